From an optimization exercise on the open Yosys and OpenROAD flow, aimed at small area, a short achievable clock period and few clock cycles per item; shortcuts taken in it are not production practice. RTL that was checked went through simulation tests only; none was proved equivalent to the original. Runs are listed by start time; runs that overlapped did not see each other's results, and the first one shown may already differ from the original design. Some runs may be left out. An edit can pass the tests and still lose a function that they never use. For runs 2 to 13, 16 to 19, 22, 23, 28, 29 and 34 to 37, only the layout was checked, not whether the RTL still works. Power figures rest on the tool's default switching activity, not on a simulated workload.

## flow/design.v

```verilog
package conv3x3_pkg;
  localparam int NTAPS = 9;
  function automatic int def_kernel(input int k);
    if (k == 4)
      def_kernel = 4;
    else if (k == 1 || k == 3 || k == 5 || k == 7)
      def_kernel = 2;
    else
      def_kernel = 1;
  endfunction
  function automatic int prod_w(input int data_w, input int coef_w);
    prod_w = data_w + coef_w + 1;
  endfunction
  function automatic int sum_w(input int data_w, input int coef_w);
    sum_w = data_w + coef_w + 1 + 4;
  endfunction
  typedef struct packed {
    logic        sat;
    logic [31:0] val;
  } clip_t;
  function automatic logic [32:0] clip_u(input logic signed [63:0] v, input int data_w);
    logic signed [63:0] maxv;
    logic               sat;
    logic [31:0]        val;
    maxv = (64'sd1 <<< data_w) - 64'sd1;
    sat  = 1'b0;
    val  = 32'(v);
    if (v < 64'sd0) begin
      sat = 1'b1;
      val = '0;
    end else if (v > maxv) begin
      sat = 1'b1;
      val = 32'(maxv);
    end
    clip_u = {sat, val};
  endfunction
endpackage
module conv3x3_coef_bank
#(
  parameter int COEF_W = 8
) (
  input  logic                    i_clk,
  input  logic                    i_rst,
  input  logic                    coef_we_i,
  input  logic [3:0]              coef_addr_i,
  input  logic [COEF_W-1:0]       coef_data_i,
  input  logic                    coef_commit_i,
  input  logic                    beat_acc_i,
  input  logic                    beat_last_i,
  output logic [conv3x3_pkg::NTAPS*COEF_W-1:0] active_o,
  output logic                    cfg_pending_o
);
  logic [conv3x3_pkg::NTAPS-1:0][COEF_W-1:0] shadow_q;
  logic [conv3x3_pkg::NTAPS-1:0][COEF_W-1:0] shadow_d;
  logic [conv3x3_pkg::NTAPS-1:0][COEF_W-1:0] active_q;
  logic [conv3x3_pkg::NTAPS-1:0][COEF_W-1:0] active_d;
  logic              in_frame_q, in_frame_d;
  logic              pending_q, pending_d;
  logic              pend_req;
  logic              apply;
  always_comb begin
    shadow_d = shadow_q;
    if (coef_we_i && (coef_addr_i <= 4'd8)) begin
      shadow_d[coef_addr_i] = coef_data_i;
    end
    pend_req = pending_q | coef_commit_i;
    apply    = pend_req & ((beat_acc_i & beat_last_i) | (~in_frame_q & ~beat_acc_i));
    active_d   = apply ? shadow_d : active_q;
    pending_d  = pend_req & ~apply;
    in_frame_d = beat_acc_i ? ~beat_last_i : in_frame_q;
  end
  always_ff @(posedge i_clk) begin
    if (i_rst) begin
      for (int k = 0; k < conv3x3_pkg::NTAPS; k++) begin
        shadow_q[k] <= COEF_W'(conv3x3_pkg::def_kernel(k));
        active_q[k] <= COEF_W'(conv3x3_pkg::def_kernel(k));
      end
      in_frame_q <= 1'b0;
      pending_q  <= 1'b0;
    end else begin
      shadow_q   <= shadow_d;
      active_q   <= active_d;
      in_frame_q <= in_frame_d;
      pending_q  <= pending_d;
    end
  end
  for (genvar k = 0; k < conv3x3_pkg::NTAPS; k++) begin : g_flat
    assign active_o[k*COEF_W +: COEF_W] = active_q[k];
  end
  assign cfg_pending_o = pending_q;
endmodule
module conv3x3_stream
#(
  parameter int DATA_W     = 8,
  parameter int COEF_W     = 8,
  parameter int NORM_SHIFT = 4
) (
  input  logic                  i_clk,
  input  logic                  i_rst,
  input  logic [9*DATA_W-1:0]   i_pixel_data,
  input  logic                  i_pixel_data_valid,
  input  logic                  i_pixel_data_last,
  output logic                  o_pixel_data_ready,
  output logic [DATA_W-1:0]     o_convolved_data,
  output logic                  o_convolved_data_valid,
  output logic                  o_convolved_data_last,
  output logic                  o_convolved_sat,
  input  logic                  i_out_ready,
  input  logic                  i_coef_we,
  input  logic [3:0]            i_coef_addr,
  input  logic [COEF_W-1:0]     i_coef_data,
  input  logic                  i_coef_commit,
  output logic                  o_cfg_pending
);
  localparam int PROD_W = conv3x3_pkg::prod_w(DATA_W, COEF_W);
  localparam int SUM_W  = conv3x3_pkg::sum_w(DATA_W, COEF_W);
  logic                      en;
  logic                      acc;
  logic [conv3x3_pkg::NTAPS*COEF_W-1:0]   coef_flat;
  logic [conv3x3_pkg::NTAPS-1:0][PROD_W-1:0] prod_d;
  logic [conv3x3_pkg::NTAPS-1:0][PROD_W-1:0] prod_q;
  logic                      v1_q, l1_q;
  logic signed [SUM_W-1:0]   sum_d, sum_q;
  logic                      v2_q, l2_q;
  logic signed [SUM_W-1:0]   rounded;
  logic signed [SUM_W-1:0]   norm;
  conv3x3_pkg::clip_t                     clip_r;
  logic [DATA_W-1:0]         data_q;
  logic                      valid_q, last_q, sat_q;
  assign en                 = ~valid_q | i_out_ready;
  assign acc                = i_pixel_data_valid & en;
  assign o_pixel_data_ready = en;
  conv3x3_coef_bank #(
    .COEF_W (COEF_W)
  ) u_coef_bank (
    .i_clk         (i_clk),
    .i_rst         (i_rst),
    .coef_we_i     (i_coef_we),
    .coef_addr_i   (i_coef_addr),
    .coef_data_i   (i_coef_data),
    .coef_commit_i (i_coef_commit),
    .beat_acc_i    (acc),
    .beat_last_i   (i_pixel_data_last),
    .active_o      (coef_flat),
    .cfg_pending_o (o_cfg_pending)
  );
  always_comb begin
    for (int k = 0; k < conv3x3_pkg::NTAPS; k++) begin
      prod_d[k] = PROD_W'($signed({1'b0, i_pixel_data[k*DATA_W +: DATA_W]}))
                * PROD_W'($signed(coef_flat[k*COEF_W +: COEF_W]));
    end
  end
  always_comb begin
    sum_d = '0;
    for (int k = 0; k < conv3x3_pkg::NTAPS; k++) begin
      sum_d = sum_d + SUM_W'($signed(prod_q[k]));
    end
  end
  always_comb begin
    rounded = sum_q;
    norm   = rounded >>> NORM_SHIFT;
    clip_r = conv3x3_pkg::clip_u(64'(norm), DATA_W);
  end
  if (DATA_W < 32) begin : g_clip_hi
    logic unused_clip_hi;
    assign unused_clip_hi = ^clip_r.val[31:DATA_W];
  end
  always_ff @(posedge i_clk) begin
    if (i_rst) begin
      for (int k = 0; k < conv3x3_pkg::NTAPS; k++) begin
        prod_q[k] <= '0;
      end
      v1_q    <= 1'b0;
      l1_q    <= 1'b0;
      sum_q   <= '0;
      v2_q    <= 1'b0;
      l2_q    <= 1'b0;
      data_q  <= '0;
      valid_q <= 1'b0;
      last_q  <= 1'b0;
      sat_q   <= 1'b0;
    end else if (en) begin
      prod_q  <= prod_d;
      v1_q    <= acc;
      l1_q    <= acc & i_pixel_data_last;
      sum_q   <= sum_d;
      v2_q    <= v1_q;
      l2_q    <= l1_q;
      data_q  <= clip_r.val[DATA_W-1:0];
      valid_q <= v2_q;
      last_q  <= l2_q;
      sat_q   <= v2_q & clip_r.sat;
    end
  end
  assign o_convolved_data       = data_q;
  assign o_convolved_data_valid = valid_q;
  assign o_convolved_data_last  = last_q;
  assign o_convolved_sat        = sat_q;
endmodule
```

## flow/run.sh

```bash
#!/bin/bash
# synth_recipe.tcl (not shown) runs the flow's synth.tcl, then flattens the netlist and writes it again
# the make line also repeats each setting of config.mk as NAME=value (left out here)
make -C /OpenROAD-flow-scripts/flow DESIGN_CONFIG=/design/flow/config.mk WORK_HOME=/design/flow/orfs CLKGATE_MAP_FILE= SYNTH_SCRIPT=/design/flow/synth_recipe.tcl finish
```

## flow/config.mk

```make
export PLATFORM = sky130hd
export DESIGN_NAME = conv3x3_stream
export DESIGN_NICKNAME = conv3x3_stream
export VERILOG_FILES = /design/flow/design.v
export SDC_FILE = /design/flow/constraint.sdc
export NUM_CORES = 4
export LEC_CHECK = 0
export CAP_MARGIN = 20
export CORE_MARGIN = 2
export CORE_UTILIZATION = 40
export SLEW_MARGIN = 20
```

## flow/constraint.sdc

```tcl
create_clock -name core_clock -period 5.0 [get_ports {i_clk}]
set_input_delay 1.0000 -clock core_clock [delete_from_list [all_inputs] [get_ports {i_clk}]]
set_output_delay 1.0000 -clock core_clock [all_outputs]
set_load 0.01 [all_outputs]
```

==> impl_metrics.csv, run 1 <==
group,metric,value,unit
clock_network,cts_tree,"built",
clock_network,clock-sinks,331,
routing,drt-total-wl,90200,um
routing,routedWlPerCell,16.3,um
synth,synth_top_flop_cell,"dfxtp_1",
worst_setup_path,slowest_stage,"fa_1",
run_status,status,"no timing/DRC/antenna violations",
power,swShare,46.1,%
synth,yosysMostFrequentCell,"inv_1",
worst_setup_path,regToRegSetupSlack,0.24,ns
synth,yosys_warnings,2,
global_route,grt_max_degree,118,
synth,syn_inst,4013,
global_route,grt.total_usage,20.6,%
cells_and_area,regArea,6630,sq um
cells_and_area,final_layout_size_suffix_gt1_share,11.1,%
synth,synth.distinct_cells,66,
routing,via_count,27000,
worst_setup_path,slowest_delay,0.54,ns
sta,holdWs,0.449,ns
synth,synth-edff-count,0,
place,dpl.hpwl,72600,um
worst_hold_path,hold_path_depth,2,
worst_setup_path,critPathRequiredTime,5.42,ns
sta,final_hold_viol_count,0,
clock_network,htreeDepth,2,
run,drv_cap,0,
worst_setup_path,cp_data_arrival_time,5.29,ns
worst_setup_path,crit_buf_inv,5,
place,dp.cells,5461,
cells_and_area,multiInputGateArea,25200,sq um
routing,drtAntennaViolNets,0,
sta,grt_setup_unrepaired,"yes",
worst_setup_path,cp_cell_sequence,"dlygate4sd2_1 > and2_4 > fa_1 > inv_1 > fa_1 > inv_1 > fa_1 > inv_1 > fa_1 > inv_1 > ha_2 > or3_4 > o311a_4 > o31ai_4 > nand2b_1 > nor4_2 > a2111oi_2",
floorplan,dieArea,89100,sq um
place,port-buffer-count,103,
synth,post_synth.cell_area_avg,8.65,sq um
power,total_leakage_power,20.7,nW
power,p_switching,9.63,mW
floorplan,coreArea,86300,sq um
global_route,antenna_found_initial,3,
floorplan,start_util,40.2,%
worst_setup_path,crit_path_end_kind,"flop",
sta,skew,0.0210,ns
power,p_clk_share,14.2,%
synth,ys_seq_elements,331,
synth,yosys.area.top_type_share,26.2,%
synth,synth_area,34700,sq um
cells_and_area,fin_nets,5305,
clock_network,numCtsBuffers,39,
sta,finalSetupViolCount,0,
floorplan,ios,104,
clock_network,clockRootBuffer,"clkbuf_16",
worst_setup_path,critPathMaxFanout,3,
place,gp_congestion,0.860,
global_route,grt_pass1_vias,27500,
cells_and_area,instances_no_fill,5537,
worst_hold_path,hold_path_startpoint,"last_q$_SDFFE_PP0N_",
clock_network,cts_buffer_depth,3,
synth,yosys-top-cells-area,"fa_1, dfxtp_1, ha_1",
floorplan,chipHeight,299,um
floorplan,rows,108,
worst_setup_path,rr_startpoint,"prod_q[90]$_SDFFE_PP0N_",
synth,ys_async_sr_fraction,0,%
sta,slew_viol_final,0,
synth,netlist_top_cells_count,"inv_1, nand2_1, fa_1",
floorplan,die_x,299,um
clock_network,clk_latency,0.57,ns
sta,tightest_slew,1.11,ns
routing,drtIter0Drc,1364,
cells_and_area,area_growth_syn_to_layout,18.1,%
routing,drcViolationCount,0,
sta,finalCriticalPeriod,4.87,ns
worst_setup_path,startpoint_type,"input pin",
worst_setup_path,worstRegToRegCells,14,
power,p_int,11.3,mW
worst_hold_path,hold-path-endpoint,"last_q$_SDFFE_PP0N_",
power,powerDensity,510,nW/um^2
sta,post-route-period-util,97.4,%
power,power_frac_comb,68.9,%
synth,yosysSeqAreaShare,19.1,%
sta,maxSlewHeadroom,25.5,%
worst_setup_path,rr_endpoint,"sum_q[20]$_SDFFE_PP0N_",
power,p_seq_share,16.9,%
power,ir_worst_vdd,1.18,mV
synth,synth_top_area_cell,"fa_1",
routing,first_pass_iters,5,
global_route,overflow,0,
cells_and_area,fillers,8454,
clock_network,clk_pin_slew,0.06,ns
routing,vias_per_cell,4.88,
worst_hold_path,hold_path_class,"flop to flop",
worst_setup_path,crit_type,"input pin to flop",
sta,maxClockFrequency,0.205,GHz
worst_setup_path,cp_top_family,"adder cells",
global_route,grt_pass1_wl,147000,um
[registers in the layout, indices dropped and copies added (netlist names)]
name / flops
prod_q: 153
u_coef_bank.active_q: 72
u_coef_bank.shadow_q: 72
sum_q: 17
data_q: 8
l1_q: 1
l2_q: 1
last_q: 1
sat_q: 1
u_coef_bank.in_frame_q: 1
u_coef_bank.pending_q: 1
v1_q: 1
v2_q: 1
valid_q: 1
[metal layers]
metal	track usage (%)	share of wire, %	up-vias
met5	0	0.014	-
met4	6.58	3.6	2
met3	2.28	3.4	111
li1	-	-	13400
met2	35.2	48	414
met1	27.4	45	13100
[cell type report]
class	instances	area share, %
antenna	1	0.00611
clock inverter	20	0.537
inverter	730	6.70
sequential	331	16.2
multi-input combinational	2809	61.5
tap	1155	3.53
timing repair buffer	442	8.94
clock buffer	49	2.65
[timing repair]
item,4_1_cts,5_1_grt
gates resized for setup,51,107
endpoints found under the hold margin,0,0
setup endpoints to repair,25,42
pin swaps,14,40
gates cloned,0,0
hold buffers,0,0
setup buffers,3,3
[power groups by stage]
stage | sequential, mW | combinational, mW | clock [mW]
2_1_floorplan | 3.40 | 10.6 | 0
3_3_place_gp | 3.59 | 14.0 | 0
3_5_place_dp | 3.60 | 14.2 | 0
4_1_cts | 3.55 | 14.3 | 3.03
5_1_grt | 3.59 | 16.4 | 3.12
6_report | 3.54 | 14.4 | 2.96
[worst register-to-register path: stages (launching register included)]
cell and delay [ns]:
dfxtp_1 0.46, fa_1 0.49, fa_1 0.54, fa_1 0.52
inv_1 0.05, fa_1 0.49, inv_1 0.04, ha_1 0.34
nand2_1 0.07, or4_4 0.41, and4b_4 0.26, a31o_1 0.27
a21oi_1 0.20, mux2i_1 0.35, a21oi_1 0.11
[kinds of logic (layout without fill, tap and decap cells)]
| kind of cell | Yosys count | in the layout | share of synthesized area, % |
|---|---|---|---|
| buffers and inverters | 873 | 1241 | 9.47 |
| and+or+nand+nor | 1257 | 1257 | 16.9 |
| adders and majority gates | 861 | 861 | 40.9 |
| AOI/OAI and AO/OA | 555 | 555 | 10.0 |
| other | 0 | 1 | 0 |
| muxes | 52 | 52 | 1.50 |
| DFF | 331 | 331 | 19.1 |
| xor gates and xnor gates | 84 | 84 | 2.12 |
[worst max-delay path by stage]
stage / slack [ns] / endpoint / depth (start not counted) / startpoint
after floorplan: -0.02 / prod_q[49]$_SDFFE_PP0N_ / 17 / i_pixel_data[19]
after global placement: -0.75 / prod_q[84]$_SDFFE_PP0N_ / 18 / i_pixel_data[35]
after detailed placement: -0.77 / prod_q[84]$_SDFFE_PP0N_ / 16 / i_pixel_data[36]
after CTS: 0.001 / prod_q[114]$_SDFFE_PP0N_ / 17 / i_pixel_data[53]
after global routing: 0.001 / prod_q[152]$_SDFFE_PP0N_ / 17 / i_pixel_data[66]
final: 0.13 / prod_q[152]$_SDFFE_PP0N_ / 17 / i_pixel_data[70]
[stage by stage]
| step | total power [mW] | setup WS (ns) | area [sq um] | utilization [%] | TNS [ns] |
|---|---|---|---|---|---|
| floorplan | 14.0 | -0.0169 | 34700 | - | -0.0169 |
| global placement | 17.6 | -0.746 | 39200 | 45.4 | -33.17 |
| detailed placement | 17.8 | -0.769 | 39200 | 45.4 | -35.02 |
| CTS | 20.9 | 0.00121 | 40600 | 47.0 | 0 |
| global route | 23.1 | 0.00125 | 41000 | 47.4 | 0 |
| finish | 20.9 | 0.128 | 41000 | 47.4 | 0 |
[cells in the final DEF, fill, tap and decap left out, types with 28 or more instances in the layout]
cell             instances
buf_4                  329
and2_1                 282
nand2b_1                55
clkbuf_16               40
nand3_1                 28
fa_1                   451
a21oi_1                192
xor2_1                  34
dfxtp_1                331
o21ai_0                 73
ha_1                   399
mux2i_1                 52
dlymetal6s2s_1          35
nand2_1                489
clkdlybuf4s50_1         35
nor3_1                  31
nor2_1                 295
a211oi_1                90
xnor2_1                 49
inv_1                  728
Testbench counts, summed over its fixed seeds: cycles 4,120, items 4,096.
--- run 2: outline of the changes from run 1 ---
flow/design.v: 199 -> 2446 lines; modules unchanged: 0
  conv3x3_fa: new, 10 lines
  conv3x3_ha: new, 9 lines
  conv3x3_stream: edited, 108 -> 2416 lines, shown in part
  removed: conv3x3_coef_bank
  code outside the modules changed too, not shown
==> module conv3x3_fa as of run 2 <==
module conv3x3_fa (
  input  logic a,
  input  logic b,
  input  logic c,
  output logic s,
  output logic co
);
  assign s  = a ^ b ^ c;
  assign co = (a & b) | (a & c) | (b & c);
endmodule
==> module conv3x3_ha as of run 2 <==
module conv3x3_ha (
  input  logic a,
  input  logic b,
  output logic s,
  output logic co
);
  assign s  = a ^ b;
  assign co = a & b;
endmodule
==> module conv3x3_stream as of run 2, first 32 of 2416 lines <==
module conv3x3_stream
#(
  parameter int DATA_W     = 8,
  parameter int COEF_W     = 8,
  parameter int NORM_SHIFT = 4
) (
  input  logic                  i_clk,
  input  logic                  i_rst,
  input  logic [9*DATA_W-1:0]   i_pixel_data,
  input  logic                  i_pixel_data_valid,
  input  logic                  i_pixel_data_last,
  output logic                  o_pixel_data_ready,
  output logic [DATA_W-1:0]     o_convolved_data,
  output logic                  o_convolved_data_valid,
  output logic                  o_convolved_data_last,
  output logic                  o_convolved_sat,
  input  logic                  i_out_ready,
  input  logic                  i_coef_we,
  input  logic [3:0]            i_coef_addr,
  input  logic [COEF_W-1:0]     i_coef_data,
  input  logic                  i_coef_commit,
  output logic                  o_cfg_pending
);
  localparam int CAP = 5;    
  localparam int NQ  = 4;    
  localparam int CW  = $clog2(CAP + 1);
  localparam int PW  = (NQ > 1) ? $clog2(NQ) : 1;
  logic        acc;
  logic [71:0] px_q;
  logic [71:0] kq;
  logic [2:0] vq;    
  logic [2:0] lq;    
--- a/flow/config.mk
+++ b/flow/config.mk
@@ -10,2 +10,3 @@
 export CORE_UTILIZATION = 40
 export SLEW_MARGIN = 20
+export SYNTH_HIERARCHICAL = 1
==> run 2 against run 1 <==
Effect of this change:
- sequential share of layout area rose by 15 points
- cell area fell by 15%
- flip-flop and latch count rose by 190
- synthesized area fell by 11%
- setup slack improved by 1.0 ns
- still clean
- largest cell class unchanged
- register-to-register slack improved by 0.93 ns
- critical path type is now flop to flop
- via count fell by 27%
==> impl_metrics.csv, run 2 <==
group,metric,value,unit
worst_setup_path,regToRegSetupSlack,1.17,ns
routing,drcViolationCount,0,
cells_and_area,final_common_cell,"fa_1",
routing,drtIter0Drc,1641,
worst_hold_path,hold_path_class,"flop to flop",
clock_network,htreeDepth,2,
worst_setup_path,rr_startpoint,"st2_q[10]$_DFF_P_",
sta,finalCriticalPeriod,3.83,ns
worst_setup_path,cp_data_arrival_time,4.18,ns
sta,maxClockFrequency,0.261,GHz
routing,vias_per_cell,5.34,
routing,first_pass_iters,8,
routing,routedWlPerCell,25.9,um
synth,yosysSeqAreaShare,35.4,%
worst_setup_path,rr_endpoint,"mem_q[16]$_DFFE_PP_",
worst_setup_path,slowest_stage,"o211ai_1",
worst_setup_path,startpoint_type,"flop",
sta,finalSetupViolCount,0,
cells_and_area,instances_no_fill,3682,
cells_and_area,top_register,"st1_q",
sta,grt_setup_unrepaired,"no",
sta,skew,0.0358,ns
sta,holdWs,0.324,ns
routing,via_count,19600,
place,gp_congestion,0.937,
power,ir_worst_vdd,0.312,mV
worst_setup_path,critPathRequiredTime,5.35,ns
power,total_leakage_power,14.6,nW
routing,route.met3.wl,5190,um
sta,tightest_slew,1.05,ns
routing,met2_length,46400,um
global_route,grt.total_usage,24.7,%
synth,synth_top_flop_cell,"dfxtp_1",
cells_and_area,area_growth_syn_to_layout,13.4,%
power,powerDensity,388,nW/um^2
run_status,status,"no timing/DRC/antenna violations",
global_route,antenna_found_initial,4,
synth,yosys.area.top_type_share,35.1,%
floorplan,coreArea,76200,sq um
clock_network,post_cts_buffers,0,
clock_network,clk_latency,0.65,ns
sta,slew_viol_final,0,
synth,synth_area,30900,sq um
synth,ys_async_sr_fraction,0,%
synth,synth-edff-count,50,
run,drv_cap,0,
worst_setup_path,cp_cell_sequence,"ha_1 > a211o_1 > a21oi_2 > a21oi_2 > or4_1 > a222oi_1 > buf_4 > nand3_1 > o211ai_1 > o221ai_1",
sta,final_hold_viol_count,0,
worst_setup_path,critPathMaxFanout,14,
clock_network,clockRootBuffer,"clkbuf_16",
synth,ys_seq_elements,521,
synth,synth_top_area_cell,"fa_1",
routing,wl_met1,40400,um
worst_setup_path,crit_type,"flop to flop",
global_route,grt_pass1_vias,21200,
synth,yosys_warnings,7,
cells_and_area,final_cell_mix,"fa_1, and2_1, dfxtp_1",
global_route,overflow,0,
worst_setup_path,crit_buf_inv,1,
place,dpl.hpwl,77900,um
global_route,grt_max_degree,81,
cells_and_area,final_layout_size_suffix_gt1_share,5.54,%
global_route,grt_pass1_wl,142000,um
floorplan,chipHeight,282,um
cells_and_area,diodes,0,
synth,synth.distinct_cells,73,
sta,fin_setup_tns,0,ns
synth,post_synth.cell_area_avg,12.3,sq um
routing,drt-total-wl,95500,um
routing,dr.max_layer_used,"met4",
clock_network,hold_buffers,0,
cells_and_area,fin_area,35000,sq um
sta,maxSlewHeadroom,29.7,%
worst_setup_path,worstRegToRegCells,10,
clock_network,cts_tree,"built",
place,port-buffer-count,103,
clock_network,cts_buffer_depth,3,
synth,netlist_top_cells_count,"fa_1, and2_1, dfxtp_1",
clock_network,clock-sinks,521,
floorplan,start_util,40.5,%
floorplan,die_x,282,um
place,dpl-instance-area,33100,sq um
synth,syn_inst,2502,
worst_hold_path,hold-path-endpoint,"lq[2]$_DFF_P_",
worst_setup_path,slowest_delay,0.52,ns
place,dp.cells,3579,
worst_setup_path,cpMostUsedCell,"a21oi_2",
worst_hold_path,hold_path_startpoint,"lq[1]$_DFF_P_",
worst_hold_path,hold_path_depth,0,
cells_and_area,fin_nets,3292,
floorplan,dieArea,79400,sq um
floorplan,rows,101,
synth,yosys-top-cells-area,"fa_1, dfxtp_1, and2_1",
worst_setup_path,path_depth,10,
clock_network,cts_resized,0,
worst_setup_path,crit_path_end_kind,"flop",
worst_setup_path,cp_top_family,"compound AO/OA/AOI/OAI gates",
sta,post-route-period-util,76.6,%
cells_and_area,largest_reg_flops,196,
clock_network,clk_pin_slew,0.06,ns
floorplan,ios,104,
routing,drtAntennaViolNets,0,
synth,yosysMostFrequentCell,"fa_1",
clock_network,numCtsBuffers,56,
==> run 2: cell types whose count changed after synthesis, sizes merged, moves of 140 or more <==
cell   before  now
nand2     489  146
inv       730   38
a21oi     197   40
and2      288  508
dfxtp     331  471
ha        407   52
==> run 2: how the worst max path moves through the flow <==
stage                            startpoint                  end  slack, ns
final                     st2_q[10]$_DFF_P_  mem_q[16]$_DFFE_PP_       1.17
after detailed placement  st2_q[10]$_DFF_P_  mem_q[16]$_DFFE_PP_       1.26
after global placement    st2_q[10]$_DFF_P_  mem_q[16]$_DFFE_PP_       1.29
after floorplan           st2_q[10]$_DFF_P_  mem_q[29]$_DFFE_PP_       1.81
after CTS                 st2_q[10]$_DFF_P_  mem_q[16]$_DFFE_PP_       1.24
after global routing      st2_q[10]$_DFF_P_  mem_q[16]$_DFFE_PP_       1.03
==> run 2: cell type report <==
type / instances / area [sq um]
flip-flops and latches: 521 / 10900
inverters: 42 / 158
well taps: 1030 / 1290
fillers: 6857 / 41200
multi-input cells: 1864 / 19500
clock buffers: 80 / 1670
clock inverters: 23 / 279
repair buffers: 122 / 1170
==> run 2: worst register-to-register path, cell delays in order, from the launching register on <==
cell	delay [ns]
dfxtp_1	0.30
ha_1	0.37
a211o_1	0.34
a21oi_2	0.20
a21oi_2	0.11
or4_1	0.50
a222oi_1	0.31
buf_4	0.27
nand3_1	0.45
o211ai_1	0.52
o221ai_1	0.20
==> run 2: power by group <==
part	internal, mW	switching, mW
Combinational	1.79	2.51
Clock	2.50	1.80
Sequential	4.67	0.309
==> run 2: cell families (layout without fill, tap and decap cells) <==
family / after synthesis / count (layout) / synth area share [%]
adder cells (fa/ha/maj): 594 / 594 / 37.2
buffers and inverters: 117 / 267 / 1.44
flip-flops: 521 / 521 / 35.4
AO/OA/AOI/OAI: 195 / 195 / 4.50
XOR/XNOR: 10 / 10 / 0.284
AND/OR/NAND/NOR: 923 / 923 / 16.1
multiplexers: 142 / 142 / 5.01
==> run 2: per-module statistics from Yosys (local to each module, per instance) <==
module | cells inside | copies in the design
conv3x3_stream | 1942 | 1
conv3x3_ha | 1 | 20
conv3x3_fa | 1 | 540
==> run 2: stage by stage <==
step                power, mW  worst slack, ns  utilization, %
finish                   13.6             1.17            46.0
global route             14.4             1.03            46.0
floorplan                7.83             1.81               -
detailed placement       9.41             1.26            43.4
CTS                      13.8             1.24            46.0
global placement         9.37             1.29            43.4
==> run 2: layer usage <==
metal | track usage, % | vias to the layer above
li1 | - | 8427
met2 | 41.9 | 694
met4 | 8.48 | 0
met5 | 0 | -
met3 | 3.68 | 190
met1 | 32.4 | 10300
==> inputs of run 3 (changes only) <==
--- a/flow/design.v
+++ b/flow/design.v
@@ -61,5 +61,5 @@
   logic [2:0] vq;    
   logic [2:0] lq;    
-  logic [195:0] st1_q;
+  logic [99:0] st1_q;
   logic [37:0] st2_q;
   logic pp1;
@@ -1237,5 +1237,5 @@
   always_ff @(posedge i_clk) begin
     px_q <= i_pixel_data;
-    st1_q <= {c1366, c1364, c1362, c1360, c1358, c1356, c1354, c1352, c1350, c1348, c1346, s1365, s1363, s1361, s1359, s1357, c1208, c1206, c1344, c1342, c1340, c1338, c1336, c1334, s1355, s1353, s1351, s1349, s1347, s1345, c1192, c1332, c1330, c1328, c1326, c1324, c1322, s1343, s1341, s1339, s1337, s1335, s1333, c1174, c1320, c1318, c1316, c1314, c1312, c1310, s1331, s1329, s1327, s1325, s1323, s1321, c1156, c1308, c1306, c1304, c1302, c1300, c1298, s1319, s1317, s1315, s1313, s1311, s1309, c1138, c1296, c1294, c1292, c1290, c1288, c1286, s1307, s1305, s1303, s1301, s1299, s1297, c1120, c1284, c1282, c1280, c1278, c1276, c1274, s1295, s1293, s1291, s1289, s1287, s1285, c1102, c1272, c1270, c1268, c1266, c1264, c1262, s1283, s1281, s1279, s1277, s1275, s1273, c1084, c1260, c1258, c1256, c1254, c1252, c1250, s1271, s1269, s1267, s1265, s1263, s1261, c1066, c1248, c1246, c1244, c1242, c1240, c1238, s1259, s1257, s1255, s1253, s1251, s1249, c1048, c1236, c1234, c1232, c1230, c1228, c1226, s1247, s1245, s1243, s1241, s1239, s1237, c1032, c1224, c1222, c1220, c1218, c1216, s1235, s1233, s1231, s1229, s1227, s1225, c1018, c1016, c1214, c1212, c1210, s1223, s1221, s1219, s1217, s1215, s1017, s1015, s1013, s1011, pp529, s1213, s1211, s1209, pp521, pp514, pp457, pp450, pp393, pp386, pp329, pp322, pp265, pp258, pp513, pp449, pp385, pp321, pp257, pp193, pp129, pp65, pp1};
+    st1_q <= {c1568, c1566, c1564, c1474, c1562, c1560, c1558, s1567, s1565, s1563, c1556, c1554, c1552, s1561, s1559, s1557, c1550, c1548, c1546, s1555, s1553, s1551, c1544, c1542, c1540, s1549, s1547, s1545, c1538, c1536, c1534, s1543, s1541, s1539, c1532, c1530, c1528, s1537, s1535, s1533, c1526, c1524, c1522, s1531, s1529, s1527, c1520, c1518, c1516, s1525, s1523, s1521, c1514, c1512, c1510, s1519, s1517, s1515, c1508, c1506, c1504, s1513, s1511, s1509, c1502, c1500, c1498, s1507, s1505, s1503, c1496, c1494, c1492, s1501, s1499, s1497, c1490, c1488, c1486, s1495, s1493, s1491, c1484, c1482, c1480, s1489, s1487, s1485, c1478, c1476, s1483, s1481, s1479, s1369, s1477, s1475, pp513, pp449, pp385, pp321};
     st2_q <= {c1706, c1670, c1704, s1705, c1702, s1703, c1700, s1701, c1698, s1699, c1696, s1697, c1694, s1695, c1692, s1693, c1690, s1691, c1688, s1689, c1686, s1687, c1684, s1685, c1682, s1683, c1680, s1681, c1678, s1679, c1676, s1677, c1674, s1675, c1672, s1673, s1671, s1635};
   end
@@ -2218,142 +2218,142 @@
   conv3x3_fa u_fa378 (.a(c1194), .b(c1196), .c(c1198), .s(s1363), .co(c1364));
   conv3x3_fa u_fa379 (.a(c1200), .b(c1202), .c(c1204), .s(s1365), .co(c1366));
-  conv3x3_fa u_fa380 (.a(st1_q[9]), .b(st1_q[10]), .c(st1_q[11]), .s(s1367), .co(c1368));
-  conv3x3_fa u_fa381 (.a(st1_q[12]), .b(st1_q[13]), .c(st1_q[14]), .s(s1369), .co(c1370));
-  conv3x3_fa u_fa382 (.a(st1_q[22]), .b(st1_q[23]), .c(st1_q[24]), .s(s1371), .co(c1372));
-  conv3x3_fa u_fa383 (.a(st1_q[25]), .b(st1_q[26]), .c(st1_q[27]), .s(s1373), .co(c1374));
-  conv3x3_fa u_fa384 (.a(st1_q[28]), .b(st1_q[29]), .c(st1_q[30]), .s(s1375), .co(c1376));
-  conv3x3_fa u_fa385 (.a(st1_q[35]), .b(st1_q[36]), .c(st1_q[37]), .s(s1377), .co(c1378));
-  conv3x3_fa u_fa386 (.a(st1_q[38]), .b(st1_q[39]), .c(st1_q[40]), .s(s1379), .co(c1380));
-  conv3x3_fa u_fa387 (.a(st1_q[41]), .b(st1_q[42]), .c(st1_q[43]), .s(s1381), .co(c1382));
-  conv3x3_ha u_ha13 (.a(st1_q[44]), .b(st1_q[45]), .s(s1383), .co(c1384));
-  conv3x3_fa u_fa388 (.a(st1_q[48]), .b(st1_q[49]), .c(st1_q[50]), .s(s1385), .co(c1386));
-  conv3x3_fa u_fa389 (.a(st1_q[51]), .b(st1_q[52]), .c(st1_q[53]), .s(s1387), .co(c1388));
-  conv3x3_fa u_fa390 (.a(st1_q[54]), .b(st1_q[55]), .c(st1_q[56]), .s(s1389), .co(c1390));
-  conv3x3_fa u_fa391 (.a(st1_q[57]), .b(st1_q[58]), .c(st1_q[59]), .s(s1391), .co(c1392));
-  conv3x3_fa u_fa392 (.a(st1_q[61]), .b(st1_q[62]), .c(st1_q[63]), .s(s1393), .co(c1394));
-  conv3x3_fa u_fa393 (.a(st1_q[64]), .b(st1_q[65]), .c(st1_q[66]), .s(s1395), .co(c1396));
-  conv3x3_fa u_fa394 (.a(st1_q[67]), .b(st1_q[68]), .c(st1_q[69]), .s(s1397), .co(c1398));
-  conv3x3_fa u_fa395 (.a(st1_q[70]), .b(st1_q[71]), .c(st1_q[72]), .s(s1399), .co(c1400));
-  conv3x3_fa u_fa396 (.a(st1_q[74]), .b(st1_q[75]), .c(st1_q[76]), .s(s1401), .co(c1402));
-  conv3x3_fa u_fa397 (.a(st1_q[77]), .b(st1_q[78]), .c(st1_q[79]), .s(s1403), .co(c1404));
-  conv3x3_fa u_fa398 (.a(st1_q[80]), .b(st1_q[81]), .c(st1_q[82]), .s(s1405), .co(c1406));
-  conv3x3_fa u_fa399 (.a(st1_q[83]), .b(st1_q[84]), .c(st1_q[85]), .s(s1407), .co(c1408));
-  conv3x3_fa u_fa400 (.a(st1_q[87]), .b(st1_q[88]), .c(st1_q[89]), .s(s1409), .co(c1410));
-  conv3x3_fa u_fa401 (.a(st1_q[90]), .b(st1_q[91]), .c(st1_q[92]), .s(s1411), .co(c1412));
-  conv3x3_fa u_fa402 (.a(st1_q[93]), .b(st1_q[94]), .c(st1_q[95]), .s(s1413), .co(c1414));
-  conv3x3_fa u_fa403 (.a(st1_q[96]), .b(st1_q[97]), .c(st1_q[98]), .s(s1415), .co(c1416));
-  conv3x3_fa u_fa404 (.a(st1_q[100]), .b(st1_q[101]), .c(st1_q[102]), .s(s1417), .co(c1418));
-  conv3x3_fa u_fa405 (.a(st1_q[103]), .b(st1_q[104]), .c(st1_q[105]), .s(s1419), .co(c1420));
-  conv3x3_fa u_fa406 (.a(st1_q[106]), .b(st1_q[107]), .c(st1_q[108]), .s(s1421), .co(c1422));
-  conv3x3_fa u_fa407 (.a(st1_q[109]), .b(st1_q[110]), .c(st1_q[111]), .s(s1423), .co(c1424));
-  conv3x3_fa u_fa408 (.a(st1_q[113]), .b(st1_q[114]), .c(st1_q[115]), .s(s1425), .co(c1426));
-  conv3x3_fa u_fa409 (.a(st1_q[116]), .b(st1_q[117]), .c(st1_q[118]), .s(s1427), .co(c1428));
-  conv3x3_fa u_fa410 (.a(st1_q[119]), .b(st1_q[120]), .c(st1_q[121]), .s(s1429), .co(c1430));
-  conv3x3_fa u_fa411 (.a(st1_q[122]), .b(st1_q[123]), .c(st1_q[124]), .s(s1431), .co(c1432));
-  conv3x3_fa u_fa412 (.a(st1_q[126]), .b(st1_q[127]), .c(st1_q[128]), .s(s1433), .co(c1434));
-  conv3x3_fa u_fa413 (.a(st1_q[129]), .b(st1_q[130]), .c(st1_q[131]), .s(s1435), .co(c1436));
-  conv3x3_fa u_fa414 (.a(st1_q[132]), .b(st1_q[133]), .c(st1_q[134]), .s(s1437), .co(c1438));
-  conv3x3_fa u_fa415 (.a(st1_q[135]), .b(st1_q[136]), .c(st1_q[137]), .s(s1439), .co(c1440));
-  conv3x3_fa u_fa416 (.a(st1_q[139]), .b(st1_q[140]), .c(st1_q[141]), .s(s1441), .co(c1442));
-  conv3x3_fa u_fa417 (.a(st1_q[142]), .b(st1_q[143]), .c(st1_q[144]), .s(s1443), .co(c1444));
-  conv3x3_fa u_fa418 (.a(st1_q[145]), .b(st1_q[146]), .c(st1_q[147]), .s(s1445), .co(c1446));
-  conv3x3_fa u_fa419 (.a(st1_q[148]), .b(st1_q[149]), .c(st1_q[150]), .s(s1447), .co(c1448));
-  conv3x3_fa u_fa420 (.a(st1_q[152]), .b(st1_q[153]), .c(st1_q[154]), .s(s1449), .co(c1450));
-  conv3x3_fa u_fa421 (.a(st1_q[155]), .b(st1_q[156]), .c(st1_q[157]), .s(s1451), .co(c1452));
-  conv3x3_fa u_fa422 (.a(st1_q[158]), .b(st1_q[159]), .c(st1_q[160]), .s(s1453), .co(c1454));
-  conv3x3_fa u_fa423 (.a(st1_q[161]), .b(st1_q[162]), .c(st1_q[163]), .s(s1455), .co(c1456));
-  conv3x3_fa u_fa424 (.a(st1_q[165]), .b(st1_q[166]), .c(st1_q[167]), .s(s1457), .co(c1458));
-  conv3x3_fa u_fa425 (.a(st1_q[168]), .b(st1_q[169]), .c(st1_q[170]), .s(s1459), .co(c1460));
-  conv3x3_fa u_fa426 (.a(st1_q[171]), .b(st1_q[172]), .c(st1_q[173]), .s(s1461), .co(c1462));
-  conv3x3_fa u_fa427 (.a(st1_q[174]), .b(st1_q[175]), .c(st1_q[176]), .s(s1463), .co(c1464));
-  conv3x3_fa u_fa428 (.a(st1_q[178]), .b(st1_q[179]), .c(st1_q[180]), .s(s1465), .co(c1466));
-  conv3x3_fa u_fa429 (.a(st1_q[181]), .b(st1_q[182]), .c(st1_q[183]), .s(s1467), .co(c1468));
-  conv3x3_fa u_fa430 (.a(st1_q[184]), .b(st1_q[185]), .c(st1_q[186]), .s(s1469), .co(c1470));
-  conv3x3_fa u_fa431 (.a(st1_q[187]), .b(st1_q[188]), .c(st1_q[189]), .s(s1471), .co(c1472));
-  assign s1473 = ~st1_q[191];
-  assign c1474 = st1_q[191];
-  conv3x3_fa u_fa432 (.a(st1_q[0]), .b(st1_q[1]), .c(st1_q[2]), .s(s1475), .co(c1476));
-  conv3x3_ha u_ha14 (.a(st1_q[3]), .b(st1_q[4]), .s(s1477), .co(c1478));
-  conv3x3_fa u_fa433 (.a(st1_q[15]), .b(st1_q[16]), .c(st1_q[17]), .s(s1479), .co(c1480));
-  conv3x3_fa u_fa434 (.a(st1_q[18]), .b(st1_q[19]), .c(st1_q[20]), .s(s1481), .co(c1482));
-  conv3x3_ha u_ha15 (.a(st1_q[21]), .b(s1367), .s(s1483), .co(c1484));
-  conv3x3_fa u_fa435 (.a(st1_q[31]), .b(st1_q[32]), .c(st1_q[33]), .s(s1485), .co(c1486));
-  conv3x3_fa u_fa436 (.a(st1_q[34]), .b(s1371), .c(s1373), .s(s1487), .co(c1488));
+  conv3x3_fa u_fa380 (.a(pp258), .b(pp265), .c(pp322), .s(s1367), .co(c1368));
+  conv3x3_fa u_fa381 (.a(pp329), .b(pp386), .c(pp393), .s(s1369), .co(c1370));
+  conv3x3_fa u_fa382 (.a(pp529), .b(s1011), .c(s1013), .s(s1371), .co(c1372));
+  conv3x3_fa u_fa383 (.a(s1015), .b(s1017), .c(s1215), .s(s1373), .co(c1374));
+  conv3x3_fa u_fa384 (.a(s1217), .b(s1219), .c(s1221), .s(s1375), .co(c1376));
+  conv3x3_fa u_fa385 (.a(c1016), .b(c1018), .c(s1225), .s(s1377), .co(c1378));
+  conv3x3_fa u_fa386 (.a(s1227), .b(s1229), .c(s1231), .s(s1379), .co(c1380));
+  conv3x3_fa u_fa387 (.a(s1233), .b(s1235), .c(c1216), .s(s1381), .co(c1382));
+  conv3x3_ha u_ha13 (.a(c1218), .b(c1220), .s(s1383), .co(c1384));
+  conv3x3_fa u_fa388 (.a(c1032), .b(s1237), .c(s1239), .s(s1385), .co(c1386));
+  conv3x3_fa u_fa389 (.a(s1241), .b(s1243), .c(s1245), .s(s1387), .co(c1388));
+  conv3x3_fa u_fa390 (.a(s1247), .b(c1226), .c(c1228), .s(s1389), .co(c1390));
+  conv3x3_fa u_fa391 (.a(c1230), .b(c1232), .c(c1234), .s(s1391), .co(c1392));
+  conv3x3_fa u_fa392 (.a(c1048), .b(s1249), .c(s1251), .s(s1393), .co(c1394));
+  conv3x3_fa u_fa393 (.a(s1253), .b(s1255), .c(s1257), .s(s1395), .co(c1396));
+  conv3x3_fa u_fa394 (.a(s1259), .b(c1238), .c(c1240), .s(s1397), .co(c1398));
+  conv3x3_fa u_fa395 (.a(c1242), .b(c1244), .c(c1246), .s(s1399), .co(c1400));
+  conv3x3_fa u_fa396 (.a(c1066), .b(s1261), .c(s1263), .s(s1401), .co(c1402));
+  conv3x3_fa u_fa397 (.a(s1265), .b(s1267), .c(s1269), .s(s1403), .co(c1404));
+  conv3x3_fa u_fa398 (.a(s1271), .b(c1250), .c(c1252), .s(s1405), .co(c1406));
+  conv3x3_fa u_fa399 (.a(c1254), .b(c1256), .c(c1258), .s(s1407), .co(c1408));
+  conv3x3_fa u_fa400 (.a(c1084), .b(s1273), .c(s1275), .s(s1409), .co(c1410));
+  conv3x3_fa u_fa401 (.a(s1277), .b(s1279), .c(s1281), .s(s1411), .co(c1412));
+  conv3x3_fa u_fa402 (.a(s1283), .b(c1262), .c(c1264), .s(s1413), .co(c1414));
+  conv3x3_fa u_fa403 (.a(c1266), .b(c1268), .c(c1270), .s(s1415), .co(c1416));
+  conv3x3_fa u_fa404 (.a(c1102), .b(s1285), .c(s1287), .s(s1417), .co(c1418));
+  conv3x3_fa u_fa405 (.a(s1289), .b(s1291), .c(s1293), .s(s1419), .co(c1420));
+  conv3x3_fa u_fa406 (.a(s1295), .b(c1274), .c(c1276), .s(s1421), .co(c1422));
+  conv3x3_fa u_fa407 (.a(c1278), .b(c1280), .c(c1282), .s(s1423), .co(c1424));
+  conv3x3_fa u_fa408 (.a(c1120), .b(s1297), .c(s1299), .s(s1425), .co(c1426));
+  conv3x3_fa u_fa409 (.a(s1301), .b(s1303), .c(s1305), .s(s1427), .co(c1428));
+  conv3x3_fa u_fa410 (.a(s1307), .b(c1286), .c(c1288), .s(s1429), .co(c1430));
+  conv3x3_fa u_fa411 (.a(c1290), .b(c1292), .c(c1294), .s(s1431), .co(c1432));
+  conv3x3_fa u_fa412 (.a(c1138), .b(s1309), .c(s1311), .s(s1433), .co(c1434));
+  conv3x3_fa u_fa413 (.a(s1313), .b(s1315), .c(s1317), .s(s1435), .co(c1436));
+  conv3x3_fa u_fa414 (.a(s1319), .b(c1298), .c(c1300), .s(s1437), .co(c1438));
+  conv3x3_fa u_fa415 (.a(c1302), .b(c1304), .c(c1306), .s(s1439), .co(c1440));
+  conv3x3_fa u_fa416 (.a(c1156), .b(s1321), .c(s1323), .s(s1441), .co(c1442));
+  conv3x3_fa u_fa417 (.a(s1325), .b(s1327), .c(s1329), .s(s1443), .co(c1444));
+  conv3x3_fa u_fa418 (.a(s1331), .b(c1310), .c(c1312), .s(s1445), .co(c1446));
+  conv3x3_fa u_fa419 (.a(c1314), .b(c1316), .c(c1318), .s(s1447), .co(c1448));
+  conv3x3_fa u_fa420 (.a(c1174), .b(s1333), .c(s1335), .s(s1449), .co(c1450));
+  conv3x3_fa u_fa421 (.a(s1337), .b(s1339), .c(s1341), .s(s1451), .co(c1452));
+  conv3x3_fa u_fa422 (.a(s1343), .b(c1322), .c(c1324), .s(s1453), .co(c1454));
+  conv3x3_fa u_fa423 (.a(c1326), .b(c1328), .c(c1330), .s(s1455), .co(c1456));
+  conv3x3_fa u_fa424 (.a(c1192), .b(s1345), .c(s1347), .s(s1457), .co(c1458));
+  conv3x3_fa u_fa425 (.a(s1349), .b(s1351), .c(s1353), .s(s1459), .co(c1460));
+  conv3x3_fa u_fa426 (.a(s1355), .b(c1334), .c(c1336), .s(s1461), .co(c1462));
+  conv3x3_fa u_fa427 (.a(c1338), .b(c1340), .c(c1342), .s(s1463), .co(c1464));
+  conv3x3_fa u_fa428 (.a(c1206), .b(c1208), .c(s1357), .s(s1465), .co(c1466));
+  conv3x3_fa u_fa429 (.a(s1359), .b(s1361), .c(s1363), .s(s1467), .co(c1468));
+  conv3x3_fa u_fa430 (.a(s1365), .b(c1346), .c(c1348), .s(s1469), .co(c1470));
+  conv3x3_fa u_fa431 (.a(c1350), .b(c1352), .c(c1354), .s(s1471), .co(c1472));
+  assign s1473 = ~c1358;
+  assign c1474 = c1358;
+  conv3x3_fa u_fa432 (.a(pp1), .b(pp65), .c(pp129), .s(s1475), .co(c1476));
+  conv3x3_ha u_ha14 (.a(pp193), .b(pp257), .s(s1477), .co(c1478));
+  conv3x3_fa u_fa433 (.a(pp450), .b(pp457), .c(pp514), .s(s1479), .co(c1480));
+  conv3x3_fa u_fa434 (.a(pp521), .b(s1209), .c(s1211), .s(s1481), .co(c1482));
+  conv3x3_ha u_ha15 (.a(s1213), .b(s1367), .s(s1483), .co(c1484));
+  conv3x3_fa u_fa435 (.a(s1223), .b(c1210), .c(c1212), .s(s1485), .co(c1486));
+  conv3x3_fa u_fa436 (.a(c1214), .b(s1371), .c(s1373), .s(s1487), .co(c1488));
   conv3x3_fa u_fa437 (.a(s1375), .b(c1368), .c(c1370), .s(s1489), .co(c1490));
-  conv3x3_fa u_fa438 (.a(st1_q[46]), .b(st1_q[47]), .c(s1377), .s(s1491), .co(c1492));
+  conv3x3_fa u_fa438 (.a(c1222), .b(c1224), .c(s1377), .s(s1491), .co(c1492));
   conv3x3_fa u_fa439 (.a(s1379), .b(s1381), .c(s1383), .s(s1493), .co(c1494));
   conv3x3_fa u_fa440 (.a(c1372), .b(c1374), .c(c1376), .s(s1495), .co(c1496));
-  conv3x3_fa u_fa441 (.a(st1_q[60]), .b(s1385), .c(s1387), .s(s1497), .co(c1498));
+  conv3x3_fa u_fa441 (.a(c1236), .b(s1385), .c(s1387), .s(s1497), .co(c1498));
   conv3x3_fa u_fa442 (.a(s1389), .b(s1391), .c(c1378), .s(s1499), .co(c1500));
   conv3x3_fa u_fa443 (.a(c1380), .b(c1382), .c(c1384), .s(s1501), .co(c1502));
-  conv3x3_fa u_fa444 (.a(st1_q[73]), .b(s1393), .c(s1395), .s(s1503), .co(c1504));
+  conv3x3_fa u_fa444 (.a(c1248), .b(s1393), .c(s1395), .s(s1503), .co(c1504));
   conv3x3_fa u_fa445 (.a(s1397), .b(s1399), .c(c1386), .s(s1505), .co(c1506));
   conv3x3_fa u_fa446 (.a(c1388), .b(c1390), .c(c1392), .s(s1507), .co(c1508));
-  conv3x3_fa u_fa447 (.a(st1_q[86]), .b(s1401), .c(s1403), .s(s1509), .co(c1510));
+  conv3x3_fa u_fa447 (.a(c1260), .b(s1401), .c(s1403), .s(s1509), .co(c1510));
   conv3x3_fa u_fa448 (.a(s1405), .b(s1407), .c(c1394), .s(s1511), .co(c1512));
   conv3x3_fa u_fa449 (.a(c1396), .b(c1398), .c(c1400), .s(s1513), .co(c1514));
-  conv3x3_fa u_fa450 (.a(st1_q[99]), .b(s1409), .c(s1411), .s(s1515), .co(c1516));
+  conv3x3_fa u_fa450 (.a(c1272), .b(s1409), .c(s1411), .s(s1515), .co(c1516));
   conv3x3_fa u_fa451 (.a(s1413), .b(s1415), .c(c1402), .s(s1517), .co(c1518));
   conv3x3_fa u_fa452 (.a(c1404), .b(c1406), .c(c1408), .s(s1519), .co(c1520));
-  conv3x3_fa u_fa453 (.a(st1_q[112]), .b(s1417), .c(s1419), .s(s1521), .co(c1522));
+  conv3x3_fa u_fa453 (.a(c1284), .b(s1417), .c(s1419), .s(s1521), .co(c1522));
   conv3x3_fa u_fa454 (.a(s1421), .b(s1423), .c(c1410), .s(s1523), .co(c1524));
   conv3x3_fa u_fa455 (.a(c1412), .b(c1414), .c(c1416), .s(s1525), .co(c1526));
-  conv3x3_fa u_fa456 (.a(st1_q[125]), .b(s1425), .c(s1427), .s(s1527), .co(c1528));
+  conv3x3_fa u_fa456 (.a(c1296), .b(s1425), .c(s1427), .s(s1527), .co(c1528));
   conv3x3_fa u_fa457 (.a(s1429), .b(s1431), .c(c1418), .s(s1529), .co(c1530));
   conv3x3_fa u_fa458 (.a(c1420), .b(c1422), .c(c1424), .s(s1531), .co(c1532));
-  conv3x3_fa u_fa459 (.a(st1_q[138]), .b(s1433), .c(s1435), .s(s1533), .co(c1534));
+  conv3x3_fa u_fa459 (.a(c1308), .b(s1433), .c(s1435), .s(s1533), .co(c1534));
   conv3x3_fa u_fa460 (.a(s1437), .b(s1439), .c(c1426), .s(s1535), .co(c1536));
   conv3x3_fa u_fa461 (.a(c1428), .b(c1430), .c(c1432), .s(s1537), .co(c1538));
-  conv3x3_fa u_fa462 (.a(st1_q[151]), .b(s1441), .c(s1443), .s(s1539), .co(c1540));
+  conv3x3_fa u_fa462 (.a(c1320), .b(s1441), .c(s1443), .s(s1539), .co(c1540));
   conv3x3_fa u_fa463 (.a(s1445), .b(s1447), .c(c1434), .s(s1541), .co(c1542));
   conv3x3_fa u_fa464 (.a(c1436), .b(c1438), .c(c1440), .s(s1543), .co(c1544));
-  conv3x3_fa u_fa465 (.a(st1_q[164]), .b(s1449), .c(s1451), .s(s1545), .co(c1546));
+  conv3x3_fa u_fa465 (.a(c1332), .b(s1449), .c(s1451), .s(s1545), .co(c1546));
   conv3x3_fa u_fa466 (.a(s1453), .b(s1455), .c(c1442), .s(s1547), .co(c1548));
   conv3x3_fa u_fa467 (.a(c1444), .b(c1446), .c(c1448), .s(s1549), .co(c1550));
-  conv3x3_fa u_fa468 (.a(st1_q[177]), .b(s1457), .c(s1459), .s(s1551), .co(c1552));
+  conv3x3_fa u_fa468 (.a(c1344), .b(s1457), .c(s1459), .s(s1551), .co(c1552));
   conv3x3_fa u_fa469 (.a(s1461), .b(s1463), .c(c1450), .s(s1553), .co(c1554));
   conv3x3_fa u_fa470 (.a(c1452), .b(c1454), .c(c1456), .s(s1555), .co(c1556));
-  conv3x3_fa u_fa471 (.a(st1_q[190]), .b(s1465), .c(s1467), .s(s1557), .co(c1558));
+  conv3x3_fa u_fa471 (.a(c1356), .b(s1465), .c(s1467), .s(s1557), .co(c1558));
   conv3x3_fa u_fa472 (.a(s1469), .b(s1471), .c(c1458), .s(s1559), .co(c1560));
   conv3x3_fa u_fa473 (.a(c1460), .b(c1462), .c(c1464), .s(s1561), .co(c1562));
-  conv3x3_fa u_fa474 (.a(st1_q[192]), .b(st1_q[193]), .c(st1_q[194]), .s(s1563), .co(c1564));
-  conv3x3_fa u_fa475 (.a(st1_q[195]), .b(s1473), .c(c1466), .s(s1565), .co(c1566));
+  conv3x3_fa u_fa474 (.a(c1360), .b(c1362), .c(c1364), .s(s1563), .co(c1564));
+  conv3x3_fa u_fa475 (.a(c1366), .b(s1473), .c(c1466), .s(s1565), .co(c1566));
   conv3x3_fa u_fa476 (.a(c1468), .b(c1470), .c(c1472), .s(s1567), .co(c1568));
-  conv3x3_fa u_fa477 (.a(st1_q[5]), .b(st1_q[6]), .c(st1_q[7]), .s(s1569), .co(c1570));
-  conv3x3_fa u_fa478 (.a(s1369), .b(s1479), .c(s1481), .s(s1571), .co(c1572));
-  conv3x3_ha u_ha16 (.a(s1483), .b(c1476), .s(s1573), .co(c1574));
-  conv3x3_fa u_fa479 (.a(s1485), .b(s1487), .c(s1489), .s(s1575), .co(c1576));
-  conv3x3_fa u_fa480 (.a(c1480), .b(c1482), .c(c1484), .s(s1577), .co(c1578));
-  conv3x3_fa u_fa481 (.a(s1491), .b(s1493), .c(s1495), .s(s1579), .co(c1580));
-  conv3x3_fa u_fa482 (.a(c1486), .b(c1488), .c(c1490), .s(s1581), .co(c1582));
-  conv3x3_fa u_fa483 (.a(s1497), .b(s1499), .c(s1501), .s(s1583), .co(c1584));
-  conv3x3_fa u_fa484 (.a(c1492), .b(c1494), .c(c1496), .s(s1585), .co(c1586));
-  conv3x3_fa u_fa485 (.a(s1503), .b(s1505), .c(s1507), .s(s1587), .co(c1588));
-  conv3x3_fa u_fa486 (.a(c1498), .b(c1500), .c(c1502), .s(s1589), .co(c1590));
-  conv3x3_fa u_fa487 (.a(s1509), .b(s1511), .c(s1513), .s(s1591), .co(c1592));
-  conv3x3_fa u_fa488 (.a(c1504), .b(c1506), .c(c1508), .s(s1593), .co(c1594));
-  conv3x3_fa u_fa489 (.a(s1515), .b(s1517), .c(s1519), .s(s1595), .co(c1596));
-  conv3x3_fa u_fa490 (.a(c1510), .b(c1512), .c(c1514), .s(s1597), .co(c1598));
-  conv3x3_fa u_fa491 (.a(s1521), .b(s1523), .c(s1525), .s(s1599), .co(c1600));
-  conv3x3_fa u_fa492 (.a(c1516), .b(c1518), .c(c1520), .s(s1601), .co(c1602));
-  conv3x3_fa u_fa493 (.a(s1527), .b(s1529), .c(s1531), .s(s1603), .co(c1604));
-  conv3x3_fa u_fa494 (.a(c1522), .b(c1524), .c(c1526), .s(s1605), .co(c1606));
-  conv3x3_fa u_fa495 (.a(s1533), .b(s1535), .c(s1537), .s(s1607), .co(c1608));
-  conv3x3_fa u_fa496 (.a(c1528), .b(c1530), .c(c1532), .s(s1609), .co(c1610));
-  conv3x3_fa u_fa497 (.a(s1539), .b(s1541), .c(s1543), .s(s1611), .co(c1612));
-  conv3x3_fa u_fa498 (.a(c1534), .b(c1536), .c(c1538), .s(s1613), .co(c1614));
-  conv3x3_fa u_fa499 (.a(s1545), .b(s1547), .c(s1549), .s(s1615), .co(c1616));
-  conv3x3_fa u_fa500 (.a(c1540), .b(c1542), .c(c1544), .s(s1617), .co(c1618));
-  conv3x3_fa u_fa501 (.a(s1551), .b(s1553), .c(s1555), .s(s1619), .co(c1620));
-  conv3x3_fa u_fa502 (.a(c1546), .b(c1548), .c(c1550), .s(s1621), .co(c1622));
-  conv3x3_fa u_fa503 (.a(s1557), .b(s1559), .c(s1561), .s(s1623), .co(c1624));
-  conv3x3_fa u_fa504 (.a(c1552), .b(c1554), .c(c1556), .s(s1625), .co(c1626));
-  conv3x3_fa u_fa505 (.a(s1563), .b(s1565), .c(s1567), .s(s1627), .co(c1628));
-  conv3x3_fa u_fa506 (.a(c1558), .b(c1560), .c(c1562), .s(s1629), .co(c1630));
-  assign s1631 = ~(c1474 ^ c1564);
-  assign c1632 = c1474 | c1564;
-  conv3x3_ha u_ha17 (.a(c1566), .b(c1568), .s(s1633), .co(c1634));
-  conv3x3_ha u_ha18 (.a(st1_q[8]), .b(s1475), .s(s1635), .co(c1636));
-  conv3x3_fa u_fa507 (.a(c1478), .b(s1571), .c(s1573), .s(s1637), .co(c1638));
+  conv3x3_fa u_fa477 (.a(st1_q[0]), .b(st1_q[1]), .c(st1_q[2]), .s(s1569), .co(c1570));
+  conv3x3_fa u_fa478 (.a(st1_q[6]), .b(st1_q[7]), .c(st1_q[8]), .s(s1571), .co(c1572));
+  conv3x3_ha u_ha16 (.a(st1_q[9]), .b(st1_q[10]), .s(s1573), .co(c1574));
+  conv3x3_fa u_fa479 (.a(st1_q[12]), .b(st1_q[13]), .c(st1_q[14]), .s(s1575), .co(c1576));
+  conv3x3_fa u_fa480 (.a(st1_q[15]), .b(st1_q[16]), .c(st1_q[17]), .s(s1577), .co(c1578));
+  conv3x3_fa u_fa481 (.a(st1_q[18]), .b(st1_q[19]), .c(st1_q[20]), .s(s1579), .co(c1580));
+  conv3x3_fa u_fa482 (.a(st1_q[21]), .b(st1_q[22]), .c(st1_q[23]), .s(s1581), .co(c1582));
+  conv3x3_fa u_fa483 (.a(st1_q[24]), .b(st1_q[25]), .c(st1_q[26]), .s(s1583), .co(c1584));
+  conv3x3_fa u_fa484 (.a(st1_q[27]), .b(st1_q[28]), .c(st1_q[29]), .s(s1585), .co(c1586));
+  conv3x3_fa u_fa485 (.a(st1_q[30]), .b(st1_q[31]), .c(st1_q[32]), .s(s1587), .co(c1588));
+  conv3x3_fa u_fa486 (.a(st1_q[33]), .b(st1_q[34]), .c(st1_q[35]), .s(s1589), .co(c1590));
+  conv3x3_fa u_fa487 (.a(st1_q[36]), .b(st1_q[37]), .c(st1_q[38]), .s(s1591), .co(c1592));
+  conv3x3_fa u_fa488 (.a(st1_q[39]), .b(st1_q[40]), .c(st1_q[41]), .s(s1593), .co(c1594));
+  conv3x3_fa u_fa489 (.a(st1_q[42]), .b(st1_q[43]), .c(st1_q[44]), .s(s1595), .co(c1596));
+  conv3x3_fa u_fa490 (.a(st1_q[45]), .b(st1_q[46]), .c(st1_q[47]), .s(s1597), .co(c1598));
+  conv3x3_fa u_fa491 (.a(st1_q[48]), .b(st1_q[49]), .c(st1_q[50]), .s(s1599), .co(c1600));
+  conv3x3_fa u_fa492 (.a(st1_q[51]), .b(st1_q[52]), .c(st1_q[53]), .s(s1601), .co(c1602));
+  conv3x3_fa u_fa493 (.a(st1_q[54]), .b(st1_q[55]), .c(st1_q[56]), .s(s1603), .co(c1604));
+  conv3x3_fa u_fa494 (.a(st1_q[57]), .b(st1_q[58]), .c(st1_q[59]), .s(s1605), .co(c1606));
+  conv3x3_fa u_fa495 (.a(st1_q[60]), .b(st1_q[61]), .c(st1_q[62]), .s(s1607), .co(c1608));
+  conv3x3_fa u_fa496 (.a(st1_q[63]), .b(st1_q[64]), .c(st1_q[65]), .s(s1609), .co(c1610));
+  conv3x3_fa u_fa497 (.a(st1_q[66]), .b(st1_q[67]), .c(st1_q[68]), .s(s1611), .co(c1612));
+  conv3x3_fa u_fa498 (.a(st1_q[69]), .b(st1_q[70]), .c(st1_q[71]), .s(s1613), .co(c1614));
+  conv3x3_fa u_fa499 (.a(st1_q[72]), .b(st1_q[73]), .c(st1_q[74]), .s(s1615), .co(c1616));
+  conv3x3_fa u_fa500 (.a(st1_q[75]), .b(st1_q[76]), .c(st1_q[77]), .s(s1617), .co(c1618));
+  conv3x3_fa u_fa501 (.a(st1_q[78]), .b(st1_q[79]), .c(st1_q[80]), .s(s1619), .co(c1620));
+  conv3x3_fa u_fa502 (.a(st1_q[81]), .b(st1_q[82]), .c(st1_q[83]), .s(s1621), .co(c1622));
+  conv3x3_fa u_fa503 (.a(st1_q[84]), .b(st1_q[85]), .c(st1_q[86]), .s(s1623), .co(c1624));
+  conv3x3_fa u_fa504 (.a(st1_q[87]), .b(st1_q[88]), .c(st1_q[89]), .s(s1625), .co(c1626));
+  conv3x3_fa u_fa505 (.a(st1_q[90]), .b(st1_q[91]), .c(st1_q[92]), .s(s1627), .co(c1628));
+  conv3x3_fa u_fa506 (.a(st1_q[93]), .b(st1_q[94]), .c(st1_q[95]), .s(s1629), .co(c1630));
+  assign s1631 = ~(st1_q[96] ^ st1_q[97]);
+  assign c1632 = st1_q[96] | st1_q[97];
+  conv3x3_ha u_ha17 (.a(st1_q[98]), .b(st1_q[99]), .s(s1633), .co(c1634));
+  conv3x3_ha u_ha18 (.a(st1_q[3]), .b(st1_q[4]), .s(s1635), .co(c1636));
+  conv3x3_fa u_fa507 (.a(st1_q[11]), .b(s1571), .c(s1573), .s(s1637), .co(c1638));
   conv3x3_fa u_fa508 (.a(s1575), .b(s1577), .c(c1572), .s(s1639), .co(c1640));
   conv3x3_fa u_fa509 (.a(s1579), .b(s1581), .c(c1576), .s(s1641), .co(c1642));
@@ -2373,5 +2373,5 @@
   assign s1669 = ~c1632;
   assign c1670 = c1632;
-  conv3x3_ha u_ha19 (.a(s1477), .b(s1569), .s(s1671), .co(c1672));
+  conv3x3_ha u_ha19 (.a(st1_q[5]), .b(s1569), .s(s1671), .co(c1672));
   conv3x3_fa u_fa523 (.a(c1570), .b(s1637), .c(c1636), .s(s1673), .co(c1674));
   conv3x3_fa u_fa524 (.a(c1574), .b(s1639), .c(c1638), .s(s1675), .co(c1676));
==> run 3 against run 2 <==
Effect of this change:
- maximum frequency is 16% lower
- first-iteration DRC count down 5.8%
- synthesized area decreased by 6.3%
- setup slack got worse by 0.71 ns
- total power fell by 10%
- combinational power shrank 4%
- critical endpoint is now st1_q[48]$_DFF_P_
- largest power group unchanged
- clock-buffer cell count is 14 lower
- still clean on timing, DRC and antenna
- non-clock buffer count rose by 24
- clock skew grew 0.026 ns
- routed wire length is 0.64% higher
==> impl_metrics.csv, run 3 <==
group,metric,value,unit
global_route,use_met1,32.6,%
clock_network,hold_buffers,0,
global_route,grt_max_degree,82,
clock_network,cts_tree,"built",
cells_and_area,fin_nets,3199,
run,drv_cap,0,
cells_and_area,area_growth_syn_to_layout,13.8,%
floorplan,dieArea,74500,sq um
clock_network,cts_resized,0,
sta,maxClockFrequency,0.221,GHz
clock_network,clk_latency,0.62,ns
power,ir_worst_vdd,0.248,mV
global_route,grtUsageMet3,4.09,%
place,port-buffer-count,103,
synth,synth.distinct_cells,73,
clock_network,clk_pin_slew,0.06,ns
sta,finalCriticalPeriod,4.53,ns
cells_and_area,final_cell_mix,"fa_1, and2_1, dfxtp_1",
sta,tightest_slew,0.891,ns
sta,post-route-period-util,90.7,%
global_route,grt_pass1_wl,142000,um
place,dpl-instance-area,31200,sq um
global_route,top_usage_layer,"met2",
floorplan,start_util,40.4,%
cells_and_area,fin_area,32900,sq um
place,dpl.hpwl,78600,um
sta,fin_setup_tns,0,ns
global_route,antenna_found_initial,5,
global_route,grt.total_usage,26.4,%
synth,ys_async_sr_fraction,0,%
routing,drtIter0Drc,1546,
power,powerDensity,372,nW/um^2
sta,holdWs,0.327,ns
place,gp_congestion,0.963,
worst_setup_path,worstRegToRegCells,8,
sta,final_hold_viol_count,0,
floorplan,rows,98,
cells_and_area,largest_reg_flops,100,
clock_network,htreeDepth,2,
synth,yosys-top-cells-area,"fa_1, dfxtp_1, and2_1",
floorplan,ios,104,
floorplan,coreArea,71600,sq um
synth,synth_top_flop_cell,"dfxtp_1",
clock_network,numCtsBuffers,49,
worst_setup_path,rr_startpoint,"coef_q[3]$_SDFFE_PP0P_",
synth,synth_top_area_cell,"fa_1",
global_route,grt_util_met2,44.4,%
sta,finalSetupViolCount,0,
floorplan,chipHeight,273,um
synth,syn_inst,2390,
routing,routedWlPerCell,27.4,um
global_route,grt_pass1_vias,21200,
routing,drcViolationCount,0,
synth,post_synth.cell_area_avg,12.1,sq um
synth,yosys.area.top_type_share,37.5,%
routing,drt-total-wl,96100,um
power,total_leakage_power,13.9,nW
worst_hold_path,hold_path_class,"flop to flop",
synth,yosysMostFrequentCell,"fa_1",
sta,slew_viol_final,0,
worst_setup_path,startpoint_type,"flop",
clock_network,post_cts_buffers,0,
worst_hold_path,hold_path_startpoint,"lq[1]$_DFF_P_",
sta,skew,0.0615,ns
routing,via_count,19100,
sta,grt_setup_unrepaired,"no",
clock_network,clock-sinks,425,
synth,ys_seq_elements,425,
worst_setup_path,critPathMaxFanout,9,
worst_setup_path,crit_path_end_kind,"flop",
synth,synth-edff-count,50,
clock_network,cts_buffer_depth,3,
cells_and_area,final_common_cell,"fa_1",
floorplan,die_x,273,um
synth,yosysSeqAreaShare,31.1,%
worst_setup_path,critPathRequiredTime,5.44,ns
cells_and_area,final_layout_size_suffix_gt1_share,6.34,%
worst_setup_path,crit_type,"flop to flop",
clock_network,clockRootBuffer,"clkbuf_16",
sta,maxSlewHeadroom,40.3,%
worst_hold_path,hold-path-endpoint,"lq[2]$_DFF_P_",
cells_and_area,top_register,"st1_q",
synth,netlist_top_cells_count,"fa_1, and2_1, dfxtp_1",
synth,synth_area,28900,sq um
worst_setup_path,rr_endpoint,"st1_q[48]$_DFF_P_",
worst_hold_path,hold_path_depth,0,
run_status,status,"no timing/DRC/antenna violations",
worst_setup_path,cp_data_arrival_time,4.98,ns
global_route,overflow,0,
worst_setup_path,regToRegSetupSlack,0.47,ns
routing,vias_per_cell,5.44,
routing,drtAntennaViolNets,0,
routing,first_pass_iters,5,
synth,yosys_warnings,7,
## run 3: cell types whose count changed in the layout (fill, tap and decap cells not counted), moves of 9 or more
cell / previous run / this run
dfxtp_1: 470 / 374
nor3_1: 18 / 9
buf_4: 20 / 44
a211o_1: 11 / 2
nor2_1: 175 / 184
o2bb2ai_1: 4 / 16
## run 3: final cells by class
cell class | count | area, sq um
Multi-Input combinational cell | 1850 | 19500
Clock inverter | 25 | 304
Inverter | 42 | 158
Fill cell | 6552 | 38700
Timing Repair Buffer | 146 | 1350
Antenna cell | 6 | 15.0
Sequential cell | 425 | 9010
Tap cell | 950 | 1190
Clock buffer | 66 | 1400
## run 3: through the flow
stage | utilization [%] | power, mW | cells | setup slack (ns)
2_1_floorplan | - | 6.99 | 2390 | 0.976
3_3_place_gp | 43.6 | 8.46 | 3413 | 0.509
3_5_place_dp | 43.6 | 8.55 | 3413 | 0.485
4_1_cts | 46.0 | 12.3 | 3504 | 0.409
5_1_grt | 46.0 | 12.9 | 3504 | 0.327
6_report | 46.0 | 12.2 | 3510 | 0.465
## run 3: how the worst max path moves through the flow
| stage | slack [ns] | cells past startpoint | to | startpoint |
|---|---|---|---|---|
| final | 0.47 | 8 | st1_q[48]$_DFF_P_ | coef_q[3]$_SDFFE_PP0P_ |
| after floorplan | 0.98 | 8 | st1_q[48]$_DFF_P_ | px_q[7]$_DFF_P_ |
| after global routing | 0.33 | 8 | st1_q[48]$_DFF_P_ | coef_q[3]$_SDFFE_PP0P_ |
| after detailed placement | 0.48 | 8 | st1_q[48]$_DFF_P_ | coef_q[3]$_SDFFE_PP0P_ |
| after CTS | 0.41 | 8 | st1_q[48]$_DFF_P_ | coef_q[3]$_SDFFE_PP0P_ |
| after global placement | 0.51 | 8 | st1_q[48]$_DFF_P_ | coef_q[3]$_SDFFE_PP0P_ |
## run 3: critical path: stages, from the launching register on
cell	delay, ns
dfxtp_1	0.51
and2_1	0.20
fa_1	0.47
fa_1	0.64
fa_1	0.49
fa_1	0.53
fa_1	0.60
fa_1	0.46
fa_1	0.48
## run 3: power breakdown
group	total [mW]	switching [mW]	leakage, nW	internal, mW
registers	4.35	0.376	3.56	3.97
clock network	3.75	1.55	0.844	2.21
logic	4.13	2.45	9.45	1.69
## run 3: logic make-up after synthesis
family | synth area share, %
and+or+nand+nor | 17.1
adders and majority gates | 39.7
DFF | 31.1
AOI/OAI and AO/OA | 4.55
muxes | 5.56
buffers and inverters | 1.54
xor gates and xnor gates | 0.393
## run 3: modules after synthesis (local to each module, per instance)
module / area (sq um) / times used
conv3x3_stream: 17900 / 1
conv3x3_ha: 12.5 / 20
conv3x3_fa: 20.0 / 540
## run 3: routing by layer
| metal | vias to the layer above | wire length [um] |
|---|---|---|
| li1 | 8071 | - |
| met1 | 9998 | 37200 |
| met2 | 779 | 46800 |
| met3 | 230 | 6100 |
| met4 | 2 | 5980 |
| met5 | - | 13 |
==> inputs of run 4 (changes only) <==
==> flow/design.v: back to that of run 2 <==
--- a/flow/config.mk
+++ b/flow/config.mk
@@ -6,4 +6,5 @@
 export NUM_CORES = 4
 export LEC_CHECK = 0
+export ABC_CLOCK_PERIOD_IN_PS = 2500
 export CAP_MARGIN = 20
 export CORE_MARGIN = 2
==> run 4 against run 3 <==
Effect of this change:
- sequential power is 14% higher
- maximum frequency up 18%
- clock power increased by 15%
- global-route usage decreased by 1.6 points
- total power rose by 11%
==> impl_metrics.csv, run 4 <==
group,metric,value,unit
run_status,status,"no timing/DRC/antenna violations",
sta,slew_viol_final,0,
global_route,grt_max_degree,81,
routing,drt-total-wl,95500,um
cells_and_area,final_cell_mix,"fa_1, and2_1, dfxtp_1",
floorplan,rows,101,
synth,syn_inst,2502,
synth,netlist_top_cells_count,"fa_1, and2_1, dfxtp_1",
place,port-buffer-count,103,
power,power,13.6,mW
sta,fin_setup_tns,0,ns
cells_and_area,final_layout_size_suffix_gt1_share,5.54,%
synth,yosys_warnings,7,
synth,ys_seq_elements,521,
sta,finalSetupViolCount,0,
cells_and_area,fin_area,35000,sq um
global_route,overflow,0,
synth,yosys-top-cells-area,"fa_1, dfxtp_1, and2_1",
place,dp.cells,3579,
routing,drcViolationCount,0,
synth,synth.distinct_cells,73,
routing,first_pass_iters,8,
floorplan,dieArea,79400,sq um
power,p_seq_share,36.6,%
clock_network,clk_pin_slew,0.06,ns
cells_and_area,fillers,6857,
synth,yosys.area.top_type_share,35.1,%
sta,setup_ws,1.17,ns
sta,maxClockFrequency,0.261,GHz
sta,skew,0.0358,ns
routing,routedWlPerCell,25.9,um
cells_and_area,area_growth_syn_to_layout,13.4,%
cells_and_area,largest_reg_flops,196,
floorplan,chipHeight,282,um
routing,vias_per_cell,5.34,
clock_network,clockRootBuffer,"clkbuf_16",
power,ir_worst_vdd,0.312,mV
worst_setup_path,startpoint_type,"flop",
floorplan,start_util,40.5,%
floorplan,die_x,282,um
worst_setup_path,crit_path_end_kind,"flop",
place,dp_slack,1.26,ns
power,p_clk_share,31.7,%
routing,dr.max_layer_used,"met4",
routing,drtIter0Drc,1641,
clock_network,htreeDepth,2,
power,power_frac_comb,31.6,%
clock_network,cts_resized,0,
sta,grt_setup_unrepaired,"no",
cells_and_area,instances_no_fill,3682,
worst_setup_path,crit_type,"flop to flop",
place,gp_congestion,0.937,
cells_and_area,final_core_util,46.0,%
synth,synth_top_area_cell,"fa_1",
worst_setup_path,cp_data_arrival_time,4.18,ns
worst_setup_path,critPathMaxFanout,14,
floorplan,coreArea,76200,sq um
sta,final_hold_viol_count,0,
routing,route.met3.wl,5190,um
power,p_int,8.97,mW
routing,met2_length,46400,um
synth,synth_top_flop_cell,"dfxtp_1",
clock_network,clk_latency,0.65,ns
run,drv_cap,0,
place,dpl-instance-area,33100,sq um
clock_network,post_cts_buffers,0,
routing,drtAntennaViolNets,0,
synth,yosysSeqAreaShare,35.4,%
global_route,grt.total_usage,24.7,%
sta,maxSlewHeadroom,29.7,%
sta,tightest_slew,1.05,ns
clock_network,cts_tree,"built",
clock_network,hold_buffers,0,
synth,synth_area,30900,sq um
global_route,antenna_found_initial,4,
global_route,grt_pass1_wl,142000,um
power,swShare,34.0,%
global_route,grt_pass1_vias,21200,
sta,post-route-period-util,76.6,%
worst_setup_path,critPathRequiredTime,5.35,ns
cells_and_area,top_register,"st1_q",
cells_and_area,final_common_cell,"fa_1",
floorplan,ios,104,
cells_and_area,fin_nets,3292,
synth,post_synth.cell_area_avg,12.3,sq um
clock_network,cts_buffer_depth,3,
clock_network,numCtsBuffers,56,
synth,yosysMostFrequentCell,"fa_1",
routing,wl_met1,40400,um
worst_hold_path,hold_path_class,"flop to flop",
sta,finalCriticalPeriod,3.83,ns
routing,via_count,19600,
synth,synth-edff-count,50,
synth,ys_async_sr_fraction,0,%
power,p_switching,4.62,mW
clock_network,clock-sinks,521,
sta,holdWs,0.324,ns
power,total_leakage_power,14.6,nW
power,powerDensity,388,nW/um^2
cells_and_area,diodes,0,
place,dpl.hpwl,77900,um
## run 4: cell types whose count changed after synthesis, moves of 9 or more
cell       previous run  this run
nor2_1              184       175
dfxtp_1             375       471
buf_1                16         7
o2bb2ai_1            16         4
clkbuf_1             51        66
a211o_1               2        11
nor3_1                9        18
## run 4: area by class of cell
cell class,count,area [sq um],area share (%)
tap,1030,1290,3.68
inverter,42,158,0.450
clock buffer,80,1670,4.78
sequential,521,10900,31.2
multi-input combinational,1864,19500,55.7
timing repair buffer,122,1170,3.34
clock inverter,23,279,0.797
## run 4: Yosys stat by module (local to each module, per instance)
module,flops+latches,cell area [sq um],times used
conv3x3_fa,0,20.0,540
conv3x3_ha,0,12.5,20
conv3x3_stream,521,19800,1
## run 4: metal layers
metal  vias up  GRT usage, %
met1     10300          32.4
li1       8427             -
met2       694          41.9
met4         0          8.48
met5         -             0
met3       190          3.68
## run 4: power by group through the flow
stage,clock [mW],combinational [mW],sequential [mW]
final,4.31,4.30,4.98
after global routing,4.56,4.85,5.02
after CTS,4.41,4.37,4.98
after detailed placement,0,4.34,5.07
after global placement,0,4.30,5.07
after floorplan,0,2.90,4.93
## run 4: worst max-delay path: stages (launching register included)
cell,delay (ns)
dfxtp_1,0.30
ha_1,0.37
a211o_1,0.34
a21oi_2,0.20
a21oi_2,0.11
or4_1,0.50
a222oi_1,0.31
buf_4,0.27
nand3_1,0.45
o211ai_1,0.52
o221ai_1,0.20
## run 4: worst paths after layout
check | from | slack, ns | end | cells past startpoint
worst min register to register | lq[1]$_DFF_P_ | 0.32 | lq[2]$_DFF_P_ | 0
worst max-delay path | st2_q[10]$_DFF_P_ | 1.17 | mem_q[16]$_DFFE_PP_ | 10
worst max register to register | st2_q[10]$_DFF_P_ | 1.17 | mem_q[16]$_DFFE_PP_ | 10
worst min-delay path | lq[1]$_DFF_P_ | 0.32 | lq[2]$_DFF_P_ | 0
## run 4: kinds of logic (layout without fill, tap and decap cells)
family          after synthesis  after routing  synth area share (%)
compound gates              195            195                  4.50
xor+xnor                     10             10                 0.284
fa+ha+maj                   594            594                  37.2
buf+inv                     117            267                  1.44
flops                       521            521                  35.4
mux                         142            142                  5.01
simple gates                923            923                  16.1
==> inputs of run 5 (changes only) <==
--- a/flow/config.mk
+++ b/flow/config.mk
@@ -10,4 +10,5 @@
 export CORE_MARGIN = 2
 export CORE_UTILIZATION = 40
+export SETUP_SLACK_MARGIN = 2.0
 export SLEW_MARGIN = 20
 export SYNTH_HIERARCHICAL = 1
==> run 5 against run 4 <==
Effect of this change:
- still clean
- routed wire length rose by 1.6%
- via count rose by 1.2%
- total power rose by 8.1%
- global-route usage rose by 0.21 points
- synthesized area did not move
- critical path depth fell by 3
- die area did not move
- register-to-register slack improved by 0.59 ns
- flip-flop and latch count did not move
- non-clock buffer count rose by 36
- critical path type unchanged
- largest cell class unchanged
==> impl_metrics.csv, run 5 <==
group,metric,value,unit
routing,drtAntennaViolNets,0,
clock_network,numCtsBuffers,58,
routing,drt-total-wl,97000,um
routing,first_pass_iters,5,
global_route,grtUsageMet3,5.03,%
power,total_leakage_power,14.9,nW
power,powerDensity,404,nW/um^2
run,drv_cap,0,
cells_and_area,fillers,6733,
sta,post-route-period-util,64.8,%
sta,tightest_slew,0.992,ns
floorplan,die_x,282,um
sta,slew_viol_final,0,
floorplan,chipHeight,282,um
global_route,grt.total_usage,24.9,%
place,port-buffer-count,103,
worst_hold_path,hold_path_class,"flop to flop",
clock_network,clockRootBuffer,"clkbuf_16",
clock_network,clk_latency,0.65,ns
cells_and_area,fin_nets,3331,
cells_and_area,area_growth_syn_to_layout,17.8,%
synth,yosysSeqAreaShare,35.4,%
worst_setup_path,startpoint_type,"flop",
sta,maxSlewHeadroom,33.6,%
routing,via_count,19900,
clock_network,cts_buffer_depth,3,
synth,synth_top_flop_cell,"dfxtp_1",
global_route,grt_pass1_wl,144000,um
power,power,14.7,mW
synth,yosys_warnings,7,
cells_and_area,final_cell_mix,"and2_1, fa_1, dfxtp_1",
sta,grt_setup_unrepaired,"yes",
clock_network,clk_pin_slew,0.06,ns
sta,final_hold_viol_count,0,
place,gp_congestion,0.945,
worst_setup_path,crit_path_end_kind,"flop",
cells_and_area,final_common_cell,"and2_1",
routing,drcViolationCount,0,
global_route,grt_pass1_vias,21700,
cells_and_area,final_layout_size_suffix_gt1_share,16.0,%
synth,synth.distinct_cells,73,
global_route,grt_util_met2,41.4,%
run_status,status,"no timing/DRC/antenna violations",
global_route,top_usage_layer,"met2",
synth,yosys.area.top_type_share,35.1,%
synth,ys_async_sr_fraction,0,%
sta,maxClockFrequency,0.308,GHz
global_route,overflow,0,
sta,finalCriticalPeriod,3.24,ns
floorplan,rows,101,
floorplan,dieArea,79400,sq um
synth,syn_inst,2502,
cells_and_area,top_register,"st1_q",
floorplan,coreArea,76200,sq um
sta,holdWs,0.328,ns
global_route,use_met1,32.1,%
synth,synth_area,30900,sq um
worst_setup_path,critPathMaxFanout,3,
clock_network,cts_tree,"built",
global_route,antenna_found_initial,7,
synth,post_synth.cell_area_avg,12.3,sq um
synth,yosysMostFrequentCell,"fa_1",
clock_network,hold_buffers,0,
worst_setup_path,critPathRequiredTime,5.51,ns
worst_setup_path,cp_data_arrival_time,3.75,ns
floorplan,ios,104,
sta,fin_setup_tns,0,ns
cells_and_area,largest_reg_flops,196,
synth,yosys-top-cells-area,"fa_1, dfxtp_1, and2_1",
place,dp_slack,1.24,ns
synth,synth_top_area_cell,"fa_1",
sta,finalSetupViolCount,0,
sta,skew,0.0265,ns
synth,synth-edff-count,50,
synth,ys_seq_elements,521,
clock_network,htreeDepth,2,
routing,routedWlPerCell,26.0,um
floorplan,start_util,40.5,%
power,ir_worst_vdd,0.345,mV
routing,drtIter0Drc,1622,
global_route,grt_max_degree,91,
sta,setup_ws,1.76,ns
clock_network,clock-sinks,521,
place,dpl.hpwl,77900,um
worst_setup_path,crit_type,"flop to flop",
routing,vias_per_cell,5.34,
synth,netlist_top_cells_count,"fa_1, and2_1, dfxtp_1",
## run 5: worst max-delay path: stages, from the launching register on
cell and delay, ns:
dfxtp_2 0.31, buf_6 0.13, and2_4 0.13, fa_1 0.46, fa_2 0.60, fa_2 0.50, fa_2 0.55, fa_2 0.42
## run 5: cell type report
type	instances	area, sq um	share of cell area (%)
clock inverter	25	319	0.877
tap	1030	1290	3.54
antenna	4	10.0	0.0275
clock buffer	83	1730	4.76
inverter	42	158	0.433
multi-input combinational	1865	20300	55.7
timing repair buffer	158	1520	4.16
sequential	521	11100	30.5
## run 5: worst paths after layout
check | from | endpoint | slack (ns) | cells past startpoint
setup / recovery | coef_q[2]$_SDFFE_PP0P_ | st1_q[102]$_DFF_P_ | 1.76 | 7
hold / removal | lq[1]$_DFF_P_ | lq[2]$_DFF_P_ | 0.33 | 0
setup reg to reg | coef_q[2]$_SDFFE_PP0P_ | st1_q[102]$_DFF_P_ | 1.76 | 7
hold reg to reg | lq[1]$_DFF_P_ | lq[2]$_DFF_P_ | 0.33 | 0
## run 5: logic make-up after synthesis
family / share of synthesized area, %
and+or+nand+nor: 16.1
AOI/OAI and AO/OA: 4.50
DFF: 35.4
muxes: 5.01
adders and majority gates: 37.2
buffers and inverters: 1.44
xor gates and xnor gates: 0.284
## run 5: metrics by stage
step,instance area [sq um],std cells,utilization [%]
CTS,35900,3710,47.1
detailed placement,33100,3580,43.5
finish,36400,3728,47.7
global route,36400,3725,47.7
global placement,33100,3580,43.5
floorplan,30900,2502,-
## run 5: per-module statistics from Yosys (local to each module, per instance)
module	flops+latches	cell area, sq um
conv3x3_fa	0	20.0
conv3x3_ha	0	12.5
conv3x3_stream	521	19800
## run 5: per-layer routing
| layer | vias to the layer above | routed length, um |
|---|---|---|
| met3 | 199 | 6200 |
| li1 | 8509 | - |
| met2 | 739 | 46700 |
| met5 | - | 10 |
| met1 | 10400 | 40300 |
| met4 | 2 | 3840 |
## run 5: what timing repair did
action,4_1_cts,5_1_grt
setup endpoints to repair,115,102
resized for setup,178,133
pin swaps,100,50
setup buffers,20,14
gates cloned,2,0
## run 5: report_power, final
part	internal, mW	switching, mW
clock network	2.64	1.85
logic	2.23	2.97
registers	4.67	0.336
total	9.54	5.15
==> inputs of run 6 (changes only) <==
--- a/flow/config.mk
+++ b/flow/config.mk
@@ -6,9 +6,8 @@
 export NUM_CORES = 4
 export LEC_CHECK = 0
-export ABC_CLOCK_PERIOD_IN_PS = 2500
 export CAP_MARGIN = 20
 export CORE_MARGIN = 2
 export CORE_UTILIZATION = 40
-export SETUP_SLACK_MARGIN = 2.0
+export SETUP_SLACK_MARGIN = 2.6
 export SLEW_MARGIN = 20
 export SYNTH_HIERARCHICAL = 1
==> run 6 against run 5 <==
Effect of this change:
- global-route usage rose by 1.2 points
- critical endpoint unchanged
- cell area rose by 6.0%
- sequential share of layout area fell by 0.81 points
- synthesized area did not move
- largest power group unchanged
- sequential power barely moved
- cell count rose by 2.3%
- clock power rose by 4.7%
- worst hold slack got worse by 0.026 ns
- synthesized cell count did not move
- largest cell class unchanged
==> impl_metrics.csv, run 6 <==
group,metric,value,unit
cells_and_area,final_core_util,50.6,%
global_route,grt_max_degree,70,
place,dpl.hpwl,78100,um
routing,first_pass_iters,6,
cells_and_area,area_growth_syn_to_layout,24.9,%
power,ir_worst_vdd,0.365,mV
clock_network,htreeDepth,2,
worst_setup_path,regToRegSetupSlack,1.78,ns
clock_network,cts_tree,"built",
synth,synth_top_flop_cell,"dfxtp_1",
clock_network,clockRootBuffer,"clkbuf_16",
sta,finalCriticalPeriod,3.22,ns
global_route,antenna_found_initial,9,
global_route,overflow,0,
floorplan,dieArea,79400,sq um
routing,drtAntennaViolNets,0,
routing,drt-total-wl,101000,um
worst_setup_path,rr_startpoint,"px_q[3]$_DFF_P_",
cells_and_area,fin_nets,3422,
cells_and_area,final_cell_mix,"and2_1, fa_1, dfxtp_1",
worst_setup_path,crit_type,"flop to flop",
run_status,status,"no timing/DRC/antenna violations",
floorplan,ios,104,
cells_and_area,largest_reg_flops,196,
sta,maxSlewHeadroom,32.9,%
synth,ys_seq_elements,521,
sta,maxClockFrequency,0.310,GHz
floorplan,rows,101,
clock_network,clock-sinks,521,
cells_and_area,regArea,11500,sq um
clock_network,cts_buffer_depth,3,
sta,grt_setup_unrepaired,"yes",
global_route,grt_pass1_vias,22600,
routing,drtIter0Drc,1587,
routing,vias_per_cell,5.43,
sta,final_hold_viol_count,0,
synth,ys_async_sr_fraction,0,%
clock_network,numCtsBuffers,59,
sta,post-route-period-util,64.5,%
clock_network,clk_latency,0.67,ns
cells_and_area,fillers,6616,
power,powerDensity,402,nW/um^2
sta,finalSetupViolCount,0,
synth,synth-edff-count,50,
synth,syn_inst,2502,
routing,via_count,20700,
worst_hold_path,hold_path_startpoint,"lq[1]$_DFF_P_",
worst_setup_path,startpoint_type,"flop",
routing,routedWlPerCell,26.6,um
synth,yosysSeqAreaShare,35.4,%
sta,slew_viol_final,0,
synth,synth_top_area_cell,"fa_1",
synth,yosysMostFrequentCell,"fa_1",
synth,netlist_top_cells_count,"fa_1, and2_1, dfxtp_1",
synth,post_synth.cell_area_avg,12.3,sq um
floorplan,chipHeight,282,um
worst_setup_path,worstRegToRegCells,6,
sta,fin_setup_tns,0,ns
routing,drcViolationCount,0,
worst_setup_path,critPathRequiredTime,5.59,ns
place,gp_congestion,0.887,
worst_hold_path,hold_path_depth,0,
run,drv_cap,0,
clock_network,clk_pin_slew,0.06,ns
cells_and_area,final_layout_size_suffix_gt1_share,31.5,%
synth,yosys_warnings,7,
floorplan,coreArea,76200,sq um
worst_setup_path,critPathMaxFanout,2,
synth,synth_area,30900,sq um
cells_and_area,multiInputGateArea,21200,sq um
floorplan,start_util,40.5,%
place,port-buffer-count,103,
worst_setup_path,rr_endpoint,"st1_q[102]$_DFF_P_",
synth,yosys-top-cells-area,"fa_1, dfxtp_1, and2_1",
worst_hold_path,hold-path-endpoint,"lq[2]$_DFF_P_",
synth,yosys.area.top_type_share,35.1,%
power,total_leakage_power,15.4,nW
cells_and_area,top_register,"st1_q",
worst_hold_path,hold_path_class,"flop to flop",
sta,skew,0.0530,ns
worst_setup_path,cp_data_arrival_time,3.81,ns
worst_setup_path,crit_path_end_kind,"flop",
global_route,grt.total_usage,26.1,%
cells_and_area,final_common_cell,"and2_1",
synth,synth.distinct_cells,73,
global_route,grt_pass1_wl,149000,um
floorplan,die_x,282,um
sta,tightest_slew,1.00,ns
run 6: Yosys stat by module (local to each module, per instance):
module,times used,flops+latches
conv3x3_fa,540,0
conv3x3_ha,20,0
conv3x3_stream,1,521
run 6: cell type report:
| type | instances | area share (%) |
|---|---|---|
| timing repair buffer | 245 | 5.98 |
| sequential | 521 | 29.7 |
| clock inverter | 33 | 1.15 |
| tap | 1030 | 3.34 |
| inverter | 42 | 0.418 |
| timing repair inverter | 3 | 0.0584 |
| multi-input combinational | 1865 | 54.9 |
| clock buffer | 75 | 4.41 |
| antenna | 1 | 0.00649 |
run 6: worst max-delay path by stage:
stage / start / end / slack (ns) / cells after the start
floorplan: st2_q[10]$_DFF_P_ / mem_q[27]$_DFFE_PP_ / 1.85 / 9
global placement: st2_q[12]$_DFF_P_ / mem_q[16]$_DFFE_PP_ / 0.78 / 10
detailed placement: st2_q[12]$_DFF_P_ / mem_q[16]$_DFFE_PP_ / 0.76 / 10
CTS: px_q[3]$_DFF_P_ / st1_q[102]$_DFF_P_ / 1.79 / 6
global route: st2_q[11]$_DFF_P_ / mem_q[19]$_DFFE_PP_ / 1.71 / 12
finish: px_q[3]$_DFF_P_ / st1_q[102]$_DFF_P_ / 1.78 / 6
run 6: routing by layer:
metal / routed length [um] / global-route usage, % / share of wire, % / vias to the layer above
li1: - / - / - / 8709
met1: 43700 / 36.1 / 43 / 11000
met2: 46900 / 41.6 / 46 / 813
met3: 7090 / 4.38 / 7.0 / 158
met4: 3800 / 9.17 / 3.7 / 0
met5: 0 / 0 / 0 / -
run 6: cell families (layout without fill, tap and decap cells):
kind of cell | count (synthesis) | in the layout | share of synthesized area (%)
AO/OA/AOI/OAI | 195 | 195 | 4.50
XOR/XNOR | 10 | 10 | 0.284
adder cells (fa/ha/maj) | 594 | 594 | 37.2
buffers and inverters | 117 | 398 | 1.44
flip-flops | 521 | 521 | 35.4
multiplexers | 142 | 142 | 5.01
other | 0 | 1 | 0
AND/OR/NAND/NOR | 923 | 924 | 16.1
run 6: per-stage QoR:
stage          hold slack, ns  power, mW  area (sq um)  std cells  setup slack [ns]
3_3_place_gp            0.312       9.95         33700       3576             0.784
4_1_cts                 0.310       15.4         37800       3778              1.79
3_5_place_dp            0.317       10.0         33700       3576             0.758
5_1_grt                 0.330       16.3         38600       3814              1.71
6_report                0.302       15.5         38600       3815              1.78
2_1_floorplan           0.310       7.97         31600       2502              1.85
run 6: what timing repair did:
item / in CTS / in global routing
hold buffers: 0 / 0
setup buffers: 89 / 36
pin swaps: 140 / 93
gates resized for setup: 430 / 133
endpoints found under the hold margin: 0 / 0
setup endpoints to repair: 233 / 183
gates cloned: 5 / 0
run 6: worst max-delay path: stages (launching register included):
cell and delay [ns]:
dfxtp_4 0.36, and2_4 0.16, fa_1 0.57, fa_2 0.46
fa_2 0.60, fa_2 0.47, fa_2 0.53
run 6: report_power, final:
part,switching [mW],internal [mW]
logic,3.24,2.56
clock network,1.91,2.78
registers,0.374,4.63
total,5.52,9.98
==> inputs of run 7 (changes only) <==
--- a/flow/config.mk
+++ b/flow/config.mk
@@ -9,5 +9,6 @@
 export CORE_MARGIN = 2
 export CORE_UTILIZATION = 40
-export SETUP_SLACK_MARGIN = 2.6
+export CTS_BUF_LIST = sky130_fd_sc_hd__clkbuf_4 sky130_fd_sc_hd__clkbuf_8
+export SETUP_SLACK_MARGIN = 2.0
 export SLEW_MARGIN = 20
 export SYNTH_HIERARCHICAL = 1
==> run 7 against run 6 <==
Effect of this change:
- still clean on timing, DRC and antenna
- routed wire length is 3.9% lower
- clock power shrank 5.5%
- sequential power barely moved
- combinational power fell by 9.5%
- synthesized area did not move
- setup slack got worse by 0.038 ns
- die area did not move
- clock-buffer cell count increased by 60
- largest power group unchanged
==> impl_metrics.csv, run 7 <==
group,metric,value,unit
run_status,status,"no timing/DRC/antenna violations",
sta,final_hold_viol_count,0,
run,drv_cap,0,
worst_setup_path,rr_endpoint,"st1_q[102]$_DFF_P_",
clock_network,numCtsBuffers,91,
synth,post_synth.cell_area_avg,12.3,sq um
synth,synth-compound-area-share,4.50,%
synth,synth_top_flop_cell,"dfxtp_1",
worst_setup_path,cp-endpoint,"st1_q[102]$_DFF_P_",
routing,drtAntennaViolNets,0,
synth,yosysSeqAreaShare,35.4,%
worst_setup_path,rr_startpoint,"coef_q[2]$_SDFFE_PP0P_",
place,dp.cells,3580,
synth,synthMuxAreaShare,5.01,%
floorplan,coreArea,76200,sq um
cells_and_area,largest_reg_flops,196,
place,dpl.hpwl,77900,um
worst_setup_path,critPathMaxFanout,3,
routing,drt-total-wl,97500,um
clock_network,cts_buffer_depth,3,
global_route,grt.total_usage,25.2,%
sta,maxSlewHeadroom,34.8,%
synth,synth.distinct_cells,73,
floorplan,start_util,40.5,%
worst_setup_path,worstSetupStartpoint,"coef_q[2]$_SDFFE_PP0P_",
routing,drtIter0Drc,1618,
worst_setup_path,critPathRequiredTime,5.55,ns
sta,slew_viol_final,0,
cells_and_area,fin_nets,3363,
place,gp_congestion,0.945,
routing,drcViolationCount,0,
worst_setup_path,cp_data_arrival_time,3.81,ns
sta,finalCriticalPeriod,3.26,ns
sta,post-route-period-util,65.2,%
cells_and_area,area_growth_syn_to_layout,18.1,%
synth,yosys.area_share.simple,16.1,%
routing,vias_per_cell,5.36,
synth,synth_area,30900,sq um
cells_and_area,top_register,"st1_q",
power,powerDensity,403,nW/um^2
clock_network,clk_latency,0.71,ns
global_route,grt_pass1_wl,145000,um
cells_and_area,instances_no_fill,3778,
synth,synth-edff-count,50,
sta,grt_setup_unrepaired,"yes",
routing,via_count,20300,
clock_network,clock-sinks,521,
worst_hold_path,hold_path_class,"flop to flop",
clock_network,htreeDepth,3,
synth,yosys.area.top_type_share,35.1,%
sta,fin_setup_tns,0,ns
synth,synthAdderAreaFrac,37.2,%
place,port-buffer-count,103,
global_route,overflow,0,
cells_and_area,final_layout_size_suffix_gt1_share,18.5,%
synth,ys_async_sr_fraction,0,%
synth,synth_comb_area_leader,"adder cells",
worst_setup_path,regToRegSetupSlack,1.74,ns
worst_setup_path,crit_type,"flop to flop",
clock_network,clockRootBuffer,"clkbuf_8",
sta,skew,0.0431,ns
synth,netlist_top_cells_count,"fa_1, and2_1, dfxtp_1",
global_route,antenna_found_initial,5,
synth,synth_top_area_cell,"fa_1",
routing,routedWlPerCell,25.8,um
floorplan,ios,104,
power,total_leakage_power,15.0,nW
worst_setup_path,crit_path_end_kind,"flop",
synth,yosysMostFrequentCell,"fa_1",
floorplan,chipHeight,282,um
global_route,grt_pass1_vias,22200,
synth,yosys_warnings,7,
worst_setup_path,startpoint_type,"flop",
sta,tightest_slew,0.974,ns
sta,maxClockFrequency,0.307,GHz
power,ir_worst_vdd,0.359,mV
sta,finalSetupViolCount,0,
clock_network,cts_tree,"built",
synth,ys_seq_elements,521,
floorplan,die_x,282,um
worst_setup_path,worstRegToRegCells,7,
clock_network,clk_pin_slew,0.06,ns
routing,first_pass_iters,5,
global_route,grt_max_degree,91,
synth,syn_inst,2502,
cells_and_area,final_cell_mix,"and2_1, fa_1, dfxtp_1",
floorplan,dieArea,79400,sq um
synth,synthXorXnorAreaFrac,0.284,%
floorplan,rows,101,
synth,yosys-top-cells-area,"fa_1, dfxtp_1, and2_1",
## run 7: logic make-up after synthesis
logic type / after synthesis
AND/OR/NAND/NOR: 923
adder cells (fa/ha/maj): 594
flip-flops: 521
AO/OA/AOI/OAI: 195
multiplexers: 142
buffers and inverters: 117
XOR/XNOR: 10
## run 7: per-layer routing
metal | vias to the layer above | GRT usage [%] | wire (um)
met3 | 248 | 5.49 | 6960
met5 | - | 0 | 0
met4 | 0 | 11.8 | 4750
li1 | 8584 | - | -
met1 | 10600 | 31.7 | 39500
met2 | 816 | 41.3 | 46400
## run 7: cell type report
type | count | area, sq um
clock buffer | 135 | 1730
inverter | 42 | 158
clock inverter | 26 | 360
fill | 6723 | 39700
multi-input combinational | 1865 | 20300
sequential | 521 | 11100
tap | 1030 | 1290
antenna | 2 | 5.00
timing repair buffer | 157 | 1500
## run 7: through the flow
step	instance area [sq um]	power (mW)	hold WS, ns	worst slack, ns	util, %
3_3_place_gp	33100	9.50	0.319	1.18	43.5
2_1_floorplan	30900	7.88	0.310	1.85	-
6_report	36500	14.7	0.332	1.74	47.9
4_1_cts	36000	14.5	0.336	1.71	47.2
5_1_grt	36500	15.6	0.341	1.69	47.9
3_5_place_dp	33100	9.53	0.314	1.24	43.5
## run 7: worst max-delay path, stage by stage (launching register included)
cell     delay (ns)
dfxtp_2        0.32
buf_6          0.13
and2_4         0.13
fa_1           0.46
fa_2           0.61
fa_2           0.49
fa_2           0.55
fa_2           0.42
## run 7: repair_timing
action	in CTS	in global routing
gates resized for setup	195	136
setup endpoints to repair	120	106
hold buffers	0	0
cloned	2	0
endpoints found under the hold margin	0	0
setup buffers	22	11
pin swaps	103	73
## run 7: report_power, final
group	switching, mW	internal [mW]	leakage (nW)
logic	2.99	2.26	9.53
registers	0.346	4.68	4.37
clock network	1.84	2.59	1.10
## run 7: Yosys stat by module, one instance, submodules excluded
module	cells inside	cell area (sq um)	times used
conv3x3_fa	1	20.0	540
conv3x3_ha	1	12.5	20
conv3x3_stream	1942	19800	1
## run 7: how the worst min path moves through the flow
stage | startpoint | end | slack [ns] | cells after the start
2_1_floorplan | lq[0]$_DFF_P_ | lq[1]$_DFF_P_ | 0.31 | 0
3_3_place_gp | lq[1]$_DFF_P_ | lq[2]$_DFF_P_ | 0.32 | 0
3_5_place_dp | lq[0]$_DFF_P_ | lq[1]$_DFF_P_ | 0.31 | 0
4_1_cts | lq[0]$_DFF_P_ | lq[1]$_DFF_P_ | 0.34 | 0
5_1_grt | lq[0]$_DFF_P_ | lq[1]$_DFF_P_ | 0.34 | 0
6_report | lq[1]$_DFF_P_ | lq[2]$_DFF_P_ | 0.33 | 0
--- run 8: outline of the changes from run 7 ---
flow/design.v: 2446 -> 2443 lines; modules unchanged: 2
  conv3x3_pp3n: new, 6 lines
  conv3x3_pp3p: new, 6 lines
  conv3x3_pp2n: new, 6 lines
  conv3x3_stream: edited, 2416 -> 2395 lines, shown in part
==> module conv3x3_pp3n as of run 8 <==
module conv3x3_pp3n (
  input  logic s1, a, s2, b, s3, c,
  output logic y
);
  assign y = ~((s1 & a) | (s2 & b) | (s3 & c));
endmodule
==> module conv3x3_pp3p as of run 8 <==
module conv3x3_pp3p (
  input  logic s1, a, s2, b, s3, c,
  output logic y
);
  assign y = (s1 & a) | (s2 & b) | (s3 & c);
endmodule
==> module conv3x3_pp2n as of run 8 <==
module conv3x3_pp2n (
  input  logic s1, a, s3, c,
  output logic y
);
  assign y = ~((s1 & a) | (s3 & c));
endmodule
==> module conv3x3_stream, changes in run 8, first 35 of 1194 lines <==
@@ -31,6 +31,6 @@
   logic [2:0] vq;    
   logic [2:0] lq;    
-  logic [195:0] st1_q;
-  logic [37:0] st2_q;
+  logic [87:0] st1_q;
+  logic [31:0] st2_q;
   logic pp1;
   logic pp2;
@@ -1163,15 +1163,4 @@
   logic s1681, c1682;
   logic s1683, c1684;
-  logic s1685, c1686;
-  logic s1687, c1688;
-  logic s1689, c1690;
-  logic s1691, c1692;
-  logic s1693, c1694;
-  logic s1695, c1696;
-  logic s1697, c1698;
-  logic s1699, c1700;
-  logic s1701, c1702;
-  logic s1703, c1704;
-  logic s1705, c1706;
   logic [19:0] row0, row1, sum_w;
   localparam logic [71:0] DEF_KERNEL =
@@ -1189,13 +1178,11 @@
     if (i_rst) begin
       shadow_q   <= DEF_KERNEL;
-      coef_q     <= DEF_KERNEL;
       in_frame_q <= 1'b0;
       pending_q  <= 1'b0;
-      apply_q    <= 1'b0;
+      apply_q    <= 1'b1;    
     end else begin
       for (int k = 0; k < 9; k++) begin
--- a/flow/config.mk
+++ b/flow/config.mk
@@ -9,5 +9,4 @@
 export CORE_MARGIN = 2
 export CORE_UTILIZATION = 40
-export CTS_BUF_LIST = sky130_fd_sc_hd__clkbuf_4 sky130_fd_sc_hd__clkbuf_8
 export SETUP_SLACK_MARGIN = 2.0
 export SLEW_MARGIN = 20
==> run 8 against run 7 <==
Effect of this change:
- clock skew down 0.0031 ns
- register-to-register slack got worse by 0.23 ns
- cell count fell by 11%
- largest power group unchanged
- highest routed layer unchanged
- critical path type unchanged
==> impl_metrics.csv, run 8 <==
group,metric,value,unit
sta,fin_setup_tns,0,ns
cells_and_area,final_cell_mix,"and2_1, fa_2, fa_1",
run,drv_cap,0,
power,power,21.6,mW
global_route,grt_max_degree,74,
cells_and_area,largest_reg_flops,87,
clock_network,clockRootBuffer,"clkbuf_16",
cells_and_area,final_layout_size_suffix_gt1_share,32.0,%
sta,finalCriticalPeriod,3.49,ns
clock_network,numCtsBuffers,44,
power,ir_worst_vdd,0.384,mV
floorplan,coreArea,68900,sq um
sta,holdWs,0.325,ns
sta,maxSlewHeadroom,44.0,%
worst_setup_path,critPathMaxFanout,8,
global_route,grt_pass1_wl,130000,um
worst_hold_path,hold_path_class,"flop to flop",
sta,grt_setup_unrepaired,"yes",
synth,netlist_top_cells_count,"fa_1, and2_1, dfxtp_1",
routing,vias_per_cell,5.33,
global_route,antenna_found_initial,1,
routing,via_count,17800,
synth,yosys_warnings,7,
cells_and_area,final_common_cell,"and2_1",
floorplan,start_util,40.5,%
sta,tightest_slew,0.836,ns
place,dpl.hpwl,70600,um
worst_setup_path,cp_data_arrival_time,3.96,ns
synth,synth_top_flop_cell,"dfxtp_1",
synth,post_synth.cell_area_avg,12.8,sq um
clock_network,clock-sinks,405,
synth,synth.distinct_cells,80,
synth,synth_area,28000,sq um
power,powerDensity,631,nW/um^2
routing,drcViolationCount,0,
clock_network,cts_tree,"built",
worst_setup_path,crit_path_end_kind,"flop",
routing,drtAntennaViolNets,0,
synth,yosys.area.top_type_share,39.1,%
worst_setup_path,critPathRequiredTime,5.47,ns
clock_network,cts_buffer_depth,3,
synth,syn_inst,2178,
run_status,status,"no timing/DRC/antenna violations",
clock_network,clk_pin_slew,0.06,ns
worst_setup_path,worstSetupStartpoint,"coef_q[57]$_DFFE_PP_",
synth,synth_top_area_cell,"fa_1",
cells_and_area,area_growth_syn_to_layout,22.3,%
global_route,grt_pass1_vias,19500,
floorplan,chipHeight,268,um
place,gp_congestion,0.957,
worst_setup_path,crit_type,"flop to flop",
worst_setup_path,rr_startpoint,"coef_q[57]$_DFFE_PP_",
global_route,overflow,0,
cells_and_area,instances_no_fill,3346,
clock_network,hold_buffers,0,
sta,skew,0.0400,ns
routing,drtIter0Drc,1413,
worst_setup_path,startpoint_type,"flop",
worst_hold_path,hold_path_startpoint,"st1_q[4]$_DFF_P_",
synth,yosys-top-cells-area,"fa_1, dfxtp_1, edfxtp_1",
floorplan,ios,104,
routing,first_pass_iters,5,
sta,finalSetupViolCount,0,
clock_network,htreeDepth,2,
floorplan,dieArea,72000,sq um
place,dp.cells,3168,
floorplan,rows,96,
global_route,grt.total_usage,25.1,%
sta,post-route-period-util,69.8,%
floorplan,die_x,268,um
routing,drt-total-wl,88200,um
cells_and_area,fin_nets,3050,
sta,maxClockFrequency,0.287,GHz
synth,yosysMostFrequentCell,"fa_1",
clock_network,clk_latency,0.59,ns
cells_and_area,final_core_util,49.6,%
synth,ys_async_sr_fraction,0,%
synth,ys_seq_elements,405,
sta,final_hold_viol_count,0,
synth,synth-edff-count,122,
power,total_leakage_power,13.3,nW
cells_and_area,top_register,"st1_q",
sta,slew_viol_final,0,
place,port-buffer-count,103,
routing,routedWlPerCell,26.4,um
synth,yosysSeqAreaShare,33.4,%
==> run 8: cell types whose count changed in the layout (fill, tap and decap cells not counted), sizes merged, moves of 16 or more <==
cell,change
ha,-19
dfxtp,-188
o21ai,-17
inv,+17
a21oi,-16
clkbuf,-79
buf,+54
edfxtp,+72
nor2,-60
mux2i,-71
==> run 8: power by group <==
part / internal (mW) / total, mW / leakage [nW] / switching, mW
Sequential: 4.44 / 5.03 / 3.56 / 0.585
Combinational: 6.19 / 13.1 / 9.00 / 6.87
Clock: 2.06 / 3.47 / 0.760 / 1.41
==> run 8: Yosys stat by module, one instance, submodules excluded <==
module	cells	area, sq um	flops+latches
conv3x3_ha	1	12.5	0
conv3x3_stream	1629	17000	405
conv3x3_fa	1	20.0	0
==> run 8: timing repair <==
action / 4_1_cts / 5_1_grt
endpoints found under the setup margin: 124 / 124
gates cloned: 1 / 0
pin swaps: 130 / 180
setup buffers: 73 / 23
gates resized for setup: 274 / 257
==> run 8: per-stage QoR <==
step	setup WS [ns]	instance area (sq um)
final	1.51	34200
after global routing	1.48	34200
after CTS	1.57	33200
after detailed placement	1.18	30200
after global placement	1.20	30200
after floorplan	1.85	28200
==> run 8: logic make-up after synthesis <==
group,Yosys count,share of synthesized area [%]
compound gates,145,4.05
simple gates,851,17.0
mux,71,2.99
xor+xnor,15,0.470
flops,405,33.4
fa+ha+maj,579,40.6
buf+inv,112,1.53
==> run 8: area by class of cell <==
cell class / instances / area (sq um)
fillers: 6028 / 34800
multi-input cells: 1662 / 19900
flip-flops and latches: 405 / 9370
repair buffers: 211 / 2010
clock buffers: 56 / 1290
well taps: 931 / 1160
clock inverters: 24 / 273
inverters: 56 / 214
diodes: 1 / 2.50
==> run 8: critical path: stages, from the launching register on <==
cell,delay [ns]
edfxtp_1,0.55
and2_4,0.22
fa_1,0.48
fa_2,0.69
fa_2,0.47
fa_2,0.55
fa_2,0.42
==> run 8: per-layer routing <==
| layer | global-route usage (%) | vias up | routed length [um] | share of wire [%] |
|---|---|---|---|---|
| met2 | 41.8 | 696 | 42500 | 48 |
| met3 | 3.61 | 183 | 4860 | 5.5 |
| met4 | 10.7 | 0 | 4730 | 5.4 |
| met5 | 0 | - | 0 | 0 |
| met1 | 33.0 | 9432 | 36100 | 41 |
| li1 | - | 7526 | - | - |
==> run 8: path summary, 6_finish.rpt <==
path                       to  slack, ns  depth (start not counted)
max          st1_q[5]$_DFF_P_       1.51                          6
min          st2_q[4]$_DFF_P_       0.33                          0
max reg2reg  st1_q[5]$_DFF_P_       1.51                          6
min reg2reg  st2_q[4]$_DFF_P_       0.33                          0
==> inputs of run 9 (changes only) <==
--- a/flow/design.v
+++ b/flow/design.v
@@ -70,6 +70,6 @@
   output logic                  o_cfg_pending
 );
-  localparam int CAP = 5;    
-  localparam int NQ  = 4;    
+  localparam int CAP = 6;    
+  localparam int NQ  = 5;    
   localparam int CW  = $clog2(CAP + 1);
   localparam int PW  = (NQ > 1) ? $clog2(NQ) : 1;
@@ -77,8 +77,9 @@
   logic [71:0] px_q;
   logic [71:0] kq;
-  logic [2:0] vq;    
-  logic [2:0] lq;    
-  logic [87:0] st1_q;
-  logic [31:0] st2_q;
+  logic [3:0] vq;    
+  logic [3:0] lq;    
+  logic [123:0] st1_q;
+  logic [39:0] st2_q;
+  logic [22:0] st3_q;
   logic pp1;
   logic pp2;
@@ -1212,4 +1213,6 @@
   logic s1683, c1684;
   logic [19:0] row0, row1, sum_w;
+  logic [12:0] lo_w;
+  logic [7:0] hi_w;
   localparam logic [71:0] DEF_KERNEL =
     {8'd1, 8'd2, 8'd1, 8'd2, 8'd4, 8'd2, 8'd1, 8'd2, 8'd1};
@@ -1245,11 +1248,12 @@
   always_ff @(posedge i_clk) begin
     px_q <= i_pixel_data;
-    st1_q <= {c1484, s1483, c1482, c1556, s1215, s1555, c1554, c1552, s1213, s1553, s1551, c1550, c1548, s1475, s1549, s1547, c1546, c1544, c1542, s1545, s1543, s1541, c1540, c1538, c1536, c1534, s1539, s1537, s1535, s1533, c1532, c1530, c1528, c1526, s1531, s1529, s1527, s1525, c1524, c1522, c1520, c1518, s1143, s1323, s1523, s1521, s1519, s1517, c1516, c1514, c1512, c1510, s1305, s1515, s1513, s1511, s1509, c1508, c1506, c1504, s1415, s1507, s1505, s1503, c1502, c1500, c1498, s1267, s1501, s1499, s1497, c1496, c1494, s1031, s1395, s1495, s1493, c1492, c1490, s1491, s1489, c1488, s1487, c1486, s1485, s967, s1217, s961};
-    st2_q <= {c1684, c1636, c1682, s1683, c1680, s1681, s1679, s1655, c1678, s1669, c1676, s1677, c1674, s1675, c1672, s1673, s1671, st1_q[53], s1661, c1660, s1659, s1639, c1638, s1637, s1603, s1557, st1_q[5], st1_q[4], st1_q[3], st1_q[2], st1_q[1], st1_q[0]};
+    st1_q <= {c1484, s1483, c1482, s1215, s1481, c1480, c1478, s1213, s1211, s1479, s1477, c1476, c1474, c1472, s1475, s1473, s1471, c1470, c1468, c1466, c1464, s1469, s1467, s1465, s1463, c1462, c1460, c1458, c1456, c1454, s1183, s1461, s1459, s1457, s1455, s1453, c1452, c1450, c1448, c1446, c1444, c1442, s1451, s1449, s1447, s1445, s1443, s1441, c1440, c1438, c1436, c1434, c1432, c1430, s1143, s1323, s1439, s1437, s1435, s1433, s1431, s1429, c1428, c1426, c1424, c1422, c1420, c1418, s1305, s1427, s1425, s1423, s1421, s1419, s1417, c1416, c1414, c1412, c1410, c1408, c1406, s1415, s1413, s1411, s1409, s1407, s1405, c1404, c1402, c1400, c1398, s1267, s1265, s1403, s1401, s1399, s1397, c1396, c1394, c1392, c1390, s1031, s1395, s1393, s1391, s1389, c1388, c1386, c1384, s1009, s1387, s1385, s1383, c1382, c1380, s1381, s1379, c1378, s977, s975, s1377, s967, s1217, s961};
+    st2_q <= {c1636, s1635, c1658, s1657, c1656, s1655, c1654, st1_q[116], s1653, c1652, s1651, c1650, s1545, s1591, s1649, c1648, s1625, s1647, c1646, s1531, s1621, s1645, c1644, s1617, s1643, c1642, s1613, s1641, c1640, s1639, c1638, s1637, s1603, s1557, s1487, c1486, s1485, st1_q[2], st1_q[1], st1_q[0]};
+    st3_q <= {c1684, st2_q[39], c1682, s1683, c1680, s1681, s1679, st2_q[34], c1678, s1669, c1676, s1677, c1674, s1675, lo_w[12], lo_w[11], lo_w[10], lo_w[9], lo_w[8], lo_w[7], lo_w[6], lo_w[5], lo_w[4]};
   end
   always_ff @(posedge i_clk) begin
     if (i_rst) vq <= '0;
-    else       vq <= {vq[1:0], acc};
-    lq <= {lq[1:0], i_pixel_data_last};
+    else       vq <= {vq[2:0], acc};
+    lq <= {lq[2:0], i_pixel_data_last};
   end
   assign pp1 = px_q[0] & kq[0];
@@ -2285,82 +2289,82 @@
   assign s1483 = ~(c1376 ^ c1216);
   assign c1484 = c1376 | c1216;
-  conv3x3_fa u_fa452 (.a(s1377), .b(s975), .c(s977), .s(s1485), .co(c1486));
-  conv3x3_fa u_fa453 (.a(c1378), .b(s1379), .c(s1381), .s(s1487), .co(c1488));
-  conv3x3_fa u_fa454 (.a(c1380), .b(c1382), .c(s1383), .s(s1489), .co(c1490));
-  conv3x3_fa u_fa455 (.a(s1385), .b(s1387), .c(s1009), .s(s1491), .co(c1492));
-  conv3x3_fa u_fa456 (.a(c1384), .b(c1386), .c(c1388), .s(s1493), .co(c1494));
-  conv3x3_fa u_fa457 (.a(s1389), .b(s1391), .c(s1393), .s(s1495), .co(c1496));
-  conv3x3_fa u_fa458 (.a(c1390), .b(c1392), .c(c1394), .s(s1497), .co(c1498));
-  conv3x3_fa u_fa459 (.a(c1396), .b(s1397), .c(s1399), .s(s1499), .co(c1500));
-  conv3x3_fa u_fa460 (.a(s1401), .b(s1403), .c(s1265), .s(s1501), .co(c1502));
-  conv3x3_fa u_fa461 (.a(c1398), .b(c1400), .c(c1402), .s(s1503), .co(c1504));
-  conv3x3_fa u_fa462 (.a(c1404), .b(s1405), .c(s1407), .s(s1505), .co(c1506));
-  conv3x3_fa u_fa463 (.a(s1409), .b(s1411), .c(s1413), .s(s1507), .co(c1508));
-  conv3x3_fa u_fa464 (.a(c1406), .b(c1408), .c(c1410), .s(s1509), .co(c1510));
-  conv3x3_fa u_fa465 (.a(c1412), .b(c1414), .c(c1416), .s(s1511), .co(c1512));
-  conv3x3_fa u_fa466 (.a(s1417), .b(s1419), .c(s1421), .s(s1513), .co(c1514));
-  conv3x3_fa u_fa467 (.a(s1423), .b(s1425), .c(s1427), .s(s1515), .co(c1516));
-  conv3x3_fa u_fa468 (.a(c1418), .b(c1420), .c(c1422), .s(s1517), .co(c1518));
-  conv3x3_fa u_fa469 (.a(c1424), .b(c1426), .c(c1428), .s(s1519), .co(c1520));
-  conv3x3_fa u_fa470 (.a(s1429), .b(s1431), .c(s1433), .s(s1521), .co(c1522));
-  conv3x3_fa u_fa471 (.a(s1435), .b(s1437), .c(s1439), .s(s1523), .co(c1524));
-  conv3x3_fa u_fa472 (.a(c1430), .b(c1432), .c(c1434), .s(s1525), .co(c1526));
-  conv3x3_fa u_fa473 (.a(c1436), .b(c1438), .c(c1440), .s(s1527), .co(c1528));
-  conv3x3_fa u_fa474 (.a(s1441), .b(s1443), .c(s1445), .s(s1529), .co(c1530));
-  conv3x3_fa u_fa475 (.a(s1447), .b(s1449), .c(s1451), .s(s1531), .co(c1532));
-  conv3x3_fa u_fa476 (.a(c1442), .b(c1444), .c(c1446), .s(s1533), .co(c1534));
-  conv3x3_fa u_fa477 (.a(c1448), .b(c1450), .c(c1452), .s(s1535), .co(c1536));
-  conv3x3_fa u_fa478 (.a(s1453), .b(s1455), .c(s1457), .s(s1537), .co(c1538));
-  conv3x3_fa u_fa479 (.a(s1459), .b(s1461), .c(s1183), .s(s1539), .co(c1540));
-  conv3x3_fa u_fa480 (.a(c1454), .b(c1456), .c(c1458), .s(s1541), .co(c1542));
-  conv3x3_fa u_fa481 (.a(c1460), .b(c1462), .c(s1463), .s(s1543), .co(c1544));
-  conv3x3_fa u_fa482 (.a(s1465), .b(s1467), .c(s1469), .s(s1545), .co(c1546));
-  conv3x3_fa u_fa483 (.a(c1464), .b(c1466), .c(c1468), .s(s1547), .co(c1548));
-  conv3x3_fa u_fa484 (.a(c1470), .b(s1471), .c(s1473), .s(s1549), .co(c1550));
-  conv3x3_fa u_fa485 (.a(c1472), .b(c1474), .c(c1476), .s(s1551), .co(c1552));
-  conv3x3_fa u_fa486 (.a(s1477), .b(s1479), .c(s1211), .s(s1553), .co(c1554));
-  conv3x3_fa u_fa487 (.a(c1478), .b(c1480), .c(s1481), .s(s1555), .co(c1556));
-  conv3x3_fa u_fa488 (.a(st1_q[6]), .b(st1_q[7]), .c(st1_q[8]), .s(s1557), .co(c1558));
-  conv3x3_fa u_fa489 (.a(st1_q[9]), .b(st1_q[10]), .c(st1_q[11]), .s(s1559), .co(c1560));
-  conv3x3_fa u_fa490 (.a(st1_q[12]), .b(st1_q[13]), .c(st1_q[14]), .s(s1561), .co(c1562));
-  conv3x3_fa u_fa491 (.a(st1_q[15]), .b(st1_q[16]), .c(st1_q[17]), .s(s1563), .co(c1564));
-  conv3x3_fa u_fa492 (.a(st1_q[18]), .b(st1_q[19]), .c(st1_q[20]), .s(s1565), .co(c1566));
-  conv3x3_fa u_fa493 (.a(st1_q[21]), .b(st1_q[22]), .c(st1_q[23]), .s(s1567), .co(c1568));
-  conv3x3_fa u_fa494 (.a(st1_q[24]), .b(st1_q[25]), .c(st1_q[26]), .s(s1569), .co(c1570));
-  conv3x3_fa u_fa495 (.a(st1_q[28]), .b(st1_q[29]), .c(st1_q[30]), .s(s1571), .co(c1572));
-  conv3x3_fa u_fa496 (.a(st1_q[31]), .b(st1_q[32]), .c(st1_q[33]), .s(s1573), .co(c1574));
-  conv3x3_fa u_fa497 (.a(st1_q[36]), .b(st1_q[37]), .c(st1_q[38]), .s(s1575), .co(c1576));
-  conv3x3_fa u_fa498 (.a(st1_q[39]), .b(st1_q[40]), .c(st1_q[41]), .s(s1577), .co(c1578));
-  conv3x3_fa u_fa499 (.a(st1_q[42]), .b(st1_q[43]), .c(st1_q[44]), .s(s1579), .co(c1580));
-  conv3x3_fa u_fa500 (.a(st1_q[46]), .b(st1_q[47]), .c(st1_q[48]), .s(s1581), .co(c1582));
-  conv3x3_fa u_fa501 (.a(st1_q[49]), .b(st1_q[50]), .c(st1_q[51]), .s(s1583), .co(c1584));
-  conv3x3_fa u_fa502 (.a(st1_q[54]), .b(st1_q[55]), .c(st1_q[56]), .s(s1585), .co(c1586));
-  conv3x3_fa u_fa503 (.a(st1_q[57]), .b(st1_q[58]), .c(st1_q[59]), .s(s1587), .co(c1588));
-  conv3x3_fa u_fa504 (.a(st1_q[62]), .b(st1_q[63]), .c(st1_q[64]), .s(s1589), .co(c1590));
-  conv3x3_fa u_fa505 (.a(st1_q[65]), .b(st1_q[66]), .c(st1_q[67]), .s(s1591), .co(c1592));
-  conv3x3_fa u_fa506 (.a(st1_q[69]), .b(st1_q[70]), .c(st1_q[71]), .s(s1593), .co(c1594));
-  conv3x3_fa u_fa507 (.a(st1_q[72]), .b(st1_q[73]), .c(st1_q[74]), .s(s1595), .co(c1596));
-  conv3x3_fa u_fa508 (.a(st1_q[75]), .b(st1_q[76]), .c(st1_q[77]), .s(s1597), .co(c1598));
-  conv3x3_fa u_fa509 (.a(st1_q[80]), .b(st1_q[81]), .c(st1_q[82]), .s(s1599), .co(c1600));
-  conv3x3_fa u_fa510 (.a(st1_q[84]), .b(st1_q[85]), .c(st1_q[86]), .s(s1601), .co(c1602));
+  conv3x3_fa u_fa452 (.a(st1_q[3]), .b(st1_q[4]), .c(st1_q[5]), .s(s1485), .co(c1486));
+  conv3x3_fa u_fa453 (.a(st1_q[6]), .b(st1_q[7]), .c(st1_q[8]), .s(s1487), .co(c1488));
+  conv3x3_fa u_fa454 (.a(st1_q[9]), .b(st1_q[10]), .c(st1_q[11]), .s(s1489), .co(c1490));
+  conv3x3_fa u_fa455 (.a(st1_q[12]), .b(st1_q[13]), .c(st1_q[14]), .s(s1491), .co(c1492));
+  conv3x3_fa u_fa456 (.a(st1_q[15]), .b(st1_q[16]), .c(st1_q[17]), .s(s1493), .co(c1494));
+  conv3x3_fa u_fa457 (.a(st1_q[18]), .b(st1_q[19]), .c(st1_q[20]), .s(s1495), .co(c1496));
+  conv3x3_fa u_fa458 (.a(st1_q[23]), .b(st1_q[24]), .c(st1_q[25]), .s(s1497), .co(c1498));
+  conv3x3_fa u_fa459 (.a(st1_q[26]), .b(st1_q[27]), .c(st1_q[28]), .s(s1499), .co(c1500));
+  conv3x3_fa u_fa460 (.a(st1_q[29]), .b(st1_q[30]), .c(st1_q[31]), .s(s1501), .co(c1502));
+  conv3x3_fa u_fa461 (.a(st1_q[33]), .b(st1_q[34]), .c(st1_q[35]), .s(s1503), .co(c1504));
+  conv3x3_fa u_fa462 (.a(st1_q[36]), .b(st1_q[37]), .c(st1_q[38]), .s(s1505), .co(c1506));
+  conv3x3_fa u_fa463 (.a(st1_q[39]), .b(st1_q[40]), .c(st1_q[41]), .s(s1507), .co(c1508));
+  conv3x3_fa u_fa464 (.a(st1_q[43]), .b(st1_q[44]), .c(st1_q[45]), .s(s1509), .co(c1510));
+  conv3x3_fa u_fa465 (.a(st1_q[46]), .b(st1_q[47]), .c(st1_q[48]), .s(s1511), .co(c1512));
+  conv3x3_fa u_fa466 (.a(st1_q[49]), .b(st1_q[50]), .c(st1_q[51]), .s(s1513), .co(c1514));
+  conv3x3_fa u_fa467 (.a(st1_q[52]), .b(st1_q[53]), .c(st1_q[54]), .s(s1515), .co(c1516));
+  conv3x3_fa u_fa468 (.a(st1_q[56]), .b(st1_q[57]), .c(st1_q[58]), .s(s1517), .co(c1518));
+  conv3x3_fa u_fa469 (.a(st1_q[59]), .b(st1_q[60]), .c(st1_q[61]), .s(s1519), .co(c1520));
+  conv3x3_fa u_fa470 (.a(st1_q[62]), .b(st1_q[63]), .c(st1_q[64]), .s(s1521), .co(c1522));
+  conv3x3_fa u_fa471 (.a(st1_q[65]), .b(st1_q[66]), .c(st1_q[67]), .s(s1523), .co(c1524));
+  conv3x3_fa u_fa472 (.a(st1_q[70]), .b(st1_q[71]), .c(st1_q[72]), .s(s1525), .co(c1526));
+  conv3x3_fa u_fa473 (.a(st1_q[73]), .b(st1_q[74]), .c(st1_q[75]), .s(s1527), .co(c1528));
+  conv3x3_fa u_fa474 (.a(st1_q[76]), .b(st1_q[77]), .c(st1_q[78]), .s(s1529), .co(c1530));
+  conv3x3_fa u_fa475 (.a(st1_q[79]), .b(st1_q[80]), .c(st1_q[81]), .s(s1531), .co(c1532));
+  conv3x3_fa u_fa476 (.a(st1_q[82]), .b(st1_q[83]), .c(st1_q[84]), .s(s1533), .co(c1534));
+  conv3x3_fa u_fa477 (.a(st1_q[85]), .b(st1_q[86]), .c(st1_q[87]), .s(s1535), .co(c1536));
+  conv3x3_fa u_fa478 (.a(st1_q[88]), .b(st1_q[89]), .c(st1_q[90]), .s(s1537), .co(c1538));
+  conv3x3_fa u_fa479 (.a(st1_q[91]), .b(st1_q[92]), .c(st1_q[93]), .s(s1539), .co(c1540));
+  conv3x3_fa u_fa480 (.a(st1_q[94]), .b(st1_q[95]), .c(st1_q[96]), .s(s1541), .co(c1542));
+  conv3x3_fa u_fa481 (.a(st1_q[97]), .b(st1_q[98]), .c(st1_q[99]), .s(s1543), .co(c1544));
+  conv3x3_fa u_fa482 (.a(st1_q[100]), .b(st1_q[101]), .c(st1_q[102]), .s(s1545), .co(c1546));
+  conv3x3_fa u_fa483 (.a(st1_q[103]), .b(st1_q[104]), .c(st1_q[105]), .s(s1547), .co(c1548));
+  conv3x3_fa u_fa484 (.a(st1_q[106]), .b(st1_q[107]), .c(st1_q[108]), .s(s1549), .co(c1550));
+  conv3x3_fa u_fa485 (.a(st1_q[110]), .b(st1_q[111]), .c(st1_q[112]), .s(s1551), .co(c1552));
+  conv3x3_fa u_fa486 (.a(st1_q[113]), .b(st1_q[114]), .c(st1_q[115]), .s(s1553), .co(c1554));
+  conv3x3_fa u_fa487 (.a(st1_q[117]), .b(st1_q[118]), .c(st1_q[119]), .s(s1555), .co(c1556));
+  conv3x3_fa u_fa488 (.a(c1488), .b(s1489), .c(s1491), .s(s1557), .co(c1558));
+  conv3x3_fa u_fa489 (.a(c1490), .b(c1492), .c(s1493), .s(s1559), .co(c1560));
+  conv3x3_fa u_fa490 (.a(s1495), .b(st1_q[21]), .c(st1_q[22]), .s(s1561), .co(c1562));
+  conv3x3_fa u_fa491 (.a(c1494), .b(c1496), .c(s1497), .s(s1563), .co(c1564));
+  conv3x3_fa u_fa492 (.a(s1499), .b(s1501), .c(st1_q[32]), .s(s1565), .co(c1566));
+  conv3x3_fa u_fa493 (.a(c1498), .b(c1500), .c(c1502), .s(s1567), .co(c1568));
+  conv3x3_fa u_fa494 (.a(s1503), .b(s1505), .c(s1507), .s(s1569), .co(c1570));
+  conv3x3_fa u_fa495 (.a(c1504), .b(c1506), .c(c1508), .s(s1571), .co(c1572));
+  conv3x3_fa u_fa496 (.a(s1509), .b(s1511), .c(s1513), .s(s1573), .co(c1574));
+  conv3x3_fa u_fa497 (.a(c1510), .b(c1512), .c(c1514), .s(s1575), .co(c1576));
+  conv3x3_fa u_fa498 (.a(c1516), .b(s1517), .c(s1519), .s(s1577), .co(c1578));
+  conv3x3_fa u_fa499 (.a(s1521), .b(s1523), .c(st1_q[68]), .s(s1579), .co(c1580));
+  conv3x3_fa u_fa500 (.a(c1518), .b(c1520), .c(c1522), .s(s1581), .co(c1582));
+  conv3x3_fa u_fa501 (.a(c1524), .b(s1525), .c(s1527), .s(s1583), .co(c1584));
+  conv3x3_fa u_fa502 (.a(c1526), .b(c1528), .c(c1530), .s(s1585), .co(c1586));
+  conv3x3_fa u_fa503 (.a(c1532), .b(s1533), .c(s1535), .s(s1587), .co(c1588));
+  conv3x3_fa u_fa504 (.a(c1534), .b(c1536), .c(c1538), .s(s1589), .co(c1590));
+  conv3x3_fa u_fa505 (.a(c1540), .b(s1541), .c(s1543), .s(s1591), .co(c1592));
+  conv3x3_fa u_fa506 (.a(c1542), .b(c1544), .c(c1546), .s(s1593), .co(c1594));
+  conv3x3_fa u_fa507 (.a(s1547), .b(s1549), .c(st1_q[109]), .s(s1595), .co(c1596));
+  conv3x3_fa u_fa508 (.a(c1548), .b(c1550), .c(s1551), .s(s1597), .co(c1598));
+  conv3x3_fa u_fa509 (.a(c1552), .b(c1554), .c(s1555), .s(s1599), .co(c1600));
+  conv3x3_fa u_fa510 (.a(c1556), .b(st1_q[121]), .c(st1_q[122]), .s(s1601), .co(c1602));
   conv3x3_fa u_fa511 (.a(c1558), .b(s1559), .c(s1561), .s(s1603), .co(c1604));
   conv3x3_fa u_fa512 (.a(c1560), .b(c1562), .c(s1563), .s(s1605), .co(c1606));
   conv3x3_fa u_fa513 (.a(c1564), .b(c1566), .c(s1567), .s(s1607), .co(c1608));
-  assign s1609 = ~(s1569 ^ st1_q[27]);
-  assign c1610 = s1569 | st1_q[27];
+  assign s1609 = ~(s1569 ^ st1_q[42]);
+  assign c1610 = s1569 | st1_q[42];
   conv3x3_fa u_fa514 (.a(c1568), .b(c1570), .c(s1571), .s(s1611), .co(c1612));
-  conv3x3_fa u_fa515 (.a(s1573), .b(st1_q[34]), .c(st1_q[35]), .s(s1613), .co(c1614));
+  conv3x3_fa u_fa515 (.a(s1573), .b(s1515), .c(st1_q[55]), .s(s1613), .co(c1614));
   conv3x3_fa u_fa516 (.a(c1572), .b(c1574), .c(s1575), .s(s1615), .co(c1616));
-  conv3x3_fa u_fa517 (.a(s1577), .b(s1579), .c(st1_q[45]), .s(s1617), .co(c1618));
+  conv3x3_fa u_fa517 (.a(s1577), .b(s1579), .c(st1_q[69]), .s(s1617), .co(c1618));
   conv3x3_fa u_fa518 (.a(c1576), .b(c1578), .c(c1580), .s(s1619), .co(c1620));
-  conv3x3_fa u_fa519 (.a(s1581), .b(s1583), .c(st1_q[52]), .s(s1621), .co(c1622));
+  conv3x3_fa u_fa519 (.a(s1581), .b(s1583), .c(s1529), .s(s1621), .co(c1622));
   conv3x3_fa u_fa520 (.a(c1582), .b(c1584), .c(s1585), .s(s1623), .co(c1624));
-  conv3x3_fa u_fa521 (.a(s1587), .b(st1_q[60]), .c(st1_q[61]), .s(s1625), .co(c1626));
+  conv3x3_fa u_fa521 (.a(s1587), .b(s1537), .c(s1539), .s(s1625), .co(c1626));
   conv3x3_fa u_fa522 (.a(c1586), .b(c1588), .c(s1589), .s(s1627), .co(c1628));
   conv3x3_fa u_fa523 (.a(c1590), .b(c1592), .c(s1593), .s(s1629), .co(c1630));
   conv3x3_fa u_fa524 (.a(c1594), .b(c1596), .c(s1597), .s(s1631), .co(c1632));
-  conv3x3_fa u_fa525 (.a(c1598), .b(s1599), .c(st1_q[83]), .s(s1633), .co(c1634));
-  assign s1635 = ~(c1602 ^ st1_q[87]);
-  assign c1636 = c1602 | st1_q[87];
+  conv3x3_fa u_fa525 (.a(c1598), .b(s1599), .c(st1_q[120]), .s(s1633), .co(c1634));
+  assign s1635 = ~(c1602 ^ st1_q[123]);
+  assign c1636 = c1602 | st1_q[123];
   conv3x3_fa u_fa526 (.a(c1604), .b(s1605), .c(s1565), .s(s1637), .co(c1638));
   conv3x3_fa u_fa527 (.a(c1606), .b(s1607), .c(s1609), .s(s1639), .co(c1640));
@@ -2371,24 +2375,26 @@
   conv3x3_fa u_fa532 (.a(c1624), .b(c1626), .c(s1627), .s(s1649), .co(c1650));
   conv3x3_fa u_fa533 (.a(c1628), .b(s1629), .c(s1595), .s(s1651), .co(c1652));
-  conv3x3_fa u_fa534 (.a(c1630), .b(s1631), .c(st1_q[78]), .s(s1653), .co(c1654));
+  conv3x3_fa u_fa534 (.a(c1630), .b(s1631), .c(s1553), .s(s1653), .co(c1654));
   assign s1655 = ~(c1632 ^ s1633);
   assign c1656 = c1632 | s1633;
   conv3x3_fa u_fa535 (.a(c1634), .b(c1600), .c(s1601), .s(s1657), .co(c1658));
-  conv3x3_fa u_fa536 (.a(c1640), .b(s1641), .c(s1613), .s(s1659), .co(c1660));
-  conv3x3_fa u_fa537 (.a(c1642), .b(s1643), .c(s1617), .s(s1661), .co(c1662));
-  conv3x3_fa u_fa538 (.a(c1644), .b(s1645), .c(s1621), .s(s1663), .co(c1664));
-  conv3x3_fa u_fa539 (.a(c1646), .b(s1647), .c(s1625), .s(s1665), .co(c1666));
-  conv3x3_fa u_fa540 (.a(c1648), .b(s1649), .c(s1591), .s(s1667), .co(c1668));
-  conv3x3_fa u_fa541 (.a(c1652), .b(s1653), .c(st1_q[79]), .s(s1669), .co(c1670));
+  conv3x3_fa u_fa536 (.a(st2_q[11]), .b(st2_q[12]), .c(st2_q[13]), .s(s1659), .co(c1660));
+  conv3x3_fa u_fa537 (.a(st2_q[14]), .b(st2_q[15]), .c(st2_q[16]), .s(s1661), .co(c1662));
+  conv3x3_fa u_fa538 (.a(st2_q[17]), .b(st2_q[18]), .c(st2_q[19]), .s(s1663), .co(c1664));
+  conv3x3_fa u_fa539 (.a(st2_q[21]), .b(st2_q[22]), .c(st2_q[23]), .s(s1665), .co(c1666));
+  conv3x3_fa u_fa540 (.a(st2_q[24]), .b(st2_q[25]), .c(st2_q[26]), .s(s1667), .co(c1668));
+  conv3x3_fa u_fa541 (.a(st2_q[30]), .b(st2_q[31]), .c(st2_q[32]), .s(s1669), .co(c1670));
   conv3x3_ha u_ha0 (.a(c1662), .b(s1663), .s(s1671), .co(c1672));
   conv3x3_ha u_ha1 (.a(c1664), .b(s1665), .s(s1673), .co(c1674));
-  conv3x3_fa u_fa542 (.a(c1666), .b(s1667), .c(st1_q[68]), .s(s1675), .co(c1676));
-  conv3x3_fa u_fa543 (.a(c1668), .b(c1650), .c(s1651), .s(s1677), .co(c1678));
-  conv3x3_ha u_ha2 (.a(c1670), .b(c1654), .s(s1679), .co(c1680));
-  conv3x3_ha u_ha3 (.a(c1656), .b(s1657), .s(s1681), .co(c1682));
-  conv3x3_ha u_ha4 (.a(c1658), .b(s1635), .s(s1683), .co(c1684));
-  assign row0 = {1'b1, st2_q[30], st2_q[28], st2_q[26], st2_q[24], st2_q[22], st2_q[20], st2_q[18], st2_q[16], st2_q[14], st2_q[12], st2_q[11], st2_q[9], st2_q[8], st2_q[7], st2_q[6], st2_q[4], st2_q[3], st2_q[1], st2_q[0]};
-  assign row1 = {1'b0, st2_q[31], st2_q[29], st2_q[27], st2_q[25], st2_q[23], st2_q[21], st2_q[19], st2_q[17], st2_q[15], st2_q[13], 1'b0, st2_q[10], 1'b0, 1'b0, 1'b0, st2_q[5], 1'b0, st2_q[2], 1'b0};
-  assign sum_w = row0 + row1;
+  conv3x3_fa u_fa542 (.a(c1666), .b(s1667), .c(st2_q[27]), .s(s1675), .co(c1676));
+  conv3x3_fa u_fa543 (.a(c1668), .b(st2_q[28]), .c(st2_q[29]), .s(s1677), .co(c1678));
+  conv3x3_ha u_ha2 (.a(c1670), .b(st2_q[33]), .s(s1679), .co(c1680));
+  conv3x3_ha u_ha3 (.a(st2_q[35]), .b(st2_q[36]), .s(s1681), .co(c1682));
+  conv3x3_ha u_ha4 (.a(st2_q[37]), .b(st2_q[38]), .s(s1683), .co(c1684));
+  assign row0 = {1'b1, st2_q[39], s1683, s1681, st2_q[34], s1669, s1677, s1675, s1673, st2_q[20], c1660, s1659, st2_q[9], st2_q[8], st2_q[7], st2_q[6], st2_q[4], st2_q[3], st2_q[1], st2_q[0]};
+  assign row1 = {1'b0, c1684, c1682, c1680, s1679, c1678, c1676, c1674, c1672, s1671, s1661, 1'b0, st2_q[10], 1'b0, 1'b0, 1'b0, st2_q[5], 1'b0, st2_q[2], 1'b0};
+  assign lo_w = {1'b0, row0[11:0]} + {1'b0, row1[11:0]};
+  assign hi_w = {1'b1, st3_q[21], st3_q[19], st3_q[17], st3_q[15], st3_q[13], st3_q[11], st3_q[9]} + {1'b0, st3_q[22], st3_q[20], st3_q[18], st3_q[16], st3_q[14], st3_q[12], st3_q[10]} + 8'(st3_q[8]);
+  assign sum_w = {hi_w, st3_q[7], st3_q[6], st3_q[5], st3_q[4], st3_q[3], st3_q[2], st3_q[1], st3_q[0], 4'b0};
   logic [7:0] res_data;
   logic       res_sat;
@@ -2400,6 +2406,6 @@
   assign res_sat  = res_neg | res_big;
   assign res_data = res_neg ? 8'd0 : (res_big ? 8'd255 : sum_w[11:4]);
-  assign res_v    = vq[2];
-  assign res_d    = {res_data, lq[2], res_sat};
+  assign res_v    = vq[3];
+  assign res_d    = {res_data, lq[3], res_sat};
   logic [NQ-1:0][9:0] mem_q;
   logic [PW-1:0]      wp_q, rp_q;
--- a/flow/config.mk
+++ b/flow/config.mk
@@ -9,5 +9,5 @@
 export CORE_MARGIN = 2
 export CORE_UTILIZATION = 40
-export SETUP_SLACK_MARGIN = 2.0
+export SETUP_SLACK_MARGIN = 2.5
 export SLEW_MARGIN = 20
 export SYNTH_HIERARCHICAL = 1
==> run 9 against run 8 <==
Effect of this change:
- total power up 5.5%
- largest cell class unchanged
- flip-flop and latch count is 82 higher
- routed wire length rose by 6.9%
- first-iteration DRC count decreased by 13%
- still clean
- maximum frequency is 14% higher
- via count up 8.0%
- core utilization increased by 2.0 points
==> impl_metrics.csv, run 9 <==
group,metric,value,unit
run_status,status,"no timing/DRC/antenna violations",
worst_setup_path,crit_path_end_kind,"flop",
global_route,grt_max_degree,73,
cells_and_area,fin_nets,3274,
cells_and_area,final_common_cell,"fa_2",
synth,yosysSeqAreaShare,36.7,%
cells_and_area,final_cell_mix,"fa_2, and2_4, dfxtp_1",
power,ir_worst_vdd,0.349,mV
sta,grt_setup_unrepaired,"yes",
clock_network,clock-sinks,487,
clock_network,cts_tree,"built",
global_route,antenna_found_initial,1,
synth,netlist_top_cells_count,"fa_1, and2_1, dfxtp_1",
synth,ys_seq_elements,487,
cells_and_area,regArea,11100,sq um
sta,maxClockFrequency,0.327,GHz
floorplan,dieArea,77700,sq um
worst_setup_path,critPathMaxFanout,7,
synth,synth_top_area_cell,"fa_1",
clock_network,clk_latency,0.69,ns
worst_hold_path,hold_path_class,"flop to flop",
worst_setup_path,cp_data_arrival_time,3.54,ns
floorplan,start_util,40.5,%
synth,synth_top_flop_cell,"dfxtp_1",
floorplan,chipHeight,279,um
sta,slew_viol_final,0,
synth,yosys.area.top_type_share,36.3,%
clock_network,htreeDepth,2,
sta,post-route-period-util,61.1,%
floorplan,rows,100,
cells_and_area,fillers,6279,
power,total_leakage_power,14.8,nW
clock_network,clockRootBuffer,"clkbuf_16",
place,gp_congestion,0.915,
global_route,grt_pass1_vias,21700,
synth,ys_async_sr_fraction,0,%
synth,synth.distinct_cells,64,
routing,via_count,19300,
cells_and_area,fin_area,38500,sq um
place,port-buffer-count,103,
synth,yosysMostFrequentCell,"fa_1",
sta,maxSlewHeadroom,30.7,%
sta,fin_setup_tns,0,ns
place,dpl.hpwl,75800,um
routing,first_pass_iters,5,
worst_setup_path,startpoint_type,"flop",
sta,tightest_slew,1.04,ns
clock_network,numCtsBuffers,56,
cells_and_area,diodes,0,
routing,routedWlPerCell,26.1,um
cells_and_area,top_register,"st1_q",
power,power,22.7,mW
global_route,grt.total_usage,24.8,%
run,drv_cap,0,
clock_network,cts_buffer_depth,3,
synth,synth-edff-count,132,
floorplan,ios,104,
synth,post_synth.cell_area_avg,12.9,sq um
worst_setup_path,crit_type,"flop to flop",
sta,finalSetupViolCount,0,
floorplan,die_x,279,um
cells_and_area,multiInputGateArea,21300,sq um
routing,vias_per_cell,5.34,
clock_network,clk_pin_slew,0.06,ns
routing,drtAntennaViolNets,0,
synth,yosys_warnings,7,
floorplan,coreArea,74600,sq um
power,powerDensity,591,nW/um^2
cells_and_area,largest_reg_flops,123,
cells_and_area,area_growth_syn_to_layout,27.5,%
synth,yosys-top-cells-area,"fa_1, dfxtp_1, edfxtp_1",
synth,syn_inst,2347,
worst_setup_path,critPathRequiredTime,5.48,ns
synth,synth_area,30200,sq um
place,dpl-instance-area,33700,sq um
global_route,overflow,0,
routing,drcViolationCount,0,
sta,finalCriticalPeriod,3.06,ns
routing,drt-total-wl,94300,um
routing,drtIter0Drc,1227,
global_route,grt_pass1_wl,141000,um
sta,final_hold_viol_count,0,
cells_and_area,final_layout_size_suffix_gt1_share,42.1,%
sta,skew,0.0913,ns
run 9: per-module statistics from Yosys, one instance, submodules excluded:
module,cells inside,area [sq um],times used,flip-flops and latches
conv3x3_fa,1,20.0,544,0
conv3x3_stream,1798,19200,1,487
conv3x3_ha,1,12.5,5,0
run 9: critical path, stage by stage (launching register included):
cell      delay, ns
dfxtp_2        0.31
inv_2          0.05
fa_2           0.21
inv_2          0.04
fa_2           0.35
a211o_1        0.32
and3_4         0.20
o311ai_4       0.32
a211oi_4       0.09
buf_12         0.19
buf_8          0.14
buf_4          0.13
buf_6          0.11
a211oi_4       0.24
nand3_1        0.11
o221ai_1       0.09
run 9: power by group:
group          leakage (nW)  switching [mW]  total [mW]  internal [mW]
sequential             4.25           0.686        6.09           5.40
combinational          9.64            6.47        12.5           5.99
clock                 0.951            1.78        4.20           2.42
total                  14.8            8.94        22.7           13.8
run 9: layer usage:
layer,track usage [%],up-vias,part of all wire [%]
met4,10.7,0,4.8
met1,30.2,10100,40
met2,43.3,657,51
li1,-,8222,-
met3,4.32,269,5.0
met5,0,-,0
run 9: cell type report:
class | count | share of cell area, %
Tap cell | 969 | 3.15
Inverter | 57 | 0.585
Clock inverter | 24 | 0.663
Timing Repair inverter | 1 | 0.0195
Sequential cell | 487 | 29.0
Multi-Input combinational cell | 1740 | 55.2
Clock buffer | 81 | 4.36
Timing Repair Buffer | 252 | 7.04
run 9: timing repair:
item / 4_1_cts / 5_1_grt
resized for setup: 398 / 116
setup buffers: 119 / 11
cloned: 2 / 1
pin swaps: 223 / 137
endpoints found under the setup margin: 213 / 198
hold buffers: 0 / 0
run 9: worst paths after layout:
| path | depth (start not counted) | slack, ns | end | start |
|---|---|---|---|---|
| min reg2reg | 0 | 0.33 | lq[2]$_DFF_P_ | lq[1]$_DFF_P_ |
| min | 0 | 0.33 | lq[2]$_DFF_P_ | lq[1]$_DFF_P_ |
| max reg2reg | 15 | 1.94 | mem_q[22]$_DFFE_PP_ | st3_q[8]$_DFF_P_ |
| max | 15 | 1.94 | mem_q[22]$_DFFE_PP_ | st3_q[8]$_DFF_P_ |
run 9: cell families (layout without fill, tap and decap cells):
logic type | count (synthesis) | count (layout) | synth area share (%)
multiplexers | 77 | 77 | 2.97
flip-flops | 487 | 487 | 36.7
XOR/XNOR | 18 | 18 | 0.522
buffers and inverters | 120 | 415 | 1.52
adder cells (fa/ha/maj) | 588 | 588 | 38.0
AND/OR/NAND/NOR | 849 | 849 | 15.4
AO/OA/AOI/OAI | 208 | 208 | 4.91
run 9: through the flow:
step / cells / utilization (%) / hold WS (ns) / setup slack [ns]
after CTS: 3599 / 50.9 / 0.333 / 1.96
after floorplan: 2347 / - / 0.310 / 2.17
after global placement: 3373 / 45.2 / 0.313 / 1.40
final: 3611 / 51.6 / 0.328 / 1.94
after global routing: 3611 / 51.6 / 0.339 / 1.83
after detailed placement: 3373 / 45.2 / 0.317 / 1.33
==> inputs of run 10 (changes only) <==
--- a/flow/design.v
+++ b/flow/design.v
@@ -81,5 +81,5 @@
   logic [123:0] st1_q;
   logic [39:0] st2_q;
-  logic [22:0] st3_q;
+  logic [12:0] st3_q;
   logic pp1;
   logic pp2;
@@ -1214,5 +1214,7 @@
   logic [19:0] row0, row1, sum_w;
   logic [12:0] lo_w;
-  logic [7:0] hi_w;
+  logic [7:0] hi0_w, hi1_w;
+  logic cs_c, cs_neg0, cs_big0, cs_neg1, cs_big1;
+  logic [7:0] cs_lo;
   localparam logic [71:0] DEF_KERNEL =
     {8'd1, 8'd2, 8'd1, 8'd2, 8'd4, 8'd2, 8'd1, 8'd2, 8'd1};
@@ -1250,5 +1252,5 @@
     st1_q <= {c1484, s1483, c1482, s1215, s1481, c1480, c1478, s1213, s1211, s1479, s1477, c1476, c1474, c1472, s1475, s1473, s1471, c1470, c1468, c1466, c1464, s1469, s1467, s1465, s1463, c1462, c1460, c1458, c1456, c1454, s1183, s1461, s1459, s1457, s1455, s1453, c1452, c1450, c1448, c1446, c1444, c1442, s1451, s1449, s1447, s1445, s1443, s1441, c1440, c1438, c1436, c1434, c1432, c1430, s1143, s1323, s1439, s1437, s1435, s1433, s1431, s1429, c1428, c1426, c1424, c1422, c1420, c1418, s1305, s1427, s1425, s1423, s1421, s1419, s1417, c1416, c1414, c1412, c1410, c1408, c1406, s1415, s1413, s1411, s1409, s1407, s1405, c1404, c1402, c1400, c1398, s1267, s1265, s1403, s1401, s1399, s1397, c1396, c1394, c1392, c1390, s1031, s1395, s1393, s1391, s1389, c1388, c1386, c1384, s1009, s1387, s1385, s1383, c1382, c1380, s1381, s1379, c1378, s977, s975, s1377, s967, s1217, s961};
     st2_q <= {c1636, s1635, c1658, s1657, c1656, s1655, c1654, st1_q[116], s1653, c1652, s1651, c1650, s1545, s1591, s1649, c1648, s1625, s1647, c1646, s1531, s1621, s1645, c1644, s1617, s1643, c1642, s1613, s1641, c1640, s1639, c1638, s1637, s1603, s1557, s1487, c1486, s1485, st1_q[2], st1_q[1], st1_q[0]};
-    st3_q <= {c1684, st2_q[39], c1682, s1683, c1680, s1681, s1679, st2_q[34], c1678, s1669, c1676, s1677, c1674, s1675, lo_w[12], lo_w[11], lo_w[10], lo_w[9], lo_w[8], lo_w[7], lo_w[6], lo_w[5], lo_w[4]};
+    st3_q <= {hi1_w[7], (~hi1_w[7] & (|hi1_w[6:0])), hi0_w[7], (~hi0_w[7] & (|hi0_w[6:0])), lo_w[12:4]};
   end
   always_ff @(posedge i_clk) begin
@@ -2394,7 +2396,8 @@
   assign row0 = {1'b1, st2_q[39], s1683, s1681, st2_q[34], s1669, s1677, s1675, s1673, st2_q[20], c1660, s1659, st2_q[9], st2_q[8], st2_q[7], st2_q[6], st2_q[4], st2_q[3], st2_q[1], st2_q[0]};
   assign row1 = {1'b0, c1684, c1682, c1680, s1679, c1678, c1676, c1674, c1672, s1671, s1661, 1'b0, st2_q[10], 1'b0, 1'b0, 1'b0, st2_q[5], 1'b0, st2_q[2], 1'b0};
-  assign lo_w = {1'b0, row0[11:0]} + {1'b0, row1[11:0]};
-  assign hi_w = {1'b1, st3_q[21], st3_q[19], st3_q[17], st3_q[15], st3_q[13], st3_q[11], st3_q[9]} + {1'b0, st3_q[22], st3_q[20], st3_q[18], st3_q[16], st3_q[14], st3_q[12], st3_q[10]} + 8'(st3_q[8]);
-  assign sum_w = {hi_w, st3_q[7], st3_q[6], st3_q[5], st3_q[4], st3_q[3], st3_q[2], st3_q[1], st3_q[0], 4'b0};
+  assign lo_w  = {1'b0, row0[11:0]} + {1'b0, row1[11:0]};
+  assign hi0_w = row0[19:12] + row1[19:12];
+  assign hi1_w = row0[19:12] + row1[19:12] + 8'd1;
+  assign {cs_neg1, cs_big1, cs_neg0, cs_big0, cs_c, cs_lo} = st3_q;
   logic [7:0] res_data;
   logic       res_sat;
@@ -2402,8 +2405,8 @@
   logic       res_v;
   logic [9:0] res_d;
-  assign res_neg  = sum_w[19];
-  assign res_big  = ~sum_w[19] & (|sum_w[18:12]);
+  assign res_neg  = cs_c ? cs_neg1 : cs_neg0;
+  assign res_big  = cs_c ? cs_big1 : cs_big0;
   assign res_sat  = res_neg | res_big;
-  assign res_data = res_neg ? 8'd0 : (res_big ? 8'd255 : sum_w[11:4]);
+  assign res_data = (cs_lo | {8{res_big}}) & ~{8{res_neg}};
   assign res_v    = vq[3];
   assign res_d    = {res_data, lq[3], res_sat};
--- a/flow/config.mk
+++ b/flow/config.mk
@@ -9,5 +9,5 @@
 export CORE_MARGIN = 2
 export CORE_UTILIZATION = 40
-export SETUP_SLACK_MARGIN = 2.5
+export SETUP_SLACK_MARGIN = 2.1
 export SLEW_MARGIN = 20
 export SYNTH_HIERARCHICAL = 1
==> run 10 against run 9 <==
Effect of this change:
- still clean on timing, DRC and antenna
- synthesized cell count down 0.89%
- global-route usage down 1.4 points
- setup slack about the same
==> impl_metrics.csv, run 10 <==
group,metric,value,unit
routing,drcViolationCount,0,
synth,synthAdderAreaFrac,38.0,%
worst_setup_path,startpoint_type,"flop",
worst_setup_path,crit_buf_inv,0,
worst_setup_path,critPathRequiredTime,5.48,ns
routing,routedWlPerCell,25.3,um
synth,synth_comb_area_leader,"adder cells",
synth,synth_top_area_cell,"fa_1",
power,total_leakage_power,14.1,nW
clock_network,cts_buffer_depth,3,
cells_and_area,final_core_util,47.9,%
synth,post_synth.cell_area_avg,13.0,sq um
synth,yosys-top-cells-area,"fa_1, dfxtp_1, edfxtp_1",
clock_network,clk_pin_slew,0.06,ns
worst_setup_path,crit_path_end_kind,"flop",
clock_network,clk_latency,0.64,ns
cells_and_area,final_cell_mix,"and2_1, fa_1, dfxtp_1",
routing,drtAntennaViolNets,0,
worst_setup_path,critPathMaxFanout,3,
cells_and_area,largest_reg_flops,123,
cells_and_area,area_growth_syn_to_layout,18.4,%
worst_setup_path,cp_data_arrival_time,3.54,ns
place,gp_congestion,0.923,
sta,maxClockFrequency,0.327,GHz
run_status,status,"no timing/DRC/antenna violations",
synth,synth-compound-area-share,4.89,%
synth,yosys.area.top_type_share,36.3,%
floorplan,start_util,40.4,%
routing,drt-total-wl,89500,um
global_route,grt_pass1_wl,134000,um
power,p_int,13.3,mW
clock_network,cts_tree,"built",
sta,skew,0.0502,ns
place,port-buffer-count,103,
sta,tightest_slew,1.08,ns
global_route,overflow,0,
routing,vias_per_cell,5.34,
worst_setup_path,cpMostUsedCell,"fa_1",
worst_setup_path,cp_top_family,"adder cells",
global_route,grt_pass1_vias,20900,
synth,synthXorXnorAreaFrac,0.548,%
clock_network,hold_buffers,0,
global_route,grt_max_degree,70,
worst_setup_path,slowest_delay,0.55,ns
routing,via_count,18900,
synth,synthMuxAreaShare,3.42,%
sta,slew_viol_final,0,
cells_and_area,diodes,0,
synth,yosys.area_share.simple,15.5,%
synth,ys_async_sr_fraction,0,%
sta,fin_setup_tns,0,ns
synth,yosys_warnings,7,
floorplan,rows,100,
global_route,antenna_found_initial,1,
synth,synth_area,30100,sq um
global_route,grt.total_usage,23.4,%
sta,finalSetupViolCount,0,
run,drv_cap,0,
routing,drtIter0Drc,1264,
power,p_switching,8.82,mW
floorplan,chipHeight,279,um
sta,finalCriticalPeriod,3.06,ns
synth,ys_seq_elements,477,
clock_network,numCtsBuffers,53,
power,swShare,39.9,%
sta,maxSlewHeadroom,27.7,%
place,dpl.hpwl,72700,um
floorplan,die_x,279,um
worst_setup_path,cp_cell_sequence,"fa_1 > fa_1 > ha_2 > fa_2 > a211oi_4 > nor3_2 > or3b_4 > o41a_1",
cells_and_area,final_layout_size_suffix_gt1_share,19.1,%
worst_hold_path,hold_path_class,"flop to flop",
synth,yosysMostFrequentCell,"fa_1",
floorplan,coreArea,74600,sq um
cells_and_area,top_register,"st1_q",
cells_and_area,final_common_cell,"and2_1",
synth,synth.distinct_cells,74,
floorplan,ios,104,
cells_and_area,fin_nets,3202,
power,ir_worst_vdd,0.340,mV
sta,grt_setup_unrepaired,"yes",
routing,first_pass_iters,6,
floorplan,dieArea,77600,sq um
power,p_seq_share,26.8,%
worst_setup_path,slowest_stage,"fa_1",
synth,syn_inst,2326,
synth,synth_top_flop_cell,"dfxtp_1",
synth,yosysSeqAreaShare,36.1,%
synth,netlist_top_cells_count,"fa_1, and2_1, dfxtp_1",
synth,synth-edff-count,132,
power,powerDensity,619,nW/um^2
clock_network,clockRootBuffer,"clkbuf_16",
clock_network,htreeDepth,2,
power,power_frac_comb,55.3,%
power,p_clk_share,17.9,%
sta,final_hold_viol_count,0,
worst_setup_path,crit_type,"flop to flop",
clock_network,clock-sinks,477,
sta,post-route-period-util,61.1,%
## run 10: changes by cell type after synthesis, moves of 8 or more
cell / previous run / this run
o221ai_1: 21 / 7
o21ai_0: 44 / 32
a211oi_1: 17 / 8
dfxtp_1: 355 / 345
o21bai_1: 1 / 9
a22o_1: 0 / 14
nand2_1: 148 / 130
a31oi_1: 10 / 2
nor2_1: 115 / 101
## run 10: Yosys stat by module (local to each module, per instance)
module	cell area [sq um]	times used
conv3x3_fa	20.0	544
conv3x3_ha	12.5	5
conv3x3_stream	19200	1
## run 10: logic make-up (layout without fill, tap and decap cells)
| logic type | after synthesis | in the layout |
|---|---|---|
| flops | 477 | 477 |
| buf+inv | 120 | 362 |
| compound gates | 199 | 199 |
| mux | 88 | 88 |
| fa+ha+maj | 588 | 588 |
| xor+xnor | 18 | 18 |
| simple gates | 836 | 836 |
## run 10: power groups by stage
stage               Combinational, mW  Sequential (mW)  Clock (mW)
finish                           12.2             5.93        3.97
global route                     13.7             6.03        4.22
CTS                              12.0             5.93        4.07
detailed placement               11.3             6.24           0
global placement                 11.0             6.20           0
floorplan                        7.26             5.84           0
## run 10: path summary, 6_finish.rpt
| kind | cells past startpoint | to | from | slack (ns) |
|---|---|---|---|---|
| worst max-delay path | 8 | st3_q[9]$_DFF_P_ | st2_q[24]$_DFF_P_ | 1.94 |
| worst min-delay path | 0 | st2_q[2]$_DFF_P_ | st1_q[2]$_DFF_P_ | 0.33 |
| worst max register to register | 8 | st3_q[9]$_DFF_P_ | st2_q[24]$_DFF_P_ | 1.94 |
| worst min register to register | 0 | st2_q[2]$_DFF_P_ | st1_q[2]$_DFF_P_ | 0.33 |
## run 10: worst register-to-register path, stage by stage (launching register included)
cell	delay, ns
dfxtp_2	0.32
fa_1	0.55
fa_1	0.42
ha_2	0.20
fa_2	0.38
a211oi_4	0.28
nor3_2	0.06
or3b_4	0.41
o41a_1	0.33
## run 10: layer usage
| metal | vias up | global-route usage (%) | part of all wire (%) |
|---|---|---|---|
| li1 | 8056 | - | - |
| met1 | 9954 | 29.8 | 40 |
| met2 | 684 | 40.6 | 50 |
| met3 | 186 | 4.61 | 7.1 |
| met4 | 0 | 6.78 | 3.0 |
| met5 | - | 0 | 0 |
## run 10: timing repair
action / 4_1_cts / 5_1_grt
gates resized for setup: 187 / 115
setup endpoints to repair: 199 / 106
setup buffers: 80 / 8
cloned: 1 / 0
pin swaps: 137 / 76
## run 10: metrics by stage
stage | instances | cell area [sq um] | power, mW | hold slack [ns] | setup WS [ns]
CTS | 3529 | 35300 | 22.0 | 0.319 | 1.89
floorplan | 2326 | 30200 | 13.1 | 0.310 | 2.01
global placement | 3348 | 32300 | 17.2 | 0.315 | 1.25
detailed placement | 3348 | 32300 | 17.6 | 0.312 | 1.18
finish | 3537 | 35700 | 22.1 | 0.325 | 1.94
global route | 3537 | 35700 | 23.9 | 0.317 | 1.83
## run 10: final cells by class
class | count | area [sq um]
flip-flops and latches | 477 | 10900
well taps | 969 | 1210
repair inverters | 1 | 7.51
inverters | 54 | 210
fillers | 6542 | 38900
repair buffers | 207 | 2010
multi-input cells | 1729 | 19500
clock buffers | 77 | 1540
clock inverters | 23 | 253
## Run 11: large edit since run 10, in outline
flow/design.v: 2452 -> 2454 lines; modules unchanged: 5
  conv3x3_stream: edited, 2404 -> 2406 lines, shown in part
==> module conv3x3_stream, changes in run 11, first 28 of 348 lines <==
@@ -22,6 +22,6 @@
   output logic                  o_cfg_pending
 );
-  localparam int CAP = 6;    
-  localparam int NQ  = 5;    
+  localparam int CAP = 7;    
+  localparam int NQ  = 6;    
   localparam int CW  = $clog2(CAP + 1);
   localparam int PW  = (NQ > 1) ? $clog2(NQ) : 1;
@@ -29,9 +29,10 @@
   logic [71:0] px_q;
   logic [71:0] kq;
-  logic [3:0] vq;    
-  logic [3:0] lq;    
-  logic [123:0] st1_q;
-  logic [39:0] st2_q;
-  logic [12:0] st3_q;
+  logic [4:0] vq;    
+  logic [4:0] lq;    
+  logic [175:0] st1_q;
+  logic [49:0] st2_q;
+  logic [31:0] st3_q;
+  logic [12:0] st4_q;
   logic pp1;
   logic pp2;
@@ -1202,12 +1203,13 @@
   always_ff @(posedge i_clk) begin
     px_q <= i_pixel_data;
--- a/flow/config.mk
+++ b/flow/config.mk
@@ -9,5 +9,5 @@
 export CORE_MARGIN = 2
 export CORE_UTILIZATION = 40
-export SETUP_SLACK_MARGIN = 2.1
+export SETUP_SLACK_MARGIN = 2.6
 export SLEW_MARGIN = 20
 export SYNTH_HIERARCHICAL = 1
==> run 11 against run 10 <==
Effect of this change:
- setup slack better by 0.28 ns
- sequential share of layout area is 2.1 points higher
- first-iteration DRC count is 12% higher
==> impl_metrics.csv, run 11 <==
group,metric,value,unit
routing,wl_met1,39000,um
synth,synth.distinct_cells,85,
sta,finalCriticalPeriod,2.78,ns
worst_setup_path,regToRegSetupSlack,2.22,ns
worst_setup_path,cp_top_family,"simple AND/OR/NAND/NOR gates",
power,total_leakage_power,15.8,nW
synth,post_synth.cell_area_avg,13.2,sq um
clock_network,numCtsBuffers,67,
routing,drt-total-wl,98800,um
cells_and_area,top_register,"st1_q",
worst_setup_path,slowest_stage,"or4_4",
place,port-buffer-count,103,
worst_setup_path,crit_buf_inv,0,
power,powerDensity,570,nW/um^2
power,p_switching,8.62,mW
worst_setup_path,critPathRequiredTime,5.37,ns
worst_setup_path,cpMostUsedCell,"ha_4",
power,power_frac_comb,47.0,%
sta,grt_setup_unrepaired,"yes",
synth,synth_area,32900,sq um
power,p_clk_share,21.4,%
floorplan,chipHeight,291,um
global_route,overflow,0,
global_route,grt_pass1_wl,149000,um
sta,finalSetupViolCount,0,
place,dpl.hpwl,78200,um
floorplan,dieArea,84500,sq um
cells_and_area,final_common_cell,"and2_1",
synth,synth_top_flop_cell,"dfxtp_1",
global_route,antenna_found_initial,2,
synth,ys_async_sr_fraction,0,%
sta,skew,0.0442,ns
worst_setup_path,slowest_delay,0.47,ns
run_status,status,"no timing/DRC/antenna violations",
sta,tightest_slew,1.05,ns
worst_setup_path,critPathMaxFanout,5,
sta,fin_setup_tns,0,ns
sta,setup_ws,2.22,ns
global_route,grt_pass1_vias,22900,
place,dp_slack,1.04,ns
routing,vias_per_cell,5.27,
global_route,grt_max_degree,64,
power,p_int,14.4,mW
synth,ys_seq_elements,582,
floorplan,die_x,291,um
routing,drtAntennaViolNets,0,
clock_network,cts_tree,"built",
sta,maxSlewHeadroom,30.0,%
floorplan,rows,105,
sta,post-route-period-util,55.5,%
cells_and_area,largest_reg_flops,175,
synth,yosys_warnings,7,
floorplan,ios,104,
sta,final_hold_viol_count,0,
place,gp_congestion,0.893,
routing,route.met3.wl,5380,um
clock_network,clockRootBuffer,"clkbuf_16",
synth,yosys.area.top_type_share,33.3,%
clock_network,clock-sinks,582,
routing,drcViolationCount,0,
power,p_seq_share,31.6,%
synth,yosysMostFrequentCell,"fa_1",
routing,first_pass_iters,5,
synth,synth_top_area_cell,"fa_1",
clock_network,clk_pin_slew,0.06,ns
synth,yosys-top-cells-area,"fa_1, dfxtp_1, edfxtp_1",
floorplan,start_util,40.2,%
global_route,grt.total_usage,23.8,%
synth,yosysSeqAreaShare,39.7,%
worst_setup_path,crit_type,"flop to flop",
run,drv_cap,0,
routing,via_count,20500,
routing,dr.max_layer_used,"met5",
cells_and_area,area_growth_syn_to_layout,22.8,%
sta,maxClockFrequency,0.360,GHz
worst_setup_path,crit_path_end_kind,"flop",
clock_network,cts_buffer_depth,3,
worst_setup_path,startpoint_type,"flop",
worst_setup_path,cp_data_arrival_time,3.15,ns
routing,met2_length,49900,um
power,swShare,37.4,%
clock_network,hold_buffers,0,
clock_network,htreeDepth,3,
synth,synth-edff-count,142,
floorplan,coreArea,81700,sq um
synth,netlist_top_cells_count,"fa_1, and2_1, dfxtp_1",
routing,routedWlPerCell,25.5,um
cells_and_area,final_layout_size_suffix_gt1_share,28.8,%
cells_and_area,fin_nets,3433,
sta,slew_viol_final,0,
worst_hold_path,hold_path_class,"flop to flop",
clock_network,clk_latency,0.62,ns
cells_and_area,final_cell_mix,"and2_1, fa_1, dfxtp_1",
routing,drtIter0Drc,1420,
power,ir_worst_vdd,0.342,mV
cells_and_area,diodes,0,
worst_setup_path,cp_cell_sequence,"ha_4 > ha_4 > or3_4 > nor3_4 > ha_4 > o2111ai_4 > or4_4 > o31a_1 > a221o_1",
synth,syn_inst,2498,
-- run 11: layer usage --
layer	global-route usage [%]	up-vias
met1	29.5	10700
met4	10.3	2
met5	0	-
li1	-	8817
met3	3.72	257
met2	41.4	703
-- run 11: final timing paths --
kind                              from             endpoint  cells after the start
setup / recovery  wp_q[2]$_SDFFE_PP0P_  mem_q[39]$_DFFE_PP_                      9
hold / removal        st2_q[7]$_DFF_P_     st3_q[7]$_DFF_P_                      0
setup reg to reg  wp_q[2]$_SDFFE_PP0P_  mem_q[39]$_DFFE_PP_                      9
hold reg to reg       st2_q[7]$_DFF_P_     st3_q[7]$_DFF_P_                      0
-- run 11: per-stage QoR --
| stage | hold slack, ns | utilization, % | instance area (sq um) | total power [mW] | std cells |
|---|---|---|---|---|---|
| floorplan | 0.310 | - | 33200 | 13.5 | 2498 |
| global placement | 0.314 | 43.2 | 35300 | 17.2 | 3617 |
| detailed placement | 0.312 | 43.2 | 35300 | 17.4 | 3617 |
| CTS | 0.320 | 48.6 | 39700 | 22.9 | 3856 |
| global route | 0.327 | 49.4 | 40400 | 24.9 | 3878 |
| finish | 0.324 | 49.4 | 40400 | 23.0 | 3878 |
-- run 11: layout make-up --
| class | count | area [sq um] |
|---|---|---|
| Fill cell | 7032 | 41300 |
| Multi-Input combinational cell | 1799 | 20900 |
| Sequential cell | 582 | 13200 |
| Timing Repair Buffer | 256 | 2560 |
| Clock buffer | 89 | 1900 |
| Tap cell | 1070 | 1340 |
| Clock inverter | 32 | 305 |
| Inverter | 50 | 206 |
-- run 11: Yosys stat by module (local to each module, per instance) --
module	cells	copies in the design	cell area, sq um	flops+latches
conv3x3_ha	1	5	12.5	0
conv3x3_stream	1949	1	21900	582
conv3x3_fa	1	544	20.0	0
-- run 11: cell families (layout without fill, tap and decap cells) --
logic type	after synthesis	after routing	synth area share, %
AND/OR/NAND/NOR	856	857	14.6
adder cells (fa/ha/maj)	586	586	34.8
flip-flops	582	582	39.7
AO/OA/AOI/OAI	237	237	5.08
buffers and inverters	118	427	1.43
multiplexers	98	98	3.73
XOR/XNOR	21	21	0.616
-- run 11: repair_timing --
item	in CTS	in global routing
hold endpoints to repair	0	0
cloned	2	1
resized for setup	430	177
endpoints found under the setup margin	287	244
pin swaps	220	167
setup buffers	116	21
-- run 11: power by group through the flow --
stage	sequential, mW	combinational, mW	clock [mW]
6_report	7.28	10.8	4.93
2_1_floorplan	7.01	6.51	0
5_1_grt	7.41	12.3	5.22
3_3_place_gp	7.45	9.72	0
3_5_place_dp	7.50	9.93	0
4_1_cts	7.28	10.6	5.03
## Run 12: large edit since run 11, in outline
flow/design.v: 2454 -> 2463 lines; modules unchanged: 5
  conv3x3_stream: edited, 2406 -> 2415 lines, shown in part
==> module conv3x3_stream, changes in run 12, first 28 of 407 lines <==
@@ -22,6 +22,6 @@
   output logic                  o_cfg_pending
 );
-  localparam int CAP = 7;    
-  localparam int NQ  = 6;    
+  localparam int CAP = 6;    
+  localparam int NQ  = 5;    
   localparam int CW  = $clog2(CAP + 1);
   localparam int PW  = (NQ > 1) ? $clog2(NQ) : 1;
@@ -29,10 +29,9 @@
   logic [71:0] px_q;
   logic [71:0] kq;
-  logic [4:0] vq;    
-  logic [4:0] lq;    
-  logic [175:0] st1_q;
-  logic [49:0] st2_q;
-  logic [31:0] st3_q;
-  logic [12:0] st4_q;
+  logic [3:0] vq;    
+  logic [3:0] lq;    
+  logic [123:0] st1_q;
+  logic [39:0] st2_q;
+  logic [12:0] st3_q;
   logic pp1;
   logic pp2;
@@ -1203,13 +1202,12 @@
   always_ff @(posedge i_clk) begin
     px_q <= i_pixel_data;
--- a/flow/config.mk
+++ b/flow/config.mk
@@ -9,5 +9,5 @@
 export CORE_MARGIN = 2
 export CORE_UTILIZATION = 40
-export SETUP_SLACK_MARGIN = 2.6
+export SETUP_SLACK_MARGIN = 2.1
 export SLEW_MARGIN = 20
 export SYNTH_HIERARCHICAL = 1
==> run 12 against run 11 <==
Effect of this change:
- core utilization fell by 1.4 points
- setup slack got worse by 0.30 ns
- first-iteration DRC count fell by 31%
- critical path type unchanged
- largest cell class unchanged
==> impl_metrics.csv, run 12 <==
group,metric,value,unit
run_status,status,"no timing/DRC/antenna violations",
synth,ys_seq_elements,482,
clock_network,clk_pin_slew,0.07,ns
synth,ys_async_sr_fraction,0,%
synth,yosys-top-cells-area,"fa_1, dfxtp_1, edfxtp_1",
cells_and_area,final_layout_size_suffix_gt1_share,20.5,%
floorplan,chipHeight,270,um
synth,synth_top_area_cell,"fa_1",
global_route,grt_pass1_wl,113000,um
power,power_frac_comb,53.0,%
synth,yosysMostFrequentCell,"fa_1",
place,port-buffer-count,103,
global_route,antenna_found_initial,2,
synth,synth_top_flop_cell,"dfxtp_1",
routing,first_pass_iters,5,
clock_network,clk_latency,0.63,ns
routing,drtIter0Drc,974,
power,p_int,13.1,mW
sta,skew,0.0468,ns
clock_network,numCtsBuffers,52,
power,swShare,38.7,%
synth,yosysSeqAreaShare,38.8,%
power,p_clk_share,19.1,%
global_route,grt_pass1_vias,18300,
place,dpl.hpwl,61800,um
sta,final_hold_viol_count,0,
power,p_seq_share,27.9,%
floorplan,die_x,270,um
clock_network,clockRootBuffer,"clkbuf_16",
worst_setup_path,cpMostUsedCell,"fa_1",
routing,drcViolationCount,0,
cells_and_area,area_growth_syn_to_layout,19.1,%
sta,tightest_slew,0.844,ns
synth,synth-edff-count,132,
cells_and_area,fin_nets,2913,
routing,drtAntennaViolNets,0,
floorplan,dieArea,72800,sq um
floorplan,start_util,40.3,%
power,total_leakage_power,13.6,nW
floorplan,ios,104,
sta,fin_setup_tns,0,ns
sta,finalCriticalPeriod,3.08,ns
cells_and_area,final_cell_mix,"and2_1, fa_1, dfxtp_1",
worst_setup_path,cp_cell_sequence,"fa_1 > fa_1 > ha_2 > fa_2 > a211oi_4 > buf_4 > nor4b_4 > a2111oi_4 > nor4_4 > xor2_1",
power,p_switching,8.27,mW
sta,maxClockFrequency,0.325,GHz
routing,vias_per_cell,4.99,
synth,netlist_top_cells_count,"fa_1, and2_1, dfxtp_1",
global_route,grt.total_usage,21.0,%
worst_setup_path,slowest_stage,"fa_1",
routing,routedWlPerCell,23.2,um
worst_hold_path,hold_path_class,"flop to flop",
floorplan,coreArea,70000,sq um
synth,yosys.area.top_type_share,38.8,%
synth,yosys_warnings,7,
cells_and_area,final_core_util,48.1,%
floorplan,rows,97,
synth,syn_inst,2048,
cells_and_area,instances_no_fill,3233,
clock_network,clock-sinks,482,
run,drv_cap,0,
worst_setup_path,slowest_delay,0.54,ns
worst_setup_path,crit_type,"flop to flop",
synth,post_synth.cell_area_avg,13.8,sq um
worst_setup_path,cp_data_arrival_time,3.55,ns
sta,slew_viol_final,0,
global_route,grt_max_degree,72,
worst_setup_path,critPathRequiredTime,5.47,ns
cells_and_area,top_register,"st1_q",
cells_and_area,final_common_cell,"and2_1",
clock_network,cts_buffer_depth,3,
worst_setup_path,crit_path_end_kind,"flop",
synth,synth.distinct_cells,55,
routing,drt-total-wl,75000,um
synth,synth_area,28300,sq um
place,dp.cells,3053,
clock_network,cts_tree,"built",
place,gp_congestion,0.925,
worst_setup_path,critPathMaxFanout,3,
sta,post-route-period-util,61.5,%
power,ir_worst_vdd,0.366,mV
global_route,overflow,0,
sta,maxSlewHeadroom,43.8,%
clock_network,htreeDepth,2,
power,powerDensity,635,nW/um^2
cells_and_area,largest_reg_flops,123,
sta,finalSetupViolCount,0,
routing,via_count,16100,
sta,grt_setup_unrepaired,"yes",
worst_setup_path,startpoint_type,"flop",
## run 12: changes by cell type after synthesis, moves of 10 or more
cell      before  now
edfxtp_1     142  132
o21bai_1      12    1
dfxtp_1      440  350
nand2_1      120   98
mux4_2        18    0
nor3_1        20    2
mux2_2        16    1
nand3_1       15    2
clkbuf_1      48   31
a21oi_1       34   18
ha_1          39   28
o21ai_0       64    1
nor2_1       117   95
## run 12: worst paths after layout
path | depth (start not counted) | slack, ns | to | start
setup reg to reg | 10 | 1.92 | st3_q[12]$_DFF_P_ | st2_q[24]$_DFF_P_
setup / recovery | 10 | 1.92 | st3_q[12]$_DFF_P_ | st2_q[24]$_DFF_P_
hold reg to reg | 0 | 0.32 | st2_q[2]$_DFF_P_ | st1_q[2]$_DFF_P_
hold / removal | 0 | 0.32 | st2_q[2]$_DFF_P_ | st1_q[2]$_DFF_P_
## run 12: through the flow
stage                     setup WS (ns)  hold slack [ns]  power [mW]  area, sq um
final                              1.92            0.325        21.4        33700
after CTS                          1.89            0.325        21.3        33300
after floorplan                    2.00            0.310        12.9        28300
after global routing               1.84            0.329        23.2        33600
after detailed placement           1.32            0.315        16.7        30400
after global placement             1.37            0.315        16.4        30300
## run 12: modules after synthesis (local to each module, per instance)
| module | cell area [sq um] | times used | cells | flip-flops and latches |
|---|---|---|---|---|
| conv3x3_stream | 17300 | 1 | 1499 | 482 |
| conv3x3_fa | 20.0 | 544 | 1 | 0 |
| conv3x3_ha | 12.5 | 5 | 1 | 0 |
## run 12: critical path, delay by kind of cell (launching register included)
kind / cells / cell delay (ns)
AND/OR/NAND/NOR: 2 / 0.13
flip-flops: 1 / 0.32
buffers and inverters: 1 / 0.17
adder cells (fa/ha/maj): 4 / 1.54
AO/OA/AOI/OAI: 2 / 0.65
XOR/XNOR: 1 / 0.15
## run 12: power groups by stage
stage / Clock [mW] / Combinational, mW / Sequential (mW)
floorplan: 0 / 7.03 / 5.89
global placement: 0 / 10.2 / 6.22
detailed placement: 0 / 10.5 / 6.25
CTS: 4.19 / 11.2 / 5.98
global route: 4.34 / 12.8 / 6.05
finish: 4.09 / 11.3 / 5.96
## run 12: cell families after synthesis
group | count (synthesis) | share of synthesized area [%]
DFF | 482 | 38.8
AOI/OAI and AO/OA | 94 | 2.62
muxes | 59 | 2.09
adders and majority gates | 575 | 40.0
buffers and inverters | 84 | 1.20
xor gates and xnor gates | 16 | 0.496
and+or+nand+nor | 738 | 14.8
## run 12: final cells by class
cell class,instances,area (sq um)
fill,6078,36400
antenna,3,7.51
timing repair buffer,187,1810
multi-input combinational,1482,17600
clock buffer,69,1560
sequential,482,11000
inverter,42,168
clock inverter,28,325
tap,940,1180
## run 12: routing by layer
metal / vias up / GRT usage (%) / share of wire (%)
met4: 0 / 7.53 / 3.4
met5: - / 0 / 0
met3: 173 / 4.17 / 4.8
li1: 6963 / - / -
met1: 8583 / 25.4 / 40
met2: 401 / 37.2 / 52
## run 12: repair_timing
item / in CTS / in global routing
setup endpoints to repair: 87 / 65
resized for setup: 183 / 108
setup buffers: 73 / 7
pin swaps: 124 / 108
hold buffers: 0 / 0
==> run 13: too many edits to list; what changed since run 12 <==
flow/design.v: 2463 -> 2465 lines; modules unchanged: 5
  conv3x3_stream: edited, 2415 -> 2417 lines, shown in part
==> module conv3x3_stream, changes in run 13, first 28 of 348 lines <==
@@ -22,6 +22,6 @@
   output logic                  o_cfg_pending
 );
-  localparam int CAP = 6;    
-  localparam int NQ  = 5;    
+  localparam int CAP = 7;    
+  localparam int NQ  = 6;    
   localparam int CW  = $clog2(CAP + 1);
   localparam int PW  = (NQ > 1) ? $clog2(NQ) : 1;
@@ -29,9 +29,10 @@
   logic [71:0] px_q;
   logic [71:0] kq;
-  logic [3:0] vq;    
-  logic [3:0] lq;    
-  logic [123:0] st1_q;
-  logic [39:0] st2_q;
-  logic [12:0] st3_q;
+  logic [4:0] vq;    
+  logic [4:0] lq;    
+  logic [175:0] st1_q;
+  logic [49:0] st2_q;
+  logic [31:0] st3_q;
+  logic [12:0] st4_q;
   logic pp1;
   logic pp2;
@@ -1202,12 +1203,13 @@
   always_ff @(posedge i_clk) begin
     px_q <= i_pixel_data;
--- a/flow/config.mk
+++ b/flow/config.mk
@@ -9,5 +9,5 @@
 export CORE_MARGIN = 2
 export CORE_UTILIZATION = 40
-export SETUP_SLACK_MARGIN = 2.1
+export SETUP_SLACK_MARGIN = 2.4
 export SLEW_MARGIN = 20
 export SYNTH_HIERARCHICAL = 1
==> run 13 against run 12 <==
Effect of this change:
- critical path type unchanged
- maximum frequency rose by 18%
- cell count is 4.5% higher
- largest cell class unchanged
- combinational power is 19% lower
- cell area up 4.9%
- flip-flop and latch count increased by 107
==> impl_metrics.csv, run 13 <==
group,metric,value,unit
run_status,status,"no timing/DRC/antenna violations",
routing,via_count,17100,
worst_setup_path,critPathRequiredTime,5.51,ns
sta,post-route-period-util,51.9,%
place,dpl-instance-area,32700,sq um
worst_hold_path,hold_path_startpoint,"st2_q[7]$_DFF_P_",
place,port-buffer-count,103,
global_route,overflow,0,
routing,drt-total-wl,82400,um
clock_network,clock-sinks,589,
clock_network,clk_latency,0.66,ns
routing,vias_per_cell,5.07,
routing,drtAntennaViolNets,0,
synth,syn_inst,2173,
cells_and_area,final_cell_mix,"fa_1, and2_1, dfxtp_1",
cells_and_area,fin_area,35300,sq um
global_route,grt_pass1_wl,125000,um
place,dpl.hpwl,65100,um
global_route,antenna_found_initial,4,
power,ir_worst_vdd,0.450,mV
worst_setup_path,critPathMaxFanout,8,
sta,grt_setup_unrepaired,"yes",
synth,yosys.area.top_type_share,35.9,%
synth,post_synth.cell_area_avg,14.1,sq um
worst_setup_path,crit_path_end_kind,"flop",
synth,synth.distinct_cells,51,
floorplan,die_x,280,um
sta,maxClockFrequency,0.385,GHz
power,total_leakage_power,14.4,nW
floorplan,rows,101,
worst_setup_path,rr_startpoint,"px_q[3]$_DFF_P_",
cells_and_area,largest_reg_flops,175,
run,drv_cap,0,
clock_network,cts_buffer_depth,3,
clock_network,clockRootBuffer,"clkbuf_16",
routing,first_pass_iters,5,
power,powerDensity,599,nW/um^2
sta,tightest_slew,1.12,ns
floorplan,coreArea,75700,sq um
worst_hold_path,hold_path_class,"flop to flop",
cells_and_area,final_common_cell,"fa_1",
global_route,use_met1,27.1,%
synth,synth_top_flop_cell,"dfxtp_1",
synth,yosys-top-cells-area,"fa_1, dfxtp_1, edfxtp_1",
sta,final_hold_viol_count,0,
cells_and_area,final_layout_size_suffix_gt1_share,7.84,%
global_route,grt_util_met2,37.5,%
sta,maxSlewHeadroom,25.3,%
synth,synth_area,30500,sq um
routing,drcViolationCount,0,
sta,fin_setup_tns,0,ns
place,dp_slack,1.29,ns
floorplan,chipHeight,280,um
synth,synth_top_area_cell,"fa_1",
routing,drtIter0Drc,1023,
global_route,top_usage_layer,"met2",
sta,skew,0.0282,ns
synth,ys_seq_elements,589,
place,gp_congestion,0.948,
clock_network,cts_tree,"built",
cells_and_area,fin_nets,3015,
cells_and_area,instances_no_fill,3379,
global_route,grt.total_usage,21.9,%
global_route,grtUsageMet3,4.13,%
global_route,grt_pass1_vias,19600,
sta,setup_ws,2.40,ns
worst_setup_path,crit_type,"flop to flop",
place,dp.cells,3213,
worst_setup_path,startpoint_type,"flop",
synth,netlist_top_cells_count,"fa_1, and2_1, dfxtp_1",
clock_network,htreeDepth,2,
cells_and_area,area_growth_syn_to_layout,15.6,%
clock_network,numCtsBuffers,61,
floorplan,start_util,40.3,%
synth,yosysMostFrequentCell,"fa_1",
sta,finalCriticalPeriod,2.60,ns
worst_setup_path,cp_data_arrival_time,3.11,ns
synth,synth-edff-count,142,
global_route,grt_max_degree,73,
worst_setup_path,worstSetupStartpoint,"px_q[3]$_DFF_P_",
synth,yosysSeqAreaShare,43.3,%
floorplan,dieArea,78600,sq um
clock_network,clk_pin_slew,0.06,ns
routing,routedWlPerCell,24.4,um
synth,ys_async_sr_fraction,0,%
floorplan,ios,104,
sta,finalSetupViolCount,0,
synth,yosys_warnings,7,
cells_and_area,top_register,"st1_q",
sta,slew_viol_final,0,
run 13: changes by cell type in the layout (fill, tap and decap cells not counted), sizes merged, moves of 8 or more:
cell and change:
dfxtp +97, buf -32, a222oi -10, clkbuf +10, edfxtp +10, a22o +9, a221oi +8
run 13: final cells by class:
cell class | count | area (sq um)
clock buffer | 78 | 1700
tap | 978 | 1220
fill | 6570 | 40400
multi-input combinational | 1498 | 17100
clock inverter | 34 | 393
sequential | 589 | 13200
inverter | 44 | 175
timing repair buffer | 155 | 1490
antenna | 3 | 7.51
run 13: final timing paths:
path                                          end  cells past startpoint  slack, ns
worst max register to register  st1_q[65]$_DFF_P_                      4       2.40
worst min-delay path             st3_q[7]$_DFF_P_                      0       0.32
worst min register to register   st3_q[7]$_DFF_P_                      0       0.32
worst max-delay path            st1_q[65]$_DFF_P_                      4       2.40
run 13: critical path, cell delays in order, from the launching register on:
cell	delay, ns
dfxtp_1	0.60
and2_1	0.23
fa_1	0.45
fa_1	0.69
fa_1	0.47
run 13: cells by family (layout without fill, tap and decap cells):
kind of cell               Yosys count  in the layout  synth area share, %
and+or+nand+nor                    743            743                 13.7
other                                0              3                    0
buffers and inverters               86            311                 1.07
muxes                               59             59                 1.94
xor gates and xnor gates            16             16                0.459
AOI/OAI and AO/OA                  105            105                 2.55
adders and majority gates          575            575                 37.0
DFF                                589            589                 43.3
run 13: per-layer routing:
metal	part of all wire (%)	up-vias	wire, um
li1	-	7320	-
met4	4.3	2	3540
met2	50	551	40900
met5	0.057	-	47
met3	5.6	195	4600
met1	40	9050	33300
run 13: stage by stage:
stage | hold WS (ns) | total power, mW | util (%)
6_report | 0.324 | 21.1 | 46.6
5_1_grt | 0.332 | 23.0 | 46.6
4_1_cts | 0.326 | 21.5 | 46.4
3_5_place_dp | 0.312 | 16.7 | 43.2
3_3_place_gp | 0.312 | 16.3 | 43.2
2_1_floorplan | 0.310 | 13.1 | -
run 13: report_power, final:
group / switching [mW] / total (mW) / internal (mW)
logic: 4.84 / 9.13 / 4.29
clock network: 1.96 / 4.68 / 2.72
registers: 0.849 / 7.32 / 6.47
total: 7.65 / 21.1 / 13.5
run 13: what timing repair did:
action / 4_1_cts / 5_1_grt
hold buffers: 0 / 0
resized for setup: 8 / 9
pin swaps: 2 / 2
setup buffers: 30 / 21
setup endpoints to repair: 24 / 22
run 13: modules after synthesis (local to each module, per instance):
module | cells inside | flip-flops and latches | copies in the design
conv3x3_stream | 1624 | 589 | 1
conv3x3_fa | 1 | 0 | 544
conv3x3_ha | 1 | 0 | 5
==> inputs of run 14 (changes only) <==
--- a/flow/design.v
+++ b/flow/design.v
@@ -72,6 +72,6 @@
   localparam int CAP = 7;    
   localparam int NQ  = 6;    
-  localparam int CW  = $clog2(CAP + 1);
-  localparam int PW  = (NQ > 1) ? $clog2(NQ) : 1;
+  localparam int CW  = 3;    
+  localparam int PW  = 3;    
   logic        acc;
   logic [71:0] px_q;
==> run 14 against run 13 <==
Effect of this change:
- clock skew did not move
- critical endpoint unchanged
- synthesized area did not move
- die area did not move
- still clean
- worst hold slack unchanged
- setup slack stayed put
- largest cell class unchanged
- clock-buffer cell count unchanged
- maximum frequency unchanged
- largest power group unchanged
==> impl_metrics.csv, run 14 <==
group,metric,value,unit
cells_and_area,multiInputGateArea,17100,sq um
worst_setup_path,slowest_stage,"fa_1",
routing,routedWlPerCell,24.4,um
sta,post-route-period-util,51.9,%
routing,drtAntennaViolNets,0,
synth,post_synth.cell_area_avg,14.1,sq um
worst_setup_path,cpMostUsedCell,"fa_1",
cells_and_area,final_layout_size_suffix_gt1_share,7.84,%
synth,synth_top_area_cell,"fa_1",
synth,yosysSeqAreaShare,43.3,%
sta,grt_setup_unrepaired,"yes",
sta,maxClockFrequency,0.385,GHz
sta,skew,0.0282,ns
sta,slew_viol_final,0,
routing,first_pass_iters,5,
routing,drcViolationCount,0,
global_route,grt_pass1_vias,19600,
run_status,status,"no timing/DRC/antenna violations",
floorplan,coreArea,75700,sq um
sta,maxSlewHeadroom,25.3,%
synth,synth.distinct_cells,51,
floorplan,ios,104,
power,total_leakage_power,14.4,nW
synth,yosys.area.top_type_share,35.9,%
floorplan,dieArea,78600,sq um
sta,tightest_slew,1.12,ns
cells_and_area,final_common_cell,"fa_1",
cells_and_area,top_register,"st1_q",
routing,drtIter0Drc,1023,
cells_and_area,largest_reg_flops,175,
synth,yosysMostFrequentCell,"fa_1",
cells_and_area,area_growth_syn_to_layout,15.6,%
cells_and_area,fin_nets,3015,
global_route,grt_max_degree,73,
clock_network,htreeDepth,2,
place,gp_congestion,0.948,
floorplan,rows,101,
cells_and_area,final_cell_mix,"fa_1, and2_1, dfxtp_1",
global_route,antenna_found_initial,4,
sta,finalSetupViolCount,0,
place,dpl.hpwl,65100,um
clock_network,clockRootBuffer,"clkbuf_16",
worst_setup_path,crit_path_end_kind,"flop",
sta,fin_setup_tns,0,ns
synth,yosys-top-cells-area,"fa_1, dfxtp_1, edfxtp_1",
cells_and_area,final_core_util,46.6,%
global_route,grt.total_usage,21.9,%
worst_hold_path,hold_path_class,"flop to flop",
clock_network,cts_tree,"built",
run,drv_cap,0,
power,powerDensity,599,nW/um^2
cells_and_area,fillers,6570,
worst_setup_path,critPathRequiredTime,5.51,ns
synth,netlist_top_cells_count,"fa_1, and2_1, dfxtp_1",
global_route,overflow,0,
clock_network,clock-sinks,589,
synth,yosys_warnings,7,
clock_network,numCtsBuffers,61,
floorplan,start_util,40.3,%
synth,syn_inst,2173,
synth,synth_top_flop_cell,"dfxtp_1",
floorplan,chipHeight,280,um
clock_network,hold_buffers,0,
place,port-buffer-count,103,
worst_setup_path,critPathMaxFanout,8,
synth,ys_seq_elements,589,
worst_setup_path,crit_type,"flop to flop",
synth,synth_area,30500,sq um
synth,ys_async_sr_fraction,0,%
power,ir_worst_vdd,0.450,mV
routing,drt-total-wl,82400,um
routing,via_count,17100,
floorplan,die_x,280,um
clock_network,cts_buffer_depth,3,
worst_setup_path,slowest_delay,0.69,ns
routing,vias_per_cell,5.07,
global_route,grt_pass1_wl,125000,um
sta,finalCriticalPeriod,2.60,ns
synth,synth-edff-count,142,
cells_and_area,regArea,13200,sq um
clock_network,clk_pin_slew,0.06,ns
worst_setup_path,cp_data_arrival_time,3.11,ns
worst_setup_path,startpoint_type,"flop",
sta,final_hold_viol_count,0,
clock_network,clk_latency,0.66,ns
worst_setup_path,cp_cell_sequence,"and2_1 > fa_1 > fa_1 > fa_1",
## run 14: worst paths after layout
kind / to / startpoint / cells after the start / slack (ns)
hold reg to reg: st3_q[7]$_DFF_P_ / st2_q[7]$_DFF_P_ / 0 / 0.32
setup reg to reg: st1_q[65]$_DFF_P_ / px_q[3]$_DFF_P_ / 4 / 2.40
hold / removal: st3_q[7]$_DFF_P_ / st2_q[7]$_DFF_P_ / 0 / 0.32
setup / recovery: st1_q[65]$_DFF_P_ / px_q[3]$_DFF_P_ / 4 / 2.40
## run 14: report_power, final
part           switching (mW)  internal [mW]  total [mW]
clock network            1.96           2.72        4.68
logic                    4.84           4.29        9.13
registers               0.849           6.47        7.32
total                    7.65           13.5        21.1
## run 14: metrics by stage
stage | hold slack, ns | instances | power [mW] | setup WS, ns | instance area, sq um
finish | 0.324 | 3379 | 21.1 | 2.40 | 35300
global route | 0.332 | 3376 | 23.0 | 2.40 | 35300
CTS | 0.326 | 3355 | 21.5 | 2.38 | 35100
detailed placement | 0.312 | 3213 | 16.7 | 1.29 | 32700
global placement | 0.312 | 3213 | 16.3 | 1.34 | 32700
floorplan | 0.310 | 2173 | 13.1 | 2.04 | 30600
## run 14: worst max-delay path, delay by kind of cell (launching register included)
family | cells | cell delay [ns]
AND/OR/NAND/NOR | 1 | 0.23
flip-flops | 1 | 0.60
adder cells (fa/ha/maj) | 3 | 1.61
## run 14: kinds of logic (layout without fill, tap and decap cells)
family	after synthesis	count (layout)	share of synthesized area, %
and+or+nand+nor	743	743	13.7
DFF	589	589	43.3
adders and majority gates	575	575	37.0
AOI/OAI and AO/OA	105	105	2.55
buffers and inverters	86	311	1.07
muxes	59	59	1.94
xor gates and xnor gates	16	16	0.459
other	0	3	0
## run 14: cell type report
type | instances | area share [%]
well taps | 978 | 3.47
repair buffers | 155 | 4.23
clock buffers | 78 | 4.82
diodes | 3 | 0.0213
flip-flops and latches | 589 | 37.5
clock inverters | 34 | 1.11
inverters | 44 | 0.496
multi-input cells | 1498 | 48.4
## run 14: per-module statistics from Yosys, one instance, submodules excluded
module / copies in the design / area, sq um / cells / flops+latches
conv3x3_ha: 5 / 12.5 / 1 / 0
conv3x3_fa: 544 / 20.0 / 1 / 0
conv3x3_stream: 1 / 19600 / 1624 / 589
## run 14: routing by layer
layer,global-route usage (%),part of all wire (%),wire [um]
met5,0,0.057,47
met4,9.16,4.3,3540
met3,4.13,5.6,4600
met2,37.5,50,40900
met1,27.1,40,33300
## run 14: repair_timing
item	in CTS	in global routing
setup endpoints to repair	24	22
setup buffers	30	21
pin swaps	2	2
resized for setup	8	9
Testbench counts for the RTL of run 14, summed over its fixed seeds: cycles 4,144, items 4,096.
==> inputs of run 15 (changes only) <==
--- a/flow/config.mk
+++ b/flow/config.mk
@@ -9,5 +9,5 @@
 export CORE_MARGIN = 2
 export CORE_UTILIZATION = 40
-export SETUP_SLACK_MARGIN = 2.4
+export SETUP_SLACK_MARGIN = 2.7
 export SLEW_MARGIN = 20
 export SYNTH_HIERARCHICAL = 1
==> run 15 against run 14 <==
Effect of this change:
- clock-buffer cell count is 21 higher
- sequential share of layout area is 1.8 points lower
- combinational power is 13% higher
- via count is 2.3% higher
- first-iteration DRC count is 9.5% higher
- global-route usage is 0.64 points higher
- core utilization is 2.9 points higher
- cell area is 6.1% higher
- maximum frequency is 3.5% higher
- sequential power hardly changed
- largest power group unchanged
- still clean on timing, DRC and antenna
- clock skew is 0.0022 ns lower
==> impl_metrics.csv, run 15 <==
group,metric,value,unit
sta,maxSlewHeadroom,33.2,%
sta,post-route-period-util,50.2,%
clock_network,clockRootBuffer,"clkbuf_16",
floorplan,die_x,280,um
routing,via_count,17500,
clock_network,hold_buffers,0,
synth,synth-edff-count,142,
place,gp_congestion,0.937,
routing,drcViolationCount,0,
synth,yosys-top-cells-area,"fa_1, dfxtp_1, edfxtp_1",
cells_and_area,largest_reg_flops,175,
power,powerDensity,600,nW/um^2
worst_setup_path,startpoint_type,"input pin",
routing,drtAntennaViolNets,0,
power,ir_worst_vdd,0.318,mV
power,power,22.5,mW
floorplan,dieArea,78600,sq um
floorplan,coreArea,75700,sq um
routing,routedWlPerCell,24.7,um
synth,post_synth.cell_area_avg,14.1,sq um
synth,synth_top_area_cell,"fa_1",
worst_setup_path,critPathMaxFanout,6,
global_route,grt_max_degree,73,
place,dp_slack,1.34,ns
synth,syn_inst,2173,
worst_setup_path,crit_type,"input pin to flop",
run_status,status,"no timing/DRC/antenna violations",
floorplan,chipHeight,280,um
worst_setup_path,crit_path_end_kind,"flop",
worst_setup_path,cp_data_arrival_time,3.00,ns
cells_and_area,final_cell_mix,"and2_1, dfxtp_1, fa_2",
cells_and_area,final_layout_size_suffix_gt1_share,31.7,%
global_route,grt.total_usage,22.5,%
power,total_leakage_power,14.7,nW
clock_network,clock-sinks,589,
synth,yosys.area.top_type_share,35.9,%
floorplan,rows,101,
worst_setup_path,critPathRequiredTime,5.49,ns
sta,finalSetupViolCount,0,
sta,holdWs,0.326,ns
run,drv_cap,0,
sta,tightest_slew,1.00,ns
global_route,antenna_found_initial,4,
worst_hold_path,hold_path_class,"flop to flop",
synth,ys_async_sr_fraction,0,%
cells_and_area,top_register,"st1_q",
synth,ys_seq_elements,589,
global_route,grt_pass1_vias,20100,
clock_network,cts_tree,"built",
routing,first_pass_iters,5,
clock_network,numCtsBuffers,67,
sta,finalCriticalPeriod,2.51,ns
synth,netlist_top_cells_count,"fa_1, and2_1, dfxtp_1",
floorplan,ios,104,
sta,maxClockFrequency,0.399,GHz
clock_network,htreeDepth,3,
routing,drtIter0Drc,1120,
floorplan,start_util,40.3,%
clock_network,cts_buffer_depth,3,
clock_network,clk_pin_slew,0.06,ns
synth,yosysMostFrequentCell,"fa_1",
cells_and_area,diodes,0,
sta,grt_setup_unrepaired,"yes",
cells_and_area,area_growth_syn_to_layout,22.7,%
global_route,overflow,0,
synth,synth_top_flop_cell,"dfxtp_1",
synth,synth.distinct_cells,51,
place,dpl.hpwl,65200,um
cells_and_area,fin_nets,3076,
routing,vias_per_cell,5.09,
place,port-buffer-count,103,
sta,slew_viol_final,0,
synth,yosysSeqAreaShare,43.3,%
sta,skew,0.0260,ns
cells_and_area,final_common_cell,"and2_1",
sta,setup_ws,2.49,ns
sta,fin_setup_tns,0,ns
synth,yosys_warnings,7,
sta,final_hold_viol_count,0,
clock_network,clk_latency,0.63,ns
routing,drt-total-wl,85100,um
synth,synth_area,30500,sq um
global_route,grt_pass1_wl,128000,um
-- run 15: cell counts after synthesis --
Identical to the previous run, type by type.
-- run 15: per-module statistics from Yosys (local to each module, per instance) --
module	flip-flops and latches	copies in the design	cells	area, sq um
conv3x3_stream	589	1	1624	19600
conv3x3_ha	0	5	1	12.5
conv3x3_fa	0	544	1	20.0
-- run 15: timing repair --
item	CTS	global route
endpoints found under the setup margin	235	196
setup buffers	97	9
hold endpoints to repair	0	0
pin swaps	222	185
gates resized for setup	459	189
-- run 15: cells by family (layout without fill, tap and decap cells) --
kind of cell             after synthesis  in the layout  synth area share, %
AND/OR/NAND/NOR                      743            743                 13.7
flip-flops                           589            589                 43.3
adder cells (fa/ha/maj)              575            575                 37.0
AO/OA/AOI/OAI                        105            105                 2.55
buffers and inverters                 86            377                 1.07
multiplexers                          59             59                 1.94
XOR/XNOR                              16             16                0.459
-- run 15: final timing paths --
kind / start / to / slack [ns] / cells past startpoint
max: i_out_ready / fne_q$_SDFF_PP0_ / 2.49 / 13
min: st2_q[3]$_DFF_P_ / st3_q[3]$_DFF_P_ / 0.33 / 0
max reg2reg: st1_q[105]$_DFF_P_ / st2_q[21]$_DFF_P_ / 2.51 / 4
min reg2reg: st2_q[3]$_DFF_P_ / st3_q[3]$_DFF_P_ / 0.33 / 0
-- run 15: stage by stage --
stage / instance area (sq um) / utilization [%] / std cells
after floorplan: 30600 / - / 2173
after global placement: 32700 / 43.2 / 3213
after detailed placement: 32700 / 43.2 / 3213
after CTS: 36900 / 48.7 / 3433
after global routing: 37500 / 49.5 / 3442
final: 37500 / 49.5 / 3442
-- run 15: metal layers --
layer | up-vias | track usage [%] | wire length, um
met1 | 9244 | 28.5 | 34800
met5 | - | 0 | 0
met4 | 0 | 10.3 | 3600
met2 | 616 | 37.8 | 42000
met3 | 210 | 3.88 | 4610
li1 | 7447 | - | -
-- run 15: final cells by class --
cell class | count | area, sq um
multi-input cells | 1498 | 18200
flip-flops and latches | 589 | 13400
well taps | 978 | 1220
repair buffers | 210 | 2290
clock inverters | 24 | 245
fillers | 6321 | 38200
clock buffers | 99 | 1950
inverters | 44 | 185
-- run 15: report_power, final --
part           switching [mW]  internal, mW  leakage (nW)
sequential              0.821          6.50          5.12
clock                    2.05          2.80          1.08
combinational            5.24          5.06          8.49
total                    8.11          14.4          14.7
-- run 15: worst max-delay path, cell delays in order --
cell      delay, ns
buf_6          0.10
nor2b_4        0.17
clkinv_4       0.10
nand2_8        0.10
inv_8          0.04
ha_4           0.23
inv_4          0.05
ha_4           0.12
inv_2          0.03
fa_2           0.32
xor2_1         0.14
nor2_1         0.07
or4_1          0.52
--- run 16: outline of the changes from run 15 ---
flow/design.v: 2465 -> 2464 lines; modules unchanged: 5
  conv3x3_stream: edited, 2417 -> 2416 lines, shown in part
==> module conv3x3_stream, changes in run 16, first 45 of 1234 lines <==
@@ -22,13 +22,12 @@
   output logic                  o_cfg_pending
 );
-  localparam int CAP = 7;    
-  localparam int NQ  = 6;    
+  localparam int CAP = 6;    
+  localparam int NQ  = 5;    
   localparam int CW  = 3;    
   localparam int PW  = 3;    
   logic        acc;
-  logic [71:0] px_q;
   logic [71:0] kq;
-  logic [4:0] vq;    
-  logic [4:0] lq;    
+  logic [3:0] vq;    
+  logic [3:0] lq;    
   logic [175:0] st1_q;
   logic [49:0] st2_q;
@@ -1173,10 +1172,16 @@
     {8'd1, 8'd2, 8'd1, 8'd2, 8'd4, 8'd2, 8'd1, 8'd2, 8'd1};
   logic [8:0][7:0] shadow_q;
+  logic [8:0][7:0] shadow_d;
   logic [8:0][7:0] coef_q;
   logic            in_frame_q;
   logic            pending_q;
-  logic            apply_q;
   logic            pend_req;
   logic            apply;
+  always_comb begin
+    shadow_d = shadow_q;
+    for (int k = 0; k < 9; k++) begin
+      if (i_coef_we && i_coef_addr == 4'(k)) shadow_d[k] = i_coef_data;
+    end
+  end
   assign pend_req = pending_q | i_coef_commit;
   assign apply    = pend_req & ((acc & i_pixel_data_last) | (~in_frame_q & ~acc));
@@ -1184,23 +1189,17 @@
     if (i_rst) begin
       shadow_q   <= DEF_KERNEL;
+      coef_q     <= DEF_KERNEL;
       in_frame_q <= 1'b0;
       pending_q  <= 1'b0;
-      apply_q    <= 1'b1;    
     end else begin
-      for (int k = 0; k < 9; k++) begin
--- a/flow/config.mk
+++ b/flow/config.mk
@@ -8,6 +8,6 @@
 export CAP_MARGIN = 20
 export CORE_MARGIN = 2
-export CORE_UTILIZATION = 40
-export SETUP_SLACK_MARGIN = 2.7
+export CORE_UTILIZATION = 55
+export SETUP_SLACK_MARGIN = 2.4
 export SLEW_MARGIN = 20
 export SYNTH_HIERARCHICAL = 1
==> run 16 against run 15 <==
Effect of this change:
- still clean
- total power fell by 5.0%
- die area fell by 31%
- cell count fell by 11%
- maximum frequency fell by 4.5%
- clock skew rose by 0.0017 ns
- register-to-register slack got worse by 0.09 ns
- non-clock buffer count fell by 94
- synthesized area fell by 5.6%
- global-route usage rose by 7.9 points
- worst hold slack improved by 0.0012 ns
- critical path type unchanged
- critical endpoint is now st1_q[65]$_DFF_P_
- largest cell class unchanged
- highest routed layer unchanged
==> impl_metrics.csv, run 16 <==
group,metric,value,unit
power,powerDensity,642,nW/um^2
run_status,status,"no timing/DRC/antenna violations",
worst_setup_path,crit_type,"input pin to flop",
global_route,use_met1,44.3,%
sta,setup_ws,2.37,ns
synth,post_synth.cell_area_avg,13.0,sq um
worst_setup_path,cpMostUsedCell,"fa_2",
worst_setup_path,cp_data_arrival_time,3.11,ns
sta,skew,0.0277,ns
sta,finalSetupViolCount,0,
worst_setup_path,crit_path_end_kind,"flop",
cells_and_area,top_register,"st1_q",
floorplan,coreArea,51600,sq um
clock_network,clockRootBuffer,"clkbuf_16",
floorplan,chipHeight,233,um
run,drv_cap,0,
cells_and_area,area_growth_syn_to_layout,15.3,%
clock_network,clock-sinks,502,
worst_hold_path,hold_path_class,"flop to flop",
sta,final_hold_viol_count,0,
worst_setup_path,cp_cell_sequence,"clkdlybuf4s15_2 > and2_1 > fa_1 > fa_2 > fa_2",
synth,synth_area,28800,sq um
sta,grt_setup_unrepaired,"yes",
synth,ys_async_sr_fraction,0,%
sta,slew_viol_final,0,
worst_setup_path,critPathRequiredTime,5.48,ns
sta,maxClockFrequency,0.381,GHz
synth,yosysSeqAreaShare,36.9,%
clock_network,clk_latency,0.62,ns
floorplan,die_x,233,um
synth,yosysMostFrequentCell,"fa_1",
global_route,antenna_found_initial,2,
clock_network,cts_tree,"built",
worst_setup_path,worstRegToRegCells,4,
worst_setup_path,regToRegSetupSlack,2.42,ns
global_route,grt_util_met2,48.0,%
global_route,grt_max_degree,127,
worst_setup_path,rr_endpoint,"st1_q[12]$_DFF_P_",
power,ir_worst_vdd,0.355,mV
cells_and_area,final_core_util,64.4,%
synth,synth_top_flop_cell,"dfxtp_1",
worst_setup_path,startpoint_type,"input pin",
worst_setup_path,cp_top_family,"adder cells",
worst_setup_path,crit_buf_inv,1,
routing,drcViolationCount,0,
worst_setup_path,worstSetupStartpoint,"i_pixel_data[7]",
cells_and_area,final_common_cell,"dfxtp_1",
sta,post-route-period-util,52.5,%
worst_setup_path,slowest_stage,"fa_2",
power,total_leakage_power,13.6,nW
routing,drt-total-wl,78700,um
routing,drtIter0Drc,1088,
worst_setup_path,critPathMaxFanout,8,
synth,synth-edff-count,60,
sta,tightest_slew,1.04,ns
synth,syn_inst,2225,
synth,netlist_top_cells_count,"fa_1, and2_1, dfxtp_1",
worst_setup_path,path_depth,5,
cells_and_area,top_regs,"st1_q x175, coef_q x72, shadow_q x72",
floorplan,rows,83,
global_route,grtUsageMet3,5.92,%
clock_network,clk_pin_slew,0.06,ns
floorplan,dieArea,54300,sq um
power,power,21.3,mW
global_route,grt_pass1_wl,118000,um
worst_setup_path,cp-endpoint,"st1_q[65]$_DFF_P_",
synth,yosys-top-cells-area,"fa_1, dfxtp_1, and2_1",
worst_setup_path,rr_startpoint,"coef_q[16]$_SDFFE_PP1P_",
place,port-buffer-count,103,
floorplan,start_util,55.8,%
place,gp_congestion,0.954,
sta,finalCriticalPeriod,2.63,ns
place,dp_slack,1.30,ns
global_route,overflow,0,
routing,via_count,16800,
synth,ys_seq_elements,502,
cells_and_area,final_layout_size_suffix_gt1_share,21.8,%
synth,synth.distinct_cells,51,
synth,yosys_warnings,7,
clock_network,numCtsBuffers,54,
cells_and_area,fin_nets,2999,
sta,fin_setup_tns,0,ns
routing,first_pass_iters,5,
synth,yosys.area.top_type_share,38.0,%
clock_network,hold_buffers,0,
global_route,grt_pass1_vias,18200,
global_route,top_usage_layer,"met2",
cells_and_area,largest_reg_flops,175,
synth,synth_top_area_cell,"fa_1",
clock_network,htreeDepth,2,
floorplan,ios,104,
routing,routedWlPerCell,25.7,um
routing,drtAntennaViolNets,0,
routing,vias_per_cell,5.49,
worst_setup_path,slowest_delay,0.67,ns
global_route,grt.total_usage,30.4,%
sta,maxSlewHeadroom,30.9,%
clock_network,cts_buffer_depth,3,
cells_and_area,final_cell_mix,"dfxtp_1, and2_1, fa_1",
place,dpl.hpwl,65000,um
==> run 16: cells by family (layout without fill, tap and decap cells) <==
logic type	after synthesis	in the layout	synth area share (%)
flops	502	502	36.9
other cells	0	1	0
mux	74	74	2.57
compound gates	150	150	3.89
simple gates	809	809	15.4
buf+inv	100	252	1.48
xor+xnor	15	15	0.456
fa+ha+maj	575	575	39.2
==> run 16: worst min-delay path by stage <==
stage | from | to | cells past startpoint
3_3_place_gp | st2_q[49]$_DFF_P_ | st3_q[30]$_DFF_P_ | 0
3_5_place_dp | lq[0]$_DFF_P_ | lq[1]$_DFF_P_ | 0
6_report | st2_q[49]$_DFF_P_ | st3_q[30]$_DFF_P_ | 0
4_1_cts | lq[0]$_DFF_P_ | lq[1]$_DFF_P_ | 0
2_1_floorplan | lq[0]$_DFF_P_ | lq[1]$_DFF_P_ | 0
5_1_grt | st2_q[49]$_DFF_P_ | st3_q[30]$_DFF_P_ | 0
==> run 16: layout make-up <==
cell class / count / area, sq um
Antenna cell: 1 / 2.50
Clock buffer: 73 / 1570
Sequential cell: 502 / 10700
Clock inverter: 27 / 340
Tap cell: 680 / 851
Inverter: 36 / 145
Timing Repair Buffer: 116 / 1080
Fill cell: 3864 / 18400
Multi-Input combinational cell: 1623 / 18600
==> run 16: worst register-to-register path: stages, from the launching register on <==
cell and delay [ns]:
dfxtp_1 0.60, and2_1 0.32, fa_2 0.48, fa_2 0.61
fa_2 0.45
==> run 16: repair_timing <==
| item | in CTS | in global routing |
|---|---|---|
| setup buffers | 5 | 3 |
| gates resized for setup | 228 | 65 |
| pin swaps | 12 | 12 |
| gates cloned | 0 | 0 |
| endpoints found under the hold margin | 0 | 0 |
| endpoints found under the setup margin | 164 | 32 |
==> run 16: routing by layer <==
metal,vias to the layer above,part of all wire [%]
li1,7364,-
met1,8837,45
met2,496,46
met3,86,6.6
met4,0,1.8
met5,-,0
==> run 16: through the flow <==
stage	instance area, sq um	cells	hold slack, ns
global route	33200	3057	0.331
global placement	31200	2949	0.310
floorplan	29600	2225	0.310
CTS	33300	3054	0.327
detailed placement	31200	2949	0.313
finish	33200	3058	0.327
==> run 16: modules after synthesis, one instance, submodules excluded <==
| module | copies in the design | cell area (sq um) | flops+latches | cells inside |
|---|---|---|---|---|
| conv3x3_stream | 1 | 17900 | 502 | 1676 |
| conv3x3_ha | 5 | 12.5 | 0 | 1 |
| conv3x3_fa | 544 | 20.0 | 0 | 1 |
==> run 16: report_power, final <==
group	switching (mW)	internal [mW]	leakage, nW	total, mW
Sequential	1.05	5.63	4.22	6.68
Clock	1.67	2.53	0.934	4.20
Combinational	5.63	4.84	8.42	10.5
Total	8.35	13.0	13.6	21.3
==> inputs of run 17 (changes only) <==
--- a/flow/config.mk
+++ b/flow/config.mk
@@ -8,5 +8,5 @@
 export CAP_MARGIN = 20
 export CORE_MARGIN = 2
-export CORE_UTILIZATION = 55
+export CORE_UTILIZATION = 40
 export SETUP_SLACK_MARGIN = 2.4
 export SLEW_MARGIN = 20
==> run 17 against run 16 <==
Effect of this change:
- synthesized cell count unchanged
- critical path type unchanged
- still clean
- first-iteration DRC count up 1.7%
- register-to-register slack got worse by 0.05 ns
- clock power grew 2%
- largest power group unchanged
- die area rose by 37%
- synthesized area stayed put
- cell area up 1.3%
- combinational power is essentially flat
- setup slack got worse by 0.033 ns
- cell count is 9.2% higher
- clock-buffer cell count grew 2
==> impl_metrics.csv, run 17 <==
group,metric,value,unit
sta,tightest_slew,1.08,ns
worst_setup_path,cp_data_arrival_time,3.13,ns
worst_setup_path,crit_path_end_kind,"flop",
floorplan,ios,104,
clock_network,cts_buffer_depth,3,
cells_and_area,fin_nets,3009,
sta,finalSetupViolCount,0,
synth,yosys.area.top_type_share,38.0,%
clock_network,hold_buffers,0,
routing,drcViolationCount,0,
place,gp_congestion,0.907,
floorplan,die_x,272,um
power,powerDensity,640,nW/um^2
sta,setup_ws,2.34,ns
clock_network,clk_latency,0.63,ns
floorplan,coreArea,71400,sq um
synth,yosys_warnings,7,
cells_and_area,instances_no_fill,3339,
synth,synth.distinct_cells,51,
worst_setup_path,cp_cell_sequence,"clkdlybuf4s15_2 > and2_4 > fa_1 > fa_2 > fa_2",
worst_setup_path,cpMostUsedCell,"fa_2",
clock_network,clockRootBuffer,"clkbuf_16",
sta,post-route-period-util,53.2,%
routing,drtAntennaViolNets,0,
synth,synth_top_flop_cell,"dfxtp_1",
place,port-buffer-count,103,
synth,ys_async_sr_fraction,0,%
clock_network,clock-sinks,502,
routing,met2_length,39500,um
power,power,21.6,mW
worst_setup_path,critPathRequiredTime,5.47,ns
sta,maxClockFrequency,0.376,GHz
clock_network,cts_tree,"built",
clock_network,numCtsBuffers,54,
global_route,overflow,0,
global_route,grt_pass1_vias,19100,
floorplan,rows,98,
floorplan,chipHeight,272,um
synth,synth_top_area_cell,"fa_1",
run,drv_cap,0,
sta,skew,0.0441,ns
cells_and_area,largest_reg_flops,175,
cells_and_area,regArea,10700,sq um
synth,synth_area,28800,sq um
sta,fin_setup_tns,0,ns
cells_and_area,multiInputGateArea,18600,sq um
synth,syn_inst,2225,
routing,drt-total-wl,82200,um
run_status,status,"no timing/DRC/antenna violations",
worst_setup_path,crit_type,"input pin to flop",
synth,yosysMostFrequentCell,"fa_1",
global_route,antenna_found_initial,6,
worst_setup_path,critPathMaxFanout,8,
clock_network,htreeDepth,2,
sta,maxSlewHeadroom,27.9,%
worst_setup_path,startpoint_type,"input pin",
cells_and_area,final_layout_size_suffix_gt1_share,22.5,%
floorplan,dieArea,74200,sq um
synth,ys_seq_elements,502,
sta,grt_setup_unrepaired,"yes",
synth,yosysSeqAreaShare,36.9,%
cells_and_area,top_register,"st1_q",
worst_setup_path,slowest_delay,0.68,ns
global_route,grt_pass1_wl,124000,um
routing,vias_per_cell,5.10,
routing,first_pass_iters,5,
place,dp_slack,1.30,ns
worst_setup_path,slowest_stage,"fa_2",
routing,dr.max_layer_used,"met5",
power,ir_worst_vdd,0.349,mV
place,dpl.hpwl,67000,um
routing,routedWlPerCell,24.6,um
sta,final_hold_viol_count,0,
place,dp.cells,3221,
cells_and_area,final_core_util,47.2,%
sta,slew_viol_final,0,
cells_and_area,final_common_cell,"dfxtp_1",
synth,yosys-top-cells-area,"fa_1, dfxtp_1, and2_1",
worst_hold_path,hold_path_class,"flop to flop",
cells_and_area,final_cell_mix,"dfxtp_1, and2_1, fa_1",
global_route,grt_max_degree,105,
cells_and_area,area_growth_syn_to_layout,16.8,%
power,total_leakage_power,13.6,nW
cells_and_area,fillers,6314,
routing,route.met3.wl,5180,um
routing,wl_met1,35700,um
cells_and_area,top_regs,"st1_q x175, coef_q x72, shadow_q x72",
floorplan,start_util,40.4,%
global_route,grt.total_usage,22.8,%
synth,post_synth.cell_area_avg,13.0,sq um
synth,synth-edff-count,60,
sta,finalCriticalPeriod,2.66,ns
routing,via_count,17000,
clock_network,clk_pin_slew,0.06,ns
routing,drtIter0Drc,1107,
synth,netlist_top_cells_count,"fa_1, and2_1, dfxtp_1",
## run 17: Yosys stat by module (local to each module, per instance)
module          area, sq um  flip-flops and latches
conv3x3_fa             20.0                       0
conv3x3_ha             12.5                       0
conv3x3_stream        17900                     502
## run 17: final cells by class
type                       count  share of cell area [%]
inverter                      36                   0.431
tap                          950                    3.53
clock inverter                26                    1.07
clock buffer                  75                    4.70
antenna                        1                 0.00743
timing repair buffer         124                    3.35
multi-input combinational   1625                    55.2
sequential                   502                    31.7
## run 17: cells by family after synthesis
kind of cell,synth area share (%)
simple gates,15.4
compound gates,3.89
buf+inv,1.48
xor+xnor,0.456
mux,2.57
fa+ha+maj,39.2
flops,36.9
## run 17: per-layer routing
layer	global-route usage [%]	vias up
met4	5.34	10
met5	0	-
met3	4.68	108
met1	30.7	9088
met2	37.9	440
li1	-	7394
## run 17: report_power, final
group	switching (mW)	total, mW	internal (mW)
clock	1.75	4.30	2.55
sequential	1.06	6.70	5.64
combinational	5.65	10.6	4.92
total	8.46	21.6	13.1
## run 17: through the flow
stage	area, sq um	hold slack [ns]
4_1_cts	33700	0.325
5_1_grt	33700	0.333
6_report	33700	0.324
3_3_place_gp	31600	0.311
2_1_floorplan	29600	0.310
3_5_place_dp	31600	0.312
## run 17: worst paths after layout
path              cells after the start                 end               startpoint  slack (ns)
hold / removal                        0    st3_q[7]$_DFF_P_         st2_q[7]$_DFF_P_        0.32
setup / recovery                      5  st1_q[123]$_DFF_P_         i_pixel_data[23]        2.34
hold reg to reg                       0    st3_q[7]$_DFF_P_         st2_q[7]$_DFF_P_        0.32
setup reg to reg                      4  st1_q[123]$_DFF_P_  coef_q[23]$_SDFFE_PP0P_        2.37
## run 17: worst max-delay path, delay by kind of cell
kind	cells	cell delay (ns)
buffers and inverters	1	0.28
and+or+nand+nor	1	0.20
adders and majority gates	3	1.63
## run 17: timing repair
action / in CTS / in global routing
pin swaps: 7 / 13
endpoints found under the setup margin: 192 / 43
cloned: 2 / 0
gates resized for setup: 236 / 72
hold endpoints to repair: 0 / 0
setup buffers: 3 / 11
==> inputs of run 18 (changes only) <==
--- a/flow/config.mk
+++ b/flow/config.mk
@@ -8,5 +8,7 @@
 export CAP_MARGIN = 20
 export CORE_MARGIN = 2
-export CORE_UTILIZATION = 40
+export CORE_UTILIZATION = 55
+export CTS_CLUSTER_DIAMETER = 100
+export CTS_CLUSTER_SIZE = 30
 export SETUP_SLACK_MARGIN = 2.4
 export SLEW_MARGIN = 20
==> run 18 against run 17 <==
Effect of this change:
- clock skew decreased by 0.0071 ns
- flip-flop and latch count is the same
- sequential power about the same
- worst hold slack hardly changed
- largest power group unchanged
- clock-buffer cell count down 47
- die area shrank 27%
- clock power down 44%
- setup slack better by 0.040 ns
- combinational power about the same
- still clean
- cell area decreased by 4.6%
==> impl_metrics.csv, run 18 <==
group,metric,value,unit
routing,drt-total-wl,77800,um
power,total_leakage_power,13.0,nW
cells_and_area,multiInputGateArea,18600,sq um
sta,tightest_slew,1.03,ns
cells_and_area,fin_nets,2968,
sta,slew_viol_final,0,
sta,holdWs,0.323,ns
floorplan,coreArea,51600,sq um
worst_hold_path,hold_path_class,"flop to flop",
floorplan,die_x,233,um
sta,finalCriticalPeriod,2.62,ns
cells_and_area,largest_reg_flops,175,
cells_and_area,top_regs,"st1_q x175, coef_q x72, shadow_q x72",
synth,post_synth.cell_area_avg,13.0,sq um
global_route,grt.total_usage,29.9,%
global_route,antenna_found_initial,2,
sta,final_hold_viol_count,0,
cells_and_area,diodes,0,
routing,drcViolationCount,0,
synth,synth_top_flop_cell,"dfxtp_1",
clock_network,numCtsBuffers,23,
place,dpl.hpwl,65000,um
place,port-buffer-count,103,
synth,ys_async_sr_fraction,0,%
cells_and_area,final_layout_size_suffix_gt1_share,20.0,%
synth,synth_area,28800,sq um
routing,vias_per_cell,5.55,
routing,routedWlPerCell,26.0,um
cells_and_area,area_growth_syn_to_layout,11.4,%
global_route,grt_max_degree,127,
synth,synth.distinct_cells,51,
clock_network,cts_buffer_depth,3,
cells_and_area,fillers,3976,
synth,yosysMostFrequentCell,"fa_1",
synth,yosysSeqAreaShare,36.9,%
clock_network,hold_buffers,0,
sta,grt_setup_unrepaired,"yes",
floorplan,rows,83,
clock_network,clk_pin_slew,0.11,ns
routing,via_count,16600,
synth,synth-edff-count,60,
clock_network,htreeDepth,1,
worst_setup_path,crit_path_end_kind,"flop",
clock_network,clk_latency,0.61,ns
global_route,grt_pass1_vias,17800,
sta,maxSlewHeadroom,31.2,%
synth,synth_top_area_cell,"fa_1",
worst_setup_path,critPathMaxFanout,8,
clock_network,clock-sinks,502,
sta,maxClockFrequency,0.382,GHz
synth,netlist_top_cells_count,"fa_1, and2_1, dfxtp_1",
global_route,overflow,0,
cells_and_area,regArea,10700,sq um
floorplan,dieArea,54300,sq um
sta,skew,0.0370,ns
sta,fin_setup_tns,0,ns
floorplan,chipHeight,233,um
worst_setup_path,critPathRequiredTime,5.48,ns
worst_setup_path,cp_data_arrival_time,3.10,ns
power,ir_worst_vdd,0.330,mV
place,gp_congestion,0.954,
synth,ys_seq_elements,502,
routing,drtIter0Drc,1058,
sta,post-route-period-util,52.4,%
run_status,status,"no timing/DRC/antenna violations",
worst_setup_path,startpoint_type,"input pin",
synth,yosys.area.top_type_share,38.0,%
synth,yosys_warnings,7,
synth,syn_inst,2225,
cells_and_area,final_cell_mix,"dfxtp_1, and2_1, fa_1",
routing,first_pass_iters,6,
global_route,grt_pass1_wl,116000,um
synth,yosys-top-cells-area,"fa_1, dfxtp_1, and2_1",
sta,finalSetupViolCount,0,
clock_network,cts_tree,"built",
cells_and_area,final_common_cell,"dfxtp_1",
worst_setup_path,crit_type,"input pin to flop",
clock_network,clockRootBuffer,"clkbuf_16",
floorplan,ios,104,
power,powerDensity,606,nW/um^2
cells_and_area,top_register,"st1_q",
routing,drtAntennaViolNets,0,
run,drv_cap,0,
floorplan,start_util,55.8,%
run 18: changes by cell type in the layout (fill, tap and decap cells not counted), sizes merged:
cell,change
clkinvlp,-3
clkinv,-12
dlygate4sd2,-1
buf,-8
clkdlybuf4s15,+3
inv,+3
clkbuf,-49
bufinv,-4
o21a,-2
clkdlybuf4s18,-1
diode,-1
clkdlybuf4s50,+1
run 18: repair_timing:
action,in CTS,in global routing
endpoints found under the hold margin,0,0
endpoints found under the setup margin,163,31
cloned,0,0
pin swaps,11,16
resized for setup,235,67
setup buffers,5,3
run 18: kinds of logic after synthesis:
family	Yosys count	synth area share [%]
muxes	74	2.57
adders and majority gates	575	39.2
AOI/OAI and AO/OA	150	3.89
and+or+nand+nor	809	15.4
buffers and inverters	100	1.48
xor gates and xnor gates	15	0.456
DFF	502	36.9
run 18: area by class of cell:
class	count	area share, %
repair buffers	116	3.40
flip-flops and latches	502	33.3
well taps	680	2.65
clock inverters	10	0.592
clock buffers	28	1.85
inverters	36	0.452
multi-input cells	1623	57.8
run 18: metal layers:
layer  wire length (um)  track usage, %  vias up
met5                  0               0        -
met4               1400            5.06        0
met3               4810            4.95       73
met2              35900            47.7      471
met1              35600            44.1     8795
li1                   -               -     7272
run 18: worst paths after layout:
path                           start  cells after the start                end  slack [ns]
min                    lq[1]$_DFF_P_                      0      lq[2]$_DFF_P_        0.32
max reg2reg  coef_q[16]$_SDFFE_PP1P_                      4  st1_q[12]$_DFF_P_        2.42
min reg2reg            lq[1]$_DFF_P_                      0      lq[2]$_DFF_P_        0.32
max                  i_pixel_data[7]                      5  st1_q[65]$_DFF_P_        2.38
run 18: modules after synthesis (local to each module, per instance):
module | cells inside | flip-flops and latches | area (sq um)
conv3x3_fa | 1 | 0 | 20.0
conv3x3_stream | 1676 | 502 | 17900
conv3x3_ha | 1 | 0 | 12.5
run 18: metrics by stage:
stage	cell area [sq um]	utilization, %	cells	total power [mW]	setup slack [ns]
after floorplan	29600	-	2225	12.9	2.00
after global placement	31200	60.5	2949	16.7	1.36
after detailed placement	31200	60.5	2949	17.1	1.30
after CTS	32200	62.4	2992	19.5	2.38
after global routing	32100	62.2	2995	21.1	2.38
final	32100	62.2	2995	19.5	2.38
run 18: power breakdown:
group	internal (mW)	switching, mW	total, mW
Clock	1.01	1.39	2.41
Combinational	4.81	5.58	10.4
Sequential	5.63	1.04	6.67
Total	11.4	8.02	19.5
run 18: critical path: stages:
cell and delay [ns]:
clkdlybuf4s15_2 0.25, and2_1 0.20, fa_1 0.50, fa_2 0.66, fa_2 0.48
==> inputs of run 19 (changes only) <==
--- a/flow/config.mk
+++ b/flow/config.mk
@@ -9,6 +9,6 @@
 export CORE_MARGIN = 2
 export CORE_UTILIZATION = 55
-export CTS_CLUSTER_DIAMETER = 100
-export CTS_CLUSTER_SIZE = 30
+export CTS_CLUSTER_DIAMETER = 80
+export CTS_CLUSTER_SIZE = 22
 export SETUP_SLACK_MARGIN = 2.4
 export SLEW_MARGIN = 20
==> run 19 against run 18 <==
Effect of this change:
- via count shrank 0.17%
- critical endpoint is now st1_q[50]$_DFF_P_
- sequential share of layout area decreased by 0.18 points
- clock power rose by 13%
- first-iteration DRC count increased by 3.4%
- core utilization up 0.28 points
- register-to-register slack about the same
- still clean
==> impl_metrics.csv, run 19 <==
group,metric,value,unit
cells_and_area,top_regs,"st1_q x175, coef_q x72, shadow_q x72",
sta,grt_setup_unrepaired,"no",
floorplan,chipHeight,233,um
power,powerDensity,613,nW/um^2
cells_and_area,regArea,10700,sq um
cells_and_area,final_layout_size_suffix_gt1_share,19.9,%
worst_setup_path,worstRegToRegCells,4,
synth,yosysSeqAreaShare,36.9,%
worst_setup_path,cpMostUsedCell,"fa_2",
power,p_switching,8.10,mW
sta,post-route-period-util,52.3,%
worst_setup_path,crit_type,"input pin to flop",
routing,vias_per_cell,5.51,
floorplan,coreArea,51600,sq um
run_status,status,"no timing/DRC/antenna violations",
synth,yosys_warnings,7,
cells_and_area,top_register,"st1_q",
synth,yosysMostFrequentCell,"fa_1",
sta,finalCriticalPeriod,2.62,ns
worst_setup_path,critPathMaxFanout,8,
worst_hold_path,hold_path_startpoint,"st2_q[7]$_DFF_P_",
worst_setup_path,critPathRequiredTime,5.50,ns
cells_and_area,final_cell_mix,"dfxtp_1, and2_1, fa_1",
routing,drtIter0Drc,1094,
cells_and_area,largest_reg_flops,175,
synth,synth_area,28800,sq um
global_route,antenna_found_initial,2,
routing,via_count,16600,
cells_and_area,diodes,0,
worst_setup_path,cp_top_family,"adder cells",
sta,fin_setup_tns,0,ns
synth,yosys-top-cells-area,"fa_1, dfxtp_1, and2_1",
clock_network,cts_buffer_depth,3,
routing,routedWlPerCell,25.9,um
clock_network,clockRootBuffer,"clkbuf_16",
cells_and_area,final_common_cell,"dfxtp_1",
power,swShare,40.9,%
worst_setup_path,rr_startpoint,"st1_q[51]$_DFF_P_",
clock_network,cts_tree,"built",
synth,netlist_top_cells_count,"fa_1, and2_1, dfxtp_1",
floorplan,dieArea,54300,sq um
synth,synth_top_flop_cell,"dfxtp_1",
place,port-buffer-count,103,
global_route,grt_max_degree,127,
cells_and_area,fillers,3947,
power,p_seq_share,33.7,%
worst_setup_path,crit_buf_inv,1,
synth,yosys.area.top_type_share,38.0,%
sta,skew,0.0207,ns
clock_network,clk_latency,0.62,ns
worst_hold_path,hold-path-endpoint,"st3_q[7]$_DFF_P_",
sta,finalSetupViolCount,0,
cells_and_area,final_core_util,62.5,%
power,ir_worst_vdd,0.367,mV
floorplan,start_util,55.8,%
clock_network,hold_buffers,0,
power,p_clk_share,13.7,%
worst_setup_path,crit_path_end_kind,"flop",
power,p_int,11.7,mW
sta,slew_viol_final,0,
run,drv_cap,0,
cells_and_area,fin_nets,2976,
routing,drcViolationCount,0,
worst_setup_path,rr_endpoint,"st2_q[17]$_DFF_P_",
synth,synth.distinct_cells,51,
worst_setup_path,slowest_stage,"fa_2",
clock_network,numCtsBuffers,31,
worst_hold_path,hold_path_class,"flop to flop",
synth,synth_top_area_cell,"fa_1",
routing,drtAntennaViolNets,0,
synth,ys_async_sr_fraction,0,%
global_route,grt.total_usage,29.9,%
power,power_frac_comb,52.6,%
worst_hold_path,hold_path_depth,0,
synth,post_synth.cell_area_avg,13.0,sq um
power,total_leakage_power,13.1,nW
sta,final_hold_viol_count,0,
worst_setup_path,startpoint_type,"input pin",
floorplan,ios,104,
floorplan,die_x,233,um
global_route,grt_pass1_wl,116000,um
routing,first_pass_iters,5,
cells_and_area,multiInputGateArea,18600,sq um
sta,maxClockFrequency,0.382,GHz
place,dpl.hpwl,65000,um
routing,drt-total-wl,78000,um
worst_setup_path,cp_cell_sequence,"clkdlybuf4s15_2 > and2_1 > fa_1 > fa_2 > fa_2",
worst_setup_path,regToRegSetupSlack,2.41,ns
worst_setup_path,cp_data_arrival_time,3.11,ns
clock_network,clock-sinks,502,
synth,synth-edff-count,60,
cells_and_area,area_growth_syn_to_layout,11.9,%
global_route,grt_pass1_vias,17900,
clock_network,clk_pin_slew,0.08,ns
clock_network,htreeDepth,1,
floorplan,rows,83,
global_route,overflow,0,
place,gp_congestion,0.954,
worst_setup_path,slowest_delay,0.64,ns
sta,tightest_slew,1.03,ns
synth,syn_inst,2225,
synth,ys_seq_elements,502,
sta,maxSlewHeadroom,31.2,%
-- run 19: cell counts after synthesis --
Identical to the previous run, type by type.
-- run 19: Yosys stat by module, one instance, submodules excluded --
| module | flops+latches | times used |
|---|---|---|
| conv3x3_stream | 502 | 1 |
| conv3x3_fa | 0 | 544 |
| conv3x3_ha | 0 | 5 |
-- run 19: power groups by stage --
stage | combinational [mW] | clock, mW | sequential (mW)
floorplan | 6.62 | 0 | 6.24
global placement | 9.99 | 0 | 6.73
detailed placement | 10.3 | 0 | 6.76
CTS | 10.4 | 2.78 | 6.67
global route | 11.7 | 2.91 | 6.79
finish | 10.4 | 2.72 | 6.67
-- run 19: layer usage --
layer	share of wire (%)	track usage, %	up-vias
li1	-	-	7301
met1	45	43.7	8750
met2	46	47.7	457
met3	6.5	5.47	72
met4	1.7	5.21	2
met5	0.012	0	-
-- run 19: through the flow --
stage               setup WS, ns  total power [mW]  instances  instance area [sq um]  hold WS, ns
floorplan                   2.00              12.9       2225                  29600        0.310
global placement            1.36              16.7       2949                  31200        0.310
detailed placement          1.30              17.1       2949                  31200        0.313
CTS                         2.38              19.8       3004                  32400        0.325
global route                2.39              21.4       3007                  32300        0.335
finish                      2.38              19.8       3007                  32300        0.330
-- run 19: how the worst max path moves through the flow --
stage,cells after the start,slack [ns],to,startpoint
2_1_floorplan,10,2.00,fne_q$_SDFF_PP0_,i_out_ready
6_report,5,2.38,st1_q[50]$_DFF_P_,i_pixel_data[52]
5_1_grt,12,2.39,fne_q$_SDFF_PP0_,i_out_ready
3_3_place_gp,5,1.36,st1_q[105]$_DFF_P_,i_pixel_data[58]
4_1_cts,5,2.38,st1_q[67]$_DFF_P_,i_pixel_data[44]
3_5_place_dp,12,1.30,fne_q$_SDFF_PP0_,i_out_ready
-- run 19: logic make-up after synthesis --
kind of cell               Yosys count  share of synthesized area (%)
AOI/OAI and AO/OA                  150                           3.89
xor gates and xnor gates            15                          0.456
adders and majority gates          575                           39.2
buffers and inverters              100                           1.48
DFF                                502                           36.9
muxes                               74                           2.57
and+or+nand+nor                    809                           15.4
-- run 19: repair_timing --
item                                    4_1_cts  5_1_grt
endpoints found under the setup margin      163       37
setup buffers                                 5        3
pin swaps                                    10        8
cloned                                        0        0
resized for setup                           208       73
-- run 19: final cells by class --
class,instances,share of cell area (%)
Clock inverter,12,0.520
Timing Repair Buffer,116,3.27
Multi-Input combinational cell,1623,57.5
Inverter,36,0.450
Tap cell,680,2.64
Sequential cell,502,33.1
Clock buffer,38,2.55
--- run 20: outline of the changes from run 19 ---
flow/design.v: 2464 -> 2484 lines; modules unchanged: 5
  conv3x3_stream: edited, 2416 -> 2436 lines, shown in part
==> module conv3x3_stream, changes in run 20, first 27 of 1699 lines <==
@@ -32,5 +32,5 @@
   logic [175:0] st1_q;
   logic [49:0] st2_q;
-  logic [31:0] st3_q;
+  logic [30:0] st3_q;
   logic [12:0] st4_q;
   logic pp1;
@@ -1164,4 +1164,10 @@
   logic s1681, c1682;
   logic s1683, c1684;
+  logic s1685, c1686;
+  logic s1687, c1688;
+  logic s1689, c1690;
+  logic s1691, c1692;
+  logic s1693, c1694;
+  logic s1695, c1696;
   logic [19:0] row0, row1, sum_w;
   logic [12:0] lo_w;
@@ -1169,4 +1175,5 @@
   logic cs_c, cs_neg0, cs_big0, cs_neg1, cs_big1;
   logic [7:0] cs_lo;
+  logic [19:0] sum_n;
   localparam logic [71:0] DEF_KERNEL =
     {8'd1, 8'd2, 8'd1, 8'd2, 8'd4, 8'd2, 8'd1, 8'd2, 8'd1};
@@ -1202,8 +1209,8 @@
   assign o_cfg_pending = pending_q;
   always_ff @(posedge i_clk) begin
==> run 20 against run 19 <==
Effect of this change:
- critical endpoint is now st1_q[13]$_DFF_P_
- largest power group unchanged
- routed wire length shrank 1.2%
- first-iteration DRC count shrank 8.0%
- synthesized cell count grew 6.3%
- core utilization grew 0.53 points
- total power shrank 6.1%
- clock skew grew 0.0085 ns
- still clean
- via count grew 0.65%
- critical path type unchanged
- sequential power shrank 3%
==> impl_metrics.csv, run 20 <==
group,metric,value,unit
synth,yosys.area.top_type_share,39.1,%
routing,dr.max_layer_used,"met5",
synth,yosys.area_share.simple,11.8,%
power,p_switching,7.59,mW
synth,synth_comb_area_leader,"adder cells",
synth,netlist_top_cells_count,"fa_1, nand2_1, dfxtp_1",
sta,slew_viol_final,0,
worst_setup_path,critPathMaxFanout,8,
power,power_frac_comb,50.8,%
synth,synth-edff-count,60,
sta,tightest_slew,0.884,ns
power,p_int,11.0,mW
clock_network,htreeDepth,1,
routing,vias_per_cell,5.53,
run_status,status,"no timing/DRC/antenna violations",
synth,yosysSeqAreaShare,37.4,%
synth,post_synth.cell_area_avg,11.9,sq um
synth,synthAdderAreaFrac,40.5,%
worst_setup_path,startpoint_type,"input pin",
clock_network,numCtsBuffers,31,
routing,wl_met1,32600,um
clock_network,clk_latency,0.62,ns
synth,synthMuxAreaShare,2.68,%
cells_and_area,regArea,10600,sq um
worst_setup_path,crit_path_end_kind,"flop",
power,total_leakage_power,11.0,nW
worst_hold_path,hold_path_class,"flop to flop",
global_route,grt_pass1_vias,18200,
cells_and_area,final_cell_mix,"nand2_1, dfxtp_1, fa_2",
place,dp.cells,2956,
cells_and_area,instances_no_fill,3016,
cells_and_area,multiInputGateArea,18000,sq um
sta,finalCriticalPeriod,2.59,ns
synth,synthXorXnorAreaFrac,0.374,%
global_route,grt.total_usage,29.8,%
sta,grt_setup_unrepaired,"yes",
power,swShare,40.8,%
power,p_clk_share,14.3,%
cells_and_area,top_register,"st1_q",
worst_setup_path,crit_type,"input pin to flop",
global_route,antenna_found_initial,2,
global_route,grt_pass1_wl,115000,um
sta,final_hold_viol_count,0,
synth,ys_seq_elements,495,
floorplan,die_x,230,um
power,powerDensity,586,nW/um^2
routing,drtAntennaViolNets,0,
synth,syn_inst,2366,
synth,synth.distinct_cells,45,
sta,fin_setup_tns,0,ns
routing,via_count,16700,
power,power,18.6,mW
cells_and_area,final_common_cell,"nand2_1",
cells_and_area,fin_nets,2999,
global_route,grt_max_degree,89,
routing,met2_length,35800,um
floorplan,rows,82,
sta,holdWs,0.327,ns
cells_and_area,largest_reg_flops,175,
global_route,overflow,0,
synth,ys_async_sr_fraction,0,%
routing,first_pass_iters,5,
synth,synth_top_area_cell,"fa_1",
synth,yosys-top-cells-area,"fa_1, dfxtp_1, nand2_1",
clock_network,cts_tree,"built",
cells_and_area,top_regs,"st1_q x175, coef_q x72, shadow_q x72",
clock_network,clock-sinks,495,
floorplan,ios,104,
sta,finalSetupViolCount,0,
routing,routedWlPerCell,25.5,um
sta,skew,0.0292,ns
synth,synth_area,28100,sq um
worst_setup_path,cp_data_arrival_time,3.10,ns
worst_setup_path,critPathRequiredTime,5.51,ns
synth,synth_top_flop_cell,"dfxtp_1",
place,dpl.hpwl,63900,um
synth,yosys_warnings,7,
routing,drcViolationCount,0,
routing,route.met3.wl,7010,um
routing,drt-total-wl,77000,um
synth,yosysMostFrequentCell,"fa_1",
sta,maxClockFrequency,0.385,GHz
power,ir_worst_vdd,0.343,mV
floorplan,chipHeight,230,um
clock_network,cts_buffer_depth,3,
sta,post-route-period-util,51.9,%
clock_network,clk_pin_slew,0.09,ns
place,gp_congestion,0.920,
cells_and_area,final_layout_size_suffix_gt1_share,26.3,%
routing,drtIter0Drc,1007,
synth,synth-compound-area-share,3.74,%
power,p_seq_share,34.9,%
floorplan,dieArea,53000,sq um
cells_and_area,fillers,3971,
place,port-buffer-count,103,
run,drv_cap,0,
sta,maxSlewHeadroom,39.4,%
clock_network,clockRootBuffer,"clkbuf_16",
cells_and_area,area_growth_syn_to_layout,12.7,%
floorplan,coreArea,50300,sq um
floorplan,start_util,55.9,%
## run 20: cells by family (layout without fill, tap and decap cells)
family,Yosys count,count (layout)
muxes,75,75
AOI/OAI and AO/OA,147,149
adders and majority gates,581,581
buffers and inverters,255,230
xor gates and xnor gates,12,12
and+or+nand+nor,801,801
other,0,1
DFF,495,495
## run 20: layer usage
layer,vias up,track usage (%)
met5,-,0
met1,8806,40.0
li1,7294,-
met4,2,5.91
met2,494,47.9
met3,93,9.86
## run 20: stage by stage
| stage | setup slack, ns | instance area (sq um) | util, % |
|---|---|---|---|
| after floorplan | 2.00 | 30500 | - |
| after global placement | 1.24 | 30600 | 60.9 |
| after detailed placement | 1.25 | 30600 | 60.9 |
| after CTS | 2.31 | 31700 | 63.1 |
| after global routing | 2.28 | 31700 | 63.0 |
| final | 2.41 | 31700 | 63.0 |
## run 20: what timing repair did
action                                  CTS  global route
gates cloned                              0             2
hold buffers                              0             0
setup buffers                             4             4
endpoints found under the setup margin  205            75
resized for setup                       244            82
pin swaps                                 3             9
endpoints found under the hold margin     0             0
## run 20: per-module statistics from Yosys, one instance, submodules excluded
module | cells inside | flip-flops and latches
conv3x3_stream | 1817 | 495
conv3x3_ha | 1 | 0
conv3x3_fa | 1 | 0
## run 20: final timing paths
check | from | end | slack, ns | cells after the start
setup / recovery | i_pixel_data[64] | st1_q[13]$_DFF_P_ | 2.41 | 5
setup reg to reg | st1_q[88]$_DFF_P_ | st2_q[25]$_DFF_P_ | 2.43 | 4
hold / removal | lq[2]$_DFF_P_ | lq[3]$_DFF_P_ | 0.33 | 0
hold reg to reg | lq[2]$_DFF_P_ | lq[3]$_DFF_P_ | 0.33 | 0
## run 20: power by group through the flow
stage          sequential [mW]  combinational [mW]  clock, mW
4_1_cts                   6.47                9.47       2.72
2_1_floorplan             5.99                6.33          0
3_3_place_gp              6.53                9.18          0
5_1_grt                   6.59                10.8       2.87
3_5_place_dp              6.56                9.47          0
6_report                  6.48                9.44       2.66
## run 20: layout make-up
cell class	instances	share of cell area, %
diodes	1	0.00790
clock buffers	37	2.52
clock inverters	12	0.529
inverters	65	0.809
multi-input cells	1618	56.7
flip-flops and latches	495	33.3
well taps	672	2.65
repair buffers	116	3.40
## run 20: critical path, cell delays in order
cell	delay [ns]
clkdlybuf4s18_2	0.40
nand2_4	0.08
fa_1	0.53
fa_2	0.65
fa_2	0.44
Testbench counts for the RTL of run 20, summed over its fixed seeds: cycles 4,136, items 4,096.
==> inputs of run 21 (changes only) <==
--- a/flow/config.mk
+++ b/flow/config.mk
@@ -11,5 +11,5 @@
 export CTS_CLUSTER_DIAMETER = 80
 export CTS_CLUSTER_SIZE = 22
-export SETUP_SLACK_MARGIN = 2.4
+export SETUP_SLACK_MARGIN = 2.0
 export SLEW_MARGIN = 20
 export SYNTH_HIERARCHICAL = 1
==> run 21 against run 20 <==
Effect of this change:
- total power is 0.58% higher
- still clean on timing, DRC and antenna
- synthesized cell count stayed put
- combinational power is 2.3% lower
- worst hold slack better by 0.0042 ns
- routed wire length hardly changed
- cell count is 0.17% higher
- die area stayed put
==> impl_metrics.csv, run 21 <==
group,metric,value,unit
routing,drtIter0Drc,1421,
routing,drt-total-wl,77100,um
routing,routedWlPerCell,25.5,um
floorplan,dieArea,53000,sq um
cells_and_area,largest_reg_flops,175,
worst_setup_path,critPathRequiredTime,5.44,ns
routing,drcViolationCount,0,
clock_network,cts_tree,"built",
global_route,grt_pass1_vias,18400,
synth,ys_async_sr_fraction,0,%
synth,post_synth.cell_area_avg,11.9,sq um
sta,maxSlewHeadroom,33.0,%
cells_and_area,final_cell_mix,"fa_1, nand2_1, dfxtp_1",
worst_setup_path,crit_type,"input pin to flop",
clock_network,clockRootBuffer,"clkbuf_16",
sta,skew,0.0297,ns
synth,yosys-top-cells-area,"fa_1, dfxtp_1, nand2_1",
synth,yosys.area.top_type_share,39.1,%
cells_and_area,top_regs,"st1_q x175, coef_q x72, shadow_q x72",
synth,synth_top_flop_cell,"dfxtp_1",
place,dpl.hpwl,63100,um
synth,synth_top_area_cell,"fa_1",
sta,post-route-period-util,59.6,%
routing,first_pass_iters,5,
power,total_leakage_power,10.9,nW
worst_setup_path,cp_data_arrival_time,3.42,ns
routing,via_count,17100,
cells_and_area,final_layout_size_suffix_gt1_share,3.79,%
worst_hold_path,hold_path_depth,0,
global_route,overflow,0,
synth,synth_area,28100,sq um
global_route,grt.total_usage,30.2,%
synth,yosysMostFrequentCell,"fa_1",
sta,grt_setup_unrepaired,"yes",
sta,maxClockFrequency,0.335,GHz
routing,drtAntennaViolNets,0,
synth,synth.distinct_cells,45,
floorplan,chipHeight,230,um
clock_network,cts_buffer_depth,3,
sta,tightest_slew,1.01,ns
worst_setup_path,critPathMaxFanout,6,
run_status,status,"no timing/DRC/antenna violations",
place,gp_congestion,0.956,
global_route,grt_max_degree,100,
worst_setup_path,crit_path_end_kind,"flop",
sta,finalCriticalPeriod,2.98,ns
worst_setup_path,startpoint_type,"input pin",
global_route,grt_pass1_wl,116000,um
floorplan,start_util,55.9,%
synth,syn_inst,2366,
floorplan,die_x,230,um
clock_network,clk_latency,0.57,ns
clock_network,numCtsBuffers,35,
floorplan,ios,104,
clock_network,htreeDepth,2,
power,ir_worst_vdd,0.380,mV
synth,yosys_warnings,7,
clock_network,clk_pin_slew,0.08,ns
power,powerDensity,611,nW/um^2
cells_and_area,area_growth_syn_to_layout,8.81,%
cells_and_area,fin_nets,2998,
run,drv_cap,0,
place,port-buffer-count,103,
worst_hold_path,hold_path_class,"flop to flop",
floorplan,coreArea,50300,sq um
sta,finalSetupViolCount,0,
synth,netlist_top_cells_count,"fa_1, nand2_1, dfxtp_1",
sta,holdWs,0.331,ns
routing,vias_per_cell,5.65,
sta,final_hold_viol_count,0,
cells_and_area,final_common_cell,"fa_1",
worst_setup_path,worstRegToRegCells,9,
clock_network,hold_buffers,0,
synth,synth-edff-count,60,
synth,ys_seq_elements,495,
cells_and_area,top_register,"st1_q",
cells_and_area,fillers,4088,
synth,yosysSeqAreaShare,37.4,%
sta,fin_setup_tns,0,ns
floorplan,rows,82,
sta,slew_viol_final,0,
clock_network,clock-sinks,495,
global_route,antenna_found_initial,2,
[run 21: metal layers]
metal  vias to the layer above  global-route usage (%)  wire [um]
met2                       670                    47.6      35500
met1                      8985                    42.8      33100
met3                       104                    7.43       6890
met4                         2                    6.73       1580
li1                       7295                       -          -
met5                         -                       0          9
[run 21: critical path: stages]
cell and delay, ns:
clkdlybuf4s50_1 0.51, nor2b_4 0.07, o21a_4 0.24, inv_2 0.11, ha_4 0.21, inv_2 0.05
ha_4 0.12, inv_2 0.03, fa_2 0.51, nor2_1 0.06, or4_1 0.50
[run 21: path summary, 6_finish.rpt]
check	slack (ns)	start	to
setup / recovery	2.02	i_out_ready	fne_q$_SDFF_PP0_
hold reg to reg	0.33	st1_q[169]$_DFF_P_	st2_q[42]$_DFF_P_
hold / removal	0.33	st1_q[169]$_DFF_P_	st2_q[42]$_DFF_P_
setup reg to reg	2.12	fne_q$_SDFF_PP0_	fne_q$_SDFF_PP0_
[run 21: per-stage QoR]
step	setup slack, ns	util (%)	instance area (sq um)	power, mW	std cells
after global routing	1.94	60.9	30600	20.4	3020
after global placement	1.25	58.4	29400	15.4	2959
after detailed placement	1.25	58.4	29400	15.7	2959
after floorplan	2.00	-	28200	11.9	2366
final	2.02	60.9	30600	18.7	3021
after CTS	1.99	60.7	30500	18.8	3019
[run 21: cells by family after synthesis]
logic type                 count (synthesis)  synth area share [%]
buffers and inverters                    255                  3.50
AOI/OAI and AO/OA                        147                  3.74
muxes                                     75                  2.68
adders and majority gates                581                  40.5
DFF                                      495                  37.4
and+or+nand+nor                          801                  11.8
xor gates and xnor gates                  12                 0.374
[run 21: Yosys stat by module, one instance, submodules excluded]
module | cells inside | area, sq um | copies in the design | flops+latches
conv3x3_fa | 1 | 20.0 | 545 | 0
conv3x3_ha | 1 | 12.5 | 4 | 0
conv3x3_stream | 1817 | 17200 | 1 | 495
[run 21: timing repair]
action,in CTS,in global routing
setup buffers,1,0
setup endpoints to repair,40,60
gates cloned,0,1
pin swaps,0,0
resized for setup,48,34
[run 21: power breakdown]
| group | total, mW | switching, mW | internal [mW] |
|---|---|---|---|
| logic | 9.22 | 5.15 | 4.07 |
| clock network | 3.06 | 1.54 | 1.51 |
| registers | 6.42 | 0.933 | 5.49 |
| total | 18.7 | 7.62 | 11.1 |
[run 21: final cells by class]
type | count | area (sq um) | area share [%]
Inverter | 65 | 251 | 0.822
Multi-Input combinational cell | 1617 | 16700 | 54.6
Clock inverter | 17 | 245 | 0.802
Antenna cell | 1 | 2.50 | 0.00818
Tap cell | 672 | 841 | 2.75
Sequential cell | 495 | 10500 | 34.4
Clock buffer | 42 | 933 | 3.05
Timing Repair Buffer | 112 | 1110 | 3.62
==> inputs of run 22 (changes only) <==
--- a/flow/design.v
+++ b/flow/design.v
@@ -1241,13 +1241,15 @@
   assign pend_req = pending_q | i_coef_commit;
   assign apply    = pend_req & ((acc & i_pixel_data_last) | (~in_frame_q & ~acc));
+  logic [8:0][7:0] bank_d;
+  assign bank_d = i_rst ? DEF_KERNEL : shadow_d;
+  always_ff @(posedge i_clk) begin
+    shadow_q <= bank_d;
+    if (apply | i_rst) coef_q <= bank_d;
+  end
   always_ff @(posedge i_clk) begin
     if (i_rst) begin
-      shadow_q   <= DEF_KERNEL;
-      coef_q     <= DEF_KERNEL;
       in_frame_q <= 1'b0;
       pending_q  <= 1'b0;
     end else begin
-      shadow_q <= shadow_d;
-      if (apply) coef_q <= shadow_d;
       if (acc) in_frame_q <= ~i_pixel_data_last;
       pending_q <= pend_req & ~apply;
--- a/flow/config.mk
+++ b/flow/config.mk
@@ -11,5 +11,5 @@
 export CTS_CLUSTER_DIAMETER = 80
 export CTS_CLUSTER_SIZE = 22
-export SETUP_SLACK_MARGIN = 2.0
+export SETUP_SLACK_MARGIN = 2.4
 export SLEW_MARGIN = 20
 export SYNTH_HIERARCHICAL = 1
==> run 22 against run 21 <==
Effect of this change:
- via count is 6.3% lower
- clock skew is 0.0078 ns lower
- total power is 8.5% higher
- non-clock buffer count is 27 higher
- core utilization is 2.9 points higher
- critical endpoint is now st1_q[105]$_DFF_P_
- global-route usage is 0.59 points lower
- largest power group unchanged
- maximum frequency is 13% higher
- synthesized cell count is 7.1% lower
- flip-flop and latch count stayed put
- highest routed layer is now met4
- first-iteration DRC count is 17% lower
==> impl_metrics.csv, run 22 <==
group,metric,value,unit
sta,maxSlewHeadroom,32.9,%
worst_hold_path,hold_path_depth,0,
clock_network,clk_latency,0.62,ns
cells_and_area,final_cell_mix,"nand2_1, dfxtp_1, fa_1",
global_route,grt.total_usage,29.6,%
place,port-buffer-count,103,
worst_setup_path,worstRegToRegCells,4,
synth,synth.distinct_cells,45,
floorplan,ios,104,
floorplan,start_util,55.6,%
synth,synthAdderAreaFrac,40.8,%
run,drv_cap,0,
routing,first_pass_iters,7,
clock_network,clockRootBuffer,"clkbuf_16",
clock_network,numCtsBuffers,31,
power,power_frac_comb,53.3,%
routing,drcViolationCount,0,
worst_setup_path,cp_data_arrival_time,3.20,ns
worst_setup_path,cp_cell_sequence,"clkdlybuf4s18_2 > nand2_1 > fa_2 > fa_2 > fa_2",
worst_setup_path,slowest_delay,0.60,ns
routing,vias_per_cell,5.50,
power,p_seq_share,33.0,%
floorplan,chipHeight,229,um
global_route,grt_pass1_wl,113000,um
power,p_clk_share,13.7,%
synth,yosys.area.top_type_share,39.4,%
place,gp_congestion,0.928,
clock_network,cts_buffer_depth,3,
synth,synthXorXnorAreaFrac,0.345,%
cells_and_area,area_growth_syn_to_layout,14.6,%
worst_setup_path,critPathMaxFanout,8,
sta,skew,0.0219,ns
routing,via_count,16000,
sta,tightest_slew,1.01,ns
cells_and_area,largest_reg_flops,175,
clock_network,clock-sinks,495,
cells_and_area,top_regs,"st1_q x175, coef_q x72, shadow_q x72",
sta,post-route-period-util,52.6,%
floorplan,coreArea,50200,sq um
sta,fin_setup_tns,0,ns
run_status,status,"no timing/DRC/antenna violations",
cells_and_area,regArea,11200,sq um
global_route,grt_max_degree,82,
global_route,overflow,0,
routing,routedWlPerCell,25.8,um
sta,final_hold_viol_count,0,
synth,netlist_top_cells_count,"fa_1, nand2_1, dfxtp_1",
global_route,top_usage_layer,"met2",
power,p_int,12.0,mW
sta,grt_setup_unrepaired,"yes",
worst_setup_path,startpoint_type,"input pin",
synth,syn_inst,2198,
worst_setup_path,cp_top_family,"adder cells",
synth,synth-compound-area-share,2.15,%
synth,synth-edff-count,132,
synth,ys_async_sr_fraction,0,%
synth,yosys.area_share.simple,11.0,%
cells_and_area,top_register,"st1_q",
worst_setup_path,crit_buf_inv,1,
cells_and_area,multiInputGateArea,17100,sq um
worst_setup_path,slowest_stage,"fa_2",
synth,synthMuxAreaShare,2.30,%
synth,yosys_warnings,7,
power,power,20.3,mW
clock_network,clk_pin_slew,0.09,ns
synth,synth_top_area_cell,"fa_1",
sta,finalSetupViolCount,0,
clock_network,cts_tree,"built",
floorplan,die_x,229,um
power,total_leakage_power,11.3,nW
power,powerDensity,634,nW/um^2
clock_network,htreeDepth,1,
global_route,use_met1,41.0,%
clock_network,hold_buffers,0,
power,ir_worst_vdd,0.438,mV
worst_setup_path,cpMostUsedCell,"fa_2",
cells_and_area,final_common_cell,"nand2_1",
synth,yosysSeqAreaShare,40.2,%
worst_setup_path,critPathRequiredTime,5.57,ns
synth,synth_comb_area_leader,"adder cells",
worst_hold_path,hold_path_class,"flop to flop",
cells_and_area,fillers,3743,
sta,finalCriticalPeriod,2.63,ns
routing,drtIter0Drc,1184,
worst_setup_path,crit_path_end_kind,"flop",
global_route,grtUsageMet3,5.12,%
routing,drtAntennaViolNets,0,
cells_and_area,fin_nets,2878,
worst_setup_path,crit_type,"input pin to flop",
sta,slew_viol_final,0,
synth,yosysMostFrequentCell,"fa_1",
sta,maxClockFrequency,0.380,GHz
power,p_switching,8.27,mW
synth,yosys-top-cells-area,"fa_1, dfxtp_1, edfxtp_1",
place,dpl.hpwl,62800,um
power,swShare,40.8,%
floorplan,rows,82,
cells_and_area,final_layout_size_suffix_gt1_share,26.5,%
global_route,antenna_found_initial,2,
worst_setup_path,path_depth,5,
routing,drt-total-wl,75100,um
synth,synth_area,27900,sq um
synth,post_synth.cell_area_avg,12.7,sq um
synth,synth_top_flop_cell,"dfxtp_1",
global_route,grt_pass1_vias,17900,
synth,ys_seq_elements,495,
floorplan,dieArea,52600,sq um
global_route,grt_util_met2,49.4,%
[run 22: path summary, 6_finish.rpt]
| kind | startpoint | slack, ns | end |
|---|---|---|---|
| setup / recovery | i_pixel_data[5] | 2.37 | st1_q[105]$_DFF_P_ |
| hold / removal | st2_q[49]$_DFF_P_ | 0.33 | st3_q[29]$_DFF_P_ |
| setup reg to reg | st1_q[83]$_DFF_P_ | 2.41 | st2_q[20]$_DFF_P_ |
| hold reg to reg | st2_q[49]$_DFF_P_ | 0.33 | st3_q[29]$_DFF_P_ |
[run 22: timing repair]
action,4_1_cts,5_1_grt
hold endpoints to repair,0,0
pin swaps,5,3
setup endpoints to repair,175,34
setup buffers,5,27
gates resized for setup,217,25
[run 22: area by class of cell]
cell class | count | area share, %
Antenna cell | 2 | 0.0157
Clock buffer | 41 | 2.54
Clock inverter | 16 | 0.650
Inverter | 65 | 0.794
Multi-Input combinational cell | 1474 | 53.6
Sequential cell | 495 | 35.1
Tap cell | 672 | 2.63
Timing Repair Buffer | 139 | 4.67
[run 22: cell families after synthesis]
logic type | after synthesis
simple gates | 735
fa+ha+maj | 581
flops | 495
buf+inv | 229
compound gates | 83
mux | 64
xor+xnor | 11
[run 22: per-layer routing]
layer | wire length, um | part of all wire (%)
met5 | 0 | 0
met4 | 1790 | 2.4
met3 | 5140 | 6.8
met2 | 36400 | 49
met1 | 31700 | 42
[run 22: modules after synthesis, one instance, submodules excluded]
module	times used	area, sq um	flops+latches
conv3x3_stream	1	16900	495
conv3x3_fa	545	20.0	0
conv3x3_ha	4	12.5	0
[run 22: per-stage QoR]
step / hold slack [ns] / cell area [sq um] / setup slack (ns) / utilization, % / std cells
CTS: 0.332 / 31700 / 2.37 / 63.1 / 2875
detailed placement: 0.312 / 30500 / 1.24 / 60.7 / 2813
global placement: 0.311 / 30500 / 1.25 / 60.7 / 2813
finish: 0.331 / 32000 / 2.37 / 63.7 / 2904
floorplan: 0.310 / 30200 / 2.00 / - / 2198
global route: 0.338 / 32000 / 2.34 / 63.7 / 2902
[run 22: power by group through the flow]
stage	Combinational (mW)	Sequential (mW)	Clock, mW
2_1_floorplan	7.09	6.26	0
3_3_place_gp	10.2	6.83	0
3_5_place_dp	10.6	6.85	0
4_1_cts	10.7	6.75	2.82
5_1_grt	12.3	6.81	2.97
6_report	10.8	6.69	2.77
==> inputs of run 23 (changes only) <==
--- a/flow/config.mk
+++ b/flow/config.mk
@@ -11,5 +11,5 @@
 export CTS_CLUSTER_DIAMETER = 80
 export CTS_CLUSTER_SIZE = 22
-export SETUP_SLACK_MARGIN = 2.4
+export SETUP_SLACK_MARGIN = 2.55
 export SLEW_MARGIN = 20
 export SYNTH_HIERARCHICAL = 1
==> run 23 against run 22 <==
Effect of this change:
- register-to-register slack improved by 0.07 ns
- synthesized cell count did not move
- routed wire length increased by 3.1%
- die area did not move
- global-route usage up 0.98 points
==> impl_metrics.csv, run 23 <==
group,metric,value,unit
floorplan,rows,82,
run,drv_cap,0,
floorplan,start_util,55.6,%
cells_and_area,largest_reg_flops,175,
cells_and_area,fin_nets,2944,
clock_network,clockRootBuffer,"clkbuf_16",
worst_setup_path,startpoint_type,"flop",
floorplan,die_x,229,um
sta,final_hold_viol_count,0,
worst_setup_path,regToRegSetupSlack,2.48,ns
floorplan,dieArea,52600,sq um
synth,netlist_top_cells_count,"fa_1, nand2_1, dfxtp_1",
clock_network,clk_latency,0.62,ns
synth,yosys.area.top_type_share,39.4,%
run_status,status,"no timing/DRC/antenna violations",
synth,syn_inst,2198,
sta,maxSlewHeadroom,31.0,%
clock_network,htreeDepth,1,
place,gp_congestion,0.910,
worst_setup_path,critPathMaxFanout,1,
floorplan,coreArea,50200,sq um
routing,route.met3.wl,5190,um
routing,routedWlPerCell,26.0,um
worst_setup_path,crit_type,"flop to flop",
worst_hold_path,hold_path_startpoint,"lq[1]$_DFF_P_",
routing,first_pass_iters,5,
routing,wl_met1,32600,um
global_route,grt_max_degree,73,
cells_and_area,final_cell_mix,"nand2_1, fa_2, dfxtp_1",
cells_and_area,top_regs,"st1_q x175, coef_q x72, shadow_q x72",
sta,finalSetupViolCount,0,
global_route,grt_pass1_vias,18200,
worst_setup_path,rr_endpoint,"st2_q[20]$_DFF_P_",
worst_hold_path,hold_path_class,"flop to flop",
worst_hold_path,hold_path_depth,0,
sta,maxClockFrequency,0.397,GHz
synth,post_synth.cell_area_avg,12.7,sq um
routing,drt-total-wl,77400,um
global_route,grt.total_usage,30.6,%
cells_and_area,area_growth_syn_to_layout,18.5,%
synth,synth_top_flop_cell,"dfxtp_1",
clock_network,clk_pin_slew,0.09,ns
place,dpl.hpwl,63500,um
clock_network,numCtsBuffers,31,
synth,synth_area,27900,sq um
cells_and_area,final_common_cell,"nand2_1",
sta,setup_ws,2.48,ns
worst_hold_path,hold-path-endpoint,"lq[2]$_DFF_P_",
floorplan,ios,104,
synth,yosys-top-cells-area,"fa_1, dfxtp_1, edfxtp_1",
global_route,antenna_found_initial,6,
place,port-buffer-count,103,
sta,finalCriticalPeriod,2.52,ns
synth,synth-edff-count,132,
power,powerDensity,628,nW/um^2
worst_setup_path,cp_data_arrival_time,3.02,ns
synth,yosys_warnings,7,
routing,met2_length,38100,um
global_route,overflow,0,
synth,synth_top_area_cell,"fa_1",
synth,yosysSeqAreaShare,40.2,%
clock_network,cts_tree,"built",
synth,ys_seq_elements,495,
sta,tightest_slew,1.01,ns
floorplan,chipHeight,229,um
worst_setup_path,crit_path_end_kind,"flop",
global_route,grt_pass1_wl,117000,um
worst_setup_path,critPathRequiredTime,5.50,ns
cells_and_area,final_layout_size_suffix_gt1_share,35.2,%
sta,skew,0.0179,ns
routing,dr.max_layer_used,"met5",
sta,slew_viol_final,0,
worst_setup_path,rr_startpoint,"st1_q[94]$_DFF_P_",
power,ir_worst_vdd,0.476,mV
synth,synth.distinct_cells,45,
worst_setup_path,worstRegToRegCells,4,
synth,ys_async_sr_fraction,0,%
routing,drcViolationCount,0,
routing,drtIter0Drc,1236,
sta,grt_setup_unrepaired,"yes",
sta,fin_setup_tns,0,ns
clock_network,cts_buffer_depth,3,
routing,vias_per_cell,5.47,
power,total_leakage_power,11.8,nW
routing,drtAntennaViolNets,0,
place,dp_slack,1.18,ns
synth,yosysMostFrequentCell,"fa_1",
clock_network,clock-sinks,495,
sta,post-route-period-util,50.4,%
routing,via_count,16300,
cells_and_area,top_register,"st1_q",
run 23: cell counts after synthesis:
No cell type changed its count.
run 23: cell families after synthesis:
logic type,share of synthesized area [%]
flops,40.2
xor+xnor,0.345
fa+ha+maj,40.8
compound gates,2.15
buf+inv,3.11
simple gates,11.0
mux,2.30
run 23: repair_timing:
item	4_1_cts	5_1_grt
hold buffers	0	0
endpoints found under the setup margin	226	115
pin swaps	25	49
resized for setup	406	88
hold endpoints to repair	0	0
setup buffers	87	11
run 23: worst max-delay path by stage:
stage	endpoint	cells past startpoint	start
final	st2_q[20]$_DFF_P_	4	st1_q[94]$_DFF_P_
after detailed placement	st1_q[105]$_DFF_P_	5	i_pixel_data[18]
after global routing	st2_q[34]$_DFF_P_	4	st1_q[143]$_DFF_P_
after CTS	st1_q[105]$_DFF_P_	5	i_pixel_data[12]
after global placement	st1_q[105]$_DFF_P_	5	i_pixel_data[18]
after floorplan	fne_q$_SDFF_PP0_	10	i_out_ready
run 23: layer usage:
layer  vias to the layer above  track usage, %
li1                       6980               -
met1                      8697            42.1
met2                       492            51.5
met3                        93            5.83
met4                         2            5.68
met5                         -               0
run 23: per-stage QoR:
stage               hold WS (ns)  total power, mW  area, sq um  instances  util, %
floorplan                  0.310             13.4        30500       2198        -
global placement           0.310             17.2        30700       2813     61.3
detailed placement         0.312             17.6        30700       2813     61.3
CTS                        0.333             20.7        32800       2958     65.3
global route               0.341             22.6        33100       2969     65.9
finish                     0.331             20.8        33100       2975     65.9
run 23: area by class of cell:
type	count	area, sq um
Fill cell	3754	17100
Timing Repair Buffer	205	2230
Antenna cell	6	15.0
Tap cell	672	841
Sequential cell	495	11300
Clock buffer	43	821
Clock inverter	15	161
Inverter	65	256
Multi-Input combinational cell	1474	17500
run 23: worst max-delay path: stages (launching register included):
cell     delay, ns
dfxtp_1       0.33
fa_1          0.58
fa_2          0.51
fa_1          0.55
fa_2          0.43
run 23: power by group:
group          total (mW)  leakage, nW  switching (mW)  internal [mW]
Clock                2.70        0.476            1.49           1.21
Sequential           6.48         4.30           0.739           5.74
Combinational        11.6         7.05            6.18           5.42
Total                20.8         11.8            8.41           12.4
run 23: modules after synthesis, one instance, submodules excluded:
module / cell area (sq um) / flip-flops and latches / cells / times used
conv3x3_fa: 20.0 / 0 / 1 / 545
conv3x3_stream: 16900 / 495 / 1649 / 1
conv3x3_ha: 12.5 / 0 / 1 / 4
==> inputs of run 24 (changes only) <==
--- a/flow/design.v
+++ b/flow/design.v
@@ -2450,6 +2450,18 @@
   assign pop      = out_free & fne_q;
   assign push     = res_v & ~(out_free & ~fne_q);
-  assign cnt_d    = cnt_q + {{(CW-1){1'b0}}, acc} - {{(CW-1){1'b0}}, take};
-  assign fcnt_d   = fcnt_q + {{PW{1'b0}}, push} - {{PW{1'b0}}, pop};
+  logic [CW-1:0] cnt_inc, cnt_dec;
+  logic          rdy_inc, rdy_dec, rdy_same;
+  logic [PW:0]   fcnt_inc, fcnt_dec;
+  logic          fne_dec;
+  assign cnt_inc  = cnt_q + 1'b1;
+  assign cnt_dec  = cnt_q - 1'b1;
+  assign rdy_inc  = (cnt_q < CW'(CAP - 1));
+  assign rdy_dec  = (cnt_q <= CW'(CAP));
+  assign rdy_same = (cnt_q < CW'(CAP));
+  assign cnt_d    = (acc == take) ? cnt_q : (acc ? cnt_inc : cnt_dec);
+  assign fcnt_inc = fcnt_q + 1'b1;
+  assign fcnt_dec = fcnt_q - 1'b1;
+  assign fne_dec  = (fcnt_q > 1);
+  assign fcnt_d   = (push == pop) ? fcnt_q : (push ? fcnt_inc : fcnt_dec);
   always_comb begin
     head = '0;
@@ -2467,7 +2479,7 @@
     end else begin
       cnt_q  <= cnt_d;
-      rdy_q  <= (cnt_d < CW'(CAP));
+      rdy_q  <= (acc == take) ? rdy_same : (acc ? rdy_inc : rdy_dec);
       fcnt_q <= fcnt_d;
-      fne_q  <= (fcnt_d != '0);
+      fne_q  <= (push == pop) ? fne_q : (push | fne_dec);
       if (push) wp_q <= {wp_q[NQ-2:0], wp_q[NQ-1]};
       if (pop)  rp_q <= {rp_q[NQ-2:0], rp_q[NQ-1]};
--- a/flow/config.mk
+++ b/flow/config.mk
@@ -11,5 +11,5 @@
 export CTS_CLUSTER_DIAMETER = 80
 export CTS_CLUSTER_SIZE = 22
-export SETUP_SLACK_MARGIN = 2.55
+export SETUP_SLACK_MARGIN = 2.5
 export SLEW_MARGIN = 20
 export SYNTH_HIERARCHICAL = 1
==> run 24 against run 23 <==
Effect of this change:
- setup slack worse by 0.028 ns
- synthesized cell count is 0.14% higher
- routed wire length is 1.2% lower
- maximum frequency is 1.1% lower
- total power is 19% lower
- critical path type unchanged
- first-iteration DRC count down 0.24%
- cell area shrank 3.1%
- sequential power decreased by 6.5%
- via count fell by 0.68%
- clock power is 4% lower
- sequential share of layout area is 1.0 points higher
- worst hold slack improved by 0.0019 ns
==> impl_metrics.csv, run 24 <==
group,metric,value,unit
synth,synth_top_area_cell,"fa_1",
floorplan,start_util,55.6,%
cells_and_area,fillers,3908,
routing,dr.max_layer_used,"met5",
worst_setup_path,startpoint_type,"flop",
global_route,antenna_found_initial,9,
cells_and_area,final_cell_mix,"nand2_1, dfxtp_1, fa_1",
place,dp.cells,2814,
routing,wl_met1,31600,um
sta,fin_setup_tns,0,ns
sta,slew_viol_final,0,
synth,yosysSeqAreaShare,40.3,%
cells_and_area,fin_area,32000,sq um
worst_hold_path,hold_path_class,"flop to flop",
sta,final_hold_viol_count,0,
cells_and_area,final_layout_size_suffix_gt1_share,26.7,%
synth,yosys.area.top_type_share,39.4,%
synth,ys_seq_elements,495,
sta,maxClockFrequency,0.393,GHz
sta,post-route-period-util,50.9,%
cells_and_area,final_common_cell,"nand2_1",
worst_setup_path,slowest_stage,"fa_2",
global_route,grt_max_degree,73,
floorplan,die_x,229,um
cells_and_area,largest_reg_flops,175,
sta,tightest_slew,0.804,ns
clock_network,cts_buffer_depth,3,
clock_network,numCtsBuffers,29,
place,gp_congestion,0.930,
power,power,16.9,mW
routing,met2_length,36700,um
run_status,status,"no timing/DRC/antenna violations",
sta,maxSlewHeadroom,46.4,%
place,dpl-instance-area,30200,sq um
cells_and_area,top_regs,"st1_q x175, coef_q x72, shadow_q x72",
cells_and_area,fin_nets,2912,
cells_and_area,instances_no_fill,2938,
worst_setup_path,critPathMaxFanout,1,
routing,drtAntennaViolNets,0,
clock_network,clockRootBuffer,"clkbuf_16",
floorplan,ios,104,
worst_setup_path,critPathRequiredTime,5.55,ns
clock_network,clk_pin_slew,0.09,ns
floorplan,rows,82,
clock_network,clk_latency,0.62,ns
cells_and_area,top_register,"st1_q",
synth,synth.distinct_cells,41,
sta,skew,0.0219,ns
global_route,grt.total_usage,30.0,%
synth,synth_area,27900,sq um
cells_and_area,final_core_util,64.0,%
clock_network,clock-sinks,495,
worst_setup_path,crit_type,"flop to flop",
routing,routedWlPerCell,26.0,um
synth,synth-edff-count,132,
floorplan,dieArea,52500,sq um
worst_setup_path,crit_path_end_kind,"flop",
synth,synth_top_flop_cell,"dfxtp_1",
sta,grt_setup_unrepaired,"yes",
power,ir_worst_vdd,0.425,mV
sta,finalCriticalPeriod,2.55,ns
global_route,grt_pass1_wl,114000,um
routing,drt-total-wl,76400,um
clock_network,htreeDepth,1,
clock_network,cts_tree,"built",
global_route,grt_pass1_vias,17900,
floorplan,chipHeight,229,um
worst_setup_path,slowest_delay,0.57,ns
synth,post_synth.cell_area_avg,12.7,sq um
sta,finalSetupViolCount,0,
routing,vias_per_cell,5.50,
worst_setup_path,cpMostUsedCell,"fa_1",
place,dpl.hpwl,63200,um
floorplan,coreArea,50100,sq um
cells_and_area,area_growth_syn_to_layout,15.0,%
synth,yosys_warnings,7,
place,port-buffer-count,103,
worst_setup_path,cp_cell_sequence,"fa_1 > fa_1 > fa_1 > fa_2",
power,total_leakage_power,11.4,nW
routing,drtIter0Drc,1233,
run,drv_cap,0,
synth,syn_inst,2201,
routing,drcViolationCount,0,
synth,ys_async_sr_fraction,0,%
power,powerDensity,528,nW/um^2
global_route,overflow,0,
synth,yosys-top-cells-area,"fa_1, dfxtp_1, edfxtp_1",
routing,route.met3.wl,6160,um
synth,yosysMostFrequentCell,"fa_1",
worst_setup_path,cp_data_arrival_time,3.09,ns
routing,via_count,16200,
synth,netlist_top_cells_count,"fa_1, nand2_1, dfxtp_1",
routing,first_pass_iters,7,
## run 24: cell count changes in the layout (fill, tap and decap cells not counted), moves of 20 or more
cell,before,now
fa_2,375,264
fa_1,174,284
nand2_1,405,443
buf_2,39,63
clkbuf_4,29,8
buf_4,47,27
nand2_4,50,30
## run 24: kinds of logic (layout without fill, tap and decap cells)
| family | count (synthesis) | in the layout | synth area share (%) |
|---|---|---|---|
| and+or+nand+nor | 743 | 743 | 11.1 |
| other | 0 | 3 | 0 |
| DFF | 495 | 495 | 40.3 |
| adders and majority gates | 577 | 577 | 40.7 |
| AOI/OAI and AO/OA | 86 | 86 | 2.14 |
| muxes | 64 | 64 | 2.31 |
| xor gates and xnor gates | 14 | 14 | 0.440 |
| buffers and inverters | 222 | 284 | 3.02 |
## run 24: cell type report
cell class	count	area [sq um]	area share, %
repair buffers	179	1880	5.88
inverters	55	214	0.668
diodes	3	7.51	0.0234
clock buffers	41	778	2.43
multi-input cells	1484	16900	52.9
well taps	672	841	2.62
clock inverters	9	126	0.394
flip-flops and latches	495	11200	35.1
## run 24: report_power, final
| group | switching (mW) | internal, mW | leakage, nW |
|---|---|---|---|
| sequential | 0.607 | 5.46 | 4.31 |
| combinational | 4.48 | 3.78 | 6.64 |
| clock | 1.40 | 1.17 | 0.440 |
## run 24: per-module statistics from Yosys (local to each module, per instance)
module	area, sq um	flops+latches	copies in the design	cells
conv3x3_ha	12.5	0	4	1
conv3x3_fa	20.0	0	545	1
conv3x3_stream	16900	495	1	1652
## run 24: per-layer routing
metal | up-vias | global-route usage (%)
li1 | 6935 | -
met1 | 8522 | 39.6
met2 | 547 | 49.2
met3 | 139 | 9.04
met4 | 10 | 6.90
met5 | - | 0
## run 24: repair_timing
action                                  4_1_cts  5_1_grt
hold buffers                                  0        0
endpoints found under the setup margin      240      123
pin swaps                                     5       21
resized for setup                           306      105
cloned                                        0        0
setup buffers                                32       38
## run 24: worst max-delay path: cells and delay by family, from the launching register on
family	cells	cell delay, ns
flip-flops	1	0.42
adder cells (fa/ha/maj)	4	2.06
## run 24: worst paths after layout
check / startpoint / to / slack, ns / depth (start not counted)
worst min-delay path: st1_q[107]$_DFF_P_ / st2_q[21]$_DFF_P_ / 0.33 / 0
worst min register to register: st1_q[107]$_DFF_P_ / st2_q[21]$_DFF_P_ / 0.33 / 0
worst max-delay path: st1_q[59]$_DFF_P_ / st2_q[12]$_DFF_P_ / 2.45 / 4
worst max register to register: st1_q[59]$_DFF_P_ / st2_q[12]$_DFF_P_ / 2.45 / 4
## run 24: stage by stage
stage	setup slack (ns)	hold slack (ns)
final	2.45	0.333
after global routing	2.41	0.344
after CTS	2.48	0.333
after detailed placement	1.21	0.312
after global placement	1.24	0.310
after floorplan	2.15	0.310
Testbench counts for the RTL of run 24, summed over its fixed seeds: cycles 4,136, items 4,096.
==> inputs of run 25 (changes only) <==
--- a/flow/config.mk
+++ b/flow/config.mk
@@ -8,5 +8,5 @@
 export CAP_MARGIN = 20
 export CORE_MARGIN = 2
-export CORE_UTILIZATION = 55
+export CORE_UTILIZATION = 65
 export CTS_CLUSTER_DIAMETER = 80
 export CTS_CLUSTER_SIZE = 22
==> run 25 against run 24 <==
Effect of this change:
- still clean on timing, DRC and antenna
- synthesized area unchanged
- core utilization up 11 points
- synthesized cell count is the same
- setup slack gained 0.018 ns
- total power fell by 1.6%
- routed wire length decreased by 2.4%
- largest cell class unchanged
- largest power group unchanged
==> impl_metrics.csv, run 25 <==
group,metric,value,unit
cells_and_area,final_common_cell,"nand2_1",
clock_network,clk_latency,0.60,ns
run,drv_cap,0,
sta,finalCriticalPeriod,2.53,ns
place,dpl.hpwl,60800,um
floorplan,ios,104,
power,p_switching,6.40,mW
sta,skew,0.0146,ns
synth,yosys.area.top_type_share,39.4,%
synth,synth_area,27900,sq um
clock_network,clockRootBuffer,"clkbuf_16",
clock_network,clock-sinks,495,
worst_setup_path,cp_cell_sequence,"fa_1 > fa_1 > fa_2 > fa_1",
floorplan,rows,75,
sta,fin_setup_tns,0,ns
synth,synth_top_flop_cell,"dfxtp_1",
synth,ys_seq_elements,495,
synth,post_synth.cell_area_avg,12.7,sq um
sta,finalSetupViolCount,0,
place,port-buffer-count,103,
routing,drt-total-wl,74600,um
synth,yosys_warnings,7,
global_route,grt_pass1_vias,18400,
cells_and_area,final_core_util,75.0,%
worst_setup_path,critPathMaxFanout,1,
worst_setup_path,crit_buf_inv,0,
sta,post-route-period-util,50.6,%
clock_network,cts_buffer_depth,3,
power,power_frac_comb,48.8,%
worst_hold_path,hold_path_class,"flop to flop",
routing,drtAntennaViolNets,0,
cells_and_area,largest_reg_flops,175,
cells_and_area,final_cell_mix,"nand2_1, dfxtp_1, fa_1",
synth,yosysSeqAreaShare,40.3,%
power,swShare,38.5,%
power,p_clk_share,14.7,%
sta,slew_viol_final,0,
global_route,grt.total_usage,34.9,%
routing,first_pass_iters,7,
place,gp_congestion,0.954,
global_route,overflow,0,
worst_setup_path,slowest_stage,"fa_2",
worst_setup_path,crit_type,"flop to flop",
clock_network,numCtsBuffers,28,
synth,netlist_top_cells_count,"fa_1, nand2_1, dfxtp_1",
power,p_seq_share,36.5,%
clock_network,clk_pin_slew,0.09,ns
routing,vias_per_cell,5.91,
power,powerDensity,526,nW/um^2
worst_setup_path,cp_data_arrival_time,3.00,ns
routing,drcViolationCount,0,
cells_and_area,fillers,2735,
floorplan,dieArea,44500,sq um
worst_setup_path,slowest_delay,0.59,ns
worst_setup_path,cp_top_family,"adder cells",
synth,yosysMostFrequentCell,"fa_1",
routing,via_count,16500,
worst_setup_path,crit_path_end_kind,"flop",
global_route,antenna_found_initial,12,
sta,final_hold_viol_count,0,
routing,drtIter0Drc,1399,
cells_and_area,final_layout_size_suffix_gt1_share,25.9,%
synth,synth-edff-count,132,
synth,syn_inst,2201,
sta,maxClockFrequency,0.395,GHz
clock_network,cts_tree,"built",
power,ir_worst_vdd,0.346,mV
global_route,grt_pass1_wl,111000,um
cells_and_area,top_register,"st1_q",
sta,maxSlewHeadroom,31.8,%
floorplan,coreArea,42100,sq um
worst_setup_path,startpoint_type,"flop",
cells_and_area,area_growth_syn_to_layout,13.4,%
worst_setup_path,critPathRequiredTime,5.47,ns
sta,tightest_slew,0.994,ns
routing,routedWlPerCell,26.7,um
cells_and_area,top_regs,"st1_q x175, coef_q x72, shadow_q x72",
floorplan,die_x,211,um
clock_network,htreeDepth,1,
run_status,status,"no timing/DRC/antenna violations",
synth,synth.distinct_cells,41,
global_route,grt_max_degree,53,
synth,synth_top_area_cell,"fa_1",
power,p_int,10.2,mW
floorplan,start_util,66.1,%
synth,yosys-top-cells-area,"fa_1, dfxtp_1, edfxtp_1",
power,total_leakage_power,11.3,nW
cells_and_area,fin_nets,2900,
floorplan,chipHeight,211,um
synth,ys_async_sr_fraction,0,%
worst_setup_path,cpMostUsedCell,"fa_1",
sta,grt_setup_unrepaired,"yes",
-- run 25: cell counts after synthesis --
No cell type changed its count.
-- run 25: cell families (layout without fill, tap and decap cells) --
family / Yosys count / in the layout / synth area share, %
muxes: 64 / 64 / 2.31
other: 0 / 5 / 0
buffers and inverters: 222 / 273 / 3.02
adders and majority gates: 577 / 577 / 40.7
and+or+nand+nor: 743 / 743 / 11.1
DFF: 495 / 495 / 40.3
xor gates and xnor gates: 14 / 14 / 0.440
AOI/OAI and AO/OA: 86 / 86 / 2.14
-- run 25: power by group through the flow --
stage               Clock [mW]  Combinational [mW]  Sequential, mW
global route              2.61                9.17            6.15
finish                    2.45                8.11            6.07
CTS                       2.48                7.96            6.11
global placement             0                7.49            6.20
detailed placement           0                7.86            6.23
floorplan                    0                5.19            5.91
-- run 25: layer usage --
metal	wire (um)	track usage (%)	share of wire [%]	vias up
li1	-	-	-	6911
met1	28300	44.1	38	8638
met2	36000	56.9	48	770
met3	7730	12.3	10	188
met4	2400	11.5	3.2	16
met5	176	0	0.24	-
-- run 25: cell type report --
type	count	area, sq um	area share [%]
clock buffers	43	767	2.43
clock inverters	7	81.3	0.257
repair buffers	168	1670	5.29
flip-flops and latches	495	11300	35.6
diodes	5	12.5	0.0396
inverters	55	210	0.665
well taps	539	674	2.13
multi-input cells	1484	16900	53.6
-- run 25: worst paths after layout --
check,from,to,slack (ns),cells past startpoint
max reg2reg,st1_q[108]$_DFF_P_,st2_q[29]$_DFF_P_,2.47,4
min,lq[0]$_DFF_P_,lq[1]$_DFF_P_,0.34,0
min reg2reg,lq[0]$_DFF_P_,lq[1]$_DFF_P_,0.34,0
max,st1_q[108]$_DFF_P_,st2_q[29]$_DFF_P_,2.47,4
-- run 25: stage by stage --
stage          instances  setup WS [ns]  area, sq um  hold slack (ns)  power [mW]
6_report            2796           2.47        31600            0.336        16.6
3_5_place_dp        2681           1.22        30000            0.314        14.1
5_1_grt             2792           2.44        31600            0.345        17.9
4_1_cts             2748           2.43        31100            0.336        16.6
3_3_place_gp        2681           1.25        30000            0.310        13.7
2_1_floorplan       2201           2.15        29900            0.310        11.1
-- run 25: repair_timing --
item	4_1_cts	5_1_grt
resized for setup	323	83
pin swaps	15	23
setup endpoints to repair	187	102
setup buffers	17	43
hold buffers	0	0
-- run 25: Yosys stat by module (local to each module, per instance) --
module	area (sq um)	flops+latches	cells inside
conv3x3_fa	20.0	0	1
conv3x3_ha	12.5	0	1
conv3x3_stream	16900	495	1652
==> inputs of run 26 (changes only) <==
--- a/flow/config.mk
+++ b/flow/config.mk
@@ -6,4 +6,5 @@
 export NUM_CORES = 4
 export LEC_CHECK = 0
+export ABC_AREA = 1
 export CAP_MARGIN = 20
 export CORE_MARGIN = 2
==> run 26 against run 25 <==
Effect of this change:
- synthesized area up 1.3%
- register-to-register slack about the same
- non-clock buffer count decreased by 5
- first-iteration DRC count is 21% higher
- routed wire length increased by 2.6%
- largest power group unchanged
- worst hold slack got worse by 0.0054 ns
- sequential share of layout area decreased by 0.70 points
- critical path type unchanged
==> impl_metrics.csv, run 26 <==
group,metric,value,unit
synth,synth_top_area_cell,"fa_1",
synth,yosys.area.top_type_share,38.9,%
worst_setup_path,slowest_delay,0.62,ns
floorplan,coreArea,43000,sq um
place,dpl.hpwl,62800,um
worst_setup_path,critPathRequiredTime,5.48,ns
routing,drt-total-wl,76600,um
worst_setup_path,cp_data_arrival_time,3.01,ns
place,dpl-instance-area,30500,sq um
cells_and_area,fin_nets,3157,
routing,routedWlPerCell,24.7,um
cells_and_area,top_regs,"st1_q x175, coef_q x72, shadow_q x72",
worst_setup_path,cp_cell_sequence,"fa_1 > fa_1 > fa_1 > fa_1",
routing,drcViolationCount,0,
sta,holdWs,0.331,ns
synth,netlist_top_cells_count,"nand2_1, fa_1, dfxtp_1",
routing,first_pass_iters,7,
clock_network,htreeDepth,1,
global_route,grt_pass1_vias,18800,
global_route,antenna_found_initial,4,
cells_and_area,fin_area,32300,sq um
floorplan,die_x,212,um
sta,finalSetupViolCount,0,
worst_hold_path,hold_path_class,"flop to flop",
cells_and_area,largest_reg_flops,175,
run_status,status,"no timing/DRC/antenna violations",
synth,synth.distinct_cells,41,
clock_network,clk_pin_slew,0.09,ns
power,power,16.7,mW
worst_setup_path,cp_top_family,"adder cells",
cells_and_area,top_register,"st1_q",
floorplan,start_util,65.7,%
synth,syn_inst,2462,
sta,tightest_slew,0.966,ns
routing,vias_per_cell,5.71,
global_route,grt.total_usage,35.3,%
sta,maxSlewHeadroom,35.6,%
clock_network,clockRootBuffer,"clkbuf_16",
cells_and_area,final_layout_size_suffix_gt1_share,24.0,%
cells_and_area,area_growth_syn_to_layout,14.3,%
sta,grt_setup_unrepaired,"yes",
power,ir_worst_vdd,0.392,mV
floorplan,rows,76,
run,drv_cap,0,
clock_network,cts_buffer_depth,3,
worst_setup_path,crit_buf_inv,0,
floorplan,chipHeight,212,um
sta,fin_setup_tns,0,ns
worst_setup_path,startpoint_type,"flop",
sta,skew,0.0202,ns
synth,yosys-top-cells-area,"fa_1, dfxtp_1, edfxtp_1",
worst_setup_path,crit_path_end_kind,"flop",
synth,ys_seq_elements,495,
worst_setup_path,critPathMaxFanout,1,
cells_and_area,final_core_util,75.1,%
global_route,grt_pass1_wl,114000,um
sta,maxClockFrequency,0.396,GHz
synth,synth-edff-count,132,
routing,drtAntennaViolNets,0,
place,port-buffer-count,103,
floorplan,dieArea,45100,sq um
synth,ys_async_sr_fraction,0,%
synth,synth_area,28200,sq um
place,gp_congestion,0.972,
global_route,overflow,0,
clock_network,numCtsBuffers,30,
clock_network,clock-sinks,495,
power,total_leakage_power,12.4,nW
sta,post-route-period-util,50.5,%
clock_network,clk_latency,0.61,ns
synth,yosysMostFrequentCell,"nand2_1",
synth,post_synth.cell_area_avg,11.5,sq um
cells_and_area,final_cell_mix,"nand2_1, dfxtp_1, fa_1",
power,powerDensity,518,nW/um^2
clock_network,hold_buffers,0,
worst_setup_path,slowest_stage,"fa_1",
worst_setup_path,crit_type,"flop to flop",
synth,synth_top_flop_cell,"dfxtp_1",
sta,slew_viol_final,0,
sta,finalCriticalPeriod,2.53,ns
floorplan,ios,104,
routing,via_count,17700,
synth,yosys_warnings,7,
sta,final_hold_viol_count,0,
clock_network,cts_tree,"built",
worst_setup_path,cpMostUsedCell,"fa_1",
global_route,grt_max_degree,86,
routing,drtIter0Drc,1696,
synth,yosysSeqAreaShare,39.8,%
cells_and_area,final_common_cell,"nand2_1",
-- run 26: Yosys stat by module, one instance, submodules excluded --
module,area (sq um),cells
conv3x3_fa,20.0,1
conv3x3_ha,12.5,1
conv3x3_stream,17300,1913
-- run 26: timing repair --
| action | CTS | global route |
|---|---|---|
| setup buffers | 29 | 29 |
| resized for setup | 323 | 87 |
| pin swaps | 6 | 22 |
| cloned | 1 | 0 |
| endpoints found under the setup margin | 255 | 182 |
-- run 26: path summary, 6_finish.rpt --
kind | startpoint | endpoint | slack [ns] | cells after the start
worst max-delay path | st1_q[128]$_DFF_P_ | st2_q[34]$_DFF_P_ | 2.47 | 4
worst min-delay path | st2_q[49]$_DFF_P_ | st3_q[29]$_DFF_P_ | 0.33 | 0
worst max register to register | st1_q[128]$_DFF_P_ | st2_q[34]$_DFF_P_ | 2.47 | 4
worst min register to register | st2_q[49]$_DFF_P_ | st3_q[29]$_DFF_P_ | 0.33 | 0
-- run 26: area by class of cell --
class | count | area (sq um)
multi-input cells | 1613 | 16900
flip-flops and latches | 495 | 11300
fillers | 2856 | 10700
repair buffers | 163 | 1770
clock buffers | 42 | 817
well taps | 585 | 732
inverters | 186 | 698
clock inverters | 11 | 123
diodes | 1 | 2.50
-- run 26: cell families (layout without fill, tap and decap cells) --
logic type | count (synthesis) | count (layout) | synth area share [%]
buffers and inverters | 355 | 402 | 4.79
xor gates and xnor gates | 3 | 3 | 0.0931
and+or+nand+nor | 889 | 889 | 12.3
muxes | 1 | 1 | 0.0355
adders and majority gates | 577 | 577 | 40.2
DFF | 495 | 495 | 39.8
other | 0 | 1 | 0
AOI/OAI and AO/OA | 142 | 143 | 2.86
-- run 26: per-layer routing --
layer	GRT usage, %	vias to the layer above	routed length, um
met5	0	-	11
met4	12.3	2	2880
met3	9.04	175	7750
met2	56.9	816	36800
met1	47.3	9166	29100
li1	-	7525	-
-- run 26: stage by stage --
step	instances	setup WS [ns]
final	3096	2.47
after global placement	2983	1.28
after global routing	3095	2.46
after floorplan	2462	2.17
after detailed placement	2983	1.26
after CTS	3066	2.45
-- run 26: worst reg2reg max path: cells and delay by family, from the launching register on --
family	cells	cell delay, ns
flip-flops	1	0.34
adder cells (fa/ha/maj)	4	2.05
-- run 26: report_power, final --
part | total [mW] | switching, mW | internal, mW | leakage, nW
clock network | 2.62 | 1.43 | 1.19 | 0.447
registers | 6.10 | 0.649 | 5.45 | 4.32
logic | 8.00 | 4.40 | 3.60 | 7.64
total | 16.7 | 6.48 | 10.2 | 12.4
==> inputs of run 27 (changes only) <==
--- a/flow/config.mk
+++ b/flow/config.mk
@@ -6,5 +6,4 @@
 export NUM_CORES = 4
 export LEC_CHECK = 0
-export ABC_AREA = 1
 export CAP_MARGIN = 20
 export CORE_MARGIN = 2
@@ -12,5 +11,5 @@
 export CTS_CLUSTER_DIAMETER = 80
 export CTS_CLUSTER_SIZE = 22
-export SETUP_SLACK_MARGIN = 2.5
+export SETUP_SLACK_MARGIN = 2.62
 export SLEW_MARGIN = 20
 export SYNTH_HIERARCHICAL = 1
==> run 27 against run 26 <==
Effect of this change:
- core utilization grew 1.8 points
- worst hold slack gained 0.0018 ns
- combinational power up 6.1%
- still clean
==> impl_metrics.csv, run 27 <==
group,metric,value,unit
worst_setup_path,crit_buf_inv,0,
worst_setup_path,cpMostUsedCell,"fa_2",
cells_and_area,instances_no_fill,2820,
global_route,grt_pass1_wl,113000,um
cells_and_area,fin_nets,2928,
sta,maxClockFrequency,0.395,GHz
sta,grt_setup_unrepaired,"yes",
synth,ys_seq_elements,495,
power,ir_worst_vdd,0.345,mV
routing,via_count,16800,
worst_setup_path,startpoint_type,"flop",
sta,post-route-period-util,50.6,%
clock_network,clk_pin_slew,0.09,ns
clock_network,numCtsBuffers,28,
floorplan,ios,104,
synth,synth-edff-count,132,
place,dp.cells,2681,
floorplan,rows,75,
clock_network,htreeDepth,1,
global_route,grt_pass1_vias,18600,
floorplan,die_x,211,um
worst_setup_path,crit_path_end_kind,"flop",
worst_setup_path,slowest_delay,0.63,ns
synth,yosysSeqAreaShare,40.3,%
power,powerDensity,525,nW/um^2
synth,synth_top_area_cell,"fa_1",
routing,drtAntennaViolNets,0,
synth,synth_top_flop_cell,"dfxtp_1",
clock_network,hold_buffers,0,
clock_network,cts_tree,"built",
global_route,grt_max_degree,53,
sta,maxSlewHeadroom,35.9,%
sta,slew_viol_final,0,
clock_network,cts_buffer_depth,3,
synth,synth_area,27900,sq um
worst_setup_path,cp_top_family,"adder cells",
global_route,grt.total_usage,35.4,%
sta,tightest_slew,0.935,ns
sta,holdWs,0.333,ns
cells_and_area,top_regs,"st1_q x175, coef_q x72, shadow_q x72",
floorplan,start_util,66.1,%
floorplan,dieArea,44500,sq um
worst_setup_path,slowest_stage,"fa_2",
worst_setup_path,critPathMaxFanout,1,
routing,drcViolationCount,0,
floorplan,chipHeight,211,um
routing,drtIter0Drc,1462,
cells_and_area,final_layout_size_suffix_gt1_share,30.7,%
worst_setup_path,crit_type,"flop to flop",
sta,finalCriticalPeriod,2.53,ns
synth,ys_async_sr_fraction,0,%
routing,routedWlPerCell,26.6,um
place,dpl.hpwl,60800,um
clock_network,clockRootBuffer,"clkbuf_16",
worst_hold_path,hold_path_class,"flop to flop",
sta,skew,0.0163,ns
synth,syn_inst,2201,
routing,drt-total-wl,75100,um
place,port-buffer-count,103,
synth,yosys_warnings,7,
synth,netlist_top_cells_count,"fa_1, nand2_1, dfxtp_1",
cells_and_area,area_growth_syn_to_layout,16.3,%
cells_and_area,top_register,"st1_q",
synth,post_synth.cell_area_avg,12.7,sq um
worst_setup_path,critPathRequiredTime,5.54,ns
worst_setup_path,cp_data_arrival_time,3.07,ns
floorplan,coreArea,42100,sq um
synth,yosys.area.top_type_share,39.4,%
cells_and_area,final_common_cell,"nand2_1",
place,gp_congestion,0.954,
cells_and_area,largest_reg_flops,175,
clock_network,clk_latency,0.60,ns
worst_setup_path,regToRegSetupSlack,2.47,ns
synth,yosys-top-cells-area,"fa_1, dfxtp_1, edfxtp_1",
global_route,antenna_found_initial,5,
synth,synth.distinct_cells,41,
power,total_leakage_power,11.5,nW
synth,yosysMostFrequentCell,"fa_1",
run_status,status,"no timing/DRC/antenna violations",
routing,vias_per_cell,5.96,
worst_setup_path,cp_cell_sequence,"fa_1 > fa_2 > fa_2 > fa_2",
sta,final_hold_viol_count,0,
run,drv_cap,0,
routing,first_pass_iters,5,
sta,finalSetupViolCount,0,
sta,fin_setup_tns,0,ns
clock_network,clock-sinks,495,
global_route,overflow,0,
cells_and_area,final_cell_mix,"nand2_1, dfxtp_1, fa_2",
-- run 27: cell count changes after synthesis, sizes merged, moves of 11 or more --
| cell | change |
|---|---|
| nor2b | +11 |
| nor2 | -63 |
| buf | -12 |
| nand2 | -159 |
| o21ai | -83 |
| and2 | +74 |
| inv | -130 |
| mux2i | +61 |
| nand3 | -17 |
-- run 27: kinds of logic after synthesis --
| logic type | after synthesis | share of synthesized area (%) |
|---|---|---|
| fa+ha+maj | 577 | 40.7 |
| mux | 64 | 2.31 |
| xor+xnor | 14 | 0.440 |
| simple gates | 743 | 11.1 |
| compound gates | 86 | 2.14 |
| buf+inv | 222 | 3.02 |
| flops | 495 | 40.3 |
-- run 27: Yosys stat by module (local to each module, per instance) --
| module | cells inside | times used |
|---|---|---|
| conv3x3_ha | 1 | 4 |
| conv3x3_fa | 1 | 545 |
| conv3x3_stream | 1652 | 1 |
-- run 27: worst reg2reg max path: cells and delay by family, from the launching register on --
family,cells,cell delay (ns)
DFF,1,0.33
adders and majority gates,4,2.14
-- run 27: final timing paths --
kind,start,to,cells after the start
setup reg to reg,st1_q[151]$_DFF_P_,st2_q[34]$_DFF_P_,4
hold reg to reg,st3_q[4]$_DFF_P_,st4_q[0]$_DFF_P_,0
hold / removal,st3_q[4]$_DFF_P_,st4_q[0]$_DFF_P_,0
setup / recovery,st1_q[151]$_DFF_P_,st2_q[34]$_DFF_P_,4
-- run 27: per-layer routing --
metal	up-vias	track usage [%]	part of all wire [%]
li1	6969	-	-
met1	8849	44.6	38
met2	792	58.1	48
met3	188	12.0	10
met4	6	12.0	3.5
met5	-	0	0.043
-- run 27: what timing repair did --
item                       CTS  global route
setup endpoints to repair  268            92
pin swaps                   44            78
resized for setup          486           118
setup buffers               81             7
-- run 27: metrics by stage --
stage               utilization [%]  worst slack (ns)  cell area, sq um  power [mW]
floorplan                         -              2.15             29900        11.1
global placement               71.3              1.25             30000        13.7
detailed placement             71.3              1.22             30000        14.1
CTS                            75.9              2.50             32000        16.8
global route                   76.9              2.44             32400        18.3
finish                         76.9              2.47             32400        17.0
-- run 27: layout make-up --
cell class,count,area (sq um)
Multi-Input combinational cell,1484,17100
Antenna cell,1,2.50
Inverter,55,206
Fill cell,2619,9750
Sequential cell,495,11300
Clock inverter,7,81.3
Clock buffer,43,767
Tap cell,539,674
Timing Repair Buffer,196,2230
-- run 27: power by group --
part / leakage (nW) / total (mW) / internal, mW / switching, mW
Combinational: 6.81 / 8.49 / 3.94 / 4.55
Clock: 0.408 / 2.45 / 1.09 / 1.37
Sequential: 4.31 / 6.05 / 5.46 / 0.582
==> inputs of run 28 (changes only) <==
--- a/flow/design.v
+++ b/flow/design.v
@@ -79,7 +79,7 @@
   logic [3:0] lq;    
   logic [175:0] st1_q;
-  logic [49:0] st2_q;
-  logic [30:0] st3_q;
-  logic [12:0] st4_q;
+  logic [64:0] st2_q;
+  logic [32:0] st3_q;
+  logic [22:0] st4_q;
   logic pp1;
   logic pp2;
@@ -1220,7 +1220,5 @@
   logic [19:0] row0, row1, sum_w;
   logic [12:0] lo_w;
-  logic [7:0] hi0_w, hi1_w;
-  logic cs_c, cs_neg0, cs_big0, cs_neg1, cs_big1;
-  logic [7:0] cs_lo;
+  logic [7:0] hi_w;
   logic [19:0] sum_n;
   localparam logic [71:0] DEF_KERNEL =
@@ -1260,7 +1258,7 @@
   always_ff @(posedge i_clk) begin
     st1_q <= {c1216, c1382, s1215, s1381, c1380, c1378, s1213, s1211, s1379, s1377, c1376, c1374, c1372, c1370, s1375, s1373, s1371, s1369, c1368, c1366, c1364, c1362, c1360, s1197, s1367, s1365, s1363, s1361, s1359, c1358, c1356, c1354, c1352, c1350, c1348, c1346, s1357, s1355, s1353, s1351, s1349, s1347, s1345, c1344, c1342, c1340, c1338, c1336, c1334, c1332, c1330, s1343, s1341, s1339, s1337, s1335, s1333, s1331, s1329, c1328, c1326, c1324, c1322, c1320, c1318, c1316, c1314, c1312, s1143, s1327, s1325, s1323, s1321, s1319, s1317, s1315, s1313, s1311, c1310, c1308, c1306, c1304, c1302, c1300, c1298, c1296, c1294, c1292, s1309, s1307, s1305, s1303, s1301, s1299, s1297, s1295, s1293, s1291, c1290, c1288, c1286, c1284, c1282, c1280, c1278, c1276, c1274, s1087, s1289, s1287, s1285, s1283, s1281, s1279, s1277, s1275, s1273, c1272, c1270, c1268, c1266, c1264, c1262, c1260, c1258, s1271, s1269, s1267, s1265, s1263, s1261, s1259, s1257, c1256, c1254, c1252, c1250, c1248, c1246, c1244, s1255, s1253, s1251, s1249, s1247, s1245, s1243, c1242, c1240, c1238, c1236, c1234, s1009, s1241, s1239, s1237, s1235, s1233, c1232, c1230, c1228, c1226, s1231, s1229, s1227, s1225, c1224, c1222, c1220, s1223, s1221, s1219, c1218, s967, s1217, s961};
-    st2_q <= {c1648, s1647, s1613, c1612, c1646, s1645, c1644, st1_q[169], s1561, s1643, c1642, s1607, s1641, c1640, c1638, s1639, s1637, c1636, s1599, s1597, s1635, c1634, c1632, s1541, s1633, s1631, c1630, c1628, st1_q[107], s1629, s1627, c1626, s1583, s1581, s1625, c1624, c1622, s1623, s1621, c1620, s1619, c1618, s1403, s1617, c1616, s1615, s1565, s1495, s1383, st1_q[0]};
-    st3_q <= {c1696, st2_q[49], c1694, s1695, c1692, s1693, s1691, s1667, s1683, c1682, c1690, s1681, c1688, s1689, c1686, s1687, s1685, st2_q[26], s1675, c1674, st2_q[17], s1673, s1651, c1672, s1671, s1649, st2_q[4], st2_q[3], st2_q[2], st2_q[1], st2_q[0]};
-    st4_q <= {~hi1_w[7], (hi1_w[7] & ~(&hi1_w[6:0])), ~hi0_w[7], (hi0_w[7] & ~(&hi0_w[6:0])), lo_w[12:4]};
+    st2_q <= {c1494, c1614, s1613, c1612, st1_q[173], s1611, c1610, st1_q[169], s1561, s1609, c1608, c1606, s1607, s1605, c1604, c1602, st1_q[152], s1603, s1601, c1600, c1598, c1596, s1599, s1597, s1595, c1594, c1592, s1541, s1539, s1593, s1591, c1590, c1588, c1586, st1_q[107], s1589, s1587, s1585, c1584, c1582, c1580, s1583, s1581, s1579, c1578, c1576, s1425, s1423, s1577, s1575, c1574, c1572, s1573, s1571, c1570, s1403, s1505, s1569, c1568, s1567, c1566, s1565, s1495, s1383, st1_q[0]};
+    st3_q <= {c1648, s1647, c1670, s1669, c1668, s1667, c1666, c1684, s1683, c1682, s1681, s1661, c1660, c1680, st2_q[42], s1679, c1678, st2_q[37], s1677, c1676, s1675, c1674, st2_q[23], s1673, s1651, c1672, s1671, s1649, s1615, st2_q[3], st2_q[2], st2_q[1], st2_q[0]};
+    st4_q <= {c1696, st3_q[32], c1694, s1695, c1692, s1693, s1691, st3_q[27], st3_q[24], st3_q[23], c1690, st3_q[22], c1688, s1689, lo_w[12], lo_w[11], lo_w[10], lo_w[9], lo_w[8], lo_w[7], lo_w[6], lo_w[5], lo_w[4]};
   end
   always_ff @(posedge i_clk) begin
@@ -2372,54 +2370,53 @@
   conv3x3_fa u_fa509 (.a(c1560), .b(c1562), .c(s1563), .s(s1611), .co(c1612));
   conv3x3_fa u_fa510 (.a(c1564), .b(c1492), .c(s1493), .s(s1613), .co(c1614));
-  assign s1615 = ~(c1566 ^ s1567);
-  assign c1616 = c1566 | s1567;
-  conv3x3_fa u_fa511 (.a(c1568), .b(s1569), .c(s1505), .s(s1617), .co(c1618));
-  conv3x3_fa u_fa512 (.a(c1570), .b(s1571), .c(s1573), .s(s1619), .co(c1620));
-  conv3x3_fa u_fa513 (.a(c1572), .b(c1574), .c(s1575), .s(s1621), .co(c1622));
-  conv3x3_fa u_fa514 (.a(s1577), .b(s1423), .c(s1425), .s(s1623), .co(c1624));
-  conv3x3_fa u_fa515 (.a(c1576), .b(c1578), .c(s1579), .s(s1625), .co(c1626));
-  conv3x3_fa u_fa516 (.a(c1580), .b(c1582), .c(c1584), .s(s1627), .co(c1628));
-  conv3x3_fa u_fa517 (.a(s1585), .b(s1587), .c(s1589), .s(s1629), .co(c1630));
-  conv3x3_fa u_fa518 (.a(c1586), .b(c1588), .c(c1590), .s(s1631), .co(c1632));
-  conv3x3_fa u_fa519 (.a(s1591), .b(s1593), .c(s1539), .s(s1633), .co(c1634));
-  conv3x3_fa u_fa520 (.a(c1592), .b(c1594), .c(s1595), .s(s1635), .co(c1636));
-  conv3x3_fa u_fa521 (.a(c1596), .b(c1598), .c(c1600), .s(s1637), .co(c1638));
-  conv3x3_fa u_fa522 (.a(s1601), .b(s1603), .c(st1_q[152]), .s(s1639), .co(c1640));
-  conv3x3_fa u_fa523 (.a(c1602), .b(c1604), .c(s1605), .s(s1641), .co(c1642));
-  conv3x3_fa u_fa524 (.a(c1606), .b(c1608), .c(s1609), .s(s1643), .co(c1644));
-  conv3x3_fa u_fa525 (.a(c1610), .b(s1611), .c(st1_q[173]), .s(s1645), .co(c1646));
-  assign s1647 = ~(c1614 ^ c1494);
-  assign c1648 = c1614 | c1494;
-  conv3x3_fa u_fa526 (.a(st2_q[5]), .b(st2_q[6]), .c(st2_q[7]), .s(s1649), .co(c1650));
-  conv3x3_fa u_fa527 (.a(st2_q[10]), .b(st2_q[11]), .c(st2_q[12]), .s(s1651), .co(c1652));
-  conv3x3_fa u_fa528 (.a(st2_q[13]), .b(st2_q[14]), .c(st2_q[15]), .s(s1653), .co(c1654));
-  conv3x3_fa u_fa529 (.a(st2_q[18]), .b(st2_q[19]), .c(st2_q[20]), .s(s1655), .co(c1656));
-  conv3x3_fa u_fa530 (.a(st2_q[22]), .b(st2_q[23]), .c(st2_q[24]), .s(s1657), .co(c1658));
-  conv3x3_fa u_fa531 (.a(st2_q[27]), .b(st2_q[28]), .c(st2_q[29]), .s(s1659), .co(c1660));
-  conv3x3_fa u_fa532 (.a(st2_q[32]), .b(st2_q[33]), .c(st2_q[34]), .s(s1661), .co(c1662));
-  conv3x3_fa u_fa533 (.a(st2_q[35]), .b(st2_q[36]), .c(st2_q[37]), .s(s1663), .co(c1664));
-  conv3x3_fa u_fa534 (.a(st2_q[39]), .b(st2_q[40]), .c(st2_q[41]), .s(s1665), .co(c1666));
-  assign s1667 = ~(st2_q[43] ^ st2_q[44]);
-  assign c1668 = st2_q[43] | st2_q[44];
-  conv3x3_fa u_fa535 (.a(st2_q[45]), .b(st2_q[46]), .c(st2_q[47]), .s(s1669), .co(c1670));
-  conv3x3_fa u_fa536 (.a(c1650), .b(st2_q[8]), .c(st2_q[9]), .s(s1671), .co(c1672));
-  conv3x3_fa u_fa537 (.a(c1652), .b(s1653), .c(st2_q[16]), .s(s1673), .co(c1674));
-  conv3x3_fa u_fa538 (.a(c1654), .b(s1655), .c(st2_q[21]), .s(s1675), .co(c1676));
-  conv3x3_fa u_fa539 (.a(c1656), .b(s1657), .c(st2_q[25]), .s(s1677), .co(c1678));
-  conv3x3_fa u_fa540 (.a(c1658), .b(s1659), .c(st2_q[30]), .s(s1679), .co(c1680));
-  conv3x3_fa u_fa541 (.a(c1662), .b(s1663), .c(st2_q[38]), .s(s1681), .co(c1682));
-  conv3x3_fa u_fa542 (.a(c1664), .b(s1665), .c(st2_q[42]), .s(s1683), .co(c1684));
-  conv3x3_ha u_ha0 (.a(c1676), .b(s1677), .s(s1685), .co(c1686));
-  conv3x3_fa u_fa543 (.a(c1678), .b(s1679), .c(st2_q[31]), .s(s1687), .co(c1688));
-  conv3x3_fa u_fa544 (.a(c1680), .b(c1660), .c(s1661), .s(s1689), .co(c1690));
-  conv3x3_ha u_ha1 (.a(c1684), .b(c1666), .s(s1691), .co(c1692));
-  conv3x3_ha u_ha2 (.a(c1668), .b(s1669), .s(s1693), .co(c1694));
-  conv3x3_ha u_ha3 (.a(c1670), .b(st2_q[48]), .s(s1695), .co(c1696));
-  assign row0 = {1'b1, st3_q[29], st3_q[27], st3_q[25], st3_q[23], st3_q[21], st3_q[19], st3_q[17], st3_q[15], st3_q[13], st3_q[11], st3_q[9], st3_q[7], st3_q[6], st3_q[5], st3_q[4], st3_q[3], st3_q[2], st3_q[1], st3_q[0]};
-  assign row1 = {1'b0, st3_q[30], st3_q[28], st3_q[26], st3_q[24], st3_q[22], st3_q[20], st3_q[18], st3_q[16], st3_q[14], st3_q[12], st3_q[10], st3_q[8], 1'b0, 1'b0, 1'b0, 1'b0, 1'b0, 1'b0, 1'b0};
-  assign lo_w  = {1'b0, row0[11:0]} + {1'b0, row1[11:0]};
-  assign hi0_w = row0[19:12] + row1[19:12];
-  assign hi1_w = row0[19:12] + row1[19:12] + 8'd1;
-  assign {cs_neg1, cs_big1, cs_neg0, cs_big0, cs_c, cs_lo} = st4_q;
+  assign s1615 = ~(st2_q[4] ^ st2_q[5]);
+  assign c1616 = st2_q[4] | st2_q[5];
+  conv3x3_fa u_fa511 (.a(st2_q[6]), .b(st2_q[7]), .c(st2_q[8]), .s(s1617), .co(c1618));
+  conv3x3_fa u_fa512 (.a(st2_q[10]), .b(st2_q[11]), .c(st2_q[12]), .s(s1619), .co(c1620));
+  conv3x3_fa u_fa513 (.a(st2_q[13]), .b(st2_q[14]), .c(st2_q[15]), .s(s1621), .co(c1622));
+  conv3x3_fa u_fa514 (.a(st2_q[16]), .b(st2_q[17]), .c(st2_q[18]), .s(s1623), .co(c1624));
+  conv3x3_fa u_fa515 (.a(st2_q[19]), .b(st2_q[20]), .c(st2_q[21]), .s(s1625), .co(c1626));
+  conv3x3_fa u_fa516 (.a(st2_q[24]), .b(st2_q[25]), .c(st2_q[26]), .s(s1627), .co(c1628));
+  conv3x3_fa u_fa517 (.a(st2_q[27]), .b(st2_q[28]), .c(st2_q[29]), .s(s1629), .co(c1630));
+  conv3x3_fa u_fa518 (.a(st2_q[31]), .b(st2_q[32]), .c(st2_q[33]), .s(s1631), .co(c1632));
+  conv3x3_fa u_fa519 (.a(st2_q[34]), .b(st2_q[35]), .c(st2_q[36]), .s(s1633), .co(c1634));
+  conv3x3_fa u_fa520 (.a(st2_q[38]), .b(st2_q[39]), .c(st2_q[40]), .s(s1635), .co(c1636));
+  conv3x3_fa u_fa521 (.a(st2_q[43]), .b(st2_q[44]), .c(st2_q[45]), .s(s1637), .co(c1638));
+  conv3x3_fa u_fa522 (.a(st2_q[46]), .b(st2_q[47]), .c(st2_q[48]), .s(s1639), .co(c1640));
+  conv3x3_fa u_fa523 (.a(st2_q[49]), .b(st2_q[50]), .c(st2_q[51]), .s(s1641), .co(c1642));
+  conv3x3_fa u_fa524 (.a(st2_q[53]), .b(st2_q[54]), .c(st2_q[55]), .s(s1643), .co(c1644));
+  conv3x3_fa u_fa525 (.a(st2_q[58]), .b(st2_q[59]), .c(st2_q[60]), .s(s1645), .co(c1646));
+  assign s1647 = ~(st2_q[63] ^ st2_q[64]);
+  assign c1648 = st2_q[63] | st2_q[64];
+  conv3x3_fa u_fa526 (.a(c1616), .b(s1617), .c(st2_q[9]), .s(s1649), .co(c1650));
+  conv3x3_fa u_fa527 (.a(c1620), .b(s1621), .c(s1623), .s(s1651), .co(c1652));
+  conv3x3_fa u_fa528 (.a(c1622), .b(c1624), .c(s1625), .s(s1653), .co(c1654));
+  conv3x3_fa u_fa529 (.a(c1626), .b(s1627), .c(s1629), .s(s1655), .co(c1656));
+  conv3x3_fa u_fa530 (.a(c1628), .b(c1630), .c(s1631), .s(s1657), .co(c1658));
+  conv3x3_fa u_fa531 (.a(c1632), .b(c1634), .c(s1635), .s(s1659), .co(c1660));
+  conv3x3_fa u_fa532 (.a(c1636), .b(s1637), .c(s1639), .s(s1661), .co(c1662));
+  conv3x3_fa u_fa533 (.a(c1638), .b(c1640), .c(s1641), .s(s1663), .co(c1664));
+  conv3x3_fa u_fa534 (.a(c1642), .b(s1643), .c(st2_q[56]), .s(s1665), .co(c1666));
+  assign s1667 = ~(c1644 ^ s1645);
+  assign c1668 = c1644 | s1645;
+  conv3x3_fa u_fa535 (.a(c1646), .b(st2_q[61]), .c(st2_q[62]), .s(s1669), .co(c1670));
+  conv3x3_fa u_fa536 (.a(c1650), .b(c1618), .c(s1619), .s(s1671), .co(c1672));
+  conv3x3_fa u_fa537 (.a(c1652), .b(s1653), .c(st2_q[22]), .s(s1673), .co(c1674));
+  conv3x3_fa u_fa538 (.a(c1654), .b(s1655), .c(st2_q[30]), .s(s1675), .co(c1676));
+  conv3x3_fa u_fa539 (.a(c1656), .b(s1657), .c(s1633), .s(s1677), .co(c1678));
+  conv3x3_fa u_fa540 (.a(c1658), .b(s1659), .c(st2_q[41]), .s(s1679), .co(c1680));
+  conv3x3_fa u_fa541 (.a(c1662), .b(s1663), .c(st2_q[52]), .s(s1681), .co(c1682));
+  conv3x3_fa u_fa542 (.a(c1664), .b(s1665), .c(st2_q[57]), .s(s1683), .co(c1684));
+  conv3x3_ha u_ha0 (.a(st3_q[13]), .b(st3_q[14]), .s(s1685), .co(c1686));
+  conv3x3_fa u_fa543 (.a(st3_q[16]), .b(st3_q[17]), .c(st3_q[18]), .s(s1687), .co(c1688));
+  conv3x3_fa u_fa544 (.a(st3_q[19]), .b(st3_q[20]), .c(st3_q[21]), .s(s1689), .co(c1690));
+  conv3x3_ha u_ha1 (.a(st3_q[25]), .b(st3_q[26]), .s(s1691), .co(c1692));
+  conv3x3_ha u_ha2 (.a(st3_q[28]), .b(st3_q[29]), .s(s1693), .co(c1694));
+  conv3x3_ha u_ha3 (.a(st3_q[30]), .b(st3_q[31]), .s(s1695), .co(c1696));
+  assign row0 = {1'b1, st3_q[32], s1695, s1693, st3_q[27], st3_q[23], st3_q[22], s1689, s1687, st3_q[15], st3_q[11], st3_q[9], st3_q[7], st3_q[6], st3_q[5], st3_q[4], st3_q[3], st3_q[2], st3_q[1], st3_q[0]};
+  assign row1 = {1'b0, c1696, c1694, c1692, s1691, st3_q[24], c1690, c1688, c1686, s1685, st3_q[12], st3_q[10], st3_q[8], 1'b0, 1'b0, 1'b0, 1'b0, 1'b0, 1'b0, 1'b0};
+  assign lo_w = {1'b0, row0[11:0]} + {1'b0, row1[11:0]};
+  assign hi_w = {1'b1, st4_q[21], st4_q[19], st4_q[17], st4_q[15], st4_q[13], st4_q[11], st4_q[9]} + {1'b0, st4_q[22], st4_q[20], st4_q[18], st4_q[16], st4_q[14], st4_q[12], st4_q[10]} + 8'(st4_q[8]);
+  assign sum_w = {hi_w, st4_q[7], st4_q[6], st4_q[5], st4_q[4], st4_q[3], st4_q[2], st4_q[1], st4_q[0], 4'b0};
   assign sum_n = ~sum_w;
   logic [7:0] res_data;
@@ -2428,8 +2425,8 @@
   logic       res_v;
   logic [9:0] res_d;
-  assign res_neg  = cs_c ? cs_neg1 : cs_neg0;
-  assign res_big  = cs_c ? cs_big1 : cs_big0;
+  assign res_neg  = sum_n[19];
+  assign res_big  = ~sum_n[19] & (|sum_n[18:12]);
   assign res_sat  = res_neg | res_big;
-  assign res_data = (~cs_lo | {8{res_big}}) & ~{8{res_neg}};
+  assign res_data = res_neg ? 8'd0 : (res_big ? 8'd255 : sum_n[11:4]);
   assign res_v    = vq[3];
   assign res_d    = {res_data, lq[3], res_sat};
--- a/flow/config.mk
+++ b/flow/config.mk
@@ -11,5 +11,5 @@
 export CTS_CLUSTER_DIAMETER = 80
 export CTS_CLUSTER_SIZE = 22
-export SETUP_SLACK_MARGIN = 2.62
+export SETUP_SLACK_MARGIN = 2.5
 export SLEW_MARGIN = 20
 export SYNTH_HIERARCHICAL = 1
==> run 28 against run 27 <==
Effect of this change:
- total power is 1.6% lower
- global-route usage is 1.2 points lower
- worst hold slack worse by 0.0016 ns
- register-to-register slack hardly changed
- largest power group unchanged
- cell area is 0.11% higher
- synthesized cell count is 2.5% higher
- still clean
- sequential power is 8.1% higher
- cell count is 2.4% higher
==> impl_metrics.csv, run 28 <==
group,metric,value,unit
run_status,status,"no timing/DRC/antenna violations",
floorplan,coreArea,43300,sq um
worst_setup_path,rr_startpoint,"coef_q[15]$_DFFE_PP_",
synth,yosysSeqAreaShare,41.1,%
run,drv_cap,0,
sta,tightest_slew,0.829,ns
routing,drtAntennaViolNets,0,
power,p_switching,6.32,mW
cells_and_area,top_regs,"st1_q x175, coef_q x72, shadow_q x72",
power,swShare,37.8,%
sta,maxClockFrequency,0.396,GHz
cells_and_area,multiInputGateArea,16900,sq um
cells_and_area,area_growth_syn_to_layout,13.1,%
power,p_seq_share,39.1,%
synth,ys_seq_elements,522,
cells_and_area,regArea,11800,sq um
cells_and_area,final_layout_size_suffix_gt1_share,22.2,%
place,dpl.hpwl,62800,um
routing,via_count,17000,
cells_and_area,fillers,2731,
sta,maxSlewHeadroom,44.8,%
synth,yosys.area.top_type_share,38.3,%
power,p_clk_share,16.2,%
routing,routedWlPerCell,26.8,um
clock_network,clk_latency,0.63,ns
synth,syn_inst,2255,
floorplan,chipHeight,214,um
worst_setup_path,cp_data_arrival_time,3.02,ns
clock_network,clock-sinks,522,
cells_and_area,top_register,"st1_q",
sta,finalCriticalPeriod,2.52,ns
sta,grt_setup_unrepaired,"yes",
sta,final_hold_viol_count,0,
routing,drcViolationCount,0,
routing,vias_per_cell,5.89,
synth,yosysMostFrequentCell,"fa_1",
routing,first_pass_iters,5,
global_route,antenna_found_initial,3,
floorplan,die_x,214,um
clock_network,cts_tree,"built",
clock_network,clockRootBuffer,"clkbuf_16",
global_route,grt.total_usage,34.3,%
cells_and_area,final_common_cell,"nand2_1",
synth,synth_top_area_cell,"fa_1",
worst_setup_path,worstRegToRegCells,4,
floorplan,ios,104,
sta,post-route-period-util,50.5,%
synth,synth_top_flop_cell,"dfxtp_1",
synth,netlist_top_cells_count,"fa_1, nand2_1, dfxtp_1",
worst_setup_path,regToRegSetupSlack,2.48,ns
synth,yosys_warnings,7,
power,total_leakage_power,11.7,nW
power,p_int,10.4,mW
worst_hold_path,hold-path-endpoint,"st3_q[18]$_DFF_P_",
worst_hold_path,hold_path_startpoint,"st2_q[42]$_DFF_P_",
global_route,grt_pass1_vias,18500,
global_route,grt_pass1_wl,114000,um
worst_setup_path,crit_type,"flop to flop",
clock_network,htreeDepth,1,
worst_setup_path,critPathRequiredTime,5.50,ns
worst_hold_path,hold_path_class,"flop to flop",
clock_network,clk_pin_slew,0.08,ns
worst_setup_path,crit_path_end_kind,"flop",
power,power_frac_comb,44.7,%
worst_setup_path,critPathMaxFanout,8,
sta,finalSetupViolCount,0,
synth,ys_async_sr_fraction,0,%
sta,fin_setup_tns,0,ns
place,dpl-instance-area,30600,sq um
power,ir_worst_vdd,0.466,mV
global_route,grt_max_degree,73,
global_route,overflow,0,
routing,drtIter0Drc,1606,
floorplan,rows,76,
power,power,16.7,mW
worst_setup_path,rr_endpoint,"st1_q[161]$_DFF_P_",
synth,synth_area,28700,sq um
cells_and_area,fin_nets,2948,
cells_and_area,final_cell_mix,"nand2_1, dfxtp_1, fa_1",
sta,slew_viol_final,0,
clock_network,hold_buffers,0,
floorplan,dieArea,45800,sq um
worst_setup_path,startpoint_type,"flop",
clock_network,numCtsBuffers,31,
worst_hold_path,hold_path_depth,0,
synth,yosys-top-cells-area,"fa_1, dfxtp_1, edfxtp_1",
sta,skew,0.0248,ns
routing,drt-total-wl,77400,um
power,powerDensity,516,nW/um^2
cells_and_area,largest_reg_flops,175,
clock_network,cts_buffer_depth,3,
place,port-buffer-count,103,
cells_and_area,final_core_util,74.9,%
synth,post_synth.cell_area_avg,12.7,sq um
floorplan,start_util,66.2,%
synth,synth-edff-count,132,
cells_and_area,fin_area,32400,sq um
cells_and_area,diodes,0,
place,gp_congestion,0.943,
synth,synth.distinct_cells,53,
run 28: cell count changes in the layout (fill, tap and decap cells not counted), sizes merged, moves of 10 or more:
| cell | change |
|---|---|
| and3 | +11 |
| buf | -23 |
| clkbuf | -21 |
| clkdlybuf4s15 | +10 |
| nor2 | -27 |
| dfxtp | +27 |
run 28: cell type report:
type	count	area share, %
multi-input combinational	1495	52.2
sequential	522	36.3
timing repair buffer	167	5.44
clock buffer	43	2.59
tap	585	2.26
inverter	62	0.729
clock inverter	12	0.424
timing repair inverter	1	0.0154
run 28: modules after synthesis (local to each module, per instance):
module | flops+latches | copies in the design | cells
conv3x3_stream | 522 | 1 | 1706
conv3x3_fa | 0 | 545 | 1
conv3x3_ha | 0 | 4 | 1
run 28: worst max-delay path by stage:
| stage | from | end | slack (ns) | depth (start not counted) |
|---|---|---|---|---|
| 2_1_floorplan | i_pixel_data_valid | coef_q[0]$_DFFE_PP_ | 2.09 | 5 |
| 4_1_cts | i_pixel_data[42] | st1_q[40]$_DFF_P_ | 2.45 | 5 |
| 3_3_place_gp | i_pixel_data[58] | st1_q[40]$_DFF_P_ | 1.21 | 5 |
| 5_1_grt | coef_q[31]$_DFFE_PP_ | st1_q[161]$_DFF_P_ | 2.48 | 4 |
| 6_report | coef_q[15]$_DFFE_PP_ | st1_q[161]$_DFF_P_ | 2.48 | 4 |
| 3_5_place_dp | i_pixel_data[58] | st1_q[40]$_DFF_P_ | 1.22 | 5 |
run 28: power groups by stage:
stage | registers (mW) | clock network (mW) | logic [mW]
2_1_floorplan | 6.32 | 0 | 4.82
3_3_place_gp | 6.66 | 0 | 6.79
3_5_place_dp | 6.71 | 0 | 7.14
4_1_cts | 6.56 | 2.73 | 7.27
5_1_grt | 6.62 | 2.88 | 8.44
6_report | 6.54 | 2.71 | 7.48
run 28: worst max-delay path, stage by stage, from the launching register on:
cell	delay, ns
edfxtp_1	0.57
and2_4	0.23
fa_2	0.48
fa_2	0.67
fa_2	0.46
run 28: cells by family (layout without fill, tap and decap cells):
logic type	after synthesis	count (layout)	synth area share, %
buffers and inverters	238	285	3.28
DFF	522	522	41.1
and+or+nand+nor	749	749	11.2
xor gates and xnor gates	11	11	0.336
adders and majority gates	577	577	39.6
AOI/OAI and AO/OA	100	100	2.50
muxes	58	58	2.03
run 28: timing repair:
action                     in CTS  in global routing
pin swaps                       4                 15
gates cloned                    1                  0
setup buffers                  28                 31
gates resized for setup       303                 79
setup endpoints to repair     348                143
run 28: layer usage:
metal | vias to the layer above | GRT usage [%] | part of all wire (%)
li1 | 7080 | - | -
met1 | 9002 | 45.7 | 39
met2 | 742 | 57.0 | 49
met3 | 184 | 8.09 | 8.7
met4 | 4 | 9.63 | 3.3
met5 | - | 0 | 0.030
run 28: per-stage QoR:
stage | hold WS, ns | setup WS (ns) | instances
2_1_floorplan | 0.310 | 2.09 | 2255
3_3_place_gp | 0.310 | 1.21 | 2772
3_5_place_dp | 0.312 | 1.22 | 2772
4_1_cts | 0.332 | 2.45 | 2856
5_1_grt | 0.336 | 2.48 | 2887
6_report | 0.331 | 2.48 | 2887
==> inputs of run 29 (changes only) <==
--- a/flow/config.mk
+++ b/flow/config.mk
@@ -11,5 +11,5 @@
 export CTS_CLUSTER_DIAMETER = 80
 export CTS_CLUSTER_SIZE = 22
-export SETUP_SLACK_MARGIN = 2.5
+export SETUP_SLACK_MARGIN = 2.6
 export SLEW_MARGIN = 20
 export SYNTH_HIERARCHICAL = 1
==> run 29 against run 28 <==
Effect of this change:
- still clean
- die area stayed put
- sequential power is 0.8% lower
- combinational power rose by 2%
- synthesized area unchanged
- critical endpoint is now st1_q[105]$_DFF_P_
- highest routed layer unchanged
==> impl_metrics.csv, run 29 <==
group,metric,value,unit
run_status,status,"no timing/DRC/antenna violations",
clock_network,hold_buffers,0,
power,p_int,10.5,mW
place,gp_congestion,0.943,
global_route,grt.total_usage,35.0,%
worst_setup_path,cp_data_arrival_time,2.93,ns
floorplan,start_util,66.2,%
worst_setup_path,slowest_stage,"fa_2",
clock_network,numCtsBuffers,31,
global_route,grt_max_degree,73,
synth,ys_async_sr_fraction,0,%
worst_setup_path,critPathRequiredTime,5.49,ns
floorplan,die_x,214,um
synth,yosys_warnings,7,
cells_and_area,largest_reg_flops,175,
power,powerDensity,512,nW/um^2
worst_setup_path,cp_cell_sequence,"buf_4 > and2_4 > fa_1 > fa_2 > fa_2",
worst_setup_path,crit_type,"input pin to flop",
cells_and_area,area_growth_syn_to_layout,14.9,%
cells_and_area,top_regs,"st1_q x175, coef_q x72, shadow_q x72",
routing,drtAntennaViolNets,0,
routing,vias_per_cell,5.89,
cells_and_area,final_core_util,76.1,%
power,power_frac_comb,45.4,%
synth,syn_inst,2255,
routing,drcViolationCount,0,
worst_setup_path,cpMostUsedCell,"fa_2",
clock_network,clk_latency,0.62,ns
synth,ys_seq_elements,522,
routing,routedWlPerCell,26.8,um
synth,synth_area,28700,sq um
power,total_leakage_power,11.9,nW
worst_hold_path,hold_path_class,"flop to flop",
sta,maxSlewHeadroom,44.3,%
sta,skew,0.0174,ns
worst_setup_path,critPathMaxFanout,8,
global_route,overflow,0,
cells_and_area,final_cell_mix,"nand2_1, dfxtp_1, fa_1",
clock_network,clock-sinks,522,
sta,post-route-period-util,48.8,%
cells_and_area,final_common_cell,"nand2_1",
worst_setup_path,regToRegSetupSlack,2.57,ns
power,p_switching,6.38,mW
worst_setup_path,crit_buf_inv,1,
worst_setup_path,startpoint_type,"input pin",
place,port-buffer-count,103,
worst_setup_path,crit_path_end_kind,"flop",
routing,via_count,17200,
clock_network,clk_pin_slew,0.08,ns
sta,slew_viol_final,0,
synth,yosys.area.top_type_share,38.3,%
sta,finalCriticalPeriod,2.44,ns
power,swShare,37.9,%
routing,drt-total-wl,78100,um
floorplan,dieArea,45800,sq um
clock_network,htreeDepth,1,
run,drv_cap,0,
global_route,grt_pass1_vias,18900,
floorplan,rows,76,
sta,grt_setup_unrepaired,"yes",
place,dpl.hpwl,62800,um
floorplan,coreArea,43300,sq um
synth,synth_top_area_cell,"fa_1",
synth,synth_top_flop_cell,"dfxtp_1",
sta,fin_setup_tns,0,ns
synth,synth-edff-count,132,
power,p_clk_share,16.1,%
synth,netlist_top_cells_count,"fa_1, nand2_1, dfxtp_1",
cells_and_area,fillers,2644,
sta,finalSetupViolCount,0,
synth,synth.distinct_cells,53,
power,ir_worst_vdd,0.507,mV
synth,post_synth.cell_area_avg,12.7,sq um
synth,yosysMostFrequentCell,"fa_1",
floorplan,ios,104,
clock_network,cts_tree,"built",
global_route,antenna_found_initial,4,
clock_network,cts_buffer_depth,3,
sta,maxClockFrequency,0.410,GHz
floorplan,chipHeight,214,um
sta,final_hold_viol_count,0,
worst_setup_path,cp_top_family,"adder cells",
sta,tightest_slew,0.836,ns
cells_and_area,top_register,"st1_q",
synth,yosys-top-cells-area,"fa_1, dfxtp_1, edfxtp_1",
synth,yosysSeqAreaShare,41.1,%
power,p_seq_share,38.5,%
global_route,grt_pass1_wl,117000,um
worst_setup_path,slowest_delay,0.66,ns
routing,first_pass_iters,7,
clock_network,clockRootBuffer,"clkbuf_16",
cells_and_area,final_layout_size_suffix_gt1_share,23.9,%
routing,drtIter0Drc,1557,
cells_and_area,fin_nets,2977,
## run 29: cell counts after synthesis
Identical to the previous run, type by type.
## run 29: kinds of logic (layout without fill, tap and decap cells)
family / after synthesis / count (layout) / share of synthesized area [%]
buffers and inverters: 238 / 313 / 3.28
DFF: 522 / 522 / 41.1
xor gates and xnor gates: 11 / 11 / 0.336
AOI/OAI and AO/OA: 100 / 101 / 2.50
muxes: 58 / 58 / 2.03
adders and majority gates: 577 / 577 / 39.6
other: 0 / 2 / 0
and+or+nand+nor: 749 / 749 / 11.2
## run 29: modules after synthesis, one instance, submodules excluded
| module | times used | flip-flops and latches | area (sq um) | cells inside |
|---|---|---|---|---|
| conv3x3_ha | 4 | 0 | 12.5 | 1 |
| conv3x3_fa | 545 | 0 | 20.0 | 1 |
| conv3x3_stream | 1 | 522 | 17700 | 1706 |
## run 29: what timing repair did
item	CTS	global route
setup endpoints to repair	433	196
gates resized for setup	415	82
cloned	1	1
setup buffers	77	10
pin swaps	14	25
## run 29: through the flow
stage,cell area [sq um],setup WS (ns),power (mW),cells,hold WS [ns]
6_report,32900,2.56,16.9,2918,0.331
5_1_grt,32900,2.56,18.1,2916,0.336
4_1_cts,32600,2.55,16.7,2905,0.332
3_5_place_dp,30600,1.22,13.8,2772,0.312
3_3_place_gp,30600,1.21,13.4,2772,0.310
2_1_floorplan,30400,2.09,11.1,2255,0.310
## run 29: layer usage
metal,global-route usage [%],up-vias,part of all wire (%)
li1,-,7139,-
met5,0,-,0.033
met2,58.3,804,49
met1,46.2,9067,38
met3,8.42,178,9.1
met4,10.7,4,3.5
## run 29: power groups by stage
stage / Sequential, mW / Clock, mW / Combinational [mW]
6_report: 6.49 / 2.71 / 7.66
3_3_place_gp: 6.66 / 0 / 6.79
2_1_floorplan: 6.32 / 0 / 4.82
5_1_grt: 6.58 / 2.88 / 8.62
4_1_cts: 6.48 / 2.73 / 7.46
3_5_place_dp: 6.71 / 0 / 7.14
## run 29: area by class of cell
cell class              instances  area (sq um)  share of cell area (%)
diodes                          2          5.00                  0.0152
multi-input cells            1496         17000                    51.6
well taps                     585           732                    2.22
inverters                      62           251                   0.764
clock inverters                12           138                   0.418
repair buffers                195          2190                    6.65
flip-flops and latches        522         11800                    35.7
clock buffers                  43           841                    2.55
repair inverters                1          5.00                  0.0152
## run 29: path summary, 6_finish.rpt
kind / from / end / depth (start not counted)
hold reg to reg: st2_q[42]$_DFF_P_ / st3_q[18]$_DFF_P_ / 0
setup reg to reg: coef_q[11]$_DFFE_PP_ / st1_q[105]$_DFF_P_ / 5
hold / removal: st2_q[42]$_DFF_P_ / st3_q[18]$_DFF_P_ / 0
setup / recovery: i_pixel_data[2] / st1_q[105]$_DFF_P_ / 5
==> inputs of run 30 (changes only) <==
==> flow/design.v: back to that of run 24 <==
--- a/flow/config.mk
+++ b/flow/config.mk
@@ -11,5 +11,6 @@
 export CTS_CLUSTER_DIAMETER = 80
 export CTS_CLUSTER_SIZE = 22
-export SETUP_SLACK_MARGIN = 2.6
+export PLACE_DENSITY = 0.75
+export SETUP_SLACK_MARGIN = 2.5
 export SLEW_MARGIN = 20
 export SYNTH_HIERARCHICAL = 1
==> run 30 against run 29 <==
Effect of this change:
- routed wire length down 5.9%
- clock power down 4%
- via count down 4.6%
- clock-buffer cell count unchanged
- combinational power up 4.4%
- setup slack worse by 0.069 ns
- non-clock buffer count down 27
- sequential share of layout area down 0.23 points
- global-route usage down 0.43 points
- critical path type is now flop to flop
- critical endpoint is now st2_q[34]$_DFF_P_
- highest routed layer unchanged
==> impl_metrics.csv, run 30 <==
group,metric,value,unit
run_status,status,"no timing/DRC/antenna violations",
clock_network,htreeDepth,1,
place,dpl-instance-area,30100,sq um
worst_setup_path,regToRegSetupSlack,2.49,ns
synth,synth_top_flop_cell,"dfxtp_1",
sta,finalCriticalPeriod,2.51,ns
synth,netlist_top_cells_count,"fa_1, nand2_1, dfxtp_1",
routing,first_pass_iters,7,
worst_setup_path,slowest_delay,0.59,ns
place,gp_congestion,1.00,
routing,drcViolationCount,0,
routing,via_count,16400,
power,swShare,38.2,%
routing,vias_per_cell,5.87,
global_route,antenna_found_initial,4,
cells_and_area,largest_reg_flops,175,
worst_setup_path,rr_startpoint,"st1_q[140]$_DFF_P_",
cells_and_area,final_layout_size_suffix_gt1_share,26.3,%
power,power_frac_comb,48.0,%
synth,yosysSeqAreaShare,40.3,%
global_route,grt_max_degree,61,
worst_setup_path,cp_top_family,"adder cells",
synth,synth_area,27900,sq um
sta,maxClockFrequency,0.399,GHz
clock_network,clk_pin_slew,0.09,ns
routing,routedWlPerCell,26.3,um
worst_setup_path,worstRegToRegCells,4,
worst_setup_path,startpoint_type,"flop",
power,ir_worst_vdd,0.305,mV
clock_network,clk_latency,0.62,ns
worst_hold_path,hold_path_startpoint,"st2_q[17]$_DFF_P_",
sta,skew,0.0226,ns
worst_setup_path,crit_type,"flop to flop",
floorplan,die_x,211,um
cells_and_area,final_common_cell,"nand2_1",
synth,yosys_warnings,7,
worst_setup_path,cp_cell_sequence,"fa_1 > fa_1 > fa_1 > fa_1",
clock_network,numCtsBuffers,29,
worst_setup_path,cp_data_arrival_time,3.00,ns
power,p_seq_share,36.4,%
worst_setup_path,cpMostUsedCell,"fa_1",
synth,ys_async_sr_fraction,0,%
floorplan,coreArea,42100,sq um
clock_network,clockRootBuffer,"clkbuf_16",
worst_setup_path,worstSetupStartpoint,"st1_q[140]$_DFF_P_",
synth,synth.distinct_cells,41,
synth,yosys-top-cells-area,"fa_1, dfxtp_1, edfxtp_1",
power,powerDensity,526,nW/um^2
synth,synth-edff-count,132,
global_route,grt_pass1_wl,111000,um
synth,yosysMostFrequentCell,"fa_1",
synth,post_synth.cell_area_avg,12.7,sq um
synth,syn_inst,2201,
worst_setup_path,path_depth,4,
cells_and_area,fin_area,31700,sq um
worst_setup_path,crit_path_end_kind,"flop",
floorplan,chipHeight,211,um
global_route,grt.total_usage,34.6,%
sta,fin_setup_tns,0,ns
sta,slew_viol_final,0,
routing,drt-total-wl,73600,um
worst_setup_path,cp-endpoint,"st2_q[34]$_DFF_P_",
clock_network,cts_tree,"built",
power,p_clk_share,15.6,%
routing,drtIter0Drc,1350,
worst_setup_path,slowest_stage,"fa_1",
global_route,overflow,0,
power,p_switching,6.36,mW
floorplan,start_util,66.1,%
sta,post-route-period-util,50.2,%
worst_setup_path,crit_buf_inv,0,
place,dpl.hpwl,60200,um
floorplan,rows,75,
cells_and_area,area_growth_syn_to_layout,13.7,%
sta,finalSetupViolCount,0,
sta,final_hold_viol_count,0,
floorplan,ios,104,
power,total_leakage_power,11.3,nW
sta,maxSlewHeadroom,37.0,%
clock_network,cts_buffer_depth,3,
synth,synth_top_area_cell,"fa_1",
cells_and_area,top_register,"st1_q",
worst_setup_path,rr_endpoint,"st2_q[34]$_DFF_P_",
clock_network,clock-sinks,495,
cells_and_area,fin_nets,2901,
worst_setup_path,critPathRequiredTime,5.49,ns
synth,ys_seq_elements,495,
sta,grt_setup_unrepaired,"yes",
synth,yosys.area.top_type_share,39.4,%
cells_and_area,fillers,2692,
worst_hold_path,hold_path_class,"flop to flop",
run,drv_cap,0,
power,p_int,10.3,mW
global_route,grt_pass1_vias,18300,
worst_setup_path,critPathMaxFanout,1,
cells_and_area,final_cell_mix,"nand2_1, dfxtp_1, fa_1",
place,port-buffer-count,103,
sta,tightest_slew,0.919,ns
routing,drtAntennaViolNets,0,
floorplan,dieArea,44500,sq um
cells_and_area,top_regs,"st1_q x175, coef_q x72, shadow_q x72",
## run 30: changes by cell type after synthesis, moves of 4 or more
cell and change:
nor2_1 +26, a21oi_1 -4, a22o_1 -8, dfxtp_1 -27, nand3_1 -6, buf_4 -4
nand2_1 -8, o211ai_1 -8, and3_1 -11, a31oi_1 +8, nor3_1 -5, inv_1 -7
mux2i_1 +4
## run 30: worst min-delay path by stage
stage          slack [ns]  cells past startpoint                end
2_1_floorplan        0.31                      0      lq[1]$_DFF_P_
3_3_place_gp         0.31                      0   st4_q[1]$_DFF_P_
3_5_place_dp         0.31                      0  st3_q[10]$_DFF_P_
4_1_cts              0.33                      0  st3_q[10]$_DFF_P_
5_1_grt              0.34                      0  st3_q[29]$_DFF_P_
6_report             0.33                      0  st3_q[10]$_DFF_P_
## run 30: kinds of logic (layout without fill, tap and decap cells)
group	Yosys count	in the layout	synth area share [%]
adder cells (fa/ha/maj)	577	577	40.7
XOR/XNOR	14	14	0.440
AND/OR/NAND/NOR	743	743	11.1
AO/OA/AOI/OAI	86	86	2.14
buffers and inverters	222	276	3.02
multiplexers	64	64	2.31
other	0	1	0
flip-flops	495	495	40.3
## run 30: per-module statistics from Yosys (local to each module, per instance)
module,area [sq um],flip-flops and latches
conv3x3_stream,16900,495
conv3x3_fa,20.0,0
conv3x3_ha,12.5,0
## run 30: layout make-up
type                    count  area [sq um]  share of cell area [%]
multi-input cells        1484         16900                    53.5
inverters                  55           210                   0.664
repair buffers            168          1650                    5.22
diodes                      1          2.50                 0.00790
well taps                 539           674                    2.13
flip-flops and latches    495         11200                    35.5
clock buffers              43           833                    2.63
clock inverters            10           116                   0.367
## run 30: through the flow
step,total power [mW],instances,worst slack [ns],utilization [%],hold WS (ns)
6_report,16.7,2795,2.49,75.2,0.332
5_1_grt,18.1,2794,2.45,75.2,0.341
4_1_cts,16.6,2758,2.49,74.3,0.333
3_5_place_dp,14.0,2682,1.32,71.3,0.312
3_3_place_gp,13.5,2682,1.34,71.3,0.311
2_1_floorplan,11.1,2201,2.15,-,0.310
## run 30: metal layers
metal  routed length (um)  track usage, %  vias to the layer above  part of all wire (%)
met3                 7100            10.2                      184                   9.6
met4                 2460            10.5                        6                   3.3
met1                27700            44.5                     8566                    38
met5                   34               0                        -                 0.046
met2                36300            57.4                      743                    49
li1                     -               -                     6904                     -
## run 30: timing repair
item	4_1_cts	5_1_grt
gates resized for setup	298	82
hold buffers	0	0
setup buffers	23	36
setup endpoints to repair	191	148
pin swaps	12	17
## run 30: power by group through the flow
stage / clock network, mW / logic (mW) / registers (mW)
after detailed placement: 0 / 7.80 / 6.22
final: 2.61 / 8.00 / 6.06
after global placement: 0 / 7.33 / 6.19
after CTS: 2.62 / 7.90 / 6.10
after floorplan: 0 / 5.19 / 5.91
after global routing: 2.77 / 9.18 / 6.15
Testbench counts for the RTL of run 30, summed over its fixed seeds: cycles 4,136, items 4,096.
==> inputs of run 31 (changes only) <==
--- a/flow/config.mk
+++ b/flow/config.mk
@@ -8,8 +8,8 @@
 export CAP_MARGIN = 20
 export CORE_MARGIN = 2
-export CORE_UTILIZATION = 65
+export CORE_UTILIZATION = 75
 export CTS_CLUSTER_DIAMETER = 80
 export CTS_CLUSTER_SIZE = 22
-export PLACE_DENSITY = 0.75
+export PLACE_DENSITY = 0.8
 export SETUP_SLACK_MARGIN = 2.5
 export SLEW_MARGIN = 20
==> run 31 against run 30 <==
Effect of this change:
- maximum frequency is 4.0% lower
- highest routed layer unchanged
- synthesized area stayed put
- largest cell class unchanged
- sequential power is 2% higher
- largest power group unchanged
==> impl_metrics.csv, run 31 <==
group,metric,value,unit
global_route,grt.total_usage,43.2,%
floorplan,chipHeight,197,um
synth,yosys.area.top_type_share,39.4,%
clock_network,htreeDepth,1,
sta,slew_viol_final,0,
synth,yosysSeqAreaShare,40.3,%
synth,synth_top_area_cell,"fa_1",
clock_network,clock-sinks,495,
worst_setup_path,cp_data_arrival_time,3.08,ns
synth,synth.distinct_cells,41,
floorplan,die_x,197,um
global_route,grt_pass1_wl,118000,um
floorplan,dieArea,38700,sq um
synth,yosys_warnings,7,
synth,post_synth.cell_area_avg,12.7,sq um
place,dp.cells,2609,
place,port-buffer-count,103,
sta,post-route-period-util,52.2,%
worst_setup_path,crit_path_end_kind,"flop",
sta,finalSetupViolCount,0,
synth,netlist_top_cells_count,"fa_1, nand2_1, dfxtp_1",
global_route,antenna_found_initial,6,
synth,yosys-top-cells-area,"fa_1, dfxtp_1, edfxtp_1",
global_route,grt_max_degree,73,
worst_setup_path,worstRegToRegCells,4,
cells_and_area,instances_no_fill,2719,
clock_network,clk_latency,0.60,ns
sta,fin_setup_tns,0,ns
place,dpl.hpwl,61400,um
synth,ys_seq_elements,495,
worst_setup_path,crit_type,"flop to flop",
floorplan,start_util,76.1,%
sta,maxSlewHeadroom,25.5,%
worst_hold_path,hold_path_class,"flop to flop",
sta,tightest_slew,1.09,ns
sta,final_hold_viol_count,0,
worst_setup_path,critPathMaxFanout,1,
routing,routedWlPerCell,31.0,um
synth,yosys.area_share.simple,11.1,%
sta,finalCriticalPeriod,2.61,ns
run,drv_cap,0,
synth,synth_comb_area_leader,"adder cells",
sta,skew,0.0232,ns
synth,synthMuxAreaShare,2.31,%
clock_network,cts_tree,"built",
clock_network,clk_pin_slew,0.09,ns
worst_setup_path,critPathRequiredTime,5.47,ns
power,total_leakage_power,11.2,nW
floorplan,ios,104,
synth,syn_inst,2201,
floorplan,rows,70,
global_route,overflow,0,
cells_and_area,area_growth_syn_to_layout,13.1,%
clock_network,numCtsBuffers,28,
routing,drtAntennaViolNets,0,
cells_and_area,top_regs,"st1_q x175, coef_q x72, shadow_q x72",
cells_and_area,final_layout_size_suffix_gt1_share,26.4,%
synth,synth_area,27900,sq um
routing,first_pass_iters,8,
floorplan,coreArea,36600,sq um
run_status,status,"no timing/DRC/antenna violations",
place,gp_congestion,1.00,
routing,drcViolationCount,0,
cells_and_area,largest_reg_flops,175,
cells_and_area,final_cell_mix,"nand2_1, dfxtp_1, fa_1",
sta,grt_setup_unrepaired,"yes",
clock_network,hold_buffers,0,
routing,via_count,17900,
cells_and_area,final_common_cell,"nand2_1",
power,ir_worst_vdd,0.404,mV
power,powerDensity,555,nW/um^2
synth,synth_top_flop_cell,"dfxtp_1",
synth,ys_async_sr_fraction,0,%
sta,maxClockFrequency,0.383,GHz
synth,yosysMostFrequentCell,"fa_1",
routing,drtIter0Drc,1723,
synth,synthAdderAreaFrac,40.7,%
routing,vias_per_cell,6.58,
worst_hold_path,hold_path_depth,0,
synth,synthXorXnorAreaFrac,0.440,%
cells_and_area,top_register,"st1_q",
synth,synth-edff-count,132,
routing,drt-total-wl,84300,um
clock_network,cts_buffer_depth,3,
cells_and_area,fin_nets,2895,
synth,synth-compound-area-share,2.14,%
global_route,grt_pass1_vias,19400,
clock_network,clockRootBuffer,"clkbuf_16",
worst_setup_path,startpoint_type,"flop",
run 31: report_power, final:
part | total (mW) | switching [mW] | internal (mW) | leakage, nW
logic | 8.80 | 4.86 | 3.94 | 6.52
clock network | 2.51 | 1.39 | 1.12 | 0.418
registers | 6.17 | 0.704 | 5.46 | 4.31
run 31: worst max-delay path: stages (launching register included):
cell and delay, ns:
dfxtp_1 0.43, fa_2 0.52, fa_1 0.50, fa_1 0.61, fa_1 0.44
run 31: metrics by stage:
step | utilization, % | hold WS [ns] | instance area (sq um) | setup WS [ns] | power [mW]
floorplan | - | 0.310 | 29900 | 2.15 | 11.1
global placement | 81.8 | 0.311 | 29900 | 1.33 | 13.3
detailed placement | 81.8 | 0.312 | 29900 | 1.31 | 14.1
CTS | 84.7 | 0.326 | 31000 | 2.48 | 16.7
global route | 86.0 | 0.337 | 31500 | 2.38 | 18.4
finish | 86.0 | 0.334 | 31500 | 2.39 | 17.5
run 31: path summary, 6_finish.rpt:
path | start | end | slack (ns)
worst max register to register | st1_q[78]$_DFF_P_ | st2_q[20]$_DFF_P_ | 2.39
worst max-delay path | st1_q[78]$_DFF_P_ | st2_q[20]$_DFF_P_ | 2.39
worst min-delay path | st3_q[5]$_DFF_P_ | st4_q[1]$_DFF_P_ | 0.33
worst min register to register | st3_q[5]$_DFF_P_ | st4_q[1]$_DFF_P_ | 0.33
run 31: cell families after synthesis:
logic type                 after synthesis
buffers and inverters                  222
DFF                                    495
xor gates and xnor gates                14
AOI/OAI and AO/OA                       86
adders and majority gates              577
muxes                                   64
and+or+nand+nor                        743
run 31: modules after synthesis, one instance, submodules excluded:
module,cells inside,cell area (sq um),flops+latches,times used
conv3x3_stream,1652,16900,495,1
conv3x3_fa,1,20.0,0,545
conv3x3_ha,1,12.5,0,4
run 31: repair_timing:
item / CTS / global route
pin swaps: 16 / 13
setup endpoints to repair: 253 / 79
setup buffers: 21 / 35
gates resized for setup: 348 / 76
run 31: per-layer routing:
layer  vias to the layer above  share of wire [%]  global-route usage [%]
met4                         2                6.2                    18.0
li1                       6908                  -                       -
met3                       415                 13                    13.8
met2                      1432                 49                    71.7
met1                      9140                 32                    53.0
met5                         -              0.018                       0
run 31: area by class of cell:
type	instances	area, sq um
Timing Repair Buffer	163	1630
Tap cell	468	586
Sequential cell	495	11300
Fill cell	1641	5110
Antenna cell	5	12.5
Clock inverter	9	105
Inverter	55	210
Multi-Input combinational cell	1484	17000
Clock buffer	40	747
==> inputs of run 32 (changes only) <==
--- a/flow/config.mk
+++ b/flow/config.mk
@@ -8,8 +8,7 @@
 export CAP_MARGIN = 20
 export CORE_MARGIN = 2
-export CORE_UTILIZATION = 75
-export CTS_CLUSTER_DIAMETER = 80
-export CTS_CLUSTER_SIZE = 22
-export PLACE_DENSITY = 0.8
+export CORE_UTILIZATION = 65
+export CTS_CLUSTER_DIAMETER = 90
+export CTS_CLUSTER_SIZE = 26
 export SETUP_SLACK_MARGIN = 2.5
 export SLEW_MARGIN = 20
==> run 32 against run 31 <==
Effect of this change:
- clock skew grew 0.0013 ns
- core utilization decreased by 11 points
- synthesized area stayed put
- highest routed layer unchanged
- largest power group unchanged
- total power shrank 5.2%
- global-route usage fell by 8.3 points
- non-clock buffer count rose by 10
- combinational power fell by 7.3%
- critical path depth did not move
- cell area up 0.17%
==> impl_metrics.csv, run 32 <==
group,metric,value,unit
run_status,status,"no timing/DRC/antenna violations",
global_route,overflow,0,
synth,synthMuxAreaShare,2.31,%
worst_setup_path,rr_startpoint,"st1_q[108]$_DFF_P_",
cells_and_area,top_regs,"st1_q x175, coef_q x72, shadow_q x72",
synth,yosys_warnings,7,
clock_network,clock-sinks,495,
power,p_switching,6.40,mW
floorplan,rows,75,
global_route,grt.total_usage,34.8,%
worst_setup_path,worstRegToRegCells,4,
routing,drtAntennaViolNets,0,
worst_setup_path,crit_type,"flop to flop",
global_route,antenna_found_initial,12,
routing,vias_per_cell,5.90,
sta,slew_viol_final,0,
floorplan,ios,104,
sta,tightest_slew,0.983,ns
floorplan,start_util,66.1,%
worst_setup_path,crit_path_end_kind,"flop",
sta,finalSetupViolCount,0,
clock_network,cts_buffer_depth,3,
power,p_int,10.2,mW
power,ir_worst_vdd,0.351,mV
global_route,grt_util_met2,56.6,%
worst_setup_path,cp_data_arrival_time,2.99,ns
power,power_frac_comb,49.3,%
worst_setup_path,cp_cell_sequence,"fa_1 > fa_1 > fa_2 > fa_1",
synth,ys_seq_elements,495,
synth,yosys-top-cells-area,"fa_1, dfxtp_1, edfxtp_1",
routing,first_pass_iters,5,
worst_setup_path,slowest_delay,0.58,ns
cells_and_area,area_growth_syn_to_layout,13.3,%
global_route,grt_max_degree,53,
sta,grt_setup_unrepaired,"yes",
synth,ys_async_sr_fraction,0,%
worst_setup_path,rr_endpoint,"st2_q[29]$_DFF_P_",
sta,finalCriticalPeriod,2.53,ns
sta,fin_setup_tns,0,ns
global_route,grt_pass1_vias,18400,
routing,drt-total-wl,74400,um
floorplan,die_x,211,um
power,p_clk_share,14.1,%
global_route,grt_pass1_wl,111000,um
synth,synth_area,27900,sq um
synth,synth_top_flop_cell,"dfxtp_1",
floorplan,dieArea,44500,sq um
worst_setup_path,slowest_stage,"fa_2",
global_route,top_usage_layer,"met2",
floorplan,chipHeight,211,um
synth,synthAdderAreaFrac,40.7,%
worst_setup_path,regToRegSetupSlack,2.47,ns
global_route,grtUsageMet3,11.7,%
routing,routedWlPerCell,26.6,um
synth,yosys.area.top_type_share,39.4,%
synth,yosys.area_share.simple,11.1,%
run,drv_cap,0,
worst_setup_path,startpoint_type,"flop",
cells_and_area,final_core_util,74.9,%
synth,synth_comb_area_leader,"adder cells",
worst_setup_path,critPathRequiredTime,5.46,ns
cells_and_area,final_layout_size_suffix_gt1_share,26.5,%
cells_and_area,fillers,2755,
sta,post-route-period-util,50.6,%
synth,syn_inst,2201,
place,port-buffer-count,103,
synth,synth-edff-count,132,
routing,via_count,16500,
power,total_leakage_power,11.3,nW
worst_hold_path,hold_path_class,"flop to flop",
clock_network,clockRootBuffer,"clkbuf_16",
sta,maxClockFrequency,0.395,GHz
cells_and_area,top_register,"st1_q",
synth,synth-compound-area-share,2.14,%
clock_network,htreeDepth,1,
worst_setup_path,cpMostUsedCell,"fa_1",
worst_hold_path,hold_path_depth,0,
power,p_seq_share,36.6,%
place,dpl.hpwl,60800,um
routing,drtIter0Drc,1437,
floorplan,coreArea,42100,sq um
synth,yosysSeqAreaShare,40.3,%
clock_network,clk_latency,0.60,ns
clock_network,numCtsBuffers,25,
worst_hold_path,hold_path_startpoint,"st3_q[4]$_DFF_P_",
cells_and_area,fin_nets,2902,
sta,maxSlewHeadroom,32.6,%
clock_network,clk_pin_slew,0.10,ns
cells_and_area,final_common_cell,"nand2_1",
synth,synth.distinct_cells,41,
synth,post_synth.cell_area_avg,12.7,sq um
place,gp_congestion,0.954,
worst_setup_path,critPathMaxFanout,1,
synth,synth_top_area_cell,"fa_1",
power,swShare,38.7,%
cells_and_area,largest_reg_flops,175,
routing,drcViolationCount,0,
clock_network,hold_buffers,0,
sta,skew,0.0245,ns
synth,yosysMostFrequentCell,"fa_1",
global_route,use_met1,44.2,%
sta,final_hold_viol_count,0,
synth,synthXorXnorAreaFrac,0.440,%
power,powerDensity,525,nW/um^2
clock_network,cts_tree,"built",
synth,netlist_top_cells_count,"fa_1, nand2_1, dfxtp_1",
cells_and_area,final_cell_mix,"nand2_1, dfxtp_1, fa_1",
worst_hold_path,hold-path-endpoint,"st4_q[0]$_DFF_P_",
run 32: cell counts after synthesis:
No cell type changed its count.
run 32: worst max path at each step:
stage                        startpoint  depth (start not counted)  slack [ns]                    to
floorplan              i_pixel_data[70]                          5        2.15    st1_q[161]$_DFF_P_
global placement        i_pixel_data[5]                          5        1.25     st1_q[85]$_DFF_P_
detailed placement      i_pixel_data[5]                          5        1.22     st1_q[85]$_DFF_P_
CTS                 coef_q[2]$_DFFE_PP_                          4        2.42     st1_q[85]$_DFF_P_
global route             i_coef_addr[2]                          5        2.43  coef_q[59]$_DFFE_PP_
finish               st1_q[108]$_DFF_P_                          4        2.47     st2_q[29]$_DFF_P_
run 32: routing by layer:
layer	up-vias	part of all wire, %	routed length [um]
met5	-	0.12	90
met4	14	3.5	2600
met3	188	10	7610
met2	735	48	36000
met1	8643	38	28100
li1	6911	-	-
run 32: per-module statistics from Yosys (local to each module, per instance):
module          times used  cell area [sq um]
conv3x3_stream           1              16900
conv3x3_fa             545               20.0
conv3x3_ha               4               12.5
run 32: logic make-up after synthesis:
family,Yosys count
AO/OA/AOI/OAI,86
buffers and inverters,222
adder cells (fa/ha/maj),577
flip-flops,495
multiplexers,64
XOR/XNOR,14
AND/OR/NAND/NOR,743
run 32: what timing repair did:
item	in CTS	in global routing
setup buffers	21	44
resized for setup	342	76
pin swaps	17	22
endpoints found under the setup margin	188	121
gates cloned	0	0
run 32: power groups by stage:
| stage | Clock [mW] | Sequential (mW) | Combinational (mW) |
|---|---|---|---|
| 4_1_cts | 2.36 | 6.11 | 7.98 |
| 3_3_place_gp | 0 | 6.20 | 7.49 |
| 5_1_grt | 2.49 | 6.15 | 9.25 |
| 6_report | 2.34 | 6.06 | 8.16 |
| 3_5_place_dp | 0 | 6.23 | 7.86 |
| 2_1_floorplan | 0 | 5.91 | 5.19 |
run 32: final cells by class:
| cell class | instances | area [sq um] | area share (%) |
|---|---|---|---|
| multi-input cells | 1484 | 16900 | 53.7 |
| clock buffers | 35 | 663 | 2.10 |
| flip-flops and latches | 495 | 11300 | 35.7 |
| diodes | 5 | 12.5 | 0.0397 |
| repair buffers | 173 | 1700 | 5.37 |
| inverters | 55 | 210 | 0.666 |
| well taps | 539 | 674 | 2.14 |
| clock inverters | 9 | 98.8 | 0.313 |
run 32: critical path: cells and delay by family (launching register included):
family / cells / cell delay (ns)
fa+ha+maj: 4 / 1.93
flops: 1 / 0.47
run 32: metrics by stage:
stage	worst slack, ns	total power, mW	hold WS [ns]	instances	instance area [sq um]
after floorplan	2.15	11.1	0.310	2201	29900
after CTS	2.42	16.5	0.339	2746	31000
final	2.47	16.6	0.333	2795	31600
after global routing	2.43	17.9	0.348	2791	31500
after global placement	1.25	13.7	0.310	2681	30000
after detailed placement	1.22	14.1	0.314	2681	30000
==> inputs of run 33 (changes only) <==
--- a/flow/config.mk
+++ b/flow/config.mk
@@ -11,5 +11,5 @@
 export CTS_CLUSTER_DIAMETER = 90
 export CTS_CLUSTER_SIZE = 26
-export SETUP_SLACK_MARGIN = 2.5
+export SETUP_SLACK_MARGIN = 2.4
 export SLEW_MARGIN = 20
 export SYNTH_HIERARCHICAL = 1
==> run 33 against run 32 <==
Effect of this change:
- total power hardly changed
- critical path depth rose by 1
- core utilization shrank 1.1 points
- still clean
==> impl_metrics.csv, run 33 <==
group,metric,value,unit
worst_setup_path,critPathMaxFanout,8,
worst_setup_path,rr_endpoint,"st1_q[116]$_DFF_P_",
global_route,grt_pass1_wl,111000,um
power,total_leakage_power,10.9,nW
synth,synth_top_area_cell,"fa_1",
sta,maxClockFrequency,0.381,GHz
synth,yosys_warnings,7,
clock_network,cts_buffer_depth,3,
clock_network,clock-sinks,495,
clock_network,hold_buffers,0,
worst_setup_path,regToRegSetupSlack,2.40,ns
floorplan,ios,104,
place,gp_congestion,0.962,
worst_setup_path,slowest_stage,"fa_2",
place,port-buffer-count,103,
synth,synth.distinct_cells,41,
worst_setup_path,worstSetupStartpoint,"i_pixel_data[28]",
worst_setup_path,worstRegToRegCells,4,
worst_setup_path,cp_data_arrival_time,3.09,ns
worst_setup_path,cp_top_family,"adder cells",
synth,yosysMostFrequentCell,"fa_1",
clock_network,numCtsBuffers,25,
global_route,overflow,0,
sta,maxSlewHeadroom,39.4,%
power,powerDensity,532,nW/um^2
worst_setup_path,slowest_delay,0.62,ns
floorplan,die_x,211,um
synth,yosys.area.top_type_share,39.4,%
synth,netlist_top_cells_count,"fa_1, nand2_1, dfxtp_1",
sta,final_hold_viol_count,0,
routing,drtAntennaViolNets,0,
cells_and_area,area_growth_syn_to_layout,11.6,%
floorplan,start_util,66.1,%
cells_and_area,final_layout_size_suffix_gt1_share,22.9,%
routing,routedWlPerCell,26.8,um
routing,drt-total-wl,73400,um
cells_and_area,fillers,2754,
cells_and_area,top_regs,"st1_q x175, coef_q x72, shadow_q x72",
global_route,grt_max_degree,73,
sta,fin_setup_tns,0,ns
routing,drtIter0Drc,1768,
clock_network,clk_latency,0.60,ns
synth,ys_async_sr_fraction,0,%
sta,finalCriticalPeriod,2.63,ns
run,drv_cap,0,
floorplan,rows,75,
synth,post_synth.cell_area_avg,12.7,sq um
worst_hold_path,hold_path_class,"flop to flop",
worst_setup_path,crit_buf_inv,1,
sta,grt_setup_unrepaired,"yes",
global_route,antenna_found_initial,5,
floorplan,coreArea,42100,sq um
synth,syn_inst,2201,
worst_setup_path,cp_cell_sequence,"clkdlybuf4s15_2 > nand2_1 > fa_2 > fa_2 > fa_1",
synth,synth-edff-count,132,
synth,ys_seq_elements,495,
worst_hold_path,hold_path_startpoint,"st3_q[4]$_DFF_P_",
routing,vias_per_cell,5.93,
routing,first_pass_iters,5,
run_status,status,"no timing/DRC/antenna violations",
sta,slew_viol_final,0,
power,ir_worst_vdd,0.458,mV
sta,holdWs,0.337,ns
worst_hold_path,hold_path_depth,0,
worst_setup_path,startpoint_type,"input pin",
cells_and_area,final_cell_mix,"nand2_1, dfxtp_1, fa_1",
cells_and_area,top_register,"st1_q",
worst_setup_path,crit_path_end_kind,"flop",
floorplan,chipHeight,211,um
clock_network,clockRootBuffer,"clkbuf_16",
sta,skew,0.0216,ns
routing,via_count,16300,
synth,yosysSeqAreaShare,40.3,%
sta,finalSetupViolCount,0,
worst_setup_path,cpMostUsedCell,"fa_2",
cells_and_area,fin_nets,2853,
worst_setup_path,crit_type,"input pin to flop",
cells_and_area,final_common_cell,"nand2_1",
synth,synth_area,27900,sq um
global_route,grt.total_usage,34.6,%
sta,tightest_slew,0.883,ns
floorplan,dieArea,44500,sq um
synth,synth_top_flop_cell,"dfxtp_1",
global_route,grt_pass1_vias,18100,
cells_and_area,largest_reg_flops,175,
place,dpl.hpwl,60800,um
worst_hold_path,hold-path-endpoint,"st4_q[0]$_DFF_P_",
clock_network,clk_pin_slew,0.10,ns
routing,drcViolationCount,0,
clock_network,cts_tree,"built",
sta,post-route-period-util,52.5,%
synth,yosys-top-cells-area,"fa_1, dfxtp_1, edfxtp_1",
worst_setup_path,rr_startpoint,"coef_q[29]$_DFFE_PP_",
clock_network,htreeDepth,1,
worst_setup_path,critPathRequiredTime,5.46,ns
==> run 33: kinds of logic after synthesis <==
group                    synth area share (%)
AO/OA/AOI/OAI                            2.14
XOR/XNOR                                0.440
adder cells (fa/ha/maj)                  40.7
multiplexers                             2.31
AND/OR/NAND/NOR                          11.1
buffers and inverters                    3.02
flip-flops                               40.3
==> run 33: stage by stage <==
| stage | setup WS [ns] | total power, mW | std cells | utilization (%) | instance area, sq um |
|---|---|---|---|---|---|
| floorplan | 2.15 | 11.1 | 2201 | - | 29900 |
| global placement | 1.30 | 13.6 | 2681 | 71.3 | 30100 |
| detailed placement | 1.28 | 14.1 | 2681 | 71.3 | 30100 |
| CTS | 2.39 | 16.6 | 2728 | 73.5 | 31000 |
| global route | 2.33 | 17.8 | 2742 | 73.8 | 31100 |
| finish | 2.37 | 16.6 | 2743 | 73.8 | 31100 |
==> run 33: area by class of cell <==
type | count | area, sq um | share of cell area, %
Multi-Input combinational cell | 1484 | 16900 | 54.3
Sequential cell | 495 | 11200 | 36.1
Timing Repair Buffer | 124 | 1270 | 4.09
Clock buffer | 38 | 717 | 2.31
Tap cell | 539 | 674 | 2.17
Inverter | 55 | 210 | 0.676
Clock inverter | 7 | 109 | 0.350
Antenna cell | 1 | 2.50 | 0.00805
==> run 33: worst max-delay path by stage <==
stage	endpoint	cells past startpoint	slack, ns
2_1_floorplan	st1_q[161]$_DFF_P_	5	2.15
3_3_place_gp	st1_q[105]$_DFF_P_	5	1.30
3_5_place_dp	st1_q[12]$_DFF_P_	5	1.28
4_1_cts	st1_q[13]$_DFF_P_	5	2.39
5_1_grt	mem_q[46]$_DFFE_PP_	4	2.33
6_report	st1_q[116]$_DFF_P_	5	2.37
==> run 33: per-layer routing <==
metal	up-vias	wire (um)	global-route usage (%)	part of all wire [%]
met5	-	30	0	0.041
met4	4	2420	10.1	3.3
met3	172	6850	8.43	9.3
met2	800	36000	57.6	49
met1	8498	28100	45.7	38
li1	6804	-	-	-
==> run 33: timing repair <==
action,in CTS,in global routing
setup buffers,2,14
gates resized for setup,205,35
setup endpoints to repair,176,88
==> run 33: report_power, final <==
part	internal (mW)	switching, mW
sequential	5.45	0.680
clock	1.05	1.37
combinational	3.65	4.36
==> run 33: Yosys stat by module, one instance, submodules excluded <==
module,times used,cells
conv3x3_fa,545,1
conv3x3_stream,1,1652
conv3x3_ha,4,1
==> run 33: worst register-to-register path, stage by stage (launching register included) <==
cell and delay (ns):
edfxtp_1 0.71, nand2_1 0.18, fa_2 0.62, fa_2 0.47, fa_1 0.50
==> inputs of run 34 (changes only) <==
--- a/flow/design.v
+++ b/flow/design.v
@@ -70,16 +70,15 @@
   output logic                  o_cfg_pending
 );
-  localparam int CAP = 6;    
-  localparam int NQ  = 5;    
+  localparam int CAP = 5;    
+  localparam int NQ  = 4;    
   localparam int CW  = 3;    
-  localparam int PW  = 3;    
+  localparam int PW  = 2;    
   logic        acc;
   logic [71:0] kq;
-  logic [3:0] vq;    
-  logic [3:0] lq;    
+  logic [2:0] vq;    
+  logic [2:0] lq;    
   logic [175:0] st1_q;
   logic [49:0] st2_q;
   logic [30:0] st3_q;
-  logic [12:0] st4_q;
   logic pp1;
   logic pp2;
@@ -1219,8 +1218,41 @@
   logic s1695, c1696;
   logic [19:0] row0, row1, sum_w;
-  logic [12:0] lo_w;
-  logic [7:0] hi0_w, hi1_w;
   logic cs_c, cs_neg0, cs_big0, cs_neg1, cs_big1;
   logic [7:0] cs_lo;
+  logic [19:0] pp_p, pp_g;
+  logic pfl_g0_1, pfl_p0_1;
+  logic pfl_g0_3, pfl_p0_3;
+  logic pfl_g0_5, pfl_p0_5;
+  logic pfl_g0_7, pfl_p0_7;
+  logic pfl_g0_9, pfl_p0_9;
+  logic pfl_g0_11, pfl_p0_11;
+  logic pfl_g1_2, pfl_p1_2;
+  logic pfl_g1_3, pfl_p1_3;
+  logic pfl_g1_6, pfl_p1_6;
+  logic pfl_g1_7, pfl_p1_7;
+  logic pfl_g1_10, pfl_p1_10;
+  logic pfl_g1_11, pfl_p1_11;
+  logic pfl_g2_4, pfl_p2_4;
+  logic pfl_g2_5, pfl_p2_5;
+  logic pfl_g2_6, pfl_p2_6;
+  logic pfl_g2_7, pfl_p2_7;
+  logic pfl_g3_8, pfl_p3_8;
+  logic pfl_g3_9, pfl_p3_9;
+  logic pfl_g3_10, pfl_p3_10;
+  logic pfl_g3_11, pfl_p3_11;
+  logic pfh_g0_1, pfh_p0_1;
+  logic pfh_g0_3, pfh_p0_3;
+  logic pfh_g0_5, pfh_p0_5;
+  logic pfh_g0_7, pfh_p0_7;
+  logic pfh_g1_2, pfh_p1_2;
+  logic pfh_g1_3, pfh_p1_3;
+  logic pfh_g1_6, pfh_p1_6;
+  logic pfh_g1_7, pfh_p1_7;
+  logic pfh_g2_4, pfh_p2_4;
+  logic pfh_g2_5, pfh_p2_5;
+  logic pfh_g2_6, pfh_p2_6;
+  logic pfh_g2_7, pfh_p2_7;
+  logic [7:0] hi0_w;
+  logic [7:0] hi1_w;
   logic [19:0] sum_n;
   localparam logic [71:0] DEF_KERNEL =
@@ -1262,10 +1294,9 @@
     st2_q <= {c1648, s1647, s1613, c1612, c1646, s1645, c1644, st1_q[169], s1561, s1643, c1642, s1607, s1641, c1640, c1638, s1639, s1637, c1636, s1599, s1597, s1635, c1634, c1632, s1541, s1633, s1631, c1630, c1628, st1_q[107], s1629, s1627, c1626, s1583, s1581, s1625, c1624, c1622, s1623, s1621, c1620, s1619, c1618, s1403, s1617, c1616, s1615, s1565, s1495, s1383, st1_q[0]};
     st3_q <= {c1696, st2_q[49], c1694, s1695, c1692, s1693, s1691, s1667, s1683, c1682, c1690, s1681, c1688, s1689, c1686, s1687, s1685, st2_q[26], s1675, c1674, st2_q[17], s1673, s1651, c1672, s1671, s1649, st2_q[4], st2_q[3], st2_q[2], st2_q[1], st2_q[0]};
-    st4_q <= {~hi1_w[7], (hi1_w[7] & ~(&hi1_w[6:0])), ~hi0_w[7], (hi0_w[7] & ~(&hi0_w[6:0])), lo_w[12:4]};
   end
   always_ff @(posedge i_clk) begin
     if (i_rst) vq <= '0;
-    else       vq <= {vq[2:0], acc};
-    lq <= {lq[2:0], i_pixel_data_last};
+    else       vq <= {vq[1:0], acc};
+    lq <= {lq[1:0], i_pixel_data_last};
   end
   assign pp1 = ~(i_pixel_data[0] & kq[0]);
@@ -2418,8 +2449,78 @@
   assign row0 = {1'b1, st3_q[29], st3_q[27], st3_q[25], st3_q[23], st3_q[21], st3_q[19], st3_q[17], st3_q[15], st3_q[13], st3_q[11], st3_q[9], st3_q[7], st3_q[6], st3_q[5], st3_q[4], st3_q[3], st3_q[2], st3_q[1], st3_q[0]};
   assign row1 = {1'b0, st3_q[30], st3_q[28], st3_q[26], st3_q[24], st3_q[22], st3_q[20], st3_q[18], st3_q[16], st3_q[14], st3_q[12], st3_q[10], st3_q[8], 1'b0, 1'b0, 1'b0, 1'b0, 1'b0, 1'b0, 1'b0};
-  assign lo_w  = {1'b0, row0[11:0]} + {1'b0, row1[11:0]};
-  assign hi0_w = row0[19:12] + row1[19:12];
-  assign hi1_w = row0[19:12] + row1[19:12] + 8'd1;
-  assign {cs_neg1, cs_big1, cs_neg0, cs_big0, cs_c, cs_lo} = st4_q;
+  assign pp_p = row0 ^ row1;
+  assign pp_g = row0 & row1;
+  assign pfl_g0_1 = pp_g[1] | (pp_p[1] & pp_g[0]);
+  assign pfl_p0_1 = pp_p[1] & pp_p[0];
+  assign pfl_g0_3 = pp_g[3] | (pp_p[3] & pp_g[2]);
+  assign pfl_p0_3 = pp_p[3] & pp_p[2];
+  assign pfl_g0_5 = pp_g[5] | (pp_p[5] & pp_g[4]);
+  assign pfl_p0_5 = pp_p[5] & pp_p[4];
+  assign pfl_g0_7 = pp_g[7] | (pp_p[7] & pp_g[6]);
+  assign pfl_p0_7 = pp_p[7] & pp_p[6];
+  assign pfl_g0_9 = pp_g[9] | (pp_p[9] & pp_g[8]);
+  assign pfl_p0_9 = pp_p[9] & pp_p[8];
+  assign pfl_g0_11 = pp_g[11] | (pp_p[11] & pp_g[10]);
+  assign pfl_p0_11 = pp_p[11] & pp_p[10];
+  assign pfl_g1_2 = pp_g[2] | (pp_p[2] & pfl_g0_1);
+  assign pfl_p1_2 = pp_p[2] & pfl_p0_1;
+  assign pfl_g1_3 = pfl_g0_3 | (pfl_p0_3 & pfl_g0_1);
+  assign pfl_p1_3 = pfl_p0_3 & pfl_p0_1;
+  assign pfl_g1_6 = pp_g[6] | (pp_p[6] & pfl_g0_5);
+  assign pfl_p1_6 = pp_p[6] & pfl_p0_5;
+  assign pfl_g1_7 = pfl_g0_7 | (pfl_p0_7 & pfl_g0_5);
+  assign pfl_p1_7 = pfl_p0_7 & pfl_p0_5;
+  assign pfl_g1_10 = pp_g[10] | (pp_p[10] & pfl_g0_9);
+  assign pfl_p1_10 = pp_p[10] & pfl_p0_9;
+  assign pfl_g1_11 = pfl_g0_11 | (pfl_p0_11 & pfl_g0_9);
+  assign pfl_p1_11 = pfl_p0_11 & pfl_p0_9;
+  assign pfl_g2_4 = pp_g[4] | (pp_p[4] & pfl_g1_3);
+  assign pfl_p2_4 = pp_p[4] & pfl_p1_3;
+  assign pfl_g2_5 = pfl_g0_5 | (pfl_p0_5 & pfl_g1_3);
+  assign pfl_p2_5 = pfl_p0_5 & pfl_p1_3;
+  assign pfl_g2_6 = pfl_g1_6 | (pfl_p1_6 & pfl_g1_3);
+  assign pfl_p2_6 = pfl_p1_6 & pfl_p1_3;
+  assign pfl_g2_7 = pfl_g1_7 | (pfl_p1_7 & pfl_g1_3);
+  assign pfl_p2_7 = pfl_p1_7 & pfl_p1_3;
+  assign pfl_g3_8 = pp_g[8] | (pp_p[8] & pfl_g2_7);
+  assign pfl_p3_8 = pp_p[8] & pfl_p2_7;
+  assign pfl_g3_9 = pfl_g0_9 | (pfl_p0_9 & pfl_g2_7);
+  assign pfl_p3_9 = pfl_p0_9 & pfl_p2_7;
+  assign pfl_g3_10 = pfl_g1_10 | (pfl_p1_10 & pfl_g2_7);
+  assign pfl_p3_10 = pfl_p1_10 & pfl_p2_7;
+  assign pfl_g3_11 = pfl_g1_11 | (pfl_p1_11 & pfl_g2_7);
+  assign pfl_p3_11 = pfl_p1_11 & pfl_p2_7;
+  assign cs_lo = {(pp_p[11] ^ pfl_g3_10), (pp_p[10] ^ pfl_g3_9), (pp_p[9] ^ pfl_g3_8), (pp_p[8] ^ pfl_g2_7), (pp_p[7] ^ pfl_g2_6), (pp_p[6] ^ pfl_g2_5), (pp_p[5] ^ pfl_g2_4), (pp_p[4] ^ pfl_g1_3)};
+  assign cs_c = pfl_g3_11;
+  assign pfh_g0_1 = pp_g[13] | (pp_p[13] & pp_g[12]);
+  assign pfh_p0_1 = pp_p[13] & pp_p[12];
+  assign pfh_g0_3 = pp_g[15] | (pp_p[15] & pp_g[14]);
+  assign pfh_p0_3 = pp_p[15] & pp_p[14];
+  assign pfh_g0_5 = pp_g[17] | (pp_p[17] & pp_g[16]);
+  assign pfh_p0_5 = pp_p[17] & pp_p[16];
+  assign pfh_g0_7 = pp_g[19] | (pp_p[19] & pp_g[18]);
+  assign pfh_p0_7 = pp_p[19] & pp_p[18];
+  assign pfh_g1_2 = pp_g[14] | (pp_p[14] & pfh_g0_1);
+  assign pfh_p1_2 = pp_p[14] & pfh_p0_1;
+  assign pfh_g1_3 = pfh_g0_3 | (pfh_p0_3 & pfh_g0_1);
+  assign pfh_p1_3 = pfh_p0_3 & pfh_p0_1;
+  assign pfh_g1_6 = pp_g[18] | (pp_p[18] & pfh_g0_5);
+  assign pfh_p1_6 = pp_p[18] & pfh_p0_5;
+  assign pfh_g1_7 = pfh_g0_7 | (pfh_p0_7 & pfh_g0_5);
+  assign pfh_p1_7 = pfh_p0_7 & pfh_p0_5;
+  assign pfh_g2_4 = pp_g[16] | (pp_p[16] & pfh_g1_3);
+  assign pfh_p2_4 = pp_p[16] & pfh_p1_3;
+  assign pfh_g2_5 = pfh_g0_5 | (pfh_p0_5 & pfh_g1_3);
+  assign pfh_p2_5 = pfh_p0_5 & pfh_p1_3;
+  assign pfh_g2_6 = pfh_g1_6 | (pfh_p1_6 & pfh_g1_3);
+  assign pfh_p2_6 = pfh_p1_6 & pfh_p1_3;
+  assign pfh_g2_7 = pfh_g1_7 | (pfh_p1_7 & pfh_g1_3);
+  assign pfh_p2_7 = pfh_p1_7 & pfh_p1_3;
+  assign hi0_w = {(pp_p[19] ^ pfh_g2_6), (pp_p[18] ^ pfh_g2_5), (pp_p[17] ^ pfh_g2_4), (pp_p[16] ^ pfh_g1_3), (pp_p[15] ^ pfh_g1_2), (pp_p[14] ^ pfh_g0_1), (pp_p[13] ^ pp_g[12]), (pp_p[12] ^ 1'b0)};
+  assign cs_neg0 = ~hi0_w[7];
+  assign cs_big0 = hi0_w[7] & ~(&hi0_w[6:0]);
+  assign hi1_w = {(pp_p[19] ^ (pfh_g2_6 | pfh_p2_6)), (pp_p[18] ^ (pfh_g2_5 | pfh_p2_5)), (pp_p[17] ^ (pfh_g2_4 | pfh_p2_4)), (pp_p[16] ^ (pfh_g1_3 | pfh_p1_3)), (pp_p[15] ^ (pfh_g1_2 | pfh_p1_2)), (pp_p[14] ^ (pfh_g0_1 | pfh_p0_1)), (pp_p[13] ^ (pp_g[12] | pp_p[12])), (pp_p[12] ^ 1'b1)};
+  assign cs_neg1 = ~hi1_w[7];
+  assign cs_big1 = hi1_w[7] & ~(&hi1_w[6:0]);
   assign sum_n = ~sum_w;
   logic [7:0] res_data;
@@ -2432,6 +2533,6 @@
   assign res_sat  = res_neg | res_big;
   assign res_data = (~cs_lo | {8{res_big}}) & ~{8{res_neg}};
-  assign res_v    = vq[3];
-  assign res_d    = {res_data, lq[3], res_sat};
+  assign res_v    = vq[2];
+  assign res_d    = {res_data, lq[2], res_sat};
   logic [NQ-1:0][9:0] mem_q;
   logic [NQ-1:0]      wp_q, rp_q;
--- a/flow/config.mk
+++ b/flow/config.mk
@@ -11,5 +11,5 @@
 export CTS_CLUSTER_DIAMETER = 90
 export CTS_CLUSTER_SIZE = 26
-export SETUP_SLACK_MARGIN = 2.4
+export SETUP_SLACK_MARGIN = 2.5
 export SLEW_MARGIN = 20
 export SYNTH_HIERARCHICAL = 1
==> run 34 against run 33 <==
Effect of this change:
- first-iteration DRC count down 26%
- global-route usage up 0.43 points
- synthesized area down 1.8%
- largest cell class unchanged
- still clean on timing, DRC and antenna
- routed wire length up 0.30%
==> impl_metrics.csv, run 34 <==
group,metric,value,unit
cells_and_area,final_layout_size_suffix_gt1_share,33.9,%
synth,post_synth.cell_area_avg,12.5,sq um
floorplan,dieArea,43800,sq um
floorplan,coreArea,41800,sq um
cells_and_area,final_common_cell,"nand2_1",
power,powerDensity,566,nW/um^2
worst_setup_path,slowest_delay,0.36,ns
floorplan,start_util,65.5,%
sta,tightest_slew,0.864,ns
synth,synth_top_area_cell,"fa_1",
cells_and_area,top_regs,"st1_q x175, coef_q x72, shadow_q x72",
sta,maxClockFrequency,0.360,GHz
global_route,overflow,0,
worst_setup_path,crit_path_end_kind,"flop",
routing,drtIter0Drc,1306,
power,ir_worst_vdd,0.484,mV
place,dpl-instance-area,30100,sq um
floorplan,rows,75,
worst_setup_path,critPathMaxFanout,6,
place,port-buffer-count,103,
global_route,grt.total_usage,35.0,%
clock_network,clock-sinks,467,
routing,drcViolationCount,0,
synth,syn_inst,2193,
clock_network,numCtsBuffers,23,
synth,synth-edff-count,122,
worst_setup_path,cp_cell_sequence,"ha_4 > fa_2 > buf_6 > inv_1 > fa_2 > xor2_1 > a211oi_2 > buf_4 > o311ai_4 > buf_6 > buf_12 > a21oi_4 > a211oi_2",
floorplan,die_x,209,um
sta,grt_setup_unrepaired,"yes",
floorplan,ios,104,
run,drv_cap,0,
clock_network,clk_pin_slew,0.10,ns
synth,yosys-top-cells-area,"fa_1, dfxtp_1, edfxtp_1",
clock_network,htreeDepth,1,
worst_setup_path,startpoint_type,"flop",
floorplan,chipHeight,209,um
routing,drt-total-wl,73600,um
sta,skew,0.0273,ns
sta,maxSlewHeadroom,42.4,%
routing,via_count,16400,
synth,yosys.area.top_type_share,40.2,%
place,gp_congestion,0.937,
cells_and_area,largest_reg_flops,175,
cells_and_area,fin_area,32000,sq um
routing,vias_per_cell,5.86,
worst_hold_path,hold_path_class,"flop to flop",
worst_setup_path,cp_data_arrival_time,3.08,ns
sta,finalCriticalPeriod,2.78,ns
sta,post-route-period-util,55.6,%
sta,slew_viol_final,0,
global_route,grt_pass1_wl,110000,um
synth,yosysSeqAreaShare,38.6,%
synth,yosysMostFrequentCell,"fa_1",
place,dpl.hpwl,60100,um
clock_network,clockRootBuffer,"clkbuf_16",
sta,holdWs,0.337,ns
synth,synth_area,27400,sq um
cells_and_area,final_cell_mix,"nand2_1, fa_2, dfxtp_1",
synth,yosys_warnings,7,
cells_and_area,top_register,"st1_q",
synth,netlist_top_cells_count,"fa_1, nand2_1, dfxtp_1",
worst_setup_path,cp_top_family,"adder cells",
run_status,status,"no timing/DRC/antenna violations",
global_route,antenna_found_initial,2,
synth,synth_top_flop_cell,"dfxtp_1",
clock_network,clk_latency,0.58,ns
clock_network,cts_tree,"built",
clock_network,cts_buffer_depth,3,
routing,drtAntennaViolNets,0,
clock_network,hold_buffers,0,
global_route,grt_pass1_vias,18300,
power,total_leakage_power,11.4,nW
cells_and_area,fin_nets,2909,
worst_setup_path,slowest_stage,"dfxtp_2",
cells_and_area,area_growth_syn_to_layout,16.9,%
sta,final_hold_viol_count,0,
routing,routedWlPerCell,26.3,um
global_route,grt_max_degree,73,
synth,ys_async_sr_fraction,0,%
worst_setup_path,crit_buf_inv,5,
worst_setup_path,critPathRequiredTime,5.30,ns
worst_setup_path,crit_type,"flop to flop",
synth,ys_seq_elements,467,
sta,finalSetupViolCount,0,
routing,first_pass_iters,6,
synth,synth.distinct_cells,50,
sta,fin_setup_tns,0,ns
-- run 34: worst paths after layout --
kind,startpoint,endpoint,slack (ns),depth (start not counted)
setup / recovery,st3_q[18]$_DFF_P_,out_d_q[3]$_DFFE_PN_,2.22,13
hold / removal,st2_q[49]$_DFF_P_,st3_q[29]$_DFF_P_,0.34,0
setup reg to reg,st3_q[18]$_DFF_P_,out_d_q[3]$_DFFE_PN_,2.22,13
hold reg to reg,st2_q[49]$_DFF_P_,st3_q[29]$_DFF_P_,0.34,0
-- run 34: layout make-up --
type	instances	area [sq um]
antenna	2	5.00
inverter	57	214
sequential	467	10600
multi-input combinational	1501	17800
timing repair buffer	188	1990
clock inverter	5	63.8
clock buffer	36	644
tap	539	674
fill	2606	9770
-- run 34: cell families (layout without fill, tap and decap cells) --
| family | after synthesis | after routing | share of synthesized area (%) |
|---|---|---|---|
| and+or+nand+nor | 746 | 746 | 11.4 |
| adders and majority gates | 580 | 580 | 41.6 |
| DFF | 467 | 467 | 38.6 |
| buffers and inverters | 225 | 286 | 3.18 |
| AOI/OAI and AO/OA | 104 | 104 | 2.66 |
| muxes | 60 | 60 | 2.19 |
| xor gates and xnor gates | 11 | 11 | 0.352 |
| other | 0 | 2 | 0 |
-- run 34: Yosys stat by module (local to each module, per instance) --
module / cells / cell area (sq um) / flip-flops and latches / copies in the design
conv3x3_stream: 1644 / 16400 / 467 / 1
conv3x3_ha: 1 / 12.5 / 0 / 4
conv3x3_fa: 1 / 20.0 / 0 / 545
-- run 34: per-layer routing --
layer,track usage (%),routed length [um]
met5,0,0
met4,10.6,2220
met3,10.9,6880
met2,58.4,36300
met1,44.4,28200
-- run 34: repair_timing --
action                     4_1_cts  5_1_grt
cloned                           2        0
pin swaps                       33       40
setup endpoints to repair      363      156
resized for setup              384       93
setup buffers                   53       25
-- run 34: through the flow --
step                cells  util (%)  worst slack (ns)  total power, mW
floorplan            2193         -              2.15             11.9
global placement     2672      72.1              1.24             14.6
detailed placement   2672      72.1              1.23             15.0
CTS                  2768      75.5              2.23             17.9
global route         2794      76.6              2.11             19.6
finish               2795      76.6              2.22             18.1
-- run 34: where the power goes --
group | switching (mW) | internal (mW) | leakage (nW)
Sequential | 0.619 | 5.26 | 4.07
Clock | 1.27 | 0.925 | 0.339
Combinational | 5.36 | 4.68 | 6.96
Total | 7.24 | 10.9 | 11.4
==> inputs of run 35 (changes only) <==
--- a/flow/design.v
+++ b/flow/design.v
@@ -47,4 +47,11 @@
   assign y = ~((s1 & a) | (s3 & c));
 endmodule
+module conv3x3_pfx (
+  input  logic gh, ph, gl, pl,
+  output logic g, p
+);
+  assign g = gh | (ph & gl);
+  assign p = ph & pl;
+endmodule
 module conv3x3_stream
 #(
@@ -2451,70 +2458,38 @@
   assign pp_p = row0 ^ row1;
   assign pp_g = row0 & row1;
-  assign pfl_g0_1 = pp_g[1] | (pp_p[1] & pp_g[0]);
-  assign pfl_p0_1 = pp_p[1] & pp_p[0];
-  assign pfl_g0_3 = pp_g[3] | (pp_p[3] & pp_g[2]);
-  assign pfl_p0_3 = pp_p[3] & pp_p[2];
-  assign pfl_g0_5 = pp_g[5] | (pp_p[5] & pp_g[4]);
-  assign pfl_p0_5 = pp_p[5] & pp_p[4];
-  assign pfl_g0_7 = pp_g[7] | (pp_p[7] & pp_g[6]);
-  assign pfl_p0_7 = pp_p[7] & pp_p[6];
-  assign pfl_g0_9 = pp_g[9] | (pp_p[9] & pp_g[8]);
-  assign pfl_p0_9 = pp_p[9] & pp_p[8];
-  assign pfl_g0_11 = pp_g[11] | (pp_p[11] & pp_g[10]);
-  assign pfl_p0_11 = pp_p[11] & pp_p[10];
-  assign pfl_g1_2 = pp_g[2] | (pp_p[2] & pfl_g0_1);
-  assign pfl_p1_2 = pp_p[2] & pfl_p0_1;
-  assign pfl_g1_3 = pfl_g0_3 | (pfl_p0_3 & pfl_g0_1);
-  assign pfl_p1_3 = pfl_p0_3 & pfl_p0_1;
-  assign pfl_g1_6 = pp_g[6] | (pp_p[6] & pfl_g0_5);
-  assign pfl_p1_6 = pp_p[6] & pfl_p0_5;
-  assign pfl_g1_7 = pfl_g0_7 | (pfl_p0_7 & pfl_g0_5);
-  assign pfl_p1_7 = pfl_p0_7 & pfl_p0_5;
-  assign pfl_g1_10 = pp_g[10] | (pp_p[10] & pfl_g0_9);
-  assign pfl_p1_10 = pp_p[10] & pfl_p0_9;
-  assign pfl_g1_11 = pfl_g0_11 | (pfl_p0_11 & pfl_g0_9);
-  assign pfl_p1_11 = pfl_p0_11 & pfl_p0_9;
-  assign pfl_g2_4 = pp_g[4] | (pp_p[4] & pfl_g1_3);
-  assign pfl_p2_4 = pp_p[4] & pfl_p1_3;
-  assign pfl_g2_5 = pfl_g0_5 | (pfl_p0_5 & pfl_g1_3);
-  assign pfl_p2_5 = pfl_p0_5 & pfl_p1_3;
-  assign pfl_g2_6 = pfl_g1_6 | (pfl_p1_6 & pfl_g1_3);
-  assign pfl_p2_6 = pfl_p1_6 & pfl_p1_3;
-  assign pfl_g2_7 = pfl_g1_7 | (pfl_p1_7 & pfl_g1_3);
-  assign pfl_p2_7 = pfl_p1_7 & pfl_p1_3;
-  assign pfl_g3_8 = pp_g[8] | (pp_p[8] & pfl_g2_7);
-  assign pfl_p3_8 = pp_p[8] & pfl_p2_7;
-  assign pfl_g3_9 = pfl_g0_9 | (pfl_p0_9 & pfl_g2_7);
-  assign pfl_p3_9 = pfl_p0_9 & pfl_p2_7;
-  assign pfl_g3_10 = pfl_g1_10 | (pfl_p1_10 & pfl_g2_7);
-  assign pfl_p3_10 = pfl_p1_10 & pfl_p2_7;
-  assign pfl_g3_11 = pfl_g1_11 | (pfl_p1_11 & pfl_g2_7);
-  assign pfl_p3_11 = pfl_p1_11 & pfl_p2_7;
+  conv3x3_pfx u_pfl_g0_1 (.gh(pp_g[1]), .ph(pp_p[1]), .gl(pp_g[0]), .pl(pp_p[0]), .g(pfl_g0_1), .p(pfl_p0_1));
+  conv3x3_pfx u_pfl_g0_3 (.gh(pp_g[3]), .ph(pp_p[3]), .gl(pp_g[2]), .pl(pp_p[2]), .g(pfl_g0_3), .p(pfl_p0_3));
+  conv3x3_pfx u_pfl_g0_5 (.gh(pp_g[5]), .ph(pp_p[5]), .gl(pp_g[4]), .pl(pp_p[4]), .g(pfl_g0_5), .p(pfl_p0_5));
+  conv3x3_pfx u_pfl_g0_7 (.gh(pp_g[7]), .ph(pp_p[7]), .gl(pp_g[6]), .pl(pp_p[6]), .g(pfl_g0_7), .p(pfl_p0_7));
+  conv3x3_pfx u_pfl_g0_9 (.gh(pp_g[9]), .ph(pp_p[9]), .gl(pp_g[8]), .pl(pp_p[8]), .g(pfl_g0_9), .p(pfl_p0_9));
+  conv3x3_pfx u_pfl_g0_11 (.gh(pp_g[11]), .ph(pp_p[11]), .gl(pp_g[10]), .pl(pp_p[10]), .g(pfl_g0_11), .p(pfl_p0_11));
+  conv3x3_pfx u_pfl_g1_2 (.gh(pp_g[2]), .ph(pp_p[2]), .gl(pfl_g0_1), .pl(pfl_p0_1), .g(pfl_g1_2), .p(pfl_p1_2));
+  conv3x3_pfx u_pfl_g1_3 (.gh(pfl_g0_3), .ph(pfl_p0_3), .gl(pfl_g0_1), .pl(pfl_p0_1), .g(pfl_g1_3), .p(pfl_p1_3));
+  conv3x3_pfx u_pfl_g1_6 (.gh(pp_g[6]), .ph(pp_p[6]), .gl(pfl_g0_5), .pl(pfl_p0_5), .g(pfl_g1_6), .p(pfl_p1_6));
+  conv3x3_pfx u_pfl_g1_7 (.gh(pfl_g0_7), .ph(pfl_p0_7), .gl(pfl_g0_5), .pl(pfl_p0_5), .g(pfl_g1_7), .p(pfl_p1_7));
+  conv3x3_pfx u_pfl_g1_10 (.gh(pp_g[10]), .ph(pp_p[10]), .gl(pfl_g0_9), .pl(pfl_p0_9), .g(pfl_g1_10), .p(pfl_p1_10));
+  conv3x3_pfx u_pfl_g1_11 (.gh(pfl_g0_11), .ph(pfl_p0_11), .gl(pfl_g0_9), .pl(pfl_p0_9), .g(pfl_g1_11), .p(pfl_p1_11));
+  conv3x3_pfx u_pfl_g2_4 (.gh(pp_g[4]), .ph(pp_p[4]), .gl(pfl_g1_3), .pl(pfl_p1_3), .g(pfl_g2_4), .p(pfl_p2_4));
+  conv3x3_pfx u_pfl_g2_5 (.gh(pfl_g0_5), .ph(pfl_p0_5), .gl(pfl_g1_3), .pl(pfl_p1_3), .g(pfl_g2_5), .p(pfl_p2_5));
+  conv3x3_pfx u_pfl_g2_6 (.gh(pfl_g1_6), .ph(pfl_p1_6), .gl(pfl_g1_3), .pl(pfl_p1_3), .g(pfl_g2_6), .p(pfl_p2_6));
+  conv3x3_pfx u_pfl_g2_7 (.gh(pfl_g1_7), .ph(pfl_p1_7), .gl(pfl_g1_3), .pl(pfl_p1_3), .g(pfl_g2_7), .p(pfl_p2_7));
+  conv3x3_pfx u_pfl_g3_8 (.gh(pp_g[8]), .ph(pp_p[8]), .gl(pfl_g2_7), .pl(pfl_p2_7), .g(pfl_g3_8), .p(pfl_p3_8));
+  conv3x3_pfx u_pfl_g3_9 (.gh(pfl_g0_9), .ph(pfl_p0_9), .gl(pfl_g2_7), .pl(pfl_p2_7), .g(pfl_g3_9), .p(pfl_p3_9));
+  conv3x3_pfx u_pfl_g3_10 (.gh(pfl_g1_10), .ph(pfl_p1_10), .gl(pfl_g2_7), .pl(pfl_p2_7), .g(pfl_g3_10), .p(pfl_p3_10));
+  conv3x3_pfx u_pfl_g3_11 (.gh(pfl_g1_11), .ph(pfl_p1_11), .gl(pfl_g2_7), .pl(pfl_p2_7), .g(pfl_g3_11), .p(pfl_p3_11));
   assign cs_lo = {(pp_p[11] ^ pfl_g3_10), (pp_p[10] ^ pfl_g3_9), (pp_p[9] ^ pfl_g3_8), (pp_p[8] ^ pfl_g2_7), (pp_p[7] ^ pfl_g2_6), (pp_p[6] ^ pfl_g2_5), (pp_p[5] ^ pfl_g2_4), (pp_p[4] ^ pfl_g1_3)};
   assign cs_c = pfl_g3_11;
-  assign pfh_g0_1 = pp_g[13] | (pp_p[13] & pp_g[12]);
-  assign pfh_p0_1 = pp_p[13] & pp_p[12];
-  assign pfh_g0_3 = pp_g[15] | (pp_p[15] & pp_g[14]);
-  assign pfh_p0_3 = pp_p[15] & pp_p[14];
-  assign pfh_g0_5 = pp_g[17] | (pp_p[17] & pp_g[16]);
-  assign pfh_p0_5 = pp_p[17] & pp_p[16];
-  assign pfh_g0_7 = pp_g[19] | (pp_p[19] & pp_g[18]);
-  assign pfh_p0_7 = pp_p[19] & pp_p[18];
-  assign pfh_g1_2 = pp_g[14] | (pp_p[14] & pfh_g0_1);
-  assign pfh_p1_2 = pp_p[14] & pfh_p0_1;
-  assign pfh_g1_3 = pfh_g0_3 | (pfh_p0_3 & pfh_g0_1);
-  assign pfh_p1_3 = pfh_p0_3 & pfh_p0_1;
-  assign pfh_g1_6 = pp_g[18] | (pp_p[18] & pfh_g0_5);
-  assign pfh_p1_6 = pp_p[18] & pfh_p0_5;
-  assign pfh_g1_7 = pfh_g0_7 | (pfh_p0_7 & pfh_g0_5);
-  assign pfh_p1_7 = pfh_p0_7 & pfh_p0_5;
-  assign pfh_g2_4 = pp_g[16] | (pp_p[16] & pfh_g1_3);
-  assign pfh_p2_4 = pp_p[16] & pfh_p1_3;
-  assign pfh_g2_5 = pfh_g0_5 | (pfh_p0_5 & pfh_g1_3);
-  assign pfh_p2_5 = pfh_p0_5 & pfh_p1_3;
-  assign pfh_g2_6 = pfh_g1_6 | (pfh_p1_6 & pfh_g1_3);
-  assign pfh_p2_6 = pfh_p1_6 & pfh_p1_3;
-  assign pfh_g2_7 = pfh_g1_7 | (pfh_p1_7 & pfh_g1_3);
-  assign pfh_p2_7 = pfh_p1_7 & pfh_p1_3;
+  conv3x3_pfx u_pfh_g0_1 (.gh(pp_g[13]), .ph(pp_p[13]), .gl(pp_g[12]), .pl(pp_p[12]), .g(pfh_g0_1), .p(pfh_p0_1));
+  conv3x3_pfx u_pfh_g0_3 (.gh(pp_g[15]), .ph(pp_p[15]), .gl(pp_g[14]), .pl(pp_p[14]), .g(pfh_g0_3), .p(pfh_p0_3));
+  conv3x3_pfx u_pfh_g0_5 (.gh(pp_g[17]), .ph(pp_p[17]), .gl(pp_g[16]), .pl(pp_p[16]), .g(pfh_g0_5), .p(pfh_p0_5));
+  conv3x3_pfx u_pfh_g0_7 (.gh(pp_g[19]), .ph(pp_p[19]), .gl(pp_g[18]), .pl(pp_p[18]), .g(pfh_g0_7), .p(pfh_p0_7));
+  conv3x3_pfx u_pfh_g1_2 (.gh(pp_g[14]), .ph(pp_p[14]), .gl(pfh_g0_1), .pl(pfh_p0_1), .g(pfh_g1_2), .p(pfh_p1_2));
+  conv3x3_pfx u_pfh_g1_3 (.gh(pfh_g0_3), .ph(pfh_p0_3), .gl(pfh_g0_1), .pl(pfh_p0_1), .g(pfh_g1_3), .p(pfh_p1_3));
+  conv3x3_pfx u_pfh_g1_6 (.gh(pp_g[18]), .ph(pp_p[18]), .gl(pfh_g0_5), .pl(pfh_p0_5), .g(pfh_g1_6), .p(pfh_p1_6));
+  conv3x3_pfx u_pfh_g1_7 (.gh(pfh_g0_7), .ph(pfh_p0_7), .gl(pfh_g0_5), .pl(pfh_p0_5), .g(pfh_g1_7), .p(pfh_p1_7));
+  conv3x3_pfx u_pfh_g2_4 (.gh(pp_g[16]), .ph(pp_p[16]), .gl(pfh_g1_3), .pl(pfh_p1_3), .g(pfh_g2_4), .p(pfh_p2_4));
+  conv3x3_pfx u_pfh_g2_5 (.gh(pfh_g0_5), .ph(pfh_p0_5), .gl(pfh_g1_3), .pl(pfh_p1_3), .g(pfh_g2_5), .p(pfh_p2_5));
+  conv3x3_pfx u_pfh_g2_6 (.gh(pfh_g1_6), .ph(pfh_p1_6), .gl(pfh_g1_3), .pl(pfh_p1_3), .g(pfh_g2_6), .p(pfh_p2_6));
+  conv3x3_pfx u_pfh_g2_7 (.gh(pfh_g1_7), .ph(pfh_p1_7), .gl(pfh_g1_3), .pl(pfh_p1_3), .g(pfh_g2_7), .p(pfh_p2_7));
   assign hi0_w = {(pp_p[19] ^ pfh_g2_6), (pp_p[18] ^ pfh_g2_5), (pp_p[17] ^ pfh_g2_4), (pp_p[16] ^ pfh_g1_3), (pp_p[15] ^ pfh_g1_2), (pp_p[14] ^ pfh_g0_1), (pp_p[13] ^ pp_g[12]), (pp_p[12] ^ 1'b0)};
   assign cs_neg0 = ~hi0_w[7];
==> run 35 against run 34 <==
Effect of this change:
- setup slack gained 0.21 ns
- maximum frequency grew 8.0%
- total power grew 1.5%
- clock skew shrank 0.0038 ns
- largest cell class unchanged
- sequential share of layout area shrank 0.065 points
- cell count grew 1.4%
- critical path depth shrank 2
- worst hold slack lost 0.011 ns
- synthesized area grew 1.5%
- still clean on timing, DRC and antenna
==> impl_metrics.csv, run 35 <==
group,metric,value,unit
synth,synth_area,27800,sq um
floorplan,die_x,211,um
global_route,overflow,0,
power,total_leakage_power,11.6,nW
worst_setup_path,crit_type,"flop to flop",
sta,post-route-period-util,51.4,%
global_route,grt_pass1_wl,111000,um
clock_network,numCtsBuffers,23,
sta,grt_setup_unrepaired,"yes",
place,dpl.hpwl,61300,um
routing,routedWlPerCell,26.8,um
clock_network,cts_buffer_depth,3,
clock_network,clk_pin_slew,0.10,ns
routing,drtAntennaViolNets,0,
run_status,status,"no timing/DRC/antenna violations",
clock_network,hold_buffers,0,
sta,finalCriticalPeriod,2.57,ns
global_route,grt.total_usage,34.9,%
routing,first_pass_iters,5,
worst_setup_path,cp_top_family,"compound AO/OA/AOI/OAI gates",
worst_setup_path,critPathRequiredTime,5.32,ns
clock_network,cts_tree,"built",
power,p_int,11.0,mW
cells_and_area,top_register,"st1_q",
clock_network,clk_latency,0.57,ns
floorplan,coreArea,42000,sq um
sta,finalSetupViolCount,0,
power,swShare,40.2,%
worst_setup_path,crit_buf_inv,4,
floorplan,rows,75,
worst_setup_path,cp_data_arrival_time,2.89,ns
sta,slew_viol_final,0,
synth,yosys_warnings,7,
cells_and_area,area_growth_syn_to_layout,16.6,%
floorplan,ios,104,
place,dp_slack,1.30,ns
floorplan,chipHeight,211,um
worst_setup_path,critPathMaxFanout,5,
place,gp_congestion,0.963,
floorplan,start_util,66.1,%
power,p_clk_share,11.8,%
routing,drtIter0Drc,1567,
worst_hold_path,hold_path_class,"flop to flop",
cells_and_area,final_layout_size_suffix_gt1_share,32.8,%
routing,via_count,16800,
power,power_frac_comb,55.6,%
routing,drt-total-wl,75900,um
sta,fin_setup_tns,0,ns
sta,maxSlewHeadroom,47.8,%
power,ir_worst_vdd,0.499,mV
routing,vias_per_cell,5.93,
worst_setup_path,slowest_stage,"dfxtp_2",
clock_network,clockRootBuffer,"clkbuf_16",
global_route,grt_pass1_vias,18200,
floorplan,dieArea,44400,sq um
sta,final_hold_viol_count,0,
power,p_seq_share,32.6,%
worst_setup_path,cpMostUsedCell,"a21o_1",
cells_and_area,fillers,2567,
cells_and_area,final_common_cell,"nand2_1",
global_route,antenna_found_initial,2,
place,port-buffer-count,103,
worst_setup_path,slowest_delay,0.34,ns
run,drv_cap,0,
cells_and_area,final_cell_mix,"nand2_1, dfxtp_1, fa_2",
power,p_switching,7.39,mW
sta,maxClockFrequency,0.389,GHz
sta,skew,0.0235,ns
power,powerDensity,568,nW/um^2
synth,syn_inst,2225,
cells_and_area,top_regs,"st1_q x175, coef_q x72, shadow_q x72",
sta,setup_ws,2.43,ns
cells_and_area,fin_nets,2946,
global_route,grt_max_degree,73,
synth,post_synth.cell_area_avg,12.5,sq um
cells_and_area,largest_reg_flops,175,
worst_setup_path,cp_cell_sequence,"ha_4 > a21o_1 > buf_4 > a21o_1 > o21ai_0 > nand4_1 > nor4_4 > buf_6 > buf_12 > buf_16 > o21ai_2",
worst_setup_path,startpoint_type,"flop",
sta,tightest_slew,0.783,ns
worst_setup_path,regToRegSetupSlack,2.43,ns
worst_setup_path,crit_path_end_kind,"flop",
clock_network,clock-sinks,473,
routing,drcViolationCount,0,
clock_network,htreeDepth,1,
run 35: path summary, 6_finish.rpt:
| path | cells after the start | start | to |
|---|---|---|---|
| worst max-delay path | 11 | st3_q[20]$_DFF_P_ | mem_q[20]$_DFFE_PP_ |
| worst min-delay path | 0 | st2_q[3]$_DFF_P_ | st3_q[3]$_DFF_P_ |
| worst max register to register | 11 | st3_q[20]$_DFF_P_ | mem_q[20]$_DFFE_PP_ |
| worst min register to register | 0 | st2_q[3]$_DFF_P_ | st3_q[3]$_DFF_P_ |
run 35: power groups by stage:
stage	Clock [mW]	Sequential, mW	Combinational, mW
final	2.17	5.99	10.2
after global routing	2.31	6.06	11.4
after CTS	2.19	6.03	9.49
after detailed placement	0	6.15	9.05
after global placement	0	6.12	8.54
after floorplan	0	5.77	6.03
run 35: timing repair:
item,CTS,global route
resized for setup,383,111
setup buffers,35,43
endpoints found under the hold margin,0,0
pin swaps,25,38
cloned,2,0
setup endpoints to repair,300,118
run 35: through the flow:
| stage | cells | hold WS [ns] | cell area, sq um | power, mW | util [%] |
|---|---|---|---|---|---|
| after floorplan | 2233 | 0.310 | 30300 | 11.8 | - |
| after global placement | 2712 | 0.311 | 30300 | 14.7 | 72.2 |
| after detailed placement | 2712 | 0.312 | 30300 | 15.2 | 72.2 |
| after CTS | 2790 | 0.328 | 31500 | 17.7 | 74.9 |
| after global routing | 2833 | 0.340 | 32400 | 19.8 | 77.0 |
| final | 2834 | 0.326 | 32400 | 18.4 | 77.0 |
run 35: layer usage:
layer,global-route usage (%),vias to the layer above,part of all wire (%)
met2,59.0,761,50
met5,0,-,0.021
met3,9.56,143,9.3
li1,-,7018,-
met1,45.1,8874,38
met4,9.62,2,3.0
run 35: cell type report:
class | count | area [sq um] | area share, %
multi-input combinational | 1539 | 18000 | 55.6
sequential | 473 | 10700 | 33.1
timing repair buffer | 190 | 2100 | 6.49
tap | 539 | 674 | 2.08
clock buffer | 35 | 631 | 1.95
inverter | 51 | 194 | 0.599
clock inverter | 6 | 67.6 | 0.209
antenna | 1 | 2.50 | 0.00773
run 35: worst register-to-register path, cell delays in order, from the launching register on:
cell and delay [ns]:
dfxtp_2 0.34, ha_4 0.25, a21o_1 0.18, buf_4 0.14, a21o_1 0.21, o21ai_0 0.27
nand4_1 0.19, nor4_4 0.26, buf_6 0.16, buf_12 0.11, buf_16 0.13, o21ai_2 0.09
==> inputs of run 36 (changes only) <==
--- a/flow/design.v
+++ b/flow/design.v
@@ -77,15 +77,16 @@
   output logic                  o_cfg_pending
 );
-  localparam int CAP = 5;    
-  localparam int NQ  = 4;    
+  localparam int CAP = 6;    
+  localparam int NQ  = 5;    
   localparam int CW  = 3;    
-  localparam int PW  = 2;    
+  localparam int PW  = 3;    
   logic        acc;
   logic [71:0] kq;
-  logic [2:0] vq;    
-  logic [2:0] lq;    
+  logic [3:0] vq;    
+  logic [3:0] lq;    
   logic [175:0] st1_q;
-  logic [49:0] st2_q;
-  logic [30:0] st3_q;
+  logic [64:0] st2_q;
+  logic [32:0] st3_q;
+  logic [12:0] st4_q;
   logic pp1;
   logic pp2;
@@ -1262,4 +1263,6 @@
   logic [7:0] hi0_w;
   logic [7:0] hi1_w;
+  logic cs_c_d, cs_neg0_d, cs_big0_d, cs_neg1_d, cs_big1_d;
+  logic [7:0] cs_lo_d;
   logic [19:0] sum_n;
   localparam logic [71:0] DEF_KERNEL =
@@ -1299,11 +1302,12 @@
   always_ff @(posedge i_clk) begin
     st1_q <= {c1216, c1382, s1215, s1381, c1380, c1378, s1213, s1211, s1379, s1377, c1376, c1374, c1372, c1370, s1375, s1373, s1371, s1369, c1368, c1366, c1364, c1362, c1360, s1197, s1367, s1365, s1363, s1361, s1359, c1358, c1356, c1354, c1352, c1350, c1348, c1346, s1357, s1355, s1353, s1351, s1349, s1347, s1345, c1344, c1342, c1340, c1338, c1336, c1334, c1332, c1330, s1343, s1341, s1339, s1337, s1335, s1333, s1331, s1329, c1328, c1326, c1324, c1322, c1320, c1318, c1316, c1314, c1312, s1143, s1327, s1325, s1323, s1321, s1319, s1317, s1315, s1313, s1311, c1310, c1308, c1306, c1304, c1302, c1300, c1298, c1296, c1294, c1292, s1309, s1307, s1305, s1303, s1301, s1299, s1297, s1295, s1293, s1291, c1290, c1288, c1286, c1284, c1282, c1280, c1278, c1276, c1274, s1087, s1289, s1287, s1285, s1283, s1281, s1279, s1277, s1275, s1273, c1272, c1270, c1268, c1266, c1264, c1262, c1260, c1258, s1271, s1269, s1267, s1265, s1263, s1261, s1259, s1257, c1256, c1254, c1252, c1250, c1248, c1246, c1244, s1255, s1253, s1251, s1249, s1247, s1245, s1243, c1242, c1240, c1238, c1236, c1234, s1009, s1241, s1239, s1237, s1235, s1233, c1232, c1230, c1228, c1226, s1231, s1229, s1227, s1225, c1224, c1222, c1220, s1223, s1221, s1219, c1218, s967, s1217, s961};
-    st2_q <= {c1648, s1647, s1613, c1612, c1646, s1645, c1644, st1_q[169], s1561, s1643, c1642, s1607, s1641, c1640, c1638, s1639, s1637, c1636, s1599, s1597, s1635, c1634, c1632, s1541, s1633, s1631, c1630, c1628, st1_q[107], s1629, s1627, c1626, s1583, s1581, s1625, c1624, c1622, s1623, s1621, c1620, s1619, c1618, s1403, s1617, c1616, s1615, s1565, s1495, s1383, st1_q[0]};
-    st3_q <= {c1696, st2_q[49], c1694, s1695, c1692, s1693, s1691, s1667, s1683, c1682, c1690, s1681, c1688, s1689, c1686, s1687, s1685, st2_q[26], s1675, c1674, st2_q[17], s1673, s1651, c1672, s1671, s1649, st2_q[4], st2_q[3], st2_q[2], st2_q[1], st2_q[0]};
+    st2_q <= {c1494, c1614, s1613, c1612, st1_q[173], s1611, c1610, st1_q[169], s1561, s1609, c1608, c1606, s1607, s1605, c1604, c1602, st1_q[152], s1603, s1601, c1600, c1598, c1596, s1599, s1597, s1595, c1594, c1592, s1541, s1539, s1593, s1591, c1590, c1588, c1586, st1_q[107], s1589, s1587, s1585, c1584, c1582, c1580, s1583, s1581, s1579, c1578, c1576, s1425, s1423, s1577, s1575, c1574, c1572, s1573, s1571, c1570, s1403, s1505, s1569, c1568, s1567, c1566, s1565, s1495, s1383, st1_q[0]};
+    st3_q <= {c1648, s1647, c1670, s1669, c1668, s1667, c1666, c1684, s1683, c1682, s1681, s1661, c1660, c1680, st2_q[42], s1679, c1678, st2_q[37], s1677, c1676, s1675, c1674, st2_q[23], s1673, s1651, c1672, s1671, s1649, s1615, st2_q[3], st2_q[2], st2_q[1], st2_q[0]};
+    st4_q <= {cs_neg1_d, cs_big1_d, cs_neg0_d, cs_big0_d, cs_c_d, cs_lo_d};
   end
   always_ff @(posedge i_clk) begin
     if (i_rst) vq <= '0;
-    else       vq <= {vq[1:0], acc};
-    lq <= {lq[1:0], i_pixel_data_last};
+    else       vq <= {vq[2:0], acc};
+    lq <= {lq[2:0], i_pixel_data_last};
   end
   assign pp1 = ~(i_pixel_data[0] & kq[0]);
@@ -2410,78 +2414,79 @@
   conv3x3_fa u_fa509 (.a(c1560), .b(c1562), .c(s1563), .s(s1611), .co(c1612));
   conv3x3_fa u_fa510 (.a(c1564), .b(c1492), .c(s1493), .s(s1613), .co(c1614));
-  assign s1615 = ~(c1566 ^ s1567);
-  assign c1616 = c1566 | s1567;
-  conv3x3_fa u_fa511 (.a(c1568), .b(s1569), .c(s1505), .s(s1617), .co(c1618));
-  conv3x3_fa u_fa512 (.a(c1570), .b(s1571), .c(s1573), .s(s1619), .co(c1620));
-  conv3x3_fa u_fa513 (.a(c1572), .b(c1574), .c(s1575), .s(s1621), .co(c1622));
-  conv3x3_fa u_fa514 (.a(s1577), .b(s1423), .c(s1425), .s(s1623), .co(c1624));
-  conv3x3_fa u_fa515 (.a(c1576), .b(c1578), .c(s1579), .s(s1625), .co(c1626));
-  conv3x3_fa u_fa516 (.a(c1580), .b(c1582), .c(c1584), .s(s1627), .co(c1628));
-  conv3x3_fa u_fa517 (.a(s1585), .b(s1587), .c(s1589), .s(s1629), .co(c1630));
-  conv3x3_fa u_fa518 (.a(c1586), .b(c1588), .c(c1590), .s(s1631), .co(c1632));
-  conv3x3_fa u_fa519 (.a(s1591), .b(s1593), .c(s1539), .s(s1633), .co(c1634));
-  conv3x3_fa u_fa520 (.a(c1592), .b(c1594), .c(s1595), .s(s1635), .co(c1636));
-  conv3x3_fa u_fa521 (.a(c1596), .b(c1598), .c(c1600), .s(s1637), .co(c1638));
-  conv3x3_fa u_fa522 (.a(s1601), .b(s1603), .c(st1_q[152]), .s(s1639), .co(c1640));
-  conv3x3_fa u_fa523 (.a(c1602), .b(c1604), .c(s1605), .s(s1641), .co(c1642));
-  conv3x3_fa u_fa524 (.a(c1606), .b(c1608), .c(s1609), .s(s1643), .co(c1644));
-  conv3x3_fa u_fa525 (.a(c1610), .b(s1611), .c(st1_q[173]), .s(s1645), .co(c1646));
-  assign s1647 = ~(c1614 ^ c1494);
-  assign c1648 = c1614 | c1494;
-  conv3x3_fa u_fa526 (.a(st2_q[5]), .b(st2_q[6]), .c(st2_q[7]), .s(s1649), .co(c1650));
-  conv3x3_fa u_fa527 (.a(st2_q[10]), .b(st2_q[11]), .c(st2_q[12]), .s(s1651), .co(c1652));
-  conv3x3_fa u_fa528 (.a(st2_q[13]), .b(st2_q[14]), .c(st2_q[15]), .s(s1653), .co(c1654));
-  conv3x3_fa u_fa529 (.a(st2_q[18]), .b(st2_q[19]), .c(st2_q[20]), .s(s1655), .co(c1656));
-  conv3x3_fa u_fa530 (.a(st2_q[22]), .b(st2_q[23]), .c(st2_q[24]), .s(s1657), .co(c1658));
-  conv3x3_fa u_fa531 (.a(st2_q[27]), .b(st2_q[28]), .c(st2_q[29]), .s(s1659), .co(c1660));
-  conv3x3_fa u_fa532 (.a(st2_q[32]), .b(st2_q[33]), .c(st2_q[34]), .s(s1661), .co(c1662));
-  conv3x3_fa u_fa533 (.a(st2_q[35]), .b(st2_q[36]), .c(st2_q[37]), .s(s1663), .co(c1664));
-  conv3x3_fa u_fa534 (.a(st2_q[39]), .b(st2_q[40]), .c(st2_q[41]), .s(s1665), .co(c1666));
-  assign s1667 = ~(st2_q[43] ^ st2_q[44]);
-  assign c1668 = st2_q[43] | st2_q[44];
-  conv3x3_fa u_fa535 (.a(st2_q[45]), .b(st2_q[46]), .c(st2_q[47]), .s(s1669), .co(c1670));
-  conv3x3_fa u_fa536 (.a(c1650), .b(st2_q[8]), .c(st2_q[9]), .s(s1671), .co(c1672));
-  conv3x3_fa u_fa537 (.a(c1652), .b(s1653), .c(st2_q[16]), .s(s1673), .co(c1674));
-  conv3x3_fa u_fa538 (.a(c1654), .b(s1655), .c(st2_q[21]), .s(s1675), .co(c1676));
-  conv3x3_fa u_fa539 (.a(c1656), .b(s1657), .c(st2_q[25]), .s(s1677), .co(c1678));
-  conv3x3_fa u_fa540 (.a(c1658), .b(s1659), .c(st2_q[30]), .s(s1679), .co(c1680));
-  conv3x3_fa u_fa541 (.a(c1662), .b(s1663), .c(st2_q[38]), .s(s1681), .co(c1682));
-  conv3x3_fa u_fa542 (.a(c1664), .b(s1665), .c(st2_q[42]), .s(s1683), .co(c1684));
-  conv3x3_ha u_ha0 (.a(c1676), .b(s1677), .s(s1685), .co(c1686));
-  conv3x3_fa u_fa543 (.a(c1678), .b(s1679), .c(st2_q[31]), .s(s1687), .co(c1688));
-  conv3x3_fa u_fa544 (.a(c1680), .b(c1660), .c(s1661), .s(s1689), .co(c1690));
-  conv3x3_ha u_ha1 (.a(c1684), .b(c1666), .s(s1691), .co(c1692));
-  conv3x3_ha u_ha2 (.a(c1668), .b(s1669), .s(s1693), .co(c1694));
-  conv3x3_ha u_ha3 (.a(c1670), .b(st2_q[48]), .s(s1695), .co(c1696));
-  assign row0 = {1'b1, st3_q[29], st3_q[27], st3_q[25], st3_q[23], st3_q[21], st3_q[19], st3_q[17], st3_q[15], st3_q[13], st3_q[11], st3_q[9], st3_q[7], st3_q[6], st3_q[5], st3_q[4], st3_q[3], st3_q[2], st3_q[1], st3_q[0]};
-  assign row1 = {1'b0, st3_q[30], st3_q[28], st3_q[26], st3_q[24], st3_q[22], st3_q[20], st3_q[18], st3_q[16], st3_q[14], st3_q[12], st3_q[10], st3_q[8], 1'b0, 1'b0, 1'b0, 1'b0, 1'b0, 1'b0, 1'b0};
+  assign s1615 = ~(st2_q[4] ^ st2_q[5]);
+  assign c1616 = st2_q[4] | st2_q[5];
+  conv3x3_fa u_fa511 (.a(st2_q[6]), .b(st2_q[7]), .c(st2_q[8]), .s(s1617), .co(c1618));
+  conv3x3_fa u_fa512 (.a(st2_q[10]), .b(st2_q[11]), .c(st2_q[12]), .s(s1619), .co(c1620));
+  conv3x3_fa u_fa513 (.a(st2_q[13]), .b(st2_q[14]), .c(st2_q[15]), .s(s1621), .co(c1622));
+  conv3x3_fa u_fa514 (.a(st2_q[16]), .b(st2_q[17]), .c(st2_q[18]), .s(s1623), .co(c1624));
+  conv3x3_fa u_fa515 (.a(st2_q[19]), .b(st2_q[20]), .c(st2_q[21]), .s(s1625), .co(c1626));
+  conv3x3_fa u_fa516 (.a(st2_q[24]), .b(st2_q[25]), .c(st2_q[26]), .s(s1627), .co(c1628));
+  conv3x3_fa u_fa517 (.a(st2_q[27]), .b(st2_q[28]), .c(st2_q[29]), .s(s1629), .co(c1630));
+  conv3x3_fa u_fa518 (.a(st2_q[31]), .b(st2_q[32]), .c(st2_q[33]), .s(s1631), .co(c1632));
+  conv3x3_fa u_fa519 (.a(st2_q[34]), .b(st2_q[35]), .c(st2_q[36]), .s(s1633), .co(c1634));
+  conv3x3_fa u_fa520 (.a(st2_q[38]), .b(st2_q[39]), .c(st2_q[40]), .s(s1635), .co(c1636));
+  conv3x3_fa u_fa521 (.a(st2_q[43]), .b(st2_q[44]), .c(st2_q[45]), .s(s1637), .co(c1638));
+  conv3x3_fa u_fa522 (.a(st2_q[46]), .b(st2_q[47]), .c(st2_q[48]), .s(s1639), .co(c1640));
+  conv3x3_fa u_fa523 (.a(st2_q[49]), .b(st2_q[50]), .c(st2_q[51]), .s(s1641), .co(c1642));
+  conv3x3_fa u_fa524 (.a(st2_q[53]), .b(st2_q[54]), .c(st2_q[55]), .s(s1643), .co(c1644));
+  conv3x3_fa u_fa525 (.a(st2_q[58]), .b(st2_q[59]), .c(st2_q[60]), .s(s1645), .co(c1646));
+  assign s1647 = ~(st2_q[63] ^ st2_q[64]);
+  assign c1648 = st2_q[63] | st2_q[64];
+  conv3x3_fa u_fa526 (.a(c1616), .b(s1617), .c(st2_q[9]), .s(s1649), .co(c1650));
+  conv3x3_fa u_fa527 (.a(c1620), .b(s1621), .c(s1623), .s(s1651), .co(c1652));
+  conv3x3_fa u_fa528 (.a(c1622), .b(c1624), .c(s1625), .s(s1653), .co(c1654));
+  conv3x3_fa u_fa529 (.a(c1626), .b(s1627), .c(s1629), .s(s1655), .co(c1656));
+  conv3x3_fa u_fa530 (.a(c1628), .b(c1630), .c(s1631), .s(s1657), .co(c1658));
+  conv3x3_fa u_fa531 (.a(c1632), .b(c1634), .c(s1635), .s(s1659), .co(c1660));
+  conv3x3_fa u_fa532 (.a(c1636), .b(s1637), .c(s1639), .s(s1661), .co(c1662));
+  conv3x3_fa u_fa533 (.a(c1638), .b(c1640), .c(s1641), .s(s1663), .co(c1664));
+  conv3x3_fa u_fa534 (.a(c1642), .b(s1643), .c(st2_q[56]), .s(s1665), .co(c1666));
+  assign s1667 = ~(c1644 ^ s1645);
+  assign c1668 = c1644 | s1645;
+  conv3x3_fa u_fa535 (.a(c1646), .b(st2_q[61]), .c(st2_q[62]), .s(s1669), .co(c1670));
+  conv3x3_fa u_fa536 (.a(c1650), .b(c1618), .c(s1619), .s(s1671), .co(c1672));
+  conv3x3_fa u_fa537 (.a(c1652), .b(s1653), .c(st2_q[22]), .s(s1673), .co(c1674));
+  conv3x3_fa u_fa538 (.a(c1654), .b(s1655), .c(st2_q[30]), .s(s1675), .co(c1676));
+  conv3x3_fa u_fa539 (.a(c1656), .b(s1657), .c(s1633), .s(s1677), .co(c1678));
+  conv3x3_fa u_fa540 (.a(c1658), .b(s1659), .c(st2_q[41]), .s(s1679), .co(c1680));
+  conv3x3_fa u_fa541 (.a(c1662), .b(s1663), .c(st2_q[52]), .s(s1681), .co(c1682));
+  conv3x3_fa u_fa542 (.a(c1664), .b(s1665), .c(st2_q[57]), .s(s1683), .co(c1684));
+  conv3x3_ha u_ha0 (.a(st3_q[13]), .b(st3_q[14]), .s(s1685), .co(c1686));
+  conv3x3_fa u_fa543 (.a(st3_q[16]), .b(st3_q[17]), .c(st3_q[18]), .s(s1687), .co(c1688));
+  conv3x3_fa u_fa544 (.a(st3_q[19]), .b(st3_q[20]), .c(st3_q[21]), .s(s1689), .co(c1690));
+  conv3x3_ha u_ha1 (.a(st3_q[25]), .b(st3_q[26]), .s(s1691), .co(c1692));
+  conv3x3_ha u_ha2 (.a(st3_q[28]), .b(st3_q[29]), .s(s1693), .co(c1694));
+  conv3x3_ha u_ha3 (.a(st3_q[30]), .b(st3_q[31]), .s(s1695), .co(c1696));
+  assign row0 = {1'b1, st3_q[32], s1695, s1693, st3_q[27], st3_q[23], st3_q[22], s1689, s1687, st3_q[15], st3_q[11], st3_q[9], st3_q[7], st3_q[6], st3_q[5], st3_q[4], st3_q[3], st3_q[2], st3_q[1], st3_q[0]};
+  assign row1 = {1'b0, c1696, c1694, c1692, s1691, st3_q[24], c1690, c1688, c1686, s1685, st3_q[12], st3_q[10], st3_q[8], 1'b0, 1'b0, 1'b0, 1'b0, 1'b0, 1'b0, 1'b0};
   assign pp_p = row0 ^ row1;
   assign pp_g = row0 & row1;
-  conv3x3_pfx u_pfl_g0_1 (.gh(pp_g[1]), .ph(pp_p[1]), .gl(pp_g[0]), .pl(pp_p[0]), .g(pfl_g0_1), .p(pfl_p0_1));
-  conv3x3_pfx u_pfl_g0_3 (.gh(pp_g[3]), .ph(pp_p[3]), .gl(pp_g[2]), .pl(pp_p[2]), .g(pfl_g0_3), .p(pfl_p0_3));
-  conv3x3_pfx u_pfl_g0_5 (.gh(pp_g[5]), .ph(pp_p[5]), .gl(pp_g[4]), .pl(pp_p[4]), .g(pfl_g0_5), .p(pfl_p0_5));
-  conv3x3_pfx u_pfl_g0_7 (.gh(pp_g[7]), .ph(pp_p[7]), .gl(pp_g[6]), .pl(pp_p[6]), .g(pfl_g0_7), .p(pfl_p0_7));
+  assign pfl_p0_1 = pp_p[1] & pp_p[0];
+  assign pfl_p0_3 = pp_p[3] & pp_p[2];
+  assign pfl_p0_5 = pp_p[5] & pp_p[4];
+  assign pfl_p0_7 = pp_p[7] & pp_p[6];
   conv3x3_pfx u_pfl_g0_9 (.gh(pp_g[9]), .ph(pp_p[9]), .gl(pp_g[8]), .pl(pp_p[8]), .g(pfl_g0_9), .p(pfl_p0_9));
   conv3x3_pfx u_pfl_g0_11 (.gh(pp_g[11]), .ph(pp_p[11]), .gl(pp_g[10]), .pl(pp_p[10]), .g(pfl_g0_11), .p(pfl_p0_11));
-  conv3x3_pfx u_pfl_g1_2 (.gh(pp_g[2]), .ph(pp_p[2]), .gl(pfl_g0_1), .pl(pfl_p0_1), .g(pfl_g1_2), .p(pfl_p1_2));
-  conv3x3_pfx u_pfl_g1_3 (.gh(pfl_g0_3), .ph(pfl_p0_3), .gl(pfl_g0_1), .pl(pfl_p0_1), .g(pfl_g1_3), .p(pfl_p1_3));
-  conv3x3_pfx u_pfl_g1_6 (.gh(pp_g[6]), .ph(pp_p[6]), .gl(pfl_g0_5), .pl(pfl_p0_5), .g(pfl_g1_6), .p(pfl_p1_6));
-  conv3x3_pfx u_pfl_g1_7 (.gh(pfl_g0_7), .ph(pfl_p0_7), .gl(pfl_g0_5), .pl(pfl_p0_5), .g(pfl_g1_7), .p(pfl_p1_7));
+  assign pfl_p1_2 = pp_p[2] & pfl_p0_1;
+  assign pfl_p1_3 = pfl_p0_3 & pfl_p0_1;
+  assign pfl_p1_6 = pp_p[6] & pfl_p0_5;
+  assign pfl_p1_7 = pfl_p0_7 & pfl_p0_5;
   conv3x3_pfx u_pfl_g1_10 (.gh(pp_g[10]), .ph(pp_p[10]), .gl(pfl_g0_9), .pl(pfl_p0_9), .g(pfl_g1_10), .p(pfl_p1_10));
   conv3x3_pfx u_pfl_g1_11 (.gh(pfl_g0_11), .ph(pfl_p0_11), .gl(pfl_g0_9), .pl(pfl_p0_9), .g(pfl_g1_11), .p(pfl_p1_11));
-  conv3x3_pfx u_pfl_g2_4 (.gh(pp_g[4]), .ph(pp_p[4]), .gl(pfl_g1_3), .pl(pfl_p1_3), .g(pfl_g2_4), .p(pfl_p2_4));
-  conv3x3_pfx u_pfl_g2_5 (.gh(pfl_g0_5), .ph(pfl_p0_5), .gl(pfl_g1_3), .pl(pfl_p1_3), .g(pfl_g2_5), .p(pfl_p2_5));
-  conv3x3_pfx u_pfl_g2_6 (.gh(pfl_g1_6), .ph(pfl_p1_6), .gl(pfl_g1_3), .pl(pfl_p1_3), .g(pfl_g2_6), .p(pfl_p2_6));
-  conv3x3_pfx u_pfl_g2_7 (.gh(pfl_g1_7), .ph(pfl_p1_7), .gl(pfl_g1_3), .pl(pfl_p1_3), .g(pfl_g2_7), .p(pfl_p2_7));
-  conv3x3_pfx u_pfl_g3_8 (.gh(pp_g[8]), .ph(pp_p[8]), .gl(pfl_g2_7), .pl(pfl_p2_7), .g(pfl_g3_8), .p(pfl_p3_8));
-  conv3x3_pfx u_pfl_g3_9 (.gh(pfl_g0_9), .ph(pfl_p0_9), .gl(pfl_g2_7), .pl(pfl_p2_7), .g(pfl_g3_9), .p(pfl_p3_9));
-  conv3x3_pfx u_pfl_g3_10 (.gh(pfl_g1_10), .ph(pfl_p1_10), .gl(pfl_g2_7), .pl(pfl_p2_7), .g(pfl_g3_10), .p(pfl_p3_10));
-  conv3x3_pfx u_pfl_g3_11 (.gh(pfl_g1_11), .ph(pfl_p1_11), .gl(pfl_g2_7), .pl(pfl_p2_7), .g(pfl_g3_11), .p(pfl_p3_11));
-  assign cs_lo = {(pp_p[11] ^ pfl_g3_10), (pp_p[10] ^ pfl_g3_9), (pp_p[9] ^ pfl_g3_8), (pp_p[8] ^ pfl_g2_7), (pp_p[7] ^ pfl_g2_6), (pp_p[6] ^ pfl_g2_5), (pp_p[5] ^ pfl_g2_4), (pp_p[4] ^ pfl_g1_3)};
-  assign cs_c = pfl_g3_11;
+  assign pfl_p2_4 = pp_p[4] & pfl_p1_3;
+  assign pfl_p2_5 = pfl_p0_5 & pfl_p1_3;
+  assign pfl_p2_6 = pfl_p1_6 & pfl_p1_3;
+  assign pfl_p2_7 = pfl_p1_7 & pfl_p1_3;
+  conv3x3_pfx u_pfl_g3_8 (.gh(pp_g[8]), .ph(pp_p[8]), .gl(pp_g[7]), .pl(pfl_p2_7), .g(pfl_g3_8), .p(pfl_p3_8));
+  conv3x3_pfx u_pfl_g3_9 (.gh(pfl_g0_9), .ph(pfl_p0_9), .gl(pp_g[7]), .pl(pfl_p2_7), .g(pfl_g3_9), .p(pfl_p3_9));
+  conv3x3_pfx u_pfl_g3_10 (.gh(pfl_g1_10), .ph(pfl_p1_10), .gl(pp_g[7]), .pl(pfl_p2_7), .g(pfl_g3_10), .p(pfl_p3_10));
+  conv3x3_pfx u_pfl_g3_11 (.gh(pfl_g1_11), .ph(pfl_p1_11), .gl(pp_g[7]), .pl(pfl_p2_7), .g(pfl_g3_11), .p(pfl_p3_11));
+  assign cs_lo_d = {(pp_p[11] ^ pfl_g3_10), (pp_p[10] ^ pfl_g3_9), (pp_p[9] ^ pfl_g3_8), (pp_p[8] ^ pp_g[7]), (pp_p[7] ^ 1'b0), (pp_p[6] ^ 1'b0), (pp_p[5] ^ 1'b0), (pp_p[4] ^ 1'b0)};
+  assign cs_c_d = pfl_g3_11;
   conv3x3_pfx u_pfh_g0_1 (.gh(pp_g[13]), .ph(pp_p[13]), .gl(pp_g[12]), .pl(pp_p[12]), .g(pfh_g0_1), .p(pfh_p0_1));
   conv3x3_pfx u_pfh_g0_3 (.gh(pp_g[15]), .ph(pp_p[15]), .gl(pp_g[14]), .pl(pp_p[14]), .g(pfh_g0_3), .p(pfh_p0_3));
   conv3x3_pfx u_pfh_g0_5 (.gh(pp_g[17]), .ph(pp_p[17]), .gl(pp_g[16]), .pl(pp_p[16]), .g(pfh_g0_5), .p(pfh_p0_5));
-  conv3x3_pfx u_pfh_g0_7 (.gh(pp_g[19]), .ph(pp_p[19]), .gl(pp_g[18]), .pl(pp_p[18]), .g(pfh_g0_7), .p(pfh_p0_7));
+  assign pfh_g0_7 = pp_p[19] & pp_g[18];
+  assign pfh_p0_7 = pp_p[19] & pp_p[18];
   conv3x3_pfx u_pfh_g1_2 (.gh(pp_g[14]), .ph(pp_p[14]), .gl(pfh_g0_1), .pl(pfh_p0_1), .g(pfh_g1_2), .p(pfh_p1_2));
   conv3x3_pfx u_pfh_g1_3 (.gh(pfh_g0_3), .ph(pfh_p0_3), .gl(pfh_g0_1), .pl(pfh_p0_1), .g(pfh_g1_3), .p(pfh_p1_3));
@@ -2493,9 +2498,10 @@
   conv3x3_pfx u_pfh_g2_7 (.gh(pfh_g1_7), .ph(pfh_p1_7), .gl(pfh_g1_3), .pl(pfh_p1_3), .g(pfh_g2_7), .p(pfh_p2_7));
   assign hi0_w = {(pp_p[19] ^ pfh_g2_6), (pp_p[18] ^ pfh_g2_5), (pp_p[17] ^ pfh_g2_4), (pp_p[16] ^ pfh_g1_3), (pp_p[15] ^ pfh_g1_2), (pp_p[14] ^ pfh_g0_1), (pp_p[13] ^ pp_g[12]), (pp_p[12] ^ 1'b0)};
-  assign cs_neg0 = ~hi0_w[7];
-  assign cs_big0 = hi0_w[7] & ~(&hi0_w[6:0]);
+  assign cs_neg0_d = ~hi0_w[7];
+  assign cs_big0_d = hi0_w[7] & ~(&hi0_w[6:0]);
   assign hi1_w = {(pp_p[19] ^ (pfh_g2_6 | pfh_p2_6)), (pp_p[18] ^ (pfh_g2_5 | pfh_p2_5)), (pp_p[17] ^ (pfh_g2_4 | pfh_p2_4)), (pp_p[16] ^ (pfh_g1_3 | pfh_p1_3)), (pp_p[15] ^ (pfh_g1_2 | pfh_p1_2)), (pp_p[14] ^ (pfh_g0_1 | pfh_p0_1)), (pp_p[13] ^ (pp_g[12] | pp_p[12])), (pp_p[12] ^ 1'b1)};
-  assign cs_neg1 = ~hi1_w[7];
-  assign cs_big1 = hi1_w[7] & ~(&hi1_w[6:0]);
+  assign cs_neg1_d = ~hi1_w[7];
+  assign cs_big1_d = hi1_w[7] & ~(&hi1_w[6:0]);
+  assign {cs_neg1, cs_big1, cs_neg0, cs_big0, cs_c, cs_lo} = st4_q;
   assign sum_n = ~sum_w;
   logic [7:0] res_data;
@@ -2508,6 +2514,6 @@
   assign res_sat  = res_neg | res_big;
   assign res_data = (~cs_lo | {8{res_big}}) & ~{8{res_neg}};
-  assign res_v    = vq[2];
-  assign res_d    = {res_data, lq[2], res_sat};
+  assign res_v    = vq[3];
+  assign res_d    = {res_data, lq[3], res_sat};
   logic [NQ-1:0][9:0] mem_q;
   logic [NQ-1:0]      wp_q, rp_q;
--- a/flow/config.mk
+++ b/flow/config.mk
@@ -11,5 +11,5 @@
 export CTS_CLUSTER_DIAMETER = 90
 export CTS_CLUSTER_SIZE = 26
-export SETUP_SLACK_MARGIN = 2.5
+export SETUP_SLACK_MARGIN = 2.6
 export SLEW_MARGIN = 20
 export SYNTH_HIERARCHICAL = 1
==> run 36 against run 35 <==
Effect of this change:
- maximum frequency increased by 3.3%
- flip-flop and latch count up 39
- critical endpoint is now st1_q[105]$_DFF_P_
- clock power grew 12%
- critical path type is now input pin to flop
- critical path depth shrank 6
- register-to-register slack gained 0.10 ns
- sequential power is 2% higher
- cell count rose by 3.1%
- largest cell class unchanged
==> impl_metrics.csv, run 36 <==
group,metric,value,unit
run_status,status,"no timing/DRC/antenna violations",
worst_setup_path,crit_buf_inv,1,
place,dp.cells,2774,
global_route,grt.total_usage,35.8,%
global_route,overflow,0,
worst_setup_path,critPathRequiredTime,5.54,ns
sta,maxSlewHeadroom,24.9,%
worst_setup_path,cpMostUsedCell,"fa_2",
sta,holdWs,0.333,ns
routing,first_pass_iters,5,
cells_and_area,fin_area,33300,sq um
clock_network,clk_pin_slew,0.10,ns
worst_setup_path,cp_top_family,"adder cells",
sta,final_hold_viol_count,0,
worst_setup_path,startpoint_type,"input pin",
cells_and_area,instances_no_fill,2921,
clock_network,clock-sinks,512,
synth,synth_area,28500,sq um
clock_network,cts_tree,"built",
sta,finalSetupViolCount,0,
floorplan,coreArea,43200,sq um
floorplan,ios,104,
cells_and_area,fillers,2703,
routing,drtAntennaViolNets,0,
global_route,grtUsageMet3,10.3,%
run,drv_cap,0,
floorplan,start_util,66.0,%
power,p_seq_share,37.9,%
cells_and_area,final_cell_mix,"nand2_1, dfxtp_1, fa_2",
cells_and_area,largest_reg_flops,175,
power,powerDensity,486,nW/um^2
sta,finalCriticalPeriod,2.49,ns
place,dpl-instance-area,31100,sq um
sta,skew,0.0321,ns
clock_network,hold_buffers,0,
floorplan,chipHeight,213,um
clock_network,clk_latency,0.61,ns
global_route,grt_max_degree,54,
synth,yosys_warnings,7,
global_route,antenna_found_initial,5,
clock_network,htreeDepth,1,
cells_and_area,final_layout_size_suffix_gt1_share,32.1,%
power,swShare,37.8,%
routing,via_count,17200,
cells_and_area,final_common_cell,"nand2_1",
floorplan,dieArea,45500,sq um
floorplan,die_x,213,um
synth,post_synth.cell_area_avg,12.6,sq um
global_route,grt_pass1_vias,19100,
sta,fin_setup_tns,0,ns
power,p_clk_share,15.0,%
clock_network,clockRootBuffer,"clkbuf_16",
worst_setup_path,slowest_stage,"fa_2",
cells_and_area,multiInputGateArea,17600,sq um
power,ir_worst_vdd,0.399,mV
cells_and_area,top_register,"st1_q",
global_route,top_usage_layer,"met2",
routing,drt-total-wl,77100,um
power,p_switching,6.11,mW
global_route,use_met1,47.3,%
clock_network,cts_buffer_depth,3,
sta,slew_viol_final,0,
worst_setup_path,critPathMaxFanout,8,
worst_setup_path,cp_cell_sequence,"clkbuf_4 > and2_4 > fa_2 > fa_2 > fa_2",
routing,drtIter0Drc,1522,
place,dp_slack,1.22,ns
floorplan,rows,76,
global_route,grt_util_met2,58.3,%
power,p_int,10.1,mW
place,port-buffer-count,103,
synth,syn_inst,2253,
sta,grt_setup_unrepaired,"yes",
power,power_frac_comb,47.1,%
cells_and_area,regArea,11600,sq um
sta,tightest_slew,1.10,ns
cells_and_area,area_growth_syn_to_layout,16.9,%
worst_setup_path,cp_data_arrival_time,3.02,ns
power,total_leakage_power,11.9,nW
worst_hold_path,hold_path_class,"flop to flop",
worst_setup_path,crit_type,"input pin to flop",
routing,drcViolationCount,0,
sta,post-route-period-util,49.8,%
clock_network,numCtsBuffers,26,
place,gp_congestion,0.948,
worst_setup_path,crit_path_end_kind,"flop",
routing,routedWlPerCell,26.4,um
worst_setup_path,slowest_delay,0.59,ns
cells_and_area,top_regs,"st1_q x175, coef_q x72, shadow_q x72",
sta,maxClockFrequency,0.402,GHz
global_route,grt_pass1_wl,116000,um
sta,setup_ws,2.51,ns
cells_and_area,fin_nets,2985,
routing,vias_per_cell,5.88,
place,dpl.hpwl,60900,um
[run 36: changes by cell type in the layout (fill, tap and decap cells not counted), moves of 12 or more]
cell     change
dfxtp_1     +42
buf_2       -47
dfxtp_2     -13
and2_1      -12
buf_4       +62
[run 36: area by class of cell]
type	instances	share of cell area (%)
Sequential cell	512	34.8
Clock buffer	36	2.07
Inverter	56	0.654
Tap cell	585	2.20
Antenna cell	1	0.00752
Clock inverter	10	0.368
Timing Repair Buffer	205	6.91
Multi-Input combinational cell	1516	53.0
[run 36: per-stage QoR]
step                power, mW  util, %
floorplan                10.7        -
global placement         13.0     71.9
detailed placement       13.4     71.9
CTS                      16.1     76.4
global route             17.3     77.1
finish                   16.2     77.1
[run 36: what timing repair did]
item | in CTS | in global routing
gates cloned | 3 | 0
setup endpoints to repair | 351 | 86
pin swaps | 14 | 51
setup buffers | 85 | 12
gates resized for setup | 435 | 60
[run 36: worst paths after layout]
path                        end  slack, ns                  from  cells after the start
min           st2_q[48]$_DFF_P_       0.33    st1_q[152]$_DFF_P_                      0
max reg2reg  st1_q[138]$_DFF_P_       2.53  coef_q[15]$_DFFE_PP_                      5
min reg2reg   st2_q[48]$_DFF_P_       0.33    st1_q[152]$_DFF_P_                      0
max          st1_q[105]$_DFF_P_       2.51       i_pixel_data[2]                      5
[run 36: worst register-to-register path, delay by kind of cell, from the launching register on]
family | cells | cell delay, ns
fa+ha+maj | 3 | 1.56
flops | 1 | 0.54
simple gates | 1 | 0.13
buf+inv | 1 | 0.19
[run 36: per-layer routing]
layer	part of all wire (%)	up-vias
met5	0.15	-
met2	48	847
met3	10	188
met1	38	8984
met4	3.2	2
li1	-	7153
[run 36: power groups by stage]
stage | registers, mW | logic, mW | clock network, mW
final | 6.13 | 7.62 | 2.44
after global routing | 6.22 | 8.51 | 2.59
after CTS | 6.12 | 7.48 | 2.46
after detailed placement | 6.33 | 7.11 | 0
after global placement | 6.29 | 6.75 | 0
after floorplan | 6.04 | 4.70 | 0
==> inputs of run 37 (changes only) <==
--- a/flow/config.mk
+++ b/flow/config.mk
@@ -11,5 +11,5 @@
 export CTS_CLUSTER_DIAMETER = 90
 export CTS_CLUSTER_SIZE = 26
-export SETUP_SLACK_MARGIN = 2.6
+export SETUP_SLACK_MARGIN = 2.5
 export SLEW_MARGIN = 20
 export SYNTH_HIERARCHICAL = 1
==> run 37 against run 36 <==
Effect of this change:
- sequential share of layout area is 0.76 points higher
- flip-flop and latch count stayed put
- non-clock buffer count fell by 45
- global-route usage down 1.1 points
- synthesized area did not move
- combinational power shrank 2.9%
- highest routed layer unchanged
- critical path depth unchanged
- register-to-register slack worse by 0.02 ns
- still clean
- routed wire length fell by 1.3%
- clock power shrank 2%
- core utilization decreased by 1.6 points
==> impl_metrics.csv, run 37 <==
group,metric,value,unit
worst_setup_path,critPathRequiredTime,5.52,ns
sta,finalCriticalPeriod,2.51,ns
place,dp.cells,2773,
place,dpl.hpwl,61300,um
floorplan,ios,104,
power,ir_worst_vdd,0.448,mV
clock_network,numCtsBuffers,25,
place,gp_congestion,0.941,
clock_network,htreeDepth,1,
worst_setup_path,crit_buf_inv,1,
sta,grt_setup_unrepaired,"no",
global_route,grt_max_degree,53,
global_route,grt_pass1_wl,113000,um
sta,post-route-period-util,50.2,%
run,drv_cap,0,
worst_setup_path,crit_type,"input pin to flop",
floorplan,rows,76,
place,port-buffer-count,103,
worst_setup_path,cp_data_arrival_time,3.03,ns
cells_and_area,final_layout_size_suffix_gt1_share,29.2,%
clock_network,clock-sinks,512,
sta,finalSetupViolCount,0,
global_route,overflow,0,
cells_and_area,instances_no_fill,2874,
routing,via_count,17000,
worst_setup_path,slowest_stage,"fa_1",
routing,drcViolationCount,0,
worst_setup_path,worstRegToRegCells,4,
floorplan,dieArea,45500,sq um
worst_setup_path,rr_startpoint,"coef_q[0]$_DFFE_PP_",
clock_network,clockRootBuffer,"clkbuf_16",
power,total_leakage_power,11.6,nW
worst_hold_path,hold_path_startpoint,"st3_q[5]$_DFF_P_",
floorplan,chipHeight,213,um
worst_hold_path,hold-path-endpoint,"st4_q[1]$_DFF_P_",
place,dpl-instance-area,31000,sq um
power,powerDensity,490,nW/um^2
routing,drtAntennaViolNets,0,
sta,maxClockFrequency,0.398,GHz
run_status,status,"no timing/DRC/antenna violations",
worst_setup_path,cp_top_family,"adder cells",
sta,maxSlewHeadroom,48.1,%
worst_setup_path,startpoint_type,"input pin",
cells_and_area,final_cell_mix,"nand2_1, dfxtp_1, fa_2",
cells_and_area,fin_area,32600,sq um
worst_hold_path,hold_path_class,"flop to flop",
floorplan,die_x,213,um
clock_network,clk_latency,0.60,ns
clock_network,cts_tree,"built",
global_route,antenna_found_initial,2,
worst_setup_path,regToRegSetupSlack,2.51,ns
worst_setup_path,slowest_delay,0.59,ns
routing,drt-total-wl,76000,um
synth,syn_inst,2253,
synth,yosys_warnings,7,
routing,routedWlPerCell,26.5,um
cells_and_area,fillers,2790,
synth,synth_area,28500,sq um
clock_network,cts_buffer_depth,3,
cells_and_area,top_regs,"st1_q x175, coef_q x72, shadow_q x72",
cells_and_area,final_common_cell,"nand2_1",
sta,skew,0.0236,ns
sta,slew_viol_final,0,
routing,vias_per_cell,5.91,
global_route,grt_pass1_vias,18500,
cells_and_area,area_growth_syn_to_layout,14.4,%
routing,first_pass_iters,7,
sta,fin_setup_tns,0,ns
floorplan,coreArea,43200,sq um
worst_setup_path,critPathMaxFanout,8,
cells_and_area,largest_reg_flops,175,
worst_setup_path,rr_endpoint,"st1_q[48]$_DFF_P_",
global_route,grt.total_usage,34.8,%
clock_network,hold_buffers,0,
floorplan,start_util,66.0,%
sta,tightest_slew,0.777,ns
worst_setup_path,crit_path_end_kind,"flop",
worst_setup_path,cpMostUsedCell,"fa_2",
clock_network,clk_pin_slew,0.09,ns
cells_and_area,fin_nets,2939,
worst_setup_path,cp_cell_sequence,"buf_2 > nand2_1 > fa_1 > fa_2 > fa_2",
cells_and_area,top_register,"st1_q",
routing,drtIter0Drc,1495,
worst_hold_path,hold_path_depth,0,
synth,post_synth.cell_area_avg,12.6,sq um
sta,final_hold_viol_count,0,
-- run 37: changes by cell type in the layout (fill, tap and decap cells not counted), sizes merged --
cell           delta
clkinvlp          -3
buf              -35
clkdlybuf4s15     +2
clkinv            -3
inv               +1
clkdlybuf4s50     +2
clkbuf            -9
dlymetal6s2s      +8
dlygate4sd2      -10
-- run 37: how the worst max path moves through the flow --
stage | cells after the start | endpoint | slack, ns | start
floorplan | 5 | st1_q[161]$_DFF_P_ | 2.15 | i_pixel_data[70]
global placement | 5 | st1_q[67]$_DFF_P_ | 1.30 | i_pixel_data[43]
detailed placement | 5 | st1_q[48]$_DFF_P_ | 1.26 | i_pixel_data[5]
CTS | 5 | coef_q[7]$_DFFE_PP_ | 2.41 | i_pixel_data_valid
global route | 9 | st4_q[11]$_DFF_P_ | 2.43 | st3_q[16]$_DFF_P_
finish | 5 | st1_q[67]$_DFF_P_ | 2.49 | i_pixel_data[46]
-- run 37: through the flow --
stage               worst slack (ns)  utilization [%]  total power [mW]  hold slack (ns)
finish                          2.49             75.5              16.0            0.333
global route                    2.43             75.4              17.1            0.343
CTS                             2.41             74.6              15.8            0.335
detailed placement              1.26             71.8              13.4            0.312
global placement                1.30             71.8              13.0            0.311
floorplan                       2.15                -              10.7            0.310
-- run 37: final cells by class --
type                    instances  area [sq um]  share of cell area, %
multi-input cells            1516         17600                   53.9
flip-flops and latches        512         11600                   35.5
repair buffers                160          1720                   5.27
well taps                     585           732                   2.25
clock buffers                  39           709                   2.18
inverters                      56           214                  0.657
clock inverters                 5          70.1                  0.215
diodes                          1          2.50                0.00768
-- run 37: repair_timing --
action,in CTS,in global routing
setup buffers,31,21
endpoints found under the hold margin,0,0
gates cloned,2,1
pin swaps,5,10
gates resized for setup,333,68
endpoints found under the setup margin,319,113
-- run 37: power by group --
| group | switching, mW | total, mW | internal [mW] |
|---|---|---|---|
| Clock | 1.37 | 2.39 | 1.02 |
| Sequential | 0.622 | 6.18 | 5.56 |
| Combinational | 4.00 | 7.40 | 3.39 |
| Total | 5.99 | 16.0 | 9.97 |
-- run 37: routing by layer --
| layer | track usage, % | wire length, um | up-vias |
|---|---|---|---|
| li1 | - | - | 7060 |
| met1 | 48.3 | 30300 | 8940 |
| met2 | 56.3 | 36500 | 794 |
| met5 | 0 | 11 | - |
| met4 | 10.3 | 2440 | 2 |
| met3 | 7.35 | 6720 | 178 |
==> inputs of run 38 (changes only) <==
==> flow/design.v: back to that of run 24 <==
--- a/flow/config.mk
+++ b/flow/config.mk
@@ -6,5 +6,5 @@
 export NUM_CORES = 4
 export LEC_CHECK = 0
-export CAP_MARGIN = 20
+export CAP_MARGIN = 10
 export CORE_MARGIN = 2
 export CORE_UTILIZATION = 65
@@ -12,4 +12,4 @@
 export CTS_CLUSTER_SIZE = 26
 export SETUP_SLACK_MARGIN = 2.5
-export SLEW_MARGIN = 20
+export SLEW_MARGIN = 10
 export SYNTH_HIERARCHICAL = 1
==> run 38 against run 37 <==
Effect of this change:
- synthesized area is 2.2% lower
- synthesized cell count is 2.3% lower
- clock skew rose by 0.00064 ns
- non-clock buffer count is 13 higher
- critical endpoint is now st2_q[29]$_DFF_P_
- still clean on timing, DRC and antenna
- die area is 2.1% lower
- worst hold slack about the same
- routed wire length is 2.1% lower
- largest cell class unchanged
- global-route usage barely moved
- first-iteration DRC count is 3.9% lower
- flip-flop and latch count decreased by 17
- total power increased by 3.7%
- largest power group unchanged
==> impl_metrics.csv, run 38 <==
group,metric,value,unit
run_status,status,"no timing/DRC/antenna violations",
synth,netlist_top_cells_count,"fa_1, nand2_1, dfxtp_1",
place,dpl.hpwl,60800,um
cells_and_area,fillers,2754,
clock_network,numCtsBuffers,25,
synth,yosys-top-cells-area,"fa_1, dfxtp_1, edfxtp_1",
floorplan,dieArea,44500,sq um
synth,post_synth.cell_area_avg,12.7,sq um
worst_hold_path,hold_path_depth,0,
power,p_clk_share,14.1,%
floorplan,ios,104,
synth,synth_area,27900,sq um
cells_and_area,top_regs,"st1_q x175, coef_q x72, shadow_q x72",
cells_and_area,final_common_cell,"nand2_1",
power,powerDensity,525,nW/um^2
sta,post-route-period-util,50.6,%
global_route,grt_pass1_wl,111000,um
worst_setup_path,worstSetupStartpoint,"st1_q[108]$_DFF_P_",
worst_setup_path,cp_data_arrival_time,2.99,ns
place,port-buffer-count,103,
cells_and_area,instances_no_fill,2795,
routing,drcViolationCount,0,
clock_network,htreeDepth,1,
sta,fin_setup_tns,0,ns
power,total_leakage_power,11.3,nW
clock_network,clock-sinks,495,
sta,finalSetupViolCount,0,
global_route,grt_max_degree,53,
synth,ys_seq_elements,495,
routing,drtIter0Drc,1437,
routing,via_count,16500,
sta,finalCriticalPeriod,2.53,ns
floorplan,die_x,211,um
power,swShare,38.7,%
cells_and_area,area_growth_syn_to_layout,13.3,%
worst_setup_path,regToRegSetupSlack,2.47,ns
worst_setup_path,critPathRequiredTime,5.46,ns
synth,yosysSeqAreaShare,40.3,%
floorplan,start_util,66.1,%
clock_network,clk_latency,0.59,ns
cells_and_area,multiInputGateArea,16900,sq um
floorplan,coreArea,42100,sq um
power,power_frac_comb,49.3,%
cells_and_area,fin_nets,2902,
routing,drtAntennaViolNets,0,
worst_setup_path,crit_type,"flop to flop",
cells_and_area,top_register,"st1_q",
clock_network,cts_tree,"built",
run,drv_cap,0,
sta,maxSlewHeadroom,24.2,%
synth,yosys.area.top_type_share,39.4,%
worst_setup_path,cp-endpoint,"st2_q[29]$_DFF_P_",
sta,setup_ws,2.47,ns
place,dp.cells,2681,
routing,first_pass_iters,5,
worst_setup_path,critPathMaxFanout,1,
sta,final_hold_viol_count,0,
cells_and_area,final_layout_size_suffix_gt1_share,26.5,%
place,gp_congestion,0.954,
worst_setup_path,rr_startpoint,"st1_q[108]$_DFF_P_",
clock_network,clockRootBuffer,"clkbuf_16",
cells_and_area,largest_reg_flops,175,
synth,syn_inst,2201,
power,p_seq_share,36.6,%
worst_hold_path,hold_path_class,"flop to flop",
sta,slew_viol_final,0,
worst_setup_path,startpoint_type,"flop",
floorplan,rows,75,
place,dpl-instance-area,30000,sq um
synth,ys_async_sr_fraction,0,%
synth,yosysMostFrequentCell,"fa_1",
sta,skew,0.0243,ns
power,p_int,10.2,mW
worst_setup_path,crit_path_end_kind,"flop",
cells_and_area,final_cell_mix,"nand2_1, dfxtp_1, fa_1",
global_route,antenna_found_initial,12,
worst_setup_path,rr_endpoint,"st2_q[29]$_DFF_P_",
routing,routedWlPerCell,26.6,um
routing,drt-total-wl,74400,um
synth,synth_top_area_cell,"fa_1",
synth,synth.distinct_cells,41,
clock_network,clk_pin_slew,0.10,ns
place,dp_slack,1.22,ns
global_route,grt.total_usage,34.8,%
routing,vias_per_cell,5.90,
worst_setup_path,worstRegToRegCells,4,
power,power,16.6,mW
clock_network,cts_buffer_depth,3,
power,p_switching,6.40,mW
synth,synth_top_flop_cell,"dfxtp_1",
power,ir_worst_vdd,0.351,mV
floorplan,chipHeight,211,um
synth,synth-edff-count,132,
cells_and_area,fin_area,31600,sq um
sta,tightest_slew,1.14,ns
global_route,grt_pass1_vias,18400,
global_route,overflow,0,
sta,maxClockFrequency,0.395,GHz
cells_and_area,regArea,11300,sq um
synth,yosys_warnings,7,
sta,grt_setup_unrepaired,"yes",
## run 38: timing repair
| item | 4_1_cts | 5_1_grt |
|---|---|---|
| hold buffers | 0 | 0 |
| endpoints found under the setup margin | 188 | 121 |
| setup buffers | 21 | 44 |
| resized for setup | 342 | 76 |
| pin swaps | 17 | 22 |
## run 38: worst min-delay path by stage
stage                  endpoint  slack [ns]        startpoint
2_1_floorplan     lq[1]$_DFF_P_        0.31     lq[0]$_DFF_P_
3_3_place_gp   st4_q[2]$_DFF_P_        0.31  st3_q[6]$_DFF_P_
3_5_place_dp   st4_q[0]$_DFF_P_        0.31  st3_q[4]$_DFF_P_
4_1_cts           lq[2]$_DFF_P_        0.34     lq[1]$_DFF_P_
5_1_grt        st4_q[1]$_DFF_P_        0.35  st3_q[5]$_DFF_P_
6_report       st4_q[0]$_DFF_P_        0.33  st3_q[4]$_DFF_P_
## run 38: power groups by stage
stage / clock, mW / sequential [mW] / combinational [mW]
after floorplan: 0 / 5.91 / 5.19
after global placement: 0 / 6.20 / 7.49
after detailed placement: 0 / 6.23 / 7.86
after CTS: 2.36 / 6.11 / 7.98
after global routing: 2.49 / 6.15 / 9.25
final: 2.34 / 6.06 / 8.16
## run 38: worst max-delay path: stages, from the launching register on
cell and delay (ns):
dfxtp_1 0.47, fa_1 0.47, fa_1 0.47, fa_2 0.58, fa_1 0.41
## run 38: final cells by class
type                       count  area share, %
timing repair buffer         173           5.37
sequential                   495           35.7
inverter                      55          0.666
tap                          539           2.14
antenna                        5         0.0397
clock buffer                  35           2.10
clock inverter                 9          0.313
multi-input combinational   1484           53.7
## run 38: kinds of logic (layout without fill, tap and decap cells)
| logic type | after synthesis | in the layout | synth area share (%) |
|---|---|---|---|
| and+or+nand+nor | 743 | 743 | 11.1 |
| adders and majority gates | 577 | 577 | 40.7 |
| DFF | 495 | 495 | 40.3 |
| buffers and inverters | 222 | 272 | 3.02 |
| AOI/OAI and AO/OA | 86 | 86 | 2.14 |
| muxes | 64 | 64 | 2.31 |
| xor gates and xnor gates | 14 | 14 | 0.440 |
| other | 0 | 5 | 0 |
## run 38: layer usage
| metal | track usage (%) | wire [um] | vias to the layer above |
|---|---|---|---|
| met4 | 12.0 | 2540 | 14 |
| met1 | 44.2 | 28100 | 8646 |
| met5 | 0 | 90 | - |
| li1 | - | - | 6911 |
| met3 | 11.7 | 7610 | 183 |
| met2 | 56.6 | 36100 | 732 |
## run 38: through the flow
| step | hold WS, ns | util, % |
|---|---|---|
| 2_1_floorplan | 0.310 | - |
| 3_3_place_gp | 0.310 | 71.3 |
| 3_5_place_dp | 0.314 | 71.3 |
| 4_1_cts | 0.339 | 73.6 |
| 5_1_grt | 0.348 | 74.9 |
| 6_report | 0.333 | 74.9 |
## run 38: per-module statistics from Yosys, one instance, submodules excluded
module          flops+latches  area (sq um)
conv3x3_ha                  0          12.5
conv3x3_stream            495         16900
conv3x3_fa                  0          20.0
Testbench counts for the RTL of run 38, summed over its fixed seeds: cycles 4,136, items 4,096.
==> inputs of run 39 (changes only) <==
--- a/flow/config.mk
+++ b/flow/config.mk
@@ -6,10 +6,11 @@
 export NUM_CORES = 4
 export LEC_CHECK = 0
-export CAP_MARGIN = 10
+export CAP_MARGIN = 20
 export CORE_MARGIN = 2
 export CORE_UTILIZATION = 65
 export CTS_CLUSTER_DIAMETER = 90
 export CTS_CLUSTER_SIZE = 26
+export GPL_ROUTABILITY_DRIVEN = 0
 export SETUP_SLACK_MARGIN = 2.5
-export SLEW_MARGIN = 10
+export SLEW_MARGIN = 20
 export SYNTH_HIERARCHICAL = 1
==> run 39 against run 38 <==
Effect of this change:
- synthesized cell count unchanged
- core utilization up 0.13 points
- non-clock buffer count down 1
- highest routed layer unchanged
- cell count down 0.21%
- maximum frequency rose by 1.0%
- critical path type unchanged
- via count fell by 0.53%
- flip-flop and latch count is the same
- clock skew rose by 0.0012 ns
- total power is 0.59% lower
- clock power up 2%
==> impl_metrics.csv, run 39 <==
group,metric,value,unit
run_status,status,"no timing/DRC/antenna violations",
sta,slew_viol_final,0,
synth,synth_top_flop_cell,"dfxtp_1",
sta,maxSlewHeadroom,35.0,%
global_route,grt.total_usage,34.1,%
power,ir_worst_vdd,0.348,mV
run,drv_cap,0,
worst_setup_path,crit_path_end_kind,"flop",
sta,post-route-period-util,50.1,%
global_route,overflow,0,
routing,drt-total-wl,72600,um
global_route,grt_pass1_wl,110000,um
floorplan,start_util,66.1,%
worst_setup_path,regToRegSetupSlack,2.50,ns
synth,yosys-top-cells-area,"fa_1, dfxtp_1, edfxtp_1",
place,dpl.hpwl,59700,um
cells_and_area,top_register,"st1_q",
worst_setup_path,startpoint_type,"flop",
clock_network,htreeDepth,1,
worst_setup_path,crit_type,"flop to flop",
sta,skew,0.0254,ns
routing,drtAntennaViolNets,0,
power,powerDensity,521,nW/um^2
floorplan,ios,104,
cells_and_area,regArea,11300,sq um
worst_hold_path,hold_path_startpoint,"st2_q[4]$_DFF_P_",
sta,tightest_slew,0.949,ns
worst_setup_path,rr_startpoint,"st1_q[108]$_DFF_P_",
sta,final_hold_viol_count,0,
global_route,antenna_found_initial,5,
synth,yosysMostFrequentCell,"fa_1",
sta,maxClockFrequency,0.399,GHz
synth,yosys_warnings,7,
synth,yosys.area.top_type_share,39.4,%
global_route,grtUsageMet3,9.55,%
routing,vias_per_cell,5.88,
floorplan,dieArea,44500,sq um
clock_network,clockRootBuffer,"clkbuf_16",
worst_setup_path,worstRegToRegCells,4,
synth,synth_area,27900,sq um
place,port-buffer-count,103,
sta,holdWs,0.332,ns
floorplan,rows,75,
synth,syn_inst,2201,
sta,finalSetupViolCount,0,
sta,finalCriticalPeriod,2.50,ns
cells_and_area,fin_nets,2901,
power,total_leakage_power,11.3,nW
cells_and_area,final_cell_mix,"nand2_1, dfxtp_1, fa_1",
worst_hold_path,hold-path-endpoint,"st3_q[4]$_DFF_P_",
power,power,16.5,mW
routing,via_count,16400,
sta,grt_setup_unrepaired,"yes",
synth,synth_top_area_cell,"fa_1",
worst_setup_path,rr_endpoint,"st2_q[29]$_DFF_P_",
routing,first_pass_iters,5,
sta,fin_setup_tns,0,ns
routing,drtIter0Drc,1463,
routing,drcViolationCount,0,
cells_and_area,final_layout_size_suffix_gt1_share,26.8,%
worst_setup_path,critPathRequiredTime,5.45,ns
cells_and_area,fillers,2754,
global_route,grt_max_degree,73,
synth,ys_seq_elements,495,
synth,yosysSeqAreaShare,40.3,%
worst_hold_path,hold_path_class,"flop to flop",
global_route,top_usage_layer,"met2",
clock_network,cts_tree,"built",
synth,netlist_top_cells_count,"fa_1, nand2_1, dfxtp_1",
global_route,grt_util_met2,57.0,%
worst_setup_path,cp_data_arrival_time,2.95,ns
floorplan,chipHeight,211,um
global_route,use_met1,44.8,%
cells_and_area,largest_reg_flops,175,
worst_hold_path,hold_path_depth,0,
cells_and_area,area_growth_syn_to_layout,13.5,%
clock_network,numCtsBuffers,25,
floorplan,die_x,211,um
floorplan,coreArea,42100,sq um
synth,ys_async_sr_fraction,0,%
clock_network,cts_buffer_depth,3,
cells_and_area,final_common_cell,"nand2_1",
synth,synth-edff-count,132,
routing,routedWlPerCell,26.0,um
clock_network,clock-sinks,495,
global_route,grt_pass1_vias,18200,
worst_setup_path,critPathMaxFanout,1,
clock_network,clk_latency,0.58,ns
clock_network,clk_pin_slew,0.09,ns
cells_and_area,top_regs,"st1_q x175, coef_q x72, shadow_q x72",
synth,synth.distinct_cells,41,
synth,post_synth.cell_area_avg,12.7,sq um
cells_and_area,multiInputGateArea,17000,sq um
==> run 39: worst max-delay path by stage <==
stage                                   start                  to  depth (start not counted)
after floorplan              i_pixel_data[70]  st1_q[161]$_DFF_P_                          5
after global placement        i_pixel_data[5]   st1_q[85]$_DFF_P_                          5
after detailed placement      i_pixel_data[5]   st1_q[85]$_DFF_P_                          5
after CTS                 coef_q[3]$_DFFE_PP_   st1_q[85]$_DFF_P_                          4
after global routing       st1_q[141]$_DFF_P_   st2_q[34]$_DFF_P_                          4
final                      st1_q[108]$_DFF_P_   st2_q[29]$_DFF_P_                          4
==> run 39: power breakdown <==
| part | internal, mW | total, mW | switching (mW) | leakage, nW |
|---|---|---|---|---|
| logic | 3.70 | 8.03 | 4.33 | 6.56 |
| clock network | 1.05 | 2.38 | 1.33 | 0.391 |
| registers | 5.45 | 6.05 | 0.596 | 4.31 |
==> run 39: kinds of logic (layout without fill, tap and decap cells) <==
logic type,Yosys count,in the layout,share of synthesized area (%)
other,0,2,0
muxes,64,64,2.31
xor gates and xnor gates,14,14,0.440
buffers and inverters,222,269,3.02
AOI/OAI and AO/OA,86,86,2.14
and+or+nand+nor,743,743,11.1
DFF,495,495,40.3
adders and majority gates,577,577,40.7
==> run 39: worst max-delay path, stage by stage (launching register included) <==
cell and delay, ns:
dfxtp_1 0.49, fa_1 0.48, fa_1 0.48, fa_1 0.52, fa_1 0.41
==> run 39: per-stage QoR <==
step / cell area [sq um] / std cells / setup WS, ns / util (%)
floorplan: 29900 / 2201 / 2.15 / -
global placement: 30100 / 2681 / 1.32 / 71.3
detailed placement: 30100 / 2681 / 1.28 / 71.3
CTS: 31100 / 2747 / 2.46 / 73.7
global route: 31600 / 2787 / 2.46 / 75.0
finish: 31600 / 2789 / 2.50 / 75.0
==> run 39: cell type report <==
cell class,count,share of cell area (%)
Clock inverter,6,0.257
Clock buffer,36,2.29
Antenna cell,2,0.0158
Timing Repair Buffer,172,5.34
Sequential cell,495,35.6
Tap cell,539,2.13
Multi-Input combinational cell,1484,53.7
Inverter,55,0.665
==> run 39: repair_timing <==
action,4_1_cts,5_1_grt
setup buffers,24,40
pin swaps,13,34
hold buffers,0,0
endpoints found under the setup margin,197,99
gates resized for setup,348,80
hold endpoints to repair,0,0
==> run 39: modules after synthesis, one instance, submodules excluded <==
module	cells inside	copies in the design	flip-flops and latches
conv3x3_fa	1	545	0
conv3x3_ha	1	4	0
conv3x3_stream	1652	1	495
==> run 39: per-layer routing <==
metal | routed length [um] | part of all wire [%] | vias up
li1 | - | - | 6900
met1 | 27500 | 38 | 8637
met2 | 35400 | 49 | 691
met3 | 7280 | 10 | 162
met4 | 2360 | 3.2 | 8
met5 | 52 | 0.072 | -

==> what the ideal ports hide <==
In the flow no input, the clock included, has a driving cell. The finished layouts below were timed again as built, in two steps.
Step 1 (the two cells are an assumption about what drives the block):
set clk [get_ports {i_clk}]
set_driving_cell -lib_cell sky130_fd_sc_hd__clkbuf_16 $clk
set_driving_cell -lib_cell sky130_fd_sc_hd__buf_2 [delete_from_list [all_inputs] $clk]
Step 2 adds t to the input delays and takes it off the output delays; t is the mean of the earliest and latest rising clock arrival at the registers after step 1. Input paths then give back, and output paths get back, about the clock's delay inside the block.
a / b / c = ideal / step 1 / step 2; a / b = the first two.
run	t, ns	slack for setup (ns)	hold slack, ns	worst register clock-pin slew, ns	worst data-port slew with drivers (ns)
run 1	0.625	0.128 / 0.173 / -0.453	0.449 / 0.449 / 0.449	0.07 / 0.07	0.06
run 2	0.700	1.171 / 1.171 / 1.171	0.324 / 0.324 / 0.324	0.07 / 0.07	0.04
run 3	0.661	0.465 / 0.465 / 0.465	0.327 / 0.327 / 0.327	0.07 / 0.07	0.05
run 4	0.700	1.171 / 1.171 / 1.171	0.324 / 0.324 / 0.324	0.07 / 0.07	0.04
run 5	0.706	1.758 / 1.758 / 1.517	0.328 / 0.328 / 0.328	0.07 / 0.07	0.04
run 6	0.705	1.777 / 1.777 / 1.777	0.302 / 0.302 / 0.302	0.07 / 0.07	0.10
run 7	0.756	1.739 / 1.739 / 1.526	0.332 / 0.332 / 0.332	0.07 / 0.07	0.04
run 8	0.634	1.511 / 1.511 / 1.511	0.325 / 0.325 / 0.325	0.07 / 0.07	0.05
run 9	0.701	1.943 / 1.943 / 1.943	0.328 / 0.328 / 0.328	0.07 / 0.07	0.05
run 10	0.673	1.943 / 1.943 / 1.620	0.325 / 0.325 / 0.325	0.06 / 0.06	0.05
run 11	0.663	2.223 / 2.223 / 2.102	0.324 / 0.324 / 0.324	0.07 / 0.07	0.05
run 12	0.668	1.923 / 1.923 / 1.815	0.325 / 0.325 / 0.325	0.07 / 0.07	0.07
run 13	0.708	2.403 / 2.403 / 1.786	0.324 / 0.324 / 0.324	0.07 / 0.07	0.04
run 14	0.708	2.403 / 2.403 / 1.786	0.324 / 0.324 / 0.324	0.07 / 0.07	0.04
run 15	0.679	2.491 / 2.510 / 1.847	0.326 / 0.326 / 0.326	0.06 / 0.06	0.05
run 16	0.662	2.373 / 2.415 / 1.753	0.327 / 0.327 / 0.327	0.07 / 0.07	0.08
run 17	0.669	2.340 / 2.368 / 1.707	0.324 / 0.324 / 0.324	0.07 / 0.07	0.12
run 18	0.653	2.381 / 2.417 / 1.764	0.323 / 0.323 / 0.323	0.12 / 0.12	0.08
run 19	0.666	2.384 / 2.396 / 1.758	0.330 / 0.330 / 0.330	0.09 / 0.09	0.08
run 20	0.669	2.405 / 2.396 / 1.727	0.327 / 0.327 / 0.327	0.10 / 0.10	0.09
run 21	0.621	2.018 / 2.043 / 1.423	0.331 / 0.331 / 0.331	0.09 / 0.09	0.08
run 22	0.672	2.368 / 2.404 / 1.732	0.331 / 0.331 / 0.331	0.09 / 0.09	0.10
run 23	0.673	2.480 / 2.480 / 1.838	0.331 / 0.331 / 0.331	0.09 / 0.09	0.09
run 24	0.664	2.453 / 2.453 / 1.860	0.333 / 0.333 / 0.333	0.09 / 0.09	0.10
run 25	0.659	2.471 / 2.471 / 1.843	0.336 / 0.336 / 0.336	0.09 / 0.09	0.10
run 26	0.663	2.473 / 2.465 / 1.801	0.331 / 0.331 / 0.331	0.09 / 0.09	0.10
run 27	0.657	2.468 / 2.468 / 1.892	0.333 / 0.333 / 0.333	0.09 / 0.09	0.11
run 28	0.679	2.476 / 2.474 / 1.815	0.331 / 0.331 / 0.331	0.09 / 0.09	0.08
run 29	0.675	2.561 / 2.572 / 1.900	0.331 / 0.331 / 0.331	0.09 / 0.09	0.08
run 30	0.665	2.492 / 2.492 / 1.852	0.332 / 0.332 / 0.332	0.09 / 0.09	0.10
run 31	0.645	2.388 / 2.388 / 1.830	0.334 / 0.334 / 0.334	0.10 / 0.10	0.12
run 32	0.639	2.471 / 2.471 / 1.868	0.333 / 0.333 / 0.333	0.10 / 0.10	0.10
run 33	0.651	2.375 / 2.399 / 1.762	0.337 / 0.337 / 0.337	0.10 / 0.10	0.11
run 34	0.625	2.222 / 2.222 / 1.892	0.337 / 0.337 / 0.337	0.11 / 0.11	0.07
run 35	0.621	2.428 / 2.428 / 1.863	0.326 / 0.326 / 0.326	0.11 / 0.11	0.08
run 36	0.647	2.511 / 2.528 / 1.895	0.333 / 0.333 / 0.333	0.11 / 0.11	0.08
run 37	0.644	2.488 / 2.504 / 1.868	0.333 / 0.333 / 0.333	0.11 / 0.11	0.07
run 38	0.639	2.471 / 2.471 / 1.868	0.333 / 0.333 / 0.333	0.10 / 0.10	0.10
run 39	0.631	2.496 / 2.496 / 1.867	0.332 / 0.332 / 0.332	0.10 / 0.10	0.10
With both steps, setup timing fails in run 1, where it was met with ideal ports. The setup slack of run 20, which loses most, moves by -0.009 ns with the drivers and by -0.678 ns with both steps.
